This design comes from an exercise in tuning for small area, a short achievable clock period and few clock cycles on the open sky130 flow, not from production work.
RTL that was checked went through simulation tests only; none was proved equivalent to the original.
Order is by start time. A run may have started before the one above it ended, and the first run may already hold edits.
The series may have gaps, and a smaller design here may also do less where the tests do not look.
Only the layout flow was run in runs 2 to 6, 11, 15, 17 to 20, 26 and 27; the RTL was not checked for function there.
No driver is modelled on the clock port, so clocking that relies on it looks cheaper here than on a real chip.
Power figures rest on the tool's default switching activity, not on a simulated workload.

==> design/flow/design.v <==
package mac_cfg_pkg;
    localparam int LANES     = 4;
    localparam int BYTE_W    = 8;        
    localparam int ACC_W     = 16;       
    localparam int WORD_W    = 64;
    localparam int RD_ADDR_W = 3;        
    localparam int WR_ADDR_W = 4;        
    localparam int DIM_W     = 4;
    localparam int PIPE_LAT  = 3;
endpackage
package mac_types_pkg;
    typedef struct packed {
        logic [3:0] m;
        logic [3:0] n;
        logic [3:0] t;
    } mnt_t;
    typedef union packed {
        logic [0:7][7:0] bytes;
        struct packed {
            logic [31:0] hi;
            logic [31:0] lo;
        } halves;
    } mem_word_u;
    typedef logic [0:3][15:0] result_word_t;
    typedef struct packed {
        logic                              en;
        logic [2:0] addr;
    } mem_rd_req_t;
    typedef struct packed {
        logic                              en;
        logic [3:0] addr;
        result_word_t                      wdata;
    } mem_wr_req_t;
    typedef struct packed {
        logic         valid;
        result_word_t word;
    } res_beat_t;
    typedef enum logic [2:0] {IDLE, LOAD_W, STREAM_I, DRAIN, FINISH} ctrl_state_t;
endpackage
`timescale 1ns/10ps
module mac_step_counter (
    input  logic                               CLK,
    input  logic                               RSTN,
    input  logic                               clear_i,
    input  logic                               step_i,
    input  logic [mac_cfg_pkg::DIM_W-1:0]      limit_i,
    output logic [mac_cfg_pkg::RD_ADDR_W-1:0]  count_o,
    output logic                               last_o
);
    logic [mac_cfg_pkg::DIM_W-1:0] count_ext;
    always_ff @(posedge CLK or negedge RSTN) begin
        if (!RSTN) begin
            count_o <= '0;
        end else if (clear_i) begin                   
            count_o <= '0;
        end else if (step_i) begin
            count_o <= count_o + 1'b1;
        end
    end
    assign count_ext = {{(mac_cfg_pkg::DIM_W - mac_cfg_pkg::RD_ADDR_W){1'b0}}, count_o};
    assign last_o    = (count_ext == limit_i - 1'b1);
endmodule
`timescale 1ns/10ps
module mac_ctrl_fsm (
    input  logic                               CLK,
    input  logic                               RSTN,
    input  logic                               start_i,
    input  mac_types_pkg::mnt_t                mnt_i,
    input  logic [mac_cfg_pkg::RD_ADDR_W-1:0]  cnt_i,
    input  logic                               cnt_last_i,
    input  logic                               store_last_i,
    output logic                               cnt_clear_o,
    output logic                               cnt_step_o,
    output logic [mac_cfg_pkg::DIM_W-1:0]      cnt_limit_o,
    output logic                               wb_clear_o,
    output mac_types_pkg::mem_rd_req_t         w_rd_o,
    output mac_types_pkg::mem_rd_req_t         i_rd_o,
    output logic                               done_o
);
    mac_types_pkg::ctrl_state_t state_q;
    mac_types_pkg::ctrl_state_t state_d;
    logic                       start_ok;
    logic                       reading;
    always_ff @(posedge CLK or negedge RSTN) begin
        if (!RSTN) begin
            state_q <= mac_types_pkg::IDLE;
        end else begin
            state_q <= state_d;
        end
    end
    always_comb begin
        state_d = state_q;
        case (state_q)
            mac_types_pkg::IDLE:     if (start_i) state_d = mac_types_pkg::LOAD_W;
            mac_types_pkg::LOAD_W:   if (cnt_last_i) state_d = mac_types_pkg::STREAM_I;
            mac_types_pkg::STREAM_I: if (cnt_last_i) state_d = mac_types_pkg::DRAIN;
            mac_types_pkg::DRAIN:    if (store_last_i) state_d = mac_types_pkg::FINISH;
            mac_types_pkg::FINISH:   state_d = mac_types_pkg::IDLE;
            default:                 state_d = mac_types_pkg::IDLE;
        endcase
    end
    assign start_ok = (state_q == mac_types_pkg::IDLE) && start_i;
    assign reading  = (state_q == mac_types_pkg::LOAD_W) || (state_q == mac_types_pkg::STREAM_I);
    assign cnt_step_o  = reading;
    assign cnt_clear_o = start_ok || (reading && cnt_last_i);     
    assign cnt_limit_o = (state_q == mac_types_pkg::STREAM_I) ? mnt_i.t : mnt_i.m;
    assign wb_clear_o  = start_ok;
    assign w_rd_o = {(state_q == mac_types_pkg::LOAD_W), cnt_i};       
    assign i_rd_o = {(state_q == mac_types_pkg::STREAM_I), cnt_i};     
    assign done_o = (state_q == mac_types_pkg::FINISH);
endmodule
`timescale 1ns/10ps
module weight_bank (
    input  logic                           CLK,
    input  logic                           RSTN,
    input  logic                           clear_i,
    input  mac_types_pkg::mem_rd_req_t     w_rd_i,
    input  mac_types_pkg::mem_word_u       w_rdata_i,
    input  logic [mac_cfg_pkg::DIM_W-1:0]  n_i,
    output logic [0:mac_cfg_pkg::LANES-1][0:mac_cfg_pkg::LANES-1][mac_cfg_pkg::BYTE_W-1:0] weights_o
);
    mac_types_pkg::mem_rd_req_t w_rd_q;     
    logic [mac_cfg_pkg::LANES*8-1:0] row_bytes;     
    logic [mac_cfg_pkg::LANES*mac_cfg_pkg::LANES*mac_cfg_pkg::BYTE_W-1:0] weights_q;     
    always_ff @(posedge CLK or negedge RSTN) begin
        if (!RSTN) begin
            w_rd_q <= '0;
        end else begin
            w_rd_q <= w_rd_i;
        end
    end
    for (genvar n = 0; n < mac_cfg_pkg::LANES; n++) begin : g_mask
        assign row_bytes[mac_cfg_pkg::LANES*8-1-8*n -: 8] =
            (n < n_i) ? w_rdata_i[mac_cfg_pkg::WORD_W-1-8*n -: 8] : 8'h00;
    end
    for (genvar m = 0; m < mac_cfg_pkg::LANES; m++) begin : g_row
        always_ff @(posedge CLK) begin
            if (clear_i) begin
                weights_q[127-32*m -: 32] <= '0;
            end else if (w_rd_q.en && (w_rd_q.addr == m)) begin
                weights_q[127-32*m -: 32] <= row_bytes;
            end
        end
    end
    assign weights_o = weights_q;
endmodule
`timescale 1ns/10ps
module mac_array (
    input  logic                        CLK,
    input  logic                        RSTN,
    input  mac_types_pkg::mem_rd_req_t  i_rd_i,
    input  mac_types_pkg::mem_word_u    i_rdata_i,
    input  logic [0:mac_cfg_pkg::LANES-1][0:mac_cfg_pkg::LANES-1][mac_cfg_pkg::BYTE_W-1:0] weights_i,
    output mac_types_pkg::res_beat_t    res_o
);
    logic                               in_vld_q;     
    logic                               prod_vld_q;
    logic                               sum_vld_q;
    logic [mac_cfg_pkg::LANES*mac_cfg_pkg::LANES*mac_cfg_pkg::ACC_W-1:0] prod_q;     
    logic [mac_cfg_pkg::LANES*mac_cfg_pkg::ACC_W-1:0] sum_d;      
    logic [mac_cfg_pkg::LANES*mac_cfg_pkg::ACC_W-1:0] sum_q;
    always_ff @(posedge CLK or negedge RSTN) begin
        if (!RSTN) begin
            in_vld_q   <= 1'b0;
            prod_vld_q <= 1'b0;
            sum_vld_q  <= 1'b0;
        end else begin
            in_vld_q   <= i_rd_i.en;
            prod_vld_q <= in_vld_q;
            sum_vld_q  <= prod_vld_q;
        end
    end
    logic [mac_cfg_pkg::WORD_W-1:0]     in_word;      
    logic [mac_cfg_pkg::LANES*mac_cfg_pkg::LANES*mac_cfg_pkg::BYTE_W-1:0] w_flat;
    assign in_word = i_rdata_i;
    assign w_flat  = weights_i;
    for (genvar m = 0; m < mac_cfg_pkg::LANES; m++) begin : g_prod_m
        for (genvar n = 0; n < mac_cfg_pkg::LANES; n++) begin : g_prod_n
            always_ff @(posedge CLK) begin
                prod_q[255-64*m-16*n -: 16] <= $signed(in_word[63-8*n -: 8]) * $signed(w_flat[127-32*m-8*n -: 8]);
            end
        end
    end
    for (genvar m = 0; m < mac_cfg_pkg::LANES; m++) begin : g_sum
        assign sum_d[63-16*m -: 16] = prod_q[255-64*m -: 16] + prod_q[239-64*m -: 16]
                                    + prod_q[223-64*m -: 16] + prod_q[207-64*m -: 16];
    end
    always_ff @(posedge CLK) begin
        sum_q <= sum_d;
    end
    assign res_o = {sum_vld_q, sum_q};     
endmodule
`timescale 1ns/10ps
module result_store (
    input  logic                           CLK,
    input  logic                           RSTN,
    input  logic                           start_i,
    input  logic [mac_cfg_pkg::DIM_W-1:0]  t_i,
    input  mac_types_pkg::res_beat_t       res_i,
    output mac_types_pkg::mem_wr_req_t     o_wr_o,
    output logic                           store_last_o
);
    logic [mac_cfg_pkg::RD_ADDR_W-1:0] row_idx;
    logic                              row_last;
    mac_step_counter wr_cnt_inst (
        .CLK     (CLK),
        .RSTN    (RSTN),
        .clear_i (start_i),
        .step_i  (res_i.valid),
        .limit_i (t_i),
        .count_o (row_idx),
        .last_o  (row_last)
    );
    assign o_wr_o = {res_i.valid, row_idx, 1'b0, res_i.word};     
    assign store_last_o = res_i.valid && row_last;
endmodule
`timescale 1ns/10ps
module mac_top (
    input  logic         CLK,
    input  logic         RSTN,
    input  logic [11:0]  mnt_i,        
    input  logic         start_i,
    output logic         done_o,
    output logic [3:0]   w_rd_o,       
    input  logic [63:0]  w_rdata_i,    
    output logic [3:0]   i_rd_o,       
    input  logic [63:0]  i_rdata_i,    
    output logic [68:0]  o_wr_o        
);
    mac_types_pkg::mnt_t         mnt;
    mac_types_pkg::mem_rd_req_t  w_rd;
    mac_types_pkg::mem_word_u    w_rdata;
    mac_types_pkg::mem_rd_req_t  i_rd;
    mac_types_pkg::mem_word_u    i_rdata;
    mac_types_pkg::mem_wr_req_t  o_wr;
    assign mnt     = mnt_i;
    assign w_rdata = w_rdata_i;
    assign i_rdata = i_rdata_i;
    assign w_rd_o  = w_rd;
    assign i_rd_o  = i_rd;
    assign o_wr_o  = o_wr;
    logic [mac_cfg_pkg::RD_ADDR_W-1:0]  cnt;
    logic                               cnt_last;
    logic                               cnt_clear;
    logic                               cnt_step;
    logic [mac_cfg_pkg::DIM_W-1:0]      cnt_limit;
    logic                               wb_clear;      
    logic                               store_last;
    logic [0:mac_cfg_pkg::LANES-1][0:mac_cfg_pkg::LANES-1][mac_cfg_pkg::BYTE_W-1:0] weights;
    mac_types_pkg::res_beat_t           res;
    mac_ctrl_fsm ctrl_inst (
        .CLK          (CLK),
        .RSTN         (RSTN),
        .start_i      (start_i),
        .mnt_i        (mnt),
        .cnt_i        (cnt),
        .cnt_last_i   (cnt_last),
        .store_last_i (store_last),
        .cnt_clear_o  (cnt_clear),
        .cnt_step_o   (cnt_step),
        .cnt_limit_o  (cnt_limit),
        .wb_clear_o   (wb_clear),
        .w_rd_o       (w_rd),
        .i_rd_o       (i_rd),
        .done_o       (done_o)
    );
    mac_step_counter rd_cnt_inst (
        .CLK     (CLK),
        .RSTN    (RSTN),
        .clear_i (cnt_clear),
        .step_i  (cnt_step),
        .limit_i (cnt_limit),
        .count_o (cnt),
        .last_o  (cnt_last)
    );
    weight_bank wb_inst (
        .CLK       (CLK),
        .RSTN      (RSTN),
        .clear_i   (wb_clear),
        .w_rd_i    (w_rd),
        .w_rdata_i (w_rdata),
        .n_i       (mnt.n),
        .weights_o (weights)
    );
    mac_array array_inst (
        .CLK       (CLK),
        .RSTN      (RSTN),
        .i_rd_i    (i_rd),
        .i_rdata_i (i_rdata),
        .weights_i (weights),
        .res_o     (res)
    );
    result_store store_inst (
        .CLK          (CLK),
        .RSTN         (RSTN),
        .start_i      (wb_clear),
        .t_i          (mnt.t),
        .res_i        (res),
        .o_wr_o       (o_wr),
        .store_last_o (store_last)
    );
endmodule
==> design/flow/run.sh <==
#!/bin/bash
# synth_recipe.tcl (not shown) runs the flow's synth.tcl, then flattens the netlist and writes it again
# the make line also repeats each setting of config.mk as NAME=value (left out here)
make -C /OpenROAD-flow-scripts/flow DESIGN_CONFIG=/design/flow/config.mk WORK_HOME=/design/flow/orfs CLKGATE_MAP_FILE= SYNTH_SCRIPT=/design/flow/synth_recipe.tcl finish
==> design/flow/config.mk <==
export PLATFORM = sky130hd
export DESIGN_NAME = mac_top
export DESIGN_NICKNAME = mac_top
export VERILOG_FILES = /design/flow/design.v
export SDC_FILE = /design/flow/constraint.sdc
export NUM_CORES = 4
export LEC_CHECK = 0
export CAP_MARGIN = 20
export CORE_MARGIN = 2
export CORE_UTILIZATION = 40
export SLEW_MARGIN = 20
==> design/flow/constraint.sdc <==
create_clock -name core_clock -period 5.5 [get_ports {CLK}]
set_input_delay 1.1000 -clock core_clock [delete_from_list [all_inputs] [get_ports {CLK}]]
set_output_delay 1.1000 -clock core_clock [all_outputs]
set_load 0.01 [all_outputs]
==> flow_summary.toml, run 1 <==
[status]
outcome = "no timing/DRC/antenna violations"

[setup_path]
worstSetupStartpointType = "input pin"
cp_top_family = "adder cells"
cp_num_buf_inv = 9
critPathMaxStageDelay_ns = 0.55
reg2regPathDepth = 16
timing.rr.start = "wb_inst.weights_q[82]"
path_class = "input pin to flip-flop"
rrSetupSlack_ns = 0.90
crit_chain = "clkdlybuf4s50_1 > buf_12 > buf_4 > buf_4 > nand2_1 > fa_1 > fa_1 > inv_1 > fa_1 > inv_1 > fa_1 > inv_1 > ha_1 > or3_1 > a311oi_1 > buf_4 > nor2_1 > xor2_1 > buf_4"
crit_fanout = 13
cp-end-kind = "flip-flop"
timing.rr.end = "array_inst.prod_q[175]"
slowest_stage = "fa_1"
cp_data_arrival_time_ns = 5.77
cp.required_ns = 6.06

[routing]
wire_per_inst_um = 16.8
dr.pass1.iters = 7
drt_iter0_markers = 1908
drc = 0
num_vias = 41550
ant_nets = 0
routed_wl_mm = 146
vias_per_cell = 4.80

[sta]
slew_headroom_pct = 31.1
final.min_clock_period_ns = 5.21
skew_ns = 0.0356
hold_slack_ns = 0.347
fmax_ghz = 0.192
rsz0062_at_grt = "no"
tightest_slew_ns = 1.03
fin_crit_sh_pct = 94.7
setup_viol = 0
finalMaxSlewViolations = 0
final_hold_viol_count = 0

[yosys]
ys.flop_type = "dfxtp_1"
postSynthCellCount = 6105
synth-edff-count = 0
seq_area_frac_synth_pct = 16.3
yosys_warnings = 4
yosys.area_share.simple_pct = 16.1
synth-adder-area-share_pct = 46.3
async_flop_share_pct = 3.45
synth_xor_area_share_pct = 5.04
synth-compound-area-share_pct = 5.82
synth_comb_area_leader = "adder cells"
synth-seq-cells = 464
syn_area_per_cell_um2 = 9.42
muxShareOfSynthArea_pct = 0.457
synth_area_um2 = 57500
yosysUniqueCellTypes = 68

[die]
die_h_um = 383
die-area_um2 = 147000
core_region_area_um2 = 143000
start_util_pct = 40.2
die_w_um = 383
rows = 139
io_pins = 221

[final_layout]
fill_cells = 13546
synthToLayoutAreaGrowth_pct = 17.3
drive_above_1_share_pct = 10.8
fin_cells = 8665
nets = 8380

[global_route]
grt_max_degree = 134
antenna_found_initial = 5
grt_pass1_wl_mm = 238
grt.total_usage_pct = 20.6
first_global_vias = 43926
gr-total-overflow = 0

[place]
dp_hpwl_mm = 122
dp.cells = 8551
gp_congestion = 0.878
io_buffer_count = 155

[clocking]
cts_buffer_depth = 3
hold_buffers = 0
root_buffer = "clkbuf_16"
path_clk_slew_ns = 0.06
cts_setup_buffers = 0
numCtsBuffers = 59
insertion_delay_ns = 0.70
cts_resized = 0
cts_tree = "built"
cts-htree-levels = 2
clock_sinks = 464

[min_path]
min_path_cells = 0
hold_class = "flip-flop to flip-flop"
hold_path_end = "array_inst.prod_vld_q"
min-delay-start = "array_inst.in_vld_q"

[flow_run]
cap_violations = 0
[cells by family (layout without fill, tap and decap cells)]
logic type	count (synthesis)	in the layout
flip-flops	464	464
other	1	6
buffers and inverters	1514	2166
AO/OA/AOI/OAI	532	532
AND/OR/NAND/NOR	1711	1711
multiplexers	24	24
adder cells (fa/ha/maj)	1528	1528
XOR/XNOR	331	331
[sequential cells by signal, indices dropped and copies added (netlist names)]
| signal | cells |
|---|---|
| ctrl_inst.state_q | 3 |
| wb_inst.w_rd_q | 4 |
| array_inst.in_vld_q | 1 |
| array_inst.prod_q | 256 |
| rd_cnt_inst.count_o | 3 |
| array_inst.sum_vld_q | 1 |
| array_inst.prod_vld_q | 1 |
| wb_inst.weights_q | 128 |
| store_inst.wr_cnt_inst.count_o | 3 |
| array_inst.sum_q | 64 |
[per-stage QoR]
stage	setup WS, ns	TNS [ns]	area, um2	util [%]
5_1_grt	0.0582	0	67400	47.1
6_report	0.290	0	67400	47.1
3_3_place_gp	-0.379	-16.81	65400	45.7
3_5_place_dp	-0.429	-17.11	65400	45.7
4_1_cts	0.288	0	67400	47.1
2_1_floorplan	0.336	0	57500	-
[placed cells by master (no fill, tap or decap), drive strengths merged, types with 15 or more instances in the layout]
cell           netlist  final
a211oi              31     31
a21o                37     37
a21oi              230    230
a311oi              27     27
a31oi               15     15
and2               704    704
buf                 25    579
clkbuf             166     77
clkdlybuf4s50        0    155
dfrtp               16     16
dfxtp              448    448
fa                1000   1000
ha                 528    528
inv               1323   1330
mux2                18     18
nand2              437    437
nand2b              38     38
nand3              128    128
nand3b              15     15
nor2                98     98
nor2b              134    134
nor3                27     27
nor4                15     15
o21a                37     37
o21ai               71     71
or2                 19     19
or3                 43     43
xnor2              268    268
xor2                63     63
[routing by layer]
metal	share of wire [%]	track usage [%]
met1	45	27.7
met2	47	34.2
met3	4.0	2.33
met4	3.9	7.76
met5	0.0089	0
[how the worst max path moves through the flow]
| stage | startpoint | end | slack, ns | cells past startpoint |
|---|---|---|---|---|
| global placement | i_rdata_i[62] | array_inst.prod_q[62] | -0.38 | 18 |
| global route | i_rdata_i[62] | array_inst.prod_q[62] | 0.06 | 18 |
| finish | i_rdata_i[54] | array_inst.prod_q[108] | 0.29 | 19 |
| CTS | i_rdata_i[54] | array_inst.prod_q[108] | 0.29 | 19 |
| floorplan | i_rdata_i[46] | array_inst.prod_q[159] | 0.34 | 17 |
| detailed placement | i_rdata_i[54] | array_inst.prod_q[108] | -0.43 | 19 |
[synth_stat cells, types with 7 or more instances]
master | instances | share of area, %
a21oi_1 | 230 | 2.0
o211ai_1 | 10 | 0.13
xnor2_1 | 268 | 4.1
dfrtp_1 | 16 | 0.70
xor2_1 | 63 | 0.96
o21ai_0 | 71 | 0.62
inv_1 | 1323 | 8.6
fa_1 | 1000 | 35
a41o_1 | 8 | 0.14
or4_1 | 10 | 0.13
nand2b_1 | 38 | 0.41
a31oi_1 | 15 | 0.16
nand3_1 | 128 | 1.1
dfxtp_1 | 448 | 16
a211oi_1 | 31 | 0.40
nor2b_1 | 134 | 1.5
nand2_1 | 437 | 2.9
or2_2 | 19 | 0.21
o21a_1 | 37 | 0.48
buf_1 | 17 | 0.11
nand4_1 | 9 | 0.098
o21bai_1 | 10 | 0.13
a21o_1 | 37 | 0.48
nor2_1 | 98 | 0.64
clkbuf_1 | 166 | 1.1
a2111oi_0 | 7 | 0.11
a311oi_1 | 27 | 0.41
ha_1 | 528 | 11
nor3_1 | 27 | 0.24
and2_1 | 704 | 7.7
mux2_2 | 17 | 0.33
and3_1 | 13 | 0.14
or3_1 | 43 | 0.47
nand3b_1 | 15 | 0.20
nor4_1 | 15 | 0.16
[worst register-to-register path: stages (launching register included)]
cell     delay [ns]
dfxtp_1        0.45
and2_1         0.25
fa_1           0.54
inv_1          0.05
fa_1           0.54
inv_1          0.06
fa_1           0.49
inv_1          0.05
fa_1           0.47
inv_1          0.04
ha_1           0.29
o21ai_0        0.08
o21ai_0        0.12
or3_1          0.36
a41o_1         0.27
o41a_1         0.32
xnor2_1        0.13
[final cells by class]
| class | instances | area, um2 | area share [%] |
|---|---|---|---|
| repair buffers | 734 | 6260 | 9.28 |
| well taps | 1903 | 2380 | 3.53 |
| clock inverters | 32 | 355 | 0.527 |
| diodes | 5 | 12.5 | 0.0186 |
| clock buffers | 77 | 1670 | 2.47 |
| flip-flops and latches | 464 | 9370 | 13.9 |
| multi-input cells | 4127 | 42400 | 62.9 |
| inverters | 1323 | 4970 | 7.36 |
Testbench counts, summed over its fixed seeds: cycles 3,987.
Power of run 1 is not shown: the default activity estimate is doubtful for this run.
==> run 2: changes to the inputs <==
==> design/flow/design.v (replaced) <==
module mac_dot (
    input  logic        CLK,
    input  logic [31:0] x_i,      
    input  logic [31:0] w_i,
    input  logic [3:0]  mask_i,   
    output logic [15:0] dot_o
);
    logic pp1;
    logic pp2;
    logic pp3;
    logic pp4;
    logic pp5;
    logic pp6;
    logic pp7;
    logic pp8;
    logic pp9;
    logic pp10;
    logic pp11;
    logic pp12;
    logic pp13;
    logic pp14;
    logic pp15;
    logic pp16;
    logic pp17;
    logic pp18;
    logic pp19;
    logic pp20;
    logic pp21;
    logic pp22;
    logic pp23;
    logic pp24;
    logic pp25;
    logic pp26;
    logic pp27;
    logic pp28;
    logic pp29;
    logic pp30;
    logic pp31;
    logic pp32;
    logic pp33;
    logic pp34;
    logic pp35;
    logic pp36;
    logic pp37;
    logic pp38;
    logic pp39;
    logic pp40;
    logic pp41;
    logic pp42;
    logic pp43;
    logic pp44;
    logic pp45;
    logic pp46;
    logic pp47;
    logic pp48;
    logic pp49;
    logic pp50;
    logic pp51;
    logic pp52;
    logic pp53;
    logic pp54;
    logic pp55;
    logic pp56;
    logic pp57;
    logic pp58;
    logic pp59;
    logic pp60;
    logic pp61;
    logic pp62;
    logic pp63;
    logic pp64;
    logic pp65;
    logic pp66;
    logic pp67;
    logic pp68;
    logic pp69;
    logic pp70;
    logic pp71;
    logic pp72;
    logic pp73;
    logic pp74;
    logic pp75;
    logic pp76;
    logic pp77;
    logic pp78;
    logic pp79;
    logic pp80;
    logic pp81;
    logic pp82;
    logic pp83;
    logic pp84;
    logic pp85;
    logic pp86;
    logic pp87;
    logic pp88;
    logic pp89;
    logic pp90;
    logic pp91;
    logic pp92;
    logic pp93;
    logic pp94;
    logic pp95;
    logic pp96;
    logic pp97;
    logic pp98;
    logic pp99;
    logic pp100;
    logic pp101;
    logic pp102;
    logic pp103;
    logic pp104;
    logic pp105;
    logic pp106;
    logic pp107;
    logic pp108;
    logic pp109;
    logic pp110;
    logic pp111;
    logic pp112;
    logic pp113;
    logic pp114;
    logic pp115;
    logic pp116;
    logic pp117;
    logic pp118;
    logic pp119;
    logic pp120;
    logic pp121;
    logic pp122;
    logic pp123;
    logic pp124;
    logic pp125;
    logic pp126;
    logic pp127;
    logic pp128;
    logic pp129;
    logic pp130;
    logic pp131;
    logic pp132;
    logic pp133;
    logic pp134;
    logic pp135;
    logic pp136;
    logic pp137;
    logic pp138;
    logic pp139;
    logic pp140;
    logic pp141;
    logic pp142;
    logic pp143;
    logic pp144;
    logic pp145;
    logic pp146;
    logic pp147;
    logic pp148;
    logic pp149;
    logic pp150;
    logic pp151;
    logic pp152;
    logic pp153;
    logic pp154;
    logic pp155;
    logic pp156;
    logic pp157;
    logic pp158;
    logic pp159;
    logic pp160;
    logic pp161;
    logic pp162;
    logic pp163;
    logic pp164;
    logic pp165;
    logic pp166;
    logic pp167;
    logic pp168;
    logic pp169;
    logic pp170;
    logic pp171;
    logic pp172;
    logic pp173;
    logic pp174;
    logic pp175;
    logic pp176;
    logic pp177;
    logic pp178;
    logic pp179;
    logic pp180;
    logic pp181;
    logic pp182;
    logic pp183;
    logic pp184;
    logic pp185;
    logic pp186;
    logic pp187;
    logic pp188;
    logic pp189;
    logic pp190;
    logic pp191;
    logic pp192;
    logic pp193;
    logic pp194;
    logic pp195;
    logic pp196;
    logic pp197;
    logic pp198;
    logic pp199;
    logic pp200;
    logic pp201;
    logic pp202;
    logic pp203;
    logic pp204;
    logic pp205;
    logic pp206;
    logic pp207;
    logic pp208;
    logic pp209;
    logic pp210;
    logic pp211;
    logic pp212;
    logic pp213;
    logic pp214;
    logic pp215;
    logic pp216;
    logic pp217;
    logic pp218;
    logic pp219;
    logic pp220;
    logic pp221;
    logic pp222;
    logic pp223;
    logic pp224;
    logic pp225;
    logic pp226;
    logic pp227;
    logic pp228;
    logic pp229;
    logic pp230;
    logic pp231;
    logic pp232;
    logic pp233;
    logic pp234;
    logic pp235;
    logic pp236;
    logic pp237;
    logic pp238;
    logic pp239;
    logic pp240;
    logic pp241;
    logic pp242;
    logic pp243;
    logic pp244;
    logic pp245;
    logic pp246;
    logic pp247;
    logic pp248;
    logic pp249;
    logic pp250;
    logic pp251;
    logic pp252;
    logic pp253;
    logic pp254;
    logic pp255;
    logic pp256;
    logic s257;
    logic c258;
    logic s259;
    logic c260;
    logic s261;
    logic c262;
    logic s263;
    logic c264;
    logic s265;
    logic c266;
    logic s267;
    logic c268;
    logic s269;
    logic c270;
    logic s271;
    logic c272;
    logic s273;
    logic c274;
    logic s275;
    logic c276;
    logic s277;
    logic c278;
    logic s279;
    logic c280;
    logic s281;
    logic c282;
    logic s283;
    logic c284;
    logic s285;
    logic c286;
    logic s287;
    logic c288;
    logic s289;
    logic c290;
    logic s291;
    logic c292;
    logic s293;
    logic c294;
    logic s295;
    logic c296;
    logic s297;
    logic c298;
    logic s299;
    logic c300;
    logic s301;
    logic c302;
    logic s303;
    logic c304;
    logic s305;
    logic c306;
    logic s307;
    logic c308;
    logic s309;
    logic c310;
    logic s311;
    logic c312;
    logic s313;
    logic c314;
    logic s315;
    logic c316;
    logic s317;
    logic c318;
    logic s319;
    logic c320;
    logic s321;
    logic c322;
    logic s323;
    logic c324;
    logic s325;
    logic c326;
    logic s327;
    logic c328;
    logic s329;
    logic c330;
    logic s331;
    logic c332;
    logic s333;
    logic c334;
    logic s335;
    logic c336;
    logic s337;
    logic c338;
    logic s339;
    logic c340;
    logic s341;
    logic c342;
    logic s343;
    logic c344;
    logic s345;
    logic c346;
    logic s347;
    logic c348;
    logic s349;
    logic c350;
    logic s351;
    logic c352;
    logic s353;
    logic c354;
    logic s355;
    logic c356;
    logic s357;
    logic c358;
    logic s359;
    logic c360;
    logic s361;
    logic c362;
    logic s363;
    logic c364;
    logic s365;
    logic c366;
    logic s367;
    logic c368;
    logic s369;
    logic c370;
    logic s371;
    logic c372;
    logic s373;
    logic c374;
    logic s375;
    logic c376;
    logic s377;
    logic c378;
    logic s379;
    logic c380;
    logic s381;
    logic c382;
    logic s383;
    logic c384;
    logic s385;
    logic c386;
    logic s387;
    logic c388;
    logic s389;
    logic c390;
    logic s391;
    logic c392;
    logic s393;
    logic c394;
    logic s395;
    logic c396;
    logic s397;
    logic c398;
    logic s399;
    logic c400;
    logic s401;
    logic c402;
    logic s403;
    logic c404;
    logic s405;
    logic c406;
    logic s407;
    logic c408;
    logic s409;
    logic c410;
    logic s411;
    logic c412;
    logic s413;
    logic c414;
    logic s415;
    logic c416;
    logic s417;
    logic c418;
    logic s419;
    logic c420;
    logic s421;
    logic c422;
    logic s423;
    logic c424;
    logic s425;
    logic c426;
    logic s427;
    logic c428;
    logic s429;
    logic c430;
    logic s431;
    logic c432;
    logic s433;
    logic c434;
    logic s435;
    logic c436;
    logic s437;
    logic c438;
    logic s439;
    logic c440;
    logic s441;
    logic c442;
    logic s443;
    logic c444;
    logic s445;
    logic c446;
    logic s447;
    logic c448;
    logic s449;
    logic c450;
    logic s451;
    logic c452;
    logic s453;
    logic c454;
    logic s455;
    logic c456;
    logic s457;
    logic c458;
    logic s459;
    logic c460;
    logic s461;
    logic c462;
    logic s463;
    logic c464;
    logic s465;
    logic c466;
    logic s467;
    logic c468;
    logic s469;
    logic c470;
    logic s471;
    logic c472;
    logic s473;
    logic c474;
    logic s475;
    logic c476;
    logic s477;
    logic c478;
    logic s479;
    logic c480;
    logic s481;
    logic c482;
    logic s483;
    logic c484;
    logic s485;
    logic c486;
    logic s487;
    logic c488;
    logic s489;
    logic c490;
    logic s491;
    logic c492;
    logic s493;
    logic c494;
    logic s495;
    logic c496;
    logic s497;
    logic c498;
    logic s499;
    logic c500;
    logic s501;
    logic c502;
    logic s503;
    logic c504;
    logic s505;
    logic c506;
    logic s507;
    logic c508;
    logic s509;
    logic c510;
    logic s511;
    logic c512;
    logic s513;
    logic c514;
    logic s515;
    logic c516;
    logic s517;
    logic c518;
    logic s519;
    logic c520;
    logic s521;
    logic c522;
    logic s523;
    logic c524;
    logic s525;
    logic c526;
    logic s527;
    logic c528;
    logic s529;
    logic c530;
    logic s531;
    logic c532;
    logic s533;
    logic c534;
    logic s535;
    logic c536;
    logic s537;
    logic c538;
    logic s539;
    logic c540;
    logic s541;
    logic c542;
    logic s543;
    logic c544;
    logic s545;
    logic c546;
    logic s547;
    logic c548;
    logic s549;
    logic c550;
    logic s551;
    logic c552;
    logic s553;
    logic c554;
    logic s555;
    logic c556;
    logic s557;
    logic c558;
    logic s559;
    logic c560;
    logic s561;
    logic c562;
    logic s563;
    logic c564;
    logic s565;
    logic c566;
    logic s567;
    logic c568;
    logic s569;
    logic c570;
    logic s571;
    logic c572;
    logic s573;
    logic c574;
    logic s575;
    logic c576;
    logic s577;
    logic c578;
    logic s579;
    logic c580;
    logic s581;
    logic c582;
    logic s583;
    logic c584;
    logic s585;
    logic c586;
    logic s587;
    logic c588;
    logic s589;
    logic c590;
    logic s591;
    logic c592;
    logic s593;
    logic c594;
    logic s595;
    logic c596;
    logic s597;
    logic c598;
    logic s599;
    logic c600;
    logic s601;
    logic c602;
    logic s603;
    logic c604;
    logic s605;
    logic c606;
    logic s607;
    logic c608;
    logic s609;
    logic c610;
    logic s611;
    logic c612;
    logic s613;
    logic c614;
    logic s615;
    logic c616;
    logic s617;
    logic c618;
    logic s619;
    logic c620;
    logic s621;
    logic c622;
    logic s623;
    logic c624;
    logic s625;
    logic c626;
    logic s627;
    logic c628;
    logic s629;
    logic c630;
    logic s631;
    logic c632;
    logic s633;
    logic c634;
    logic s635;
    logic c636;
    logic s637;
    logic c638;
    logic s639;
    logic c640;
    logic s641;
    logic c642;
    logic s643;
    logic s644;
    logic c645;
    logic s646;
    logic c647;
    logic s648;
    logic c649;
    logic s650;
    logic c651;
    logic s652;
    logic c653;
    logic s654;
    logic c655;
    logic s656;
    logic c657;
    logic s658;
    logic c659;
    logic s660;
    logic c661;
    logic s662;
    logic c663;
    logic s664;
    logic c665;
    logic s666;
    logic c667;
    logic s668;
    logic c669;
    logic s670;
    logic c671;
    logic s672;
    logic c673;
    logic s674;
    logic c675;
    logic s676;
    logic c677;
    logic s678;
    logic c679;
    logic s680;
    logic c681;
    logic s682;
    logic c683;
    logic s684;
    logic c685;
    logic s686;
    logic c687;
    logic s688;
    logic c689;
    logic s690;
    logic c691;
    logic s692;
    logic c693;
    logic s694;
    logic c695;
    logic s696;
    logic c697;
    logic s698;
    logic c699;
    logic s700;
    logic c701;
    logic s702;
    logic c703;
    logic s704;
    logic c705;
    logic s706;
    logic c707;
    logic s708;
    logic c709;
    logic s710;
    logic c711;
    logic s712;
    logic c713;
    logic s714;
    logic c715;
    logic s716;
    logic s717;
    logic pp65_q;
    logic s257_q;
    logic s265_q;
    logic s263_q;
    logic s277_q;
    logic s279_q;
    logic s301_q;
    logic s327_q;
    logic c302_q;
    logic s329_q;
    logic c328_q;
    logic c330_q;
    logic s361_q;
    logic s363_q;
    logic s399_q;
    logic c362_q;
    logic s401_q;
    logic c364_q;
    logic s403_q;
    logic s443_q;
    logic s445_q;
    logic c402_q;
    logic c404_q;
    logic s447_q;
    logic s449_q;
    logic c448_q;
    logic c450_q;
    logic s491_q;
    logic s493_q;
    logic s495_q;
    logic s529_q;
    logic c492_q;
    logic c494_q;
    logic s531_q;
    logic s533_q;
    logic c496_q;
    logic s535_q;
    logic s563_q;
    logic s565_q;
    logic c532_q;
    logic c534_q;
    logic c536_q;
    logic s567_q;
    logic s569_q;
    logic s593_q;
    logic c568_q;
    logic c570_q;
    logic s595_q;
    logic s597_q;
    logic c596_q;
    logic c598_q;
    logic s617_q;
    logic s619_q;
    logic c616_q;
    logic s631_q;
    logic c618_q;
    logic s633_q;
    logic c620_q;
    logic s639_q;
    logic c634_q;
    logic s641_q;
    logic c642_q;
    logic s643_q;
    logic [31:0] xm, w_in;
    always_comb begin
        for (int n = 0; n < 4; n++) xm[8*n +: 8] = mask_i[n] ? x_i[8*n +: 8] : 8'h00;
    end
    assign w_in = w_i;
    assign pp1 = xm[0] & w_in[0];
    assign pp2 = xm[0] & w_in[1];
    assign pp3 = xm[0] & w_in[2];
    assign pp4 = xm[0] & w_in[3];
    assign pp5 = xm[0] & w_in[4];
    assign pp6 = xm[0] & w_in[5];
    assign pp7 = xm[0] & w_in[6];
    assign pp8 = ~(xm[0] & w_in[7]);
    assign pp9 = xm[1] & w_in[0];
    assign pp10 = xm[1] & w_in[1];
    assign pp11 = xm[1] & w_in[2];
    assign pp12 = xm[1] & w_in[3];
    assign pp13 = xm[1] & w_in[4];
    assign pp14 = xm[1] & w_in[5];
    assign pp15 = xm[1] & w_in[6];
    assign pp16 = ~(xm[1] & w_in[7]);
    assign pp17 = xm[2] & w_in[0];
    assign pp18 = xm[2] & w_in[1];
    assign pp19 = xm[2] & w_in[2];
    assign pp20 = xm[2] & w_in[3];
    assign pp21 = xm[2] & w_in[4];
    assign pp22 = xm[2] & w_in[5];
    assign pp23 = xm[2] & w_in[6];
    assign pp24 = ~(xm[2] & w_in[7]);
    assign pp25 = xm[3] & w_in[0];
    assign pp26 = xm[3] & w_in[1];
    assign pp27 = xm[3] & w_in[2];
    assign pp28 = xm[3] & w_in[3];
    assign pp29 = xm[3] & w_in[4];
    assign pp30 = xm[3] & w_in[5];
    assign pp31 = xm[3] & w_in[6];
    assign pp32 = ~(xm[3] & w_in[7]);
    assign pp33 = xm[4] & w_in[0];
    assign pp34 = xm[4] & w_in[1];
    assign pp35 = xm[4] & w_in[2];
    assign pp36 = xm[4] & w_in[3];
    assign pp37 = xm[4] & w_in[4];
    assign pp38 = xm[4] & w_in[5];
    assign pp39 = xm[4] & w_in[6];
    assign pp40 = ~(xm[4] & w_in[7]);
    assign pp41 = xm[5] & w_in[0];
    assign pp42 = xm[5] & w_in[1];
    assign pp43 = xm[5] & w_in[2];
    assign pp44 = xm[5] & w_in[3];
    assign pp45 = xm[5] & w_in[4];
    assign pp46 = xm[5] & w_in[5];
    assign pp47 = xm[5] & w_in[6];
    assign pp48 = ~(xm[5] & w_in[7]);
    assign pp49 = xm[6] & w_in[0];
    assign pp50 = xm[6] & w_in[1];
    assign pp51 = xm[6] & w_in[2];
    assign pp52 = xm[6] & w_in[3];
    assign pp53 = xm[6] & w_in[4];
    assign pp54 = xm[6] & w_in[5];
    assign pp55 = xm[6] & w_in[6];
    assign pp56 = ~(xm[6] & w_in[7]);
    assign pp57 = ~(xm[7] & w_in[0]);
    assign pp58 = ~(xm[7] & w_in[1]);
    assign pp59 = ~(xm[7] & w_in[2]);
    assign pp60 = ~(xm[7] & w_in[3]);
    assign pp61 = ~(xm[7] & w_in[4]);
    assign pp62 = ~(xm[7] & w_in[5]);
    assign pp63 = ~(xm[7] & w_in[6]);
    assign pp64 = xm[7] & w_in[7];
    assign pp65 = xm[8] & w_in[8];
    assign pp66 = xm[8] & w_in[9];
    assign pp67 = xm[8] & w_in[10];
    assign pp68 = xm[8] & w_in[11];
    assign pp69 = xm[8] & w_in[12];
    assign pp70 = xm[8] & w_in[13];
    assign pp71 = xm[8] & w_in[14];
    assign pp72 = ~(xm[8] & w_in[15]);
    assign pp73 = xm[9] & w_in[8];
    assign pp74 = xm[9] & w_in[9];
    assign pp75 = xm[9] & w_in[10];
    assign pp76 = xm[9] & w_in[11];
    assign pp77 = xm[9] & w_in[12];
    assign pp78 = xm[9] & w_in[13];
    assign pp79 = xm[9] & w_in[14];
    assign pp80 = ~(xm[9] & w_in[15]);
    assign pp81 = xm[10] & w_in[8];
    assign pp82 = xm[10] & w_in[9];
    assign pp83 = xm[10] & w_in[10];
    assign pp84 = xm[10] & w_in[11];
    assign pp85 = xm[10] & w_in[12];
    assign pp86 = xm[10] & w_in[13];
    assign pp87 = xm[10] & w_in[14];
    assign pp88 = ~(xm[10] & w_in[15]);
    assign pp89 = xm[11] & w_in[8];
    assign pp90 = xm[11] & w_in[9];
    assign pp91 = xm[11] & w_in[10];
    assign pp92 = xm[11] & w_in[11];
    assign pp93 = xm[11] & w_in[12];
    assign pp94 = xm[11] & w_in[13];
    assign pp95 = xm[11] & w_in[14];
    assign pp96 = ~(xm[11] & w_in[15]);
    assign pp97 = xm[12] & w_in[8];
    assign pp98 = xm[12] & w_in[9];
    assign pp99 = xm[12] & w_in[10];
    assign pp100 = xm[12] & w_in[11];
    assign pp101 = xm[12] & w_in[12];
    assign pp102 = xm[12] & w_in[13];
    assign pp103 = xm[12] & w_in[14];
    assign pp104 = ~(xm[12] & w_in[15]);
    assign pp105 = xm[13] & w_in[8];
    assign pp106 = xm[13] & w_in[9];
    assign pp107 = xm[13] & w_in[10];
    assign pp108 = xm[13] & w_in[11];
    assign pp109 = xm[13] & w_in[12];
    assign pp110 = xm[13] & w_in[13];
    assign pp111 = xm[13] & w_in[14];
    assign pp112 = ~(xm[13] & w_in[15]);
    assign pp113 = xm[14] & w_in[8];
    assign pp114 = xm[14] & w_in[9];
    assign pp115 = xm[14] & w_in[10];
    assign pp116 = xm[14] & w_in[11];
    assign pp117 = xm[14] & w_in[12];
    assign pp118 = xm[14] & w_in[13];
    assign pp119 = xm[14] & w_in[14];
    assign pp120 = ~(xm[14] & w_in[15]);
    assign pp121 = ~(xm[15] & w_in[8]);
    assign pp122 = ~(xm[15] & w_in[9]);
    assign pp123 = ~(xm[15] & w_in[10]);
    assign pp124 = ~(xm[15] & w_in[11]);
    assign pp125 = ~(xm[15] & w_in[12]);
    assign pp126 = ~(xm[15] & w_in[13]);
    assign pp127 = ~(xm[15] & w_in[14]);
    assign pp128 = xm[15] & w_in[15];
    assign pp129 = xm[16] & w_in[16];
    assign pp130 = xm[16] & w_in[17];
    assign pp131 = xm[16] & w_in[18];
    assign pp132 = xm[16] & w_in[19];
    assign pp133 = xm[16] & w_in[20];
    assign pp134 = xm[16] & w_in[21];
    assign pp135 = xm[16] & w_in[22];
    assign pp136 = ~(xm[16] & w_in[23]);
    assign pp137 = xm[17] & w_in[16];
    assign pp138 = xm[17] & w_in[17];
    assign pp139 = xm[17] & w_in[18];
    assign pp140 = xm[17] & w_in[19];
    assign pp141 = xm[17] & w_in[20];
    assign pp142 = xm[17] & w_in[21];
    assign pp143 = xm[17] & w_in[22];
    assign pp144 = ~(xm[17] & w_in[23]);
    assign pp145 = xm[18] & w_in[16];
    assign pp146 = xm[18] & w_in[17];
    assign pp147 = xm[18] & w_in[18];
    assign pp148 = xm[18] & w_in[19];
    assign pp149 = xm[18] & w_in[20];
    assign pp150 = xm[18] & w_in[21];
    assign pp151 = xm[18] & w_in[22];
    assign pp152 = ~(xm[18] & w_in[23]);
    assign pp153 = xm[19] & w_in[16];
    assign pp154 = xm[19] & w_in[17];
    assign pp155 = xm[19] & w_in[18];
    assign pp156 = xm[19] & w_in[19];
    assign pp157 = xm[19] & w_in[20];
    assign pp158 = xm[19] & w_in[21];
    assign pp159 = xm[19] & w_in[22];
    assign pp160 = ~(xm[19] & w_in[23]);
    assign pp161 = xm[20] & w_in[16];
    assign pp162 = xm[20] & w_in[17];
    assign pp163 = xm[20] & w_in[18];
    assign pp164 = xm[20] & w_in[19];
    assign pp165 = xm[20] & w_in[20];
    assign pp166 = xm[20] & w_in[21];
    assign pp167 = xm[20] & w_in[22];
    assign pp168 = ~(xm[20] & w_in[23]);
    assign pp169 = xm[21] & w_in[16];
    assign pp170 = xm[21] & w_in[17];
    assign pp171 = xm[21] & w_in[18];
    assign pp172 = xm[21] & w_in[19];
    assign pp173 = xm[21] & w_in[20];
    assign pp174 = xm[21] & w_in[21];
    assign pp175 = xm[21] & w_in[22];
    assign pp176 = ~(xm[21] & w_in[23]);
    assign pp177 = xm[22] & w_in[16];
    assign pp178 = xm[22] & w_in[17];
    assign pp179 = xm[22] & w_in[18];
    assign pp180 = xm[22] & w_in[19];
    assign pp181 = xm[22] & w_in[20];
    assign pp182 = xm[22] & w_in[21];
    assign pp183 = xm[22] & w_in[22];
    assign pp184 = ~(xm[22] & w_in[23]);
    assign pp185 = ~(xm[23] & w_in[16]);
    assign pp186 = ~(xm[23] & w_in[17]);
    assign pp187 = ~(xm[23] & w_in[18]);
    assign pp188 = ~(xm[23] & w_in[19]);
    assign pp189 = ~(xm[23] & w_in[20]);
    assign pp190 = ~(xm[23] & w_in[21]);
    assign pp191 = ~(xm[23] & w_in[22]);
    assign pp192 = xm[23] & w_in[23];
    assign pp193 = xm[24] & w_in[24];
    assign pp194 = xm[24] & w_in[25];
    assign pp195 = xm[24] & w_in[26];
    assign pp196 = xm[24] & w_in[27];
    assign pp197 = xm[24] & w_in[28];
    assign pp198 = xm[24] & w_in[29];
    assign pp199 = xm[24] & w_in[30];
    assign pp200 = ~(xm[24] & w_in[31]);
    assign pp201 = xm[25] & w_in[24];
    assign pp202 = xm[25] & w_in[25];
    assign pp203 = xm[25] & w_in[26];
    assign pp204 = xm[25] & w_in[27];
    assign pp205 = xm[25] & w_in[28];
    assign pp206 = xm[25] & w_in[29];
    assign pp207 = xm[25] & w_in[30];
    assign pp208 = ~(xm[25] & w_in[31]);
    assign pp209 = xm[26] & w_in[24];
    assign pp210 = xm[26] & w_in[25];
    assign pp211 = xm[26] & w_in[26];
    assign pp212 = xm[26] & w_in[27];
    assign pp213 = xm[26] & w_in[28];
    assign pp214 = xm[26] & w_in[29];
    assign pp215 = xm[26] & w_in[30];
    assign pp216 = ~(xm[26] & w_in[31]);
    assign pp217 = xm[27] & w_in[24];
    assign pp218 = xm[27] & w_in[25];
    assign pp219 = xm[27] & w_in[26];
    assign pp220 = xm[27] & w_in[27];
    assign pp221 = xm[27] & w_in[28];
    assign pp222 = xm[27] & w_in[29];
    assign pp223 = xm[27] & w_in[30];
    assign pp224 = ~(xm[27] & w_in[31]);
    assign pp225 = xm[28] & w_in[24];
    assign pp226 = xm[28] & w_in[25];
    assign pp227 = xm[28] & w_in[26];
    assign pp228 = xm[28] & w_in[27];
    assign pp229 = xm[28] & w_in[28];
    assign pp230 = xm[28] & w_in[29];
    assign pp231 = xm[28] & w_in[30];
    assign pp232 = ~(xm[28] & w_in[31]);
    assign pp233 = xm[29] & w_in[24];
    assign pp234 = xm[29] & w_in[25];
    assign pp235 = xm[29] & w_in[26];
    assign pp236 = xm[29] & w_in[27];
    assign pp237 = xm[29] & w_in[28];
    assign pp238 = xm[29] & w_in[29];
    assign pp239 = xm[29] & w_in[30];
    assign pp240 = ~(xm[29] & w_in[31]);
    assign pp241 = xm[30] & w_in[24];
    assign pp242 = xm[30] & w_in[25];
    assign pp243 = xm[30] & w_in[26];
    assign pp244 = xm[30] & w_in[27];
    assign pp245 = xm[30] & w_in[28];
    assign pp246 = xm[30] & w_in[29];
    assign pp247 = xm[30] & w_in[30];
    assign pp248 = ~(xm[30] & w_in[31]);
    assign pp249 = ~(xm[31] & w_in[24]);
    assign pp250 = ~(xm[31] & w_in[25]);
    assign pp251 = ~(xm[31] & w_in[26]);
    assign pp252 = ~(xm[31] & w_in[27]);
    assign pp253 = ~(xm[31] & w_in[28]);
    assign pp254 = ~(xm[31] & w_in[29]);
    assign pp255 = ~(xm[31] & w_in[30]);
    assign pp256 = xm[31] & w_in[31];
    mac_fa u_s257 (.a(pp1), .b(pp129), .c(pp193), .s(s257), .co(c258));
    mac_fa u_s259 (.a(pp130), .b(pp137), .c(pp194), .s(s259), .co(c260));
    mac_fa u_s261 (.a(pp2), .b(pp201), .c(pp66), .s(s261), .co(c262));
    mac_fa u_s263 (.a(pp73), .b(pp9), .c(c258), .s(s263), .co(c264));
    mac_ha u_s265 (.a(s259), .b(s261), .s(s265), .co(c266));
    mac_fa u_s267 (.a(pp10), .b(pp131), .c(pp138), .s(s267), .co(c268));
    mac_fa u_s269 (.a(pp145), .b(pp17), .c(pp195), .s(s269), .co(c270));
    mac_fa u_s271 (.a(pp202), .b(pp209), .c(pp3), .s(s271), .co(c272));
    mac_fa u_s273 (.a(pp67), .b(pp74), .c(pp81), .s(s273), .co(c274));
    mac_fa u_s275 (.a(c260), .b(c262), .c(s267), .s(s275), .co(c276));
    mac_fa u_s277 (.a(s269), .b(s271), .c(s273), .s(s277), .co(c278));
    mac_fa u_s279 (.a(c266), .b(c264), .c(s275), .s(s279), .co(c280));
    mac_fa u_s281 (.a(pp11), .b(pp132), .c(pp139), .s(s281), .co(c282));
    mac_fa u_s283 (.a(pp146), .b(pp153), .c(pp18), .s(s283), .co(c284));
    mac_fa u_s285 (.a(pp196), .b(pp203), .c(pp210), .s(s285), .co(c286));
    mac_fa u_s287 (.a(pp217), .b(pp25), .c(pp4), .s(s287), .co(c288));
    mac_fa u_s289 (.a(pp68), .b(pp75), .c(pp82), .s(s289), .co(c290));
    mac_fa u_s291 (.a(pp89), .b(c268), .c(c270), .s(s291), .co(c292));
    mac_fa u_s293 (.a(c272), .b(c274), .c(s281), .s(s293), .co(c294));
    mac_fa u_s295 (.a(s283), .b(s285), .c(s287), .s(s295), .co(c296));
    mac_fa u_s297 (.a(s289), .b(c276), .c(c278), .s(s297), .co(c298));
    mac_fa u_s299 (.a(s291), .b(s293), .c(s295), .s(s299), .co(c300));
    mac_fa u_s301 (.a(c280), .b(s297), .c(s299), .s(s301), .co(c302));
    mac_fa u_s303 (.a(pp12), .b(pp133), .c(pp140), .s(s303), .co(c304));
    mac_fa u_s305 (.a(pp147), .b(pp154), .c(pp161), .s(s305), .co(c306));
    mac_fa u_s307 (.a(pp19), .b(pp197), .c(pp204), .s(s307), .co(c308));
    mac_fa u_s309 (.a(pp211), .b(pp218), .c(pp225), .s(s309), .co(c310));
    mac_fa u_s311 (.a(pp26), .b(pp33), .c(pp5), .s(s311), .co(c312));
    mac_fa u_s313 (.a(pp69), .b(pp76), .c(pp83), .s(s313), .co(c314));
    mac_fa u_s315 (.a(pp90), .b(pp97), .c(c282), .s(s315), .co(c316));
    mac_fa u_s317 (.a(c284), .b(c286), .c(c288), .s(s317), .co(c318));
    mac_fa u_s319 (.a(c290), .b(s303), .c(s305), .s(s319), .co(c320));
    mac_fa u_s321 (.a(s307), .b(s309), .c(s311), .s(s321), .co(c322));
    mac_fa u_s323 (.a(s313), .b(c292), .c(c294), .s(s323), .co(c324));
    mac_fa u_s325 (.a(c296), .b(s315), .c(s317), .s(s325), .co(c326));
    mac_fa u_s327 (.a(s319), .b(s321), .c(c298), .s(s327), .co(c328));
    mac_fa u_s329 (.a(c300), .b(s323), .c(s325), .s(s329), .co(c330));
    mac_fa u_s331 (.a(pp105), .b(pp13), .c(pp134), .s(s331), .co(c332));
    mac_fa u_s333 (.a(pp141), .b(pp148), .c(pp155), .s(s333), .co(c334));
    mac_fa u_s335 (.a(pp162), .b(pp169), .c(pp198), .s(s335), .co(c336));
    mac_fa u_s337 (.a(pp20), .b(pp205), .c(pp212), .s(s337), .co(c338));
    mac_fa u_s339 (.a(pp219), .b(pp226), .c(pp233), .s(s339), .co(c340));
    mac_fa u_s341 (.a(pp27), .b(pp34), .c(pp41), .s(s341), .co(c342));
    mac_fa u_s343 (.a(pp6), .b(pp70), .c(pp77), .s(s343), .co(c344));
    mac_fa u_s345 (.a(pp84), .b(pp91), .c(pp98), .s(s345), .co(c346));
    mac_fa u_s347 (.a(c304), .b(c306), .c(c308), .s(s347), .co(c348));
    mac_fa u_s349 (.a(c310), .b(c312), .c(c314), .s(s349), .co(c350));
    mac_fa u_s351 (.a(s331), .b(s333), .c(s335), .s(s351), .co(c352));
    mac_fa u_s353 (.a(s337), .b(s339), .c(s341), .s(s353), .co(c354));
    mac_fa u_s355 (.a(s343), .b(s345), .c(c316), .s(s355), .co(c356));
    mac_fa u_s357 (.a(c318), .b(c320), .c(c322), .s(s357), .co(c358));
    mac_fa u_s359 (.a(s347), .b(s349), .c(s351), .s(s359), .co(c360));
    mac_fa u_s361 (.a(s353), .b(c324), .c(c326), .s(s361), .co(c362));
    mac_fa u_s363 (.a(s355), .b(s357), .c(s359), .s(s363), .co(c364));
    mac_fa u_s365 (.a(pp106), .b(pp113), .c(pp135), .s(s365), .co(c366));
    mac_fa u_s367 (.a(pp14), .b(pp142), .c(pp149), .s(s367), .co(c368));
    mac_fa u_s369 (.a(pp156), .b(pp163), .c(pp170), .s(s369), .co(c370));
    mac_fa u_s371 (.a(pp177), .b(pp199), .c(pp206), .s(s371), .co(c372));
    mac_fa u_s373 (.a(pp21), .b(pp213), .c(pp220), .s(s373), .co(c374));
    mac_fa u_s375 (.a(pp227), .b(pp234), .c(pp241), .s(s375), .co(c376));
    mac_fa u_s377 (.a(pp28), .b(pp35), .c(pp42), .s(s377), .co(c378));
    mac_fa u_s379 (.a(pp49), .b(pp7), .c(pp71), .s(s379), .co(c380));
    mac_fa u_s381 (.a(pp78), .b(pp85), .c(pp92), .s(s381), .co(c382));
    mac_fa u_s383 (.a(pp99), .b(c332), .c(c334), .s(s383), .co(c384));
    mac_fa u_s385 (.a(c336), .b(c338), .c(c340), .s(s385), .co(c386));
    mac_fa u_s387 (.a(c342), .b(c344), .c(c346), .s(s387), .co(c388));
    mac_fa u_s389 (.a(s365), .b(s367), .c(s369), .s(s389), .co(c390));
    mac_fa u_s391 (.a(s371), .b(s373), .c(s375), .s(s391), .co(c392));
    mac_fa u_s393 (.a(s377), .b(s379), .c(s381), .s(s393), .co(c394));
    mac_fa u_s395 (.a(c348), .b(c350), .c(c352), .s(s395), .co(c396));
    mac_fa u_s397 (.a(c354), .b(s383), .c(s385), .s(s397), .co(c398));
    mac_fa u_s399 (.a(s387), .b(s389), .c(s391), .s(s399), .co(c400));
    mac_fa u_s401 (.a(s393), .b(c356), .c(c358), .s(s401), .co(c402));
    mac_fa u_s403 (.a(c360), .b(s395), .c(s397), .s(s403), .co(c404));
    mac_fa u_s405 (.a(pp100), .b(pp107), .c(pp114), .s(s405), .co(c406));
    mac_fa u_s407 (.a(pp121), .b(pp136), .c(pp143), .s(s407), .co(c408));
    mac_fa u_s409 (.a(pp15), .b(pp150), .c(pp157), .s(s409), .co(c410));
    mac_fa u_s411 (.a(pp164), .b(pp171), .c(pp178), .s(s411), .co(c412));
    mac_fa u_s413 (.a(pp185), .b(pp200), .c(pp207), .s(s413), .co(c414));
    mac_fa u_s415 (.a(pp214), .b(pp22), .c(pp221), .s(s415), .co(c416));
    mac_fa u_s417 (.a(pp228), .b(pp235), .c(pp242), .s(s417), .co(c418));
    mac_fa u_s419 (.a(pp249), .b(pp29), .c(pp36), .s(s419), .co(c420));
    mac_fa u_s421 (.a(pp43), .b(pp50), .c(pp57), .s(s421), .co(c422));
    mac_fa u_s423 (.a(pp72), .b(pp79), .c(pp8), .s(s423), .co(c424));
    mac_fa u_s425 (.a(pp86), .b(pp93), .c(c366), .s(s425), .co(c426));
    mac_fa u_s427 (.a(c368), .b(c370), .c(c372), .s(s427), .co(c428));
    mac_fa u_s429 (.a(c374), .b(c376), .c(c378), .s(s429), .co(c430));
    mac_fa u_s431 (.a(c380), .b(c382), .c(s405), .s(s431), .co(c432));
    mac_fa u_s433 (.a(s407), .b(s409), .c(s411), .s(s433), .co(c434));
    mac_fa u_s435 (.a(s413), .b(s415), .c(s417), .s(s435), .co(c436));
    mac_fa u_s437 (.a(s419), .b(s421), .c(s423), .s(s437), .co(c438));
    mac_fa u_s439 (.a(c384), .b(c386), .c(c388), .s(s439), .co(c440));
    mac_fa u_s441 (.a(c390), .b(c392), .c(c394), .s(s441), .co(c442));
    mac_fa u_s443 (.a(s425), .b(s427), .c(s429), .s(s443), .co(c444));
    mac_fa u_s445 (.a(s431), .b(s433), .c(s435), .s(s445), .co(c446));
    mac_fa u_s447 (.a(s437), .b(c396), .c(c398), .s(s447), .co(c448));
    mac_fa u_s449 (.a(s439), .b(c400), .c(s441), .s(s449), .co(c450));
    mac_fa u_s451 (.a(pp101), .b(pp108), .c(pp115), .s(s451), .co(c452));
    mac_fa u_s453 (.a(pp122), .b(pp144), .c(pp151), .s(s453), .co(c454));
    mac_fa u_s455 (.a(pp158), .b(pp16), .c(pp165), .s(s455), .co(c456));
    mac_fa u_s457 (.a(pp172), .b(pp179), .c(pp186), .s(s457), .co(c458));
    mac_fa u_s459 (.a(pp208), .b(pp215), .c(pp222), .s(s459), .co(c460));
    mac_fa u_s461 (.a(pp229), .b(pp23), .c(pp236), .s(s461), .co(c462));
    mac_fa u_s463 (.a(pp243), .b(pp250), .c(pp30), .s(s463), .co(c464));
    mac_fa u_s465 (.a(pp37), .b(pp44), .c(pp51), .s(s465), .co(c466));
    mac_fa u_s467 (.a(pp58), .b(pp80), .c(pp87), .s(s467), .co(c468));
    mac_fa u_s469 (.a(pp94), .b(c406), .c(c408), .s(s469), .co(c470));
    mac_fa u_s471 (.a(c410), .b(c412), .c(c414), .s(s471), .co(c472));
    mac_fa u_s473 (.a(c416), .b(c418), .c(c420), .s(s473), .co(c474));
    mac_fa u_s475 (.a(c422), .b(c424), .c(s451), .s(s475), .co(c476));
    mac_fa u_s477 (.a(s453), .b(s455), .c(s457), .s(s477), .co(c478));
    mac_fa u_s479 (.a(s459), .b(s461), .c(s463), .s(s479), .co(c480));
    mac_fa u_s481 (.a(s465), .b(s467), .c(c426), .s(s481), .co(c482));
    mac_fa u_s483 (.a(c428), .b(c430), .c(c432), .s(s483), .co(c484));
    mac_fa u_s485 (.a(c434), .b(c436), .c(c438), .s(s485), .co(c486));
    mac_fa u_s487 (.a(s469), .b(s471), .c(s473), .s(s487), .co(c488));
    mac_fa u_s489 (.a(s475), .b(s477), .c(s479), .s(s489), .co(c490));
    mac_fa u_s491 (.a(c440), .b(c442), .c(c444), .s(s491), .co(c492));
    mac_fa u_s493 (.a(s481), .b(c446), .c(s483), .s(s493), .co(c494));
    mac_fa u_s495 (.a(s485), .b(s487), .c(s489), .s(s495), .co(c496));
    mac_fa u_s497 (.a(pp102), .b(pp109), .c(pp116), .s(s497), .co(c498));
    mac_fa u_s499 (.a(pp123), .b(pp152), .c(pp159), .s(s499), .co(c500));
    mac_fa u_s501 (.a(pp166), .b(pp173), .c(pp180), .s(s501), .co(c502));
    mac_fa u_s503 (.a(pp187), .b(pp216), .c(pp223), .s(s503), .co(c504));
    mac_fa u_s505 (.a(pp230), .b(pp237), .c(pp24), .s(s505), .co(c506));
    mac_fa u_s507 (.a(pp244), .b(pp251), .c(pp31), .s(s507), .co(c508));
    mac_fa u_s509 (.a(pp38), .b(pp45), .c(pp52), .s(s509), .co(c510));
    mac_fa u_s511 (.a(pp59), .b(pp88), .c(pp95), .s(s511), .co(c512));
    mac_fa u_s513 (.a(c452), .b(c454), .c(c456), .s(s513), .co(c514));
    mac_fa u_s515 (.a(c458), .b(c460), .c(c462), .s(s515), .co(c516));
    mac_fa u_s517 (.a(c464), .b(c466), .c(c468), .s(s517), .co(c518));
    mac_fa u_s519 (.a(s497), .b(s499), .c(s501), .s(s519), .co(c520));
    mac_fa u_s521 (.a(s503), .b(s505), .c(s507), .s(s521), .co(c522));
    mac_fa u_s523 (.a(s509), .b(s511), .c(c470), .s(s523), .co(c524));
    mac_fa u_s525 (.a(c472), .b(c474), .c(c476), .s(s525), .co(c526));
    mac_fa u_s527 (.a(c478), .b(c480), .c(s513), .s(s527), .co(c528));
    mac_fa u_s529 (.a(s515), .b(s517), .c(s519), .s(s529), .co(c530));
    mac_fa u_s531 (.a(s521), .b(c482), .c(c484), .s(s531), .co(c532));
    mac_fa u_s533 (.a(c486), .b(c488), .c(s523), .s(s533), .co(c534));
    mac_fa u_s535 (.a(c490), .b(s525), .c(s527), .s(s535), .co(c536));
    mac_fa u_s537 (.a(1'b1), .b(pp103), .c(pp110), .s(s537), .co(c538));
    mac_fa u_s539 (.a(pp117), .b(pp124), .c(pp160), .s(s539), .co(c540));
    mac_fa u_s541 (.a(pp167), .b(pp174), .c(pp181), .s(s541), .co(c542));
    mac_fa u_s543 (.a(pp188), .b(pp224), .c(pp231), .s(s543), .co(c544));
    mac_fa u_s545 (.a(pp238), .b(pp245), .c(pp252), .s(s545), .co(c546));
    mac_fa u_s547 (.a(pp32), .b(pp39), .c(pp46), .s(s547), .co(c548));
    mac_fa u_s549 (.a(pp53), .b(pp60), .c(pp96), .s(s549), .co(c550));
    mac_fa u_s551 (.a(c498), .b(c500), .c(c502), .s(s551), .co(c552));
    mac_fa u_s553 (.a(c504), .b(c506), .c(c508), .s(s553), .co(c554));
    mac_fa u_s555 (.a(c510), .b(c512), .c(s537), .s(s555), .co(c556));
    mac_fa u_s557 (.a(s539), .b(s541), .c(s543), .s(s557), .co(c558));
    mac_fa u_s559 (.a(s545), .b(s547), .c(s549), .s(s559), .co(c560));
    mac_fa u_s561 (.a(c514), .b(c516), .c(c518), .s(s561), .co(c562));
    mac_fa u_s563 (.a(c520), .b(c522), .c(s551), .s(s563), .co(c564));
    mac_fa u_s565 (.a(s553), .b(s555), .c(s557), .s(s565), .co(c566));
    mac_fa u_s567 (.a(s559), .b(c524), .c(c526), .s(s567), .co(c568));
    mac_fa u_s569 (.a(c528), .b(s561), .c(c530), .s(s569), .co(c570));
    mac_fa u_s571 (.a(pp104), .b(pp111), .c(pp118), .s(s571), .co(c572));
    mac_fa u_s573 (.a(pp125), .b(pp168), .c(pp175), .s(s573), .co(c574));
    mac_fa u_s575 (.a(pp182), .b(pp189), .c(pp232), .s(s575), .co(c576));
    mac_fa u_s577 (.a(pp239), .b(pp246), .c(pp253), .s(s577), .co(c578));
    mac_fa u_s579 (.a(pp40), .b(pp47), .c(pp54), .s(s579), .co(c580));
    mac_fa u_s581 (.a(pp61), .b(c538), .c(c540), .s(s581), .co(c582));
    mac_fa u_s583 (.a(c542), .b(c544), .c(c546), .s(s583), .co(c584));
    mac_fa u_s585 (.a(c548), .b(c550), .c(s571), .s(s585), .co(c586));
    mac_fa u_s587 (.a(s573), .b(s575), .c(s577), .s(s587), .co(c588));
    mac_fa u_s589 (.a(s579), .b(c552), .c(c554), .s(s589), .co(c590));
    mac_fa u_s591 (.a(c556), .b(c558), .c(c560), .s(s591), .co(c592));
    mac_fa u_s593 (.a(s581), .b(s583), .c(s585), .s(s593), .co(c594));
    mac_fa u_s595 (.a(s587), .b(c562), .c(c564), .s(s595), .co(c596));
    mac_fa u_s597 (.a(s589), .b(c566), .c(s591), .s(s597), .co(c598));
    mac_fa u_s599 (.a(pp112), .b(pp119), .c(pp126), .s(s599), .co(c600));
    mac_fa u_s601 (.a(pp176), .b(pp183), .c(pp190), .s(s601), .co(c602));
    mac_fa u_s603 (.a(pp240), .b(pp247), .c(pp254), .s(s603), .co(c604));
    mac_fa u_s605 (.a(pp48), .b(pp55), .c(pp62), .s(s605), .co(c606));
    mac_fa u_s607 (.a(c572), .b(c574), .c(c576), .s(s607), .co(c608));
    mac_fa u_s609 (.a(c578), .b(c580), .c(s599), .s(s609), .co(c610));
    mac_fa u_s611 (.a(s601), .b(s603), .c(s605), .s(s611), .co(c612));
    mac_fa u_s613 (.a(c582), .b(c584), .c(c586), .s(s613), .co(c614));
    mac_fa u_s615 (.a(c588), .b(s607), .c(s609), .s(s615), .co(c616));
    mac_fa u_s617 (.a(s611), .b(c590), .c(c592), .s(s617), .co(c618));
    mac_fa u_s619 (.a(c594), .b(s613), .c(s615), .s(s619), .co(c620));
    mac_fa u_s621 (.a(pp120), .b(pp127), .c(pp184), .s(s621), .co(c622));
    mac_fa u_s623 (.a(pp191), .b(pp248), .c(pp255), .s(s623), .co(c624));
    mac_fa u_s625 (.a(pp56), .b(pp63), .c(c600), .s(s625), .co(c626));
    mac_fa u_s627 (.a(c602), .b(c604), .c(c606), .s(s627), .co(c628));
    mac_fa u_s629 (.a(s621), .b(s623), .c(c608), .s(s629), .co(c630));
    mac_fa u_s631 (.a(c610), .b(c612), .c(s625), .s(s631), .co(c632));
    mac_fa u_s633 (.a(s627), .b(c614), .c(s629), .s(s633), .co(c634));
    mac_fa u_s635 (.a(pp128), .b(pp192), .c(pp256), .s(s635), .co(c636));
    mac_fa u_s637 (.a(pp64), .b(c622), .c(c624), .s(s637), .co(c638));
    mac_fa u_s639 (.a(s635), .b(c626), .c(c628), .s(s639), .co(c640));
    mac_fa u_s641 (.a(s637), .b(c630), .c(c632), .s(s641), .co(c642));
    assign s643 = c636 ^ c638 ^ c640;
    mac_fa u_s644 (.a(c302_q), .b(s327_q), .c(s329_q), .s(s644), .co(c645));
    mac_fa u_s646 (.a(c328_q), .b(c330_q), .c(s361_q), .s(s646), .co(c647));
    mac_fa u_s648 (.a(s363_q), .b(c645), .c(s646), .s(s648), .co(c649));
    mac_fa u_s650 (.a(c362_q), .b(c364_q), .c(s399_q), .s(s650), .co(c651));
    mac_fa u_s652 (.a(s401_q), .b(s403_q), .c(c647), .s(s652), .co(c653));
    mac_fa u_s654 (.a(s650), .b(s652), .c(c649), .s(s654), .co(c655));
    mac_fa u_s656 (.a(c402_q), .b(c404_q), .c(s443_q), .s(s656), .co(c657));
    mac_fa u_s658 (.a(s445_q), .b(s447_q), .c(s449_q), .s(s658), .co(c659));
    mac_fa u_s660 (.a(c651), .b(s656), .c(s658), .s(s660), .co(c661));
    mac_ha u_s662 (.a(c653), .b(s660), .s(s662), .co(c663));
    mac_fa u_s664 (.a(c448_q), .b(c450_q), .c(s491_q), .s(s664), .co(c665));
    mac_fa u_s666 (.a(s493_q), .b(s495_q), .c(c657), .s(s666), .co(c667));
    mac_fa u_s668 (.a(c659), .b(s664), .c(s666), .s(s668), .co(c669));
    mac_ha u_s670 (.a(c661), .b(c663), .s(s670), .co(c671));
    mac_fa u_s672 (.a(c492_q), .b(c494_q), .c(c496_q), .s(s672), .co(c673));
    mac_fa u_s674 (.a(s529_q), .b(s531_q), .c(s533_q), .s(s674), .co(c675));
    mac_fa u_s676 (.a(s535_q), .b(c665), .c(s672), .s(s676), .co(c677));
    mac_fa u_s678 (.a(s674), .b(c667), .c(s676), .s(s678), .co(c679));
    mac_fa u_s680 (.a(c669), .b(c671), .c(s678), .s(s680), .co(c681));
    mac_fa u_s682 (.a(c532_q), .b(c534_q), .c(c536_q), .s(s682), .co(c683));
    mac_fa u_s684 (.a(s563_q), .b(s565_q), .c(s567_q), .s(s684), .co(c685));
    mac_fa u_s686 (.a(s569_q), .b(c673), .c(c675), .s(s686), .co(c687));
    mac_fa u_s688 (.a(s682), .b(s684), .c(s686), .s(s688), .co(c689));
    mac_fa u_s690 (.a(c677), .b(c679), .c(s688), .s(s690), .co(c691));
    mac_fa u_s692 (.a(c568_q), .b(c570_q), .c(s593_q), .s(s692), .co(c693));
    mac_fa u_s694 (.a(s595_q), .b(s597_q), .c(c683), .s(s694), .co(c695));
    mac_fa u_s696 (.a(c685), .b(s692), .c(c687), .s(s696), .co(c697));
    mac_fa u_s698 (.a(s694), .b(s696), .c(c689), .s(s698), .co(c699));
    mac_fa u_s700 (.a(c596_q), .b(c598_q), .c(s617_q), .s(s700), .co(c701));
    mac_fa u_s702 (.a(s619_q), .b(c693), .c(s700), .s(s702), .co(c703));
    mac_fa u_s704 (.a(c695), .b(s702), .c(c697), .s(s704), .co(c705));
    mac_fa u_s706 (.a(c616_q), .b(c618_q), .c(c620_q), .s(s706), .co(c707));
    mac_fa u_s708 (.a(s631_q), .b(s633_q), .c(c701), .s(s708), .co(c709));
    mac_fa u_s710 (.a(s706), .b(s708), .c(c703), .s(s710), .co(c711));
    mac_fa u_s712 (.a(c634_q), .b(s639_q), .c(s641_q), .s(s712), .co(c713));
    mac_fa u_s714 (.a(c707), .b(s712), .c(c709), .s(s714), .co(c715));
    assign s716 = c642_q ^ s643_q ^ c713;
    assign s717 = s716 ^ c715;
    always_ff @(posedge CLK) begin
        pp65_q <= pp65;
        s257_q <= s257;
        s265_q <= s265;
        s263_q <= s263;
        s277_q <= s277;
        s279_q <= s279;
        s301_q <= s301;
        s327_q <= s327;
        c302_q <= c302;
        s329_q <= s329;
        c328_q <= c328;
        c330_q <= c330;
        s361_q <= s361;
        s363_q <= s363;
        s399_q <= s399;
        c362_q <= c362;
        s401_q <= s401;
        c364_q <= c364;
        s403_q <= s403;
        s443_q <= s443;
        s445_q <= s445;
        c402_q <= c402;
        c404_q <= c404;
        s447_q <= s447;
        s449_q <= s449;
        c448_q <= c448;
        c450_q <= c450;
        s491_q <= s491;
        s493_q <= s493;
        s495_q <= s495;
        s529_q <= s529;
        c492_q <= c492;
        c494_q <= c494;
        s531_q <= s531;
        s533_q <= s533;
        c496_q <= c496;
        s535_q <= s535;
        s563_q <= s563;
        s565_q <= s565;
        c532_q <= c532;
        c534_q <= c534;
        c536_q <= c536;
        s567_q <= s567;
        s569_q <= s569;
        s593_q <= s593;
        c568_q <= c568;
        c570_q <= c570;
        s595_q <= s595;
        s597_q <= s597;
        c596_q <= c596;
        c598_q <= c598;
        s617_q <= s617;
        s619_q <= s619;
        c616_q <= c616;
        s631_q <= s631;
        c618_q <= c618;
        s633_q <= s633;
        c620_q <= c620;
        s639_q <= s639;
        c634_q <= c634;
        s641_q <= s641;
        c642_q <= c642;
        s643_q <= s643;
    end
    logic [15:0] ra, rb;
    assign ra = {s717, s714, s710, s704, c691, c681, s680, s668, s662, s654, s648, s644, s301_q, s277_q, s263_q, pp65_q};
    assign rb = {1'b0, c711, c705, c699, s698, s690, 1'b0, s670, c655, 1'b0, 1'b0, 1'b0, 1'b0, s279_q, s265_q, s257_q};
    assign dot_o = ra + rb;
endmodule
module mac_fa (input logic a, b, c, output logic s, co);
    assign s  = a ^ b ^ c;
    assign co = (a & b) | (a & c) | (b & c);
endmodule
module mac_ha (input logic a, b, output logic s, co);
    assign s  = a ^ b;
    assign co = a & b;
endmodule
`timescale 1ns/10ps
module mac_top (
    input  logic         CLK,
    input  logic         RSTN,
    input  logic [11:0]  mnt_i,        
    input  logic         start_i,
    output logic         done_o,
    output logic [3:0]   w_rd_o,       
    input  logic [63:0]  w_rdata_i,    
    output logic [3:0]   i_rd_o,       
    input  logic [63:0]  i_rdata_i,    
    output logic [68:0]  o_wr_o        
);
    localparam int LAT = 1;        
    logic [3:0] m_dim, n_dim, t_dim;
    assign m_dim = mnt_i[11:8];
    assign n_dim = mnt_i[7:4];
    assign t_dim = mnt_i[3:0];
    logic        active_q;     
    logic        busy_q;       
    logic [1:0]  lane_q;       
    logic [2:0]  row_q;        
    logic [LAT:0] v_q;         
    logic [LAT:0] fin_q;       
    logic [LAT:0] first_q;     
    logic [LAT:0] last_q;      
    logic [2:0]   row_p [0:LAT];
    logic [3:0]   mask_q;      
    logic [63:0] acc_q;        
    logic        wen_q;
    logic [2:0]  waddr_q;
    logic        done_q;
    logic        accept, rd_valid, first, lastl, fin;
    logic [1:0]  mlast;
    assign accept   = start_i && !active_q;
    assign rd_valid = busy_q || (accept && m_dim[2]);     
    assign mlast    = m_dim[1:0] - 2'd1;
    assign first    = (lane_q == mlast);
    assign lastl    = (lane_q == 2'd0);
    assign fin      = lastl && ({1'b0, row_q} == t_dim - 4'd1);
    always_ff @(posedge CLK or negedge RSTN) begin
        if (!RSTN) begin
            active_q <= 1'b0;
            busy_q   <= 1'b0;
            lane_q   <= 2'd3;
            row_q    <= 3'd0;
            v_q      <= '0;
            fin_q    <= '0;
            wen_q    <= 1'b0;
            done_q   <= 1'b0;
        end else begin
            active_q <= accept || (active_q && !done_q);
            v_q      <= {v_q[LAT-1:0], rd_valid};
            fin_q    <= {fin_q[LAT-1:0], rd_valid && fin};
            wen_q    <= v_q[LAT] && last_q[LAT];
            done_q   <= fin_q[LAT];
            if (rd_valid) begin
                busy_q <= !fin;
                if (fin) begin
                    lane_q <= 2'd3;
                    row_q  <= 3'd0;
                end else if (lastl) begin
                    lane_q <= mlast;
                    row_q  <= row_q + 3'd1;
                end else begin
                    lane_q <= lane_q - 2'd1;
                end
            end else if (accept) begin
                busy_q <= 1'b1;
                lane_q <= mlast;
            end
        end
    end
    always_ff @(posedge CLK) begin
        first_q  <= {first_q[LAT-1:0], first};
        last_q   <= {last_q[LAT-1:0], lastl};
        row_p[0] <= row_q;
        for (int k = 1; k <= LAT; k++) row_p[k] <= row_p[k-1];
        waddr_q  <= row_p[LAT];
        for (int n = 0; n < 4; n++) mask_q[n] <= (n_dim > n);
    end
    logic [31:0] x_b, w_b;             
    logic [15:0] dot;
    for (genvar n = 0; n < 4; n++) begin : g_byte
        assign x_b[8*n +: 8] = i_rdata_i[63-8*n -: 8];
        assign w_b[8*n +: 8] = w_rdata_i[63-8*n -: 8];
    end
    mac_dot dot_inst (
        .CLK    (CLK),
        .x_i    (x_b),
        .w_i    (w_b),
        .mask_i (mask_q),
        .dot_o  (dot)
    );
    always_ff @(posedge CLK) begin
        acc_q[63:48] <= dot;
        acc_q[47:0]  <= first_q[LAT] ? 48'd0 : acc_q[63:16];
    end
    assign w_rd_o = {1'b1, 1'b0, lane_q};
    assign i_rd_o = {1'b1, row_q};
    assign o_wr_o = {wen_q, waddr_q, 1'b0, acc_q};
    assign done_o = done_q;
endmodule
--- a/design/flow/config.mk
+++ b/design/flow/config.mk
@@ -9,3 +9,4 @@
 export CORE_MARGIN = 2
 export CORE_UTILIZATION = 40
 export SLEW_MARGIN = 20
+export SYNTH_HIERARCHICAL = 1
==> run 2 against run 1 <==
Against the previous run: area after synthesis is 81% lower; cell area decreased by 80%; register-to-register slack gained 0.94 ns; highest routed layer is now met4.
==> flow_summary.toml, run 2 <==
[status]
outcome = "no timing/DRC/antenna violations"

[clocking]
clock_sinks = 157
cts_tree = "built"
numCtsBuffers = 17
cts_setup_buffers = 0
insertion_delay_ns = 0.43
hold_buffers = 0
cts_buffer_depth = 2
root_buffer = "clkbuf_16"
path_clk_slew_ns = 0.08
cts_resized = 0
cts-htree-levels = 4

[yosys]
synth-edff-count = 0
synth-seq-cells = 157
yosysTopAreaCell = "fa_1"
yosysUniqueCellTypes = 51
syn_area_per_cell_um2 = 12.4
ys.flop_type = "dfxtp_1"
seq_area_frac_synth_pct = 29.8
synth_common_cells = "227 x fa_1, 202 x and3_1, 144 x dfxtp_1"
synth.area.top_cells = "fa_1 42%, dfxtp_1 27%, and3_1 12%"
yosys_warnings = 9
async_flop_share_pct = 8.28
postSynthCellCount = 870
synth_area_um2 = 10800
synth_top_area_share_pct = 42.1
yosysMostFrequentCell = "fa_1"

[sta]
skew_ns = 0.0181
setup_viol = 0
fin_crit_sh_pct = 70.0
final.min_clock_period_ns = 3.85
slew_headroom_pct = 41.1
fmax_ghz = 0.260
setup_tns_ns = 0
finalMaxSlewViolations = 0
tightest_slew_ns = 0.883
rsz0062_at_grt = "no"
final_hold_viol_count = 0

[die]
die_w_um = 168
rows = 60
core_region_area_um2 = 26700
start_util_pct = 40.4
die_h_um = 168
io_pins = 221
die-area_um2 = 28300

[routing]
vias_per_cell = 5.40
drc = 0
drt_iter0_markers = 515
wire_per_inst_um = 20.4
ant_nets = 0
dr.pass1.iters = 5
routed_wl_mm = 27.7
num_vias = 7323

[setup_path]
slowest_stage = "fa_1"
cp.required_ns = 5.80
crit_top_cell = "fa_1"
cp-end-kind = "flip-flop"
worstSetupStartpointType = "input pin"
cp_num_buf_inv = 1
crit_chain = "clkdlybuf4s50_1 > and2_0 > nand2_1 > fa_1 > fa_1 > fa_1 > fa_1"
cp_top_family = "adder cells"
path_class = "input pin to flip-flop"
cp_data_arrival_time_ns = 4.15
critPathMaxStageDelay_ns = 0.54
crit_fanout = 7

[final_layout]
diodes = 0
largest_reg_flops = 64
drive_above_1_share_pct = 5.61
fill_cells = 2415
nets = 1388
layout_common_cells = "227 x fa_1, 202 x and3_1, 151 x clkdlybuf4s50_1"
reg_top3 = "acc_q (64), row_p (6), mask_q (4)"
layout_commonest_cell = "fa_1"
largest-register = "acc_q"
synthToLayoutAreaGrowth_pct = 22.3

[global_route]
grt.total_usage_pct = 20.4
first_global_vias = 7702
grt_max_degree = 59
gr-total-overflow = 0
grt_pass1_wl_mm = 43.8
antenna_found_initial = 0

[place]
io_buffer_count = 151
gp_congestion = 0.896
dp_hpwl_mm = 22.4

[min_path]
hold_class = "flip-flop to flip-flop"

[flow_run]
cap_violations = 0
==> run 2: worst paths after layout <==
check | from | depth (start not counted) | slack [ns] | end
worst max register to register | mask_q[1] | 6 | 1.84 | dot_inst.s495_q
worst min register to register | last_q[0] | 0 | 0.32 | last_q[1]
worst min-delay path | last_q[0] | 0 | 0.32 | last_q[1]
worst max-delay path | i_rdata_i[47] | 7 | 1.65 | dot_inst.s495_q
max in group asynchronous | RSTN | 1 | 4.08 | lane_q[1]
min in group asynchronous | RSTN | 1 | 1.03 | row_q[0]
==> run 2: final cells by class <==
type / instances / area, um2 / area share (%)
flip-flops and latches: 157 / 3210 / 24.4
clock buffers: 17 / 425 / 3.22
well taps: 341 / 427 / 3.23
inverters: 4 / 15.0 / 0.114
repair buffers: 155 / 1540 / 11.7
clock inverters: 15 / 181 / 1.38
multi-input cells: 668 / 7390 / 56.0
==> run 2: metrics by stage <==
step | setup slack [ns] | area (um2) | hold slack, ns | util [%] | cells
final | 1.65 | 13200 | 0.318 | 49.4 | 1357
after CTS | 1.65 | 13200 | 0.324 | 49.4 | 1357
after detailed placement | 1.20 | 12600 | 0.312 | 47.1 | 1325
after floorplan | 1.94 | 10800 | 0.310 | - | 872
after global placement | 1.21 | 12600 | 0.312 | 47.1 | 1325
after global routing | 1.58 | 13200 | 0.338 | 49.4 | 1357
==> run 2: modules after synthesis (local to each module, per instance) <==
module | times used | cell area [um2]
mac_top | 1 | 2670
mac_ha | 3 | 12.5
mac_fa | 226 | 20.0
mac_dot | 1 | 3550
==> run 2: kinds of logic (layout without fill, tap and decap cells) <==
kind of cell,Yosys count,in the layout,share of synthesized area [%]
xor gates and xnor gates,24,24,1.95
buffers and inverters,47,191,1.81
adders and majority gates,242,242,43.9
DFF,157,157,29.8
and+or+nand+nor,355,355,19.6
AOI/OAI and AO/OA,42,42,2.93
other,3,5,0.104
==> run 2: per-layer routing <==
layer	up-vias	share of wire [%]	GRT usage [%]
met2	395	44	31.4
met4	0	2.1	6.52
met1	3703	44	28.5
met5	-	0	0
li1	3176	-	-
met3	49	9.9	5.29
Power of run 2 is not shown: the default activity estimate is doubtful for this run.
==> run 3: changes to the inputs <==
--- a/design/flow/config.mk
+++ b/design/flow/config.mk
@@ -8,5 +8,6 @@
 export CAP_MARGIN = 20
 export CORE_MARGIN = 2
 export CORE_UTILIZATION = 40
+export SETUP_SLACK_MARGIN = 2.2
 export SLEW_MARGIN = 20
 export SYNTH_HIERARCHICAL = 1
==> run 3 against run 2 <==
Against the previous run: still clean; wire length rose by 1.7%; count of clock-buffer cells in the layout did not move; fmax rose by 16%; critical path type unchanged.
==> flow_summary.toml, run 3 <==
[status]
outcome = "no timing/DRC/antenna violations"

[routing]
wire_per_inst_um = 20.7
dr.pass1.iters = 5
drc = 0
drt_iter0_markers = 500
vias_per_cell = 5.32
routed_wl_mm = 28.2
ant_nets = 0
num_vias = 7252

[setup_path]
rrSetupSlack_ns = 2.27
crit_fanout = 8
cp-end-kind = "flip-flop"
timing.rr.start = "dot_inst.c496_q"
path_class = "input pin to flip-flop"
reg2regPathDepth = 9
cp_data_arrival_time_ns = 3.62
timing.rr.end = "acc_q[61]"
worstSetupStartpointType = "input pin"
cp.required_ns = 5.80

[place]
dp_hpwl_mm = 22.6
gp_congestion = 0.863
io_buffer_count = 151

[global_route]
antenna_found_initial = 0
first_global_vias = 7893
grt_max_degree = 49
grt_pass1_wl_mm = 44.2
grt.total_usage_pct = 20.7
gr-total-overflow = 0

[die]
core_region_area_um2 = 26700
die_w_um = 168
rows = 60
start_util_pct = 40.4
io_pins = 221
die-area_um2 = 28300
die_h_um = 168

[sta]
setup_tns_ns = 0
final.min_clock_period_ns = 3.32
slew_headroom_pct = 56.3
finalMaxSlewViolations = 0
tightest_slew_ns = 0.651
fin_crit_sh_pct = 60.4
final_hold_viol_count = 0
fmax_ghz = 0.301
setup_viol = 0
rsz0062_at_grt = "yes"
skew_ns = 0.0114

[yosys]
ys.flop_type = "dfxtp_1"
synth-seq-cells = 157
synth_area_um2 = 10800
seq_area_frac_synth_pct = 29.8
yosysMostFrequentCell = "fa_1"
synth_top_area_share_pct = 42.1
yosysUniqueCellTypes = 51
synth-edff-count = 0
async_flop_share_pct = 8.28
synth.area.top_cells = "fa_1 42%, dfxtp_1 27%, and3_1 12%"
syn_area_per_cell_um2 = 12.4
postSynthCellCount = 870
synth_common_cells = "227 x fa_1, 202 x and3_1, 144 x dfxtp_1"
yosysTopAreaCell = "fa_1"
yosys_warnings = 9

[min_path]
hold_class = "flip-flop to flip-flop"
min_path_cells = 0
hold_path_end = "waddr_q[2]"
min-delay-start = "row_p[1][2]"

[clocking]
clock_sinks = 157
cts_tree = "built"
path_clk_slew_ns = 0.08
numCtsBuffers = 17
cts-htree-levels = 4
cts_buffer_depth = 2
root_buffer = "clkbuf_16"
hold_buffers = 0
insertion_delay_ns = 0.43

[final_layout]
synthToLayoutAreaGrowth_pct = 23.6
largest_reg_flops = 64
layout_commonest_cell = "and3_1"
diodes = 0
layout_common_cells = "195 x and3_1, 194 x fa_1, 139 x dfxtp_1"
fill_cells = 2402
largest-register = "acc_q"
nets = 1393
drive_above_1_share_pct = 17.7
reg_top3 = "acc_q (64), row_p (6), mask_q (4)"

[flow_run]
cap_violations = 0
[run 3: repair_timing]
action	4_1_cts	5_1_grt
pin swaps	12	17
gates resized for setup	234	66
setup buffers	3	1
endpoints found under the setup margin	53	20
[run 3: logic make-up after synthesis]
family,synth area share (%)
AO/OA/AOI/OAI,2.93
buffers and inverters,1.81
other,0.104
flip-flops,29.8
XOR/XNOR,1.95
adder cells (fa/ha/maj),43.9
AND/OR/NAND/NOR,19.6
[run 3: worst max-delay path, cell delays in order]
cell             delay (ns)
clkdlybuf4s15_1        0.38
nand3_1                0.17
fa_1                   0.48
fa_1                   0.56
fa_1                   0.45
fa_1                   0.47
[run 3: final cells by class]
| type | instances | area, um2 | share of cell area (%) |
|---|---|---|---|
| multi-input combinational | 668 | 7590 | 56.9 |
| sequential | 157 | 3220 | 24.2 |
| clock buffer | 17 | 425 | 3.19 |
| inverter | 4 | 15.0 | 0.113 |
| clock inverter | 15 | 220 | 1.65 |
| timing repair buffer | 160 | 1440 | 10.8 |
| tap | 341 | 427 | 3.20 |
[run 3: stage by stage]
step           hold WS, ns  instances  util, %  cell area, um2  worst slack [ns]
6_report             0.324       1362     49.9           13300              2.18
5_1_grt              0.328       1362     49.9           13300              2.15
4_1_cts              0.325       1361     49.9           13300              2.19
3_5_place_dp         0.312       1326     47.3           12600              1.27
3_3_place_gp         0.311       1326     47.3           12600              1.31
2_1_floorplan        0.310        872        -           10900              2.09
[run 3: Yosys stat by module (local to each module, per instance)]
module | flip-flops and latches | copies in the design
mac_fa | 0 | 226
mac_top | 94 | 1
mac_dot | 63 | 1
mac_ha | 0 | 3
[run 3: routing by layer]
layer	vias up	part of all wire, %	GRT usage, %
met4	0	2.3	6.63
met3	51	9.9	6.84
met2	398	44	31.1
met5	-	0	0
met1	3624	44	28.3
li1	3179	-	-
[run 3: worst max-delay path by stage]
| stage | startpoint | end | cells after the start |
|---|---|---|---|
| final | w_rdata_i[39] | dot_inst.s495_q | 6 |
| after global routing | i_rdata_i[36] | dot_inst.s495_q | 6 |
| after CTS | mask_q[3] | dot_inst.s495_q | 6 |
| after detailed placement | i_rdata_i[47] | dot_inst.s495_q | 7 |
| after global placement | i_rdata_i[47] | dot_inst.s495_q | 7 |
| after floorplan | i_rdata_i[47] | dot_inst.s535_q | 7 |
Power of run 3 is not shown: the default activity estimate is doubtful for this run.
==> run 4: changes to the inputs <==
--- a/design/flow/design.v
+++ b/design/flow/design.v
@@ -1,3 +1,4 @@
+`timescale 1ns/10ps
 module mac_dot (
     input  logic        CLK,
     input  logic [31:0] x_i,      
@@ -5,6 +6,10 @@
     input  logic [3:0]  mask_i,   
     output logic [15:0] dot_o
 );
+    logic [31:0] xm;      
+    for (genvar n = 0; n < 4; n++) begin : g_mask
+        assign xm[8*n +: 8] = x_i[8*n +: 8] & {8{mask_i[n]}};
+    end
     logic pp1;
     logic pp2;
     logic pp3;
@@ -721,7 +726,6 @@
     logic s714;
     logic c715;
     logic s716;
-    logic s717;
     logic pp65_q;
     logic s257_q;
     logic s265_q;
@@ -785,272 +789,267 @@
     logic s641_q;
     logic c642_q;
     logic s643_q;
-    logic [31:0] xm, w_in;
-    always_comb begin
-        for (int n = 0; n < 4; n++) xm[8*n +: 8] = mask_i[n] ? x_i[8*n +: 8] : 8'h00;
-    end
-    assign w_in = w_i;
-    assign pp1 = xm[0] & w_in[0];
-    assign pp2 = xm[0] & w_in[1];
-    assign pp3 = xm[0] & w_in[2];
-    assign pp4 = xm[0] & w_in[3];
-    assign pp5 = xm[0] & w_in[4];
-    assign pp6 = xm[0] & w_in[5];
-    assign pp7 = xm[0] & w_in[6];
-    assign pp8 = ~(xm[0] & w_in[7]);
-    assign pp9 = xm[1] & w_in[0];
-    assign pp10 = xm[1] & w_in[1];
-    assign pp11 = xm[1] & w_in[2];
-    assign pp12 = xm[1] & w_in[3];
-    assign pp13 = xm[1] & w_in[4];
-    assign pp14 = xm[1] & w_in[5];
-    assign pp15 = xm[1] & w_in[6];
-    assign pp16 = ~(xm[1] & w_in[7]);
-    assign pp17 = xm[2] & w_in[0];
-    assign pp18 = xm[2] & w_in[1];
-    assign pp19 = xm[2] & w_in[2];
-    assign pp20 = xm[2] & w_in[3];
-    assign pp21 = xm[2] & w_in[4];
-    assign pp22 = xm[2] & w_in[5];
-    assign pp23 = xm[2] & w_in[6];
-    assign pp24 = ~(xm[2] & w_in[7]);
-    assign pp25 = xm[3] & w_in[0];
-    assign pp26 = xm[3] & w_in[1];
-    assign pp27 = xm[3] & w_in[2];
-    assign pp28 = xm[3] & w_in[3];
-    assign pp29 = xm[3] & w_in[4];
-    assign pp30 = xm[3] & w_in[5];
-    assign pp31 = xm[3] & w_in[6];
-    assign pp32 = ~(xm[3] & w_in[7]);
-    assign pp33 = xm[4] & w_in[0];
-    assign pp34 = xm[4] & w_in[1];
-    assign pp35 = xm[4] & w_in[2];
-    assign pp36 = xm[4] & w_in[3];
-    assign pp37 = xm[4] & w_in[4];
-    assign pp38 = xm[4] & w_in[5];
-    assign pp39 = xm[4] & w_in[6];
-    assign pp40 = ~(xm[4] & w_in[7]);
-    assign pp41 = xm[5] & w_in[0];
-    assign pp42 = xm[5] & w_in[1];
-    assign pp43 = xm[5] & w_in[2];
-    assign pp44 = xm[5] & w_in[3];
-    assign pp45 = xm[5] & w_in[4];
-    assign pp46 = xm[5] & w_in[5];
-    assign pp47 = xm[5] & w_in[6];
-    assign pp48 = ~(xm[5] & w_in[7]);
-    assign pp49 = xm[6] & w_in[0];
-    assign pp50 = xm[6] & w_in[1];
-    assign pp51 = xm[6] & w_in[2];
-    assign pp52 = xm[6] & w_in[3];
-    assign pp53 = xm[6] & w_in[4];
-    assign pp54 = xm[6] & w_in[5];
-    assign pp55 = xm[6] & w_in[6];
-    assign pp56 = ~(xm[6] & w_in[7]);
-    assign pp57 = ~(xm[7] & w_in[0]);
-    assign pp58 = ~(xm[7] & w_in[1]);
-    assign pp59 = ~(xm[7] & w_in[2]);
-    assign pp60 = ~(xm[7] & w_in[3]);
-    assign pp61 = ~(xm[7] & w_in[4]);
-    assign pp62 = ~(xm[7] & w_in[5]);
-    assign pp63 = ~(xm[7] & w_in[6]);
-    assign pp64 = xm[7] & w_in[7];
-    assign pp65 = xm[8] & w_in[8];
-    assign pp66 = xm[8] & w_in[9];
-    assign pp67 = xm[8] & w_in[10];
-    assign pp68 = xm[8] & w_in[11];
-    assign pp69 = xm[8] & w_in[12];
-    assign pp70 = xm[8] & w_in[13];
-    assign pp71 = xm[8] & w_in[14];
-    assign pp72 = ~(xm[8] & w_in[15]);
-    assign pp73 = xm[9] & w_in[8];
-    assign pp74 = xm[9] & w_in[9];
-    assign pp75 = xm[9] & w_in[10];
-    assign pp76 = xm[9] & w_in[11];
-    assign pp77 = xm[9] & w_in[12];
-    assign pp78 = xm[9] & w_in[13];
-    assign pp79 = xm[9] & w_in[14];
-    assign pp80 = ~(xm[9] & w_in[15]);
-    assign pp81 = xm[10] & w_in[8];
-    assign pp82 = xm[10] & w_in[9];
-    assign pp83 = xm[10] & w_in[10];
-    assign pp84 = xm[10] & w_in[11];
-    assign pp85 = xm[10] & w_in[12];
-    assign pp86 = xm[10] & w_in[13];
-    assign pp87 = xm[10] & w_in[14];
-    assign pp88 = ~(xm[10] & w_in[15]);
-    assign pp89 = xm[11] & w_in[8];
-    assign pp90 = xm[11] & w_in[9];
-    assign pp91 = xm[11] & w_in[10];
-    assign pp92 = xm[11] & w_in[11];
-    assign pp93 = xm[11] & w_in[12];
-    assign pp94 = xm[11] & w_in[13];
-    assign pp95 = xm[11] & w_in[14];
-    assign pp96 = ~(xm[11] & w_in[15]);
-    assign pp97 = xm[12] & w_in[8];
-    assign pp98 = xm[12] & w_in[9];
-    assign pp99 = xm[12] & w_in[10];
-    assign pp100 = xm[12] & w_in[11];
-    assign pp101 = xm[12] & w_in[12];
-    assign pp102 = xm[12] & w_in[13];
-    assign pp103 = xm[12] & w_in[14];
-    assign pp104 = ~(xm[12] & w_in[15]);
-    assign pp105 = xm[13] & w_in[8];
-    assign pp106 = xm[13] & w_in[9];
-    assign pp107 = xm[13] & w_in[10];
-    assign pp108 = xm[13] & w_in[11];
-    assign pp109 = xm[13] & w_in[12];
-    assign pp110 = xm[13] & w_in[13];
-    assign pp111 = xm[13] & w_in[14];
-    assign pp112 = ~(xm[13] & w_in[15]);
-    assign pp113 = xm[14] & w_in[8];
-    assign pp114 = xm[14] & w_in[9];
-    assign pp115 = xm[14] & w_in[10];
-    assign pp116 = xm[14] & w_in[11];
-    assign pp117 = xm[14] & w_in[12];
-    assign pp118 = xm[14] & w_in[13];
-    assign pp119 = xm[14] & w_in[14];
-    assign pp120 = ~(xm[14] & w_in[15]);
-    assign pp121 = ~(xm[15] & w_in[8]);
-    assign pp122 = ~(xm[15] & w_in[9]);
-    assign pp123 = ~(xm[15] & w_in[10]);
-    assign pp124 = ~(xm[15] & w_in[11]);
-    assign pp125 = ~(xm[15] & w_in[12]);
-    assign pp126 = ~(xm[15] & w_in[13]);
-    assign pp127 = ~(xm[15] & w_in[14]);
-    assign pp128 = xm[15] & w_in[15];
-    assign pp129 = xm[16] & w_in[16];
-    assign pp130 = xm[16] & w_in[17];
-    assign pp131 = xm[16] & w_in[18];
-    assign pp132 = xm[16] & w_in[19];
-    assign pp133 = xm[16] & w_in[20];
-    assign pp134 = xm[16] & w_in[21];
-    assign pp135 = xm[16] & w_in[22];
-    assign pp136 = ~(xm[16] & w_in[23]);
-    assign pp137 = xm[17] & w_in[16];
-    assign pp138 = xm[17] & w_in[17];
-    assign pp139 = xm[17] & w_in[18];
-    assign pp140 = xm[17] & w_in[19];
-    assign pp141 = xm[17] & w_in[20];
-    assign pp142 = xm[17] & w_in[21];
-    assign pp143 = xm[17] & w_in[22];
-    assign pp144 = ~(xm[17] & w_in[23]);
-    assign pp145 = xm[18] & w_in[16];
-    assign pp146 = xm[18] & w_in[17];
-    assign pp147 = xm[18] & w_in[18];
-    assign pp148 = xm[18] & w_in[19];
-    assign pp149 = xm[18] & w_in[20];
-    assign pp150 = xm[18] & w_in[21];
-    assign pp151 = xm[18] & w_in[22];
-    assign pp152 = ~(xm[18] & w_in[23]);
-    assign pp153 = xm[19] & w_in[16];
-    assign pp154 = xm[19] & w_in[17];
-    assign pp155 = xm[19] & w_in[18];
-    assign pp156 = xm[19] & w_in[19];
-    assign pp157 = xm[19] & w_in[20];
-    assign pp158 = xm[19] & w_in[21];
-    assign pp159 = xm[19] & w_in[22];
-    assign pp160 = ~(xm[19] & w_in[23]);
-    assign pp161 = xm[20] & w_in[16];
-    assign pp162 = xm[20] & w_in[17];
-    assign pp163 = xm[20] & w_in[18];
-    assign pp164 = xm[20] & w_in[19];
-    assign pp165 = xm[20] & w_in[20];
-    assign pp166 = xm[20] & w_in[21];
-    assign pp167 = xm[20] & w_in[22];
-    assign pp168 = ~(xm[20] & w_in[23]);
-    assign pp169 = xm[21] & w_in[16];
-    assign pp170 = xm[21] & w_in[17];
-    assign pp171 = xm[21] & w_in[18];
-    assign pp172 = xm[21] & w_in[19];
-    assign pp173 = xm[21] & w_in[20];
-    assign pp174 = xm[21] & w_in[21];
-    assign pp175 = xm[21] & w_in[22];
-    assign pp176 = ~(xm[21] & w_in[23]);
-    assign pp177 = xm[22] & w_in[16];
-    assign pp178 = xm[22] & w_in[17];
-    assign pp179 = xm[22] & w_in[18];
-    assign pp180 = xm[22] & w_in[19];
-    assign pp181 = xm[22] & w_in[20];
-    assign pp182 = xm[22] & w_in[21];
-    assign pp183 = xm[22] & w_in[22];
-    assign pp184 = ~(xm[22] & w_in[23]);
-    assign pp185 = ~(xm[23] & w_in[16]);
-    assign pp186 = ~(xm[23] & w_in[17]);
-    assign pp187 = ~(xm[23] & w_in[18]);
-    assign pp188 = ~(xm[23] & w_in[19]);
-    assign pp189 = ~(xm[23] & w_in[20]);
-    assign pp190 = ~(xm[23] & w_in[21]);
-    assign pp191 = ~(xm[23] & w_in[22]);
-    assign pp192 = xm[23] & w_in[23];
-    assign pp193 = xm[24] & w_in[24];
-    assign pp194 = xm[24] & w_in[25];
-    assign pp195 = xm[24] & w_in[26];
-    assign pp196 = xm[24] & w_in[27];
-    assign pp197 = xm[24] & w_in[28];
-    assign pp198 = xm[24] & w_in[29];
-    assign pp199 = xm[24] & w_in[30];
-    assign pp200 = ~(xm[24] & w_in[31]);
-    assign pp201 = xm[25] & w_in[24];
-    assign pp202 = xm[25] & w_in[25];
-    assign pp203 = xm[25] & w_in[26];
-    assign pp204 = xm[25] & w_in[27];
-    assign pp205 = xm[25] & w_in[28];
-    assign pp206 = xm[25] & w_in[29];
-    assign pp207 = xm[25] & w_in[30];
-    assign pp208 = ~(xm[25] & w_in[31]);
-    assign pp209 = xm[26] & w_in[24];
-    assign pp210 = xm[26] & w_in[25];
-    assign pp211 = xm[26] & w_in[26];
-    assign pp212 = xm[26] & w_in[27];
-    assign pp213 = xm[26] & w_in[28];
-    assign pp214 = xm[26] & w_in[29];
-    assign pp215 = xm[26] & w_in[30];
-    assign pp216 = ~(xm[26] & w_in[31]);
-    assign pp217 = xm[27] & w_in[24];
-    assign pp218 = xm[27] & w_in[25];
-    assign pp219 = xm[27] & w_in[26];
-    assign pp220 = xm[27] & w_in[27];
-    assign pp221 = xm[27] & w_in[28];
-    assign pp222 = xm[27] & w_in[29];
-    assign pp223 = xm[27] & w_in[30];
-    assign pp224 = ~(xm[27] & w_in[31]);
-    assign pp225 = xm[28] & w_in[24];
-    assign pp226 = xm[28] & w_in[25];
-    assign pp227 = xm[28] & w_in[26];
-    assign pp228 = xm[28] & w_in[27];
-    assign pp229 = xm[28] & w_in[28];
-    assign pp230 = xm[28] & w_in[29];
-    assign pp231 = xm[28] & w_in[30];
-    assign pp232 = ~(xm[28] & w_in[31]);
-    assign pp233 = xm[29] & w_in[24];
-    assign pp234 = xm[29] & w_in[25];
-    assign pp235 = xm[29] & w_in[26];
-    assign pp236 = xm[29] & w_in[27];
-    assign pp237 = xm[29] & w_in[28];
-    assign pp238 = xm[29] & w_in[29];
-    assign pp239 = xm[29] & w_in[30];
-    assign pp240 = ~(xm[29] & w_in[31]);
-    assign pp241 = xm[30] & w_in[24];
-    assign pp242 = xm[30] & w_in[25];
-    assign pp243 = xm[30] & w_in[26];
-    assign pp244 = xm[30] & w_in[27];
-    assign pp245 = xm[30] & w_in[28];
-    assign pp246 = xm[30] & w_in[29];
-    assign pp247 = xm[30] & w_in[30];
-    assign pp248 = ~(xm[30] & w_in[31]);
-    assign pp249 = ~(xm[31] & w_in[24]);
-    assign pp250 = ~(xm[31] & w_in[25]);
-    assign pp251 = ~(xm[31] & w_in[26]);
-    assign pp252 = ~(xm[31] & w_in[27]);
-    assign pp253 = ~(xm[31] & w_in[28]);
-    assign pp254 = ~(xm[31] & w_in[29]);
-    assign pp255 = ~(xm[31] & w_in[30]);
-    assign pp256 = xm[31] & w_in[31];
+    assign pp1 = ~(xm[0] & w_i[0]);
+    assign pp2 = ~(xm[0] & w_i[1]);
+    assign pp3 = ~(xm[0] & w_i[2]);
+    assign pp4 = ~(xm[0] & w_i[3]);
+    assign pp5 = ~(xm[0] & w_i[4]);
+    assign pp6 = ~(xm[0] & w_i[5]);
+    assign pp7 = ~(xm[0] & w_i[6]);
+    assign pp8 = xm[0] & w_i[7];
+    assign pp9 = ~(xm[1] & w_i[0]);
+    assign pp10 = ~(xm[1] & w_i[1]);
+    assign pp11 = ~(xm[1] & w_i[2]);
+    assign pp12 = ~(xm[1] & w_i[3]);
+    assign pp13 = ~(xm[1] & w_i[4]);
+    assign pp14 = ~(xm[1] & w_i[5]);
+    assign pp15 = ~(xm[1] & w_i[6]);
+    assign pp16 = xm[1] & w_i[7];
+    assign pp17 = ~(xm[2] & w_i[0]);
+    assign pp18 = ~(xm[2] & w_i[1]);
+    assign pp19 = ~(xm[2] & w_i[2]);
+    assign pp20 = ~(xm[2] & w_i[3]);
+    assign pp21 = ~(xm[2] & w_i[4]);
+    assign pp22 = ~(xm[2] & w_i[5]);
+    assign pp23 = ~(xm[2] & w_i[6]);
+    assign pp24 = xm[2] & w_i[7];
+    assign pp25 = ~(xm[3] & w_i[0]);
+    assign pp26 = ~(xm[3] & w_i[1]);
+    assign pp27 = ~(xm[3] & w_i[2]);
+    assign pp28 = ~(xm[3] & w_i[3]);
+    assign pp29 = ~(xm[3] & w_i[4]);
+    assign pp30 = ~(xm[3] & w_i[5]);
+    assign pp31 = ~(xm[3] & w_i[6]);
+    assign pp32 = xm[3] & w_i[7];
+    assign pp33 = ~(xm[4] & w_i[0]);
+    assign pp34 = ~(xm[4] & w_i[1]);
+    assign pp35 = ~(xm[4] & w_i[2]);
+    assign pp36 = ~(xm[4] & w_i[3]);
+    assign pp37 = ~(xm[4] & w_i[4]);
+    assign pp38 = ~(xm[4] & w_i[5]);
+    assign pp39 = ~(xm[4] & w_i[6]);
+    assign pp40 = xm[4] & w_i[7];
+    assign pp41 = ~(xm[5] & w_i[0]);
+    assign pp42 = ~(xm[5] & w_i[1]);
+    assign pp43 = ~(xm[5] & w_i[2]);
+    assign pp44 = ~(xm[5] & w_i[3]);
+    assign pp45 = ~(xm[5] & w_i[4]);
+    assign pp46 = ~(xm[5] & w_i[5]);
+    assign pp47 = ~(xm[5] & w_i[6]);
+    assign pp48 = xm[5] & w_i[7];
+    assign pp49 = ~(xm[6] & w_i[0]);
+    assign pp50 = ~(xm[6] & w_i[1]);
+    assign pp51 = ~(xm[6] & w_i[2]);
+    assign pp52 = ~(xm[6] & w_i[3]);
+    assign pp53 = ~(xm[6] & w_i[4]);
+    assign pp54 = ~(xm[6] & w_i[5]);
+    assign pp55 = ~(xm[6] & w_i[6]);
+    assign pp56 = xm[6] & w_i[7];
+    assign pp57 = xm[7] & w_i[0];
+    assign pp58 = xm[7] & w_i[1];
+    assign pp59 = xm[7] & w_i[2];
+    assign pp60 = xm[7] & w_i[3];
+    assign pp61 = xm[7] & w_i[4];
+    assign pp62 = xm[7] & w_i[5];
+    assign pp63 = xm[7] & w_i[6];
+    assign pp64 = ~(xm[7] & w_i[7]);
+    assign pp65 = ~(xm[8] & w_i[8]);
+    assign pp66 = ~(xm[8] & w_i[9]);
+    assign pp67 = ~(xm[8] & w_i[10]);
+    assign pp68 = ~(xm[8] & w_i[11]);
+    assign pp69 = ~(xm[8] & w_i[12]);
+    assign pp70 = ~(xm[8] & w_i[13]);
+    assign pp71 = ~(xm[8] & w_i[14]);
+    assign pp72 = xm[8] & w_i[15];
+    assign pp73 = ~(xm[9] & w_i[8]);
+    assign pp74 = ~(xm[9] & w_i[9]);
+    assign pp75 = ~(xm[9] & w_i[10]);
+    assign pp76 = ~(xm[9] & w_i[11]);
+    assign pp77 = ~(xm[9] & w_i[12]);
+    assign pp78 = ~(xm[9] & w_i[13]);
+    assign pp79 = ~(xm[9] & w_i[14]);
+    assign pp80 = xm[9] & w_i[15];
+    assign pp81 = ~(xm[10] & w_i[8]);
+    assign pp82 = ~(xm[10] & w_i[9]);
+    assign pp83 = ~(xm[10] & w_i[10]);
+    assign pp84 = ~(xm[10] & w_i[11]);
+    assign pp85 = ~(xm[10] & w_i[12]);
+    assign pp86 = ~(xm[10] & w_i[13]);
+    assign pp87 = ~(xm[10] & w_i[14]);
+    assign pp88 = xm[10] & w_i[15];
+    assign pp89 = ~(xm[11] & w_i[8]);
+    assign pp90 = ~(xm[11] & w_i[9]);
+    assign pp91 = ~(xm[11] & w_i[10]);
+    assign pp92 = ~(xm[11] & w_i[11]);
+    assign pp93 = ~(xm[11] & w_i[12]);
+    assign pp94 = ~(xm[11] & w_i[13]);
+    assign pp95 = ~(xm[11] & w_i[14]);
+    assign pp96 = xm[11] & w_i[15];
+    assign pp97 = ~(xm[12] & w_i[8]);
+    assign pp98 = ~(xm[12] & w_i[9]);
+    assign pp99 = ~(xm[12] & w_i[10]);
+    assign pp100 = ~(xm[12] & w_i[11]);
+    assign pp101 = ~(xm[12] & w_i[12]);
+    assign pp102 = ~(xm[12] & w_i[13]);
+    assign pp103 = ~(xm[12] & w_i[14]);
+    assign pp104 = xm[12] & w_i[15];
+    assign pp105 = ~(xm[13] & w_i[8]);
+    assign pp106 = ~(xm[13] & w_i[9]);
+    assign pp107 = ~(xm[13] & w_i[10]);
+    assign pp108 = ~(xm[13] & w_i[11]);
+    assign pp109 = ~(xm[13] & w_i[12]);
+    assign pp110 = ~(xm[13] & w_i[13]);
+    assign pp111 = ~(xm[13] & w_i[14]);
+    assign pp112 = xm[13] & w_i[15];
+    assign pp113 = ~(xm[14] & w_i[8]);
+    assign pp114 = ~(xm[14] & w_i[9]);
+    assign pp115 = ~(xm[14] & w_i[10]);
+    assign pp116 = ~(xm[14] & w_i[11]);
+    assign pp117 = ~(xm[14] & w_i[12]);
+    assign pp118 = ~(xm[14] & w_i[13]);
+    assign pp119 = ~(xm[14] & w_i[14]);
+    assign pp120 = xm[14] & w_i[15];
+    assign pp121 = xm[15] & w_i[8];
+    assign pp122 = xm[15] & w_i[9];
+    assign pp123 = xm[15] & w_i[10];
+    assign pp124 = xm[15] & w_i[11];
+    assign pp125 = xm[15] & w_i[12];
+    assign pp126 = xm[15] & w_i[13];
+    assign pp127 = xm[15] & w_i[14];
+    assign pp128 = ~(xm[15] & w_i[15]);
+    assign pp129 = ~(xm[16] & w_i[16]);
+    assign pp130 = ~(xm[16] & w_i[17]);
+    assign pp131 = ~(xm[16] & w_i[18]);
+    assign pp132 = ~(xm[16] & w_i[19]);
+    assign pp133 = ~(xm[16] & w_i[20]);
+    assign pp134 = ~(xm[16] & w_i[21]);
+    assign pp135 = ~(xm[16] & w_i[22]);
+    assign pp136 = xm[16] & w_i[23];
+    assign pp137 = ~(xm[17] & w_i[16]);
+    assign pp138 = ~(xm[17] & w_i[17]);
+    assign pp139 = ~(xm[17] & w_i[18]);
+    assign pp140 = ~(xm[17] & w_i[19]);
+    assign pp141 = ~(xm[17] & w_i[20]);
+    assign pp142 = ~(xm[17] & w_i[21]);
+    assign pp143 = ~(xm[17] & w_i[22]);
+    assign pp144 = xm[17] & w_i[23];
+    assign pp145 = ~(xm[18] & w_i[16]);
+    assign pp146 = ~(xm[18] & w_i[17]);
+    assign pp147 = ~(xm[18] & w_i[18]);
+    assign pp148 = ~(xm[18] & w_i[19]);
+    assign pp149 = ~(xm[18] & w_i[20]);
+    assign pp150 = ~(xm[18] & w_i[21]);
+    assign pp151 = ~(xm[18] & w_i[22]);
+    assign pp152 = xm[18] & w_i[23];
+    assign pp153 = ~(xm[19] & w_i[16]);
+    assign pp154 = ~(xm[19] & w_i[17]);
+    assign pp155 = ~(xm[19] & w_i[18]);
+    assign pp156 = ~(xm[19] & w_i[19]);
+    assign pp157 = ~(xm[19] & w_i[20]);
+    assign pp158 = ~(xm[19] & w_i[21]);
+    assign pp159 = ~(xm[19] & w_i[22]);
+    assign pp160 = xm[19] & w_i[23];
+    assign pp161 = ~(xm[20] & w_i[16]);
+    assign pp162 = ~(xm[20] & w_i[17]);
+    assign pp163 = ~(xm[20] & w_i[18]);
+    assign pp164 = ~(xm[20] & w_i[19]);
+    assign pp165 = ~(xm[20] & w_i[20]);
+    assign pp166 = ~(xm[20] & w_i[21]);
+    assign pp167 = ~(xm[20] & w_i[22]);
+    assign pp168 = xm[20] & w_i[23];
+    assign pp169 = ~(xm[21] & w_i[16]);
+    assign pp170 = ~(xm[21] & w_i[17]);
+    assign pp171 = ~(xm[21] & w_i[18]);
+    assign pp172 = ~(xm[21] & w_i[19]);
+    assign pp173 = ~(xm[21] & w_i[20]);
+    assign pp174 = ~(xm[21] & w_i[21]);
+    assign pp175 = ~(xm[21] & w_i[22]);
+    assign pp176 = xm[21] & w_i[23];
+    assign pp177 = ~(xm[22] & w_i[16]);
+    assign pp178 = ~(xm[22] & w_i[17]);
+    assign pp179 = ~(xm[22] & w_i[18]);
+    assign pp180 = ~(xm[22] & w_i[19]);
+    assign pp181 = ~(xm[22] & w_i[20]);
+    assign pp182 = ~(xm[22] & w_i[21]);
+    assign pp183 = ~(xm[22] & w_i[22]);
+    assign pp184 = xm[22] & w_i[23];
+    assign pp185 = xm[23] & w_i[16];
+    assign pp186 = xm[23] & w_i[17];
+    assign pp187 = xm[23] & w_i[18];
+    assign pp188 = xm[23] & w_i[19];
+    assign pp189 = xm[23] & w_i[20];
+    assign pp190 = xm[23] & w_i[21];
+    assign pp191 = xm[23] & w_i[22];
+    assign pp192 = ~(xm[23] & w_i[23]);
+    assign pp193 = ~(xm[24] & w_i[24]);
+    assign pp194 = ~(xm[24] & w_i[25]);
+    assign pp195 = ~(xm[24] & w_i[26]);
+    assign pp196 = ~(xm[24] & w_i[27]);
+    assign pp197 = ~(xm[24] & w_i[28]);
+    assign pp198 = ~(xm[24] & w_i[29]);
+    assign pp199 = ~(xm[24] & w_i[30]);
+    assign pp200 = xm[24] & w_i[31];
+    assign pp201 = ~(xm[25] & w_i[24]);
+    assign pp202 = ~(xm[25] & w_i[25]);
+    assign pp203 = ~(xm[25] & w_i[26]);
+    assign pp204 = ~(xm[25] & w_i[27]);
+    assign pp205 = ~(xm[25] & w_i[28]);
+    assign pp206 = ~(xm[25] & w_i[29]);
+    assign pp207 = ~(xm[25] & w_i[30]);
+    assign pp208 = xm[25] & w_i[31];
+    assign pp209 = ~(xm[26] & w_i[24]);
+    assign pp210 = ~(xm[26] & w_i[25]);
+    assign pp211 = ~(xm[26] & w_i[26]);
+    assign pp212 = ~(xm[26] & w_i[27]);
+    assign pp213 = ~(xm[26] & w_i[28]);
+    assign pp214 = ~(xm[26] & w_i[29]);
+    assign pp215 = ~(xm[26] & w_i[30]);
+    assign pp216 = xm[26] & w_i[31];
+    assign pp217 = ~(xm[27] & w_i[24]);
+    assign pp218 = ~(xm[27] & w_i[25]);
+    assign pp219 = ~(xm[27] & w_i[26]);
+    assign pp220 = ~(xm[27] & w_i[27]);
+    assign pp221 = ~(xm[27] & w_i[28]);
+    assign pp222 = ~(xm[27] & w_i[29]);
+    assign pp223 = ~(xm[27] & w_i[30]);
+    assign pp224 = xm[27] & w_i[31];
+    assign pp225 = ~(xm[28] & w_i[24]);
+    assign pp226 = ~(xm[28] & w_i[25]);
+    assign pp227 = ~(xm[28] & w_i[26]);
+    assign pp228 = ~(xm[28] & w_i[27]);
+    assign pp229 = ~(xm[28] & w_i[28]);
+    assign pp230 = ~(xm[28] & w_i[29]);
+    assign pp231 = ~(xm[28] & w_i[30]);
+    assign pp232 = xm[28] & w_i[31];
+    assign pp233 = ~(xm[29] & w_i[24]);
+    assign pp234 = ~(xm[29] & w_i[25]);
+    assign pp235 = ~(xm[29] & w_i[26]);
+    assign pp236 = ~(xm[29] & w_i[27]);
+    assign pp237 = ~(xm[29] & w_i[28]);
+    assign pp238 = ~(xm[29] & w_i[29]);
+    assign pp239 = ~(xm[29] & w_i[30]);
+    assign pp240 = xm[29] & w_i[31];
+    assign pp241 = ~(xm[30] & w_i[24]);
+    assign pp242 = ~(xm[30] & w_i[25]);
+    assign pp243 = ~(xm[30] & w_i[26]);
+    assign pp244 = ~(xm[30] & w_i[27]);
+    assign pp245 = ~(xm[30] & w_i[28]);
+    assign pp246 = ~(xm[30] & w_i[29]);
+    assign pp247 = ~(xm[30] & w_i[30]);
+    assign pp248 = xm[30] & w_i[31];
+    assign pp249 = xm[31] & w_i[24];
+    assign pp250 = xm[31] & w_i[25];
+    assign pp251 = xm[31] & w_i[26];
+    assign pp252 = xm[31] & w_i[27];
+    assign pp253 = xm[31] & w_i[28];
+    assign pp254 = xm[31] & w_i[29];
+    assign pp255 = xm[31] & w_i[30];
+    assign pp256 = ~(xm[31] & w_i[31]);
     mac_fa u_s257 (.a(pp1), .b(pp129), .c(pp193), .s(s257), .co(c258));
     mac_fa u_s259 (.a(pp130), .b(pp137), .c(pp194), .s(s259), .co(c260));
     mac_fa u_s261 (.a(pp2), .b(pp201), .c(pp66), .s(s261), .co(c262));
     mac_fa u_s263 (.a(pp73), .b(pp9), .c(c258), .s(s263), .co(c264));
-    mac_ha u_s265 (.a(s259), .b(s261), .s(s265), .co(c266));
+    mac_hai u_s265 (.a(s259), .b(s261), .s(s265), .co(c266));
     mac_fa u_s267 (.a(pp10), .b(pp131), .c(pp138), .s(s267), .co(c268));
     mac_fa u_s269 (.a(pp145), .b(pp17), .c(pp195), .s(s269), .co(c270));
     mac_fa u_s271 (.a(pp202), .b(pp209), .c(pp3), .s(s271), .co(c272));
@@ -1186,16 +1185,16 @@
     mac_fa u_s531 (.a(s521), .b(c482), .c(c484), .s(s531), .co(c532));
     mac_fa u_s533 (.a(c486), .b(c488), .c(s523), .s(s533), .co(c534));
     mac_fa u_s535 (.a(c490), .b(s525), .c(s527), .s(s535), .co(c536));
-    mac_fa u_s537 (.a(1'b1), .b(pp103), .c(pp110), .s(s537), .co(c538));
+    mac_ha u_s537 (.a(pp103), .b(pp110), .s(s537), .co(c538));
     mac_fa u_s539 (.a(pp117), .b(pp124), .c(pp160), .s(s539), .co(c540));
     mac_fa u_s541 (.a(pp167), .b(pp174), .c(pp181), .s(s541), .co(c542));
     mac_fa u_s543 (.a(pp188), .b(pp224), .c(pp231), .s(s543), .co(c544));
     mac_fa u_s545 (.a(pp238), .b(pp245), .c(pp252), .s(s545), .co(c546));
     mac_fa u_s547 (.a(pp32), .b(pp39), .c(pp46), .s(s547), .co(c548));
     mac_fa u_s549 (.a(pp53), .b(pp60), .c(pp96), .s(s549), .co(c550));
-    mac_fa u_s551 (.a(c498), .b(c500), .c(c502), .s(s551), .co(c552));
-    mac_fa u_s553 (.a(c504), .b(c506), .c(c508), .s(s553), .co(c554));
-    mac_fa u_s555 (.a(c510), .b(c512), .c(s537), .s(s555), .co(c556));
+    mac_fa u_s551 (.a(s537), .b(c498), .c(c500), .s(s551), .co(c552));
+    mac_fa u_s553 (.a(c502), .b(c504), .c(c506), .s(s553), .co(c554));
+    mac_fa u_s555 (.a(c508), .b(c510), .c(c512), .s(s555), .co(c556));
     mac_fa u_s557 (.a(s539), .b(s541), .c(s543), .s(s557), .co(c558));
     mac_fa u_s559 (.a(s545), .b(s547), .c(s549), .s(s559), .co(c560));
     mac_fa u_s561 (.a(c514), .b(c516), .c(c518), .s(s561), .co(c562));
@@ -1249,11 +1248,11 @@
     mac_fa u_s656 (.a(c402_q), .b(c404_q), .c(s443_q), .s(s656), .co(c657));
     mac_fa u_s658 (.a(s445_q), .b(s447_q), .c(s449_q), .s(s658), .co(c659));
     mac_fa u_s660 (.a(c651), .b(s656), .c(s658), .s(s660), .co(c661));
-    mac_ha u_s662 (.a(c653), .b(s660), .s(s662), .co(c663));
+    mac_hai u_s662 (.a(c653), .b(s660), .s(s662), .co(c663));
     mac_fa u_s664 (.a(c448_q), .b(c450_q), .c(s491_q), .s(s664), .co(c665));
     mac_fa u_s666 (.a(s493_q), .b(s495_q), .c(c657), .s(s666), .co(c667));
     mac_fa u_s668 (.a(c659), .b(s664), .c(s666), .s(s668), .co(c669));
-    mac_ha u_s670 (.a(c661), .b(c663), .s(s670), .co(c671));
+    mac_hai u_s670 (.a(c661), .b(c663), .s(s670), .co(c671));
     mac_fa u_s672 (.a(c492_q), .b(c494_q), .c(c496_q), .s(s672), .co(c673));
     mac_fa u_s674 (.a(s529_q), .b(s531_q), .c(s533_q), .s(s674), .co(c675));
     mac_fa u_s676 (.a(s535_q), .b(c665), .c(s672), .s(s676), .co(c677));
@@ -1277,7 +1276,6 @@
     mac_fa u_s712 (.a(c634_q), .b(s639_q), .c(s641_q), .s(s712), .co(c713));
     mac_fa u_s714 (.a(c707), .b(s712), .c(c709), .s(s714), .co(c715));
     assign s716 = c642_q ^ s643_q ^ c713;
-    assign s717 = s716 ^ c715;
     always_ff @(posedge CLK) begin
         pp65_q <= pp65;
         s257_q <= s257;
@@ -1344,9 +1342,9 @@
         s643_q <= s643;
     end
     logic [15:0] ra, rb;
-    assign ra = {s717, s714, s710, s704, c691, c681, s680, s668, s662, s654, s648, s644, s301_q, s277_q, s263_q, pp65_q};
-    assign rb = {1'b0, c711, c705, c699, s698, s690, 1'b0, s670, c655, 1'b0, 1'b0, 1'b0, 1'b0, s279_q, s265_q, s257_q};
-    assign dot_o = ra + rb;
+    assign ra = {s716, s714, s710, s704, c691, c681, s680, s668, s662, s654, s648, s644, s301_q, s277_q, s263_q, pp65_q};
+    assign rb = {c715, c711, c705, c699, s698, s690, 1'b1, s670, c655, 1'b1, 1'b1, 1'b1, 1'b1, s279_q, s265_q, s257_q};
+    assign dot_o = ~(ra + rb + 16'd1);
 endmodule
 module mac_fa (input logic a, b, c, output logic s, co);
     assign s  = a ^ b ^ c;
@@ -1356,6 +1354,10 @@
     assign s  = a ^ b;
     assign co = a & b;
 endmodule
+module mac_hai (input logic a, b, output logic s, co);
+    assign s  = ~(a ^ b);
+    assign co = a | b;
+endmodule
 `timescale 1ns/10ps
 module mac_top (
     input  logic         CLK,
@@ -1382,17 +1384,16 @@
     logic [LAT:0] fin_q;       
     logic [LAT:0] first_q;     
     logic [LAT:0] last_q;      
-    logic [2:0]   row_p [0:LAT];
     logic [3:0]   mask_q;      
     logic [63:0] acc_q;        
     logic        wen_q;
-    logic [2:0]  waddr_q;
+    logic [2:0]  waddr_q;      
     logic        done_q;
     logic        accept, rd_valid, first, lastl, fin;
     logic [1:0]  mlast;
     assign accept   = start_i && !active_q;
-    assign rd_valid = busy_q || (accept && m_dim[2]);     
-    assign mlast    = m_dim[1:0] - 2'd1;
+    assign mlast    = (n_dim == 4'd0) ? 2'd0 : m_dim[1:0] - 2'd1;
+    assign rd_valid = busy_q || (accept && mlast == 2'd3);     
     assign first    = (lane_q == mlast);
     assign lastl    = (lane_q == 2'd0);
     assign fin      = lastl && ({1'b0, row_q} == t_dim - 4'd1);
@@ -1432,9 +1433,7 @@
     always_ff @(posedge CLK) begin
         first_q  <= {first_q[LAT-1:0], first};
         last_q   <= {last_q[LAT-1:0], lastl};
-        row_p[0] <= row_q;
-        for (int k = 1; k <= LAT; k++) row_p[k] <= row_p[k-1];
-        waddr_q  <= row_p[LAT];
+        waddr_q  <= active_q ? waddr_q + {2'b00, wen_q} : 3'd0;
         for (int n = 0; n < 4; n++) mask_q[n] <= (n_dim > n);
     end
     logic [31:0] x_b, w_b;             
==> design/flow/flow/run.sh (new file) <==
#!/bin/bash
# The standard layout, with the smallest buffer on every port
# (repair_timing upsizes the ones on critical paths)
bash standard.sh "BUFFER_PORTS_ARGS=-buffer_cell sky130_fd_sc_hd__buf_1" finish > standard.log 2>&1
==> design/flow/standard.sh (new file) <==
#!/bin/bash
# synth_recipe.tcl (not shown) runs the flow's synth.tcl, then flattens the netlist and writes it again
# the make line also repeats each setting of config.mk as NAME=value (left out here)
make -C /OpenROAD-flow-scripts/flow DESIGN_CONFIG=/design/flow/config.mk WORK_HOME=/design/flow/orfs CLKGATE_MAP_FILE= SYNTH_SCRIPT=/design/flow/synth_recipe.tcl "${@:-finish}"
--- a/design/flow/config.mk
+++ b/design/flow/config.mk
@@ -7,7 +7,7 @@
 export LEC_CHECK = 0
 export CAP_MARGIN = 20
 export CORE_MARGIN = 2
-export CORE_UTILIZATION = 40
-export SETUP_SLACK_MARGIN = 2.2
+export CORE_UTILIZATION = 30
+export SETUP_SLACK_MARGIN = 2.4
 export SLEW_MARGIN = 20
 export SYNTH_HIERARCHICAL = 1
removed: design/flow/run.sh
==> run 4 against run 3 <==
Against the previous run: via count increased by 1.0%; sequential share of layout area down 1.1 points; wire length rose by 2.0%; sequential cell count decreased by 6; setup slack lost 0.11 ns; worst hold slack better by 0.017 ns; count of clock-buffer cells in the layout unchanged; final cell count rose by 14%; largest cell class unchanged; highest routed layer unchanged.
==> flow_summary.toml, run 4 <==
[yosys]
synth_area_um2 = 10700
ys.flop_type = "dfxtp_1"
yosysMostFrequentCell = "fa_1"
synth-seq-cells = 151
yosys_warnings = 8
syn_area_per_cell_um2 = 11.3
async_flop_share_pct = 8.61
yosysTopAreaCell = "fa_1"
synth_top_area_share_pct = 42.1
yosysUniqueCellTypes = 56
synth.area.top_cells = "fa_1 42%, dfxtp_1 26%, nand2_1 7.0%"
synth-edff-count = 0
synth_common_cells = "226 x fa_1, 200 x nand2_1, 138 x dfxtp_1"
seq_area_frac_synth_pct = 28.8
postSynthCellCount = 950

[clocking]
cts-htree-levels = 4
root_buffer = "clkbuf_16"
cts_tree = "built"
path_clk_slew_ns = 0.07
cts_buffer_depth = 2
clock_sinks = 151
insertion_delay_ns = 0.43
hold_buffers = 0
numCtsBuffers = 17

[global_route]
first_global_vias = 8163
antenna_found_initial = 0
gr-total-overflow = 0
grt_pass1_wl_mm = 46.2
grt_max_degree = 49
grt.total_usage_pct = 16.1

[setup_path]
worstSetupStartpointType = "flip-flop"
cp.required_ns = 5.79
cp_num_buf_inv = 0
cp_data_arrival_time_ns = 3.72
path_class = "flip-flop to flip-flop"
crit_fanout = 7
cp_top_family = "adder cells"
crit_top_cell = "fa_2"
cp-end-kind = "flip-flop"
slowest_stage = "fa_2"
critPathMaxStageDelay_ns = 0.58
crit_chain = "fa_2 > fa_1 > fa_2 > fa_2 > ha_4 > and3b_2 > a2111oi_4 > nor2_2 > xnor2_2"

[die]
start_util_pct = 30.3
io_pins = 221
die-area_um2 = 37300
die_h_um = 193
core_region_area_um2 = 35400
die_w_um = 193
rows = 69

[final_layout]
reg_top3 = "acc_q (64), mask_q (4)"
largest-register = "acc_q"
final_area_um2 = 13500
drive_above_1_share_pct = 36.2
largest_reg_flops = 64
layout_commonest_cell = "fa_2"
layout_common_cells = "140 x fa_2, 137 x nand2_1, 131 x dfxtp_1"
final_core_util_pct = 38.0
synthToLayoutAreaGrowth_pct = 25.3
diodes = 0
nets = 1467

[routing]
vias_per_cell = 4.72
drc = 0
num_vias = 7325
ant_nets = 0
drt_iter0_markers = 398
routed_wl_mm = 28.7
dr.pass1.iters = 5
wire_per_inst_um = 18.5

[sta]
setup_tns_ns = 0
final_hold_viol_count = 0
setup_viol = 0
final.min_clock_period_ns = 3.43
rsz0062_at_grt = "yes"
skew_ns = 0.00973
finalMaxSlewViolations = 0
tightest_slew_ns = 0.873
fin_crit_sh_pct = 62.4
slew_headroom_pct = 41.8
fmax_ghz = 0.291

[status]
outcome = "no timing/DRC/antenna violations"

[min_path]
hold_class = "flip-flop to flip-flop"

[place]
dp_hpwl_mm = 23.5
gp_congestion = 0.898
placed_area_um2 = 12200
io_buffer_count = 150

[flow_run]
cap_violations = 0
[run 4: cell types whose count changed after synthesis, sizes merged, moves of 18 or more]
cell,delta
and2,+27
and3,-147
clkbuf,+18
inv,+24
nand2,+165
nand3,-28
[run 4: repair_timing]
action                                 CTS  global route
setup endpoints to repair               51            24
endpoints found under the hold margin    0             0
pin swaps                               47            44
setup buffers                           21            12
resized for setup                      113            50
[run 4: layout make-up]
type / count / area, um2
fill: 3430 / 21900
multi-input combinational: 698 / 8080
sequential: 151 / 3100
timing repair buffer: 183 / 970
tap: 461 / 577
clock buffer: 17 / 425
clock inverter: 15 / 189
inverter: 28 / 110
[run 4: Yosys stat by module, one instance, submodules excluded]
module | cell area [um2] | times used
mac_hai | 27.5 | 3
mac_top | 2670 | 1
mac_fa | 20.0 | 225
mac_dot | 3470 | 1
mac_ha | 12.5 | 1
[run 4: worst paths after layout]
path                                      start    endpoint  slack, ns  cells after the start
worst max-delay path            dot_inst.c496_q   acc_q[63]       2.07                      9
worst max register to register  dot_inst.c496_q   acc_q[63]       2.07                      9
worst min-delay path                 first_q[0]  first_q[1]       0.34                      0
min in group asynchronous                  RSTN    row_q[2]       0.70                      1
worst min register to register       first_q[0]  first_q[1]       0.34                      0
max in group asynchronous                  RSTN      busy_q       4.32                      1
[run 4: metal layers]
metal / vias up / global-route usage [%] / share of wire, %
li1: 3203 / - / -
met1: 3748 / 20.5 / 41
met2: 314 / 26.6 / 48
met3: 60 / 3.68 / 7.2
met4: 0 / 6.73 / 3.9
met5: - / 0 / 0
[run 4: logic make-up (layout without fill, tap and decap cells)]
group	count (synthesis)	count (layout)	share of synthesized area [%]
flops	151	151	28.8
compound gates	47	47	3.41
simple gates	377	377	17.5
xor+xnor	25	25	2.04
other cells	2	4	0.0699
fa+ha+maj	245	245	44.3
buf+inv	103	243	3.82
[run 4: per-stage QoR]
step | hold WS (ns) | instances | setup WS, ns
floorplan | 0.310 | 952 | 2.02
global placement | 0.313 | 1488 | 1.53
detailed placement | 0.334 | 1488 | 1.53
CTS | 0.345 | 1541 | 2.07
global route | 0.355 | 1553 | 1.99
finish | 0.341 | 1553 | 2.07
Power of run 4 is left out: the tool's default activity adds up to more than one toggle a clock period on the data nets, which glitch-free logic cannot reach.
==> run 5: changes to the inputs <==
==> design/flow/run.sh (new file) <==
#!/bin/bash
# synth_recipe.tcl (not shown) runs the flow's synth.tcl, then flattens the netlist and writes it again
# the make line also repeats each setting of config.mk as NAME=value (left out here)
make -C /OpenROAD-flow-scripts/flow DESIGN_CONFIG=/design/flow/config.mk WORK_HOME=/design/flow/orfs CLKGATE_MAP_FILE= SYNTH_SCRIPT=/design/flow/synth_recipe.tcl finish
removed: design/flow/flow/run.sh
removed: design/flow/standard.sh
==> run 5 against run 4 <==
Against the previous run: wire length rose by 4.0%; worst hold slack got worse by 0.013 ns; area after synthesis did not move; cell area rose by 8.2%; sequential share of layout area fell by 1.7 points; final cell count rose by 1.6%; non-clock buffer count rose by 25; via count rose by 1.3%; critical path type unchanged.
==> flow_summary.toml, run 5 <==
[status]
outcome = "no timing/DRC/antenna violations"

[clocking]
clock_sinks = 151
cts-htree-levels = 4
hold_buffers = 0
insertion_delay_ns = 0.43
numCtsBuffers = 17
cts_tree = "built"
root_buffer = "clkbuf_16"
path_clk_slew_ns = 0.07
cts_buffer_depth = 2

[final_layout]
largest_reg_flops = 64
layout_common_cells = "152 x fa_2, 129 x dfxtp_1, 112 x nand2_1"
final_core_util_pct = 41.1
largest-register = "acc_q"
layout_commonest_cell = "fa_2"
diodes = 0
synthToLayoutAreaGrowth_pct = 35.5
drive_above_1_share_pct = 43.0
nets = 1492
reg_top3 = "acc_q (64), mask_q (4)"

[yosys]
async_flop_share_pct = 8.61
syn_area_per_cell_um2 = 11.3
synth_area_um2 = 10700
seq_area_frac_synth_pct = 28.8
yosysMostFrequentCell = "fa_1"
ys.flop_type = "dfxtp_1"
yosys_warnings = 8
yosysTopAreaCell = "fa_1"
yosysUniqueCellTypes = 56
postSynthCellCount = 950
synth_top_area_share_pct = 42.1
synth.area.top_cells = "fa_1 42%, dfxtp_1 26%, nand2_1 7.0%"
synth-edff-count = 0
synth_common_cells = "226 x fa_1, 200 x nand2_1, 138 x dfxtp_1"
synth-seq-cells = 151

[place]
gp_congestion = 0.903
io_buffer_count = 150
dp_hpwl_mm = 24.0

[routing]
drt_iter0_markers = 401
wire_per_inst_um = 18.9
dr.pass1.iters = 4
routed_wl_mm = 29.9
ant_nets = 0
num_vias = 7420
drc = 0
vias_per_cell = 4.70

[setup_path]
slowest_stage = "fa_2"
cp_data_arrival_time_ns = 3.78
reg2regPathDepth = 9
worstSetupStartpointType = "flip-flop"
rrSetupSlack_ns = 2.05
cp-end-kind = "flip-flop"
timing.rr.end = "acc_q[63]"
crit_chain = "fa_2 > fa_1 > fa_2 > fa_2 > a211o_1 > a21o_1 > a2111oi_4 > nor2_1 > xnor2_1"
timing.rr.start = "dot_inst.c496_q"
crit_top_cell = "fa_2"
crit_fanout = 3
critPathMaxStageDelay_ns = 0.56
path_class = "flip-flop to flip-flop"
cp.required_ns = 5.83

[sta]
fin_crit_sh_pct = 62.7
final.min_clock_period_ns = 3.45
slew_headroom_pct = 43.2
setup_viol = 0
finalMaxSlewViolations = 0
final_hold_viol_count = 0
tightest_slew_ns = 0.852
fmax_ghz = 0.290
setup_tns_ns = 0
skew_ns = 0.00797
rsz0062_at_grt = "yes"

[min_path]
hold_path_end = "last_q[1]"
min-delay-start = "last_q[0]"
hold_class = "flip-flop to flip-flop"
min_path_cells = 0

[global_route]
grt_max_degree = 49
gr-total-overflow = 0
antenna_found_initial = 0
first_global_vias = 8129
grt_pass1_wl_mm = 46.6
grt.total_usage_pct = 16.6

[die]
die_w_um = 193
core_region_area_um2 = 35400
start_util_pct = 30.3
io_pins = 221
die_h_um = 193
rows = 69
die-area_um2 = 37300

[flow_run]
cap_violations = 0
run 5: cell counts after synthesis:
Identical to the previous run, type by type.
run 5: per-module statistics from Yosys (local to each module, per instance):
module / flip-flops and latches / cells / area, um2 / copies in the design
mac_hai: 0 / 5 / 27.5 / 3
mac_dot: 63 / 497 / 3470 / 1
mac_ha: 0 / 1 / 12.5 / 1
mac_top: 88 / 212 / 2670 / 1
mac_fa: 0 / 1 / 20.0 / 225
run 5: through the flow:
step           hold slack, ns  setup WS [ns]  instances  area [um2]
2_1_floorplan           0.310           2.02        952       11700
3_3_place_gp            0.313           1.19       1488       13100
3_5_place_dp            0.314           1.18       1488       13100
4_1_cts                 0.327           2.08       1564       14200
5_1_grt                 0.327           1.95       1578       14600
6_report                0.327           2.05       1578       14600
run 5: cell type report:
cell class              count  area, um2
well taps                 461        577
clock buffers              18        429
flip-flops and latches    151       3100
repair buffers            208       1900
multi-input cells         698       8230
fillers                  3373      20800
inverters                  28        110
clock inverters            14        208
run 5: kinds of logic (layout without fill, tap and decap cells):
family | count (synthesis) | in the layout | share of synthesized area (%)
flops | 151 | 151 | 28.8
fa+ha+maj | 245 | 245 | 44.3
compound gates | 47 | 47 | 3.41
simple gates | 377 | 377 | 17.5
xor+xnor | 25 | 25 | 2.04
other cells | 2 | 4 | 0.0699
buf+inv | 103 | 268 | 3.82
run 5: worst max-delay path by stage:
stage	slack, ns	from	cells past startpoint	endpoint
floorplan	2.02	w_rdata_i[33]	6	dot_inst.s495_q
global placement	1.19	i_rdata_i[33]	7	dot_inst.s301_q
detailed placement	1.18	i_rdata_i[33]	7	dot_inst.s301_q
CTS	2.08	dot_inst.s533_q	9	acc_q[63]
global route	1.95	dot_inst.c496_q	9	acc_q[63]
finish	2.05	dot_inst.c496_q	9	acc_q[63]
run 5: critical path: cells and delay by family, from the launching register on:
family / cells / cell delay (ns)
AO/OA/AOI/OAI: 3 / 0.68
adder cells (fa/ha/maj): 4 / 2.00
XOR/XNOR: 1 / 0.25
AND/OR/NAND/NOR: 1 / 0.08
flip-flops: 1 / 0.32
run 5: layer usage:
layer / part of all wire, % / vias up / track usage [%]
met1: 43 / 3786 / 21.2
met2: 48 / 305 / 26.5
met4: 3.9 / 0 / 8.23
li1: - / 3264 / -
met3: 5.5 / 65 / 3.64
met5: 0 / - / 0
run 5: repair_timing:
item,4_1_cts,5_1_grt
setup buffers,44,14
hold endpoints to repair,0,0
gates resized for setup,426,72
pin swaps,101,84
setup endpoints to repair,63,22
Power of run 5 is not shown: the default activity estimate is doubtful for this run.
==> run 6: changes to the inputs <==
==> design/flow/flow/run.sh (new file) <==
#!/bin/bash
# The standard layout, with the smallest buffer on every port
# (repair_timing upsizes the ones on critical paths)
bash standard.sh "BUFFER_PORTS_ARGS=-buffer_cell sky130_fd_sc_hd__buf_1" finish > standard.log 2>&1
==> design/flow/standard.sh (new file) <==
#!/bin/bash
# synth_recipe.tcl (not shown) runs the flow's synth.tcl, then flattens the netlist and writes it again
# the make line also repeats each setting of config.mk as NAME=value (left out here)
make -C /OpenROAD-flow-scripts/flow DESIGN_CONFIG=/design/flow/config.mk WORK_HOME=/design/flow/orfs CLKGATE_MAP_FILE= SYNTH_SCRIPT=/design/flow/synth_recipe.tcl "${@:-finish}"
--- a/design/flow/config.mk
+++ b/design/flow/config.mk
@@ -8,6 +8,7 @@
 export CAP_MARGIN = 20
 export CORE_MARGIN = 2
 export CORE_UTILIZATION = 30
+export CTS_BUF_LIST = sky130_fd_sc_hd__clkbuf_4 sky130_fd_sc_hd__clkbuf_8
 export SETUP_SLACK_MARGIN = 2.4
 export SLEW_MARGIN = 20
 export SYNTH_HIERARCHICAL = 1
removed: design/flow/run.sh
==> run 6 against run 5 <==
Against the previous run: utilization shrank 3.9 points; die area unchanged; highest routed layer unchanged; non-clock buffer count shrank 33; synthesized cell count unchanged; via count decreased by 2.6%; count of clock-buffer cells in the layout fell by 1; final cell count fell by 2.1%; still clean.
==> flow_summary.toml, run 6 <==
[yosys]
synth.area.top_cells = "fa_1 42%, dfxtp_1 26%, nand2_1 7.0%"
muxShareOfSynthArea_pct = 0
ys.flop_type = "dfxtp_1"
synth-compound-area-share_pct = 3.41
yosys_warnings = 8
synth-edff-count = 0
yosys.area_share.simple_pct = 17.5
postSynthCellCount = 950
synth_common_cells = "226 x fa_1, 200 x nand2_1, 138 x dfxtp_1"
synth-adder-area-share_pct = 44.3
yosysUniqueCellTypes = 56
syn_area_per_cell_um2 = 11.3
synth_area_um2 = 10700
synth_top_area_share_pct = 42.1
synth_comb_area_leader = "adder cells"
seq_area_frac_synth_pct = 28.8
yosysTopAreaCell = "fa_1"
synth-seq-cells = 151
yosysMostFrequentCell = "fa_1"
synth_xor_area_share_pct = 2.04
async_flop_share_pct = 8.61

[die]
start_util_pct = 30.3
core_region_area_um2 = 35400
die-area_um2 = 37300
die_w_um = 193
rows = 69
die_h_um = 193
io_pins = 221

[place]
io_buffer_count = 150
gp_congestion = 0.898
dp_hpwl_mm = 23.5
placed_area_um2 = 12200

[min_path]
min_path_cells = 0
min-delay-start = "first_q[0]"
hold_path_end = "first_q[1]"
hold_class = "flip-flop to flip-flop"

[routing]
routed_wl_mm = 28.3
num_vias = 7225
vias_per_cell = 4.68
dr.pass1.iters = 5
wire_per_inst_um = 18.3
drc = 0
ant_nets = 0
drt_iter0_markers = 384

[sta]
skew_ns = 0.0152
slew_headroom_pct = 41.9
fmax_ghz = 0.289
setup_tns_ns = 0
setup_viol = 0
rsz0062_at_grt = "yes"
tightest_slew_ns = 0.872
finalMaxSlewViolations = 0
final.min_clock_period_ns = 3.45
final_hold_viol_count = 0
fin_crit_sh_pct = 62.8

[setup_path]
crit_chain = "fa_2 > fa_1 > fa_2 > fa_2 > a211o_1 > a21o_1 > a2111oi_4 > nor2_2 > xnor2_2"
rrSetupSlack_ns = 2.05
worstSetupStartpointType = "flip-flop"
cp_data_arrival_time_ns = 3.79
cp_num_buf_inv = 0
critPathMaxStageDelay_ns = 0.57
path_class = "flip-flop to flip-flop"
reg2regPathDepth = 9
timing.rr.end = "acc_q[63]"
crit_start = "dot_inst.c496_q"
crit_fanout = 3
crit_top_cell = "fa_2"
path_depth = 9
cp.required_ns = 5.84
timing.rr.start = "dot_inst.c496_q"
cp_top_family = "adder cells"
slowest_stage = "fa_2"
cp-end-kind = "flip-flop"

[clocking]
insertion_delay_ns = 0.47
hold_buffers = 0
numCtsBuffers = 17
cts_tree = "built"
cts_buffer_depth = 2
clock_sinks = 151
root_buffer = "clkbuf_8"
cts-htree-levels = 4
path_clk_slew_ns = 0.11

[global_route]
first_global_vias = 8077
gr-total-overflow = 0
grt_pass1_wl_mm = 45.6
antenna_found_initial = 0
grt_max_degree = 49
grt.total_usage_pct = 16.0

[final_layout]
final_area_um2 = 13200
largest-register = "acc_q"
diodes = 0
reg_top3 = "acc_q (64), mask_q (4)"
final_core_util_pct = 37.2
synthToLayoutAreaGrowth_pct = 22.6
layout_commonest_cell = "nand2_1"
drive_above_1_share_pct = 34.5
layout_common_cells = "140 x nand2_1, 131 x dfxtp_1, 127 x fa_2"
fill_cells = 3467
nets = 1459
largest_reg_flops = 64

[flow_run]
cap_violations = 0

[status]
outcome = "no timing/DRC/antenna violations"
-- run 6: worst max path at each step --
stage                     slack [ns]         endpoint
after floorplan                 2.02  dot_inst.s495_q
after global placement          1.53  dot_inst.s301_q
after detailed placement        1.53  dot_inst.s301_q
after CTS                       2.07        acc_q[63]
after global routing            1.97        acc_q[63]
final                           2.05        acc_q[63]
-- run 6: through the flow --
stage / hold slack [ns] / setup slack (ns) / cells
detailed placement: 0.334 / 1.53 / 1488
global placement: 0.313 / 1.53 / 1488
global route: 0.360 / 1.97 / 1545
floorplan: 0.310 / 2.02 / 952
CTS: 0.351 / 2.07 / 1534
finish: 0.345 / 2.05 / 1545
-- run 6: kinds of logic after synthesis --
kind of cell | Yosys count
AND/OR/NAND/NOR | 377
adder cells (fa/ha/maj) | 245
flip-flops | 151
buffers and inverters | 103
AO/OA/AOI/OAI | 47
XOR/XNOR | 25
other | 2
-- run 6: per-module statistics from Yosys (local to each module, per instance) --
module / cells inside / flip-flops and latches / area (um2) / copies in the design
mac_fa: 1 / 0 / 20.0 / 225
mac_hai: 5 / 0 / 27.5 / 3
mac_top: 212 / 88 / 2670 / 1
mac_ha: 1 / 0 / 12.5 / 1
mac_dot: 497 / 63 / 3470 / 1
-- run 6: final cells by class --
cell class | count | area [um2] | area share (%)
multi-input combinational | 698 | 8040 | 61.1
sequential | 151 | 3110 | 23.6
timing repair buffer | 175 | 911 | 6.92
tap | 461 | 577 | 4.38
clock buffer | 17 | 234 | 1.78
clock inverter | 15 | 189 | 1.43
inverter | 28 | 110 | 0.836
-- run 6: repair_timing --
item                       4_1_cts  5_1_grt
setup endpoints to repair       52       20
setup buffers                   14       11
gates resized for setup         92       59
pin swaps                       27       46
-- run 6: routing by layer --
metal | track usage [%] | routed length, um | up-vias
met5 | 0 | 0 | -
met3 | 3.59 | 2130 | 48
met1 | 20.3 | 11500 | 3676
li1 | - | - | 3185
met2 | 26.3 | 13600 | 316
met4 | 6.56 | 962 | 0
Power of run 6 is left out: the tool's default activity adds up to more than one toggle a clock period on the data nets, which glitch-free logic cannot reach.
--- run 7: outline of the changes from run 6 ---
design/flow/design.v: 1460 -> 1643 lines; modules unchanged: 3
  mac_dot: edited, 1347 -> 1530 lines, shown in part
  mac_top: edited, 99 -> 99 lines
==> module mac_dot, changes in run 7, first 105 of 996 lines <==
@@ -652,142 +652,234 @@
     logic s641;
     logic c642;
     logic s643;
-    logic s644;
-    logic c645;
-    logic s646;
-    logic c647;
-    logic s648;
-    logic c649;
-    logic s650;
-    logic c651;
-    logic s652;
-    logic c653;
-    logic s654;
-    logic c655;
-    logic s656;
-    logic c657;
-    logic s658;
-    logic c659;
-    logic s660;
-    logic c661;
-    logic s662;
-    logic c663;
-    logic s664;
-    logic c665;
-    logic s666;
-    logic c667;
-    logic s668;
-    logic c669;
-    logic s670;
-    logic c671;
-    logic s672;
-    logic c673;
-    logic s674;
-    logic c675;
-    logic s676;
-    logic c677;
-    logic s678;
-    logic c679;
-    logic s680;
-    logic c681;
-    logic s682;
-    logic c683;
-    logic s684;
-    logic c685;
-    logic s686;
-    logic c687;
-    logic s688;
-    logic c689;
-    logic s690;
-    logic c691;
-    logic s692;
-    logic c693;
-    logic s694;
-    logic c695;
+    logic c644;
+    logic s645;
+    logic c646;
+    logic s647;
+    logic c648;
+    logic s649;
+    logic c650;
+    logic s651;
+    logic c652;
+    logic s653;
+    logic c654;
+    logic s655;
+    logic c656;
+    logic s657;
+    logic c658;
+    logic s659;
+    logic c660;
+    logic s661;
+    logic c662;
+    logic s663;
+    logic c664;
+    logic s665;
+    logic c666;
+    logic s667;
+    logic c668;
+    logic s669;
+    logic c670;
+    logic s671;
+    logic c672;
+    logic s673;
+    logic c674;
+    logic s675;
+    logic c676;
+    logic s677;
+    logic c678;
+    logic s679;
+    logic c680;
+    logic s681;
+    logic c682;
+    logic s683;
+    logic c684;
+    logic s685;
+    logic c686;
+    logic s687;
+    logic c688;
+    logic s689;
+    logic c690;
+    logic s691;
+    logic c692;
==> module mac_top, changes in run 7 <==
@@ -10,7 +10,7 @@
     input  logic [63:0]  i_rdata_i,    
     output logic [68:0]  o_wr_o        
 );
-    localparam int LAT = 1;        
+    localparam int LAT = 2;        
     logic [3:0] m_dim, n_dim, t_dim;
     assign m_dim = mnt_i[11:8];
     assign n_dim = mnt_i[7:4];
--- a/design/flow/config.mk
+++ b/design/flow/config.mk
@@ -8,7 +8,6 @@
 export CAP_MARGIN = 20
 export CORE_MARGIN = 2
 export CORE_UTILIZATION = 30
-export CTS_BUF_LIST = sky130_fd_sc_hd__clkbuf_4 sky130_fd_sc_hd__clkbuf_8
-export SETUP_SLACK_MARGIN = 2.4
+export SETUP_SLACK_MARGIN = 2.8
 export SLEW_MARGIN = 20
 export SYNTH_HIERARCHICAL = 1
==> run 7 against run 6 <==
Against the previous run: via count grew 8.7%; area after synthesis grew 18%; utilization shrank 1.6 points; cell area grew 13%; synthesized cell count grew 11%.
==> flow_summary.toml, run 7 <==
[global_route]
grt_max_degree = 49
antenna_found_initial = 0
grt.total_usage_pct = 14.8
first_global_vias = 8593
gr-total-overflow = 0
grt_pass1_wl_mm = 49.2

[die]
die_w_um = 209
rows = 75
core_region_area_um2 = 41800
io_pins = 221
die-area_um2 = 43800
die_h_um = 209
start_util_pct = 30.3

[power_and_ir_drop]
total_power_w = 0.00918
ir_drop_uv = 303
powerDensity_nw_per_um2 = 617
leakagePower_nw = 5.68

[yosys]
ys.flop_type = "dfxtp_1"
yosysTopAreaCell = "dfxtp_1"
synth-seq-cells = 244
synth.area.top_cells = "dfxtp_1 36%, fa_1 35%, nand2_1 6.1%"
synth_area_um2 = 12600
synth_top_area_share_pct = 36.3
yosysUniqueCellTypes = 48
syn_area_per_cell_um2 = 11.9
yosysMostFrequentCell = "dfxtp_1"
postSynthCellCount = 1058
seq_area_frac_synth_pct = 39.3
synth_common_cells = "229 x dfxtp_1, 224 x fa_1, 207 x nand2_1"
synth-edff-count = 0
async_flop_share_pct = 6.15
yosys_warnings = 8

[place]
io_buffer_count = 150
dp.cells = 1675
dp_hpwl_mm = 25.4
gp_congestion = 0.877

[final_layout]
multiInputGateArea_um2 = 7510
synthToLayoutAreaGrowth_pct = 17.7
layout_commonest_cell = "dfxtp_1"
reg_top3 = "acc_q (64), mask_q (4)"
seqCellArea_um2 = 4970
layout_common_cells = "223 x dfxtp_1, 191 x nand2_1, 177 x fa_1"
largest_reg_flops = 64
largest-register = "acc_q"
drive_above_1_share_pct = 12.9
diodes = 0
fill_cells = 4096
fin_cells = 1725
nets = 1556

[setup_path]
cp_data_arrival_time_ns = 3.10
worstSetupStartpointType = "input pin"
cp-end-kind = "flip-flop"
crit_fanout = 7
cp.required_ns = 5.89
path_class = "input pin to flip-flop"

[sta]
final.min_clock_period_ns = 2.71
slew_headroom_pct = 44.2
finalMaxSlewViolations = 0
fmax_ghz = 0.369
tightest_slew_ns = 0.838
setup_tns_ns = 0
fin_crit_sh_pct = 49.3
rsz0062_at_grt = "yes"
setup_viol = 0
final_hold_viol_count = 0
skew_ns = 0.0326

[clocking]
hold_buffers = 0
insertion_delay_ns = 0.55
numCtsBuffers = 27
root_buffer = "clkbuf_16"
path_clk_slew_ns = 0.06
clock_sinks = 244
cts_buffer_depth = 3
cts-htree-levels = 1
cts_tree = "built"

[routing]
drt_iter0_markers = 462
num_vias = 7853
routed_wl_mm = 31.6
ant_nets = 0
wire_per_inst_um = 18.3
vias_per_cell = 4.55
drc = 0
dr.pass1.iters = 5

[status]
outcome = "no timing/DRC/antenna violations"

[flow_run]
cap_violations = 0

[min_path]
hold_class = "flip-flop to flip-flop"
==> run 7: routing by layer <==
metal	up-vias	global-route usage (%)	wire length, um
met3	78	3.29	2440
met4	0	5.20	1170
met1	3917	19.2	13600
li1	3490	-	-
met2	368	24.3	14400
met5	-	0	0
==> run 7: final timing paths <==
path	from	slack [ns]	endpoint	depth (start not counted)
setup reg to reg	dot_inst.c640_q	2.80	acc_q[63]	8
min in group asynchronous	RSTN	0.61	busy_q	1
max in group asynchronous	RSTN	4.40	wen_q	1
setup / recovery	i_rdata_i[57]	2.79	dot_inst.s405_q	6
hold / removal	dot_inst.s277_q	0.33	dot_inst.s277_q_q	0
hold reg to reg	dot_inst.s277_q	0.33	dot_inst.s277_q_q	0
==> run 7: cells by family (layout without fill, tap and decap cells) <==
family	Yosys count	after routing	share of synthesized area, %
AOI/OAI and AO/OA	40	40	2.41
xor gates and xnor gates	26	26	1.92
adders and majority gates	247	247	37.8
buffers and inverters	111	237	3.44
DFF	244	244	39.3
muxes	1	1	0.0792
other	2	4	0.0594
and+or+nand+nor	387	387	15.1
==> run 7: timing repair <==
action,in CTS,in global routing
resized for setup,8,5
endpoints found under the setup margin,6,6
setup buffers,0,1
pin swaps,1,7
==> run 7: Yosys stat by module (local to each module, per instance) <==
module / flip-flops and latches / times used / cells inside / cell area, um2
mac_fa: 0 / 223 / 1 / 20.0
mac_hai: 0 / 6 / 5 / 27.5
mac_top: 92 / 1 / 218 / 2770
mac_dot: 152 / 1 / 586 / 5230
mac_ha: 0 / 1 / 1 / 12.5
==> run 7: where the power goes <==
part / internal (W) / switching, W / leakage (nW)
registers: 0.00253 / 0.000391 / 2.10
logic: 0.00192 / 0.00230 / 3.09
clock network: 0.00129 / 0.000756 / 0.494
total: 0.00574 / 0.00344 / 5.68
==> run 7: critical path, cell delays in order <==
cell	delay (ns)
buf_1	0.14
and2_1	0.39
nand2_1	0.14
fa_2	0.41
fa_2	0.40
fa_1	0.52
==> run 7: cell type report <==
type,count,share of cell area (%)
Timing Repair Buffer,151,3.83
Clock buffer,34,4.99
Inverter,37,0.933
Sequential cell,244,33.4
Multi-Input combinational cell,705,50.5
Clock inverter,15,1.82
Tap cell,539,4.53
==> run 7: stage by stage <==
stage / utilization [%] / hold slack, ns / setup WS (ns) / cell area, um2
finish: 35.6 / 0.326 / 2.79 / 14900
global route: 35.6 / 0.330 / 2.73 / 14900
CTS: 35.6 / 0.327 / 2.80 / 14900
detailed placement: 33.1 / 0.312 / 2.24 / 13800
global placement: 33.1 / 0.310 / 2.23 / 13800
floorplan: - / 0.310 / 2.73 / 13100
Testbench counts for the RTL of run 7, summed over its fixed seeds: cycles 5,706.
==> run 8: changes to the inputs <==
--- a/design/flow/config.mk
+++ b/design/flow/config.mk
@@ -8,6 +8,7 @@
 export CAP_MARGIN = 20
 export CORE_MARGIN = 2
 export CORE_UTILIZATION = 30
-export SETUP_SLACK_MARGIN = 2.8
+export CTS_BUF_LIST = sky130_fd_sc_hd__clkbuf_4 sky130_fd_sc_hd__clkbuf_8
+export SETUP_SLACK_MARGIN = 3.1
 export SLEW_MARGIN = 20
 export SYNTH_HIERARCHICAL = 1
==> run 8 against run 7 <==
Against the previous run: cell area rose by 5.2%; clock power fell by 14%; combinational power rose by about 10%; first-iteration DRC count increased by 15%; clock skew is 0.0092 ns lower; final cell count is 2.9% higher; highest routed layer unchanged; non-clock buffer count up 25; worst hold slack worse by 0.0067 ns.
==> flow_summary.toml, run 8 <==
[yosys]
yosysUniqueCellTypes = 48
synth-seq-cells = 244
seq_area_frac_synth_pct = 39.3
yosysTopAreaCell = "dfxtp_1"
synth_top_area_share_pct = 36.3
synth_area_um2 = 12600
yosys_warnings = 8
async_flop_share_pct = 6.15
synth.area.top_cells = "dfxtp_1 36%, fa_1 35%, nand2_1 6.1%"
synth-edff-count = 0
postSynthCellCount = 1058
synth_common_cells = "229 x dfxtp_1, 224 x fa_1, 207 x nand2_1"
yosysMostFrequentCell = "dfxtp_1"
ys.flop_type = "dfxtp_1"
syn_area_per_cell_um2 = 11.9

[min_path]
hold_class = "flip-flop to flip-flop"

[final_layout]
nets = 1596
synthToLayoutAreaGrowth_pct = 23.9
diodes = 0
drive_above_1_share_pct = 32.4
final_area_um2 = 15700
layout_common_cells = "223 x dfxtp_1, 131 x nand2_1, 117 x fa_1"
layout_commonest_cell = "dfxtp_1"
reg_top3 = "acc_q (64), mask_q (4)"
largest-register = "acc_q"
largest_reg_flops = 64

[routing]
vias_per_cell = 4.51
dr.pass1.iters = 6
drc = 0
ant_nets = 0
routed_wl_mm = 32.2
wire_per_inst_um = 18.2
drt_iter0_markers = 529
num_vias = 8002

[setup_path]
cp.required_ns = 5.90
worstSetupStartpointType = "flip-flop"
crit_fanout = 5
cp-end-kind = "flip-flop"
path_class = "flip-flop to flip-flop"
cp_data_arrival_time_ns = 2.95

[global_route]
grt_pass1_wl_mm = 50.6
antenna_found_initial = 0
grt.total_usage_pct = 15.2
grt_max_degree = 49
gr-total-overflow = 0
first_global_vias = 8988

[die]
die_w_um = 209
io_pins = 221
rows = 75
die-area_um2 = 43800
start_util_pct = 30.3
core_region_area_um2 = 41800
die_h_um = 209

[sta]
setup_tns_ns = 0
setup_viol = 0
slew_headroom_pct = 44.2
skew_ns = 0.0234
fin_crit_sh_pct = 46.3
fmax_ghz = 0.393
final_hold_viol_count = 0
tightest_slew_ns = 0.837
finalMaxSlewViolations = 0
final.min_clock_period_ns = 2.55
rsz0062_at_grt = "yes"

[place]
dp_hpwl_mm = 26.0
placed_area_um2 = 14400
gp_congestion = 0.897
io_buffer_count = 150

[clocking]
cts-htree-levels = 2
path_clk_slew_ns = 0.06
cts_buffer_depth = 3
clock_sinks = 244
insertion_delay_ns = 0.56
cts_tree = "built"
root_buffer = "clkbuf_8"
hold_buffers = 0
numCtsBuffers = 42

[status]
outcome = "no timing/DRC/antenna violations"

[power_and_ir_drop]
leakagePower_nw = 6.14
total_power_w = 0.00931
powerDensity_nw_per_um2 = 595
ir_drop_uv = 265

[flow_run]
cap_violations = 0
==> run 8: what timing repair did <==
| item | CTS | global route |
|---|---|---|
| pin swaps | 10 | 6 |
| cloned | 0 | 0 |
| resized for setup | 51 | 25 |
| setup buffers | 10 | 16 |
| hold endpoints to repair | 0 | 0 |
| endpoints found under the setup margin | 84 | 23 |
==> run 8: critical path, cell delays in order, from the launching register on <==
cell and delay (ns):
dfxtp_2 0.32, fa_1 0.54, fa_1 0.45, ha_4 0.28
a21oi_2 0.15, o21ai_2 0.08, buf_4 0.15, a2111oi_4 0.20
nor3_2 0.09, xnor2_1 0.15
==> run 8: path summary, 6_finish.rpt <==
kind / endpoint / slack (ns) / start / depth (start not counted)
worst max-delay path: acc_q[63] / 2.95 / dot_inst.c640_q / 9
worst min-delay path: dot_inst.s263_q_q / 0.32 / dot_inst.s263_q / 0
worst max register to register: acc_q[63] / 2.95 / dot_inst.c640_q / 9
worst min register to register: dot_inst.s263_q_q / 0.32 / dot_inst.s263_q / 0
max in group asynchronous: row_q[1] / 4.37 / RSTN / 1
min in group asynchronous: active_q / 0.61 / RSTN / 1
==> run 8: cell type report <==
| cell class | count | area, um2 |
|---|---|---|
| flip-flops and latches | 244 | 4980 |
| multi-input cells | 705 | 8160 |
| clock inverters | 10 | 106 |
| clock buffers | 64 | 800 |
| repair buffers | 176 | 806 |
| well taps | 539 | 674 |
| inverters | 37 | 139 |
| fillers | 4063 | 26100 |
==> run 8: where the power goes <==
part           total, W  internal (W)  switching, W
Clock           0.00176       0.00102      0.000737
Sequential      0.00291       0.00253      0.000386
Combinational   0.00464       0.00220       0.00244
==> run 8: per-stage QoR <==
step	util, %	worst slack (ns)	cells	hold slack [ns]
final	37.5	2.95	1775	0.319
after global routing	37.5	2.84	1775	0.324
after CTS	37.1	2.95	1759	0.315
after detailed placement	34.5	2.22	1675	0.312
after global placement	34.5	2.24	1675	0.312
after floorplan	-	2.73	1060	0.310
==> run 8: logic make-up (layout without fill, tap and decap cells) <==
group,Yosys count,count (layout),synth area share [%]
DFF,244,244,39.3
muxes,1,1,0.0792
AOI/OAI and AO/OA,40,40,2.41
xor gates and xnor gates,26,26,1.92
other,2,4,0.0594
and+or+nand+nor,387,387,15.1
adders and majority gates,247,247,37.8
buffers and inverters,111,287,3.44
==> run 8: per-layer routing <==
layer | up-vias | part of all wire (%) | global-route usage [%]
li1 | 3578 | - | -
met1 | 4028 | 43 | 19.8
met2 | 319 | 47 | 24.9
met3 | 77 | 7.1 | 3.46
met4 | 0 | 2.9 | 5.67
met5 | - | 0 | 0
==> run 8: modules after synthesis, one instance, submodules excluded <==
module   cells  flip-flops and latches
mac_top    218                      92
mac_fa       1                       0
mac_dot    586                     152
mac_ha       1                       0
mac_hai      5                       0
==> run 9: changes to the inputs <==
==> design/flow/flow/run.sh (replaced) <==
#!/bin/bash
# The standard layout with two changes:
#  - the smallest buffer on every port (repair_timing upsizes the ones on
#    critical paths)
#  - a clock tree of fewer, larger leaf clusters and no dummy loads
bash standard.sh \
  "BUFFER_PORTS_ARGS=-buffer_cell sky130_fd_sc_hd__buf_1" \
  "CTS_ARGS=-sink_clustering_enable -sink_clustering_size 24 -sink_clustering_max_diameter 80 -buf_list {sky130_fd_sc_hd__clkbuf_8 sky130_fd_sc_hd__clkbuf_16} -dont_use_dummy_load -repair_clock_nets" \
  finish > standard.log 2>&1
--- a/design/flow/config.mk
+++ b/design/flow/config.mk
@@ -8,7 +8,6 @@
 export CAP_MARGIN = 20
 export CORE_MARGIN = 2
 export CORE_UTILIZATION = 30
-export CTS_BUF_LIST = sky130_fd_sc_hd__clkbuf_4 sky130_fd_sc_hd__clkbuf_8
-export SETUP_SLACK_MARGIN = 3.1
+export SETUP_SLACK_MARGIN = 3.0
 export SLEW_MARGIN = 20
 export SYNTH_HIERARCHICAL = 1
==> run 9 against run 8 <==
Against the previous run: critical path type unchanged; area after synthesis stayed put; die area stayed put; first-iteration DRC count is 5.7% lower; still clean on timing, DRC and antenna; utilization is 2.3 points lower.
==> flow_summary.toml, run 9 <==
[sta]
final_hold_viol_count = 0
fin_crit_sh_pct = 46.2
fmax_ghz = 0.394
tightest_slew_ns = 0.847
rsz0062_at_grt = "yes"
finalMaxSlewViolations = 0
setup_viol = 0
skew_ns = 0.0347
final.min_clock_period_ns = 2.54
slew_headroom_pct = 43.5
hold_slack_ns = 0.331
setup_tns_ns = 0

[yosys]
synth-compound-area-share_pct = 2.41
seq_area_frac_synth_pct = 39.3
synth_top_area_share_pct = 36.3
synth.area.top_cells = "dfxtp_1 36%, fa_1 35%, nand2_1 6.1%"
muxShareOfSynthArea_pct = 0.0792
ys.flop_type = "dfxtp_1"
yosysTopAreaCell = "dfxtp_1"
synth-adder-area-share_pct = 37.8
yosysUniqueCellTypes = 48
postSynthCellCount = 1058
yosys.area_share.simple_pct = 15.1
synth_xor_area_share_pct = 1.92
synth_common_cells = "229 x dfxtp_1, 224 x fa_1, 207 x nand2_1"
yosys_warnings = 8
synth_comb_area_leader = "adder cells"
synth_area_um2 = 12600
syn_area_per_cell_um2 = 11.9
async_flop_share_pct = 6.15
yosysMostFrequentCell = "dfxtp_1"
synth-seq-cells = 244
synth-edff-count = 0

[final_layout]
largest-register = "acc_q"
fill_cells = 4078
seqCellArea_um2 = 4970
nets = 1549
layout_commonest_cell = "dfxtp_1"
drive_above_1_share_pct = 20.7
synthToLayoutAreaGrowth_pct = 16.2
fin_cells = 1696
multiInputGateArea_um2 = 7860
reg_top3 = "acc_q (64), mask_q (4)"
diodes = 0
largest_reg_flops = 64
layout_common_cells = "222 x dfxtp_1, 171 x fa_1, 151 x nand2_1"

[routing]
drt_iter0_markers = 499
dr.pass1.iters = 5
num_vias = 7739
wire_per_inst_um = 18.5
ant_nets = 0
routed_wl_mm = 31.4
drc = 0
vias_per_cell = 4.56

[clocking]
insertion_delay_ns = 0.50
cts_buffer_depth = 3
clock_sinks = 244
cts_tree = "built"
root_buffer = "clkbuf_16"
numCtsBuffers = 16
cts-htree-levels = 1
hold_buffers = 0
path_clk_slew_ns = 0.09

[die]
die_h_um = 209
die-area_um2 = 43800
die_w_um = 209
start_util_pct = 30.3
io_pins = 221
rows = 75
core_region_area_um2 = 41800

[min_path]
hold_path_end = "first_q[2]"
hold_class = "flip-flop to flip-flop"
min_path_cells = 0
min-delay-start = "first_q[1]"

[setup_path]
timing.rr.start = "dot_inst.c636_q"
reg2regPathDepth = 8
cp.required_ns = 5.89
rrSetupSlack_ns = 2.96
cp-end-kind = "flip-flop"
path_class = "flip-flop to flip-flop"
crit_fanout = 4
timing.rr.end = "acc_q[63]"
worstSetupStartpointType = "flip-flop"
cp_data_arrival_time_ns = 2.92

[global_route]
grt_max_degree = 49
antenna_found_initial = 0
grt.total_usage_pct = 14.8
gr-total-overflow = 0
first_global_vias = 8316
grt_pass1_wl_mm = 49.1

[place]
io_buffer_count = 150
dp_hpwl_mm = 25.5
gp_congestion = 0.916
dp.cells = 1675

[status]
outcome = "no timing/DRC/antenna violations"

[flow_run]
cap_violations = 0

[power_and_ir_drop]
leakagePower_nw = 5.61
powerDensity_nw_per_um2 = 581
ir_drop_uv = 287
==> run 9: cell counts after synthesis <==
No cell type changed its count.
==> run 9: worst max path at each step <==
stage / startpoint / cells after the start / slack (ns) / to
final: dot_inst.c636_q / 8 / 2.96 / acc_q[63]
after global routing: dot_inst.c636_q / 8 / 2.90 / acc_q[63]
after CTS: dot_inst.c640_q / 7 / 2.97 / acc_q[63]
after global placement: i_rdata_i[56] / 6 / 2.24 / dot_inst.s405_q
after detailed placement: i_rdata_i[56] / 6 / 2.26 / dot_inst.s405_q
after floorplan: i_rdata_i[50] / 6 / 2.73 / dot_inst.s491_q
==> run 9: cell families after synthesis <==
group | Yosys count
AOI/OAI and AO/OA | 40
xor gates and xnor gates | 26
adders and majority gates | 247
buffers and inverters | 111
DFF | 244
muxes | 1
other | 2
and+or+nand+nor | 387
==> run 9: stage by stage <==
step | setup slack [ns] | power, W | cell area, um2 | util (%)
final | 2.96 | 0.00854 | 14700 | 35.2
after global routing | 2.90 | 0.00937 | 14700 | 35.2
after CTS | 2.97 | 0.00855 | 14600 | 35.0
after detailed placement | 2.26 | 0.00713 | 14100 | 33.7
after global placement | 2.24 | 0.00701 | 14100 | 33.7
after floorplan | 2.73 | 0.00581 | 13500 | -
==> run 9: repair_timing <==
item	4_1_cts	5_1_grt
setup endpoints to repair	54	15
resized for setup	53	27
setup buffers	3	2
pin swaps	8	11
==> run 9: area by class of cell <==
type,count,share of cell area (%)
multi-input cells,705,53.5
flip-flops and latches,244,33.8
well taps,539,4.59
repair buffers,155,4.36
clock buffers,16,2.73
inverters,37,0.946
==> run 9: Yosys stat by module (local to each module, per instance) <==
module,cells,copies in the design,cell area [um2],flip-flops and latches
mac_hai,5,6,27.5,0
mac_dot,586,1,5230,152
mac_fa,1,223,20.0,0
mac_ha,1,1,12.5,0
mac_top,218,1,2770,92
==> run 9: metal layers <==
layer | GRT usage, % | wire (um) | up-vias
met5 | 0 | 0 | -
li1 | - | - | 3452
met2 | 24.4 | 14700 | 294
met4 | 3.33 | 646 | 0
met3 | 3.29 | 2380 | 48
met1 | 19.9 | 13600 | 3945
==> run 9: power by group <==
group	total [W]	switching [W]	leakage [nW]	internal [W]
Clock	0.00111	0.000590	0.197	0.000520
Sequential	0.00291	0.000391	2.10	0.00252
Combinational	0.00451	0.00243	3.32	0.00208
Total	0.00854	0.00341	5.61	0.00512
==> run 9: worst max-delay path, cell delays in order, from the launching register on <==
cell       delay, ns
dfxtp_2         0.33
fa_1            0.55
fa_1            0.45
ha_4            0.28
a21oi_2         0.18
o21ai_4         0.11
a2111oi_4       0.22
nor3_2          0.07
xnor2_1         0.22
==> run 10: changes to the inputs <==
==> design/flow/flow/run.sh (replaced) <==
#!/bin/bash
# The standard layout, with the smallest buffer on every port
# (repair_timing upsizes the ones on critical paths)
bash standard.sh "BUFFER_PORTS_ARGS=-buffer_cell sky130_fd_sc_hd__buf_1" finish > standard.log 2>&1
--- a/design/flow/config.mk
+++ b/design/flow/config.mk
@@ -5,6 +5,7 @@
 export SDC_FILE = /design/flow/constraint.sdc
 export NUM_CORES = 4
 export LEC_CHECK = 0
+export ABC_CLOCK_PERIOD_IN_PS = 2500
 export CAP_MARGIN = 20
 export CORE_MARGIN = 2
 export CORE_UTILIZATION = 30
==> run 10 against run 9 <==
Against the previous run: clock skew fell by 0.022 ns; via count rose by 1.3%; synthesized cell count did not move; global-route usage rose by 0.13 points; utilization rose by 1.1 points.
==> flow_summary.toml, run 10 <==
[routing]
wire_per_inst_um = 18.5
ant_nets = 0
drc = 0
num_vias = 7841
drt_iter0_markers = 544
vias_per_cell = 4.55
routed_wl_mm = 31.8
dr.pass1.iters = 6

[die]
io_pins = 221
die_h_um = 209
rows = 75
die-area_um2 = 43800
die_w_um = 209
start_util_pct = 30.3
core_region_area_um2 = 41800

[sta]
tightest_slew_ns = 0.840
rsz0062_at_grt = "yes"
final.min_clock_period_ns = 2.53
skew_ns = 0.0128
setup_tns_ns = 0
setup_viol = 0
finalMaxSlewViolations = 0
final_hold_viol_count = 0
slew_headroom_pct = 44.0
fmax_ghz = 0.395
fin_crit_sh_pct = 46.1

[yosys]
syn_area_per_cell_um2 = 11.9
synth-edff-count = 0
synth_common_cells = "229 x dfxtp_1, 224 x fa_1, 207 x nand2_1"
async_flop_share_pct = 6.15
seq_area_frac_synth_pct = 39.3
synth-seq-cells = 244
synth_area_um2 = 12600
yosys_warnings = 8
postSynthCellCount = 1058
ys.flop_type = "dfxtp_1"
synth.area.top_cells = "dfxtp_1 36%, fa_1 35%, nand2_1 6.1%"
yosysTopAreaCell = "dfxtp_1"
synth_top_area_share_pct = 36.3
yosysMostFrequentCell = "dfxtp_1"
yosysUniqueCellTypes = 48

[global_route]
gr-total-overflow = 0
grt_max_degree = 49
first_global_vias = 8491
antenna_found_initial = 0
grt_pass1_wl_mm = 49.7
grt.total_usage_pct = 14.9

[setup_path]
worstSetupStartpointType = "input pin"
crit_start = "i_rdata_i[56]"
crit_chain = "buf_1 > and2_2 > nand2_1 > fa_2 > fa_2 > fa_1"
path_class = "input pin to flip-flop"
cp.required_ns = 5.93
crit_top_cell = "fa_2"
slowest_stage = "fa_1"
timing.rr.start = "dot_inst.c640_q"
crit_fanout = 7
cp-end-kind = "flip-flop"
cp_data_arrival_time_ns = 2.96
critPathMaxStageDelay_ns = 0.45

[place]
gp_congestion = 0.916
io_buffer_count = 150
placed_area_um2 = 14100
dp_hpwl_mm = 25.5

[min_path]
min-delay-start = "dot_inst.s257_q"
hold_class = "flip-flop to flip-flop"

[final_layout]
nets = 1555
drive_above_1_share_pct = 21.0
diodes = 0
layout_common_cells = "224 x dfxtp_1, 171 x fa_1, 151 x nand2_1"
layout_commonest_cell = "dfxtp_1"
reg_top3 = "acc_q (64), mask_q (4)"
largest_reg_flops = 64
fill_cells = 4035
synthToLayoutAreaGrowth_pct = 19.7
final_area_um2 = 15100
largest-register = "acc_q"

[clocking]
numCtsBuffers = 26
cts_tree = "built"
root_buffer = "clkbuf_16"
insertion_delay_ns = 0.56
clock_sinks = 244
hold_buffers = 0
cts_buffer_depth = 3
cts-htree-levels = 1
path_clk_slew_ns = 0.06

[power_and_ir_drop]
powerDensity_nw_per_um2 = 608
leakagePower_nw = 5.80
ir_drop_uv = 330

[status]
outcome = "no timing/DRC/antenna violations"

[flow_run]
cap_violations = 0
[run 10: cell counts after synthesis]
Identical to the previous run, type by type.
[run 10: timing repair]
item	4_1_cts	5_1_grt
setup buffers	0	1
setup endpoints to repair	60	10
pin swaps	6	6
resized for setup	38	16
[run 10: path summary, 6_finish.rpt]
| kind | slack [ns] | cells after the start | end |
|---|---|---|---|
| max | 2.97 | 6 | dot_inst.s405_q |
| min | 0.33 | 0 | dot_inst.s257_q_q |
| max reg2reg | 3.01 | 7 | acc_q[63] |
| min reg2reg | 0.33 | 0 | dot_inst.s257_q_q |
| max in group asynchronous | 4.36 | 1 | active_q |
| min in group asynchronous | 0.62 | 1 | done_q |
[run 10: metrics by stage]
step	setup WS, ns	util [%]	instances	total power [W]	hold slack [ns]
after detailed placement	2.26	33.7	1675	0.00713	0.312
after global placement	2.24	33.7	1675	0.00701	0.312
after floorplan	2.73	-	1060	0.00581	0.310
final	2.97	36.2	1723	0.00920	0.326
after global routing	2.94	36.2	1723	0.0100	0.330
after CTS	2.96	36.1	1722	0.00916	0.326
[run 10: logic make-up after synthesis]
family	count (synthesis)	share of synthesized area, %
AOI/OAI and AO/OA	40	2.41
other	2	0.0594
xor gates and xnor gates	26	1.92
muxes	1	0.0792
buffers and inverters	111	3.44
DFF	244	39.3
and+or+nand+nor	387	15.1
adders and majority gates	247	37.8
[run 10: worst max-delay path: cells and delay by family]
kind / cells / cell delay, ns
simple gates: 2 / 0.46
buf+inv: 1 / 0.18
fa+ha+maj: 3 / 1.22
[run 10: modules after synthesis, one instance, submodules excluded]
module	area [um2]	cells
mac_fa	20.0	1
mac_top	2770	218
mac_dot	5230	586
mac_ha	12.5	1
mac_hai	27.5	5
[run 10: area by class of cell]
type | instances | area (um2) | area share [%]
multi-input cells | 705 | 7830 | 51.7
clock buffers | 33 | 737 | 4.87
repair buffers | 151 | 593 | 3.92
inverters | 37 | 139 | 0.918
clock inverters | 14 | 196 | 1.30
flip-flops and latches | 244 | 4970 | 32.8
well taps | 539 | 674 | 4.46
[run 10: power by group]
group | internal (W) | switching, W
Combinational | 0.00202 | 0.00236
Clock | 0.00114 | 0.000751
Sequential | 0.00253 | 0.000393
Total | 0.00569 | 0.00351
[run 10: layer usage]
layer | GRT usage, % | wire length [um] | vias to the layer above
li1 | - | - | 3485
met1 | 19.9 | 14100 | 3960
met2 | 24.4 | 14700 | 326
met3 | 3.35 | 2240 | 70
met4 | 4.11 | 831 | 0
met5 | 0 | 0 | -
==> run 11: too many edits to list; what changed since run 10 <==
design/flow/design.v: 1643 -> 1581 lines; modules unchanged: 3
  mac_dot: edited, 1530 -> 1470 lines, shown in part
  mac_top: edited, 99 -> 97 lines
==> module mac_dot as of run 11, first 103 of 1470 lines <==
module mac_dot (
    input  logic        CLK,
    input  logic [31:0] x_i,      
    input  logic [31:0] w_i,
    input  logic [3:0]  mask_i,   
    output logic [15:0] dot_o
);
    logic [31:0] xm;      
    for (genvar n = 0; n < 4; n++) begin : g_mask
        assign xm[8*n +: 8] = x_i[8*n +: 8] & {8{mask_i[n]}};
    end
    logic pp1;
    logic pp2;
    logic pp3;
    logic pp4;
    logic pp5;
    logic pp6;
    logic pp7;
    logic pp8;
    logic pp9;
    logic pp10;
    logic pp11;
    logic pp12;
    logic pp13;
    logic pp14;
    logic pp15;
    logic pp16;
    logic pp17;
    logic pp18;
    logic pp19;
    logic pp20;
    logic pp21;
    logic pp22;
    logic pp23;
    logic pp24;
    logic pp25;
    logic pp26;
    logic pp27;
    logic pp28;
    logic pp29;
    logic pp30;
    logic pp31;
    logic pp32;
    logic pp33;
    logic pp34;
    logic pp35;
    logic pp36;
    logic pp37;
    logic pp38;
    logic pp39;
    logic pp40;
    logic pp41;
    logic pp42;
    logic pp43;
    logic pp44;
    logic pp45;
    logic pp46;
    logic pp47;
    logic pp48;
    logic pp49;
    logic pp50;
    logic pp51;
    logic pp52;
    logic pp53;
    logic pp54;
    logic pp55;
    logic pp56;
    logic pp57;
    logic pp58;
    logic pp59;
    logic pp60;
    logic pp61;
    logic pp62;
    logic pp63;
    logic pp64;
    logic pp65;
    logic pp66;
    logic pp67;
    logic pp68;
    logic pp69;
    logic pp70;
    logic pp71;
    logic pp72;
    logic pp73;
    logic pp74;
    logic pp75;
    logic pp76;
    logic pp77;
    logic pp78;
    logic pp79;
    logic pp80;
    logic pp81;
    logic pp82;
    logic pp83;
    logic pp84;
    logic pp85;
    logic pp86;
    logic pp87;
    logic pp88;
    logic pp89;
    logic pp90;
    logic pp91;
    logic pp92;
==> module mac_top, changes in run 11 <==
@@ -19,10 +19,9 @@
     logic        busy_q;       
     logic [1:0]  lane_q;       
     logic [2:0]  row_q;        
-    logic [LAT:0] v_q;         
+    logic [LAT:0] wl_q;        
     logic [LAT:0] fin_q;       
     logic [LAT:0] first_q;     
-    logic [LAT:0] last_q;      
     logic [3:0]   mask_q;      
     logic [63:0] acc_q;        
     logic        wen_q;
@@ -42,15 +41,15 @@
             busy_q   <= 1'b0;
             lane_q   <= 2'd3;
             row_q    <= 3'd0;
-            v_q      <= '0;
+            wl_q     <= '0;
             fin_q    <= '0;
             wen_q    <= 1'b0;
             done_q   <= 1'b0;
         end else begin
             active_q <= accept || (active_q && !done_q);
-            v_q      <= {v_q[LAT-1:0], rd_valid};
+            wl_q     <= {wl_q[LAT-1:0], rd_valid && lastl};
             fin_q    <= {fin_q[LAT-1:0], rd_valid && fin};
-            wen_q    <= v_q[LAT] && last_q[LAT];
+            wen_q    <= wl_q[LAT];
             done_q   <= fin_q[LAT];
             if (rd_valid) begin
                 busy_q <= !fin;
@@ -71,7 +70,6 @@
     end
     always_ff @(posedge CLK) begin
         first_q  <= {first_q[LAT-1:0], first};
-        last_q   <= {last_q[LAT-1:0], lastl};
         waddr_q  <= active_q ? waddr_q + {2'b00, wen_q} : 3'd0;
         for (int n = 0; n < 4; n++) mask_q[n] <= (n_dim > n);
     end
==> design/flow/flow/run.sh (replaced) <==
#!/bin/bash
# The standard layout with two changes:
#  - the smallest buffer on every port (repair_timing upsizes the ones on
#    critical paths)
#  - a clock tree of fewer, larger leaf clusters and no dummy loads
bash standard.sh \
  "BUFFER_PORTS_ARGS=-buffer_cell sky130_fd_sc_hd__buf_1" \
  "CTS_ARGS=-sink_clustering_enable -sink_clustering_size 24 -sink_clustering_max_diameter 80 -buf_list {sky130_fd_sc_hd__clkbuf_8 sky130_fd_sc_hd__clkbuf_16} -dont_use_dummy_load -repair_clock_nets" \
  finish > standard.log 2>&1
--- a/design/flow/config.mk
+++ b/design/flow/config.mk
@@ -5,7 +5,6 @@
 export SDC_FILE = /design/flow/constraint.sdc
 export NUM_CORES = 4
 export LEC_CHECK = 0
-export ABC_CLOCK_PERIOD_IN_PS = 2500
 export CAP_MARGIN = 20
 export CORE_MARGIN = 2
 export CORE_UTILIZATION = 30
==> run 11 against run 10 <==
Against the previous run: area after synthesis decreased by 5.1%; synthesized cell count down 2.2%; via count shrank 1.8%; count of clock-buffer cells in the layout fell by 18; critical endpoint is now dot_inst.s299_q1; cell area is 2.4% lower; die area fell by 5.0%; critical path depth grew 2; final cell count shrank 2.2%; sequential share of layout area decreased by 4.1 points; register-to-register slack lost 0.15 ns.
==> flow_summary.toml, run 11 <==
[power_and_ir_drop]
seqPwrFrac_pct = 34.9
powerDensity_nw_per_um2 = 510
leakagePower_nw = 5.73
combPwrFrac_pct = 52.2
total_power_w = 0.00753
ir_drop_uv = 262
clock_power_share_pct = 12.9
power.switching_w = 0.00299
swShare_pct = 39.7
power.internal_w = 0.00454

[clocking]
insertion_delay_ns = 0.50
cts-htree-levels = 1
numCtsBuffers = 15
cts_tree = "built"
root_buffer = "clkbuf_16"
cts_buffer_depth = 3
path_clk_slew_ns = 0.09
clock_sinks = 208

[setup_path]
path_class = "input pin to flip-flop"
timing.rr.end = "dot_inst.s299_q1"
crit_fanout = 5
crit_start = "i_rdata_i[58]"
cp-end-kind = "flip-flop"
cp_data_arrival_time_ns = 3.08
worstSetupStartpointType = "input pin"
cp.required_ns = 5.88
timing.rr.start = "mask_q[0]"
rrSetupSlack_ns = 2.86
reg2regPathDepth = 7

[global_route]
gr-total-overflow = 0
grt_max_degree = 49
grt_pass1_wl_mm = 46.9
grt.total_usage_pct = 15.0
antenna_found_initial = 0
first_global_vias = 8233

[flow_run]
cap_violations = 0

[final_layout]
synthToLayoutAreaGrowth_pct = 23.1
drive_above_1_share_pct = 35.3
layout_common_cells = "188 x dfxtp_1, 134 x fa_2, 115 x nand2_1"
reg_top3 = "acc_q (64), mask_q (4)"
fill_cells = 3875
nets = 1553
fin_cells = 1685
diodes = 0
layout_commonest_cell = "dfxtp_1"
largest_reg_flops = 64
largest-register = "acc_q"

[routing]
vias_per_cell = 4.57
ant_nets = 0
num_vias = 7701
routed_wl_mm = 30.5
wire_per_inst_um = 18.1
drc = 0
drt_iter0_markers = 478
dr.pass1.iters = 5

[place]
dp.cells = 1635
gp_congestion = 0.954
io_buffer_count = 150
dp_hpwl_mm = 24.8

[yosys]
synth-edff-count = 0
seq_area_frac_synth_pct = 35.3
ys.flop_type = "dfxtp_1"
yosysTopAreaCell = "fa_1"
synth-seq-cells = 208
async_flop_share_pct = 7.21
yosys_warnings = 8
synth_top_area_share_pct = 37.5
postSynthCellCount = 1035
yosysUniqueCellTypes = 59
synth_area_um2 = 12000
syn_area_per_cell_um2 = 11.6
synth_common_cells = "225 x fa_1, 208 x nand2_1, 193 x dfxtp_1"
synth.area.top_cells = "fa_1 38%, dfxtp_1 32%, nand2_1 6.5%"
yosysMostFrequentCell = "fa_1"

[sta]
tightest_slew_ns = 0.841
rsz0062_at_grt = "yes"
fmax_ghz = 0.371
slew_headroom_pct = 43.9
setup_tns_ns = 0
fin_crit_sh_pct = 49.0
finalMaxSlewViolations = 0
skew_ns = 0.0557
final.min_clock_period_ns = 2.69
setup_viol = 0
final_hold_viol_count = 0

[die]
rows = 73
die_w_um = 204
io_pins = 221
die_h_um = 204
core_region_area_um2 = 39600
start_util_pct = 30.3
die-area_um2 = 41600

[min_path]
hold_path_end = "wl_q[2]"
hold_class = "flip-flop to flip-flop"
min-delay-start = "wl_q[1]"
min_path_cells = 0

[status]
outcome = "no timing/DRC/antenna violations"
## run 11: cell type report
class / instances / area, um2 / share of cell area, %
clock buffers: 15 / 375 / 2.54
inverters: 38 / 143 / 0.965
multi-input cells: 714 / 8230 / 55.7
flip-flops and latches: 208 / 4250 / 28.8
well taps: 525 / 657 / 4.45
repair buffers: 185 / 1120 / 7.60
## run 11: power by group through the flow
stage / Combinational [W] / Clock [W] / Sequential, W
after global placement: 0.00382 / 0 / 0.00265
after global routing: 0.00456 / 0.00107 / 0.00272
final: 0.00393 / 0.000972 / 0.00262
after detailed placement: 0.00392 / 0 / 0.00267
after floorplan: 0.00271 / 0 / 0.00268
after CTS: 0.00398 / 0.00102 / 0.00264
## run 11: logic make-up after synthesis
group	share of synthesized area, %
compound gates	2.95
buf+inv	3.82
mux	0.261
xor+xnor	1.68
fa+ha+maj	39.9
other cells	0.0626
simple gates	15.9
flops	35.3
## run 11: critical path, stage by stage
cell	delay, ns
buf_6	0.08
and2_4	0.21
buf_6	0.11
buf_6	0.10
nand2_4	0.05
fa_2	0.43
fa_2	0.56
fa_2	0.43
## run 11: per-module statistics from Yosys, one instance, submodules excluded
module / area (um2) / cells / flip-flops and latches
mac_hai: 27.5 / 5 / 0
mac_top: 2680 / 219 / 89
mac_fa: 20.0 / 1 / 0
mac_dot: 4630 / 556 / 119
mac_ha: 12.5 / 1 / 0
## run 11: per-stage QoR
step | area, um2 | worst slack, ns | utilization, % | hold WS [ns]
2_1_floorplan | 13000 | 2.50 | - | 0.310
3_3_place_gp | 13500 | 1.90 | 34.1 | 0.311
3_5_place_dp | 13500 | 1.90 | 34.1 | 0.314
4_1_cts | 14300 | 2.86 | 36.1 | 0.308
5_1_grt | 14800 | 2.81 | 37.3 | 0.308
6_report | 14800 | 2.81 | 37.3 | 0.314
## run 11: what timing repair did
action                                  4_1_cts  5_1_grt
hold buffers                                  0        0
setup buffers                                16       19
resized for setup                           141       91
endpoints found under the setup margin       73       45
pin swaps                                    57       71
## run 11: how the worst max path moves through the flow
stage / to / slack [ns] / cells after the start
2_1_floorplan: dot_inst.s431_q1 / 2.50 / 6
3_3_place_gp: dot_inst.s471_q1 / 1.90 / 5
5_1_grt: dot_inst.s299_q1 / 2.81 / 8
3_5_place_dp: dot_inst.s471_q1 / 1.90 / 5
6_report: dot_inst.s299_q1 / 2.81 / 8
4_1_cts: dot_inst.s535_q1 / 2.86 / 6
## run 11: per-layer routing
layer,track usage (%),vias up,routed length (um)
met1,19.5,3873,12700
li1,-,3424,-
met5,0,-,0
met4,4.92,0,1030
met3,3.54,63,2480
met2,24.6,341,14300
--- run 12: outline of the changes from run 11 ---
design/flow/design.v: 1581 -> 1641 lines; modules unchanged: 4
  mac_dot: edited, 1470 -> 1530 lines, shown in part
==> module mac_dot, changes in run 12, first 93 of 973 lines <==
@@ -704,7 +704,7 @@
     logic s693;
     logic c694;
     logic s695;
-    logic c696;
+    logic s696;
     logic s697;
     logic c698;
     logic s699;
@@ -716,7 +716,7 @@
     logic s705;
     logic c706;
     logic s707;
-    logic s708;
+    logic c708;
     logic s709;
     logic c710;
     logic s711;
@@ -728,129 +728,158 @@
     logic s717;
     logic c718;
     logic s719;
-    logic c720;
-    logic s721;
-    logic c722;
-    logic s723;
     logic pp65_q1;
     logic s257_q1;
     logic s265_q1;
     logic s263_q1;
+    logic c266_q1;
+    logic c264_q1;
+    logic s275_q1;
     logic s277_q1;
-    logic s279_q1;
-    logic c280_q1;
-    logic s297_q1;
-    logic s299_q1;
-    logic s317_q1;
-    logic s319_q1;
-    logic c298_q1;
-    logic c300_q1;
-    logic s321_q1;
-    logic s323_q1;
-    logic s347_q1;
-    logic c322_q1;
-    logic c324_q1;
-    logic s349_q1;
-    logic s351_q1;
-    logic s353_q1;
-    logic s383_q1;
-    logic c350_q1;
-    logic c352_q1;
-    logic c354_q1;
-    logic s385_q1;
-    logic s387_q1;
-    logic s389_q1;
-    logic s423_q1;
-    logic c386_q1;
-    logic c388_q1;
+    logic s287_q1;
+    logic c276_q1;
+    logic c278_q1;
+    logic s289_q1;
+    logic s291_q1;
+    logic s293_q1;
+    logic s305_q1;
+    logic c290_q1;
+    logic c292_q1;
+    logic c294_q1;
+    logic s307_q1;
+    logic s309_q1;
+    logic s311_q1;
+    logic s313_q1;
+    logic c310_q1;
+    logic c312_q1;
+    logic c314_q1;
+    logic s331_q1;
+    logic s333_q1;
+    logic s335_q1;
+    logic s337_q1;
+    logic s339_q1;
+    logic c332_q1;
+    logic c334_q1;
+    logic c336_q1;
+    logic c338_q1;
+    logic s359_q1;
+    logic s361_q1;
+    logic s363_q1;
+    logic s365_q1;
+    logic s367_q1;
+    logic s369_q1;
+    logic c340_q1;
==> run 12 against run 11 <==
Against the previous run: still clean on timing, DRC and antenna; combinational power grew 13%; sequential share of layout area grew 4.9 points; via count grew 0.16%; final cell count grew 0.24%; critical path type unchanged; critical endpoint is now dot_inst.s465_q1.
==> flow_summary.toml, run 12 <==
[status]
outcome = "no timing/DRC/antenna violations"

[yosys]
ys.flop_type = "dfxtp_1"
seq_area_frac_synth_pct = 39.0
synth_area_um2 = 12600
synth.area.top_cells = "dfxtp_1 36%, fa_1 36%, nand2_1 6.1%"
synth_common_cells = "226 x dfxtp_1, 224 x fa_1, 204 x nand2_1"
yosysMostFrequentCell = "dfxtp_1"
yosysTopAreaCell = "dfxtp_1"
synth_top_area_share_pct = 36.0
yosys_warnings = 8
async_flop_share_pct = 6.22
postSynthCellCount = 1056
synth-edff-count = 0
syn_area_per_cell_um2 = 11.9
yosysUniqueCellTypes = 53
synth-seq-cells = 241

[place]
gp_congestion = 0.873
dp_hpwl_mm = 25.6
dp.cells = 1671
io_buffer_count = 150
placed_area_um2 = 14000

[die]
die_h_um = 209
die_w_um = 209
rows = 75
start_util_pct = 30.2
die-area_um2 = 43600
io_pins = 221
core_region_area_um2 = 41700

[power_and_ir_drop]
total_power_w = 0.00843
ir_drop_uv = 300
powerDensity_nw_per_um2 = 578
leakagePower_nw = 5.54

[sta]
setup_tns_ns = 0
finalMaxSlewViolations = 0
final.min_clock_period_ns = 2.50
tightest_slew_ns = 0.861
skew_ns = 0.0396
fin_crit_sh_pct = 45.4
final_hold_viol_count = 0
fmax_ghz = 0.400
setup_viol = 0
slew_headroom_pct = 42.6
rsz0062_at_grt = "yes"

[final_layout]
final_core_util_pct = 35.0
drive_above_1_share_pct = 20.3
nets = 1542
fill_cells = 4167
largest-register = "acc_q"
diodes = 0
largest_reg_flops = 64
final_area_um2 = 14600
layout_common_cells = "218 x dfxtp_1, 169 x fa_1, 148 x nand2_1"
fin_cells = 1689
multiInputGateArea_um2 = 7850
synthToLayoutAreaGrowth_pct = 15.9
reg_top3 = "acc_q (64), mask_q (4)"
layout_commonest_cell = "dfxtp_1"
seqCellArea_um2 = 4910

[flow_run]
cap_violations = 0

[global_route]
grt.total_usage_pct = 14.6
gr-total-overflow = 0
antenna_found_initial = 1
grt_pass1_wl_mm = 48.5
first_global_vias = 8207
grt_max_degree = 49

[routing]
routed_wl_mm = 31.1
dr_wl_met2_mm = 14.4
wl_met1_mm = 13.6
top_layer_used = "met4"
drc = 0
ant_nets = 0
drt_iter0_markers = 524
num_vias = 7713
route.met3.wl_mm = 2.20
vias_per_cell = 4.57
wire_per_inst_um = 18.4
dr.pass1.iters = 5

[clocking]
insertion_delay_ns = 0.51
clock_sinks = 241
path_clk_slew_ns = 0.08
root_buffer = "clkbuf_16"
cts_buffer_depth = 3
hold_buffers = 0
numCtsBuffers = 16
cts_tree = "built"
cts-htree-levels = 1

[setup_path]
timing.rr.start = "dot_inst.c640_q2"
crit_fanout = 7
crit_top_cell = "fa_2"
critPathMaxStageDelay_ns = 0.54
cp.required_ns = 5.95
path_class = "input pin to flip-flop"
worstSetupStartpointType = "input pin"
cp_data_arrival_time_ns = 2.95
cp_num_buf_inv = 1
cp-end-kind = "flip-flop"
slowest_stage = "fa_2"
crit_start = "i_rdata_i[41]"
cp_top_family = "adder cells"
crit_chain = "buf_1 > and2_4 > nand2_4 > fa_2 > fa_2 > fa_2"

[min_path]
hold_class = "flip-flop to flip-flop"
min-delay-start = "dot_inst.pp65_q1"
-- run 12: final timing paths --
kind	cells past startpoint	end	slack, ns
min in group asynchronous	1	row_q[0]	0.66
max in group asynchronous	1	active_q	4.31
min	0	dot_inst.pp65_q1_q2	0.33
max reg2reg	7	acc_q[63]	3.05
max	6	dot_inst.s465_q1	3.00
min reg2reg	0	dot_inst.pp65_q1_q2	0.33
-- run 12: report_power, final --
part	switching (W)	internal (W)	total, W
Clock	0.000577	0.000519	0.00110
Sequential	0.000386	0.00249	0.00288
Combinational	0.00240	0.00207	0.00446
Total	0.00336	0.00508	0.00843
-- run 12: layer usage --
metal | up-vias | track usage [%]
met5 | - | 0
met4 | 0 | 3.92
met3 | 65 | 3.13
met2 | 332 | 24.0
met1 | 3888 | 19.6
li1 | 3428 | -
-- run 12: worst reg2reg max path, stage by stage (launching register included) --
cell       delay [ns]
dfxtp_2          0.33
fa_1             0.46
fa_1             0.54
ha_4             0.23
and3_4           0.20
a2111oi_4        0.31
nor3_2           0.08
xnor2_1          0.14
-- run 12: what timing repair did --
action,in CTS,in global routing
resized for setup,50,23
cloned,0,0
setup buffers,1,1
setup endpoints to repair,34,11
pin swaps,7,11
-- run 12: cells by family after synthesis --
group,Yosys count,synth area share (%)
other cells,2,0.0597
fa+ha+maj,247,37.9
compound gates,42,2.41
mux,2,0.169
buf+inv,113,3.56
simple gates,383,15.0
xor+xnor,26,1.92
flops,241,39.0
-- run 12: final cells by class --
type | count | area share, %
Clock buffer | 16 | 2.75
Timing Repair Buffer | 152 | 4.16
Inverter | 37 | 0.952
Multi-Input combinational cell | 704 | 53.8
Tap cell | 539 | 4.62
Sequential cell | 241 | 33.7
-- run 12: through the flow --
stage                     setup WS, ns  hold slack [ns]
after floorplan                   2.73            0.310
after global placement            2.27            0.314
after detailed placement          2.23            0.313
after CTS                         2.98            0.330
after global routing              2.96            0.333
final                             3.00            0.330
-- run 12: modules after synthesis, one instance, submodules excluded --
module / cells inside / flip-flops and latches / area (um2) / times used
mac_top: 216 / 89 / 2710 / 1
mac_dot: 586 / 152 / 5230 / 1
mac_ha: 1 / 0 / 12.5 / 1
mac_fa: 1 / 0 / 20.0 / 223
mac_hai: 5 / 0 / 27.5 / 6
Testbench counts for the RTL of run 12, summed over its fixed seeds: cycles 5,706.
==> run 13: changes to the inputs <==
--- a/design/flow/config.mk
+++ b/design/flow/config.mk
@@ -8,6 +8,6 @@
 export CAP_MARGIN = 20
 export CORE_MARGIN = 2
 export CORE_UTILIZATION = 30
-export SETUP_SLACK_MARGIN = 3.0
+export SETUP_SLACK_MARGIN = 3.25
 export SLEW_MARGIN = 20
 export SYNTH_HIERARCHICAL = 1
==> run 13 against run 12 <==
Against the previous run: final cell count up 3.7%; largest power group unchanged; area after synthesis unchanged; wire length up 5.6%; critical path type is now flip-flop to flip-flop; critical endpoint is now acc_q[63]; clock skew up 0.0028 ns; global-route usage up 0.55 points.
==> flow_summary.toml, run 13 <==
[power_and_ir_drop]
total_power_w = 0.00879
combPwrFrac_pct = 54.2
seqPwrFrac_pct = 32.7
ir_drop_uv = 291
powerDensity_nw_per_um2 = 543
leakagePower_nw = 6.31
swShare_pct = 39.6
power.internal_w = 0.00531
power.switching_w = 0.00348
clock_power_share_pct = 13.1

[final_layout]
layout_commonest_cell = "dfxtp_1"
largest_reg_flops = 64
reg_top3 = "acc_q (64), mask_q (4)"
drive_above_1_share_pct = 42.7
nets = 1604
largest-register = "acc_q"
synthToLayoutAreaGrowth_pct = 28.6
final_area_um2 = 16200
layout_common_cells = "213 x dfxtp_1, 162 x fa_2, 92 x buf_1"
diodes = 0

[yosys]
synth-seq-cells = 241
yosys_warnings = 8
synth-edff-count = 0
postSynthCellCount = 1056
yosysMostFrequentCell = "dfxtp_1"
synth.area.top_cells = "dfxtp_1 36%, fa_1 36%, nand2_1 6.1%"
syn_area_per_cell_um2 = 11.9
synth_top_area_share_pct = 36.0
yosysTopAreaCell = "dfxtp_1"
ys.flop_type = "dfxtp_1"
synth_area_um2 = 12600
yosysUniqueCellTypes = 53
seq_area_frac_synth_pct = 39.0
async_flop_share_pct = 6.22
synth_common_cells = "226 x dfxtp_1, 224 x fa_1, 204 x nand2_1"

[sta]
setup_tns_ns = 0
final.min_clock_period_ns = 2.48
setup_viol = 0
skew_ns = 0.0424
finalMaxSlewViolations = 0
rsz0062_at_grt = "yes"
slew_headroom_pct = 43.7
fmax_ghz = 0.403
tightest_slew_ns = 0.844
final_hold_viol_count = 0
fin_crit_sh_pct = 45.1

[clocking]
path_clk_slew_ns = 0.09
hold_buffers = 0
cts-htree-levels = 1
cts_buffer_depth = 3
numCtsBuffers = 17
cts_tree = "built"
insertion_delay_ns = 0.51
clock_sinks = 241
root_buffer = "clkbuf_16"

[routing]
ant_nets = 0
num_vias = 7985
vias_per_cell = 4.56
wire_per_inst_um = 18.8
drt_iter0_markers = 497
drc = 0
dr.pass1.iters = 5
routed_wl_mm = 32.9

[setup_path]
crit_fanout = 5
cp_data_arrival_time_ns = 2.90
critPathMaxStageDelay_ns = 0.55
path_class = "flip-flop to flip-flop"
cp.required_ns = 5.91
cp-end-kind = "flip-flop"
crit_chain = "fa_1 > fa_1 > ha_4 > and3_4 > a2111oi_4 > nor3_2 > xnor2_1"
crit_top_cell = "fa_1"
slowest_stage = "fa_1"
worstSetupStartpointType = "flip-flop"

[flow_run]
cap_violations = 0

[die]
die_h_um = 209
io_pins = 221
start_util_pct = 30.2
die-area_um2 = 43600
die_w_um = 209
core_region_area_um2 = 41700
rows = 75

[global_route]
antenna_found_initial = 0
grt_pass1_wl_mm = 49.8
gr-total-overflow = 0
grt_max_degree = 49
grt.total_usage_pct = 15.1
first_global_vias = 8550

[place]
io_buffer_count = 150
dp_hpwl_mm = 25.9
placed_area_um2 = 14600
gp_congestion = 0.861

[status]
outcome = "no timing/DRC/antenna violations"

[min_path]
hold_class = "flip-flop to flip-flop"
[run 13: changes by cell type in the layout (fill, tap and decap cells not counted), sizes merged]
| cell | delta |
|---|---|
| buf | +56 |
| clkbuf | +6 |
[run 13: kinds of logic (layout without fill, tap and decap cells)]
family	count (synthesis)	count (layout)	share of synthesized area, %
DFF	241	241	39.0
other	2	4	0.0597
muxes	2	2	0.169
AOI/OAI and AO/OA	42	42	2.41
buffers and inverters	113	267	3.56
and+or+nand+nor	383	383	15.0
xor gates and xnor gates	26	26	1.92
adders and majority gates	247	247	37.9
[run 13: final timing paths]
| kind | startpoint | to | slack [ns] | cells past startpoint |
|---|---|---|---|---|
| setup / recovery | dot_inst.c636_q2 | acc_q[63] | 3.02 | 7 |
| hold / removal | wl_q[1] | wl_q[2] | 0.33 | 0 |
| setup reg to reg | dot_inst.c636_q2 | acc_q[63] | 3.02 | 7 |
| hold reg to reg | wl_q[1] | wl_q[2] | 0.33 | 0 |
| max in group asynchronous | RSTN | row_q[0] | 4.29 | 1 |
| min in group asynchronous | RSTN | wen_q | 0.65 | 1 |
[run 13: what timing repair did]
item	CTS	global route
pin swaps	49	58
gates resized for setup	145	86
endpoints found under the setup margin	125	50
setup buffers	35	27
[run 13: cell type report]
cell class,instances,area [um2]
inverter,37,139
fill,4016,25500
tap,539,674
multi-input combinational,704,8600
timing repair buffer,213,1410
sequential,241,4930
clock buffer,17,425
[run 13: metal layers]
metal,vias up,track usage (%),share of wire [%]
met5,-,0,0
met4,0,3.13,2.2
met3,43,2.74,6.1
met2,297,26.3,49
met1,4078,19.8,43
li1,3567,-,-
[run 13: power by group through the flow]
stage	Sequential, W	Combinational, W	Clock, W
after floorplan	0.00292	0.00312	0
after global placement	0.00290	0.00432	0
after detailed placement	0.00293	0.00444	0
after CTS	0.00289	0.00471	0.00120
after global routing	0.00296	0.00538	0.00126
final	0.00287	0.00477	0.00115
[run 13: worst max-delay path, delay by kind of cell (launching register included)]
family                   cells  cell delay, ns
AO/OA/AOI/OAI                1            0.35
XOR/XNOR                     1            0.21
adder cells (fa/ha/maj)      3            1.26
flip-flops                   1            0.32
AND/OR/NAND/NOR              2            0.27
[run 13: per-stage QoR]
stage / hold WS [ns] / util (%) / worst slack (ns) / cells
after floorplan: 0.310 / - / 2.73 / 1058
after global placement: 0.313 / 35.1 / 2.22 / 1672
after detailed placement: 0.312 / 35.1 / 2.19 / 1672
after CTS: 0.334 / 37.7 / 3.01 / 1724
after global routing: 0.342 / 38.8 / 2.94 / 1751
final: 0.331 / 38.8 / 3.02 / 1751
[run 13: Yosys stat by module, one instance, submodules excluded]
module | flip-flops and latches | copies in the design
mac_dot | 152 | 1
mac_hai | 0 | 6
mac_top | 89 | 1
mac_ha | 0 | 1
mac_fa | 0 | 223
==> run 14: changes to the inputs <==
--- a/design/flow/config.mk
+++ b/design/flow/config.mk
@@ -8,6 +8,6 @@
 export CAP_MARGIN = 20
 export CORE_MARGIN = 2
 export CORE_UTILIZATION = 30
-export SETUP_SLACK_MARGIN = 3.25
+export SETUP_SLACK_MARGIN = 2.85
 export SLEW_MARGIN = 20
 export SYNTH_HIERARCHICAL = 1
==> run 14 against run 13 <==
Against the previous run: critical endpoint is now dot_inst.s405_q1; critical path type is now input pin to flip-flop; area after synthesis stayed put; sequential share of layout area grew 3.8 points; non-clock buffer count decreased by 63; largest cell class unchanged; largest power group unchanged.
==> flow_summary.toml, run 14 <==
[clocking]
clock_sinks = 241
path_clk_slew_ns = 0.09
hold_buffers = 0
cts-htree-levels = 1
insertion_delay_ns = 0.50
cts_buffer_depth = 3
cts_setup_buffers = 0
root_buffer = "clkbuf_16"
numCtsBuffers = 16
cts_tree = "built"

[final_layout]
nets = 1540
drive_above_1_share_pct = 13.6
seqCellArea_um2 = 4910
layout_common_cells = "220 x dfxtp_1, 184 x nand2_1, 177 x fa_1"
largest-register = "acc_q"
reg_top3 = "acc_q (64), mask_q (4)"
fill_cells = 4167
diodes = 0
final_core_util_pct = 34.4
multiInputGateArea_um2 = 7620
largest_reg_flops = 64
layout_commonest_cell = "dfxtp_1"
synthToLayoutAreaGrowth_pct = 13.8

[routing]
routed_wl_mm = 30.8
drt_iter0_markers = 503
ant_nets = 0
num_vias = 7655
vias_per_cell = 4.54
dr.pass1.iters = 4
drc = 0
wire_per_inst_um = 18.3

[yosys]
synth_comb_area_leader = "adder cells"
ys.flop_type = "dfxtp_1"
synth_area_um2 = 12600
synth_xor_area_share_pct = 1.92
seq_area_frac_synth_pct = 39.0
yosys.area_share.simple_pct = 15.0
yosysTopAreaCell = "dfxtp_1"
synth.area.top_cells = "dfxtp_1 36%, fa_1 36%, nand2_1 6.1%"
async_flop_share_pct = 6.22
syn_area_per_cell_um2 = 11.9
synth-compound-area-share_pct = 2.41
yosysUniqueCellTypes = 53
synth-edff-count = 0
synth_top_area_share_pct = 36.0
muxShareOfSynthArea_pct = 0.169
yosysMostFrequentCell = "dfxtp_1"
synth-seq-cells = 241
postSynthCellCount = 1056
yosys_warnings = 8
synth_common_cells = "226 x dfxtp_1, 224 x fa_1, 204 x nand2_1"
synth-adder-area-share_pct = 37.9

[global_route]
use_met2_pct = 22.9
antenna_found_initial = 1
grt_pass1_wl_mm = 48.4
grt_max_degree = 49
grt.total_usage_pct = 14.6
first_global_vias = 8466
grt-busiest-layer = "met2"
use_met3_pct = 3.68
met1_usage_pct = 19.9
gr-total-overflow = 0

[sta]
fmax_ghz = 0.378
fin_crit_sh_pct = 48.1
final.min_clock_period_ns = 2.65
final_hold_viol_count = 0
slew_headroom_pct = 44.4
tightest_slew_ns = 0.834
finalMaxSlewViolations = 0
setup_viol = 0
rsz0062_at_grt = "yes"
setup_tns_ns = 0
hold_slack_ns = 0.333
skew_ns = 0.0443

[min_path]
hold_class = "flip-flop to flip-flop"

[die]
die-area_um2 = 43600
core_region_area_um2 = 41700
die_w_um = 209
start_util_pct = 30.2
io_pins = 221
rows = 75
die_h_um = 209

[status]
outcome = "no timing/DRC/antenna violations"

[setup_path]
crit_fanout = 8
cp_num_buf_inv = 1
cp-end-kind = "flip-flop"
crit_top_cell = "fa_2"
path_class = "input pin to flip-flop"
critPathMaxStageDelay_ns = 0.52
cp_top_family = "adder cells"
cp.required_ns = 5.87
worstSetupStartpointType = "input pin"
crit_chain = "buf_1 > nand2_1 > fa_2 > fa_2 > fa_1"
cp_data_arrival_time_ns = 3.02
slowest_stage = "fa_1"

[power_and_ir_drop]
powerDensity_nw_per_um2 = 584
leakagePower_nw = 5.39
ir_drop_uv = 271

[place]
dp_hpwl_mm = 25.0
gp_congestion = 0.936
io_buffer_count = 150

[flow_run]
cap_violations = 0
run 14: cell counts after synthesis:
No cell type changed its count.
run 14: metal layers:
| layer | vias to the layer above | wire [um] |
|---|---|---|
| met1 | 3837 | 13700 |
| li1 | 3419 | - |
| met2 | 341 | 13700 |
| met3 | 58 | 2610 |
| met4 | 0 | 862 |
| met5 | - | 0 |
run 14: area by class of cell:
cell class,instances,area share [%]
sequential,241,34.3
inverter,37,0.970
multi-input combinational,704,53.2
clock buffer,16,2.80
timing repair buffer,150,4.01
tap,539,4.71
run 14: logic make-up after synthesis:
kind of cell	after synthesis
and+or+nand+nor	383
buffers and inverters	113
other	2
DFF	241
AOI/OAI and AO/OA	42
muxes	2
adders and majority gates	247
xor gates and xnor gates	26
run 14: timing repair:
action / 4_1_cts / 5_1_grt
setup endpoints to repair: 13 / 8
pin swaps: 3 / 7
resized for setup: 11 / 31
run 14: report_power, final:
| group | internal (W) | total (W) | switching, W |
|---|---|---|---|
| combinational | 0.00201 | 0.00440 | 0.00239 |
| clock | 0.000519 | 0.00110 | 0.000576 |
| sequential | 0.00249 | 0.00287 | 0.000380 |
run 14: final timing paths:
check                            startpoint             endpoint  slack (ns)  depth (start not counted)
max in group asynchronous              RSTN             fin_q[2]        4.32                          1
min in group asynchronous              RSTN              wl_q[0]        0.67                          1
setup / recovery              w_rdata_i[42]     dot_inst.s405_q1        2.85                          5
hold / removal             dot_inst.s257_q1  dot_inst.s257_q1_q2        0.33                          0
setup reg to reg           dot_inst.c640_q2            acc_q[63]        2.92                          7
hold reg to reg            dot_inst.s257_q1  dot_inst.s257_q1_q2        0.33                          0
run 14: per-module statistics from Yosys (local to each module, per instance):
module   cell area (um2)  cells inside  times used
mac_dot             5230           586           1
mac_top             2710           216           1
mac_hai             27.5             5           6
mac_fa              20.0             1         223
mac_ha              12.5             1           1
run 14: worst reg2reg max path, stage by stage (launching register included):
cell and delay [ns]:
dfxtp_2 0.33, fa_1 0.49, fa_1 0.56, ha_4 0.23, and3_4 0.20, a2111oi_4 0.35, nor3_2 0.07, xnor2_1 0.21
run 14: through the flow:
stage / setup slack (ns) / area (um2) / total power (W) / std cells
floorplan: 2.73 / 13100 / 0.00572 / 1058
global placement: 2.28 / 13800 / 0.00694 / 1671
detailed placement: 2.27 / 13800 / 0.00704 / 1671
CTS: 2.81 / 14200 / 0.00827 / 1687
global route: 2.76 / 14300 / 0.00923 / 1687
finish: 2.85 / 14300 / 0.00836 / 1687
==> run 15: changes to the inputs <==
--- a/design/flow/design.v
+++ b/design/flow/design.v
@@ -703,9 +703,9 @@
     logic s691;
     logic c692;
     logic s693;
-    logic c694;
+    logic s694;
     logic s695;
-    logic s696;
+    logic c696;
     logic s697;
     logic c698;
     logic s699;
@@ -751,6 +751,9 @@
     logic s309_q1;
     logic s311_q1;
     logic s313_q1;
+    logic s327_q1;
+    logic s329_q1;
+    logic c308_q1;
     logic c310_q1;
     logic c312_q1;
     logic c314_q1;
@@ -758,129 +761,135 @@
     logic s333_q1;
     logic s335_q1;
     logic s337_q1;
-    logic s339_q1;
     logic c332_q1;
     logic c334_q1;
     logic c336_q1;
     logic c338_q1;
+    logic s357_q1;
     logic s359_q1;
     logic s361_q1;
     logic s363_q1;
     logic s365_q1;
     logic s367_q1;
-    logic s369_q1;
-    logic c340_q1;
+    logic c358_q1;
+    logic c360_q1;
+    logic c362_q1;
+    logic c364_q1;
     logic c366_q1;
     logic c368_q1;
-    logic c370_q1;
+    logic s389_q1;
     logic s391_q1;
     logic s393_q1;
     logic s395_q1;
     logic s397_q1;
     logic s399_q1;
     logic s401_q1;
-    logic s403_q1;
-    logic s405_q1;
+    logic s417_q1;
+    logic s419_q1;
+    logic c390_q1;
+    logic c392_q1;
     logic c394_q1;
     logic c396_q1;
     logic c398_q1;
     logic c400_q1;
     logic c402_q1;
-    logic c404_q1;
+    logic s421_q1;
+    logic s423_q1;
     logic s425_q1;
     logic s427_q1;
     logic s429_q1;
     logic s431_q1;
-    logic s433_q1;
-    logic s435_q1;
-    logic c406_q1;
-    logic s437_q1;
+    logic s445_q1;
+    logic s447_q1;
+    logic c422_q1;
+    logic c424_q1;
+    logic c426_q1;
     logic c428_q1;
     logic c430_q1;
     logic c432_q1;
-    logic c434_q1;
-    logic c436_q1;
+    logic s449_q1;
+    logic s451_q1;
+    logic s453_q1;
     logic s455_q1;
     logic s457_q1;
-    logic s459_q1;
-    logic s461_q1;
-    logic s463_q1;
-    logic c438_q1;
-    logic s465_q1;
-    logic c462_q1;
-    logic c464_q1;
+    logic c450_q1;
+    logic c452_q1;
+    logic c454_q1;
+    logic c456_q1;
+    logic c458_q1;
+    logic s473_q1;
+    logic s475_q1;
+    logic s477_q1;
+    logic s479_q1;
     logic s481_q1;
-    logic s483_q1;
-    logic s485_q1;
-    logic s487_q1;
-    logic s489_q1;
-    logic c466_q1;
     logic s491_q1;
-    logic c486_q1;
-    logic c488_q1;
-    logic c490_q1;
-    logic s503_q1;
-    logic s505_q1;
-    logic s507_q1;
+    logic c474_q1;
+    logic c476_q1;
+    logic c478_q1;
+    logic c480_q1;
+    logic c482_q1;
+    logic s493_q1;
+    logic s495_q1;
+    logic s497_q1;
+    logic s499_q1;
+    logic c494_q1;
+    logic c496_q1;
+    logic c498_q1;
+    logic c500_q1;
     logic s509_q1;
-    logic c492_q1;
     logic s511_q1;
-    logic c504_q1;
-    logic c506_q1;
-    logic c508_q1;
+    logic s513_q1;
+    logic s515_q1;
+    logic s517_q1;
     logic c510_q1;
+    logic c512_q1;
+    logic c514_q1;
+    logic s519_q1;
     logic s521_q1;
     logic s523_q1;
+    logic c520_q1;
+    logic c522_q1;
     logic s525_q1;
-    logic c512_q1;
     logic c524_q1;
     logic c526_q1;
-    logic s531_q1;
-    logic s533_q1;
-    logic s535_q1;
-    logic s539_q1;
-    logic c536_q1;
-    logic s541_q1;
-    logic c538_q1;
-    logic c540_q1;
-    logic c542_q1;
     logic pp65_q1_q2;
     logic s257_q1_q2;
     logic s263_q1_q2;
     logic s265_q1_q2;
     logic s277_q1_q2;
+    logic s527_q2;
+    logic s533_q2;
     logic s543_q2;
-    logic s549_q2;
-    logic s559_q2;
+    logic s557_q2;
+    logic s569_q2;
+    logic c558_q2;
     logic s571_q2;
-    logic s583_q2;
     logic c572_q2;
-    logic s585_q2;
-    logic c586_q2;
-    logic s601_q2;
-    logic c600_q2;
-    logic s617_q2;
-    logic s619_q2;
-    logic c602_q2;
-    logic s637_q2;
-    logic s639_q2;
-    logic c636_q2;
-    logic s651_q2;
-    logic c638_q2;
-    logic s653_q2;
-    logic c640_q2;
-    logic c654_q2;
-    logic s667_q2;
-    logic s677_q2;
-    logic c668_q2;
-    logic s679_q2;
-    logic s685_q2;
-    logic c680_q2;
-    logic s687_q2;
-    logic s693_q2;
-    logic c688_q2;
-    logic c694_q2;
-    logic s696_q2;
+    logic s589_q2;
+    logic c588_q2;
+    logic s607_q2;
+    logic s609_q2;
+    logic c590_q2;
+    logic s631_q2;
+    logic s629_q2;
+    logic s643_q2;
+    logic s645_q2;
+    logic c630_q2;
+    logic s647_q2;
+    logic c632_q2;
+    logic c646_q2;
+    logic s659_q2;
+    logic c648_q2;
+    logic s661_q2;
+    logic c662_q2;
+    logic s673_q2;
+    logic s681_q2;
+    logic c674_q2;
+    logic s683_q2;
+    logic s691_q2;
+    logic c684_q2;
+    logic c692_q2;
+    logic s694_q2;
     assign pp1 = ~(xm[0] & w_i[0]);
     assign pp2 = ~(xm[0] & w_i[1]);
     assign pp3 = ~(xm[0] & w_i[2]);
@@ -1178,198 +1187,198 @@
     mac_fa u_s333 (.a(c302), .b(c304), .c(c306), .s(s333), .co(c334));
     mac_fa u_s335 (.a(s315), .b(s317), .c(s319), .s(s335), .co(c336));
     mac_fa u_s337 (.a(s321), .b(s323), .c(s325), .s(s337), .co(c338));
-    mac_fa u_s339 (.a(s327), .b(s329), .c(c308), .s(s339), .co(c340));
-    mac_fa u_s341 (.a(pp106), .b(pp113), .c(pp135), .s(s341), .co(c342));
-    mac_fa u_s343 (.a(pp14), .b(pp142), .c(pp149), .s(s343), .co(c344));
-    mac_fa u_s345 (.a(pp156), .b(pp163), .c(pp170), .s(s345), .co(c346));
-    mac_fa u_s347 (.a(pp177), .b(pp199), .c(pp206), .s(s347), .co(c348));
-    mac_fa u_s349 (.a(pp21), .b(pp213), .c(pp220), .s(s349), .co(c350));
-    mac_fa u_s351 (.a(pp227), .b(pp234), .c(pp241), .s(s351), .co(c352));
-    mac_fa u_s353 (.a(pp28), .b(pp35), .c(pp42), .s(s353), .co(c354));
-    mac_fa u_s355 (.a(pp49), .b(pp7), .c(pp71), .s(s355), .co(c356));
-    mac_fa u_s357 (.a(pp78), .b(pp85), .c(pp92), .s(s357), .co(c358));
-    mac_fa u_s359 (.a(pp99), .b(c316), .c(c318), .s(s359), .co(c360));
-    mac_fa u_s361 (.a(c320), .b(c322), .c(c324), .s(s361), .co(c362));
-    mac_fa u_s363 (.a(c326), .b(c328), .c(c330), .s(s363), .co(c364));
-    mac_fa u_s365 (.a(s341), .b(s343), .c(s345), .s(s365), .co(c366));
-    mac_fa u_s367 (.a(s347), .b(s349), .c(s351), .s(s367), .co(c368));
-    mac_fa u_s369 (.a(s353), .b(s355), .c(s357), .s(s369), .co(c370));
-    mac_fa u_s371 (.a(pp100), .b(pp107), .c(pp114), .s(s371), .co(c372));
-    mac_fa u_s373 (.a(pp121), .b(pp136), .c(pp143), .s(s373), .co(c374));
-    mac_fa u_s375 (.a(pp15), .b(pp150), .c(pp157), .s(s375), .co(c376));
-    mac_fa u_s377 (.a(pp164), .b(pp171), .c(pp178), .s(s377), .co(c378));
-    mac_fa u_s379 (.a(pp185), .b(pp200), .c(pp207), .s(s379), .co(c380));
-    mac_fa u_s381 (.a(pp214), .b(pp22), .c(pp221), .s(s381), .co(c382));
-    mac_fa u_s383 (.a(pp228), .b(pp235), .c(pp242), .s(s383), .co(c384));
-    mac_fa u_s385 (.a(pp249), .b(pp29), .c(pp36), .s(s385), .co(c386));
-    mac_fa u_s387 (.a(pp43), .b(pp50), .c(pp57), .s(s387), .co(c388));
-    mac_fa u_s389 (.a(pp72), .b(pp79), .c(pp8), .s(s389), .co(c390));
-    mac_fa u_s391 (.a(pp86), .b(pp93), .c(c342), .s(s391), .co(c392));
-    mac_fa u_s393 (.a(c344), .b(c346), .c(c348), .s(s393), .co(c394));
-    mac_fa u_s395 (.a(c350), .b(c352), .c(c354), .s(s395), .co(c396));
-    mac_fa u_s397 (.a(c356), .b(c358), .c(s371), .s(s397), .co(c398));
-    mac_fa u_s399 (.a(s373), .b(s375), .c(s377), .s(s399), .co(c400));
-    mac_fa u_s401 (.a(s379), .b(s381), .c(s383), .s(s401), .co(c402));
-    mac_fa u_s403 (.a(s385), .b(s387), .c(s389), .s(s403), .co(c404));
-    mac_fa u_s405 (.a(c360), .b(c362), .c(c364), .s(s405), .co(c406));
-    mac_fa u_s407 (.a(pp101), .b(pp108), .c(pp115), .s(s407), .co(c408));
-    mac_fa u_s409 (.a(pp122), .b(pp144), .c(pp151), .s(s409), .co(c410));
-    mac_fa u_s411 (.a(pp158), .b(pp16), .c(pp165), .s(s411), .co(c412));
-    mac_fa u_s413 (.a(pp172), .b(pp179), .c(pp186), .s(s413), .co(c414));
-    mac_fa u_s415 (.a(pp208), .b(pp215), .c(pp222), .s(s415), .co(c416));
-    mac_fa u_s417 (.a(pp229), .b(pp23), .c(pp236), .s(s417), .co(c418));
-    mac_fa u_s419 (.a(pp243), .b(pp250), .c(pp30), .s(s419), .co(c420));
-    mac_fa u_s421 (.a(pp37), .b(pp44), .c(pp51), .s(s421), .co(c422));
-    mac_fa u_s423 (.a(pp58), .b(pp80), .c(pp87), .s(s423), .co(c424));
-    mac_fa u_s425 (.a(pp94), .b(c372), .c(c374), .s(s425), .co(c426));
-    mac_fa u_s427 (.a(c376), .b(c378), .c(c380), .s(s427), .co(c428));
-    mac_fa u_s429 (.a(c382), .b(c384), .c(c386), .s(s429), .co(c430));
-    mac_fa u_s431 (.a(c388), .b(c390), .c(s407), .s(s431), .co(c432));
-    mac_fa u_s433 (.a(s409), .b(s411), .c(s413), .s(s433), .co(c434));
-    mac_fa u_s435 (.a(s415), .b(s417), .c(s419), .s(s435), .co(c436));
-    mac_fa u_s437 (.a(s421), .b(s423), .c(c392), .s(s437), .co(c438));
-    mac_fa u_s439 (.a(pp102), .b(pp109), .c(pp116), .s(s439), .co(c440));
-    mac_fa u_s441 (.a(pp123), .b(pp152), .c(pp159), .s(s441), .co(c442));
-    mac_fa u_s443 (.a(pp166), .b(pp173), .c(pp180), .s(s443), .co(c444));
-    mac_fa u_s445 (.a(pp187), .b(pp216), .c(pp223), .s(s445), .co(c446));
-    mac_fa u_s447 (.a(pp230), .b(pp237), .c(pp24), .s(s447), .co(c448));
-    mac_fa u_s449 (.a(pp244), .b(pp251), .c(pp31), .s(s449), .co(c450));
-    mac_fa u_s451 (.a(pp38), .b(pp45), .c(pp52), .s(s451), .co(c452));
-    mac_fa u_s453 (.a(pp59), .b(pp88), .c(pp95), .s(s453), .co(c454));
-    mac_fa u_s455 (.a(c408), .b(c410), .c(c412), .s(s455), .co(c456));
-    mac_fa u_s457 (.a(c414), .b(c416), .c(c418), .s(s457), .co(c458));
-    mac_fa u_s459 (.a(c420), .b(c422), .c(c424), .s(s459), .co(c460));
-    mac_fa u_s461 (.a(s439), .b(s441), .c(s443), .s(s461), .co(c462));
-    mac_fa u_s463 (.a(s445), .b(s447), .c(s449), .s(s463), .co(c464));
-    mac_fa u_s465 (.a(s451), .b(s453), .c(c426), .s(s465), .co(c466));
-    mac_ha u_s467 (.a(pp103), .b(pp110), .s(s467), .co(c468));
-    mac_fa u_s469 (.a(pp117), .b(pp124), .c(pp160), .s(s469), .co(c470));
-    mac_fa u_s471 (.a(pp167), .b(pp174), .c(pp181), .s(s471), .co(c472));
-    mac_fa u_s473 (.a(pp188), .b(pp224), .c(pp231), .s(s473), .co(c474));
-    mac_fa u_s475 (.a(pp238), .b(pp245), .c(pp252), .s(s475), .co(c476));
-    mac_fa u_s477 (.a(pp32), .b(pp39), .c(pp46), .s(s477), .co(c478));
-    mac_fa u_s479 (.a(pp53), .b(pp60), .c(pp96), .s(s479), .co(c480));
-    mac_fa u_s481 (.a(s467), .b(c440), .c(c442), .s(s481), .co(c482));
-    mac_fa u_s483 (.a(c444), .b(c446), .c(c448), .s(s483), .co(c484));
-    mac_fa u_s485 (.a(c450), .b(c452), .c(c454), .s(s485), .co(c486));
-    mac_fa u_s487 (.a(s469), .b(s471), .c(s473), .s(s487), .co(c488));
-    mac_fa u_s489 (.a(s475), .b(s477), .c(s479), .s(s489), .co(c490));
-    mac_fa u_s491 (.a(c456), .b(c458), .c(c460), .s(s491), .co(c492));
-    mac_fa u_s493 (.a(pp104), .b(pp111), .c(pp118), .s(s493), .co(c494));
-    mac_fa u_s495 (.a(pp125), .b(pp168), .c(pp175), .s(s495), .co(c496));
-    mac_fa u_s497 (.a(pp182), .b(pp189), .c(pp232), .s(s497), .co(c498));
-    mac_fa u_s499 (.a(pp239), .b(pp246), .c(pp253), .s(s499), .co(c500));
-    mac_fa u_s501 (.a(pp40), .b(pp47), .c(pp54), .s(s501), .co(c502));
-    mac_fa u_s503 (.a(pp61), .b(c468), .c(c470), .s(s503), .co(c504));
-    mac_fa u_s505 (.a(c472), .b(c474), .c(c476), .s(s505), .co(c506));
-    mac_fa u_s507 (.a(c478), .b(c480), .c(s493), .s(s507), .co(c508));
-    mac_fa u_s509 (.a(s495), .b(s497), .c(s499), .s(s509), .co(c510));
-    mac_fa u_s511 (.a(s501), .b(c482), .c(c484), .s(s511), .co(c512));
-    mac_fa u_s513 (.a(pp112), .b(pp119), .c(pp126), .s(s513), .co(c514));
-    mac_fa u_s515 (.a(pp176), .b(pp183), .c(pp190), .s(s515), .co(c516));
-    mac_fa u_s517 (.a(pp240), .b(pp247), .c(pp254), .s(s517), .co(c518));
-    mac_fa u_s519 (.a(pp48), .b(pp55), .c(pp62), .s(s519), .co(c520));
-    mac_fa u_s521 (.a(c494), .b(c496), .c(c498), .s(s521), .co(c522));
-    mac_fa u_s523 (.a(c500), .b(c502), .c(s513), .s(s523), .co(c524));
-    mac_fa u_s525 (.a(s515), .b(s517), .c(s519), .s(s525), .co(c526));
-    mac_fa u_s527 (.a(pp120), .b(pp127), .c(pp184), .s(s527), .co(c528));
-    mac_fa u_s529 (.a(pp191), .b(pp248), .c(pp255), .s(s529), .co(c530));
-    mac_fa u_s531 (.a(pp56), .b(pp63), .c(c514), .s(s531), .co(c532));
-    mac_fa u_s533 (.a(c516), .b(c518), .c(c520), .s(s533), .co(c534));
-    mac_fa u_s535 (.a(s527), .b(s529), .c(c522), .s(s535), .co(c536));
-    mac_fa u_s537 (.a(pp128), .b(pp192), .c(pp256), .s(s537), .co(c538));
-    mac_fa u_s539 (.a(pp64), .b(c528), .c(c530), .s(s539), .co(c540));
-    mac_fa u_s541 (.a(s537), .b(c532), .c(c534), .s(s541), .co(c542));
-    mac_fa u_s543 (.a(c264_q1), .b(c266_q1), .c(s275_q1), .s(s543), .co(c544));
-    mac_fa u_s545 (.a(c276_q1), .b(c278_q1), .c(s287_q1), .s(s545), .co(c546));
-    mac_fa u_s547 (.a(s289_q1), .b(s291_q1), .c(s293_q1), .s(s547), .co(c548));
-    mac_fa u_s549 (.a(c544), .b(s545), .c(s547), .s(s549), .co(c550));
-    mac_fa u_s551 (.a(c290_q1), .b(c292_q1), .c(c294_q1), .s(s551), .co(c552));
-    mac_fa u_s553 (.a(s305_q1), .b(s307_q1), .c(s309_q1), .s(s553), .co(c554));
-    mac_fa u_s555 (.a(s311_q1), .b(s313_q1), .c(c546), .s(s555), .co(c556));
-    mac_fa u_s557 (.a(c548), .b(s551), .c(s553), .s(s557), .co(c558));
-    mac_fa u_s559 (.a(c550), .b(s555), .c(s557), .s(s559), .co(c560));
-    mac_fa u_s561 (.a(c310_q1), .b(c312_q1), .c(c314_q1), .s(s561), .co(c562));
-    mac_fa u_s563 (.a(s331_q1), .b(s333_q1), .c(s335_q1), .s(s563), .co(c564));
-    mac_fa u_s565 (.a(s337_q1), .b(s339_q1), .c(c552), .s(s565), .co(c566));
-    mac_fa u_s567 (.a(c554), .b(s561), .c(s563), .s(s567), .co(c568));
-    mac_fa u_s569 (.a(c556), .b(c558), .c(s565), .s(s569), .co(c570));
-    mac_fa u_s571 (.a(s567), .b(c560), .c(s569), .s(s571), .co(c572));
-    mac_fa u_s573 (.a(c332_q1), .b(c334_q1), .c(c336_q1), .s(s573), .co(c574));
-    mac_fa u_s575 (.a(c338_q1), .b(c340_q1), .c(s359_q1), .s(s575), .co(c576));
-    mac_fa u_s577 (.a(s361_q1), .b(s363_q1), .c(s365_q1), .s(s577), .co(c578));
-    mac_fa u_s579 (.a(s367_q1), .b(s369_q1), .c(c562), .s(s579), .co(c580));
-    mac_fa u_s581 (.a(c564), .b(s573), .c(s575), .s(s581), .co(c582));
-    mac_fa u_s583 (.a(s577), .b(c566), .c(c568), .s(s583), .co(c584));
-    mac_fa u_s585 (.a(s579), .b(s581), .c(c570), .s(s585), .co(c586));
-    mac_fa u_s587 (.a(c366_q1), .b(c368_q1), .c(c370_q1), .s(s587), .co(c588));
-    mac_fa u_s589 (.a(s391_q1), .b(s393_q1), .c(s395_q1), .s(s589), .co(c590));
-    mac_fa u_s591 (.a(s397_q1), .b(s399_q1), .c(s401_q1), .s(s591), .co(c592));
-    mac_fa u_s593 (.a(s403_q1), .b(s405_q1), .c(c574), .s(s593), .co(c594));
-    mac_fa u_s595 (.a(c576), .b(c578), .c(s587), .s(s595), .co(c596));
-    mac_fa u_s597 (.a(s589), .b(s591), .c(c580), .s(s597), .co(c598));
-    mac_fa u_s599 (.a(c582), .b(s593), .c(s595), .s(s599), .co(c600));
-    mac_fa u_s601 (.a(c584), .b(s597), .c(s599), .s(s601), .co(c602));
-    mac_fa u_s603 (.a(c394_q1), .b(c396_q1), .c(c398_q1), .s(s603), .co(c604));
-    mac_fa u_s605 (.a(c400_q1), .b(c402_q1), .c(c404_q1), .s(s605), .co(c606));
-    mac_fa u_s607 (.a(c406_q1), .b(s425_q1), .c(s427_q1), .s(s607), .co(c608));
-    mac_fa u_s609 (.a(s429_q1), .b(s431_q1), .c(s433_q1), .s(s609), .co(c610));
-    mac_fa u_s611 (.a(s435_q1), .b(s437_q1), .c(c588), .s(s611), .co(c612));
-    mac_fa u_s613 (.a(c590), .b(c592), .c(s603), .s(s613), .co(c614));
-    mac_fa u_s615 (.a(s605), .b(s607), .c(s609), .s(s615), .co(c616));
-    mac_fa u_s617 (.a(c594), .b(c596), .c(s611), .s(s617), .co(c618));
-    mac_fa u_s619 (.a(s613), .b(s615), .c(c598), .s(s619), .co(c620));
-    mac_fa u_s621 (.a(c428_q1), .b(c430_q1), .c(c432_q1), .s(s621), .co(c622));
-    mac_fa u_s623 (.a(c434_q1), .b(c436_q1), .c(c438_q1), .s(s623), .co(c624));
-    mac_fa u_s625 (.a(s455_q1), .b(s457_q1), .c(s459_q1), .s(s625), .co(c626));
-    mac_fa u_s627 (.a(s461_q1), .b(s463_q1), .c(s465_q1), .s(s627), .co(c628));
-    mac_fa u_s629 (.a(c604), .b(c606), .c(c608), .s(s629), .co(c630));
-    mac_fa u_s631 (.a(c610), .b(s621), .c(s623), .s(s631), .co(c632));
-    mac_fa u_s633 (.a(s625), .b(s627), .c(c612), .s(s633), .co(c634));
-    mac_fa u_s635 (.a(c614), .b(c616), .c(s629), .s(s635), .co(c636));
-    mac_fa u_s637 (.a(s631), .b(c618), .c(s633), .s(s637), .co(c638));
-    mac_hai u_s639 (.a(s635), .b(c620), .s(s639), .co(c640));
-    mac_fa u_s641 (.a(c462_q1), .b(c464_q1), .c(c466_q1), .s(s641), .co(c642));
-    mac_fa u_s643 (.a(s481_q1), .b(s483_q1), .c(s485_q1), .s(s643), .co(c644));
-    mac_fa u_s645 (.a(s487_q1), .b(s489_q1), .c(s491_q1), .s(s645), .co(c646));
-    mac_fa u_s647 (.a(c622), .b(c624), .c(c626), .s(s647), .co(c648));
-    mac_fa u_s649 (.a(c628), .b(s641), .c(s643), .s(s649), .co(c650));
-    mac_fa u_s651 (.a(s645), .b(c630), .c(c632), .s(s651), .co(c652));
-    mac_fa u_s653 (.a(s647), .b(s649), .c(c634), .s(s653), .co(c654));
-    mac_fa u_s655 (.a(c486_q1), .b(c488_q1), .c(c490_q1), .s(s655), .co(c656));
-    mac_fa u_s657 (.a(c492_q1), .b(s503_q1), .c(s505_q1), .s(s657), .co(c658));
-    mac_fa u_s659 (.a(s507_q1), .b(s509_q1), .c(s511_q1), .s(s659), .co(c660));
-    mac_fa u_s661 (.a(c642), .b(c644), .c(c646), .s(s661), .co(c662));
-    mac_fa u_s663 (.a(s655), .b(s657), .c(s659), .s(s663), .co(c664));
-    mac_fa u_s665 (.a(c648), .b(c650), .c(s661), .s(s665), .co(c666));
-    mac_fa u_s667 (.a(s663), .b(c652), .c(s665), .s(s667), .co(c668));
-    mac_fa u_s669 (.a(c504_q1), .b(c506_q1), .c(c508_q1), .s(s669), .co(c670));
-    mac_fa u_s671 (.a(c510_q1), .b(c512_q1), .c(s521_q1), .s(s671), .co(c672));
-    mac_fa u_s673 (.a(s523_q1), .b(s525_q1), .c(c656), .s(s673), .co(c674));
-    mac_fa u_s675 (.a(c658), .b(c660), .c(s669), .s(s675), .co(c676));
-    mac_fa u_s677 (.a(s671), .b(c662), .c(c664), .s(s677), .co(c678));
-    mac_fa u_s679 (.a(s673), .b(s675), .c(c666), .s(s679), .co(c680));
-    mac_fa u_s681 (.a(c524_q1), .b(c526_q1), .c(s531_q1), .s(s681), .co(c682));
-    mac_fa u_s683 (.a(s533_q1), .b(s535_q1), .c(c670), .s(s683), .co(c684));
-    mac_fa u_s685 (.a(c672), .b(s681), .c(c674), .s(s685), .co(c686));
-    mac_fa u_s687 (.a(c676), .b(s683), .c(c678), .s(s687), .co(c688));
-    mac_fa u_s689 (.a(c536_q1), .b(s539_q1), .c(s541_q1), .s(s689), .co(c690));
-    mac_fa u_s691 (.a(c682), .b(s689), .c(c684), .s(s691), .co(c692));
-    mac_hai u_s693 (.a(c686), .b(s691), .s(s693), .co(c694));
-    assign s695 = c538_q1 ^ c540_q1 ^ c542_q1;
-    assign s696 = c690 ^ s695 ^ c692;
-    mac_fa u_s697 (.a(c572_q2), .b(s583_q2), .c(s585_q2), .s(s697), .co(c698));
-    mac_hai u_s699 (.a(c586_q2), .b(s601_q2), .s(s699), .co(c700));
-    mac_fa u_s701 (.a(c600_q2), .b(c602_q2), .c(s617_q2), .s(s701), .co(c702));
-    mac_hai u_s703 (.a(s619_q2), .b(c700), .s(s703), .co(c704));
-    mac_fa u_s705 (.a(s637_q2), .b(s639_q2), .c(c702), .s(s705), .co(c706));
-    mac_fa u_s707 (.a(c636_q2), .b(c638_q2), .c(c640_q2), .s(s707), .co(c708));
-    mac_fa u_s709 (.a(s651_q2), .b(s653_q2), .c(s707), .s(s709), .co(c710));
-    mac_fa u_s711 (.a(c654_q2), .b(s667_q2), .c(c708), .s(s711), .co(c712));
-    mac_fa u_s713 (.a(c668_q2), .b(s677_q2), .c(s679_q2), .s(s713), .co(c714));
-    mac_fa u_s715 (.a(c680_q2), .b(s685_q2), .c(s687_q2), .s(s715), .co(c716));
-    mac_hai u_s717 (.a(c688_q2), .b(s693_q2), .s(s717), .co(c718));
-    assign s719 = c694_q2 ^ s696_q2 ^ c718;
+    mac_fa u_s339 (.a(pp106), .b(pp113), .c(pp135), .s(s339), .co(c340));
+    mac_fa u_s341 (.a(pp14), .b(pp142), .c(pp149), .s(s341), .co(c342));
+    mac_fa u_s343 (.a(pp156), .b(pp163), .c(pp170), .s(s343), .co(c344));
+    mac_fa u_s345 (.a(pp177), .b(pp199), .c(pp206), .s(s345), .co(c346));
+    mac_fa u_s347 (.a(pp21), .b(pp213), .c(pp220), .s(s347), .co(c348));
+    mac_fa u_s349 (.a(pp227), .b(pp234), .c(pp241), .s(s349), .co(c350));
+    mac_fa u_s351 (.a(pp28), .b(pp35), .c(pp42), .s(s351), .co(c352));
+    mac_fa u_s353 (.a(pp49), .b(pp7), .c(pp71), .s(s353), .co(c354));
+    mac_fa u_s355 (.a(pp78), .b(pp85), .c(pp92), .s(s355), .co(c356));
+    mac_fa u_s357 (.a(pp99), .b(c316), .c(c318), .s(s357), .co(c358));
+    mac_fa u_s359 (.a(c320), .b(c322), .c(c324), .s(s359), .co(c360));
+    mac_fa u_s361 (.a(c326), .b(c328), .c(c330), .s(s361), .co(c362));
+    mac_fa u_s363 (.a(s339), .b(s341), .c(s343), .s(s363), .co(c364));
+    mac_fa u_s365 (.a(s345), .b(s347), .c(s349), .s(s365), .co(c366));
+    mac_fa u_s367 (.a(s351), .b(s353), .c(s355), .s(s367), .co(c368));
+    mac_fa u_s369 (.a(pp100), .b(pp107), .c(pp114), .s(s369), .co(c370));
+    mac_fa u_s371 (.a(pp121), .b(pp136), .c(pp143), .s(s371), .co(c372));
+    mac_fa u_s373 (.a(pp15), .b(pp150), .c(pp157), .s(s373), .co(c374));
+    mac_fa u_s375 (.a(pp164), .b(pp171), .c(pp178), .s(s375), .co(c376));
+    mac_fa u_s377 (.a(pp185), .b(pp200), .c(pp207), .s(s377), .co(c378));
+    mac_fa u_s379 (.a(pp214), .b(pp22), .c(pp221), .s(s379), .co(c380));
+    mac_fa u_s381 (.a(pp228), .b(pp235), .c(pp242), .s(s381), .co(c382));
+    mac_fa u_s383 (.a(pp249), .b(pp29), .c(pp36), .s(s383), .co(c384));
+    mac_fa u_s385 (.a(pp43), .b(pp50), .c(pp57), .s(s385), .co(c386));
+    mac_fa u_s387 (.a(pp72), .b(pp79), .c(pp8), .s(s387), .co(c388));
+    mac_fa u_s389 (.a(pp86), .b(pp93), .c(c340), .s(s389), .co(c390));
+    mac_fa u_s391 (.a(c342), .b(c344), .c(c346), .s(s391), .co(c392));
+    mac_fa u_s393 (.a(c348), .b(c350), .c(c352), .s(s393), .co(c394));
+    mac_fa u_s395 (.a(c354), .b(c356), .c(s369), .s(s395), .co(c396));
+    mac_fa u_s397 (.a(s371), .b(s373), .c(s375), .s(s397), .co(c398));
+    mac_fa u_s399 (.a(s377), .b(s379), .c(s381), .s(s399), .co(c400));
+    mac_fa u_s401 (.a(s383), .b(s385), .c(s387), .s(s401), .co(c402));
+    mac_fa u_s403 (.a(pp101), .b(pp108), .c(pp115), .s(s403), .co(c404));
+    mac_fa u_s405 (.a(pp122), .b(pp144), .c(pp151), .s(s405), .co(c406));
+    mac_fa u_s407 (.a(pp158), .b(pp16), .c(pp165), .s(s407), .co(c408));
+    mac_fa u_s409 (.a(pp172), .b(pp179), .c(pp186), .s(s409), .co(c410));
+    mac_fa u_s411 (.a(pp208), .b(pp215), .c(pp222), .s(s411), .co(c412));
+    mac_fa u_s413 (.a(pp229), .b(pp23), .c(pp236), .s(s413), .co(c414));
+    mac_fa u_s415 (.a(pp243), .b(pp250), .c(pp30), .s(s415), .co(c416));
+    mac_fa u_s417 (.a(pp37), .b(pp44), .c(pp51), .s(s417), .co(c418));
+    mac_fa u_s419 (.a(pp58), .b(pp80), .c(pp87), .s(s419), .co(c420));
+    mac_fa u_s421 (.a(pp94), .b(c370), .c(c372), .s(s421), .co(c422));
+    mac_fa u_s423 (.a(c374), .b(c376), .c(c378), .s(s423), .co(c424));
+    mac_fa u_s425 (.a(c380), .b(c382), .c(c384), .s(s425), .co(c426));
+    mac_fa u_s427 (.a(c386), .b(c388), .c(s403), .s(s427), .co(c428));
+    mac_fa u_s429 (.a(s405), .b(s407), .c(s409), .s(s429), .co(c430));
+    mac_fa u_s431 (.a(s411), .b(s413), .c(s415), .s(s431), .co(c432));
+    mac_fa u_s433 (.a(pp102), .b(pp109), .c(pp116), .s(s433), .co(c434));
+    mac_fa u_s435 (.a(pp123), .b(pp152), .c(pp159), .s(s435), .co(c436));
+    mac_fa u_s437 (.a(pp166), .b(pp173), .c(pp180), .s(s437), .co(c438));
+    mac_fa u_s439 (.a(pp187), .b(pp216), .c(pp223), .s(s439), .co(c440));
+    mac_fa u_s441 (.a(pp230), .b(pp237), .c(pp24), .s(s441), .co(c442));
+    mac_fa u_s443 (.a(pp244), .b(pp251), .c(pp31), .s(s443), .co(c444));
+    mac_fa u_s445 (.a(pp38), .b(pp45), .c(pp52), .s(s445), .co(c446));
+    mac_fa u_s447 (.a(pp59), .b(pp88), .c(pp95), .s(s447), .co(c448));
+    mac_fa u_s449 (.a(c404), .b(c406), .c(c408), .s(s449), .co(c450));
+    mac_fa u_s451 (.a(c410), .b(c412), .c(c414), .s(s451), .co(c452));
+    mac_fa u_s453 (.a(c416), .b(c418), .c(c420), .s(s453), .co(c454));
+    mac_fa u_s455 (.a(s433), .b(s435), .c(s437), .s(s455), .co(c456));
+    mac_fa u_s457 (.a(s439), .b(s441), .c(s443), .s(s457), .co(c458));
+    mac_ha u_s459 (.a(pp103), .b(pp110), .s(s459), .co(c460));
+    mac_fa u_s461 (.a(pp117), .b(pp124), .c(pp160), .s(s461), .co(c462));
+    mac_fa u_s463 (.a(pp167), .b(pp174), .c(pp181), .s(s463), .co(c464));
+    mac_fa u_s465 (.a(pp188), .b(pp224), .c(pp231), .s(s465), .co(c466));
+    mac_fa u_s467 (.a(pp238), .b(pp245), .c(pp252), .s(s467), .co(c468));
+    mac_fa u_s469 (.a(pp32), .b(pp39), .c(pp46), .s(s469), .co(c470));
+    mac_fa u_s471 (.a(pp53), .b(pp60), .c(pp96), .s(s471), .co(c472));
+    mac_fa u_s473 (.a(s459), .b(c434), .c(c436), .s(s473), .co(c474));
+    mac_fa u_s475 (.a(c438), .b(c440), .c(c442), .s(s475), .co(c476));
+    mac_fa u_s477 (.a(c444), .b(c446), .c(c448), .s(s477), .co(c478));
+    mac_fa u_s479 (.a(s461), .b(s463), .c(s465), .s(s479), .co(c480));
+    mac_fa u_s481 (.a(s467), .b(s469), .c(s471), .s(s481), .co(c482));
+    mac_fa u_s483 (.a(pp104), .b(pp111), .c(pp118), .s(s483), .co(c484));
+    mac_fa u_s485 (.a(pp125), .b(pp168), .c(pp175), .s(s485), .co(c486));
+    mac_fa u_s487 (.a(pp182), .b(pp189), .c(pp232), .s(s487), .co(c488));
+    mac_fa u_s489 (.a(pp239), .b(pp246), .c(pp253), .s(s489), .co(c490));
+    mac_fa u_s491 (.a(pp40), .b(pp47), .c(pp54), .s(s491), .co(c492));
+    mac_fa u_s493 (.a(pp61), .b(c460), .c(c462), .s(s493), .co(c494));
+    mac_fa u_s495 (.a(c464), .b(c466), .c(c468), .s(s495), .co(c496));
+    mac_fa u_s497 (.a(c470), .b(c472), .c(s483), .s(s497), .co(c498));
+    mac_fa u_s499 (.a(s485), .b(s487), .c(s489), .s(s499), .co(c500));
+    mac_fa u_s501 (.a(pp112), .b(pp119), .c(pp126), .s(s501), .co(c502));
+    mac_fa u_s503 (.a(pp176), .b(pp183), .c(pp190), .s(s503), .co(c504));
+    mac_fa u_s505 (.a(pp240), .b(pp247), .c(pp254), .s(s505), .co(c506));
+    mac_fa u_s507 (.a(pp48), .b(pp55), .c(pp62), .s(s507), .co(c508));
+    mac_fa u_s509 (.a(c484), .b(c486), .c(c488), .s(s509), .co(c510));
+    mac_fa u_s511 (.a(c490), .b(c492), .c(s501), .s(s511), .co(c512));
+    mac_fa u_s513 (.a(s503), .b(s505), .c(s507), .s(s513), .co(c514));
+    mac_fa u_s515 (.a(pp120), .b(pp127), .c(pp184), .s(s515), .co(c516));
+    mac_fa u_s517 (.a(pp191), .b(pp248), .c(pp255), .s(s517), .co(c518));
+    mac_fa u_s519 (.a(pp56), .b(pp63), .c(c502), .s(s519), .co(c520));
+    mac_fa u_s521 (.a(c504), .b(c506), .c(c508), .s(s521), .co(c522));
+    mac_fa u_s523 (.a(pp128), .b(pp192), .c(pp256), .s(s523), .co(c524));
+    mac_fa u_s525 (.a(pp64), .b(c516), .c(c518), .s(s525), .co(c526));
+    mac_fa u_s527 (.a(c264_q1), .b(c266_q1), .c(s275_q1), .s(s527), .co(c528));
+    mac_fa u_s529 (.a(c276_q1), .b(c278_q1), .c(s287_q1), .s(s529), .co(c530));
+    mac_fa u_s531 (.a(s289_q1), .b(s291_q1), .c(s293_q1), .s(s531), .co(c532));
+    mac_fa u_s533 (.a(c528), .b(s529), .c(s531), .s(s533), .co(c534));
+    mac_fa u_s535 (.a(c290_q1), .b(c292_q1), .c(c294_q1), .s(s535), .co(c536));
+    mac_fa u_s537 (.a(s305_q1), .b(s307_q1), .c(s309_q1), .s(s537), .co(c538));
+    mac_fa u_s539 (.a(s311_q1), .b(s313_q1), .c(c530), .s(s539), .co(c540));
+    mac_fa u_s541 (.a(c532), .b(s535), .c(s537), .s(s541), .co(c542));
+    mac_fa u_s543 (.a(c534), .b(s539), .c(s541), .s(s543), .co(c544));
+    mac_fa u_s545 (.a(c308_q1), .b(c310_q1), .c(c312_q1), .s(s545), .co(c546));
+    mac_fa u_s547 (.a(c314_q1), .b(s327_q1), .c(s329_q1), .s(s547), .co(c548));
+    mac_fa u_s549 (.a(s331_q1), .b(s333_q1), .c(s335_q1), .s(s549), .co(c550));
+    mac_fa u_s551 (.a(s337_q1), .b(c536), .c(c538), .s(s551), .co(c552));
+    mac_fa u_s553 (.a(s545), .b(s547), .c(s549), .s(s553), .co(c554));
+    mac_fa u_s555 (.a(c540), .b(c542), .c(s551), .s(s555), .co(c556));
+    mac_fa u_s557 (.a(s553), .b(c544), .c(s555), .s(s557), .co(c558));
+    mac_fa u_s559 (.a(c332_q1), .b(c334_q1), .c(c336_q1), .s(s559), .co(c560));
+    mac_fa u_s561 (.a(c338_q1), .b(s357_q1), .c(s359_q1), .s(s561), .co(c562));
+    mac_fa u_s563 (.a(s361_q1), .b(s363_q1), .c(s365_q1), .s(s563), .co(c564));
+    mac_fa u_s565 (.a(s367_q1), .b(c546), .c(c548), .s(s565), .co(c566));
+    mac_fa u_s567 (.a(c550), .b(s559), .c(s561), .s(s567), .co(c568));
+    mac_fa u_s569 (.a(s563), .b(c552), .c(c554), .s(s569), .co(c570));
+    mac_fa u_s571 (.a(s565), .b(s567), .c(c556), .s(s571), .co(c572));
+    mac_fa u_s573 (.a(c358_q1), .b(c360_q1), .c(c362_q1), .s(s573), .co(c574));
+    mac_fa u_s575 (.a(c364_q1), .b(c366_q1), .c(c368_q1), .s(s575), .co(c576));
+    mac_fa u_s577 (.a(s389_q1), .b(s391_q1), .c(s393_q1), .s(s577), .co(c578));
+    mac_fa u_s579 (.a(s395_q1), .b(s397_q1), .c(s399_q1), .s(s579), .co(c580));
+    mac_fa u_s581 (.a(s401_q1), .b(c560), .c(c562), .s(s581), .co(c582));
+    mac_fa u_s583 (.a(c564), .b(s573), .c(s575), .s(s583), .co(c584));
+    mac_fa u_s585 (.a(s577), .b(s579), .c(c566), .s(s585), .co(c586));
+    mac_fa u_s587 (.a(c568), .b(s581), .c(s583), .s(s587), .co(c588));
+    mac_fa u_s589 (.a(c570), .b(s585), .c(s587), .s(s589), .co(c590));
+    mac_fa u_s591 (.a(c390_q1), .b(c392_q1), .c(c394_q1), .s(s591), .co(c592));
+    mac_fa u_s593 (.a(c396_q1), .b(c398_q1), .c(c400_q1), .s(s593), .co(c594));
+    mac_fa u_s595 (.a(c402_q1), .b(s417_q1), .c(s419_q1), .s(s595), .co(c596));
+    mac_fa u_s597 (.a(s421_q1), .b(s423_q1), .c(s425_q1), .s(s597), .co(c598));
+    mac_fa u_s599 (.a(s427_q1), .b(s429_q1), .c(s431_q1), .s(s599), .co(c600));
+    mac_fa u_s601 (.a(c574), .b(c576), .c(c578), .s(s601), .co(c602));
+    mac_fa u_s603 (.a(c580), .b(s591), .c(s593), .s(s603), .co(c604));
+    mac_fa u_s605 (.a(s595), .b(s597), .c(s599), .s(s605), .co(c606));
+    mac_fa u_s607 (.a(c582), .b(c584), .c(s601), .s(s607), .co(c608));
+    mac_fa u_s609 (.a(s603), .b(s605), .c(c586), .s(s609), .co(c610));
+    mac_fa u_s611 (.a(c422_q1), .b(c424_q1), .c(c426_q1), .s(s611), .co(c612));
+    mac_fa u_s613 (.a(c428_q1), .b(c430_q1), .c(c432_q1), .s(s613), .co(c614));
+    mac_fa u_s615 (.a(s445_q1), .b(s447_q1), .c(s449_q1), .s(s615), .co(c616));
+    mac_fa u_s617 (.a(s451_q1), .b(s453_q1), .c(s455_q1), .s(s617), .co(c618));
+    mac_fa u_s619 (.a(s457_q1), .b(c592), .c(c594), .s(s619), .co(c620));
+    mac_fa u_s621 (.a(c596), .b(c598), .c(c600), .s(s621), .co(c622));
+    mac_fa u_s623 (.a(s611), .b(s613), .c(s615), .s(s623), .co(c624));
+    mac_fa u_s625 (.a(s617), .b(c602), .c(c604), .s(s625), .co(c626));
+    mac_fa u_s627 (.a(c606), .b(s619), .c(s621), .s(s627), .co(c628));
+    mac_fa u_s629 (.a(s623), .b(c608), .c(s625), .s(s629), .co(c630));
+    mac_hai u_s631 (.a(s627), .b(c610), .s(s631), .co(c632));
+    mac_fa u_s633 (.a(c450_q1), .b(c452_q1), .c(c454_q1), .s(s633), .co(c634));
+    mac_fa u_s635 (.a(c456_q1), .b(c458_q1), .c(s473_q1), .s(s635), .co(c636));
+    mac_fa u_s637 (.a(s475_q1), .b(s477_q1), .c(s479_q1), .s(s637), .co(c638));
+    mac_fa u_s639 (.a(s481_q1), .b(c612), .c(c614), .s(s639), .co(c640));
+    mac_fa u_s641 (.a(c616), .b(c618), .c(s633), .s(s641), .co(c642));
+    mac_fa u_s643 (.a(s635), .b(s637), .c(c620), .s(s643), .co(c644));
+    mac_fa u_s645 (.a(c622), .b(c624), .c(s639), .s(s645), .co(c646));
+    mac_fa u_s647 (.a(s641), .b(c626), .c(c628), .s(s647), .co(c648));
+    mac_fa u_s649 (.a(c474_q1), .b(c476_q1), .c(c478_q1), .s(s649), .co(c650));
+    mac_fa u_s651 (.a(c480_q1), .b(c482_q1), .c(s491_q1), .s(s651), .co(c652));
+    mac_fa u_s653 (.a(s493_q1), .b(s495_q1), .c(s497_q1), .s(s653), .co(c654));
+    mac_fa u_s655 (.a(s499_q1), .b(c634), .c(c636), .s(s655), .co(c656));
+    mac_fa u_s657 (.a(c638), .b(s649), .c(s651), .s(s657), .co(c658));
+    mac_fa u_s659 (.a(s653), .b(c640), .c(c642), .s(s659), .co(c660));
+    mac_fa u_s661 (.a(s655), .b(s657), .c(c644), .s(s661), .co(c662));
+    mac_fa u_s663 (.a(c494_q1), .b(c496_q1), .c(c498_q1), .s(s663), .co(c664));
+    mac_fa u_s665 (.a(c500_q1), .b(s509_q1), .c(s511_q1), .s(s665), .co(c666));
+    mac_fa u_s667 (.a(s513_q1), .b(c650), .c(c652), .s(s667), .co(c668));
+    mac_fa u_s669 (.a(c654), .b(s663), .c(s665), .s(s669), .co(c670));
+    mac_fa u_s671 (.a(c656), .b(c658), .c(s667), .s(s671), .co(c672));
+    mac_fa u_s673 (.a(s669), .b(c660), .c(s671), .s(s673), .co(c674));
+    mac_fa u_s675 (.a(c510_q1), .b(c512_q1), .c(c514_q1), .s(s675), .co(c676));
+    mac_fa u_s677 (.a(s515_q1), .b(s517_q1), .c(s519_q1), .s(s677), .co(c678));
+    mac_fa u_s679 (.a(s521_q1), .b(c664), .c(c666), .s(s679), .co(c680));
+    mac_fa u_s681 (.a(s675), .b(s677), .c(c668), .s(s681), .co(c682));
+    mac_fa u_s683 (.a(c670), .b(s679), .c(c672), .s(s683), .co(c684));
+    mac_fa u_s685 (.a(c520_q1), .b(c522_q1), .c(s523_q1), .s(s685), .co(c686));
+    mac_fa u_s687 (.a(s525_q1), .b(c676), .c(c678), .s(s687), .co(c688));
+    mac_fa u_s689 (.a(s685), .b(c680), .c(s687), .s(s689), .co(c690));
+    mac_hai u_s691 (.a(c682), .b(s689), .s(s691), .co(c692));
+    assign s693 = c524_q1 ^ c526_q1 ^ c686;
+    assign s694 = c688 ^ s693 ^ c690;
+    mac_fa u_s695 (.a(c558_q2), .b(s569_q2), .c(s571_q2), .s(s695), .co(c696));
+    mac_hai u_s697 (.a(c572_q2), .b(s589_q2), .s(s697), .co(c698));
+    mac_fa u_s699 (.a(c588_q2), .b(c590_q2), .c(s607_q2), .s(s699), .co(c700));
+    mac_hai u_s701 (.a(s609_q2), .b(c698), .s(s701), .co(c702));
+    mac_fa u_s703 (.a(s629_q2), .b(s631_q2), .c(c700), .s(s703), .co(c704));
+    mac_fa u_s705 (.a(c630_q2), .b(c632_q2), .c(s643_q2), .s(s705), .co(c706));
+    mac_fa u_s707 (.a(s645_q2), .b(s647_q2), .c(s705), .s(s707), .co(c708));
+    mac_fa u_s709 (.a(c646_q2), .b(c648_q2), .c(s659_q2), .s(s709), .co(c710));
+    mac_fa u_s711 (.a(s661_q2), .b(c706), .c(s709), .s(s711), .co(c712));
+    mac_fa u_s713 (.a(c662_q2), .b(s673_q2), .c(c710), .s(s713), .co(c714));
+    mac_fa u_s715 (.a(c674_q2), .b(s681_q2), .c(s683_q2), .s(s715), .co(c716));
+    mac_hai u_s717 (.a(c684_q2), .b(s691_q2), .s(s717), .co(c718));
+    assign s719 = c692_q2 ^ s694_q2 ^ c718;
     always_ff @(posedge CLK) begin
         pp65_q1 <= pp65;
         s257_q1 <= s257;
@@ -1393,6 +1402,9 @@
         s309_q1 <= s309;
         s311_q1 <= s311;
         s313_q1 <= s313;
+        s327_q1 <= s327;
+        s329_q1 <= s329;
+        c308_q1 <= c308;
         c310_q1 <= c310;
         c312_q1 <= c312;
         c314_q1 <= c314;
@@ -1400,133 +1412,139 @@
         s333_q1 <= s333;
         s335_q1 <= s335;
         s337_q1 <= s337;
-        s339_q1 <= s339;
         c332_q1 <= c332;
         c334_q1 <= c334;
         c336_q1 <= c336;
         c338_q1 <= c338;
+        s357_q1 <= s357;
         s359_q1 <= s359;
         s361_q1 <= s361;
         s363_q1 <= s363;
         s365_q1 <= s365;
         s367_q1 <= s367;
-        s369_q1 <= s369;
-        c340_q1 <= c340;
+        c358_q1 <= c358;
+        c360_q1 <= c360;
+        c362_q1 <= c362;
+        c364_q1 <= c364;
         c366_q1 <= c366;
         c368_q1 <= c368;
-        c370_q1 <= c370;
+        s389_q1 <= s389;
         s391_q1 <= s391;
         s393_q1 <= s393;
         s395_q1 <= s395;
         s397_q1 <= s397;
         s399_q1 <= s399;
         s401_q1 <= s401;
-        s403_q1 <= s403;
-        s405_q1 <= s405;
+        s417_q1 <= s417;
+        s419_q1 <= s419;
+        c390_q1 <= c390;
+        c392_q1 <= c392;
         c394_q1 <= c394;
         c396_q1 <= c396;
         c398_q1 <= c398;
         c400_q1 <= c400;
         c402_q1 <= c402;
-        c404_q1 <= c404;
+        s421_q1 <= s421;
+        s423_q1 <= s423;
         s425_q1 <= s425;
         s427_q1 <= s427;
         s429_q1 <= s429;
         s431_q1 <= s431;
-        s433_q1 <= s433;
-        s435_q1 <= s435;
-        c406_q1 <= c406;
-        s437_q1 <= s437;
+        s445_q1 <= s445;
+        s447_q1 <= s447;
+        c422_q1 <= c422;
+        c424_q1 <= c424;
+        c426_q1 <= c426;
         c428_q1 <= c428;
         c430_q1 <= c430;
         c432_q1 <= c432;
-        c434_q1 <= c434;
-        c436_q1 <= c436;
+        s449_q1 <= s449;
+        s451_q1 <= s451;
+        s453_q1 <= s453;
         s455_q1 <= s455;
         s457_q1 <= s457;
-        s459_q1 <= s459;
-        s461_q1 <= s461;
-        s463_q1 <= s463;
-        c438_q1 <= c438;
-        s465_q1 <= s465;
-        c462_q1 <= c462;
-        c464_q1 <= c464;
+        c450_q1 <= c450;
+        c452_q1 <= c452;
+        c454_q1 <= c454;
+        c456_q1 <= c456;
+        c458_q1 <= c458;
+        s473_q1 <= s473;
+        s475_q1 <= s475;
+        s477_q1 <= s477;
+        s479_q1 <= s479;
         s481_q1 <= s481;
-        s483_q1 <= s483;
-        s485_q1 <= s485;
-        s487_q1 <= s487;
-        s489_q1 <= s489;
-        c466_q1 <= c466;
         s491_q1 <= s491;
-        c486_q1 <= c486;
-        c488_q1 <= c488;
-        c490_q1 <= c490;
-        s503_q1 <= s503;
-        s505_q1 <= s505;
-        s507_q1 <= s507;
+        c474_q1 <= c474;
+        c476_q1 <= c476;
+        c478_q1 <= c478;
+        c480_q1 <= c480;
+        c482_q1 <= c482;
+        s493_q1 <= s493;
+        s495_q1 <= s495;
+        s497_q1 <= s497;
+        s499_q1 <= s499;
+        c494_q1 <= c494;
+        c496_q1 <= c496;
+        c498_q1 <= c498;
+        c500_q1 <= c500;
         s509_q1 <= s509;
-        c492_q1 <= c492;
         s511_q1 <= s511;
-        c504_q1 <= c504;
-        c506_q1 <= c506;
-        c508_q1 <= c508;
+        s513_q1 <= s513;
+        s515_q1 <= s515;
+        s517_q1 <= s517;
         c510_q1 <= c510;
+        c512_q1 <= c512;
+        c514_q1 <= c514;
+        s519_q1 <= s519;
         s521_q1 <= s521;
         s523_q1 <= s523;
+        c520_q1 <= c520;
+        c522_q1 <= c522;
         s525_q1 <= s525;
-        c512_q1 <= c512;
         c524_q1 <= c524;
         c526_q1 <= c526;
-        s531_q1 <= s531;
-        s533_q1 <= s533;
-        s535_q1 <= s535;
-        s539_q1 <= s539;
-        c536_q1 <= c536;
-        s541_q1 <= s541;
-        c538_q1 <= c538;
-        c540_q1 <= c540;
-        c542_q1 <= c542;
         pp65_q1_q2 <= pp65_q1;
         s257_q1_q2 <= s257_q1;
         s263_q1_q2 <= s263_q1;
         s265_q1_q2 <= s265_q1;
         s277_q1_q2 <= s277_q1;
+        s527_q2 <= s527;
+        s533_q2 <= s533;
         s543_q2 <= s543;
-        s549_q2 <= s549;
-        s559_q2 <= s559;
+        s557_q2 <= s557;
+        s569_q2 <= s569;
+        c558_q2 <= c558;
         s571_q2 <= s571;
-        s583_q2 <= s583;
         c572_q2 <= c572;
-        s585_q2 <= s585;
-        c586_q2 <= c586;
-        s601_q2 <= s601;
-        c600_q2 <= c600;
-        s617_q2 <= s617;
-        s619_q2 <= s619;
-        c602_q2 <= c602;
-        s637_q2 <= s637;
-        s639_q2 <= s639;
-        c636_q2 <= c636;
-        s651_q2 <= s651;
-        c638_q2 <= c638;
-        s653_q2 <= s653;
-        c640_q2 <= c640;
-        c654_q2 <= c654;
-        s667_q2 <= s667;
-        s677_q2 <= s677;
-        c668_q2 <= c668;
-        s679_q2 <= s679;
-        s685_q2 <= s685;
-        c680_q2 <= c680;
-        s687_q2 <= s687;
-        s693_q2 <= s693;
-        c688_q2 <= c688;
-        c694_q2 <= c694;
-        s696_q2 <= s696;
+        s589_q2 <= s589;
+        c588_q2 <= c588;
+        s607_q2 <= s607;
+        s609_q2 <= s609;
+        c590_q2 <= c590;
+        s631_q2 <= s631;
+        s629_q2 <= s629;
+        s643_q2 <= s643;
+        s645_q2 <= s645;
+        c630_q2 <= c630;
+        s647_q2 <= s647;
+        c632_q2 <= c632;
+        c646_q2 <= c646;
+        s659_q2 <= s659;
+        c648_q2 <= c648;
+        s661_q2 <= s661;
+        c662_q2 <= c662;
+        s673_q2 <= s673;
+        s681_q2 <= s681;
+        c674_q2 <= c674;
+        s683_q2 <= s683;
+        s691_q2 <= s691;
+        c684_q2 <= c684;
+        c692_q2 <= c692;
+        s694_q2 <= s694;
     end
     logic [15:0] ra, rb;
-    assign ra = {s719, s717, c714, s713, c710, c706, c704, s703, s699, s697, s571_q2, s559_q2, s549_q2, s277_q1_q2, s263_q1_q2, pp65_q1_q2};
-    assign rb = {1'b1, c716, s715, c712, s711, s709, s705, s701, c698, 1'b1, 1'b1, 1'b1, 1'b1, s543_q2, s265_q1_q2, s257_q1_q2};
+    assign ra = {s719, s717, s715, c712, c708, c704, c702, s701, s697, s695, s557_q2, s543_q2, s533_q2, s277_q1_q2, s263_q1_q2, pp65_q1_q2};
+    assign rb = {1'b1, c716, c714, s713, s711, s707, s703, s699, c696, 1'b1, 1'b1, 1'b1, 1'b1, s527_q2, s265_q1_q2, s257_q1_q2};
     assign dot_o = ~(ra + rb + 16'd1);
 endmodule
 module mac_fa (input logic a, b, c, output logic s, co);
--- a/design/flow/config.mk
+++ b/design/flow/config.mk
@@ -8,6 +8,6 @@
 export CAP_MARGIN = 20
 export CORE_MARGIN = 2
 export CORE_UTILIZATION = 30
-export SETUP_SLACK_MARGIN = 2.85
+export SETUP_SLACK_MARGIN = 3.0
 export SLEW_MARGIN = 20
 export SYNTH_HIERARCHICAL = 1
==> run 15 against run 14 <==
Against the previous run: total power is 4.2% higher; global-route usage is 0.19 points lower; sequential power rose by 2%; first-iteration DRC count fell by 18%; synthesized cell count grew 0.85%; fmax up 4.2%; final cell count is 0.71% higher; area after synthesis grew 1.4%.
==> flow_summary.toml, run 15 <==
[status]
outcome = "no timing/DRC/antenna violations"

[yosys]
synth_common_cells = "235 x dfxtp_1, 224 x fa_1, 204 x nand2_1"
ys.flop_type = "dfxtp_1"
async_flop_share_pct = 6.00
synth_comb_area_leader = "adder cells"
yosys_warnings = 8
synth_xor_area_share_pct = 1.89
yosysTopAreaCell = "dfxtp_1"
yosys.area_share.simple_pct = 14.8
synth-seq-cells = 250
postSynthCellCount = 1065
synth-edff-count = 0
synth-adder-area-share_pct = 37.4
yosysMostFrequentCell = "dfxtp_1"
synth_area_um2 = 12800
synth.area.top_cells = "dfxtp_1 37%, fa_1 35%, nand2_1 6.0%"
seq_area_frac_synth_pct = 39.8
synth-compound-area-share_pct = 2.37
syn_area_per_cell_um2 = 12.0
yosysUniqueCellTypes = 53
muxShareOfSynthArea_pct = 0.167
synth_top_area_share_pct = 36.9

[sta]
fmax_ghz = 0.394
final.min_clock_period_ns = 2.54
final_hold_viol_count = 0
setup_viol = 0
setup_tns_ns = 0
slew_headroom_pct = 42.6
skew_ns = 0.0490
rsz0062_at_grt = "yes"
finalMaxSlewViolations = 0
tightest_slew_ns = 0.860
fin_crit_sh_pct = 46.2

[final_layout]
layout_common_cells = "229 x dfxtp_1, 223 x fa_1, 170 x nand2_1"
drive_above_1_share_pct = 9.40
fin_cells = 1699
layout_commonest_cell = "dfxtp_1"
diodes = 0
final_area_um2 = 14500
largest-register = "acc_q"
seqCellArea_um2 = 5090
synthToLayoutAreaGrowth_pct = 13.3
fill_cells = 4134
nets = 1552
largest_reg_flops = 64
final_core_util_pct = 34.5
reg_top3 = "acc_q (64), mask_q (4)"
multiInputGateArea_um2 = 7530

[routing]
drc = 0
wire_per_inst_um = 18.1
routed_wl_mm = 30.8
ant_nets = 0
vias_per_cell = 4.56
drt_iter0_markers = 414
dr.pass1.iters = 4
num_vias = 7749

[global_route]
gr-total-overflow = 0
antenna_found_initial = 0
first_global_vias = 8433
grt.total_usage_pct = 14.4
grt_pass1_wl_mm = 48.3
grt_max_degree = 49

[setup_path]
critPathMaxStageDelay_ns = 0.54
crit_chain = "fa_1 > fa_1 > ha_4 > and3_4 > a2111oi_4 > nor3_2 > xnor2_1"
rrSetupSlack_ns = 2.96
cp-end-kind = "flip-flop"
slowest_stage = "fa_1"
worstSetupStartpointType = "flip-flop"
crit_top_cell = "fa_1"
cp.required_ns = 5.93
crit_fanout = 5
cp_data_arrival_time_ns = 2.97
path_class = "flip-flop to flip-flop"

[die]
die_h_um = 210
rows = 75
start_util_pct = 30.4
io_pins = 221
core_region_area_um2 = 41900
die_w_um = 210
die-area_um2 = 44200

[flow_run]
cap_violations = 0

[power_and_ir_drop]
ir_drop_uv = 365
total_power_w = 0.00871
leakagePower_nw = 5.46
powerDensity_nw_per_um2 = 603

[clocking]
insertion_delay_ns = 0.52
numCtsBuffers = 18
cts_tree = "built"
cts_buffer_depth = 3
path_clk_slew_ns = 0.09
root_buffer = "clkbuf_16"
cts-htree-levels = 1
hold_buffers = 0
clock_sinks = 250

[place]
dp.cells = 1680
dp_hpwl_mm = 25.1
placed_area_um2 = 13900
io_buffer_count = 150
gp_congestion = 0.916

[min_path]
hold_class = "flip-flop to flip-flop"
[run 15: changes by cell type after synthesis, sizes merged]
cell	delta
dfxtp	+9
[run 15: through the flow]
step	setup WS [ns]	hold WS [ns]
6_report	2.96	0.296
5_1_grt	2.84	0.272
4_1_cts	2.90	0.278
3_5_place_dp	2.49	0.313
3_3_place_gp	2.49	0.314
2_1_floorplan	2.97	0.310
[run 15: critical path: cells and delay by family (launching register included)]
family | cells | cell delay [ns]
and+or+nand+nor | 2 | 0.27
DFF | 1 | 0.33
xor gates and xnor gates | 1 | 0.20
AOI/OAI and AO/OA | 1 | 0.35
adders and majority gates | 3 | 1.29
[run 15: Yosys stat by module (local to each module, per instance)]
module | flops+latches | cell area, um2
mac_ha | 0 | 12.5
mac_dot | 161 | 5410
mac_hai | 0 | 27.5
mac_fa | 0 | 20.0
mac_top | 89 | 2710
[run 15: kinds of logic after synthesis]
group | Yosys count
AND/OR/NAND/NOR | 383
XOR/XNOR | 26
adder cells (fa/ha/maj) | 247
flip-flops | 250
AO/OA/AOI/OAI | 42
buffers and inverters | 113
other | 2
multiplexers | 2
[run 15: layout make-up]
| cell class | instances | share of cell area [%] |
|---|---|---|
| multi-input cells | 704 | 52.1 |
| flip-flops and latches | 250 | 35.2 |
| well taps | 539 | 4.66 |
| repair buffers | 151 | 3.95 |
| clock buffers | 18 | 3.12 |
| inverters | 37 | 0.961 |
[run 15: power breakdown]
part	internal (W)	total, W	switching (W)
clock	0.000580	0.00119	0.000608
sequential	0.00255	0.00293	0.000386
combinational	0.00213	0.00459	0.00246
total	0.00526	0.00871	0.00346
[run 15: worst paths after layout]
| check | startpoint | depth (start not counted) | endpoint |
|---|---|---|---|
| max | dot_inst.c632_q2 | 7 | acc_q[61] |
| min | dot_inst.s257_q1 | 0 | dot_inst.s257_q1_q2 |
| max reg2reg | dot_inst.c632_q2 | 7 | acc_q[61] |
| min reg2reg | dot_inst.s257_q1 | 0 | dot_inst.s257_q1_q2 |
| max in group asynchronous | RSTN | 1 | row_q[1] |
| min in group asynchronous | RSTN | 1 | fin_q[0] |
[run 15: timing repair]
item | 4_1_cts | 5_1_grt
hold endpoints to repair | 0 | 0
setup buffers | 1 | 0
resized for setup | 17 | 12
endpoints found under the setup margin | 15 | 30
pin swaps | 8 | 8
[run 15: metal layers]
metal	part of all wire (%)	vias up	GRT usage (%)
li1	-	3453	-
met1	44	3936	18.8
met2	46	303	23.8
met3	7.4	57	3.56
met4	3.0	0	3.67
met5	0	-	0
==> run 16: changes to the inputs <==
==> design/flow/design.v: back to that of run 12 <==
==> design/flow/flow/run.sh (replaced) <==
#!/bin/bash
# The standard layout with three changes:
#  - the smallest buffer on every port (repair_timing upsizes the ones on
#    critical paths)
#  - a clock tree of fewer, larger leaf clusters and no dummy loads
#  - after CTS timing repair, area recovery on paths with slack to spare
bash standard.sh \
  "BUFFER_PORTS_ARGS=-buffer_cell sky130_fd_sc_hd__buf_1" \
  "CTS_ARGS=-sink_clustering_enable -sink_clustering_size 24 -sink_clustering_max_diameter 80 -buf_list {sky130_fd_sc_hd__clkbuf_8 sky130_fd_sc_hd__clkbuf_16} -dont_use_dummy_load -repair_clock_nets" \
  "POST_CTS_TCL=$PWD/flow/post_cts.tcl" \
  finish > standard.log 2>&1
==> design/flow/flow/post_cts.tcl (new file) <==
# After CTS timing repair: give back area on paths that have slack to spare
# (downsize gates, remove buffers) while keeping the setup margin.
estimate_parasitics -placement
puts "post_cts: before recovery: area [sta::format_area [rsz::design_area] 0] worst slack [sta::format_time [sta::worst_slack_cmd max] 3]"
repair_timing -recover_power 100 -setup_margin $::env(SETUP_SLACK_MARGIN) -verbose
detailed_placement
estimate_parasitics -placement
puts "post_cts: after recovery: area [sta::format_area [rsz::design_area] 0] worst slack [sta::format_time [sta::worst_slack_cmd max] 3]"
==> run 16 against run 15 <==
Against the previous run: still clean on timing, DRC and antenna; global-route usage grew 0.21 points; total power shrank 2.4%; utilization grew 0.72 points; sequential cell count shrank 9; cell area grew 1.4%; critical path depth shrank 2; non-clock buffer count grew 15; clock skew shrank 0.010 ns; combinational power is essentially flat; area after synthesis shrank 1.4%; first-iteration DRC count grew 26%; critical endpoint is now dot_inst.s511_q1.
==> flow_summary.toml, run 16 <==
[status]
outcome = "no timing/DRC/antenna violations"

[setup_path]
cp-end-kind = "flip-flop"
crit_start = "w_rdata_i[63]"
worstSetupStartpointType = "input pin"
reg2regPathDepth = 7
cp.required_ns = 5.96
path_class = "input pin to flip-flop"
crit_fanout = 8
cp_data_arrival_time_ns = 2.95
timing.rr.start = "dot_inst.c640_q2"

[min_path]
hold_class = "flip-flop to flip-flop"
min-delay-start = "dot_inst.pp65_q1"
min_path_cells = 0

[sta]
rsz0062_at_grt = "yes"
tightest_slew_ns = 0.818
skew_ns = 0.0390
fin_crit_sh_pct = 45.3
slew_headroom_pct = 45.5
setup_viol = 0
setup_tns_ns = 0
fmax_ghz = 0.401
final.min_clock_period_ns = 2.49
hold_slack_ns = 0.330
final_hold_viol_count = 0
finalMaxSlewViolations = 0

[die]
start_util_pct = 30.2
die-area_um2 = 43600
die_w_um = 209
io_pins = 221
core_region_area_um2 = 41700
rows = 75
die_h_um = 209

[place]
io_buffer_count = 150
dp_hpwl_mm = 25.6
gp_congestion = 0.873

[yosys]
synth.area.top_cells = "dfxtp_1 36%, fa_1 36%, nand2_1 6.1%"
seq_area_frac_synth_pct = 39.0
synth-edff-count = 0
yosysUniqueCellTypes = 53
postSynthCellCount = 1056
synth-seq-cells = 241
synth_area_um2 = 12600
yosysTopAreaCell = "dfxtp_1"
synth_common_cells = "226 x dfxtp_1, 224 x fa_1, 204 x nand2_1"
yosysMostFrequentCell = "dfxtp_1"
ys.flop_type = "dfxtp_1"
synth_top_area_share_pct = 36.0
syn_area_per_cell_um2 = 11.9
yosys_warnings = 8
async_flop_share_pct = 6.22

[clocking]
insertion_delay_ns = 0.51
cts_tree = "built"
path_clk_slew_ns = 0.09
clock_sinks = 241

[routing]
route.met3.wl_mm = 2.15
routed_wl_mm = 31.2
dr.pass1.iters = 5
drt_iter0_markers = 522
dr_wl_met2_mm = 14.3
num_vias = 7764
top_layer_used = "met4"
vias_per_cell = 4.56
drc = 0
ant_nets = 0
wl_met1_mm = 13.7
wire_per_inst_um = 18.3

[final_layout]
reg_top3 = "acc_q (64), mask_q (4)"
diodes = 0
layout_common_cells = "218 x dfxtp_1, 183 x fa_1, 148 x nand2_1"
synthToLayoutAreaGrowth_pct = 16.5
largest_reg_flops = 64
nets = 1556
drive_above_1_share_pct = 19.8
largest-register = "acc_q"
layout_commonest_cell = "dfxtp_1"

[global_route]
grt.total_usage_pct = 14.6
grt_max_degree = 49
first_global_vias = 8228
gr-total-overflow = 0
antenna_found_initial = 1
grt_pass1_wl_mm = 48.5

[power_and_ir_drop]
leakagePower_nw = 5.63
powerDensity_nw_per_um2 = 580
ir_drop_uv = 314

[flow_run]
cap_violations = 0
-- run 16: changes by cell type in the layout (fill, tap and decap cells not counted), moves of 17 or more --
cell | before | now
fa_1 | 223 | 183
nand2_1 | 170 | 148
and2_1 | 28 | 3
buf_1 | 149 | 119
fa_2 | 1 | 41
buf_2 | 0 | 17
and2_4 | 1 | 24
-- run 16: worst paths after layout --
path / endpoint / slack (ns)
setup / recovery: dot_inst.s511_q1 / 3.01
hold / removal: dot_inst.pp65_q1_q2 / 0.33
setup reg to reg: acc_q[63] / 3.05
hold reg to reg: dot_inst.pp65_q1_q2 / 0.33
max in group asynchronous: active_q / 4.30
min in group asynchronous: row_q[0] / 0.66
-- run 16: routing by layer --
layer | vias up | GRT usage [%]
li1 | 3456 | -
met4 | 0 | 3.92
met1 | 3929 | 19.4
met3 | 70 | 3.31
met5 | - | 0
met2 | 309 | 24.0
-- run 16: power by group --
part           switching, W  internal [W]  total [W]
Clock              0.000576      0.000519    0.00110
Combinational       0.00245       0.00211    0.00456
Sequential         0.000363       0.00249    0.00285
-- run 16: critical path, cell delays in order --
cell      delay [ns]
clkbuf_1        0.21
and3_1          0.26
fa_2            0.41
fa_2            0.43
fa_2            0.54
-- run 16: area by class of cell --
| class | count | area, um2 |
|---|---|---|
| sequential | 241 | 4910 |
| tap | 539 | 674 |
| multi-input combinational | 704 | 7800 |
| clock buffer | 16 | 400 |
| timing repair buffer | 166 | 736 |
| inverter | 37 | 139 |
| fill | 4180 | 27000 |
-- run 16: cell families (layout without fill, tap and decap cells) --
logic type | count (synthesis) | after routing | share of synthesized area (%)
buf+inv | 113 | 219 | 3.56
xor+xnor | 26 | 26 | 1.92
other cells | 2 | 4 | 0.0597
compound gates | 42 | 42 | 2.41
simple gates | 383 | 383 | 15.0
fa+ha+maj | 247 | 247 | 37.9
flops | 241 | 241 | 39.0
mux | 2 | 2 | 0.169
-- run 16: per-module statistics from Yosys, one instance, submodules excluded --
module   cell area (um2)  cells  flops+latches  copies in the design
mac_ha              12.5      1              0                     1
mac_top             2710    216             89                     1
mac_dot             5230    586            152                     1
mac_fa              20.0      1              0                   223
mac_hai             27.5      5              0                     6
-- run 16: per-stage QoR --
stage / setup WS [ns] / total power, W / utilization, % / std cells / instance area, um2
after floorplan: 2.73 / 0.00576 / - / 1058 / 13400
after detailed placement: 2.23 / 0.00705 / 33.6 / 1671 / 14000
final: 3.01 / 0.00851 / 35.2 / 1703 / 14700
after global routing: 2.97 / 0.00935 / 35.2 / 1703 / 14700
after global placement: 2.27 / 0.00691 / 33.6 / 1671 / 14000
Testbench counts for the RTL of run 16, summed over its fixed seeds: cycles 5,706.
==> run 17: changes to the inputs <==
--- a/design/flow/design.v
+++ b/design/flow/design.v
@@ -6,10 +6,6 @@
     input  logic [3:0]  mask_i,   
     output logic [15:0] dot_o
 );
-    logic [31:0] xm;      
-    for (genvar n = 0; n < 4; n++) begin : g_mask
-        assign xm[8*n +: 8] = x_i[8*n +: 8] & {8{mask_i[n]}};
-    end
     logic pp1;
     logic pp2;
     logic pp3;
@@ -881,262 +877,262 @@
     logic c688_q2;
     logic c694_q2;
     logic s696_q2;
-    assign pp1 = ~(xm[0] & w_i[0]);
-    assign pp2 = ~(xm[0] & w_i[1]);
-    assign pp3 = ~(xm[0] & w_i[2]);
-    assign pp4 = ~(xm[0] & w_i[3]);
-    assign pp5 = ~(xm[0] & w_i[4]);
-    assign pp6 = ~(xm[0] & w_i[5]);
-    assign pp7 = ~(xm[0] & w_i[6]);
-    assign pp8 = xm[0] & w_i[7];
-    assign pp9 = ~(xm[1] & w_i[0]);
-    assign pp10 = ~(xm[1] & w_i[1]);
-    assign pp11 = ~(xm[1] & w_i[2]);
-    assign pp12 = ~(xm[1] & w_i[3]);
-    assign pp13 = ~(xm[1] & w_i[4]);
-    assign pp14 = ~(xm[1] & w_i[5]);
-    assign pp15 = ~(xm[1] & w_i[6]);
-    assign pp16 = xm[1] & w_i[7];
-    assign pp17 = ~(xm[2] & w_i[0]);
-    assign pp18 = ~(xm[2] & w_i[1]);
-    assign pp19 = ~(xm[2] & w_i[2]);
-    assign pp20 = ~(xm[2] & w_i[3]);
-    assign pp21 = ~(xm[2] & w_i[4]);
-    assign pp22 = ~(xm[2] & w_i[5]);
-    assign pp23 = ~(xm[2] & w_i[6]);
-    assign pp24 = xm[2] & w_i[7];
-    assign pp25 = ~(xm[3] & w_i[0]);
-    assign pp26 = ~(xm[3] & w_i[1]);
-    assign pp27 = ~(xm[3] & w_i[2]);
-    assign pp28 = ~(xm[3] & w_i[3]);
-    assign pp29 = ~(xm[3] & w_i[4]);
-    assign pp30 = ~(xm[3] & w_i[5]);
-    assign pp31 = ~(xm[3] & w_i[6]);
-    assign pp32 = xm[3] & w_i[7];
-    assign pp33 = ~(xm[4] & w_i[0]);
-    assign pp34 = ~(xm[4] & w_i[1]);
-    assign pp35 = ~(xm[4] & w_i[2]);
-    assign pp36 = ~(xm[4] & w_i[3]);
-    assign pp37 = ~(xm[4] & w_i[4]);
-    assign pp38 = ~(xm[4] & w_i[5]);
-    assign pp39 = ~(xm[4] & w_i[6]);
-    assign pp40 = xm[4] & w_i[7];
-    assign pp41 = ~(xm[5] & w_i[0]);
-    assign pp42 = ~(xm[5] & w_i[1]);
-    assign pp43 = ~(xm[5] & w_i[2]);
-    assign pp44 = ~(xm[5] & w_i[3]);
-    assign pp45 = ~(xm[5] & w_i[4]);
-    assign pp46 = ~(xm[5] & w_i[5]);
-    assign pp47 = ~(xm[5] & w_i[6]);
-    assign pp48 = xm[5] & w_i[7];
-    assign pp49 = ~(xm[6] & w_i[0]);
-    assign pp50 = ~(xm[6] & w_i[1]);
-    assign pp51 = ~(xm[6] & w_i[2]);
-    assign pp52 = ~(xm[6] & w_i[3]);
-    assign pp53 = ~(xm[6] & w_i[4]);
-    assign pp54 = ~(xm[6] & w_i[5]);
-    assign pp55 = ~(xm[6] & w_i[6]);
-    assign pp56 = xm[6] & w_i[7];
-    assign pp57 = xm[7] & w_i[0];
-    assign pp58 = xm[7] & w_i[1];
-    assign pp59 = xm[7] & w_i[2];
-    assign pp60 = xm[7] & w_i[3];
-    assign pp61 = xm[7] & w_i[4];
-    assign pp62 = xm[7] & w_i[5];
-    assign pp63 = xm[7] & w_i[6];
-    assign pp64 = ~(xm[7] & w_i[7]);
-    assign pp65 = ~(xm[8] & w_i[8]);
-    assign pp66 = ~(xm[8] & w_i[9]);
-    assign pp67 = ~(xm[8] & w_i[10]);
-    assign pp68 = ~(xm[8] & w_i[11]);
-    assign pp69 = ~(xm[8] & w_i[12]);
-    assign pp70 = ~(xm[8] & w_i[13]);
-    assign pp71 = ~(xm[8] & w_i[14]);
-    assign pp72 = xm[8] & w_i[15];
-    assign pp73 = ~(xm[9] & w_i[8]);
-    assign pp74 = ~(xm[9] & w_i[9]);
-    assign pp75 = ~(xm[9] & w_i[10]);
-    assign pp76 = ~(xm[9] & w_i[11]);
-    assign pp77 = ~(xm[9] & w_i[12]);
-    assign pp78 = ~(xm[9] & w_i[13]);
-    assign pp79 = ~(xm[9] & w_i[14]);
-    assign pp80 = xm[9] & w_i[15];
-    assign pp81 = ~(xm[10] & w_i[8]);
-    assign pp82 = ~(xm[10] & w_i[9]);
-    assign pp83 = ~(xm[10] & w_i[10]);
-    assign pp84 = ~(xm[10] & w_i[11]);
-    assign pp85 = ~(xm[10] & w_i[12]);
-    assign pp86 = ~(xm[10] & w_i[13]);
-    assign pp87 = ~(xm[10] & w_i[14]);
-    assign pp88 = xm[10] & w_i[15];
-    assign pp89 = ~(xm[11] & w_i[8]);
-    assign pp90 = ~(xm[11] & w_i[9]);
-    assign pp91 = ~(xm[11] & w_i[10]);
-    assign pp92 = ~(xm[11] & w_i[11]);
-    assign pp93 = ~(xm[11] & w_i[12]);
-    assign pp94 = ~(xm[11] & w_i[13]);
-    assign pp95 = ~(xm[11] & w_i[14]);
-    assign pp96 = xm[11] & w_i[15];
-    assign pp97 = ~(xm[12] & w_i[8]);
-    assign pp98 = ~(xm[12] & w_i[9]);
-    assign pp99 = ~(xm[12] & w_i[10]);
-    assign pp100 = ~(xm[12] & w_i[11]);
-    assign pp101 = ~(xm[12] & w_i[12]);
-    assign pp102 = ~(xm[12] & w_i[13]);
-    assign pp103 = ~(xm[12] & w_i[14]);
-    assign pp104 = xm[12] & w_i[15];
-    assign pp105 = ~(xm[13] & w_i[8]);
-    assign pp106 = ~(xm[13] & w_i[9]);
-    assign pp107 = ~(xm[13] & w_i[10]);
-    assign pp108 = ~(xm[13] & w_i[11]);
-    assign pp109 = ~(xm[13] & w_i[12]);
-    assign pp110 = ~(xm[13] & w_i[13]);
-    assign pp111 = ~(xm[13] & w_i[14]);
-    assign pp112 = xm[13] & w_i[15];
-    assign pp113 = ~(xm[14] & w_i[8]);
-    assign pp114 = ~(xm[14] & w_i[9]);
-    assign pp115 = ~(xm[14] & w_i[10]);
-    assign pp116 = ~(xm[14] & w_i[11]);
-    assign pp117 = ~(xm[14] & w_i[12]);
-    assign pp118 = ~(xm[14] & w_i[13]);
-    assign pp119 = ~(xm[14] & w_i[14]);
-    assign pp120 = xm[14] & w_i[15];
-    assign pp121 = xm[15] & w_i[8];
-    assign pp122 = xm[15] & w_i[9];
-    assign pp123 = xm[15] & w_i[10];
-    assign pp124 = xm[15] & w_i[11];
-    assign pp125 = xm[15] & w_i[12];
-    assign pp126 = xm[15] & w_i[13];
-    assign pp127 = xm[15] & w_i[14];
-    assign pp128 = ~(xm[15] & w_i[15]);
-    assign pp129 = ~(xm[16] & w_i[16]);
-    assign pp130 = ~(xm[16] & w_i[17]);
-    assign pp131 = ~(xm[16] & w_i[18]);
-    assign pp132 = ~(xm[16] & w_i[19]);
-    assign pp133 = ~(xm[16] & w_i[20]);
-    assign pp134 = ~(xm[16] & w_i[21]);
-    assign pp135 = ~(xm[16] & w_i[22]);
-    assign pp136 = xm[16] & w_i[23];
-    assign pp137 = ~(xm[17] & w_i[16]);
-    assign pp138 = ~(xm[17] & w_i[17]);
-    assign pp139 = ~(xm[17] & w_i[18]);
-    assign pp140 = ~(xm[17] & w_i[19]);
-    assign pp141 = ~(xm[17] & w_i[20]);
-    assign pp142 = ~(xm[17] & w_i[21]);
-    assign pp143 = ~(xm[17] & w_i[22]);
-    assign pp144 = xm[17] & w_i[23];
-    assign pp145 = ~(xm[18] & w_i[16]);
-    assign pp146 = ~(xm[18] & w_i[17]);
-    assign pp147 = ~(xm[18] & w_i[18]);
-    assign pp148 = ~(xm[18] & w_i[19]);
-    assign pp149 = ~(xm[18] & w_i[20]);
-    assign pp150 = ~(xm[18] & w_i[21]);
-    assign pp151 = ~(xm[18] & w_i[22]);
-    assign pp152 = xm[18] & w_i[23];
-    assign pp153 = ~(xm[19] & w_i[16]);
-    assign pp154 = ~(xm[19] & w_i[17]);
-    assign pp155 = ~(xm[19] & w_i[18]);
-    assign pp156 = ~(xm[19] & w_i[19]);
-    assign pp157 = ~(xm[19] & w_i[20]);
-    assign pp158 = ~(xm[19] & w_i[21]);
-    assign pp159 = ~(xm[19] & w_i[22]);
-    assign pp160 = xm[19] & w_i[23];
-    assign pp161 = ~(xm[20] & w_i[16]);
-    assign pp162 = ~(xm[20] & w_i[17]);
-    assign pp163 = ~(xm[20] & w_i[18]);
-    assign pp164 = ~(xm[20] & w_i[19]);
-    assign pp165 = ~(xm[20] & w_i[20]);
-    assign pp166 = ~(xm[20] & w_i[21]);
-    assign pp167 = ~(xm[20] & w_i[22]);
-    assign pp168 = xm[20] & w_i[23];
-    assign pp169 = ~(xm[21] & w_i[16]);
-    assign pp170 = ~(xm[21] & w_i[17]);
-    assign pp171 = ~(xm[21] & w_i[18]);
-    assign pp172 = ~(xm[21] & w_i[19]);
-    assign pp173 = ~(xm[21] & w_i[20]);
-    assign pp174 = ~(xm[21] & w_i[21]);
-    assign pp175 = ~(xm[21] & w_i[22]);
-    assign pp176 = xm[21] & w_i[23];
-    assign pp177 = ~(xm[22] & w_i[16]);
-    assign pp178 = ~(xm[22] & w_i[17]);
-    assign pp179 = ~(xm[22] & w_i[18]);
-    assign pp180 = ~(xm[22] & w_i[19]);
-    assign pp181 = ~(xm[22] & w_i[20]);
-    assign pp182 = ~(xm[22] & w_i[21]);
-    assign pp183 = ~(xm[22] & w_i[22]);
-    assign pp184 = xm[22] & w_i[23];
-    assign pp185 = xm[23] & w_i[16];
-    assign pp186 = xm[23] & w_i[17];
-    assign pp187 = xm[23] & w_i[18];
-    assign pp188 = xm[23] & w_i[19];
-    assign pp189 = xm[23] & w_i[20];
-    assign pp190 = xm[23] & w_i[21];
-    assign pp191 = xm[23] & w_i[22];
-    assign pp192 = ~(xm[23] & w_i[23]);
-    assign pp193 = ~(xm[24] & w_i[24]);
-    assign pp194 = ~(xm[24] & w_i[25]);
-    assign pp195 = ~(xm[24] & w_i[26]);
-    assign pp196 = ~(xm[24] & w_i[27]);
-    assign pp197 = ~(xm[24] & w_i[28]);
-    assign pp198 = ~(xm[24] & w_i[29]);
-    assign pp199 = ~(xm[24] & w_i[30]);
-    assign pp200 = xm[24] & w_i[31];
-    assign pp201 = ~(xm[25] & w_i[24]);
-    assign pp202 = ~(xm[25] & w_i[25]);
-    assign pp203 = ~(xm[25] & w_i[26]);
-    assign pp204 = ~(xm[25] & w_i[27]);
-    assign pp205 = ~(xm[25] & w_i[28]);
-    assign pp206 = ~(xm[25] & w_i[29]);
-    assign pp207 = ~(xm[25] & w_i[30]);
-    assign pp208 = xm[25] & w_i[31];
-    assign pp209 = ~(xm[26] & w_i[24]);
-    assign pp210 = ~(xm[26] & w_i[25]);
-    assign pp211 = ~(xm[26] & w_i[26]);
-    assign pp212 = ~(xm[26] & w_i[27]);
-    assign pp213 = ~(xm[26] & w_i[28]);
-    assign pp214 = ~(xm[26] & w_i[29]);
-    assign pp215 = ~(xm[26] & w_i[30]);
-    assign pp216 = xm[26] & w_i[31];
-    assign pp217 = ~(xm[27] & w_i[24]);
-    assign pp218 = ~(xm[27] & w_i[25]);
-    assign pp219 = ~(xm[27] & w_i[26]);
-    assign pp220 = ~(xm[27] & w_i[27]);
-    assign pp221 = ~(xm[27] & w_i[28]);
-    assign pp222 = ~(xm[27] & w_i[29]);
-    assign pp223 = ~(xm[27] & w_i[30]);
-    assign pp224 = xm[27] & w_i[31];
-    assign pp225 = ~(xm[28] & w_i[24]);
-    assign pp226 = ~(xm[28] & w_i[25]);
-    assign pp227 = ~(xm[28] & w_i[26]);
-    assign pp228 = ~(xm[28] & w_i[27]);
-    assign pp229 = ~(xm[28] & w_i[28]);
-    assign pp230 = ~(xm[28] & w_i[29]);
-    assign pp231 = ~(xm[28] & w_i[30]);
-    assign pp232 = xm[28] & w_i[31];
-    assign pp233 = ~(xm[29] & w_i[24]);
-    assign pp234 = ~(xm[29] & w_i[25]);
-    assign pp235 = ~(xm[29] & w_i[26]);
-    assign pp236 = ~(xm[29] & w_i[27]);
-    assign pp237 = ~(xm[29] & w_i[28]);
-    assign pp238 = ~(xm[29] & w_i[29]);
-    assign pp239 = ~(xm[29] & w_i[30]);
-    assign pp240 = xm[29] & w_i[31];
-    assign pp241 = ~(xm[30] & w_i[24]);
-    assign pp242 = ~(xm[30] & w_i[25]);
-    assign pp243 = ~(xm[30] & w_i[26]);
-    assign pp244 = ~(xm[30] & w_i[27]);
-    assign pp245 = ~(xm[30] & w_i[28]);
-    assign pp246 = ~(xm[30] & w_i[29]);
-    assign pp247 = ~(xm[30] & w_i[30]);
-    assign pp248 = xm[30] & w_i[31];
-    assign pp249 = xm[31] & w_i[24];
-    assign pp250 = xm[31] & w_i[25];
-    assign pp251 = xm[31] & w_i[26];
-    assign pp252 = xm[31] & w_i[27];
-    assign pp253 = xm[31] & w_i[28];
-    assign pp254 = xm[31] & w_i[29];
-    assign pp255 = xm[31] & w_i[30];
-    assign pp256 = ~(xm[31] & w_i[31]);
+    assign pp1 = ~(x_i[0] & w_i[0] & mask_i[0]);
+    assign pp2 = ~(x_i[0] & w_i[1] & mask_i[0]);
+    assign pp3 = ~(x_i[0] & w_i[2] & mask_i[0]);
+    assign pp4 = ~(x_i[0] & w_i[3] & mask_i[0]);
+    assign pp5 = ~(x_i[0] & w_i[4] & mask_i[0]);
+    assign pp6 = ~(x_i[0] & w_i[5] & mask_i[0]);
+    assign pp7 = ~(x_i[0] & w_i[6] & mask_i[0]);
+    assign pp8 = x_i[0] & w_i[7] & mask_i[0];
+    assign pp9 = ~(x_i[1] & w_i[0] & mask_i[0]);
+    assign pp10 = ~(x_i[1] & w_i[1] & mask_i[0]);
+    assign pp11 = ~(x_i[1] & w_i[2] & mask_i[0]);
+    assign pp12 = ~(x_i[1] & w_i[3] & mask_i[0]);
+    assign pp13 = ~(x_i[1] & w_i[4] & mask_i[0]);
+    assign pp14 = ~(x_i[1] & w_i[5] & mask_i[0]);
+    assign pp15 = ~(x_i[1] & w_i[6] & mask_i[0]);
+    assign pp16 = x_i[1] & w_i[7] & mask_i[0];
+    assign pp17 = ~(x_i[2] & w_i[0] & mask_i[0]);
+    assign pp18 = ~(x_i[2] & w_i[1] & mask_i[0]);
+    assign pp19 = ~(x_i[2] & w_i[2] & mask_i[0]);
+    assign pp20 = ~(x_i[2] & w_i[3] & mask_i[0]);
+    assign pp21 = ~(x_i[2] & w_i[4] & mask_i[0]);
+    assign pp22 = ~(x_i[2] & w_i[5] & mask_i[0]);
+    assign pp23 = ~(x_i[2] & w_i[6] & mask_i[0]);
+    assign pp24 = x_i[2] & w_i[7] & mask_i[0];
+    assign pp25 = ~(x_i[3] & w_i[0] & mask_i[0]);
+    assign pp26 = ~(x_i[3] & w_i[1] & mask_i[0]);
+    assign pp27 = ~(x_i[3] & w_i[2] & mask_i[0]);
+    assign pp28 = ~(x_i[3] & w_i[3] & mask_i[0]);
+    assign pp29 = ~(x_i[3] & w_i[4] & mask_i[0]);
+    assign pp30 = ~(x_i[3] & w_i[5] & mask_i[0]);
+    assign pp31 = ~(x_i[3] & w_i[6] & mask_i[0]);
+    assign pp32 = x_i[3] & w_i[7] & mask_i[0];
+    assign pp33 = ~(x_i[4] & w_i[0] & mask_i[0]);
+    assign pp34 = ~(x_i[4] & w_i[1] & mask_i[0]);
+    assign pp35 = ~(x_i[4] & w_i[2] & mask_i[0]);
+    assign pp36 = ~(x_i[4] & w_i[3] & mask_i[0]);
+    assign pp37 = ~(x_i[4] & w_i[4] & mask_i[0]);
+    assign pp38 = ~(x_i[4] & w_i[5] & mask_i[0]);
+    assign pp39 = ~(x_i[4] & w_i[6] & mask_i[0]);
+    assign pp40 = x_i[4] & w_i[7] & mask_i[0];
+    assign pp41 = ~(x_i[5] & w_i[0] & mask_i[0]);
+    assign pp42 = ~(x_i[5] & w_i[1] & mask_i[0]);
+    assign pp43 = ~(x_i[5] & w_i[2] & mask_i[0]);
+    assign pp44 = ~(x_i[5] & w_i[3] & mask_i[0]);
+    assign pp45 = ~(x_i[5] & w_i[4] & mask_i[0]);
+    assign pp46 = ~(x_i[5] & w_i[5] & mask_i[0]);
+    assign pp47 = ~(x_i[5] & w_i[6] & mask_i[0]);
+    assign pp48 = x_i[5] & w_i[7] & mask_i[0];
+    assign pp49 = ~(x_i[6] & w_i[0] & mask_i[0]);
+    assign pp50 = ~(x_i[6] & w_i[1] & mask_i[0]);
+    assign pp51 = ~(x_i[6] & w_i[2] & mask_i[0]);
+    assign pp52 = ~(x_i[6] & w_i[3] & mask_i[0]);
+    assign pp53 = ~(x_i[6] & w_i[4] & mask_i[0]);
+    assign pp54 = ~(x_i[6] & w_i[5] & mask_i[0]);
+    assign pp55 = ~(x_i[6] & w_i[6] & mask_i[0]);
+    assign pp56 = x_i[6] & w_i[7] & mask_i[0];
+    assign pp57 = x_i[7] & w_i[0] & mask_i[0];
+    assign pp58 = x_i[7] & w_i[1] & mask_i[0];
+    assign pp59 = x_i[7] & w_i[2] & mask_i[0];
+    assign pp60 = x_i[7] & w_i[3] & mask_i[0];
+    assign pp61 = x_i[7] & w_i[4] & mask_i[0];
+    assign pp62 = x_i[7] & w_i[5] & mask_i[0];
+    assign pp63 = x_i[7] & w_i[6] & mask_i[0];
+    assign pp64 = ~(x_i[7] & w_i[7] & mask_i[0]);
+    assign pp65 = ~(x_i[8] & w_i[8] & mask_i[1]);
+    assign pp66 = ~(x_i[8] & w_i[9] & mask_i[1]);
+    assign pp67 = ~(x_i[8] & w_i[10] & mask_i[1]);
+    assign pp68 = ~(x_i[8] & w_i[11] & mask_i[1]);
+    assign pp69 = ~(x_i[8] & w_i[12] & mask_i[1]);
+    assign pp70 = ~(x_i[8] & w_i[13] & mask_i[1]);
+    assign pp71 = ~(x_i[8] & w_i[14] & mask_i[1]);
+    assign pp72 = x_i[8] & w_i[15] & mask_i[1];
+    assign pp73 = ~(x_i[9] & w_i[8] & mask_i[1]);
+    assign pp74 = ~(x_i[9] & w_i[9] & mask_i[1]);
+    assign pp75 = ~(x_i[9] & w_i[10] & mask_i[1]);
+    assign pp76 = ~(x_i[9] & w_i[11] & mask_i[1]);
+    assign pp77 = ~(x_i[9] & w_i[12] & mask_i[1]);
+    assign pp78 = ~(x_i[9] & w_i[13] & mask_i[1]);
+    assign pp79 = ~(x_i[9] & w_i[14] & mask_i[1]);
+    assign pp80 = x_i[9] & w_i[15] & mask_i[1];
+    assign pp81 = ~(x_i[10] & w_i[8] & mask_i[1]);
+    assign pp82 = ~(x_i[10] & w_i[9] & mask_i[1]);
+    assign pp83 = ~(x_i[10] & w_i[10] & mask_i[1]);
+    assign pp84 = ~(x_i[10] & w_i[11] & mask_i[1]);
+    assign pp85 = ~(x_i[10] & w_i[12] & mask_i[1]);
+    assign pp86 = ~(x_i[10] & w_i[13] & mask_i[1]);
+    assign pp87 = ~(x_i[10] & w_i[14] & mask_i[1]);
+    assign pp88 = x_i[10] & w_i[15] & mask_i[1];
+    assign pp89 = ~(x_i[11] & w_i[8] & mask_i[1]);
+    assign pp90 = ~(x_i[11] & w_i[9] & mask_i[1]);
+    assign pp91 = ~(x_i[11] & w_i[10] & mask_i[1]);
+    assign pp92 = ~(x_i[11] & w_i[11] & mask_i[1]);
+    assign pp93 = ~(x_i[11] & w_i[12] & mask_i[1]);
+    assign pp94 = ~(x_i[11] & w_i[13] & mask_i[1]);
+    assign pp95 = ~(x_i[11] & w_i[14] & mask_i[1]);
+    assign pp96 = x_i[11] & w_i[15] & mask_i[1];
+    assign pp97 = ~(x_i[12] & w_i[8] & mask_i[1]);
+    assign pp98 = ~(x_i[12] & w_i[9] & mask_i[1]);
+    assign pp99 = ~(x_i[12] & w_i[10] & mask_i[1]);
+    assign pp100 = ~(x_i[12] & w_i[11] & mask_i[1]);
+    assign pp101 = ~(x_i[12] & w_i[12] & mask_i[1]);
+    assign pp102 = ~(x_i[12] & w_i[13] & mask_i[1]);
+    assign pp103 = ~(x_i[12] & w_i[14] & mask_i[1]);
+    assign pp104 = x_i[12] & w_i[15] & mask_i[1];
+    assign pp105 = ~(x_i[13] & w_i[8] & mask_i[1]);
+    assign pp106 = ~(x_i[13] & w_i[9] & mask_i[1]);
+    assign pp107 = ~(x_i[13] & w_i[10] & mask_i[1]);
+    assign pp108 = ~(x_i[13] & w_i[11] & mask_i[1]);
+    assign pp109 = ~(x_i[13] & w_i[12] & mask_i[1]);
+    assign pp110 = ~(x_i[13] & w_i[13] & mask_i[1]);
+    assign pp111 = ~(x_i[13] & w_i[14] & mask_i[1]);
+    assign pp112 = x_i[13] & w_i[15] & mask_i[1];
+    assign pp113 = ~(x_i[14] & w_i[8] & mask_i[1]);
+    assign pp114 = ~(x_i[14] & w_i[9] & mask_i[1]);
+    assign pp115 = ~(x_i[14] & w_i[10] & mask_i[1]);
+    assign pp116 = ~(x_i[14] & w_i[11] & mask_i[1]);
+    assign pp117 = ~(x_i[14] & w_i[12] & mask_i[1]);
+    assign pp118 = ~(x_i[14] & w_i[13] & mask_i[1]);
+    assign pp119 = ~(x_i[14] & w_i[14] & mask_i[1]);
+    assign pp120 = x_i[14] & w_i[15] & mask_i[1];
+    assign pp121 = x_i[15] & w_i[8] & mask_i[1];
+    assign pp122 = x_i[15] & w_i[9] & mask_i[1];
+    assign pp123 = x_i[15] & w_i[10] & mask_i[1];
+    assign pp124 = x_i[15] & w_i[11] & mask_i[1];
+    assign pp125 = x_i[15] & w_i[12] & mask_i[1];
+    assign pp126 = x_i[15] & w_i[13] & mask_i[1];
+    assign pp127 = x_i[15] & w_i[14] & mask_i[1];
+    assign pp128 = ~(x_i[15] & w_i[15] & mask_i[1]);
+    assign pp129 = ~(x_i[16] & w_i[16] & mask_i[2]);
+    assign pp130 = ~(x_i[16] & w_i[17] & mask_i[2]);
+    assign pp131 = ~(x_i[16] & w_i[18] & mask_i[2]);
+    assign pp132 = ~(x_i[16] & w_i[19] & mask_i[2]);
+    assign pp133 = ~(x_i[16] & w_i[20] & mask_i[2]);
+    assign pp134 = ~(x_i[16] & w_i[21] & mask_i[2]);
+    assign pp135 = ~(x_i[16] & w_i[22] & mask_i[2]);
+    assign pp136 = x_i[16] & w_i[23] & mask_i[2];
+    assign pp137 = ~(x_i[17] & w_i[16] & mask_i[2]);
+    assign pp138 = ~(x_i[17] & w_i[17] & mask_i[2]);
+    assign pp139 = ~(x_i[17] & w_i[18] & mask_i[2]);
+    assign pp140 = ~(x_i[17] & w_i[19] & mask_i[2]);
+    assign pp141 = ~(x_i[17] & w_i[20] & mask_i[2]);
+    assign pp142 = ~(x_i[17] & w_i[21] & mask_i[2]);
+    assign pp143 = ~(x_i[17] & w_i[22] & mask_i[2]);
+    assign pp144 = x_i[17] & w_i[23] & mask_i[2];
+    assign pp145 = ~(x_i[18] & w_i[16] & mask_i[2]);
+    assign pp146 = ~(x_i[18] & w_i[17] & mask_i[2]);
+    assign pp147 = ~(x_i[18] & w_i[18] & mask_i[2]);
+    assign pp148 = ~(x_i[18] & w_i[19] & mask_i[2]);
+    assign pp149 = ~(x_i[18] & w_i[20] & mask_i[2]);
+    assign pp150 = ~(x_i[18] & w_i[21] & mask_i[2]);
+    assign pp151 = ~(x_i[18] & w_i[22] & mask_i[2]);
+    assign pp152 = x_i[18] & w_i[23] & mask_i[2];
+    assign pp153 = ~(x_i[19] & w_i[16] & mask_i[2]);
+    assign pp154 = ~(x_i[19] & w_i[17] & mask_i[2]);
+    assign pp155 = ~(x_i[19] & w_i[18] & mask_i[2]);
+    assign pp156 = ~(x_i[19] & w_i[19] & mask_i[2]);
+    assign pp157 = ~(x_i[19] & w_i[20] & mask_i[2]);
+    assign pp158 = ~(x_i[19] & w_i[21] & mask_i[2]);
+    assign pp159 = ~(x_i[19] & w_i[22] & mask_i[2]);
+    assign pp160 = x_i[19] & w_i[23] & mask_i[2];
+    assign pp161 = ~(x_i[20] & w_i[16] & mask_i[2]);
+    assign pp162 = ~(x_i[20] & w_i[17] & mask_i[2]);
+    assign pp163 = ~(x_i[20] & w_i[18] & mask_i[2]);
+    assign pp164 = ~(x_i[20] & w_i[19] & mask_i[2]);
+    assign pp165 = ~(x_i[20] & w_i[20] & mask_i[2]);
+    assign pp166 = ~(x_i[20] & w_i[21] & mask_i[2]);
+    assign pp167 = ~(x_i[20] & w_i[22] & mask_i[2]);
+    assign pp168 = x_i[20] & w_i[23] & mask_i[2];
+    assign pp169 = ~(x_i[21] & w_i[16] & mask_i[2]);
+    assign pp170 = ~(x_i[21] & w_i[17] & mask_i[2]);
+    assign pp171 = ~(x_i[21] & w_i[18] & mask_i[2]);
+    assign pp172 = ~(x_i[21] & w_i[19] & mask_i[2]);
+    assign pp173 = ~(x_i[21] & w_i[20] & mask_i[2]);
+    assign pp174 = ~(x_i[21] & w_i[21] & mask_i[2]);
+    assign pp175 = ~(x_i[21] & w_i[22] & mask_i[2]);
+    assign pp176 = x_i[21] & w_i[23] & mask_i[2];
+    assign pp177 = ~(x_i[22] & w_i[16] & mask_i[2]);
+    assign pp178 = ~(x_i[22] & w_i[17] & mask_i[2]);
+    assign pp179 = ~(x_i[22] & w_i[18] & mask_i[2]);
+    assign pp180 = ~(x_i[22] & w_i[19] & mask_i[2]);
+    assign pp181 = ~(x_i[22] & w_i[20] & mask_i[2]);
+    assign pp182 = ~(x_i[22] & w_i[21] & mask_i[2]);
+    assign pp183 = ~(x_i[22] & w_i[22] & mask_i[2]);
+    assign pp184 = x_i[22] & w_i[23] & mask_i[2];
+    assign pp185 = x_i[23] & w_i[16] & mask_i[2];
+    assign pp186 = x_i[23] & w_i[17] & mask_i[2];
+    assign pp187 = x_i[23] & w_i[18] & mask_i[2];
+    assign pp188 = x_i[23] & w_i[19] & mask_i[2];
+    assign pp189 = x_i[23] & w_i[20] & mask_i[2];
+    assign pp190 = x_i[23] & w_i[21] & mask_i[2];
+    assign pp191 = x_i[23] & w_i[22] & mask_i[2];
+    assign pp192 = ~(x_i[23] & w_i[23] & mask_i[2]);
+    assign pp193 = ~(x_i[24] & w_i[24] & mask_i[3]);
+    assign pp194 = ~(x_i[24] & w_i[25] & mask_i[3]);
+    assign pp195 = ~(x_i[24] & w_i[26] & mask_i[3]);
+    assign pp196 = ~(x_i[24] & w_i[27] & mask_i[3]);
+    assign pp197 = ~(x_i[24] & w_i[28] & mask_i[3]);
+    assign pp198 = ~(x_i[24] & w_i[29] & mask_i[3]);
+    assign pp199 = ~(x_i[24] & w_i[30] & mask_i[3]);
+    assign pp200 = x_i[24] & w_i[31] & mask_i[3];
+    assign pp201 = ~(x_i[25] & w_i[24] & mask_i[3]);
+    assign pp202 = ~(x_i[25] & w_i[25] & mask_i[3]);
+    assign pp203 = ~(x_i[25] & w_i[26] & mask_i[3]);
+    assign pp204 = ~(x_i[25] & w_i[27] & mask_i[3]);
+    assign pp205 = ~(x_i[25] & w_i[28] & mask_i[3]);
+    assign pp206 = ~(x_i[25] & w_i[29] & mask_i[3]);
+    assign pp207 = ~(x_i[25] & w_i[30] & mask_i[3]);
+    assign pp208 = x_i[25] & w_i[31] & mask_i[3];
+    assign pp209 = ~(x_i[26] & w_i[24] & mask_i[3]);
+    assign pp210 = ~(x_i[26] & w_i[25] & mask_i[3]);
+    assign pp211 = ~(x_i[26] & w_i[26] & mask_i[3]);
+    assign pp212 = ~(x_i[26] & w_i[27] & mask_i[3]);
+    assign pp213 = ~(x_i[26] & w_i[28] & mask_i[3]);
+    assign pp214 = ~(x_i[26] & w_i[29] & mask_i[3]);
+    assign pp215 = ~(x_i[26] & w_i[30] & mask_i[3]);
+    assign pp216 = x_i[26] & w_i[31] & mask_i[3];
+    assign pp217 = ~(x_i[27] & w_i[24] & mask_i[3]);
+    assign pp218 = ~(x_i[27] & w_i[25] & mask_i[3]);
+    assign pp219 = ~(x_i[27] & w_i[26] & mask_i[3]);
+    assign pp220 = ~(x_i[27] & w_i[27] & mask_i[3]);
+    assign pp221 = ~(x_i[27] & w_i[28] & mask_i[3]);
+    assign pp222 = ~(x_i[27] & w_i[29] & mask_i[3]);
+    assign pp223 = ~(x_i[27] & w_i[30] & mask_i[3]);
+    assign pp224 = x_i[27] & w_i[31] & mask_i[3];
+    assign pp225 = ~(x_i[28] & w_i[24] & mask_i[3]);
+    assign pp226 = ~(x_i[28] & w_i[25] & mask_i[3]);
+    assign pp227 = ~(x_i[28] & w_i[26] & mask_i[3]);
+    assign pp228 = ~(x_i[28] & w_i[27] & mask_i[3]);
+    assign pp229 = ~(x_i[28] & w_i[28] & mask_i[3]);
+    assign pp230 = ~(x_i[28] & w_i[29] & mask_i[3]);
+    assign pp231 = ~(x_i[28] & w_i[30] & mask_i[3]);
+    assign pp232 = x_i[28] & w_i[31] & mask_i[3];
+    assign pp233 = ~(x_i[29] & w_i[24] & mask_i[3]);
+    assign pp234 = ~(x_i[29] & w_i[25] & mask_i[3]);
+    assign pp235 = ~(x_i[29] & w_i[26] & mask_i[3]);
+    assign pp236 = ~(x_i[29] & w_i[27] & mask_i[3]);
+    assign pp237 = ~(x_i[29] & w_i[28] & mask_i[3]);
+    assign pp238 = ~(x_i[29] & w_i[29] & mask_i[3]);
+    assign pp239 = ~(x_i[29] & w_i[30] & mask_i[3]);
+    assign pp240 = x_i[29] & w_i[31] & mask_i[3];
+    assign pp241 = ~(x_i[30] & w_i[24] & mask_i[3]);
+    assign pp242 = ~(x_i[30] & w_i[25] & mask_i[3]);
+    assign pp243 = ~(x_i[30] & w_i[26] & mask_i[3]);
+    assign pp244 = ~(x_i[30] & w_i[27] & mask_i[3]);
+    assign pp245 = ~(x_i[30] & w_i[28] & mask_i[3]);
+    assign pp246 = ~(x_i[30] & w_i[29] & mask_i[3]);
+    assign pp247 = ~(x_i[30] & w_i[30] & mask_i[3]);
+    assign pp248 = x_i[30] & w_i[31] & mask_i[3];
+    assign pp249 = x_i[31] & w_i[24] & mask_i[3];
+    assign pp250 = x_i[31] & w_i[25] & mask_i[3];
+    assign pp251 = x_i[31] & w_i[26] & mask_i[3];
+    assign pp252 = x_i[31] & w_i[27] & mask_i[3];
+    assign pp253 = x_i[31] & w_i[28] & mask_i[3];
+    assign pp254 = x_i[31] & w_i[29] & mask_i[3];
+    assign pp255 = x_i[31] & w_i[30] & mask_i[3];
+    assign pp256 = ~(x_i[31] & w_i[31] & mask_i[3]);
     mac_fa u_s257 (.a(pp1), .b(pp129), .c(pp193), .s(s257), .co(c258));
     mac_fa u_s259 (.a(pp130), .b(pp137), .c(pp194), .s(s259), .co(c260));
     mac_fa u_s261 (.a(pp2), .b(pp201), .c(pp66), .s(s261), .co(c262));
@@ -1564,7 +1560,6 @@
     logic [1:0]  lane_q;       
     logic [2:0]  row_q;        
     logic [LAT:0] wl_q;        
-    logic [LAT:0] fin_q;       
     logic [LAT:0] first_q;     
     logic [3:0]   mask_q;      
     logic [63:0] acc_q;        
@@ -1586,15 +1581,13 @@
             lane_q   <= 2'd3;
             row_q    <= 3'd0;
             wl_q     <= '0;
-            fin_q    <= '0;
             wen_q    <= 1'b0;
             done_q   <= 1'b0;
         end else begin
             active_q <= accept || (active_q && !done_q);
             wl_q     <= {wl_q[LAT-1:0], rd_valid && lastl};
-            fin_q    <= {fin_q[LAT-1:0], rd_valid && fin};
             wen_q    <= wl_q[LAT];
-            done_q   <= fin_q[LAT];
+            done_q   <= wl_q[LAT] && ({1'b0, waddr_q} + {3'b000, wen_q} == t_dim - 4'd1);
             if (rd_valid) begin
                 busy_q <= !fin;
                 if (fin) begin
==> design/flow/flow/run.sh (replaced) <==
#!/bin/bash
# The standard layout with two changes:
#  - the smallest buffer on every port (repair_timing upsizes the ones on
#    critical paths)
#  - a clock tree of fewer, larger leaf clusters and no dummy loads
bash standard.sh \
  "BUFFER_PORTS_ARGS=-buffer_cell sky130_fd_sc_hd__buf_1" \
  "CTS_ARGS=-sink_clustering_enable -sink_clustering_size 24 -sink_clustering_max_diameter 80 -buf_list {sky130_fd_sc_hd__clkbuf_8 sky130_fd_sc_hd__clkbuf_16} -dont_use_dummy_load -repair_clock_nets" \
  finish > standard.log 2>&1
removed: design/flow/flow/post_cts.tcl
==> run 17 against run 16 <==
Against the previous run: total power fell by 1.5%; worst hold slack barely moved; fmax barely moved; cell area fell by 1.2%; sequential cell count fell by 3; critical path depth did not move; combinational power fell by 2%; clock skew rose by 0.014 ns; global-route usage rose by 0.13 points; count of clock-buffer cells in the layout fell by 1; register-to-register slack got worse by 0.03 ns.
==> flow_summary.toml, run 17 <==
[status]
outcome = "no timing/DRC/antenna violations"

[setup_path]
path_class = "input pin to flip-flop"
cp-end-kind = "flip-flop"
crit_chain = "buf_1 > and3_4 > fa_2 > fa_2 > fa_1"
critPathMaxStageDelay_ns = 0.48
cp.required_ns = 5.87
worstSetupStartpointType = "input pin"
cp_num_buf_inv = 1
crit_fanout = 8
slowest_stage = "fa_1"
cp_data_arrival_time_ns = 2.86
cp_top_family = "adder cells"
crit_top_cell = "fa_2"

[clocking]
hold_buffers = 0
insertion_delay_ns = 0.50
cts_tree = "built"
clock_sinks = 238
cts-htree-levels = 1
cts_buffer_depth = 3
path_clk_slew_ns = 0.09
numCtsBuffers = 15
root_buffer = "clkbuf_16"

[sta]
final.min_clock_period_ns = 2.49
fmax_ghz = 0.402
slew_headroom_pct = 44.7
setup_viol = 0
fin_crit_sh_pct = 45.3
skew_ns = 0.0525
setup_tns_ns = 0
finalMaxSlewViolations = 0
final_hold_viol_count = 0
tightest_slew_ns = 0.830
rsz0062_at_grt = "yes"

[die]
die-area_um2 = 43400
rows = 74
die_h_um = 208
core_region_area_um2 = 41000
start_util_pct = 30.5
die_w_um = 208
io_pins = 221

[routing]
num_vias = 7670
dr.pass1.iters = 5
drt_iter0_markers = 448
vias_per_cell = 4.54
routed_wl_mm = 30.7
drc = 0
ant_nets = 0
wire_per_inst_um = 18.2

[yosys]
yosys_warnings = 8
postSynthCellCount = 1060
synth_top_area_share_pct = 36.1
synth.area.top_cells = "dfxtp_1 36%, fa_1 36%, nand2_1 6.2%"
yosysMostFrequentCell = "dfxtp_1"
synth-seq-cells = 238
seq_area_frac_synth_pct = 38.6
ys.flop_type = "dfxtp_1"
synth-edff-count = 0
yosysUniqueCellTypes = 48
synth_area_um2 = 12500
synth_common_cells = "226 x dfxtp_1, 224 x fa_1, 207 x nand2_1"
syn_area_per_cell_um2 = 11.8
async_flop_share_pct = 5.04
yosysTopAreaCell = "dfxtp_1"

[final_layout]
largest_reg_flops = 64
layout_commonest_cell = "dfxtp_1"
layout_common_cells = "219 x dfxtp_1, 175 x fa_1, 157 x nand2_1"
nets = 1548
fin_cells = 1688
drive_above_1_share_pct = 19.3
fill_cells = 3998
diodes = 0
largest-register = "acc_q"
reg_top3 = "acc_q (64), mask_q (4)"
synthToLayoutAreaGrowth_pct = 15.7

[global_route]
use_met3_pct = 4.23
grt-busiest-layer = "met2"
use_met2_pct = 23.8
grt_max_degree = 49
gr-total-overflow = 0
grt.total_usage_pct = 14.7
met1_usage_pct = 19.3
first_global_vias = 8633
antenna_found_initial = 0
grt_pass1_wl_mm = 48.8

[power_and_ir_drop]
leakagePower_nw = 5.48
powerDensity_nw_per_um2 = 579
ir_drop_uv = 283

[flow_run]
cap_violations = 0

[place]
io_buffer_count = 150
dp.cells = 1667
dp_hpwl_mm = 25.2
gp_congestion = 0.872

[min_path]
hold_class = "flip-flop to flip-flop"
-- run 17: cell count changes in the layout (fill, tap and decap cells not counted), sizes merged, moves of 3 or more --
| cell | before | now |
|---|---|---|
| nand2 | 204 | 207 |
| a21oi | 11 | 16 |
| xnor2 | 16 | 19 |
| clkbuf | 30 | 20 |
| dfrtp | 13 | 10 |
| xor2 | 9 | 12 |
| nor2 | 12 | 9 |
| o21ai | 11 | 5 |
-- run 17: report_power, final --
part	internal (W)	total (W)	leakage [nW]	switching (W)
sequential	0.00247	0.00285	2.03	0.000379
clock	0.000488	0.00104	0.185	0.000553
combinational	0.00208	0.00449	3.27	0.00241
-- run 17: worst paths after layout --
path / start / to / slack (ns) / cells after the start
worst min register to register: first_q[1] / first_q[2] / 0.33 / 0
min in group asynchronous: RSTN / busy_q / 0.62 / 1
worst max-delay path: w_rdata_i[55] / dot_inst.s491_q1 / 3.01 / 5
max in group asynchronous: RSTN / wen_q / 4.45 / 1
worst max register to register: dot_inst.c636_q2 / acc_q[63] / 3.02 / 7
worst min-delay path: first_q[1] / first_q[2] / 0.33 / 0
-- run 17: per-module statistics from Yosys, one instance, submodules excluded --
module   cells inside  cell area (um2)
mac_dot           586             5230
mac_top           220             2650
mac_hai             5             27.5
mac_fa              1             20.0
mac_ha              1             12.5
-- run 17: logic make-up after synthesis --
group                    count (synthesis)  share of synthesized area (%)
AO/OA/AOI/OAI                           42                           2.42
AND/OR/NAND/NOR                        386                           15.1
adder cells (fa/ha/maj)                247                           38.1
XOR/XNOR                                31                           2.17
flip-flops                             238                           38.6
other                                    2                         0.0600
buffers and inverters                  114                           3.60
-- run 17: per-layer routing --
layer	share of wire [%]	wire, um
met5	0	0
met4	2.7	815
met3	9.5	2910
met2	45	13800
met1	43	13200
-- run 17: repair_timing --
action,4_1_cts,5_1_grt
gates cloned,0,0
setup endpoints to repair,65,14
setup buffers,0,6
gates resized for setup,61,22
pin swaps,7,10
-- run 17: worst register-to-register path: stages, from the launching register on --
cell	delay (ns)
dfxtp_2	0.33
fa_1	0.54
fa_1	0.46
ha_4	0.29
and3_4	0.20
a2111oi_4	0.30
nor3_2	0.07
xnor2_1	0.21
-- run 17: final cells by class --
type	instances	area (um2)	area share, %
timing repair buffer	156	654	4.52
tap	532	666	4.60
sequential	238	4840	33.4
multi-input combinational	710	7810	53.9
inverter	37	141	0.976
clock buffer	15	375	2.59
-- run 17: through the flow --
step / util (%) / hold slack [ns] / cell area (um2) / total power [W] / setup slack, ns
final: 35.3 / 0.331 / 14500 / 0.00838 / 3.01
after floorplan: - / 0.310 / 13300 / 0.00576 / 2.73
after global placement: 33.8 / 0.314 / 13900 / 0.00698 / 2.31
after detailed placement: 33.8 / 0.313 / 13900 / 0.00707 / 2.29
after CTS: 35.0 / 0.331 / 14400 / 0.00834 / 2.99
after global routing: 35.3 / 0.334 / 14500 / 0.00923 / 2.95
--- run 18: outline of the changes from run 17 ---
design/flow/design.v: 1634 -> 1595 lines; modules unchanged: 4
  mac_dot: edited, 1526 -> 1487 lines, shown in part
==> module mac_dot, changes in run 18, first 92 of 942 lines <==
@@ -700,7 +700,7 @@
     logic s693;
     logic c694;
     logic s695;
-    logic s696;
+    logic c696;
     logic s697;
     logic c698;
     logic s699;
@@ -708,7 +708,7 @@
     logic s701;
     logic c702;
     logic s703;
-    logic c704;
+    logic s704;
     logic s705;
     logic c706;
     logic s707;
@@ -724,6 +724,8 @@
     logic s717;
     logic c718;
     logic s719;
+    logic c720;
+    logic s721;
     logic pp65_q1;
     logic s257_q1;
     logic s265_q1;
@@ -732,150 +734,129 @@
     logic c264_q1;
     logic s275_q1;
     logic s277_q1;
-    logic s287_q1;
-    logic c276_q1;
-    logic c278_q1;
     logic s289_q1;
     logic s291_q1;
     logic s293_q1;
-    logic s305_q1;
-    logic c290_q1;
-    logic c292_q1;
-    logic c294_q1;
-    logic s307_q1;
-    logic s309_q1;
-    logic s311_q1;
+    logic s295_q1;
     logic s313_q1;
-    logic c310_q1;
-    logic c312_q1;
-    logic c314_q1;
-    logic s331_q1;
-    logic s333_q1;
-    logic s335_q1;
+    logic s315_q1;
+    logic c296_q1;
+    logic s317_q1;
+    logic s319_q1;
     logic s337_q1;
     logic s339_q1;
-    logic c332_q1;
-    logic c334_q1;
-    logic c336_q1;
-    logic c338_q1;
-    logic s359_q1;
-    logic s361_q1;
-    logic s363_q1;
-    logic s365_q1;
-    logic s367_q1;
-    logic s369_q1;
-    logic c340_q1;
-    logic c366_q1;
-    logic c368_q1;
-    logic c370_q1;
-    logic s391_q1;
-    logic s393_q1;
-    logic s395_q1;
-    logic s397_q1;
-    logic s399_q1;
-    logic s401_q1;
-    logic s403_q1;
-    logic s405_q1;
-    logic c394_q1;
-    logic c396_q1;
-    logic c398_q1;
-    logic c400_q1;
-    logic c402_q1;
-    logic c404_q1;
-    logic s425_q1;
-    logic s427_q1;
-    logic s429_q1;
-    logic s431_q1;
-    logic s433_q1;
-    logic s435_q1;
==> run 18 against run 17 <==
Against the previous run: total power decreased by 8.3%; first-iteration DRC count decreased by 10%; non-clock buffer count increased by 19; wire length about the same; setup slack got worse by 0.11 ns; largest cell class unchanged; combinational power decreased by 9.4%; cell area increased by 1.8%; via count increased by 1.1%; utilization increased by 1.6 points; area after synthesis decreased by 2.5%; clock skew decreased by 0.019 ns.
==> flow_summary.toml, run 18 <==
[final_layout]
reg_top3 = "acc_q (64), mask_q (4)"
layout_commonest_cell = "dfxtp_1"
fin_cells = 1688
drive_above_1_share_pct = 33.5
diodes = 0
layout_common_cells = "200 x dfxtp_1, 135 x fa_2, 111 x nand2_1"
synthToLayoutAreaGrowth_pct = 20.8
nets = 1556
largest-register = "acc_q"
fill_cells = 3897
largest_reg_flops = 64

[setup_path]
critPathMaxStageDelay_ns = 0.57
cp-end-kind = "flip-flop"
crit_start = "w_rdata_i[41]"
cp_data_arrival_time_ns = 2.95
slowest_stage = "fa_2"
cp_top_family = "adder cells"
worstSetupStartpointType = "input pin"
timing.rr.start = "mask_q[0]"
crit_fanout = 4
rrSetupSlack_ns = 3.04
cp.required_ns = 5.86
cp_num_buf_inv = 2
path_class = "input pin to flip-flop"
crit_chain = "buf_6 > and2_4 > buf_6 > nand2_4 > fa_2 > fa_2 > fa_1"

[sta]
fmax_ghz = 0.385
finalMaxSlewViolations = 0
rsz0062_at_grt = "yes"
slew_headroom_pct = 43.4
setup_viol = 0
setup_tns_ns = 0
final.min_clock_period_ns = 2.60
skew_ns = 0.0332
final_hold_viol_count = 0
fin_crit_sh_pct = 47.2
hold_slack_ns = 0.331
tightest_slew_ns = 0.848

[min_path]
min-delay-start = "first_q[1]"
hold_class = "flip-flop to flip-flop"

[clocking]
path_clk_slew_ns = 0.09
numCtsBuffers = 13
cts-htree-levels = 1
insertion_delay_ns = 0.49
hold_buffers = 0
clock_sinks = 217
cts_buffer_depth = 3
root_buffer = "clkbuf_16"
cts_tree = "built"

[die]
io_pins = 221
die_h_um = 206
die-area_um2 = 42300
start_util_pct = 30.6
rows = 73
die_w_um = 206
core_region_area_um2 = 39900

[yosys]
synth-adder-area-share_pct = 39.2
postSynthCellCount = 1053
synth_top_area_share_pct = 36.7
synth-compound-area-share_pct = 2.65
synth_comb_area_leader = "adder cells"
yosys.area_share.simple_pct = 15.6
synth.area.top_cells = "fa_1 37%, dfxtp_1 34%, nand2_1 6.2%"
ys.flop_type = "dfxtp_1"
async_flop_share_pct = 5.53
synth_xor_area_share_pct = 2.33
muxShareOfSynthArea_pct = 0.174
synth-edff-count = 0
yosysMostFrequentCell = "fa_1"
yosys_warnings = 8
yosysTopAreaCell = "fa_1"
synth_common_cells = "224 x fa_1, 205 x dfxtp_1, 203 x nand2_1"
syn_area_per_cell_um2 = 11.6
synth-seq-cells = 217
yosysUniqueCellTypes = 57
seq_area_frac_synth_pct = 36.1
synth_area_um2 = 12200

[place]
gp_congestion = 0.888
dp_hpwl_mm = 25.2
dp.cells = 1650
io_buffer_count = 150

[global_route]
first_global_vias = 8442
gr-total-overflow = 0
grt_max_degree = 49
grt_pass1_wl_mm = 47.8
grt.total_usage_pct = 15.0
antenna_found_initial = 0

[power_and_ir_drop]
power.internal_w = 0.00461
leakagePower_nw = 5.67
power.switching_w = 0.00307
clock_power_share_pct = 11.9
ir_drop_uv = 282
total_power_w = 0.00768
swShare_pct = 39.9
seqPwrFrac_pct = 35.1
combPwrFrac_pct = 53.0
powerDensity_nw_per_um2 = 521

[status]
outcome = "no timing/DRC/antenna violations"

[routing]
drt_iter0_markers = 402
routed_wl_mm = 30.7
dr.pass1.iters = 5
ant_nets = 0
num_vias = 7754
wire_per_inst_um = 18.2
drc = 0
vias_per_cell = 4.59

[flow_run]
cap_violations = 0
## run 18: logic make-up (layout without fill, tap and decap cells)
group / after synthesis / count (layout)
AND/OR/NAND/NOR: 388 / 388
other: 2 / 4
buffers and inverters: 120 / 228
adder cells (fa/ha/maj): 248 / 248
XOR/XNOR: 30 / 30
AO/OA/AOI/OAI: 46 / 46
flip-flops: 217 / 217
multiplexers: 2 / 2
## run 18: modules after synthesis, one instance, submodules excluded
module,cells inside,flip-flops and latches
mac_top,222,86
mac_ha,1,0
mac_dot,572,131
mac_fa,1,0
mac_hai,5,0
## run 18: timing repair
action	4_1_cts	5_1_grt
gates resized for setup	112	68
pin swaps	48	68
endpoints found under the setup margin	76	26
setup buffers	12	13
## run 18: metal layers
metal	track usage [%]	vias to the layer above	share of wire, %
met3	4.07	51	8.5
met1	19.6	3912	44
met2	24.5	329	45
li1	-	3462	-
met4	3.96	0	2.4
met5	0	-	0
## run 18: cell type report
class / count / area, um2 / share of cell area [%]
well taps: 525 / 657 / 4.45
inverters: 40 / 150 / 1.02
repair buffers: 175 / 976 / 6.62
flip-flops and latches: 217 / 4420 / 30.0
multi-input cells: 718 / 8220 / 55.7
clock buffers: 13 / 325 / 2.21
## run 18: final timing paths
kind / cells past startpoint / endpoint
hold reg to reg: 0 / first_q[2]
setup reg to reg: 5 / dot_inst.s381_q1
hold / removal: 0 / first_q[2]
min in group asynchronous: 1 / wl_q[0]
setup / recovery: 7 / dot_inst.s319_q1
max in group asynchronous: 1 / active_q
## run 18: per-stage QoR
stage                     utilization (%)  instance area [um2]  setup slack [ns]
after floorplan                         -                13300              2.61
after global placement               34.6                13800              2.13
after detailed placement             34.6                13800              2.12
after CTS                            36.2                14400              2.92
after global routing                 37.0                14800              2.90
final                                37.0                14800              2.90
## run 18: power groups by stage
stage / Clock [W] / Combinational [W] / Sequential, W
after floorplan: 0 / 0.00285 / 0.00274
after global placement: 0 / 0.00401 / 0.00272
after detailed placement: 0 / 0.00409 / 0.00275
after CTS: 0.000964 / 0.00413 / 0.00271
after global routing: 0.00101 / 0.00473 / 0.00279
final: 0.000917 / 0.00407 / 0.00270
==> run 19: changes to the inputs <==
==> design/flow/design.v: back to that of run 17 <==
==> design/flow/flow/run.sh (replaced) <==
#!/bin/bash
# The standard layout with two changes:
#  - the smallest buffer on every port (repair_timing upsizes the ones on
#    critical paths)
#  - a clock tree of fewer, larger leaf clusters and no dummy loads
bash standard.sh \
  "BUFFER_PORTS_ARGS=-buffer_cell sky130_fd_sc_hd__buf_1" \
  "CTS_ARGS=-sink_clustering_enable -sink_clustering_size 30 -sink_clustering_max_diameter 90 -buf_list {sky130_fd_sc_hd__clkbuf_16} -dont_use_dummy_load -repair_clock_nets" \
  finish > standard.log 2>&1
==> run 19 against run 18 <==
Against the previous run: fmax increased by 2.7%; utilization shrank 1.8 points; first-iteration DRC count increased by 25%; clock skew up 0.0072 ns; final cell count shrank 0.18%; combinational power grew 11%; total power rose by 8.5%; global-route usage is 0.42 points lower.
==> flow_summary.toml, run 19 <==
[clocking]
numCtsBuffers = 13
cts_tree = "built"
cts_buffer_depth = 3
path_clk_slew_ns = 0.10
cts-htree-levels = 1
clock_sinks = 238
root_buffer = "clkbuf_16"
insertion_delay_ns = 0.50

[setup_path]
cp.required_ns = 5.86
critPathMaxStageDelay_ns = 0.50
path_class = "input pin to flip-flop"
crit_chain = "buf_1 > and2_4 > nand2_1 > fa_2 > fa_2 > fa_1"
cp_top_family = "adder cells"
worstSetupStartpointType = "input pin"
crit_fanout = 7
rrSetupSlack_ns = 3.01
cp_num_buf_inv = 1
crit_top_cell = "fa_2"
cp_data_arrival_time_ns = 2.88
slowest_stage = "fa_1"
cp-end-kind = "flip-flop"

[final_layout]
largest_reg_flops = 64
reg_top3 = "acc_q (64), mask_q (4)"
layout_commonest_cell = "dfxtp_1"
synthToLayoutAreaGrowth_pct = 15.2
drive_above_1_share_pct = 19.1
largest-register = "acc_q"
nets = 1545
diodes = 0
layout_common_cells = "219 x dfxtp_1, 174 x fa_1, 157 x nand2_1"
fill_cells = 4015

[global_route]
antenna_found_initial = 0
grt_pass1_wl_mm = 48.6
grt.total_usage_pct = 14.6
gr-total-overflow = 0
grt_max_degree = 49
first_global_vias = 8537

[sta]
fin_crit_sh_pct = 46.0
setup_viol = 0
setup_ws_ns = 2.97
slew_headroom_pct = 44.5
fmax_ghz = 0.395
final_hold_viol_count = 0
finalMaxSlewViolations = 0
tightest_slew_ns = 0.833
hold_slack_ns = 0.333
final.min_clock_period_ns = 2.53
skew_ns = 0.0404
rsz0062_at_grt = "yes"
setup_tns_ns = 0

[die]
io_pins = 221
start_util_pct = 30.5
die_w_um = 208
die_h_um = 208
die-area_um2 = 43400
core_region_area_um2 = 41000
rows = 74

[power_and_ir_drop]
ir_drop_uv = 304
powerDensity_nw_per_um2 = 578
total_power_w = 0.00834
leakagePower_nw = 5.46

[yosys]
synth_xor_area_share_pct = 2.17
syn_area_per_cell_um2 = 11.8
synth-edff-count = 0
synth-seq-cells = 238
muxShareOfSynthArea_pct = 0
synth-adder-area-share_pct = 38.1
ys.flop_type = "dfxtp_1"
yosysMostFrequentCell = "dfxtp_1"
synth.area.top_cells = "dfxtp_1 36%, fa_1 36%, nand2_1 6.2%"
yosysTopAreaCell = "dfxtp_1"
synth_top_area_share_pct = 36.1
synth-compound-area-share_pct = 2.42
yosysUniqueCellTypes = 48
synth_area_um2 = 12500
seq_area_frac_synth_pct = 38.6
postSynthCellCount = 1060
synth_comb_area_leader = "adder cells"
async_flop_share_pct = 5.04
synth_common_cells = "226 x dfxtp_1, 224 x fa_1, 207 x nand2_1"
yosys_warnings = 8
yosys.area_share.simple_pct = 15.1

[flow_run]
cap_violations = 0

[place]
io_buffer_count = 150
gp_congestion = 0.872
dp_hpwl_mm = 25.2
place_ws_ns = 2.29

[routing]
dr.pass1.iters = 6
vias_per_cell = 4.53
wire_per_inst_um = 18.2
drt_iter0_markers = 503
num_vias = 7627
drc = 0
routed_wl_mm = 30.6
ant_nets = 0

[min_path]
hold_class = "flip-flop to flip-flop"

[status]
outcome = "no timing/DRC/antenna violations"
-- run 19: changes by cell type after synthesis, sizes merged, moves of 4 or more --
cell / before / now
dfxtp: 205 / 226
nand2: 203 / 207
nor2: 15 / 9
o21ai: 9 / 5
-- run 19: worst paths after layout --
kind                                          to  cells after the start             start
worst max-delay path            dot_inst.s405_q1                      6     i_rdata_i[56]
worst min-delay path                  first_q[2]                      0        first_q[1]
worst max register to register         acc_q[63]                      7  dot_inst.c640_q2
worst min register to register        first_q[2]                      0        first_q[1]
max in group asynchronous                  wen_q                      1              RSTN
min in group asynchronous                wl_q[2]                      1              RSTN
-- run 19: stage by stage --
stage / cells / cell area [um2] / util (%)
after global placement: 1667 / 13900 / 33.8
final: 1685 / 14400 / 35.1
after global routing: 1685 / 14400 / 35.1
after floorplan: 1062 / 13300 / -
after CTS: 1680 / 14300 / 34.9
after detailed placement: 1667 / 13900 / 33.8
-- run 19: area by class of cell --
class                           instances  area [um2]  share of cell area [%]
Timing Repair Buffer                  155         636                    4.41
Sequential cell                       238        4840                    33.6
Tap cell                              532         666                    4.62
Multi-Input combinational cell        710        7810                    54.2
Inverter                               37         141                   0.981
Clock buffer                           13         325                    2.26
-- run 19: cell families after synthesis --
kind of cell / Yosys count
and+or+nand+nor: 386
adders and majority gates: 247
DFF: 238
buffers and inverters: 114
AOI/OAI and AO/OA: 42
xor gates and xnor gates: 31
other: 2
-- run 19: where the power goes --
group,total [W],internal [W],leakage [nW],switching [W]
logic,0.00453,0.00210,3.26,0.00243
clock network,0.000962,0.000426,0.160,0.000536
registers,0.00285,0.00247,2.03,0.000380
total,0.00834,0.00499,5.46,0.00334
-- run 19: what timing repair did --
item / in CTS / in global routing
pin swaps: 8 / 8
gates resized for setup: 53 / 30
hold buffers: 0 / 0
endpoints found under the setup margin: 54 / 17
setup buffers: 0 / 5
hold endpoints to repair: 0 / 0
-- run 19: modules after synthesis (local to each module, per instance) --
module,cell area (um2),flip-flops and latches
mac_hai,27.5,0
mac_ha,12.5,0
mac_fa,20.0,0
mac_dot,5230,152
mac_top,2650,86
-- run 19: routing by layer --
layer  GRT usage (%)  share of wire [%]  vias to the layer above
li1                -                  -                     3430
met5               0                  0                        -
met1            19.5                 44                     3815
met2            23.7                 45                      332
met4            3.30                2.1                        0
met3            3.92                9.0                       50
## Run 20: large edit since run 19, in outline
design/flow/design.v: 1634 -> 1601 lines; modules unchanged: 4
  mac_dot: edited, 1526 -> 1487 lines, shown in part
  mac_ppn: new, 3 lines
  mac_ppa: new, 3 lines
==> module mac_dot, changes in run 20, first 92 of 1454 lines <==
@@ -700,7 +700,7 @@
     logic s693;
     logic c694;
     logic s695;
-    logic s696;
+    logic c696;
     logic s697;
     logic c698;
     logic s699;
@@ -708,7 +708,7 @@
     logic s701;
     logic c702;
     logic s703;
-    logic c704;
+    logic s704;
     logic s705;
     logic c706;
     logic s707;
@@ -724,6 +724,8 @@
     logic s717;
     logic c718;
     logic s719;
+    logic c720;
+    logic s721;
     logic pp65_q1;
     logic s257_q1;
     logic s265_q1;
@@ -732,406 +734,385 @@
     logic c264_q1;
     logic s275_q1;
     logic s277_q1;
-    logic s287_q1;
-    logic c276_q1;
-    logic c278_q1;
     logic s289_q1;
     logic s291_q1;
     logic s293_q1;
-    logic s305_q1;
-    logic c290_q1;
-    logic c292_q1;
-    logic c294_q1;
-    logic s307_q1;
-    logic s309_q1;
-    logic s311_q1;
+    logic s295_q1;
     logic s313_q1;
-    logic c310_q1;
-    logic c312_q1;
-    logic c314_q1;
-    logic s331_q1;
-    logic s333_q1;
-    logic s335_q1;
+    logic s315_q1;
+    logic c296_q1;
+    logic s317_q1;
+    logic s319_q1;
     logic s337_q1;
     logic s339_q1;
-    logic c332_q1;
-    logic c334_q1;
-    logic c336_q1;
-    logic c338_q1;
-    logic s359_q1;
-    logic s361_q1;
-    logic s363_q1;
-    logic s365_q1;
-    logic s367_q1;
-    logic s369_q1;
-    logic c340_q1;
-    logic c366_q1;
-    logic c368_q1;
-    logic c370_q1;
-    logic s391_q1;
-    logic s393_q1;
-    logic s395_q1;
-    logic s397_q1;
-    logic s399_q1;
-    logic s401_q1;
-    logic s403_q1;
-    logic s405_q1;
-    logic c394_q1;
-    logic c396_q1;
-    logic c398_q1;
-    logic c400_q1;
-    logic c402_q1;
-    logic c404_q1;
-    logic s425_q1;
-    logic s427_q1;
-    logic s429_q1;
-    logic s431_q1;
-    logic s433_q1;
-    logic s435_q1;
==> module mac_ppn as of run 20 <==
module mac_ppn (input logic a, b, m, output logic p);
    assign p = ~(a & b & m);
endmodule
==> module mac_ppa as of run 20 <==
module mac_ppa (input logic a, b, m, output logic p);
    assign p = a & b & m;
endmodule
==> design/flow/flow/run.sh (replaced) <==
#!/bin/bash
# The standard layout with two changes:
#  - the smallest buffer on every port (repair_timing upsizes the ones on
#    critical paths)
#  - a clock tree of fewer, larger leaf clusters and no dummy loads
bash standard.sh \
  "BUFFER_PORTS_ARGS=-buffer_cell sky130_fd_sc_hd__buf_1" \
  "CTS_ARGS=-sink_clustering_enable -sink_clustering_size 24 -sink_clustering_max_diameter 80 -buf_list {sky130_fd_sc_hd__clkbuf_8 sky130_fd_sc_hd__clkbuf_16} -dont_use_dummy_load -repair_clock_nets" \
  finish > standard.log 2>&1
==> run 20 against run 19 <==
Against the previous run: largest cell class unchanged; via count up 6.3%; critical endpoint is now dot_inst.s491_q1; combinational power down 9.1%; sequential cell count down 21.
==> flow_summary.toml, run 20 <==
[status]
outcome = "no timing/DRC/antenna violations"

[final_layout]
diodes = 0
reg_top3 = "acc_q (64), mask_q (4)"
nets = 1516
largest_reg_flops = 64
multiInputGateArea_um2 = 7920
layout_commonest_cell = "dfxtp_1"
layout_common_cells = "200 x dfxtp_1, 180 x nand3_1, 127 x fa_1"
largest-register = "acc_q"
synthToLayoutAreaGrowth_pct = 20.4
fill_cells = 3909
seqCellArea_um2 = 4420
drive_above_1_share_pct = 22.5
final_area_um2 = 14500

[die]
die_h_um = 204
start_util_pct = 30.3
die-area_um2 = 41800
die_w_um = 204
io_pins = 221
core_region_area_um2 = 39700
rows = 73

[clocking]
clock_sinks = 217
cts_buffer_depth = 3
insertion_delay_ns = 0.49
cts_tree = "built"
path_clk_slew_ns = 0.08
numCtsBuffers = 17
root_buffer = "clkbuf_16"
cts-htree-levels = 1

[yosys]
syn_area_per_cell_um2 = 12.5
synth_area_um2 = 12100
synth-edff-count = 0
seq_area_frac_synth_pct = 36.6
yosysMostFrequentCell = "fa_1"
synth_common_cells = "224 x fa_1, 207 x nand3_1, 205 x dfxtp_1"
synth.area.top_cells = "fa_1 37%, dfxtp_1 34%, nand3_1 8.6%"
yosys_warnings = 8
postSynthCellCount = 962
yosysUniqueCellTypes = 56
synth_top_area_share_pct = 37.2
yosysTopAreaCell = "fa_1"
synth-seq-cells = 217
ys.flop_type = "dfxtp_1"
async_flop_share_pct = 5.53

[global_route]
first_global_vias = 8454
antenna_found_initial = 0
grt_max_degree = 65
grt.total_usage_pct = 15.5
gr-total-overflow = 0
grt_pass1_wl_mm = 49.5

[setup_path]
cp_data_arrival_time_ns = 2.88
path_class = "input pin to flip-flop"
cp.required_ns = 5.87
rrSetupSlack_ns = 3.04
crit_start = "w_rdata_i[41]"
timing.rr.start = "mask_q[1]"
worstSetupStartpointType = "input pin"
cp-end-kind = "flip-flop"
crit_fanout = 8

[routing]
wire_per_inst_um = 19.6
ant_nets = 0
vias_per_cell = 4.92
drc = 0
routed_wl_mm = 32.3
drt_iter0_markers = 600
num_vias = 8111
dr.pass1.iters = 5

[sta]
fin_crit_sh_pct = 45.7
rsz0062_at_grt = "yes"
skew_ns = 0.0467
setup_tns_ns = 0
slew_headroom_pct = 43.3
fmax_ghz = 0.398
final.min_clock_period_ns = 2.51
finalMaxSlewViolations = 0
tightest_slew_ns = 0.851
final_hold_viol_count = 0
setup_viol = 0
setup_ws_ns = 2.99

[place]
dp_hpwl_mm = 25.2
placed_area_um2 = 13600
place_ws_ns = 2.07
io_buffer_count = 150
gp_congestion = 0.866

[power_and_ir_drop]
ir_drop_uv = 306
powerDensity_nw_per_um2 = 543
leakagePower_nw = 5.40

[flow_run]
cap_violations = 0

[min_path]
min-delay-start = "first_q[0]"
hold_class = "flip-flop to flip-flop"
run 20: cell types whose count changed in the layout (fill, tap and decap cells not counted), sizes merged, moves of 7 or more:
cell	previous run	this run
nand2	207	8
nand3	9	207
and2	33	4
dfxtp	226	205
clkbuf	24	37
buf	144	137
nor2	9	16
run 20: power breakdown:
group | internal (W) | switching (W)
sequential | 0.00232 | 0.000376
combinational | 0.00188 | 0.00224
clock | 0.000547 | 0.000517
run 20: what timing repair did:
action	CTS	global route
gates cloned	0	1
pin swaps	3	13
hold buffers	0	0
endpoints found under the hold margin	0	0
setup buffers	1	2
setup endpoints to repair	58	26
gates resized for setup	115	56
run 20: layer usage:
| metal | global-route usage [%] | vias to the layer above | wire length (um) | share of wire (%) |
|---|---|---|---|---|
| met4 | 3.93 | 0 | 943 | 2.9 |
| li1 | - | 3551 | - | - |
| met5 | 0 | - | 0 | 0 |
| met2 | 24.1 | 429 | 14200 | 44 |
| met3 | 3.03 | 74 | 2900 | 9.0 |
| met1 | 22.0 | 4057 | 14200 | 44 |
run 20: cell families after synthesis:
family / after synthesis / share of synthesized area, %
fa+ha+maj: 248 / 39.7
simple gates: 363 / 16.6
mux: 3 / 0.259
buf+inv: 53 / 1.84
xor+xnor: 30 / 2.36
other cells: 2 / 0.0623
compound gates: 46 / 2.68
flops: 217 / 36.6
run 20: area by class of cell:
type                    count  area share, %
clock buffers              17           2.93
multi-input cells         694           54.6
flip-flops and latches    217           30.4
well taps                 525           4.53
inverters                  38          0.983
repair buffers            157           6.53
run 20: through the flow:
step	std cells	utilization (%)	power (W)	hold slack, ns
CTS	1645	35.9	0.00796	0.318
floorplan	964	-	0.00551	0.310
global route	1648	36.5	0.00871	0.331
finish	1648	36.5	0.00788	0.332
global placement	1627	34.2	0.00677	0.313
detailed placement	1627	34.2	0.00685	0.317
run 20: per-module statistics from Yosys (local to each module, per instance):
module / copies in the design / cells
mac_ppn: 200 / 1
mac_hai: 7 / 5
mac_top: 1 / 222
mac_fa: 223 / 1
mac_ppa: 56 / 1
mac_dot: 1 / 225
mac_ha: 1 / 1
run 20: path summary, 6_finish.rpt:
kind,to,depth (start not counted)
max in group asynchronous,done_q,1
max,dot_inst.s491_q1,5
max reg2reg,dot_inst.s459_q1,5
min in group asynchronous,active_q,1
min reg2reg,first_q[1],0
min,first_q[1],0
run 20: worst max-delay path, cell delays in order:
cell	delay, ns
buf_2	0.19
and3_1	0.21
fa_2	0.46
fa_2	0.43
fa_1	0.49
--- run 21: outline of the changes from run 20 ---
design/flow/design.v: 1601 -> 1640 lines; modules unchanged: 6
  mac_dot: edited, 1487 -> 1526 lines, shown in part
==> module mac_dot, changes in run 21, first 92 of 942 lines <==
@@ -700,7 +700,7 @@
     logic s693;
     logic c694;
     logic s695;
-    logic c696;
+    logic s696;
     logic s697;
     logic c698;
     logic s699;
@@ -708,7 +708,7 @@
     logic s701;
     logic c702;
     logic s703;
-    logic s704;
+    logic c704;
     logic s705;
     logic c706;
     logic s707;
@@ -724,8 +724,6 @@
     logic s717;
     logic c718;
     logic s719;
-    logic c720;
-    logic s721;
     logic pp65_q1;
     logic s257_q1;
     logic s265_q1;
@@ -734,129 +732,150 @@
     logic c264_q1;
     logic s275_q1;
     logic s277_q1;
+    logic s287_q1;
+    logic c276_q1;
+    logic c278_q1;
     logic s289_q1;
     logic s291_q1;
     logic s293_q1;
-    logic s295_q1;
+    logic s305_q1;
+    logic c290_q1;
+    logic c292_q1;
+    logic c294_q1;
+    logic s307_q1;
+    logic s309_q1;
+    logic s311_q1;
     logic s313_q1;
-    logic s315_q1;
-    logic c296_q1;
-    logic s317_q1;
-    logic s319_q1;
+    logic c310_q1;
+    logic c312_q1;
+    logic c314_q1;
+    logic s331_q1;
+    logic s333_q1;
+    logic s335_q1;
     logic s337_q1;
     logic s339_q1;
-    logic s341_q1;
-    logic s343_q1;
-    logic c318_q1;
-    logic c320_q1;
-    logic s345_q1;
-    logic s347_q1;
-    logic s371_q1;
-    logic s373_q1;
-    logic s375_q1;
-    logic s377_q1;
-    logic c346_q1;
-    logic c348_q1;
-    logic s379_q1;
-    logic s381_q1;
-    logic s409_q1;
-    logic s411_q1;
-    logic s413_q1;
-    logic s415_q1;
-    logic c380_q1;
-    logic c382_q1;
-    logic s417_q1;
-    logic s419_q1;
-    logic s421_q1;
-    logic s447_q1;
-    logic s449_q1;
-    logic s451_q1;
-    logic c418_q1;
-    logic c420_q1;
-    logic c422_q1;
-    logic s453_q1;
+    logic c332_q1;
+    logic c334_q1;
+    logic c336_q1;
+    logic c338_q1;
==> run 21 against run 20 <==
Against the previous run: total power grew 4.6%; count of clock-buffer cells in the layout unchanged; sequential cell count is 21 higher; clock power increased by 6%; final cell count up 0.91%; fmax increased by 0.98%; via count is 0.79% higher; area after synthesis increased by 2.9%; die area grew 2.8%; highest routed layer unchanged.
==> flow_summary.toml, run 21 <==
[yosys]
async_flop_share_pct = 5.04
synth_common_cells = "226 x dfxtp_1, 224 x fa_1, 206 x nand3_1"
synth-edff-count = 0
postSynthCellCount = 970
seq_area_frac_synth_pct = 38.9
ys.flop_type = "dfxtp_1"
yosys_warnings = 8
synth_area_um2 = 12400
syn_area_per_cell_um2 = 12.8
yosysTopAreaCell = "dfxtp_1"
synth-seq-cells = 238
yosysMostFrequentCell = "dfxtp_1"
synth.area.top_cells = "dfxtp_1 36%, fa_1 36%, nand3_1 8.3%"
synth_top_area_share_pct = 36.5
yosysUniqueCellTypes = 53

[global_route]
grt_max_degree = 65
grt.total_usage_pct = 15.4
grt_pass1_wl_mm = 51.1
gr-total-overflow = 0
antenna_found_initial = 0
first_global_vias = 8699

[sta]
setup_tns_ns = 0
tightest_slew_ns = 0.846
fin_crit_sh_pct = 45.2
setup_ws_ns = 3.01
slew_headroom_pct = 43.6
finalMaxSlewViolations = 0
final_hold_viol_count = 0
setup_viol = 0
final.min_clock_period_ns = 2.49
skew_ns = 0.0782
fmax_ghz = 0.402
hold_slack_ns = 0.321
rsz0062_at_grt = "yes"

[setup_path]
crit_fanout = 8
reg2regPathDepth = 6
cp_data_arrival_time_ns = 2.87
rrSetupSlack_ns = 3.03
timing.rr.start = "dot_inst.c636_q2"
worstSetupStartpointType = "input pin"
timing.rr.end = "acc_q[63]"
path_class = "input pin to flip-flop"
cp.required_ns = 5.88
cp-end-kind = "flip-flop"

[clocking]
cts_buffer_depth = 3
cts_setup_buffers = 0
cts_tree = "built"
cts-htree-levels = 1
root_buffer = "clkbuf_16"
numCtsBuffers = 17
path_clk_slew_ns = 0.09
insertion_delay_ns = 0.51
clock_sinks = 238

[place]
placed_area_um2 = 13800
dp_hpwl_mm = 25.6
gp_congestion = 0.874
io_buffer_count = 150
place_ws_ns = 2.16

[final_layout]
synthToLayoutAreaGrowth_pct = 15.8
reg_top3 = "acc_q (64), mask_q (4)"
largest-register = "acc_q"
final_area_um2 = 14400
layout_common_cells = "221 x dfxtp_1, 200 x nand3_1, 178 x fa_1"
drive_above_1_share_pct = 14.9
layout_commonest_cell = "dfxtp_1"
largest_reg_flops = 64
diodes = 0
nets = 1523

[die]
io_pins = 221
die_h_um = 207
die-area_um2 = 43000
die_w_um = 207
start_util_pct = 30.4
rows = 74
core_region_area_um2 = 40800

[routing]
ant_nets = 0
routed_wl_mm = 32.8
drc = 0
drt_iter0_markers = 532
dr.pass1.iters = 5
num_vias = 8175
wire_per_inst_um = 19.7
vias_per_cell = 4.92

[power_and_ir_drop]
ir_drop_uv = 323
combPwrFrac_pct = 51.9
leakagePower_nw = 5.41
seqPwrFrac_pct = 34.5
powerDensity_nw_per_um2 = 574
clock_power_share_pct = 13.6
power.internal_w = 0.00495
power.switching_w = 0.00329
swShare_pct = 39.9

[min_path]
min_path_cells = 0
min-delay-start = "first_q[0]"
hold_class = "flip-flop to flip-flop"
hold_path_end = "first_q[1]"

[status]
outcome = "no timing/DRC/antenna violations"

[flow_run]
cap_violations = 0
## run 21: worst max-delay path, stage by stage
cell and delay (ns):
buf_1 0.23, and3_1 0.27, fa_2 0.35, fa_2 0.40, fa_1 0.51
## run 21: kinds of logic (layout without fill, tap and decap cells)
logic type / count (synthesis) / in the layout / share of synthesized area, %
AND/OR/NAND/NOR: 360 / 360 / 16.1
adder cells (fa/ha/maj): 247 / 247 / 38.5
flip-flops: 238 / 238 / 38.9
buffers and inverters: 48 / 207 / 1.61
AO/OA/AOI/OAI: 42 / 42 / 2.30
XOR/XNOR: 31 / 31 / 2.36
other: 2 / 4 / 0.0605
multiplexers: 2 / 2 / 0.171
## run 21: per-layer routing
layer | routed length [um] | GRT usage (%) | vias to the layer above
met5 | 0 | 0 | -
li1 | - | - | 3562
met1 | 14000 | 21.0 | 4097
met4 | 1160 | 5.42 | 0
met2 | 14300 | 23.8 | 427
met3 | 3330 | 3.77 | 89
## run 21: area by class of cell
type                    count  area (um2)
clock buffers              17         425
fillers                  3984       26500
inverters                  36         135
multi-input cells         686        7610
flip-flops and latches    238        4840
well taps                 532         666
repair buffers            154         701
## run 21: timing repair
action                                  4_1_cts  5_1_grt
endpoints found under the setup margin       31        7
hold buffers                                  0        0
pin swaps                                     3        2
endpoints found under the hold margin         0        0
gates resized for setup                      64       19
## run 21: how the worst max path moves through the flow
stage	from	endpoint	slack, ns
2_1_floorplan	i_rdata_i[32]	dot_inst.s405_q1	2.92
3_3_place_gp	w_rdata_i[37]	dot_inst.s405_q1	2.17
3_5_place_dp	i_rdata_i[35]	dot_inst.s405_q1	2.16
4_1_cts	i_rdata_i[49]	dot_inst.s405_q1	2.99
5_1_grt	dot_inst.c636_q2	acc_q[63]	2.93
6_report	i_rdata_i[39]	dot_inst.s491_q1	3.01
## run 21: stage by stage
| stage | power, W | utilization, % | std cells |
|---|---|---|---|
| after floorplan | 0.00564 | - | 972 |
| after detailed placement | 0.00706 | 33.7 | 1646 |
| after global placement | 0.00697 | 33.7 | 1646 |
| final | 0.00824 | 35.2 | 1663 |
| after global routing | 0.00910 | 35.2 | 1663 |
| after CTS | 0.00830 | 35.0 | 1663 |
## run 21: power by group through the flow
stage	clock network [W]	registers (W)	logic, W
6_report	0.00112	0.00285	0.00428
5_1_grt	0.00123	0.00293	0.00494
4_1_cts	0.00118	0.00286	0.00426
3_5_place_dp	0	0.00290	0.00416
3_3_place_gp	0	0.00288	0.00410
2_1_floorplan	0	0.00291	0.00272
## run 21: Yosys stat by module (local to each module, per instance)
module	copies in the design	flops+latches
mac_fa	223	0
mac_ha	1	0
mac_ppa	56	0
mac_dot	1	152
mac_top	1	86
mac_ppn	200	0
mac_hai	6	0
Testbench counts for the RTL of run 21, summed over its fixed seeds: cycles 5,706.
==> run 22: changes to the inputs <==
--- a/design/flow/config.mk
+++ b/design/flow/config.mk
@@ -8,6 +8,6 @@
 export CAP_MARGIN = 20
 export CORE_MARGIN = 2
 export CORE_UTILIZATION = 30
-export SETUP_SLACK_MARGIN = 3.0
+export SETUP_SLACK_MARGIN = 3.1
 export SLEW_MARGIN = 20
 export SYNTH_HIERARCHICAL = 1
==> run 22 against run 21 <==
Against the previous run: count of clock-buffer cells in the layout grew 1; critical path type is now flip-flop to flip-flop; clock skew fell by 0.033 ns; worst hold slack about the same; critical endpoint is now acc_q[63]; area after synthesis unchanged; clock power increased by 4%; utilization increased by 1.0 points; largest cell class unchanged; still clean on timing, DRC and antenna.
==> flow_summary.toml, run 22 <==
[status]
outcome = "no timing/DRC/antenna violations"

[sta]
skew_ns = 0.0450
fmax_ghz = 0.405
final.min_clock_period_ns = 2.47
final_hold_viol_count = 0
slew_headroom_pct = 41.1
finalMaxSlewViolations = 0
rsz0062_at_grt = "yes"
setup_viol = 0
tightest_slew_ns = 0.884
setup_tns_ns = 0
fin_crit_sh_pct = 44.9

[clocking]
cts_buffer_depth = 3
insertion_delay_ns = 0.52
path_clk_slew_ns = 0.09
numCtsBuffers = 18
cts_tree = "built"
cts-htree-levels = 1
root_buffer = "clkbuf_16"
clock_sinks = 238

[global_route]
antenna_found_initial = 0
first_global_vias = 8775
grt_max_degree = 65
gr-total-overflow = 0
grt.total_usage_pct = 15.1
grt_pass1_wl_mm = 50.6

[final_layout]
largest_reg_flops = 64
layout_commonest_cell = "dfxtp_1"
diodes = 0
fin_cells = 1679
nets = 1539
synthToLayoutAreaGrowth_pct = 19.2
largest-register = "acc_q"
reg_top3 = "acc_q (64), mask_q (4)"
drive_above_1_share_pct = 19.2
layout_common_cells = "217 x dfxtp_1, 189 x nand3_1, 170 x fa_1"

[routing]
drt_iter0_markers = 639
drc = 0
ant_nets = 0
vias_per_cell = 4.89
dr.pass1.iters = 5
wire_per_inst_um = 19.5
routed_wl_mm = 32.7
num_vias = 8218

[yosys]
synth-seq-cells = 238
seq_area_frac_synth_pct = 38.9
yosysMostFrequentCell = "dfxtp_1"
synth_area_um2 = 12400
async_flop_share_pct = 5.04
synth_common_cells = "226 x dfxtp_1, 224 x fa_1, 206 x nand3_1"
synth-edff-count = 0
synth_top_area_share_pct = 36.5
ys.flop_type = "dfxtp_1"
yosysUniqueCellTypes = 53
yosys_warnings = 8
postSynthCellCount = 970
yosysTopAreaCell = "dfxtp_1"
synth.area.top_cells = "dfxtp_1 36%, fa_1 36%, nand3_1 8.3%"
syn_area_per_cell_um2 = 12.8

[power_and_ir_drop]
seqPwrFrac_pct = 33.1
powerDensity_nw_per_um2 = 581
clock_power_share_pct = 13.5
combPwrFrac_pct = 53.4
swShare_pct = 39.8
power.switching_w = 0.00342
ir_drop_uv = 321
leakagePower_nw = 5.58
power.internal_w = 0.00517

[place]
gp_congestion = 0.883
dp.cells = 1646
dp_hpwl_mm = 25.4
io_buffer_count = 150

[setup_path]
critPathMaxStageDelay_ns = 0.55
crit_top_cell = "fa_1"
cp_data_arrival_time_ns = 2.87
cp-end-kind = "flip-flop"
cp_top_family = "adder cells"
slowest_stage = "fa_1"
path_class = "flip-flop to flip-flop"
crit_fanout = 5
crit_chain = "fa_1 > fa_1 > ha_4 > and4_4 > o41ai_2 > xnor2_2"
cp_num_buf_inv = 0
cp.required_ns = 5.90
worstSetupStartpointType = "flip-flop"

[die]
core_region_area_um2 = 40800
rows = 74
die_w_um = 207
die_h_um = 207
start_util_pct = 30.4
io_pins = 221
die-area_um2 = 43000

[min_path]
hold_class = "flip-flop to flip-flop"

[flow_run]
cap_violations = 0
==> run 22: path summary, 6_finish.rpt <==
path,from,endpoint,slack [ns],cells after the start
setup / recovery,dot_inst.c636_q2,acc_q[63],3.03,6
hold / removal,dot_inst.s257_q1,dot_inst.s257_q1_q2,0.32,0
setup reg to reg,dot_inst.c636_q2,acc_q[63],3.03,6
hold reg to reg,dot_inst.s257_q1,dot_inst.s257_q1_q2,0.32,0
max in group asynchronous,RSTN,wl_q[2],4.47,1
min in group asynchronous,RSTN,row_q[1],0.61,1
==> run 22: cell families after synthesis <==
kind of cell             after synthesis  synth area share (%)
flip-flops                           238                  38.9
other                                  2                0.0605
AND/OR/NAND/NOR                      360                  16.1
XOR/XNOR                              31                  2.36
buffers and inverters                 48                  1.61
adder cells (fa/ha/maj)              247                  38.5
AO/OA/AOI/OAI                         42                  2.30
multiplexers                           2                 0.171
==> run 22: per-module statistics from Yosys (local to each module, per instance) <==
| module | area [um2] | flops+latches | cells inside |
|---|---|---|---|
| mac_dot | 3710 | 152 | 238 |
| mac_top | 2710 | 86 | 222 |
| mac_hai | 27.5 | 0 | 5 |
| mac_fa | 20.0 | 0 | 1 |
| mac_ha | 12.5 | 0 | 1 |
| mac_ppa | 6.26 | 0 | 1 |
| mac_ppn | 5.00 | 0 | 1 |
==> run 22: timing repair <==
| action | in CTS | in global routing |
|---|---|---|
| hold buffers | 0 | 0 |
| setup endpoints to repair | 72 | 23 |
| gates resized for setup | 74 | 88 |
| pin swaps | 4 | 8 |
| setup buffers | 3 | 12 |
==> run 22: per-stage QoR <==
step	total power (W)	setup slack, ns	utilization, %	instance area, um2	hold WS, ns
floorplan	0.00564	2.92	-	12600	0.310
global placement	0.00703	2.18	33.9	13800	0.314
detailed placement	0.00711	2.18	33.9	13800	0.314
CTS	0.00853	3.00	35.4	14500	0.321
global route	0.00950	2.95	36.2	14800	0.324
finish	0.00860	3.03	36.2	14800	0.321
==> run 22: power groups by stage <==
| stage | clock network, W | logic (W) | registers [W] |
|---|---|---|---|
| floorplan | 0 | 0.00272 | 0.00291 |
| global placement | 0 | 0.00414 | 0.00289 |
| detailed placement | 0 | 0.00419 | 0.00292 |
| CTS | 0.00122 | 0.00444 | 0.00287 |
| global route | 0.00128 | 0.00528 | 0.00294 |
| finish | 0.00116 | 0.00459 | 0.00285 |
==> run 22: area by class of cell <==
class | instances | area (um2)
sequential | 238 | 4850
multi-input combinational | 686 | 7760
tap | 532 | 666
clock buffer | 18 | 450
fill | 4000 | 26000
timing repair buffer | 169 | 930
inverter | 36 | 135
==> run 22: metal layers <==
layer	routed length, um	track usage [%]
met5	0	0
met4	1030	5.27
met3	3050	3.24
met2	14700	23.8
met1	13900	20.6
==> run 23: changes to the inputs <==
--- a/design/flow/config.mk
+++ b/design/flow/config.mk
@@ -7,7 +7,7 @@
 export LEC_CHECK = 0
 export CAP_MARGIN = 20
 export CORE_MARGIN = 2
-export CORE_UTILIZATION = 30
-export SETUP_SLACK_MARGIN = 3.1
+export CORE_UTILIZATION = 36
+export SETUP_SLACK_MARGIN = 3.0
 export SLEW_MARGIN = 20
 export SYNTH_HIERARCHICAL = 1
==> run 23 against run 22 <==
Against the previous run: sequential power hardly changed; area after synthesis stayed put; worst hold slack worse by 0.011 ns; final cell count is 6.0% lower; clock skew is 0.020 ns higher; wire length is 4.8% lower; synthesized cell count stayed put; global-route usage is 2.5 points higher; largest power group unchanged.
==> flow_summary.toml, run 23 <==
[status]
outcome = "no timing/DRC/antenna violations"

[die]
die-area_um2 = 36000
die_h_um = 190
die_w_um = 190
start_util_pct = 36.8
io_pins = 221
rows = 67
core_region_area_um2 = 33700

[setup_path]
crit_fanout = 8
cp.required_ns = 5.87
slowest_stage = "fa_1"
worstSetupStartpointType = "input pin"
timing.rr.end = "dot_inst.s405_q1"
path_class = "input pin to flip-flop"
crit_top_cell = "fa_1"
reg2regPathDepth = 5
crit_chain = "buf_1 > nand3_1 > fa_1 > fa_2 > fa_1"
cp-end-kind = "flip-flop"
cp_data_arrival_time_ns = 2.98
rrSetupSlack_ns = 3.10
critPathMaxStageDelay_ns = 0.52
timing.rr.start = "mask_q[0]"

[sta]
fmax_ghz = 0.384
finalMaxSlewViolations = 0
setup_ws_ns = 2.89
final.min_clock_period_ns = 2.61
slew_headroom_pct = 43.6
skew_ns = 0.0652
fin_crit_sh_pct = 47.4
setup_viol = 0
setup_tns_ns = 0
rsz0062_at_grt = "yes"
tightest_slew_ns = 0.846
final_hold_viol_count = 0
hold_slack_ns = 0.310

[global_route]
first_global_vias = 8353
gr-total-overflow = 0
antenna_found_initial = 1
grt_max_degree = 65
grt.total_usage_pct = 17.6
grt_pass1_wl_mm = 48.6

[clocking]
cts_tree = "built"
cts-htree-levels = 1
root_buffer = "clkbuf_16"
insertion_delay_ns = 0.51
path_clk_slew_ns = 0.09
clock_sinks = 238
numCtsBuffers = 16
cts_buffer_depth = 3
hold_buffers = 0

[yosys]
yosysUniqueCellTypes = 53
synth_top_area_share_pct = 36.5
yosysTopAreaCell = "dfxtp_1"
synth_area_um2 = 12400
synth.area.top_cells = "dfxtp_1 36%, fa_1 36%, nand3_1 8.3%"
yosysMostFrequentCell = "dfxtp_1"
yosys_warnings = 8
syn_area_per_cell_um2 = 12.8
synth_common_cells = "226 x dfxtp_1, 224 x fa_1, 206 x nand3_1"
async_flop_share_pct = 5.04
synth-edff-count = 0
ys.flop_type = "dfxtp_1"
seq_area_frac_synth_pct = 38.9
synth-seq-cells = 238
postSynthCellCount = 970

[min_path]
hold_path_end = "wl_q[2]"
min_path_cells = 0
hold_class = "flip-flop to flip-flop"
min-delay-start = "wl_q[1]"

[routing]
dr.pass1.iters = 5
vias_per_cell = 5.10
ant_nets = 0
num_vias = 8043
drc = 0
drt_iter0_markers = 492
routed_wl_mm = 31.1
wire_per_inst_um = 19.7

[final_layout]
largest_reg_flops = 64
drive_above_1_share_pct = 14.2
largest-register = "acc_q"
reg_top3 = "acc_q (64), mask_q (4)"
layout_commonest_cell = "dfxtp_1"
layout_common_cells = "221 x dfxtp_1, 201 x nand3_1, 178 x fa_1"
nets = 1522
diodes = 0
synthToLayoutAreaGrowth_pct = 14.9
fin_cells = 1578

[place]
dp_hpwl_mm = 24.8
dp.cells = 1562
place_ws_ns = 2.24
io_buffer_count = 150
gp_congestion = 0.901

[power_and_ir_drop]
leakagePower_nw = 5.39
powerDensity_nw_per_um2 = 579
ir_drop_uv = 288

[flow_run]
cap_violations = 0
run 23: how the worst max path moves through the flow:
stage | cells after the start | slack, ns | to | startpoint
global route | 5 | 2.91 | dot_inst.s405_q1 | w_rdata_i[41]
finish | 5 | 2.89 | dot_inst.s405_q1 | w_rdata_i[32]
floorplan | 4 | 2.92 | dot_inst.s405_q1 | i_rdata_i[32]
global placement | 5 | 2.24 | dot_inst.s405_q1 | w_rdata_i[37]
detailed placement | 5 | 2.24 | dot_inst.s405_q1 | w_rdata_i[37]
CTS | 5 | 2.93 | dot_inst.s405_q1 | w_rdata_i[40]
run 23: kinds of logic after synthesis:
group                    Yosys count  share of synthesized area [%]
XOR/XNOR                          31                           2.36
AND/OR/NAND/NOR                  360                           16.1
AO/OA/AOI/OAI                     42                           2.30
other                              2                         0.0605
flip-flops                       238                           38.9
multiplexers                       2                          0.171
buffers and inverters             48                           1.61
adder cells (fa/ha/maj)          247                           38.5
run 23: Yosys stat by module, one instance, submodules excluded:
module / area, um2 / cells inside / times used / flops+latches
mac_dot: 3710 / 238 / 1 / 152
mac_top: 2710 / 222 / 1 / 86
mac_hai: 27.5 / 5 / 6 / 0
mac_fa: 20.0 / 1 / 223 / 0
mac_ha: 12.5 / 1 / 1 / 0
mac_ppa: 6.26 / 1 / 56 / 0
mac_ppn: 5.00 / 1 / 200 / 0
run 23: worst max-delay path, delay by kind of cell:
kind	cells	cell delay (ns)
fa+ha+maj	3	1.29
buf+inv	1	0.42
simple gates	1	0.16
run 23: metal layers:
layer | GRT usage [%] | wire length [um] | vias to the layer above
li1 | - | - | 3562
met1 | 24.7 | 13600 | 4057
met3 | 4.81 | 3260 | 41
met4 | 3.97 | 698 | 2
met5 | 0 | 10 | -
met2 | 27.4 | 13600 | 381
run 23: power breakdown:
| group | total, W | switching [W] | leakage [nW] | internal, W |
|---|---|---|---|---|
| Sequential | 0.00284 | 0.000376 | 2.04 | 0.00246 |
| Combinational | 0.00433 | 0.00233 | 3.15 | 0.00200 |
| Clock | 0.00108 | 0.000561 | 0.197 | 0.000519 |
| Total | 0.00825 | 0.00327 | 5.39 | 0.00498 |
run 23: per-stage QoR:
step	power, W	utilization, %	instance area (um2)
floorplan	0.00564	-	12600
global placement	0.00685	40.6	13700
detailed placement	0.00694	40.6	13700
CTS	0.00810	42.0	14200
global route	0.00906	42.3	14300
finish	0.00825	42.3	14300
run 23: cell type report:
type	count	area, um2
clock buffers	16	400
fillers	3259	19400
inverters	36	135
multi-input cells	686	7640
flip-flops and latches	238	4840
well taps	448	561
repair buffers	154	684
run 23: timing repair:
| item | in CTS | in global routing |
|---|---|---|
| gates resized for setup | 52 | 24 |
| pin swaps | 0 | 2 |
| setup buffers | 0 | 0 |
| setup endpoints to repair | 16 | 16 |
==> run 24: changes to the inputs <==
==> design/flow/flow/run.sh (replaced) <==
#!/bin/bash
# The standard layout with two changes:
#  - the smallest buffer on every port (repair_timing upsizes the ones on
#    critical paths)
#  - a clock tree of fewer, larger leaf clusters and no dummy loads
bash standard.sh \
  "BUFFER_PORTS_ARGS=-buffer_cell sky130_fd_sc_hd__buf_1" \
  "CTS_ARGS=-sink_clustering_enable -sink_clustering_size 18 -sink_clustering_max_diameter 60 -buf_list {sky130_fd_sc_hd__clkbuf_8} -dont_use_dummy_load -repair_clock_nets" \
  finish > standard.log 2>&1
--- a/design/flow/config.mk
+++ b/design/flow/config.mk
@@ -7,7 +7,7 @@
 export LEC_CHECK = 0
 export CAP_MARGIN = 20
 export CORE_MARGIN = 2
-export CORE_UTILIZATION = 36
+export CORE_UTILIZATION = 30
 export SETUP_SLACK_MARGIN = 3.0
 export SLEW_MARGIN = 20
 export SYNTH_HIERARCHICAL = 1
==> run 24 against run 23 <==
Against the previous run: still clean; cell area grew 0.19%; global-route usage shrank 2.2 points; synthesized cell count is the same; clock power shrank 14%; clock skew grew 0.027 ns.
==> flow_summary.toml, run 24 <==
[status]
outcome = "no timing/DRC/antenna violations"

[final_layout]
largest-register = "acc_q"
layout_commonest_cell = "dfxtp_1"
drive_above_1_share_pct = 15.2
nets = 1530
final_core_util_pct = 35.0
reg_top3 = "acc_q (64), mask_q (4)"
layout_common_cells = "221 x dfxtp_1, 201 x nand3_1, 178 x fa_1"
synthToLayoutAreaGrowth_pct = 15.1
fill_cells = 3997
multiInputGateArea_um2 = 7640
largest_reg_flops = 64
seqCellArea_um2 = 4840
diodes = 0

[sta]
final_hold_viol_count = 0
slew_headroom_pct = 44.7
skew_ns = 0.0919
fmax_ghz = 0.402
setup_tns_ns = 0
setup_ws_ns = 3.01
hold_slack_ns = 0.297
setup_viol = 0
final.min_clock_period_ns = 2.49
rsz0062_at_grt = "yes"
tightest_slew_ns = 0.830
fin_crit_sh_pct = 45.2
finalMaxSlewViolations = 0

[die]
start_util_pct = 30.4
die_h_um = 207
core_region_area_um2 = 40800
io_pins = 221
die-area_um2 = 43000
rows = 74
die_w_um = 207

[clocking]
cts-htree-levels = 1
numCtsBuffers = 23
hold_buffers = 0
path_clk_slew_ns = 0.10
cts_buffer_depth = 3
cts_tree = "built"
clock_sinks = 238
insertion_delay_ns = 0.58
root_buffer = "clkbuf_8"

[setup_path]
worstSetupStartpointType = "input pin"
slowest_stage = "fa_1"
crit_chain = "buf_1 > nand3_1 > fa_2 > fa_2 > fa_1"
critPathMaxStageDelay_ns = 0.49
cp_num_buf_inv = 1
timing.rr.end = "acc_q[63]"
crit_top_cell = "fa_2"
timing.rr.start = "dot_inst.c638_q2"
reg2regPathDepth = 6
cp-end-kind = "flip-flop"
crit_fanout = 8
cp_data_arrival_time_ns = 2.94
path_class = "input pin to flip-flop"
cp.required_ns = 5.95
rrSetupSlack_ns = 3.03
cp_top_family = "adder cells"

[yosys]
yosysUniqueCellTypes = 53
yosysTopAreaCell = "dfxtp_1"
synth-seq-cells = 238
postSynthCellCount = 970
synth_top_area_share_pct = 36.5
async_flop_share_pct = 5.04
synth-edff-count = 0
synth_common_cells = "226 x dfxtp_1, 224 x fa_1, 206 x nand3_1"
yosysMostFrequentCell = "dfxtp_1"
syn_area_per_cell_um2 = 12.8
synth.area.top_cells = "dfxtp_1 36%, fa_1 36%, nand3_1 8.3%"
ys.flop_type = "dfxtp_1"
yosys_warnings = 8
seq_area_frac_synth_pct = 38.9
synth_area_um2 = 12400

[routing]
vias_per_cell = 4.90
drt_iter0_markers = 586
ant_nets = 0
wire_per_inst_um = 19.7
num_vias = 8184
drc = 0
routed_wl_mm = 32.9
dr.pass1.iters = 5

[place]
io_buffer_count = 150
place_ws_ns = 2.16
dp_hpwl_mm = 25.6
gp_congestion = 0.874

[global_route]
antenna_found_initial = 0
grt_pass1_wl_mm = 51.1
gr-total-overflow = 0
first_global_vias = 8730
grt.total_usage_pct = 15.4
grt_max_degree = 65

[flow_run]
cap_violations = 0

[min_path]
min_path_cells = 0
min-delay-start = "wl_q[0]"
hold_path_end = "wl_q[1]"
hold_class = "flip-flop to flip-flop"

[power_and_ir_drop]
ir_drop_uv = 323
leakagePower_nw = 5.37
powerDensity_nw_per_um2 = 575
run 24: worst max path at each step:
stage	endpoint	slack, ns	start	cells after the start
final	dot_inst.s437_q1	3.01	w_rdata_i[46]	5
after global routing	acc_q[61]	2.93	dot_inst.c636_q2	7
after CTS	acc_q[63]	2.97	dot_inst.c636_q2	7
after detailed placement	dot_inst.s405_q1	2.16	i_rdata_i[35]	5
after global placement	dot_inst.s405_q1	2.17	w_rdata_i[37]	5
after floorplan	dot_inst.s405_q1	2.92	i_rdata_i[32]	4
run 24: area by class of cell:
type | count | area share, %
flip-flops and latches | 238 | 33.9
repair buffers | 155 | 4.84
well taps | 532 | 4.66
clock buffers | 23 | 2.22
multi-input cells | 686 | 53.5
inverters | 36 | 0.946
run 24: cells by family after synthesis:
family                   after synthesis  synth area share [%]
multiplexers                           2                 0.171
AND/OR/NAND/NOR                      360                  16.1
XOR/XNOR                              31                  2.36
AO/OA/AOI/OAI                         42                  2.30
flip-flops                           238                  38.9
other                                  2                0.0605
buffers and inverters                 48                  1.61
adder cells (fa/ha/maj)              247                  38.5
run 24: worst reg2reg max path: stages (launching register included):
cell and delay (ns):
dfxtp_1 0.33, fa_1 0.46, fa_1 0.54, ha_4 0.23
and4_4 0.20, o41ai_2 0.34, xnor2_1 0.22
run 24: what timing repair did:
item	4_1_cts	5_1_grt
setup buffers	0	1
pin swaps	3	3
resized for setup	44	33
setup endpoints to repair	33	13
run 24: per-module statistics from Yosys, one instance, submodules excluded:
module   flops+latches  cells inside  cell area [um2]
mac_ppa              0             1             6.26
mac_ha               0             1             12.5
mac_top             86           222             2710
mac_ppn              0             1             5.00
mac_hai              0             5             27.5
mac_dot            152           238             3710
mac_fa               0             1             20.0
run 24: per-stage QoR:
| stage | instance area, um2 | power [W] | cells |
|---|---|---|---|
| after detailed placement | 13800 | 0.00706 | 1646 |
| after floorplan | 12600 | 0.00564 | 972 |
| after global placement | 13800 | 0.00697 | 1646 |
| after global routing | 14300 | 0.00908 | 1670 |
| final | 14300 | 0.00821 | 1670 |
| after CTS | 14200 | 0.00808 | 1669 |
run 24: power breakdown:
group | total, W | switching, W | internal (W)
combinational | 0.00445 | 0.00242 | 0.00202
clock | 0.000927 | 0.000555 | 0.000372
sequential | 0.00284 | 0.000374 | 0.00246
total | 0.00821 | 0.00335 | 0.00486
run 24: metal layers:
layer	share of wire, %	wire [um]	track usage (%)
met1	43	14100	20.9
met4	3.5	1160	5.37
met5	0	0	0
met2	43	14200	23.5
met3	11	3470	4.39
==> run 25: changes to the inputs <==
==> design/flow/flow/run.sh (replaced) <==
#!/bin/bash
# The standard layout with two changes:
#  - the smallest buffer on every port (repair_timing upsizes the ones on
#    critical paths)
#  - a clock tree of fewer, larger leaf clusters and no dummy loads
bash standard.sh \
  "BUFFER_PORTS_ARGS=-buffer_cell sky130_fd_sc_hd__buf_1" \
  "CTS_ARGS=-sink_clustering_enable -sink_clustering_size 24 -sink_clustering_max_diameter 80 -buf_list {sky130_fd_sc_hd__clkbuf_8 sky130_fd_sc_hd__clkbuf_16} -dont_use_dummy_load -repair_clock_nets" \
  finish > standard.log 2>&1
--- a/design/flow/config.mk
+++ b/design/flow/config.mk
@@ -11,3 +11,4 @@
 export SETUP_SLACK_MARGIN = 3.0
 export SLEW_MARGIN = 20
 export SYNTH_HIERARCHICAL = 1
+export TNS_END_PERCENT = 5
==> run 25 against run 24 <==
Against the previous run: final cell count decreased by 0.18%; setup slack got worse by 0.086 ns; utilization up 0.34 points; sequential cell count unchanged; critical endpoint is now dot_inst.s491_q1; via count decreased by 0.77%; synthesized cell count unchanged; largest power group unchanged; sequential share of layout area down 0.31 points; register-to-register slack better by 0.02 ns; still clean on timing, DRC and antenna; critical path depth unchanged; wire length barely moved; die area unchanged; combinational power barely moved.
==> flow_summary.toml, run 25 <==
[sta]
setup_viol = 0
setup_ws_ns = 2.93
final_hold_viol_count = 0
slew_headroom_pct = 40.4
final.min_clock_period_ns = 2.57
skew_ns = 0.0534
finalMaxSlewViolations = 0
rsz0062_at_grt = "yes"
tightest_slew_ns = 0.895
setup_tns_ns = 0
fin_crit_sh_pct = 46.8
fmax_ghz = 0.389
hold_slack_ns = 0.322

[final_layout]
diodes = 0
nets = 1527
largest_reg_flops = 64
largest-register = "acc_q"
layout_commonest_cell = "dfxtp_1"
layout_common_cells = "221 x dfxtp_1, 204 x nand3_1, 186 x fa_1"
reg_top3 = "acc_q (64), mask_q (4)"
synthToLayoutAreaGrowth_pct = 16.2
drive_above_1_share_pct = 13.6
final_core_util_pct = 35.3

[setup_path]
cp-end-kind = "flip-flop"
cp_data_arrival_time_ns = 2.95
critPathMaxStageDelay_ns = 0.54
slowest_stage = "fa_1"
crit_fanout = 8
crit_chain = "buf_1 > and3_1 > fa_2 > fa_2 > fa_1"
crit_top_cell = "fa_2"
cp.required_ns = 5.88
path_class = "input pin to flip-flop"
worstSetupStartpointType = "input pin"

[global_route]
first_global_vias = 8623
grt.total_usage_pct = 15.1
grt_max_degree = 65
grt_pass1_wl_mm = 50.5
antenna_found_initial = 1
gr-total-overflow = 0

[clocking]
root_buffer = "clkbuf_16"
insertion_delay_ns = 0.51
cts_buffer_depth = 3
clock_sinks = 238
path_clk_slew_ns = 0.09
cts-htree-levels = 1
cts_tree = "built"
numCtsBuffers = 19

[die]
rows = 74
die_w_um = 207
die-area_um2 = 43000
start_util_pct = 30.4
die_h_um = 207
io_pins = 221
core_region_area_um2 = 40800

[routing]
drc = 0
ant_nets = 0
drt_iter0_markers = 590
vias_per_cell = 4.87
dr.pass1.iters = 5
num_vias = 8121
wire_per_inst_um = 19.8
routed_wl_mm = 32.9

[yosys]
yosysTopAreaCell = "dfxtp_1"
seq_area_frac_synth_pct = 38.9
synth-edff-count = 0
postSynthCellCount = 970
synth_common_cells = "226 x dfxtp_1, 224 x fa_1, 206 x nand3_1"
synth-seq-cells = 238
synth.area.top_cells = "dfxtp_1 36%, fa_1 36%, nand3_1 8.3%"
yosysUniqueCellTypes = 53
synth_area_um2 = 12400
syn_area_per_cell_um2 = 12.8
yosysMostFrequentCell = "dfxtp_1"
async_flop_share_pct = 5.04
synth_top_area_share_pct = 36.5
ys.flop_type = "dfxtp_1"
yosys_warnings = 8

[status]
outcome = "no timing/DRC/antenna violations"

[min_path]
hold_class = "flip-flop to flip-flop"

[flow_run]
cap_violations = 0

[power_and_ir_drop]
powerDensity_nw_per_um2 = 591
leakagePower_nw = 5.43
ir_drop_uv = 320

[place]
gp_congestion = 0.912
place_ws_ns = 2.25
dp_hpwl_mm = 25.4
io_buffer_count = 150
[run 25: worst paths after layout]
| kind | startpoint | end | cells after the start | slack, ns |
|---|---|---|---|---|
| setup / recovery | w_rdata_i[63] | dot_inst.s491_q1 | 5 | 2.93 |
| max in group asynchronous | RSTN | wen_q | 1 | 4.44 |
| hold reg to reg | first_q[1] | first_q[2] | 0 | 0.32 |
| setup reg to reg | dot_inst.c428_q1 | dot_inst.s667_q2 | 4 | 3.05 |
| hold / removal | first_q[1] | first_q[2] | 0 | 0.32 |
| min in group asynchronous | RSTN | done_q | 1 | 0.62 |
[run 25: cell families after synthesis]
family	count (synthesis)	synth area share, %
mux	2	0.171
xor+xnor	31	2.36
buf+inv	48	1.61
fa+ha+maj	247	38.5
flops	238	38.9
simple gates	360	16.1
other cells	2	0.0605
compound gates	42	2.30
[run 25: power by group]
group / internal, W / leakage [nW] / switching (W) / total [W]
Clock: 0.000610 / 0.234 / 0.000597 / 0.00121
Combinational: 0.00201 / 3.16 / 0.00246 / 0.00446
Sequential: 0.00247 / 2.04 / 0.000392 / 0.00286
[run 25: area by class of cell]
type	count	area [um2]
clock buffers	19	475
well taps	532	666
flip-flops and latches	238	4840
multi-input cells	686	7590
repair buffers	156	711
inverters	36	135
fillers	4015	26400
[run 25: timing repair]
item / in CTS / in global routing
gates cloned: 0 / 0
setup buffers: 0 / 2
pin swaps: 3 / 3
hold buffers: 0 / 0
endpoints found under the hold margin: 0 / 0
resized for setup: 49 / 23
setup endpoints to repair: 26 / 17
[run 25: through the flow]
step / std cells / total power (W) / area, um2
floorplan: 972 / 0.00563 / 12500
global placement: 1646 / 0.00697 / 13700
detailed placement: 1646 / 0.00707 / 13700
CTS: 1665 / 0.00840 / 14300
global route: 1667 / 0.00940 / 14400
finish: 1667 / 0.00853 / 14400
[run 25: per-layer routing]
| layer | share of wire [%] | vias up | GRT usage (%) |
|---|---|---|---|
| met1 | 43 | 4087 | 20.8 |
| met5 | 0.030 | - | 0 |
| met3 | 9.3 | 71 | 3.52 |
| li1 | - | 3574 | - |
| met2 | 45 | 387 | 23.6 |
| met4 | 2.7 | 2 | 4.46 |
[run 25: modules after synthesis (local to each module, per instance)]
module,cells inside,flops+latches,area [um2]
mac_dot,238,152,3710
mac_fa,1,0,20.0
mac_ha,1,0,12.5
mac_hai,5,0,27.5
mac_ppa,1,0,6.26
mac_ppn,1,0,5.00
mac_top,222,86,2710
[run 25: worst max-delay path, delay by kind of cell]
family	cells	cell delay, ns
AND/OR/NAND/NOR	1	0.28
buffers and inverters	1	0.29
adder cells (fa/ha/maj)	3	1.29
## Run 26: large edit since run 25, in outline
design/flow/design.v: 1640 -> 1457 lines; modules unchanged: 5
  mac_dot: edited, 1526 -> 1343 lines, shown in part
  mac_top: edited, 94 -> 94 lines
==> module mac_dot, changes in run 26, first 105 of 1002 lines <==
@@ -648,234 +648,142 @@
     logic s641;
     logic c642;
     logic s643;
-    logic c644;
-    logic s645;
-    logic c646;
-    logic s647;
-    logic c648;
-    logic s649;
-    logic c650;
-    logic s651;
-    logic c652;
-    logic s653;
-    logic c654;
-    logic s655;
-    logic c656;
-    logic s657;
-    logic c658;
-    logic s659;
-    logic c660;
-    logic s661;
-    logic c662;
-    logic s663;
-    logic c664;
-    logic s665;
-    logic c666;
-    logic s667;
-    logic c668;
-    logic s669;
-    logic c670;
-    logic s671;
-    logic c672;
-    logic s673;
-    logic c674;
-    logic s675;
-    logic c676;
-    logic s677;
-    logic c678;
-    logic s679;
-    logic c680;
-    logic s681;
-    logic c682;
-    logic s683;
-    logic c684;
-    logic s685;
-    logic c686;
-    logic s687;
-    logic c688;
-    logic s689;
-    logic c690;
-    logic s691;
-    logic c692;
-    logic s693;
-    logic c694;
-    logic s695;
+    logic s644;
+    logic c645;
+    logic s646;
+    logic c647;
+    logic s648;
+    logic c649;
+    logic s650;
+    logic c651;
+    logic s652;
+    logic c653;
+    logic s654;
+    logic c655;
+    logic s656;
+    logic c657;
+    logic s658;
+    logic c659;
+    logic s660;
+    logic c661;
+    logic s662;
+    logic c663;
+    logic s664;
+    logic c665;
+    logic s666;
+    logic c667;
+    logic s668;
+    logic c669;
+    logic s670;
+    logic c671;
+    logic s672;
+    logic c673;
+    logic s674;
+    logic c675;
+    logic s676;
+    logic c677;
+    logic s678;
+    logic c679;
+    logic s680;
+    logic c681;
+    logic s682;
+    logic c683;
+    logic s684;
+    logic c685;
+    logic s686;
+    logic c687;
+    logic s688;
+    logic c689;
+    logic s690;
+    logic c691;
+    logic s692;
==> module mac_top, changes in run 26 <==
@@ -10,7 +10,7 @@
     input  logic [63:0]  i_rdata_i,    
     output logic [68:0]  o_wr_o        
 );
-    localparam int LAT = 2;        
+    localparam int LAT = 1;        
     logic [3:0] m_dim, n_dim, t_dim;
     assign m_dim = mnt_i[11:8];
     assign n_dim = mnt_i[7:4];
--- a/design/flow/config.mk
+++ b/design/flow/config.mk
@@ -8,7 +8,6 @@
 export CAP_MARGIN = 20
 export CORE_MARGIN = 2
 export CORE_UTILIZATION = 30
-export SETUP_SLACK_MARGIN = 3.0
+export SETUP_SLACK_MARGIN = 2.5
 export SLEW_MARGIN = 20
 export SYNTH_HIERARCHICAL = 1
-export TNS_END_PERCENT = 5
==> run 26 against run 25 <==
Against the previous run: still clean; synthesized cell count fell by 10%; fmax fell by 24%; worst hold slack improved by 0.0068 ns; utilization rose by 4.4 points; critical path depth rose by 4; register-to-register slack got worse by 0.93 ns; final cell count fell by 9.7%; non-clock buffer count rose by 20; global-route usage rose by 2.8 points; sequential share of layout area fell by 12 points; sequential cell count fell by 91; wire length fell by 2.9%; highest routed layer is now met4.
==> flow_summary.toml, run 26 <==
[status]
outcome = "no timing/DRC/antenna violations"

[clocking]
path_clk_slew_ns = 0.05
hold_buffers = 0
cts_buffer_depth = 2
numCtsBuffers = 17
insertion_delay_ns = 0.41
clock_sinks = 147
root_buffer = "clkbuf_16"
cts_tree = "built"
cts-htree-levels = 4

[final_layout]
fill_cells = 3314
layout_commonest_cell = "nand3_1"
synthToLayoutAreaGrowth_pct = 30.2
nets = 1440
multiInputGateArea_um2 = 8190
layout_common_cells = "151 x nand3_1, 130 x dfxtp_1, 125 x fa_2"
drive_above_1_share_pct = 32.1
diodes = 0
seqCellArea_um2 = 3020
fin_cells = 1505
largest_reg_flops = 64
largest-register = "acc_q"
final_area_um2 = 13700
reg_top3 = "acc_q (64), mask_q (4)"

[min_path]
hold_path_end = "first_q[1]"
min_path_cells = 0
hold_class = "flip-flop to flip-flop"
min-delay-start = "first_q[0]"

[setup_path]
worstSetupStartpointType = "flip-flop"
path_class = "flip-flop to flip-flop"
cp_data_arrival_time_ns = 3.68
timing.rr.start = "dot_inst.c496_q1"
cp.required_ns = 5.80
crit_fanout = 7
reg2regPathDepth = 9
cp-end-kind = "flip-flop"
rrSetupSlack_ns = 2.12
crit_start = "dot_inst.c496_q1"
timing.rr.end = "acc_q[63]"

[place]
dp.cells = 1465
io_buffer_count = 150
dp_hpwl_mm = 23.9
gp_congestion = 0.879
placed_area_um2 = 12100

[global_route]
gr-total-overflow = 0
first_global_vias = 8327
antenna_found_initial = 0
grt_max_degree = 49
grt_pass1_wl_mm = 48.7
grt.total_usage_pct = 17.9

[routing]
routed_wl_mm = 32.0
drt_iter0_markers = 643
dr.pass1.iters = 5
ant_nets = 0
drc = 0
vias_per_cell = 5.10
wire_per_inst_um = 21.3
num_vias = 7682

[die]
io_pins = 221
die-area_um2 = 36700
die_w_um = 191
core_region_area_um2 = 34500
start_util_pct = 30.5
rows = 68
die_h_um = 191

[sta]
fmax_ghz = 0.296
slew_headroom_pct = 44.4
final.min_clock_period_ns = 3.38
setup_tns_ns = 0
fin_crit_sh_pct = 61.5
skew_ns = 0.0145
hold_slack_ns = 0.328
tightest_slew_ns = 0.835
finalMaxSlewViolations = 0
setup_viol = 0
rsz0062_at_grt = "yes"
final_hold_viol_count = 0

[yosys]
synth-seq-cells = 147
synth_comb_area_leader = "adder cells"
yosys_warnings = 8
synth_common_cells = "226 x fa_1, 205 x nand3_1, 136 x dfxtp_1"
yosysTopAreaCell = "fa_1"
synth-adder-area-share_pct = 45.2
synth-edff-count = 0
yosysMostFrequentCell = "fa_1"
synth_xor_area_share_pct = 2.54
synth_top_area_share_pct = 42.9
synth_area_um2 = 10500
ys.flop_type = "dfxtp_1"
async_flop_share_pct = 7.48
synth-compound-area-share_pct = 3.22
yosys.area_share.simple_pct = 18.8
postSynthCellCount = 869
syn_area_per_cell_um2 = 12.1
synth.area.top_cells = "fa_1 43%, dfxtp_1 26%, nand3_1 9.7%"
seq_area_frac_synth_pct = 28.4
yosysUniqueCellTypes = 56
muxShareOfSynthArea_pct = 0.107

[flow_run]
cap_violations = 0
[run 26: worst max path at each step]
stage	end	slack (ns)	cells after the start
2_1_floorplan	dot_inst.s301_q1	2.21	5
3_3_place_gp	dot_inst.s495_q1	1.52	6
3_5_place_dp	dot_inst.s495_q1	1.49	6
4_1_cts	acc_q[63]	2.12	9
5_1_grt	acc_q[63]	2.01	14
6_report	acc_q[63]	2.12	9
[run 26: repair_timing]
action                     CTS  global route
gates cloned                 0             0
setup endpoints to repair   60            27
resized for setup          231            63
setup buffers               12            11
pin swaps                   43            53
hold endpoints to repair     0             0
[run 26: kinds of logic after synthesis]
kind of cell | count (synthesis)
multiplexers | 1
AND/OR/NAND/NOR | 358
AO/OA/AOI/OAI | 46
buffers and inverters | 41
other | 2
adder cells (fa/ha/maj) | 245
XOR/XNOR | 29
flip-flops | 147
[run 26: layout make-up]
type,count,share of cell area [%]
multi-input combinational,683,59.7
sequential,147,22.0
timing repair buffer,176,10.4
tap,455,4.14
clock buffer,17,3.10
inverter,27,0.738
[run 26: Yosys stat by module, one instance, submodules excluded]
module	area, um2	copies in the design	cells	flip-flops and latches
mac_fa	20.0	225	1	0
mac_ppa	6.26	56	1	0
mac_ha	12.5	1	1	0
mac_top	2650	1	223	84
mac_dot	1950	1	149	63
mac_ppn	5.00	200	1	0
mac_hai	27.5	3	5	0
[run 26: routing by layer]
layer | GRT usage [%] | part of all wire [%] | vias to the layer above
met1 | 23.4 | 43 | 3916
met2 | 28.2 | 46 | 398
met4 | 4.97 | 1.6 | 0
met3 | 6.00 | 9.5 | 47
li1 | - | - | 3321
met5 | 0 | 0 | -
[run 26: critical path, stage by stage, from the launching register on]
cell,delay (ns)
dfxtp_1,0.31
fa_1,0.54
fa_1,0.43
fa_2,0.36
fa_2,0.56
ha_4,0.22
and3b_2,0.23
a2111oi_4,0.28
nor2_1,0.08
xnor2_1,0.24
[run 26: stage by stage]
step | util (%) | worst slack (ns)
global placement | 35.1 | 1.52
global route | 39.8 | 2.01
floorplan | - | 2.21
detailed placement | 35.1 | 1.49
finish | 39.8 | 2.12
CTS | 38.7 | 2.12
Power of run 26 is not shown: the default activity estimate is doubtful for this run.
==> run 27: changes to the inputs <==
--- a/design/flow/config.mk
+++ b/design/flow/config.mk
@@ -8,6 +8,6 @@
 export CAP_MARGIN = 20
 export CORE_MARGIN = 2
 export CORE_UTILIZATION = 30
-export SETUP_SLACK_MARGIN = 2.5
+export SETUP_SLACK_MARGIN = 2.3
 export SLEW_MARGIN = 20
 export SYNTH_HIERARCHICAL = 1
==> run 27 against run 26 <==
Against the previous run: still clean; utilization is 3.1 points lower; cell area is 7.8% lower; die area stayed put; global-route usage is 1.1 points lower.
==> flow_summary.toml, run 27 <==
[status]
outcome = "no timing/DRC/antenna violations"

[sta]
skew_ns = 0.0220
setup_tns_ns = 0
tightest_slew_ns = 0.883
rsz0062_at_grt = "yes"
setup_viol = 0
slew_headroom_pct = 41.2
setup_ws_ns = 2.09
fmax_ghz = 0.293
final.min_clock_period_ns = 3.41
finalMaxSlewViolations = 0
fin_crit_sh_pct = 62.0
final_hold_viol_count = 0

[final_layout]
largest_reg_flops = 64
reg_top3 = "acc_q (64), mask_q (4)"
drive_above_1_share_pct = 16.6
multiInputGateArea_um2 = 7590
seqCellArea_um2 = 3020
fill_cells = 3466
largest-register = "acc_q"
nets = 1424
layout_common_cells = "194 x nand3_1, 194 x fa_1, 129 x dfxtp_1"
diodes = 0
synthToLayoutAreaGrowth_pct = 20.0

[routing]
drt_iter0_markers = 578
vias_per_cell = 5.12
routed_wl_mm = 30.1
num_vias = 7620
drc = 0
wire_per_inst_um = 20.2
wl_met1_mm = 12.7
dr_wl_met2_mm = 13.5
ant_nets = 0
top_layer_used = "met4"
dr.pass1.iters = 5
route.met3.wl_mm = 3.36

[yosys]
ys.flop_type = "dfxtp_1"
seq_area_frac_synth_pct = 28.4
synth_common_cells = "226 x fa_1, 205 x nand3_1, 136 x dfxtp_1"
postSynthCellCount = 869
yosys_warnings = 8
synth.area.top_cells = "fa_1 43%, dfxtp_1 26%, nand3_1 9.7%"
synth_top_area_share_pct = 42.9
yosysMostFrequentCell = "fa_1"
yosysTopAreaCell = "fa_1"
syn_area_per_cell_um2 = 12.1
yosysUniqueCellTypes = 56
async_flop_share_pct = 7.48
synth_area_um2 = 10500
synth-edff-count = 0
synth-seq-cells = 147

[setup_path]
crit_fanout = 3
cp_data_arrival_time_ns = 3.71
cp.required_ns = 5.80
crit_start = "dot_inst.c492_q1"
critPathMaxStageDelay_ns = 0.57
timing.rr.start = "dot_inst.c492_q1"
cp-end-kind = "flip-flop"
path_class = "flip-flop to flip-flop"
slowest_stage = "fa_2"
worstSetupStartpointType = "flip-flop"
crit_chain = "fa_2 > fa_2 > fa_2 > fa_2 > a211o_1 > a21o_1 > a2111oi_4 > nor2_1 > xnor2_1"
crit_top_cell = "fa_2"

[die]
die_h_um = 191
core_region_area_um2 = 34500
die-area_um2 = 36700
io_pins = 221
die_w_um = 191
start_util_pct = 30.5
rows = 68

[min_path]
min-delay-start = "first_q[0]"
hold_class = "flip-flop to flip-flop"

[global_route]
antenna_found_initial = 0
gr-total-overflow = 0
grt.total_usage_pct = 16.8
grt_pass1_wl_mm = 46.2
first_global_vias = 7927
grt_max_degree = 65

[clocking]
cts-htree-levels = 4
cts_buffer_depth = 2
numCtsBuffers = 17
cts_tree = "built"
insertion_delay_ns = 0.42
hold_buffers = 0
root_buffer = "clkbuf_16"
path_clk_slew_ns = 0.05
clock_sinks = 147

[place]
io_buffer_count = 150
gp_congestion = 0.918
dp_hpwl_mm = 23.5
place_ws_ns = 1.58

[flow_run]
cap_violations = 0
## run 27: repair_timing
| item | CTS | global route |
|---|---|---|
| gates resized for setup | 84 | 108 |
| setup buffers | 2 | 6 |
| pin swaps | 11 | 24 |
| setup endpoints to repair | 51 | 22 |
## run 27: worst paths after layout
kind | end | slack (ns) | cells past startpoint
worst min-delay path | first_q[1] | 0.32 | 0
min in group asynchronous | row_q[0] | 0.69 | 1
worst min register to register | first_q[1] | 0.32 | 0
worst max-delay path | acc_q[63] | 2.09 | 9
max in group asynchronous | busy_q | 4.37 | 1
worst max register to register | acc_q[63] | 2.09 | 9
## run 27: cell type report
type / count / share of cell area, %
flip-flops and latches: 147 / 23.8
repair buffers: 160 / 7.54
clock buffers: 17 / 3.36
multi-input cells: 683 / 60.0
inverters: 27 / 0.800
well taps: 455 / 4.50
## run 27: per-layer routing
metal	vias up	GRT usage, %
met5	-	0
met3	50	4.77
met4	0	4.76
li1	3290	-
met1	3852	23.3
met2	428	25.6
## run 27: kinds of logic after synthesis
family	count (synthesis)	synth area share, %
muxes	1	0.107
adders and majority gates	245	45.2
DFF	147	28.4
buffers and inverters	41	1.65
AOI/OAI and AO/OA	46	3.22
other	2	0.0712
and+or+nand+nor	358	18.8
xor gates and xnor gates	29	2.54
## run 27: worst max-delay path, delay by kind of cell (launching register included)
family | cells | cell delay [ns]
adders and majority gates | 4 | 2.01
and+or+nand+nor | 1 | 0.08
xor gates and xnor gates | 1 | 0.23
DFF | 1 | 0.32
AOI/OAI and AO/OA | 3 | 0.67
## run 27: metrics by stage
stage	instances	utilization (%)	area, um2	hold slack (ns)
after floorplan	871	-	10700	0.310
final	1489	36.7	12700	0.323
after CTS	1483	35.7	12300	0.325
after detailed placement	1464	34.0	11700	0.314
after global placement	1464	34.0	11700	0.314
after global routing	1489	36.7	12700	0.328
## run 27: Yosys stat by module, one instance, submodules excluded
module | area (um2) | cells inside
mac_top | 2650 | 223
mac_ppn | 5.00 | 1
mac_hai | 27.5 | 5
mac_ha | 12.5 | 1
mac_ppa | 6.26 | 1
mac_dot | 1950 | 149
mac_fa | 20.0 | 1
Power of run 27 is not shown: the default activity estimate is doubtful for this run.
==> run 28: changes to the inputs <==
==> design/flow/design.v: back to that of run 21 <==
--- a/design/flow/config.mk
+++ b/design/flow/config.mk
@@ -8,6 +8,7 @@
 export CAP_MARGIN = 20
 export CORE_MARGIN = 2
 export CORE_UTILIZATION = 30
-export SETUP_SLACK_MARGIN = 2.3
+export PLACE_DENSITY = 0.75
+export SETUP_SLACK_MARGIN = 3.0
 export SLEW_MARGIN = 20
 export SYNTH_HIERARCHICAL = 1
==> run 28 against run 27 <==
Against the previous run: still clean on timing, DRC and antenna; critical path depth shrank 4; clock skew up 0.029 ns; global-route usage shrank 1.4 points; register-to-register slack gained 0.95 ns; wire length is 13% higher; die area is 17% higher; setup slack gained 0.89 ns; final cell count increased by 12%; fmax rose by 35%; critical endpoint is now dot_inst.s491_q1.
==> flow_summary.toml, run 28 <==
[status]
outcome = "no timing/DRC/antenna violations"

[power_and_ir_drop]
leakagePower_nw = 5.43
powerDensity_nw_per_um2 = 599
ir_drop_uv = 327

[sta]
final_hold_viol_count = 0
finalMaxSlewViolations = 0
skew_ns = 0.0512
tightest_slew_ns = 0.861
final.min_clock_period_ns = 2.52
fin_crit_sh_pct = 45.9
setup_tns_ns = 0
fmax_ghz = 0.396
setup_viol = 0
rsz0062_at_grt = "yes"
slew_headroom_pct = 42.6

[final_layout]
multiInputGateArea_um2 = 7690
synthToLayoutAreaGrowth_pct = 16.5
reg_top3 = "acc_q (64), mask_q (4)"
final_area_um2 = 14400
seqCellArea_um2 = 4840
largest_reg_flops = 64
layout_common_cells = "220 x dfxtp_1, 201 x nand3_1, 178 x fa_1"
drive_above_1_share_pct = 15.4
layout_commonest_cell = "dfxtp_1"
fill_cells = 3951
diodes = 0
largest-register = "acc_q"
nets = 1523

[yosys]
ys.flop_type = "dfxtp_1"
synth_top_area_share_pct = 36.5
synth.area.top_cells = "dfxtp_1 36%, fa_1 36%, nand3_1 8.3%"
yosysTopAreaCell = "dfxtp_1"
yosys_warnings = 8
yosysUniqueCellTypes = 53
seq_area_frac_synth_pct = 38.9
postSynthCellCount = 970
synth_area_um2 = 12400
syn_area_per_cell_um2 = 12.8
yosysMostFrequentCell = "dfxtp_1"
synth-edff-count = 0
async_flop_share_pct = 5.04
synth-seq-cells = 238
synth_common_cells = "226 x dfxtp_1, 224 x fa_1, 206 x nand3_1"

[clocking]
cts_buffer_depth = 3
root_buffer = "clkbuf_16"
path_clk_slew_ns = 0.09
cts_tree = "built"
numCtsBuffers = 15
clock_sinks = 238
cts-htree-levels = 1
insertion_delay_ns = 0.50

[die]
core_region_area_um2 = 40800
rows = 74
start_util_pct = 30.4
die_h_um = 207
die_w_um = 207
die-area_um2 = 43000
io_pins = 221

[global_route]
grt_pass1_wl_mm = 52.0
gr-total-overflow = 0
grt.total_usage_pct = 15.4
first_global_vias = 8830
antenna_found_initial = 0
grt_max_degree = 65

[routing]
route.met3.wl_mm = 3.95
wire_per_inst_um = 20.4
routed_wl_mm = 33.9
num_vias = 8460
top_layer_used = "met4"
dr.pass1.iters = 8
ant_nets = 0
dr_wl_met2_mm = 15.3
drc = 0
wl_met1_mm = 13.6
drt_iter0_markers = 965
vias_per_cell = 5.09

[setup_path]
crit_top_cell = "fa_2"
cp-end-kind = "flip-flop"
rrSetupSlack_ns = 3.04
timing.rr.end = "acc_q[63]"
crit_chain = "buf_2 > nand3_1 > fa_2 > fa_2 > fa_1"
timing.rr.start = "dot_inst.c636_q2"
critPathMaxStageDelay_ns = 0.52
cp_data_arrival_time_ns = 2.86
path_class = "input pin to flip-flop"
crit_fanout = 8
slowest_stage = "fa_1"
cp.required_ns = 5.84
crit_start = "w_rdata_i[51]"
worstSetupStartpointType = "input pin"
reg2regPathDepth = 6

[min_path]
min-delay-start = "first_q[0]"
hold_class = "flip-flop to flip-flop"
min_path_cells = 0
hold_path_end = "first_q[1]"

[place]
dp_hpwl_mm = 25.6
io_buffer_count = 150
placed_area_um2 = 13800
gp_congestion = 0.904

[flow_run]
cap_violations = 0
run 28: worst max-delay path by stage:
| stage | endpoint | cells past startpoint | slack (ns) |
|---|---|---|---|
| 4_1_cts | acc_q[63] | 6 | 2.98 |
| 3_5_place_dp | dot_inst.s405_q1 | 5 | 2.20 |
| 2_1_floorplan | dot_inst.s405_q1 | 4 | 2.92 |
| 6_report | dot_inst.s491_q1 | 5 | 2.98 |
| 5_1_grt | acc_q[63] | 6 | 2.97 |
| 3_3_place_gp | dot_inst.s405_q1 | 5 | 2.21 |
run 28: timing repair:
item                       in CTS  in global routing
hold endpoints to repair        0                  0
pin swaps                       5                  5
setup buffers                   1                  3
resized for setup              73                 15
setup endpoints to repair      35                  8
hold buffers                    0                  0
run 28: cell type report:
type	count	share of cell area, %
inverter	36	0.935
timing repair buffer	156	5.12
multi-input combinational	686	53.2
tap	532	4.61
sequential	238	33.5
clock buffer	15	2.60
run 28: logic make-up after synthesis:
| logic type | count (synthesis) | synth area share (%) |
|---|---|---|
| other | 2 | 0.0605 |
| buffers and inverters | 48 | 1.61 |
| XOR/XNOR | 31 | 2.36 |
| AO/OA/AOI/OAI | 42 | 2.30 |
| multiplexers | 2 | 0.171 |
| flip-flops | 238 | 38.9 |
| adder cells (fa/ha/maj) | 247 | 38.5 |
| AND/OR/NAND/NOR | 360 | 16.1 |
run 28: modules after synthesis (local to each module, per instance):
module / flops+latches / area [um2] / cells / times used
mac_dot: 152 / 3710 / 238 / 1
mac_fa: 0 / 20.0 / 1 / 223
mac_ppa: 0 / 6.26 / 1 / 56
mac_top: 86 / 2710 / 222 / 1
mac_ppn: 0 / 5.00 / 1 / 200
mac_hai: 0 / 27.5 / 5 / 6
mac_ha: 0 / 12.5 / 1 / 1
run 28: per-stage QoR:
step | power, W | utilization (%) | setup WS (ns) | hold slack (ns) | std cells
6_report | 0.00865 | 35.4 | 2.98 | 0.335 | 1663
5_1_grt | 0.00943 | 35.4 | 2.97 | 0.343 | 1663
4_1_cts | 0.00862 | 35.0 | 2.98 | 0.336 | 1660
3_5_place_dp | 0.00713 | 33.7 | 2.20 | 0.314 | 1644
3_3_place_gp | 0.00698 | 33.7 | 2.21 | 0.314 | 1644
2_1_floorplan | 0.00564 | - | 2.92 | 0.310 | 972
run 28: worst max-delay path: cells and delay by family:
family / cells / cell delay (ns)
adders and majority gates: 3 / 1.33
buffers and inverters: 1 / 0.26
and+or+nand+nor: 1 / 0.17
run 28: report_power, final:
part	internal (W)	switching, W
combinational	0.00219	0.00255
sequential	0.00246	0.000398
clock	0.000488	0.000568
run 28: routing by layer:
layer | GRT usage (%) | up-vias
li1 | - | 3565
met1 | 20.6 | 4196
met2 | 24.7 | 613
met3 | 3.78 | 86
met4 | 4.41 | 0
met5 | 0 | -
Testbench counts for the RTL of run 28, summed over its fixed seeds: cycles 5,706.
==> run 29: changes to the inputs <==
--- a/design/flow/config.mk
+++ b/design/flow/config.mk
@@ -8,7 +8,7 @@
 export CAP_MARGIN = 20
 export CORE_MARGIN = 2
 export CORE_UTILIZATION = 30
-export PLACE_DENSITY = 0.75
+export PLACE_DENSITY = 0.45
 export SETUP_SLACK_MARGIN = 3.0
 export SLEW_MARGIN = 20
 export SYNTH_HIERARCHICAL = 1
==> run 29 against run 28 <==
Against the previous run: clock power is 8% higher; utilization hardly changed; setup slack worse by 0.056 ns; count of clock-buffer cells in the layout is 3 higher; sequential power hardly changed; critical path type unchanged; largest power group unchanged.
==> flow_summary.toml, run 29 <==
[routing]
wl_met1_mm = 16.2
ant_nets = 0
vias_per_cell = 4.82
route.met3.wl_mm = 2.37
dr_wl_met2_mm = 15.2
dr.pass1.iters = 4
drt_iter0_markers = 445
top_layer_used = "met4"
num_vias = 8039
wire_per_inst_um = 20.8
routed_wl_mm = 34.7
drc = 0

[yosys]
yosysTopAreaCell = "dfxtp_1"
synth_top_area_share_pct = 36.5
ys.flop_type = "dfxtp_1"
synth_common_cells = "226 x dfxtp_1, 224 x fa_1, 206 x nand3_1"
seq_area_frac_synth_pct = 38.9
yosysUniqueCellTypes = 53
postSynthCellCount = 970
syn_area_per_cell_um2 = 12.8
async_flop_share_pct = 5.04
yosys_warnings = 8
yosysMostFrequentCell = "dfxtp_1"
synth-seq-cells = 238
synth_area_um2 = 12400
synth-edff-count = 0
synth.area.top_cells = "dfxtp_1 36%, fa_1 36%, nand3_1 8.3%"

[flow_run]
cap_violations = 0

[final_layout]
reg_top3 = "acc_q (64), mask_q (4)"
synthToLayoutAreaGrowth_pct = 16.5
drive_above_1_share_pct = 15.2
diodes = 0
fill_cells = 4047
nets = 1528
fin_cells = 1668
largest_reg_flops = 64
layout_commonest_cell = "dfxtp_1"
layout_common_cells = "221 x dfxtp_1, 201 x nand3_1, 178 x fa_1"
largest-register = "acc_q"

[sta]
final.min_clock_period_ns = 2.58
setup_viol = 0
rsz0062_at_grt = "yes"
fmax_ghz = 0.388
fin_crit_sh_pct = 46.9
setup_tns_ns = 0
slew_headroom_pct = 38.1
final_hold_viol_count = 0
tightest_slew_ns = 0.928
skew_ns = 0.0357
finalMaxSlewViolations = 0
hold_slack_ns = 0.322

[status]
outcome = "no timing/DRC/antenna violations"

[clocking]
path_clk_slew_ns = 0.08
insertion_delay_ns = 0.51
root_buffer = "clkbuf_16"
cts-htree-levels = 1
cts_buffer_depth = 3
clock_sinks = 238
hold_buffers = 0
cts_tree = "built"
numCtsBuffers = 18

[global_route]
first_global_vias = 8514
grt.total_usage_pct = 15.6
grt_pass1_wl_mm = 51.5
antenna_found_initial = 0
grt_max_degree = 65
gr-total-overflow = 0

[setup_path]
crit_top_cell = "fa_2"
crit_end = "dot_inst.s405_q1"
slowest_stage = "fa_1"
worstSetupStartpointType = "input pin"
cp-end-kind = "flip-flop"
timing.rr.end = "dot_inst.s405_q1"
crit_fanout = 8
path_class = "input pin to flip-flop"
cp.required_ns = 5.86
reg2regPathDepth = 5
crit_chain = "buf_1 > nand3_1 > fa_2 > fa_2 > fa_1"
path_depth = 5
critPathMaxStageDelay_ns = 0.47
timing.rr.start = "mask_q[3]"
cp_num_buf_inv = 1
crit_start = "i_rdata_i[48]"
cp_top_family = "adder cells"
rrSetupSlack_ns = 3.08
cp_data_arrival_time_ns = 2.94

[power_and_ir_drop]
leakagePower_nw = 5.46
seqPwrFrac_pct = 34.7
clock_power_share_pct = 13.9
total_power_w = 0.00825
combPwrFrac_pct = 51.4
swShare_pct = 39.4
power.switching_w = 0.00325
powerDensity_nw_per_um2 = 571
ir_drop_uv = 234
power.internal_w = 0.00500

[die]
start_util_pct = 30.4
core_region_area_um2 = 40800
rows = 74
die_h_um = 207
io_pins = 221
die_w_um = 207
die-area_um2 = 43000

[min_path]
min-delay-start = "first_q[1]"
hold_class = "flip-flop to flip-flop"

[place]
io_buffer_count = 150
dp.cells = 1646
gp_congestion = 0.863
dp_hpwl_mm = 26.7
run 29: Yosys stat by module, one instance, submodules excluded:
module	copies in the design	flip-flops and latches	cells
mac_dot	1	152	238
mac_top	1	86	222
mac_hai	6	0	5
mac_fa	223	0	1
mac_ha	1	0	1
mac_ppa	56	0	1
mac_ppn	200	0	1
run 29: area by class of cell:
cell class / count / area, um2 / area share, %
Multi-Input combinational cell: 686 / 7610 / 52.7
Sequential cell: 238 / 4840 / 33.5
Timing Repair Buffer: 158 / 748 / 5.18
Tap cell: 532 / 666 / 4.61
Clock buffer: 18 / 450 / 3.12
Inverter: 36 / 135 / 0.935
run 29: timing repair:
action	CTS	global route
setup buffers	0	4
resized for setup	62	18
cloned	0	0
endpoints found under the setup margin	45	9
pin swaps	2	4
run 29: through the flow:
| step | setup WS [ns] | cell area (um2) | util [%] |
|---|---|---|---|
| 2_1_floorplan | 2.92 | 12600 | - |
| 3_3_place_gp | 2.19 | 13800 | 33.7 |
| 3_5_place_dp | 2.21 | 13800 | 33.7 |
| 4_1_cts | 2.93 | 14300 | 35.1 |
| 5_1_grt | 2.93 | 14400 | 35.4 |
| 6_report | 2.92 | 14400 | 35.4 |
run 29: logic make-up after synthesis:
kind of cell             Yosys count  share of synthesized area, %
AO/OA/AOI/OAI                     42                          2.30
other                              2                        0.0605
flip-flops                       238                          38.9
adder cells (fa/ha/maj)          247                          38.5
XOR/XNOR                          31                          2.36
AND/OR/NAND/NOR                  360                          16.1
multiplexers                       2                         0.171
buffers and inverters             48                          1.61
run 29: metal layers:
layer	vias up	GRT usage, %
li1	3569	-
met1	4064	22.1
met2	339	24.4
met3	67	2.84
met4	0	4.66
met5	-	0
run 29: worst min-delay path by stage:
stage,endpoint,cells after the start
after global placement,dot_inst.s263_q1_q2,0
after floorplan,dot_inst.pp65_q1_q2,0
after global routing,first_q[2],0
after detailed placement,dot_inst.pp65_q1_q2,0
final,first_q[2],0
after CTS,first_q[2],0
run 29: worst reg2reg max path: stages (launching register included):
cell,delay [ns]
dfxtp_4,0.47
buf_12,0.27
nand3_1,0.19
fa_2,0.45
fa_2,0.40
fa_1,0.49
run 29: power groups by stage:
stage	clock, W	sequential, W	combinational [W]
global placement	0	0.00291	0.00411
global route	0.00126	0.00295	0.00484
detailed placement	0	0.00292	0.00414
floorplan	0	0.00291	0.00272
finish	0.00115	0.00286	0.00424
CTS	0.00122	0.00288	0.00432
==> run 30: changes to the inputs <==
--- a/design/flow/config.mk
+++ b/design/flow/config.mk
@@ -5,10 +5,10 @@
 export SDC_FILE = /design/flow/constraint.sdc
 export NUM_CORES = 4
 export LEC_CHECK = 0
+export ABC_AREA = 1
 export CAP_MARGIN = 20
 export CORE_MARGIN = 2
 export CORE_UTILIZATION = 30
-export PLACE_DENSITY = 0.45
 export SETUP_SLACK_MARGIN = 3.0
 export SLEW_MARGIN = 20
 export SYNTH_HIERARCHICAL = 1
==> run 30 against run 29 <==
Against the previous run: die area rose by 6.3%; fmax rose by 3.7%; global-route usage fell by 0.27 points; clock power barely moved; still clean on timing, DRC and antenna; cell area rose by 5.7%; critical endpoint unchanged.
==> flow_summary.toml, run 30 <==
[routing]
routed_wl_mm = 34.1
dr.pass1.iters = 5
ant_nets = 0
drt_iter0_markers = 660
num_vias = 9169
wire_per_inst_um = 17.0
vias_per_cell = 4.58
drc = 0

[sta]
tightest_slew_ns = 0.848
setup_tns_ns = 0
finalMaxSlewViolations = 0
slew_headroom_pct = 43.5
final.min_clock_period_ns = 2.49
rsz0062_at_grt = "yes"
fmax_ghz = 0.402
skew_ns = 0.0652
hold_slack_ns = 0.330
final_hold_viol_count = 0
fin_crit_sh_pct = 45.2
setup_viol = 0

[final_layout]
layout_commonest_cell = "dfxtp_1"
fill_cells = 4339
diodes = 0
synthToLayoutAreaGrowth_pct = 15.7
reg_top3 = "acc_q (64), mask_q (4)"
nets = 1808
largest_reg_flops = 64
largest-register = "acc_q"
drive_above_1_share_pct = 16.8
layout_common_cells = "221 x dfxtp_1, 210 x nand3_1, 183 x inv_1"

[setup_path]
cp-end-kind = "flip-flop"
crit_start = "w_rdata_i[57]"
crit_fanout = 8
cp.required_ns = 5.89
cp_data_arrival_time_ns = 2.88
timing.rr.start = "dot_inst.c332_q1"
worstSetupStartpointType = "input pin"
path_class = "input pin to flip-flop"

[yosys]
ys.flop_type = "dfxtp_1"
synth.area.top_cells = "dfxtp_1 34%, fa_1 34%, nand3_1 8.2%"
yosys_warnings = 8
async_flop_share_pct = 5.04
synth-edff-count = 0
synth-seq-cells = 238
synth_common_cells = "226 x dfxtp_1, 224 x fa_1, 216 x nand3_1"
yosysTopAreaCell = "dfxtp_1"
postSynthCellCount = 1248
seq_area_frac_synth_pct = 36.6
syn_area_per_cell_um2 = 10.6
yosysUniqueCellTypes = 32
synth_area_um2 = 13200
yosysMostFrequentCell = "dfxtp_1"
synth_top_area_share_pct = 34.3

[die]
die_w_um = 214
start_util_pct = 30.5
io_pins = 221
core_region_area_um2 = 43300
die-area_um2 = 45700
rows = 76
die_h_um = 214

[clocking]
clock_sinks = 238
cts_buffer_depth = 3
root_buffer = "clkbuf_16"
insertion_delay_ns = 0.52
cts_tree = "built"
path_clk_slew_ns = 0.07
cts-htree-levels = 1
numCtsBuffers = 18
hold_buffers = 0

[power_and_ir_drop]
ir_drop_uv = 381
leakagePower_nw = 6.55
powerDensity_nw_per_um2 = 530

[flow_run]
cap_violations = 0

[min_path]
hold_class = "flip-flop to flip-flop"
min-delay-start = "first_q[1]"

[global_route]
gr-total-overflow = 0
first_global_vias = 9559
antenna_found_initial = 1
grt_max_degree = 65
grt_pass1_wl_mm = 53.5
grt.total_usage_pct = 15.4

[status]
outcome = "no timing/DRC/antenna violations"

[place]
io_buffer_count = 150
gp_congestion = 0.901
dp_hpwl_mm = 27.2
## run 30: cells by family (layout without fill, tap and decap cells)
family                   count (synthesis)  after routing  synth area share [%]
other                                    2              4                0.0569
AND/OR/NAND/NOR                        531            531                  19.6
flip-flops                             238            238                  36.6
buffers and inverters                  198            364                  5.84
adder cells (fa/ha/maj)                247            247                  36.2
AO/OA/AOI/OAI                           13             13                 0.540
XOR/XNOR                                19             19                  1.26
## run 30: repair_timing
item	CTS	global route
endpoints found under the setup margin	44	17
setup buffers	2	1
pin swaps	0	1
gates resized for setup	42	22
gates cloned	0	0
## run 30: modules after synthesis, one instance, submodules excluded
module | flops+latches | cells inside
mac_ppa | 0 | 3
mac_top | 86 | 307
mac_ha | 0 | 1
mac_dot | 152 | 319
mac_ppn | 0 | 1
mac_fa | 0 | 1
mac_hai | 0 | 5
## run 30: final cells by class
class | instances | area (um2) | area share [%]
Inverter | 188 | 711 | 4.65
Timing Repair Buffer | 158 | 727 | 4.76
Multi-Input combinational cell | 814 | 7820 | 51.2
Clock buffer | 18 | 450 | 2.95
Tap cell | 585 | 732 | 4.79
Sequential cell | 238 | 4840 | 31.7
## run 30: through the flow
| step | area [um2] | utilization, % | total power [W] | setup slack (ns) | instances |
|---|---|---|---|---|---|
| final | 15300 | 35.3 | 0.00809 | 3.01 | 2001 |
| after detailed placement | 14600 | 33.8 | 0.00687 | 2.27 | 1980 |
| after global routing | 15300 | 35.3 | 0.00900 | 2.96 | 2001 |
| after global placement | 14600 | 33.8 | 0.00679 | 2.29 | 1980 |
| after CTS | 15200 | 35.1 | 0.00808 | 3.00 | 2000 |
| after floorplan | 13400 | - | 0.00552 | 2.94 | 1250 |
## run 30: worst max-delay path: stages
cell and delay [ns]:
buf_1 0.39, nand3_1 0.20, fa_2 0.41, fa_2 0.34, fa_1 0.42
## run 30: layer usage
| metal | vias to the layer above | share of wire, % | track usage (%) |
|---|---|---|---|
| met5 | - | 0.038 | 0 |
| met4 | 2 | 2.7 | 4.89 |
| met3 | 75 | 8.7 | 3.34 |
| met2 | 410 | 45 | 24.8 |
| met1 | 4519 | 43 | 20.6 |
| li1 | 4163 | - | - |
## run 30: worst paths after layout
path / endpoint / slack [ns] / cells after the start
max: dot_inst.s405_q1 / 3.01 / 5
min: first_q[2] / 0.33 / 0
max reg2reg: dot_inst.s601_q2 / 3.06 / 4
min reg2reg: first_q[2] / 0.33 / 0
max in group asynchronous: row_q[2] / 4.47 / 1
min in group asynchronous: active_q / 0.60 / 1
## run 30: where the power goes
part	internal, W	switching, W
logic	0.00178	0.00251
clock network	0.000579	0.000579
registers	0.00235	0.000294

## static timing again, ports no longer ideal
How much do the figures lean on ideal ports? The routed layouts below were timed once more, with nothing changed but the port constraints.
Step 1, drivers: a clkbuf_16 drives CLK and a buf_2 each remaining input, both assumed.
Step 2 times the ports against the registers' clock, not the clock port: input delays grow and output delays shrink by t, the midpoint of the rising clock arrivals with the driver on.
Slacks: ideal ports / drivers / drivers and shift; pairs: ideal ports / drivers.
run | shift t [ns] | setup WS [ns] | slew at the worst register clock pin (ns)
run 1 | 0.760 | 0.290 / 0.349 / -0.411 | 0.07 / 0.07
run 2 | 0.476 | 1.650 / 1.657 / 1.181 | 0.08 / 0.08
run 3 | 0.476 | 2.176 / 2.204 / 1.729 | 0.08 / 0.08
run 4 | 0.478 | 2.067 / 2.067 / 1.797 | 0.07 / 0.07
run 5 | 0.484 | 2.051 / 2.051 / 1.786 | 0.07 / 0.07
run 6 | 0.509 | 2.045 / 2.045 / 1.763 | 0.11 / 0.11
run 7 | 0.589 | 2.787 / 2.799 / 2.210 | 0.07 / 0.07
run 8 | 0.597 | 2.952 / 2.952 / 2.488 | 0.06 / 0.06
run 9 | 0.540 | 2.962 / 2.962 / 2.461 | 0.09 / 0.09
run 10 | 0.602 | 2.966 / 2.988 / 2.386 | 0.07 / 0.07
run 11 | 0.519 | 2.805 / 2.818 / 2.299 | 0.09 / 0.09
run 12 | 0.546 | 3.001 / 3.028 / 2.482 | 0.10 / 0.10
run 13 | 0.543 | 3.019 / 3.019 / 2.553 | 0.09 / 0.09
run 14 | 0.528 | 2.852 / 2.881 / 2.354 | 0.09 / 0.09
run 15 | 0.543 | 2.960 / 2.960 / 2.467 | 0.09 / 0.09
run 16 | 0.544 | 3.008 / 3.013 / 2.482 | 0.09 / 0.09
run 17 | 0.526 | 3.010 / 3.021 / 2.508 | 0.09 / 0.09
run 18 | 0.519 | 2.904 / 2.916 / 2.397 | 0.10 / 0.10
run 19 | 0.524 | 2.971 / 2.997 / 2.472 | 0.12 / 0.12
run 20 | 0.508 | 2.988 / 3.000 / 2.492 | 0.09 / 0.09
run 21 | 0.523 | 3.012 / 3.027 / 2.503 | 0.09 / 0.09
run 22 | 0.545 | 3.033 / 3.033 / 2.563 | 0.09 / 0.09
run 23 | 0.526 | 2.895 / 2.920 / 2.394 | 0.09 / 0.09
run 24 | 0.580 | 3.013 / 3.028 / 2.451 | 0.11 / 0.11
run 25 | 0.533 | 2.926 / 2.924 / 2.391 | 0.10 / 0.10
run 26 | 0.449 | 2.118 / 2.118 / 1.866 | 0.06 / 0.06
run 27 | 0.449 | 2.088 / 2.088 / 1.854 | 0.06 / 0.06
run 28 | 0.526 | 2.977 / 2.993 / 2.467 | 0.10 / 0.10
run 29 | 0.536 | 2.922 / 2.947 / 2.411 | 0.09 / 0.09
run 30 | 0.537 | 3.014 / 3.036 / 2.499 | 0.09 / 0.09
Met with ideal ports but missed after step 2: setup timing in run 1. The setup slack of run 1, which loses most, moves by +0.059 ns with the drivers and by -0.701 ns with both steps.
